This is an optimization exercise on Yosys and OpenROAD, whose aim is small area, a short achievable clock period and few clock cycles, not a production implementation. RTL that was checked went through simulation tests only; none was proved equivalent to the original. Runs are listed by start time; runs that overlapped did not see each other's results, and the first one shown may already differ from the original design. Not every run is shown, and edits may drop behaviour that the tests do not exercise. Only the layout flow was run in runs 2, 3, 8 to 11, 13 to 20 and 26; the RTL was not checked for function there. Power figures rest on the tool's default switching activity, not on a simulated workload.

## flow/run.sh

```bash
#!/bin/bash
# synth_recipe.tcl (not shown) runs the flow's synth.tcl, then flattens the netlist and writes it again
# the make line also repeats each setting of config.mk as NAME=value (left out here)
make -C /OpenROAD-flow-scripts/flow DESIGN_CONFIG=/design/flow/config.mk WORK_HOME=/design/flow/orfs CLKGATE_MAP_FILE= SYNTH_SCRIPT=/design/flow/synth_recipe.tcl finish
```

## flow/config.mk

```make
export PLATFORM = sky130hd
export DESIGN_NAME = conv3x3_mac
export DESIGN_NICKNAME = conv3x3_mac
export VERILOG_FILES = /design/flow/design.v
export SDC_FILE = /design/flow/constraint.sdc
export NUM_CORES = 4
export LEC_CHECK = 0
export CAP_MARGIN = 20
export CORE_MARGIN = 2
export CORE_UTILIZATION = 40
export SLEW_MARGIN = 20
```

## flow/constraint.sdc

```tcl
create_clock -name core_clock -period 8.0 [get_ports {i_clk}]
set_input_delay 1.6000 -clock core_clock [delete_from_list [all_inputs] [get_ports {i_clk}]]
set_output_delay 1.6000 -clock core_clock [all_outputs]
set_load 0.01 [all_outputs]
```

## flow/design.v

```verilog
package conv_pkg;
   localparam int DATA_W      = 16;
   localparam int FRAC_W      = 8;
   localparam int ACC_W       = 48;
   localparam int KERNEL_TAPS = 9;
   localparam int TAPS_W      = KERNEL_TAPS * DATA_W;
   localparam logic signed [DATA_W-1:0] SAT_MAX = 16'sh7FFF;
   localparam logic signed [DATA_W-1:0] SAT_MIN = 16'sh8000;
endpackage
module mac9_tree #(
   parameter int DW = conv_pkg::DATA_W
) (
   input  logic                       i_clk,
   input  logic                       i_rstn,
   input  logic                       en,
   input  logic                       valid,
   input  logic                       first,
   input  logic                       last,
   input  logic signed [DW-1:0]       bias,
   input  logic [conv_pkg::KERNEL_TAPS*DW-1:0]  window,
   input  logic [conv_pkg::KERNEL_TAPS*DW-1:0]  weight,
   output logic                       sum_valid,
   output logic                       sum_first,
   output logic                       sum_last,
   output logic signed [DW-1:0]       sum_bias,
   output logic signed [2*DW+3:0]     sum
);
   localparam int PW = 2 * DW;
   localparam int SW = PW + 4;
   logic [2:0] v, f, l;
   logic signed [DW-1:0] b0, b1, b2;
   logic [conv_pkg::KERNEL_TAPS*DW-1:0] win_r, wt_r;
   logic signed [PW-1:0] prod [conv_pkg::KERNEL_TAPS];
   logic signed [SW-1:0] tree_sum, sum_r;
   always_ff @(posedge i_clk) begin
      if (!i_rstn) v <= '0;
      else if (en) v <= {v[1:0], valid};
   end
   always_ff @(posedge i_clk) begin
      if (en) begin
         f     <= {f[1:0], first};
         l     <= {l[1:0], last};
         b0    <= bias;
         b1    <= b0;
         b2    <= b1;
         win_r <= window;
         wt_r  <= weight;
         for (int k = 0; k < conv_pkg::KERNEL_TAPS; k++)
            prod[k] <= $signed(win_r[k*DW +: DW]) * $signed(wt_r[k*DW +: DW]);
         sum_r <= tree_sum;
      end
   end
   always_comb begin
      tree_sum = '0;
      for (int k = 0; k < conv_pkg::KERNEL_TAPS; k++) tree_sum = tree_sum + SW'(prod[k]);
   end
   assign sum_valid = v[2];
   assign sum_first = f[2];
   assign sum_last  = l[2];
   assign sum_bias  = b2;
   assign sum       = sum_r;
endmodule
module conv3x3_mac #(
   parameter int DATA_W = conv_pkg::DATA_W,
   parameter int FRAC_W = conv_pkg::FRAC_W,
   parameter int ACC_W  = conv_pkg::ACC_W,
   parameter bit RELU   = 1'b0
) (
   input  logic                            i_clk,
   input  logic                            i_rstn,
   input  logic [9:0]                      i_num_ci,
   input  logic                            i_valid,
   output logic                            o_ready,
   input  logic [conv_pkg::KERNEL_TAPS*DATA_W-1:0]   i_window,
   input  logic [conv_pkg::KERNEL_TAPS*DATA_W-1:0]   i_weight,
   input  logic [DATA_W-1:0]               i_bias,
   output logic                            o_valid,
   input  logic                            i_ready,
   output logic [DATA_W-1:0]               o_data
);
   logic en, accept, first, last;
   logic [9:0] ci_cnt, n_lat, n_eff;
   logic s_valid, s_first, s_last;
   logic signed [DATA_W-1:0] s_bias;
   logic signed [2*DATA_W+3:0] s_sum;
   logic signed [ACC_W-1:0] acc, acc_base, acc_next, shifted;
   logic [ACC_W-DATA_W:0] hi;
   logic ovf;
   logic [DATA_W-1:0] sat, res;
   assign en      = !(o_valid && !i_ready);
   assign o_ready = en;
   assign accept  = i_valid && en;
   assign first   = ci_cnt == 10'd0;
   assign n_eff   = first ? (i_num_ci == 10'd0 ? 10'd1 : i_num_ci) : n_lat;
   assign last    = ci_cnt == n_eff - 10'd1;
   always_ff @(posedge i_clk) begin
      if (!i_rstn) begin
         ci_cnt <= '0;
         n_lat  <= 10'd1;
      end else if (accept) begin
         ci_cnt <= last ? 10'd0 : ci_cnt + 10'd1;
         if (first) n_lat <= n_eff;
      end
   end
   mac9_tree #(.DW(DATA_W)) u_tree (
      .i_clk     (i_clk),
      .i_rstn    (i_rstn),
      .en        (en),
      .valid     (accept),
      .first     (first),
      .last      (last),
      .bias      (i_bias),
      .window    (i_window),
      .weight    (i_weight),
      .sum_valid (s_valid),
      .sum_first (s_first),
      .sum_last  (s_last),
      .sum_bias  (s_bias),
      .sum       (s_sum)
   );
   always_comb begin
      acc_base = s_first ? ACC_W'(s_bias) <<< FRAC_W : acc;
      acc_next = acc_base + ACC_W'(s_sum);
      shifted  = acc_next >>> FRAC_W;
      hi       = shifted[ACC_W-1:DATA_W-1];
      ovf      = !(&hi || ~|hi);
      sat      = ovf ? (hi[ACC_W-DATA_W] ? {1'b1, {(DATA_W-1){1'b0}}} : {1'b0, {(DATA_W-1){1'b1}}})
                     : shifted[DATA_W-1:0];
      res      = (RELU && sat[DATA_W-1]) ? '0 : sat;
   end
   always_ff @(posedge i_clk) begin
      if (!i_rstn) begin
         acc     <= '0;
         o_valid <= 1'b0;
         o_data  <= '0;
      end else if (en) begin
         o_valid <= s_valid && s_last;
         if (s_valid) acc <= s_last ? '0 : acc_next;
         if (s_valid && s_last) o_data <= res;
      end
   end
endmodule
```

==> metrics.md, run 1 <==
| Metric | Value |
|---|---|
| Via density | `about 5.0` |
| Seq/Total Area, Yosys | `roughly 18%` |
| Fin worst setup slack | `about 0.35 ns` |
| WS Path Type | `reg2reg` |
| Slew Limit Fails | `0` |
| Max-capacitance violation count | `0` |
| Critical Path RT | `between 8 and 9 ns` |
| Most used DFF post-synth | `edfxtp_1` |
| Clock Tree Buf Depth | `4` |
| Area growth syn-to-layout | `9.74%` |
| Hold WC Path Type | `reg2reg` |
| Clk root buf | `clkbuf_16` |
| Clock-pin transition on the worst setup and hold timing paths | `0.06 ns` |
| Worst Path Arrival | `between 8 and 9 ns` |
| FP Rows | `~200` |
| Gpl congestion | `about 0.93` |
| Slew headroom | `between 30% and 40%` |
| Antenna violation net count after detailed routing | `0` |
| Syn Area/Cell | `about 10 µm²` |
| Starting Density | `a little over 40%` |
| Non-filler cells, final | `about 16000` |
| Worst clock skew | `between 0.07 and 0.08 ns` |
| CP Capture Type | `flip-flop` |
| Ratio of cells with drive above 1 in the final layout | `3.64%` |
| Boundary Pins | `roughly 340` |
| Iter 0 DRT Violations | `a little over 5000` |
| Routed len/inst | `~19 µm` |
| Startpoint Class | `flip-flop` |
| Top post-synthesis cells by area | `fa_1 42%, edfxtp_1 16%, ha_1 8.8%` |
| Clock Sinks | `~750` |
| Critical path endpoint | `u_tree.sum_r[33]` |
| Post-route minimum period | `roughly 7.7 ns` |
| CTS tree | `done` |
| WP buf/inv | `6` |
| Worst skew pair latency | `0.88 ns` |
| Cell Area, Synth | `roughly 0.12 mm²` |
| Crit path max fanout | `3` |
| Vias in the first global route | `between 80000 and 90000` |
| CP startpoint | `u_tree.prod[2][1]` |
| HPWL Detailed | `262000 µm` |
| Synth warn | `3` |
| Outcome | `no timing/DRC/antenna violations` |
| Final Hold Fails | `0` |
| Netlist cell types | `a little under 100` |
| Synth top area share | `between 40% and 50%` |
| Pre-CTS setup slack | `0.0148 ns` |
| Net count after synthesis | `15723` |
| Pin count of the biggest net entering global routing | `roughly 160` |
| Reg2reg end | `u_tree.sum_r[33]` |
| Register bit count reported by yosys | `approximately 750` |
| Placed Cells incl. Taps | `16130` |
| Async set-reset flop share out of synthesis | `0%` |
| Post-Syn Instances | `approximately 12000` |
| Worst path max stage delay | `~0.50 ns` |
| Flop-to-flop setup slack | `roughly 0.35 ns` |
| PortBufs | `335` |
| Filler cells | `approximately 29000` |
| Most frequent cell after synthesis | `inv_1` |
| Setup bufs post-CTS | `0` |
| Num CTS Buffers | `between 100 and 150` |
| Tcrit/Tclk final | `95.7%` |
| Die width | `about 560 µm` |
| Final Setup Violations | `0` |
| Die footprint | `slightly above 0.3 mm²` |
| Pin slew with the least headroom to its limit | `about 1.0 ns` |
| Depth of the most critical reg-to-reg path | `30` |
| DRT Wirelength | `approximately 310000 µm` |
| Cts hold-fix bufs | `0` |
| Die Y | `between 500 and 600 µm` |
| First-pass GRT wire length | `approximately 500000 µm` |
| Fin nets | `~16000` |
| Reg2reg start | `u_tree.prod[2][1]` |
| DRC viols | `0` |
| GRT Residual Overflow | `0` |
| Routed via count | `between 80000 and 90000` |
| Max Freq | `roughly 0.13 GHz` |
| Post-synth EDFFs | `666` |
| Top cells by count, synth | `2845 x inv_1, 2560 x fa_1, 1415 x nand2_1` |
| Worst path most repeated cell | `fa_1` |
| Family with the most delay on the worst path | `adder cells` |
| Crit. path cell count | `30` |
| Cell taking the most area after synthesis | `fa_1` |
| GRT Util Overall | `about a fifth` |
| Core ar. | `0.303 mm²` |
| Antenna violations before repair | `19` |
| RSZ-0062 raised after global routing | `false` |
| H-Tree Depth | `3` |
| Drt first pass iters | `5` |
| Final TNS setup | `0 ns` |
| Slowest-stage cell, CP | `fa_1` |
==> layout by cell type, fill, tap and decap left out, types with 15 or more instances in the layout <==
cell and n:
clkbuf_16 104, nor2_1 232, nor3_1 83, buf_4 174
a31oi_1 35, or3_1 22, a211oi_1 26, nand3_1 63
nand4_1 34, nand2_1 1415, mux2_2 22, mux2i_1 15
o21a_1 47, a31o_2 17, edfxtp_1 666, xor2_1 99
ha_1 856, fa_1 2560, nor2b_1 89, and2_1 935
o21bai_1 53, inv_1 2845, nor4_1 19, dfxtp_1 88
xnor2_1 329, a21o_1 117, a21oi_1 282, o211ai_1 16
a21boi_0 22, o21ai_0 181, or2_2 15, and3_1 41
clkdlybuf4s50_1 334, a22oi_1 33, nand2b_1 167
==> registers in the layout (all words and copies together) (netlist names) <==
name          count
u_tree.prod     288
u_tree.win_r    144
u_tree.wt_r     144
acc              48
u_tree.sum_r     36
o_data           16
u_tree.b0        16
u_tree.b1        16
u_tree.b2        16
ci_cnt           10
n_lat            10
u_tree.f          3
u_tree.l          3
u_tree.v          3
o_valid           1
==> area by class of cell <==
class | instances | area [µm²] | area share, %
tap | 3978 | 4980 | 3.71
multi-input combinational | 8042 | 88400 | 66.0
inverter | 2845 | 10700 | 7.97
timing repair buffer | 511 | 4690 | 3.50
clock buffer | 115 | 2680 | 2.00
antenna | 11 | 27.5 | 0.0205
clock inverter | 65 | 793 | 0.592
sequential | 754 | 21800 | 16.2
==> through the flow <==
step                      hold WS (ns)  util (%)  area, µm²
after floorplan                  0.400         -     122000
after global placement           0.403      43.0     130000
after detailed placement         0.405      43.0     130000
after CTS                        0.416      44.2     134000
after global routing             0.426      44.2     134000
final                            0.410      44.2     134000
==> kinds of logic (layout without fill, tap and decap cells) <==
kind of cell               Yosys count  in the layout  synth area share, %
DFF                                754            754                 17.8
and+or+nand+nor                   3163           3163                 12.8
adders and majority gates         3417           3417                 50.7
muxes                               38             38                0.344
AOI/OAI and AO/OA                  995            995                 5.39
buffers and inverters             3192           3536                 9.86
xor gates and xnor gates           429            429                 3.08
other                                0             11                    0
==> what timing repair did <==
item / 4_1_cts / 5_1_grt
endpoints found under the setup margin: 1 / 5
resized for setup: 1 / 17
endpoints found under the hold margin: 0 / 0
pin swaps: 0 / 1
==> worst reg2reg max path, delay by kind of cell (launching register included) <==
| kind | cells | cell delay (ns) |
|---|---|---|
| compound gates | 12 | 2.34 |
| fa+ha+maj | 8 | 3.25 |
| simple gates | 2 | 0.35 |
| flops | 1 | 0.40 |
| buf+inv | 6 | 0.65 |
| xor+xnor | 2 | 0.30 |
==> how the worst min path moves through the flow <==
stage                                to  slack (ns)     startpoint  cells after the start
after global routing       u_tree.b1[2]        0.43   u_tree.b0[2]                      0
final                     u_tree.b1[13]        0.41  u_tree.b0[13]                      0
after CTS                 u_tree.b1[13]        0.42  u_tree.b0[13]                      0
after detailed placement  u_tree.b2[10]        0.40  u_tree.b1[10]                      0
after global placement     u_tree.b1[1]        0.40   u_tree.b0[1]                      0
after floorplan            u_tree.b1[0]        0.40   u_tree.b0[0]                      0
==> routing by layer <==
layer	track usage, %	up-vias	wire length [µm]
met3	2.25	349	15800
li1	-	36877	-
met1	29.6	41990	139000
met4	6.48	8	10600
met5	0	-	59
met2	33.8	1844	147000
Testbench counts, summed over its fixed seeds: cycles 44,974.
Power of run 1 is left out: the tool's default activity adds up to more than one toggle a clock period on the data nets, which glitch-free logic cannot reach.
--- run 2: outline of the changes from run 1 ---
flow/design.v: 142 -> 8859 lines; modules unchanged: 0
  conv3x3_mac: edited, 80 -> 8850 lines, shown in part
  removed: mac9_tree
  code outside the modules changed too, not shown
==> module conv3x3_mac, changes in run 2, first 45 of 8915 lines <==
@@ -1,79 +1,8849 @@
 module conv3x3_mac #(
-   parameter int DATA_W = conv_pkg::DATA_W,
-   parameter int FRAC_W = conv_pkg::FRAC_W,
-   parameter int ACC_W  = conv_pkg::ACC_W,
-   parameter bit RELU   = 1'b0
+   parameter bit RELU = 1'b0
 ) (
-   input  logic                            i_clk,
-   input  logic                            i_rstn,
-   input  logic [9:0]                      i_num_ci,
-   input  logic                            i_valid,
-   output logic                            o_ready,
-   input  logic [conv_pkg::KERNEL_TAPS*DATA_W-1:0]   i_window,
-   input  logic [conv_pkg::KERNEL_TAPS*DATA_W-1:0]   i_weight,
-   input  logic [DATA_W-1:0]               i_bias,
-   output logic                            o_valid,
-   input  logic                            i_ready,
-   output logic [DATA_W-1:0]               o_data
+   input  logic         i_clk,
+   input  logic         i_rstn,
+   input  logic [9:0]   i_num_ci,
+   input  logic         i_valid,
+   output logic         o_ready,
+   input  logic [143:0] i_window,
+   input  logic [143:0] i_weight,
+   input  logic [15:0]  i_bias,
+   output logic         o_valid,
+   input  logic         i_ready,
+   output logic [15:0]  o_data
 );
-   logic en, accept, first, last;
-   logic [9:0] ci_cnt, n_lat, n_eff;
-   logic s_valid, s_first, s_last;
-   logic signed [DATA_W-1:0] s_bias;
-   logic signed [2*DATA_W+3:0] s_sum;
-   logic signed [ACC_W-1:0] acc, acc_base, acc_next, shifted;
-   logic [ACC_W-DATA_W:0] hi;
-   logic ovf;
-   logic [DATA_W-1:0] sat, res;
-   assign en      = !(o_valid && !i_ready);
-   assign o_ready = en;
-   assign accept  = i_valid && en;
-   assign first   = ci_cnt == 10'd0;
-   assign n_eff   = first ? (i_num_ci == 10'd0 ? 10'd1 : i_num_ci) : n_lat;
--- a/flow/config.mk
+++ b/flow/config.mk
@@ -6,6 +6,8 @@
 export NUM_CORES = 4
 export LEC_CHECK = 0
+export ABC_AREA = 1
 export CAP_MARGIN = 20
 export CORE_MARGIN = 2
 export CORE_UTILIZATION = 40
+export SETUP_SLACK_MARGIN = 4
 export SLEW_MARGIN = 20
==> metrics.md, run 2 <==
| Metric | Value |
|---|---|
| Pin slew with the least headroom to its limit | `1.03 ns (was 1.01 ns)` |
| Worst Path Arrival | `4.77 ns (was 8.20 ns)` |
| Commonest cells after routing, fill and taps aside | `1666 x inv_1, 1261 x fa_1, 1236 x xor2_1, 1079 x o22ai_1, 724 x nand2_1 (was 2845 x inv_1, 2560 x fa_1, 1415 x nand2_1, 935 x and2_1, 856 x ha_1)` |
| Slew Limit Fails | `0 (unchanged)` |
| Hold Crit Start | `br[1] (was u_tree.b0[13])` |
| Final TNS setup | `0 ns (unchanged)` |
| Antenna violation net count after detailed routing | `0 (unchanged)` |
| Reg2reg end | `p0_8_2 (was u_tree.sum_r[33])` |
| FP Rows | `162 (was 202)` |
| Post-Syn Instances | `8316 (was 11988)` |
| Iter 0 DRT Violations | `8228 (was 5037)` |
| Area growth syn-to-layout | `12.4% (was 9.74%)` |
| DRT Wirelength | `358000 µm (was 313000 µm)` |
| Die footprint | `0.199 mm² (was 0.310 mm²)` |
| Depth of the most critical reg-to-reg path | `9 (was 30)` |
| Core ar. | `0.195 mm² (was 0.303 mm²)` |
| Net count after synthesis | `9982 (was 15723)` |
| Die Y | `446 µm (was 557 µm)` |
| Crit path max fanout | `15 (was 3)` |
| Most frequent cell after synthesis | `inv_1 (unchanged)` |
| Tcrit/Tclk final | `52.5% (was 95.7%)` |
| Drt first pass iters | `9 (was 5)` |
| Post-route minimum period | `4.20 ns (was 7.65 ns)` |
| Via density | `5.61 (was 4.97)` |
| H-Tree Depth | `3 (unchanged)` |
| Cell Chain, Critical Path | `inv_1, o22ai_1, xor2_1, nand2_1, o21ai_2, fa_1, inv_1, fa_1, fa_1` |
| Final Setup Violations | `0 (unchanged)` |
| Non-filler cells, final | `11085 (was 16321)` |
| Reg2reg start | `b2r[32] (was u_tree.prod[2][1])` |
| PortBufs | `335 (unchanged)` |
| Synth warn | `2 (was 3)` |
| Worst path most repeated cell | `fa_1 (unchanged)` |
| HPWL Detailed | `294000 µm (was 262000 µm)` |
| Boundary Pins | `336 (unchanged)` |
| Clock Tree Buf Depth | `3 (was 4)` |
| Clk root buf | `clkbuf_16 (unchanged)` |
| Syn Area/Cell | `9.41 µm² (was 10.2 µm²)` |
| Startpoint Class | `flip-flop (unchanged)` |
| Netlist cell types | `46 (was 97)` |
| Placed Cells incl. Taps | `10806 (was 16130)` |
| Num CTS Buffers | `98 (was 101)` |
| Worst clock skew | `0.0679 ns (was 0.0792 ns)` |
| End of the worst hold path | `p0_9_9 (was u_tree.b1[13])` |
| Hold Path Stages | `0 (unchanged)` |
| Async set-reset flop share out of synthesis | `0% (unchanged)` |
| Worst skew pair latency | `0.81 ns (was 0.88 ns)` |
| Commonest non-fill, non-tap cell in the layout | `inv_1 (unchanged)` |
| Register bit count reported by yosys | `839 (was 754)` |
| CTS tree | `done (unchanged)` |
| Clock-pin transition on the worst setup and hold timing paths | `0.06 ns (about the same)` |
| CP Capture Type | `flip-flop (unchanged)` |
| Slew headroom | `31.0% (was 32.0%)` |
| Fin nets | `10116 (was 15990)` |
| Final Hold Fails | `0 (unchanged)` |
| Top post-synthesis cells by area | `fa_1 32%, dfxtp_1 18%, xor2_1 14% (was fa_1 42%, edfxtp_1 16%, ha_1 8.8%)` |
| Seq/Total Area, Yosys | `23.2% (was 17.8%)` |
| Flop-to-flop setup slack | `3.80 ns (was 0.35 ns)` |
| Die width | `446 µm (was 557 µm)` |
| Vias in the first global route | `61236 (was 86495)` |
| Synth top area share | `32.4% (was 42.0%)` |
| DRC viols | `0 (unchanged)` |
| GRT Residual Overflow | `0 (unchanged)` |
| Ratio of cells with drive above 1 in the final layout | `7.41% (was 3.64%)` |
| Top reg by flops | `xr (was u_tree.prod)` |
| Slowest-stage cell, CP | `fa_1 (unchanged)` |
| WS Path Type | `reg2reg (unchanged)` |
| Gpl congestion | `1.12 (was 0.931)` |
| Max FFs per register | `144 (was 288)` |
| Routed len/inst | `32.3 µm (was 19.2 µm)` |
| First-pass GRT wire length | `491000 µm (was 501000 µm)` |
| Most used DFF post-synth | `dfxtp_1 (was edfxtp_1)` |
| Starting Density | `40.2% (was 40.3%)` |
| Worst path max stage delay | `0.65 ns (was 0.50 ns)` |
| Pin count of the biggest net entering global routing | `68 (was 161)` |
| Max Freq | `0.238 GHz (was 0.131 GHz)` |
| Cell taking the most area after synthesis | `fa_1 (unchanged)` |
| Clock Sinks | `839 (was 754)` |
| Filler cells | `18830 (was 29058)` |
| Post-synth EDFFs | `132 (was 666)` |
| Hold WC Path Type | `reg2reg (unchanged)` |
| Max-capacitance violation count | `0 (unchanged)` |
| RSZ-0062 raised after global routing | `false (unchanged)` |
| GRT Util Overall | `35.7% (was 20.9%)` |
| Top cells by count, synth | `1706 x inv_1, 1267 x fa_1, 1246 x xor2_1 (was 2845 x inv_1, 2560 x fa_1, 1415 x nand2_1)` |
| Routed via count | `62233 (was 81068)` |
| WHS | `0.320 ns (was 0.410 ns)` |
| Outcome | `no timing/DRC/antenna violations (unchanged)` |
| Critical Path RT | `8.56 ns (was 8.55 ns)` |
| Antenna violations before repair | `24 (was 19)` |
| Cell Area, Synth | `0.0782 mm² (was 0.122 mm²)` |
run 2: worst max-delay path: cells and delay by family, from the launching register on:
family	cells	cell delay (ns)
flip-flops	1	0.37
AO/OA/AOI/OAI	2	0.60
buffers and inverters	2	0.71
XOR/XNOR	1	0.27
adder cells (fa/ha/maj)	3	1.63
AND/OR/NAND/NOR	1	0.36
run 2: worst max-delay path by stage:
stage / start / endpoint / slack (ns)
detailed placement: bnr[32] / p0_8_2 / 3.30
CTS: bnr[57] / p0_11_10 / 4.00
floorplan: i_ready / o_valid / 4.27
finish: b2r[32] / p0_8_2 / 3.80
global placement: bnr[32] / p0_8_2 / 3.12
global route: b1r[26] / p0_13_9 / 3.97
run 2: cell families after synthesis:
kind of cell | count (synthesis) | share of synthesized area [%]
and+or+nand+nor | 1328 | 7.42
muxes | 87 | 1.24
DFF | 839 | 23.2
AOI/OAI and AO/OA | 1261 | 9.85
buffers and inverters | 2203 | 10.6
xor gates and xnor gates | 1250 | 14.0
adders and majority gates | 1348 | 33.7
run 2: per-layer routing:
metal  vias to the layer above  part of all wire, %  track usage, %
li1                      26180                    -               -
met1                     31511                   39            46.8
met2                      3790                   42            52.5
met3                       734                   10            8.60
met4                        18                  8.0            23.1
met5                         -                0.033               0
run 2: final cells by class:
type	instances	area (µm²)	area share [%]
multi-input cells	5274	51900	59.1
flip-flops and latches	839	18100	20.6
inverters	1791	6910	7.85
repair buffers	446	4340	4.93
well taps	2542	3180	3.62
clock buffers	131	2790	3.18
clock inverters	51	623	0.708
diodes	11	27.5	0.0313
run 2: through the flow:
step           utilization, %  setup slack, ns  instance area (µm²)
2_1_floorplan               -             4.27                78200
3_3_place_gp             42.9             3.12                83400
3_5_place_dp             42.9             3.30                83400
4_1_cts                  44.7             4.00                86900
5_1_grt                  45.2             3.97                87900
6_report                 45.2             3.80                87900
run 2: repair_timing:
action | 4_1_cts | 5_1_grt
endpoints found under the setup margin | 150 | 129
cloned | 0 | 0
hold buffers | 0 | 0
setup buffers | 5 | 81
gates resized for setup | 22 | 67
Power of run 2 is not shown: the default activity estimate is doubtful for this run.
## Run 3: large edit since run 2, in outline
flow/design.v: 8859 -> 7546 lines; modules unchanged: 0
  csa_fa: new, 10 lines
  conv3x3_mac: edited, 8850 -> 7527 lines, shown in part
==> module csa_fa as of run 3 <==
module csa_fa (
   input  logic a,
   input  logic b,
   input  logic c,
   output logic s,
   output logic co
);
   assign s  = a ^ b ^ c;
   assign co = (a & b) | (a & c) | (b & c);
endmodule
==> module conv3x3_mac as of run 3, first 59 of 7527 lines <==
module conv3x3_mac #(
   parameter bit RELU = 1'b0
) (
   input  logic         i_clk,
   input  logic         i_rstn,
   input  logic [9:0]   i_num_ci,
   input  logic         i_valid,
   output logic         o_ready,
   input  logic [143:0] i_window,
   input  logic [143:0] i_weight,
   input  logic [15:0]  i_bias,
   output logic         o_valid,
   input  logic         i_ready,
   output logic [15:0]  o_data
);
   logic       rdy_r, first_r, accept, last;
   logic [9:0] cnt;
   logic [2:0] pend;
   logic       rd, qwr;
   assign o_ready = rdy_r;
   assign accept  = i_valid & rdy_r;
   assign last    = first_r ? (i_num_ci[9:1] == 9'd0) : (cnt == 10'd1);
   always_ff @(posedge i_clk) begin
      if (!i_rstn) begin
         first_r <= 1'b1;
         pend    <= 3'd0;
         rdy_r   <= 1'b1;
      end else begin
         if (accept) begin
            first_r <= last;
            cnt     <= (first_r ? i_num_ci : cnt) - 10'd1;
         end
         pend  <= pend + {2'b0, accept & last} - {2'b0, rd};
         rdy_r <= (pend + {2'b0, accept} - {2'b0, rd}) < 3'd4;
      end
   end
   logic [143:0] xr;
   logic [71:0] b1r, b2r, bnr, b1d, b2d, bnd;
   always_comb begin
      for (int k = 0; k < 9; k++) begin
         for (int j = 0; j < 8; j++) begin
            logic w2, w1, w0;
            w2 = i_weight[16*k+2*j+1];
            w1 = i_weight[16*k+2*j];
            w0 = (j == 0) ? 1'b0 : i_weight[16*k+2*j-1];
            b1d[8*k+j] = w1 ^ w0;
            b2d[8*k+j] = (w2 & ~w1 & ~w0) | (~w2 & w1 & w0);
            bnd[8*k+j] = w2;
         end
      end
   end
   logic [15:0]  br;
   logic [2:0] v_p, f_p, l_p;
   logic f_t, v_t, l_t;
   always_ff @(posedge i_clk) begin
      xr <= i_window;
      b1r <= b1d;
      b2r <= b2d;
      bnr <= bnd;
--- a/flow/config.mk
+++ b/flow/config.mk
@@ -10,4 +10,6 @@
 export CORE_MARGIN = 2
 export CORE_UTILIZATION = 40
-export SETUP_SLACK_MARGIN = 4
+export SETUP_SLACK_MARGIN = 5
 export SLEW_MARGIN = 20
+export SYNTH_HIERARCHICAL = 1
+export SYNTH_MINIMUM_KEEP_SIZE = 0
==> metrics.md, run 3 <==
| Metric | Value |
|---|---|
| Max FFs per register | `144 (unchanged)` |
| Netlist cell types | `41 (was 46)` |
| Starting Density | `40.3% (was 40.2%)` |
| FP Rows | `158 (was 162)` |
| Max Freq | `0.271 GHz (was 0.238 GHz)` |
| Cell Area, Synth | `0.0747 mm² (was 0.0782 mm²)` |
| Commonest non-fill, non-tap cell in the layout | `xor2_1 (was inv_1)` |
| Critical Path RT | `8.72 ns (was 8.56 ns)` |
| Slew Limit Fails | `0 (unchanged)` |
| CTS tree | `done (unchanged)` |
| PortBufs | `335 (unchanged)` |
| Fin nets | `10033 (was 10116)` |
| Area growth syn-to-layout | `45.0% (was 12.4%)` |
| DRC viols | `0 (unchanged)` |
| Outcome | `finished with violations (was no timing/DRC/antenna violations)` |
| Via density | `5.87 (was 5.61)` |
| Fin worst setup slack | `4.31 ns (was 3.80 ns)` |
| WS Path Type | `reg2reg (unchanged)` |
| Register bit count reported by yosys | `839 (unchanged)` |
| Slew headroom | `36.1% (was 31.0%)` |
| CP Capture Type | `flip-flop (unchanged)` |
| Clock Sinks | `839 (unchanged)` |
| Gr busiest metal | `met2 (unchanged)` |
| Placed Area | `0.0800 mm² (was 0.0834 mm²)` |
| Startpoint Class | `flip-flop (unchanged)` |
| GRT Residual Overflow | `0 (unchanged)` |
| Synth warn | `8 (was 2)` |
| Most used DFF post-synth | `dfxtp_1 (unchanged)` |
| Post-Syn Instances | `7219 (was 8316)` |
| Gpl congestion | `1.09 (was 1.12)` |
| Clock Tree Buf Depth | `3 (unchanged)` |
| Syn Area/Cell | `10.4 µm² (was 9.41 µm²)` |
| Worst clock skew | `0.0775 ns (was 0.0679 ns)` |
| Top cells by count, synth | `1325 x fa_1, 1176 x xor2_1, 1080 x o22ai_1 (was 1706 x inv_1, 1267 x fa_1, 1246 x xor2_1)` |
| Cts hold-fix bufs | `0 (unchanged)` |
| Ratio of cells with drive above 1 in the final layout | `47.7% (was 7.41%)` |
| Routed len/inst | `33.2 µm (was 32.3 µm)` |
| Net count after synthesis | `8943 (was 9982)` |
| Top post-synthesis cells by area | `fa_1 35%, dfxtp_1 19%, xor2_1 14% (was fa_1 32%, dfxtp_1 18%, xor2_1 14%)` |
| Layout check fault list | `antenna rules` |
| Antenna violations before repair | `9 (was 24)` |
| Final Hold Fails | `0 (unchanged)` |
| Max-capacitance violation count | `0 (unchanged)` |
| Boundary Pins | `336 (unchanged)` |
| RSZ-0062 raised after global routing | `true (was false)` |
| Non-filler cells, final | `10880 (was 11085)` |
| GRT Util Overall | `36.1% (was 35.7%)` |
| Routed via count | `63914 (was 62233)` |
| Clk root buf | `clkbuf_16 (unchanged)` |
| Iter 0 DRT Violations | `8307 (was 8228)` |
| Num CTS Buffers | `98 (unchanged)` |
| GR Layer Usage met3 | `8.79% (was 8.60%)` |
| Seq/Total Area, Yosys | `24.2% (was 23.2%)` |
| H-Tree Depth | `3 (unchanged)` |
| Worst skew pair latency | `0.79 ns (was 0.81 ns)` |
| Cell taking the most area after synthesis | `fa_1 (unchanged)` |
| Tcrit/Tclk final | `46.2% (was 52.5%)` |
| Synth top area share | `35.5% (was 32.4%)` |
| Post-route minimum period | `3.69 ns (was 4.20 ns)` |
| Die Y | `436 µm (was 446 µm)` |
| DRT Wirelength | `361000 µm (was 358000 µm)` |
| Drt first pass iters | `9 (unchanged)` |
| Post-synth EDFFs | `132 (unchanged)` |
| Crit path max fanout | `5 (was 15)` |
| First-pass GRT wire length | `485000 µm (was 491000 µm)` |
| Pre-CTS setup slack | `3.15 ns (was 3.30 ns)` |
| Final TNS setup | `0 ns (unchanged)` |
| Worst Path Arrival | `4.41 ns (was 4.77 ns)` |
| Final Setup Violations | `0 (unchanged)` |
| HPWL Detailed | `260000 µm (was 294000 µm)` |
| Vias in the first global route | `63559 (was 61236)` |
| Most frequent cell after synthesis | `fa_1 (was inv_1)` |
| GR Util met2 | `53.8% (was 52.5%)` |
| Pin count of the biggest net entering global routing | `68 (unchanged)` |
| Placed Cells incl. Taps | `9609 (was 10806)` |
| Met1 GRT Util | `47.1% (was 46.8%)` |
| Finished Cell Area | `0.108 mm² (was 0.0879 mm²)` |
| Die footprint | `0.190 mm² (was 0.199 mm²)` |
| Hold WC Path Type | `reg2reg (unchanged)` |
| Clock-pin transition on the worst setup and hold timing paths | `0.06 ns (about the same)` |
| Pin slew with the least headroom to its limit | `0.959 ns (was 1.03 ns)` |
| Antenna violation net count after detailed routing | `1 (was 0)` |
| Commonest cells after routing, fill and taps aside | `909 x xor2_1, 822 x fa_2, 606 x buf_4, 578 x o22ai_1, 549 x nand2_1 (was 1666 x inv_1, 1261 x fa_1, 1236 x xor2_1, 1079 x o22ai_1, 724 x nand2_1)` |
| Die width | `436 µm (was 446 µm)` |
| Core ar. | `0.186 mm² (was 0.195 mm²)` |
| Async set-reset flop share out of synthesis | `0% (unchanged)` |
| Top reg by flops | `xr (unchanged)` |
run 3: cell count changes after synthesis, sizes merged, moves of 19 or more:
cell    change
nand2      -72
mux2       -19
nor2       +36
xor2       -70
xnor2      +71
fa         +58
o21ai      -28
buf        -90
clkinv     -21
inv      -1069
clkbuf    +143
run 3: layout make-up:
cell class / instances / area (µm²)
Timing Repair inverter: 26 / 191
Clock inverter: 53 / 797
Tap cell: 2480 / 3100
Timing Repair Buffer: 1426 / 15600
Multi-Input combinational cell: 5217 / 63500
Antenna cell: 7 / 17.5
Inverter: 701 / 3710
Fill cell: 14445 / 77200
Clock buffer: 131 / 2750
Sequential cell: 839 / 18700
run 3: modules after synthesis (local to each module, per instance):
module       copies in the design  cell area (µm²)  flops+latches
conv3x3_mac                     1            48300            839
csa_fa                       1323             20.0              0
run 3: kinds of logic (layout without fill, tap and decap cells):
group | Yosys count | in the layout | synth area share, %
AND/OR/NAND/NOR | 1266 | 1269 | 7.29
adder cells (fa/ha/maj) | 1406 | 1406 | 36.8
AO/OA/AOI/OAI | 1224 | 1224 | 10.1
multiplexers | 67 | 67 | 1.00
flip-flops | 839 | 839 | 24.2
XOR/XNOR | 1251 | 1251 | 14.7
buffers and inverters | 1166 | 2337 | 5.91
other | 0 | 7 | 0
run 3: timing repair:
| item | 4_1_cts | 5_1_grt |
|---|---|---|
| pin swaps | 794 | 660 |
| gates resized for setup | 2375 | 956 |
| setup buffers | 849 | 182 |
| endpoints found under the setup margin | 419 | 370 |
| cloned | 42 | 7 |
run 3: critical path: stages (launching register included):
cell	delay (ns)
dfxtp_4	0.37
clkinvlp_4	0.18
buf_4	0.22
o22ai_4	0.27
xor2_2	0.24
fa_2	0.52
fa_2	0.67
fa_2	0.54
fa_2	0.64
run 3: path summary, 6_finish.rpt:
kind / from / to / cells after the start / slack, ns
setup reg to reg: b1r[18] / p0_15_13 / 8 / 4.31
hold / removal: br[11] / p0_19_14 / 0 / 0.33
setup / recovery: b1r[18] / p0_15_13 / 8 / 4.31
hold reg to reg: br[11] / p0_19_14 / 0 / 0.33
run 3: metal layers:
| layer | vias to the layer above | routed length [µm] |
|---|---|---|
| met5 | - | 37 |
| met4 | 6 | 31900 |
| met3 | 1241 | 40200 |
| met2 | 4544 | 155000 |
| met1 | 32525 | 134000 |
| li1 | 25598 | - |
run 3: per-stage QoR:
| stage | hold WS, ns | util (%) |
|---|---|---|
| finish | 0.327 | 58.4 |
| detailed placement | 0.312 | 43.1 |
| global placement | 0.314 | 43.1 |
| global route | 0.329 | 58.4 |
| floorplan | 0.310 | - |
| CTS | 0.327 | 54.7 |
Power of run 3 is not shown: the default activity estimate is doubtful for this run.
==> run 4: too many edits to list; what changed since run 3 <==
flow/design.v: 7546 -> 8016 lines; modules unchanged: 1
  conv3x3_mac: edited, 7527 -> 7997 lines, shown in part
==> module conv3x3_mac, changes in run 4, first 89 of 2730 lines <==
@@ -51,5 +51,5 @@
    end
    logic [15:0]  br;
-   logic [2:0] v_p, f_p, l_p;
+   logic [3:0] v_p, f_p, l_p;
    logic f_t, v_t, l_t;
    always_ff @(posedge i_clk) begin
@@ -59,12 +59,12 @@
       bnr <= bnd;
       br <= first_r ? i_bias : 16'd0;
-      f_p <= {f_p[1:0], first_r};
-      l_p <= {l_p[1:0], last};
+      f_p <= {f_p[2:0], first_r};
+      l_p <= {l_p[2:0], last};
       if (!i_rstn) v_p <= '0;
-      else v_p <= {v_p[1:0], accept};
+      else v_p <= {v_p[2:0], accept};
    end
-   assign v_t = v_p[1];
-   assign f_t = f_p[1];
-   assign l_t = l_p[1];
+   assign v_t = v_p[2];
+   assign f_t = f_p[2];
+   assign l_t = l_p[2];
    logic [44:0] acc_s, acc_c, acc_s_d, acc_c_d;
    logic pp1;
@@ -3365,94 +3365,94 @@
    logic s3296;
    logic c3297;
-   logic g3298;
-   logic g3299;
-   logic g3300;
-   logic g3301;
-   logic g3302;
-   logic g3303;
-   logic g3304;
-   logic g3305;
-   logic g3306;
-   logic g3307;
-   logic g3308;
-   logic g3309;
-   logic g3310;
-   logic g3311;
-   logic g3312;
-   logic g3313;
-   logic g3314;
-   logic g3315;
-   logic g3316;
-   logic g3317;
-   logic g3318;
-   logic g3319;
-   logic g3320;
-   logic g3321;
-   logic g3322;
-   logic g3323;
-   logic g3324;
-   logic g3325;
-   logic g3326;
-   logic g3327;
-   logic g3328;
-   logic g3329;
-   logic g3330;
-   logic g3331;
-   logic g3332;
-   logic g3333;
-   logic g3334;
-   logic g3335;
-   logic g3336;
-   logic g3337;
-   logic g3338;
-   logic g3339;
-   logic g3340;
-   logic g3341;
-   logic g3342;
-   logic g3343;
-   logic g3344;
-   logic g3345;
-   logic g3346;
-   logic g3347;
-   logic g3348;
-   logic g3349;
-   logic g3350;
-   logic g3351;
-   logic g3352;
-   logic g3353;
-   logic g3354;
-   logic g3355;
-   logic g3356;
-   logic g3357;
--- a/flow/config.mk
+++ b/flow/config.mk
@@ -9,6 +9,7 @@
 export CAP_MARGIN = 20
 export CORE_MARGIN = 2
-export CORE_UTILIZATION = 40
-export SETUP_SLACK_MARGIN = 5
+export CORE_UTILIZATION = 65
+export PLACE_DENSITY = 0.72
+export SETUP_SLACK_MARGIN = 4.6
 export SLEW_MARGIN = 20
 export SYNTH_HIERARCHICAL = 1
==> metrics.md, run 4 <==
| Metric | Value |
|---|---|
| Top post-synthesis cells by area | `fa_1 33%, dfxtp_1 24%, xor2_1 13% (was fa_1 35%, dfxtp_1 19%, xor2_1 14%)` |
| HPWL Detailed | `246000 µm (was 260000 µm)` |
| Clock-pin transition on the worst setup and hold timing paths | `0.06 ns (about the same)` |
| Ratio of cells with drive above 1 in the final layout | `8.06% (was 47.7%)` |
| Vias in the first global route | `61774 (was 63559)` |
| Outcome | `no timing/DRC/antenna violations (was finished with violations)` |
| Pin count of the biggest net entering global routing | `81 (was 68)` |
| Top reg by flops | `xr (unchanged)` |
| Net count after synthesis | `9179 (was 8943)` |
| Most used DFF post-synth | `dfxtp_1 (unchanged)` |
| Routed via count | `62105 (was 63914)` |
| Reg area | `0.0229 mm² (was 0.0187 mm²)` |
| Max Freq | `0.284 GHz (was 0.271 GHz)` |
| Most frequent cell after synthesis | `fa_1 (unchanged)` |
| Worst skew pair latency | `0.78 ns (was 0.79 ns)` |
| Hold WC Path Type | `reg2reg (unchanged)` |
| Cts hold-fix bufs | `0 (unchanged)` |
| Final TNS setup | `0 ns (unchanged)` |
| Fin nets | `9250 (was 10033)` |
| Critical Path RT | `8.64 ns (was 8.72 ns)` |
| Commonest non-fill, non-tap cell in the layout | `fa_1 (was xor2_1)` |
| Cell taking the most area after synthesis | `fa_1 (unchanged)` |
| Pin slew with the least headroom to its limit | `1.18 ns (was 0.959 ns)` |
| Synth top area share | `33.3% (was 35.5%)` |
| Netlist cell types | `43 (was 41)` |
| Seq/Total Area, Yosys | `28.7% (was 24.2%)` |
| Placed Cells incl. Taps | `8976 (was 9609)` |
| Top cells by count, synth | `1323 x fa_1, 1176 x xor2_1, 1080 x o22ai_1 (was 1325 x fa_1, 1176 x xor2_1, 1080 x o22ai_1)` |
| Max FFs per register | `144 (unchanged)` |
| Clock Sinks | `1075 (was 839)` |
| Worst Path Arrival | `4.16 ns (was 4.41 ns)` |
| Drt first pass iters | `10 (was 9)` |
| Gpl congestion | `1.10 (was 1.09)` |
| Slew headroom | `21.3% (was 36.1%)` |
| Worst path max stage delay | `0.86 ns (was 0.67 ns)` |
| RSZ-0062 raised after global routing | `false (was true)` |
| GRT Residual Overflow | `0 (unchanged)` |
| Starting Density | `65.4% (was 40.3%)` |
| Startpoint Class | `flip-flop (unchanged)` |
| First-pass GRT wire length | `446000 µm (was 485000 µm)` |
| Syn Area/Cell | `10.7 µm² (was 10.4 µm²)` |
| Cell Area, Synth | `0.0795 mm² (was 0.0747 mm²)` |
| Async set-reset flop share out of synthesis | `0% (unchanged)` |
| Filler cells | `8303 (was 14445)` |
| Hold Crit Start | `br[11] (unchanged)` |
| Final Hold Fails | `0 (unchanged)` |
| GRT Util Overall | `50.8% (was 36.1%)` |
| Slowest-stage cell, CP | `fa_1 (was fa_2)` |
| Via density | `6.71 (was 5.87)` |
| Worst path most repeated cell | `fa_1 (was fa_2)` |
| Die Y | `354 µm (was 436 µm)` |
| Worst clock skew | `0.0615 ns (was 0.0775 ns)` |
| Die footprint | `0.125 mm² (was 0.190 mm²)` |
| CP Capture Type | `flip-flop (unchanged)` |
| PortBufs | `335 (unchanged)` |
| Boundary Pins | `336 (unchanged)` |
| Register bit count reported by yosys | `1075 (was 839)` |
| Antenna violation net count after detailed routing | `0 (was 1)` |
| Clk root buf | `clkbuf_16 (unchanged)` |
| Reg2reg start | `xr[78] (was b1r[18])` |
| Synth warn | `8 (unchanged)` |
| CP startpoint | `xr[78] (was b1r[18])` |
| FP Rows | `128 (was 158)` |
| Slew Limit Fails | `0 (unchanged)` |
| WS Path Type | `reg2reg (unchanged)` |
| Crit path max fanout | `16 (was 5)` |
| DRT Wirelength | `322000 µm (was 361000 µm)` |
| Tcrit/Tclk final | `44.1% (was 46.2%)` |
| Num CTS Buffers | `108 (was 98)` |
| Clock Tree Buf Depth | `3 (unchanged)` |
| H-Tree Depth | `3 (unchanged)` |
| Multi-input gate area | `0.0529 mm² (was 0.0635 mm²)` |
| Max-capacitance violation count | `0 (unchanged)` |
| CTS tree | `done (unchanged)` |
| Hold Path Stages | `0 (unchanged)` |
| Die width | `354 µm (was 436 µm)` |
| Post-synth EDFFs | `132 (unchanged)` |
| Depth of the most critical reg-to-reg path | `6 (was 8)` |
| Iter 0 DRT Violations | `10076 (was 8307)` |
| Core ar. | `0.122 mm² (was 0.186 mm²)` |
| Final Setup Violations | `0 (unchanged)` |
| Cell Chain, Critical Path | `inv_1, o22ai_1, xor2_1, fa_1, fa_1, fa_1 (was clkinvlp_4, buf_4, o22ai_4, xor2_2, fa_2, fa_2, fa_2, fa_2)` |
| Non-filler cells, final | `9252 (was 10880)` |
| DRC viols | `0 (unchanged)` |
| Routed len/inst | `34.8 µm (was 33.2 µm)` |
| Post-route minimum period | `3.53 ns (was 3.69 ns)` |
| Post-Syn Instances | `7453 (was 7219)` |
| Commonest cells after routing, fill and taps aside | `1318 x fa_1, 1168 x xor2_1, 1080 x o22ai_1, 907 x dfxtp_1, 684 x inv_1 (was 909 x xor2_1, 822 x fa_2, 606 x buf_4, 578 x o22ai_1, 549 x nand2_1)` |
| Antenna violations before repair | `15 (was 9)` |
| Area growth syn-to-layout | `11.6% (was 45.0%)` |
[run 4: changes by cell type after synthesis, sizes merged, moves of 3 or more]
cell and change:
ha +4, nand4 -4, nand2 -13, o21bai -3
mux2i +5, dfxtp +236
[run 4: per-stage QoR]
| stage | util, % | cell area, µm² | worst slack, ns | hold slack, ns |
|---|---|---|---|---|
| after floorplan | - | 79500 | 4.62 | 0.310 |
| after global placement | 68.6 | 83400 | 3.27 | 0.310 |
| after detailed placement | 68.6 | 83400 | 3.26 | 0.313 |
| after CTS | 72.1 | 87600 | 4.53 | 0.320 |
| after global routing | 73.0 | 88700 | 4.52 | 0.332 |
| final | 73.0 | 88700 | 4.47 | 0.325 |
[run 4: logic make-up after synthesis]
| logic type | after synthesis | synth area share [%] |
|---|---|---|
| fa+ha+maj | 1408 | 34.6 |
| simple gates | 1257 | 6.84 |
| buf+inv | 1168 | 5.57 |
| mux | 72 | 1.01 |
| compound gates | 1222 | 9.44 |
| xor+xnor | 1251 | 13.8 |
| flops | 1075 | 28.7 |
[run 4: final cells by class]
cell class                      count  share of cell area [%]
Timing Repair Buffer              427                    4.89
Tap cell                         1625                    2.29
Inverter                          702                    3.00
Clock inverter                     59                   0.801
Antenna cell                        7                  0.0197
Sequential cell                  1075                    25.8
Clock buffer                      147                    3.56
Multi-Input combinational cell   5210                    59.6
[run 4: modules after synthesis (local to each module, per instance)]
module	copies in the design	area, µm²	cells	flops+latches
csa_fa	1321	20.0	1	0
conv3x3_mac	1	53100	6132	1075
[run 4: layer usage]
metal / global-route usage [%] / wire (µm) / vias up / share of wire [%]
met3: 22.8 / 50900 / 1375 / 16
met4: 37.0 / 32200 / 22 / 10
met5: 0.868 / 404 / - / 0.13
met1: 61.0 / 104000 / 30754 / 32
met2: 72.5 / 134000 / 5506 / 42
li1: - / - / 24448 / -
[run 4: worst max-delay path: cells and delay by family (launching register included)]
kind	cells	cell delay [ns]
adders and majority gates	3	1.97
AOI/OAI and AO/OA	1	0.20
DFF	1	0.30
buffers and inverters	1	0.44
xor gates and xnor gates	1	0.49
[run 4: path summary, 6_finish.rpt]
path	slack (ns)	end
worst max-delay path	4.47	p0_28_6
worst min-delay path	0.33	p0_19_19
worst max register to register	4.47	p0_28_6
worst min register to register	0.33	p0_19_19
[run 4: repair_timing]
| item | in CTS | in global routing |
|---|---|---|
| setup endpoints to repair | 76 | 94 |
| hold endpoints to repair | 0 | 0 |
| pin swaps | 1 | 18 |
| setup buffers | 3 | 51 |
| gates resized for setup | 39 | 136 |
| cloned | 6 | 2 |
Testbench counts for the RTL of run 4, summed over its fixed seeds: cycles 45,039.
Power of run 4 is not shown: the default activity estimate is doubtful for this run.
==> inputs of run 5 (changes only) <==
--- a/flow/config.mk
+++ b/flow/config.mk
@@ -9,6 +9,5 @@
 export CAP_MARGIN = 20
 export CORE_MARGIN = 2
-export CORE_UTILIZATION = 65
-export PLACE_DENSITY = 0.72
+export CORE_UTILIZATION = 40
 export SETUP_SLACK_MARGIN = 4.6
 export SLEW_MARGIN = 20
==> metrics.md, run 5 <==
| Metric | Value |
|---|---|
| CTS tree | `done (unchanged)` |
| Critical Path RT | `8.65 ns (was 8.64 ns)` |
| H-Tree Depth | `3 (unchanged)` |
| Slew Limit Fails | `0 (unchanged)` |
| Boundary Pins | `336 (unchanged)` |
| Fin nets | `9226 (was 9250)` |
| WS Path Type | `reg2reg (unchanged)` |
| Startpoint Class | `flip-flop (unchanged)` |
| Cell taking the most area after synthesis | `fa_1 (unchanged)` |
| RSZ-0062 raised after global routing | `true (was false)` |
| GRT Util Overall | `30.7% (was 50.8%)` |
| Post-Syn Instances | `7453 (unchanged)` |
| Cell Area, Synth | `0.0795 mm² (unchanged)` |
| Async set-reset flop share out of synthesis | `0% (unchanged)` |
| Via density | `5.74 (was 6.71)` |
| Top post-synthesis cells by area | `fa_1 33%, dfxtp_1 24%, xor2_1 13% (unchanged)` |
| Max-capacitance violation count | `0 (unchanged)` |
| Routed via count | `58822 (was 62105)` |
| DRC viols | `0 (unchanged)` |
| Pin slew with the least headroom to its limit | `1.18 ns (about the same)` |
| Ratio of cells with drive above 1 in the final layout | `7.61% (was 8.06%)` |
| Die footprint | `0.202 mm² (was 0.125 mm²)` |
| Top cells by count, synth | `1323 x fa_1, 1176 x xor2_1, 1080 x o22ai_1 (unchanged)` |
| PortBufs | `335 (unchanged)` |
| Drt first pass iters | `5 (was 10)` |
| Synth warn | `8 (unchanged)` |
| Area growth syn-to-layout | `12.9% (was 11.6%)` |
| Most frequent cell after synthesis | `fa_1 (unchanged)` |
| Hold Crit Start | `f_p[0] (was br[11])` |
| Syn Area/Cell | `10.7 µm² (unchanged)` |
| Iter 0 DRT Violations | `7674 (was 10076)` |
| Vias in the first global route | `59012 (was 61774)` |
| Antenna violation net count after detailed routing | `0 (unchanged)` |
| Crit path max fanout | `9 (was 16)` |
| Worst clock skew | `0.0494 ns (was 0.0615 ns)` |
| Outcome | `no timing/DRC/antenna violations (unchanged)` |
| Final TNS setup | `0 ns (unchanged)` |
| Synth top area share | `33.3% (unchanged)` |
| Max FFs per register | `144 (unchanged)` |
| Final Setup Violations | `0 (unchanged)` |
| First-pass GRT wire length | `444000 µm (was 446000 µm)` |
| HPWL Detailed | `251000 µm (was 246000 µm)` |
| Post-route minimum period | `3.49 ns (was 3.53 ns)` |
| CP Capture Type | `flip-flop (unchanged)` |
| Gpl congestion | `1.06 (was 1.10)` |
| CP startpoint | `xr[80] (was xr[78])` |
| Antenna violations before repair | `12 (was 15)` |
| DRT Wirelength | `320000 µm (was 322000 µm)` |
| Top reg by flops | `xr (unchanged)` |
| Commonest non-fill, non-tap cell in the layout | `fa_1 (unchanged)` |
| Commonest cells after routing, fill and taps aside | `1316 x fa_1, 1175 x xor2_1, 1080 x o22ai_1, 910 x dfxtp_1, 688 x inv_1 (was 1318 x fa_1, 1168 x xor2_1, 1080 x o22ai_1, 907 x dfxtp_1, 684 x inv_1)` |
| Routed len/inst | `31.2 µm (was 34.8 µm)` |
| Pin count of the biggest net entering global routing | `81 (unchanged)` |
| Slew headroom | `21.2% (was 21.3%)` |
| Clock Sinks | `1075 (unchanged)` |
| Clock-pin transition on the worst setup and hold timing paths | `0.06 ns (about the same)` |
| Die Y | `450 µm (was 354 µm)` |
| Core ar. | `0.197 mm² (was 0.122 mm²)` |
| Clock Tree Buf Depth | `3 (unchanged)` |
| Die width | `450 µm (was 354 µm)` |
| Most used DFF post-synth | `dfxtp_1 (unchanged)` |
| Post-synth EDFFs | `132 (unchanged)` |
| Hold WC Path Type | `reg2reg (unchanged)` |
| Final Hold Fails | `0 (unchanged)` |
| Register bit count reported by yosys | `1075 (unchanged)` |
| Net count after synthesis | `9179 (unchanged)` |
| Reg2reg start | `xr[80] (was xr[78])` |
| Worst skew pair latency | `0.80 ns (was 0.78 ns)` |
| Starting Density | `40.3% (was 65.4%)` |
| Num CTS Buffers | `118 (was 108)` |
| Netlist cell types | `43 (unchanged)` |
| FP Rows | `163 (was 128)` |
| Seq/Total Area, Yosys | `28.7% (unchanged)` |
| GRT Residual Overflow | `0 (unchanged)` |
| Clk root buf | `clkbuf_16 (unchanged)` |
| Max Freq | `0.287 GHz (was 0.284 GHz)` |
| Tcrit/Tclk final | `43.6% (was 44.1%)` |
| Worst Path Arrival | `4.13 ns (was 4.16 ns)` |
run 5: cell types whose count changed in the layout (fill, tap and decap cells not counted), moves of 5 or more:
cell / delta
ha_4: -9
buf_4: -25
clkbuf_16: +7
ha_2: +8
bufinv_16: +7
buf_12: -5
clkbuf_1: -6
xor2_2: -7
xor2_1: +7
clkinv_2: +7
run 5: through the flow:
| step | util [%] | hold WS, ns | instance area [µm²] | instances | worst slack (ns) |
|---|---|---|---|---|---|
| floorplan | - | 0.310 | 79500 | 7453 | 4.62 |
| detailed placement | 42.9 | 0.312 | 84700 | 10002 | 3.49 |
| finish | 45.5 | 0.307 | 89800 | 10247 | 4.51 |
| CTS | 45.1 | 0.316 | 89100 | 10229 | 4.61 |
| global route | 45.5 | 0.320 | 89800 | 10244 | 4.58 |
| global placement | 42.9 | 0.310 | 84700 | 10002 | 3.44 |
run 5: final timing paths:
check,slack (ns),to,depth (start not counted)
setup / recovery,4.51,p0_2_1,6
hold / removal,0.31,f_p[1],0
hold reg to reg,0.31,f_p[1],0
setup reg to reg,4.51,p0_2_1,6
run 5: layer usage:
layer | global-route usage [%] | wire (µm) | up-vias
met5 | 0 | 61 | -
met4 | 19.9 | 25900 | 8
met3 | 7.42 | 33200 | 804
met2 | 47.4 | 142000 | 3760
met1 | 38.6 | 119000 | 29872
li1 | - | - | 24378
run 5: modules after synthesis (local to each module, per instance):
module | flip-flops and latches | area [µm²]
conv3x3_mac | 1075 | 53100
csa_fa | 0 | 20.0
run 5: final cells by class:
| cell class | count | area, µm² |
|---|---|---|
| Fill cell | 18411 | 108000 |
| Multi-Input combinational cell | 5211 | 52800 |
| Sequential cell | 1075 | 22900 |
| Timing Repair Buffer | 392 | 3890 |
| Tap cell | 2640 | 3300 |
| Clock buffer | 148 | 3300 |
| Inverter | 702 | 2650 |
| Clock inverter | 76 | 987 |
| Antenna cell | 3 | 7.51 |
run 5: timing repair:
| action | 4_1_cts | 5_1_grt |
|---|---|---|
| setup endpoints to repair | 74 | 81 |
| setup buffers | 2 | 11 |
| cloned | 1 | 4 |
| gates resized for setup | 33 | 108 |
| hold endpoints to repair | 0 | 0 |
| pin swaps | 0 | 11 |
| hold buffers | 0 | 0 |
run 5: critical path, cell delays in order (launching register included):
cell and delay [ns]:
dfxtp_1 0.56, inv_1 0.30, o22ai_1 0.26, xor2_1 0.58, fa_1 0.72, fa_1 0.49, fa_1 0.44
run 5: kinds of logic after synthesis:
logic type / Yosys count / share of synthesized area [%]
AOI/OAI and AO/OA: 1222 / 9.44
xor gates and xnor gates: 1251 / 13.8
adders and majority gates: 1408 / 34.6
buffers and inverters: 1168 / 5.57
DFF: 1075 / 28.7
muxes: 72 / 1.01
and+or+nand+nor: 1257 / 6.84
Power of run 5 is not shown: the default activity estimate is doubtful for this run.
==> inputs of run 6 (changes only) <==
==> flow/flow/run.sh (new file) <==
#!/bin/bash
# The standard layout (standard.sh, standard synthesis unchanged), except that the
# buffers every input and output port gets are plain buf_1 cells instead of the delay-buffer
# cell buffer_ports picks by default; repair_timing still resizes them where timing needs it.
set -euo pipefail
export BUFFER_PORTS_ARGS="-buffer_cell sky130_fd_sc_hd__buf_1"
bash standard.sh finish > standard.log 2>&1
==> flow/standard.sh (new file) <==
#!/bin/bash
# synth_recipe.tcl (not shown) runs the flow's synth.tcl, then flattens the netlist and writes it again
# the make line also repeats each setting of config.mk as NAME=value (left out here)
make -C /OpenROAD-flow-scripts/flow DESIGN_CONFIG=/design/flow/config.mk WORK_HOME=/design/flow/orfs CLKGATE_MAP_FILE= SYNTH_SCRIPT=/design/flow/synth_recipe.tcl "${@:-finish}"
removed: flow/run.sh
==> metrics.md, run 6 <==
| Metric | Value |
|---|---|
| Outcome | `no timing/DRC/antenna violations (unchanged)` |
| Worst Path Arrival | `4.10 ns (was 4.13 ns)` |
| Routed via count | `58798 (was 58822)` |
| Startpoint Class | `flip-flop (unchanged)` |
| Final Hold Fails | `0 (unchanged)` |
| Pin count of the biggest net entering global routing | `81 (unchanged)` |
| Slew Limit Fails | `0 (unchanged)` |
| PortBufs | `335 (unchanged)` |
| Post-synth EDFFs | `132 (unchanged)` |
| Clk root buf | `clkbuf_16 (unchanged)` |
| GRT Util Overall | `31.5% (was 30.7%)` |
| CP Capture Type | `flip-flop (unchanged)` |
| Starting Density | `40.3% (unchanged)` |
| Die footprint | `0.202 mm² (unchanged)` |
| HPWL Detailed | `257000 µm (was 251000 µm)` |
| Worst path most repeated cell | `fa_1 (unchanged)` |
| Drt first pass iters | `7 (was 5)` |
| CTS tree | `done (unchanged)` |
| GRT Residual Overflow | `0 (unchanged)` |
| Net count after synthesis | `9179 (unchanged)` |
| Tcrit/Tclk final | `43.0% (was 43.6%)` |
| Final TNS setup | `0 ns (unchanged)` |
| Cell Chain, Critical Path | `inv_1, o22ai_1, xor2_1, fa_1, fa_1, fa_1 (unchanged)` |
| Cell taking the most area after synthesis | `fa_1 (unchanged)` |
| Core ar. | `0.197 mm² (unchanged)` |
| Depth of the most critical reg-to-reg path | `6 (unchanged)` |
| Die width | `450 µm (unchanged)` |
| RSZ-0062 raised after global routing | `true (unchanged)` |
| Max-capacitance violation count | `0 (unchanged)` |
| Clock Tree Buf Depth | `3 (unchanged)` |
| First-pass GRT wire length | `452000 µm (was 444000 µm)` |
| Max FFs per register | `144 (unchanged)` |
| Async set-reset flop share out of synthesis | `0% (unchanged)` |
| Worst path max stage delay | `0.77 ns (was 0.72 ns)` |
| FP Rows | `163 (unchanged)` |
| Critical Path RT | `8.65 ns (about the same)` |
| Post-Syn Instances | `7453 (unchanged)` |
| H-Tree Depth | `3 (unchanged)` |
| Cts hold-fix bufs | `0 (unchanged)` |
| Clock Sinks | `1075 (unchanged)` |
| Clock-pin transition on the worst setup and hold timing paths | `0.06 ns (about the same)` |
| Num CTS Buffers | `117 (was 118)` |
| DRC viols | `0 (unchanged)` |
| Area growth syn-to-layout | `10.4% (was 12.9%)` |
| Filler cells | `18754 (was 18411)` |
| Worst clock skew | `0.0652 ns (was 0.0494 ns)` |
| Slowest-stage cell, CP | `fa_1 (unchanged)` |
| Commonest cells after routing, fill and taps aside | `1315 x fa_1, 1172 x xor2_1, 1080 x o22ai_1, 903 x dfxtp_1, 681 x inv_1 (was 1316 x fa_1, 1175 x xor2_1, 1080 x o22ai_1, 910 x dfxtp_1, 688 x inv_1)` |
| Hold Path Stages | `0 (unchanged)` |
| Antenna violations before repair | `12 (unchanged)` |
| Routed wl met2 | `146000 µm (was 142000 µm)` |
| Max layer used | `met5 (unchanged)` |
| Most frequent cell after synthesis | `fa_1 (unchanged)` |
| Die Y | `450 µm (unchanged)` |
| Syn Area/Cell | `10.7 µm² (unchanged)` |
| Most used DFF post-synth | `dfxtp_1 (unchanged)` |
| Routed len/inst | `31.7 µm (was 31.2 µm)` |
| Register bit count reported by yosys | `1075 (unchanged)` |
| Worst skew pair latency | `0.80 ns (about the same)` |
| Final Setup Violations | `0 (unchanged)` |
| WL met1 | `124000 µm (was 119000 µm)` |
| Netlist cell types | `43 (unchanged)` |
| Cell Area, Synth | `0.0795 mm² (unchanged)` |
| Top cells by count, synth | `1323 x fa_1, 1176 x xor2_1, 1080 x o22ai_1 (unchanged)` |
| Synth top area share | `33.3% (unchanged)` |
| Synth warn | `8 (unchanged)` |
| Seq/Total Area, Yosys | `28.7% (unchanged)` |
| Vias in the first global route | `59174 (was 59012)` |
| Commonest non-fill, non-tap cell in the layout | `fa_1 (unchanged)` |
| Post-route minimum period | `3.44 ns (was 3.49 ns)` |
| Slew headroom | `23.6% (was 21.2%)` |
| Top post-synthesis cells by area | `fa_1 33%, dfxtp_1 24%, xor2_1 13% (unchanged)` |
| Boundary Pins | `336 (unchanged)` |
| Top reg by flops | `xr (unchanged)` |
| Ratio of cells with drive above 1 in the final layout | `8.04% (was 7.61%)` |
| DRT Wirelength | `325000 µm (was 320000 µm)` |
| Via density | `5.73 (was 5.74)` |
| Fin nets | `9233 (was 9226)` |
| WS Path Type | `reg2reg (unchanged)` |
| Pin slew with the least headroom to its limit | `1.14 ns (was 1.18 ns)` |
| Iter 0 DRT Violations | `7350 (was 7674)` |
| Hold WC Path Type | `reg2reg (unchanged)` |
| Crit path max fanout | `16 (was 9)` |
| Met3 WL | `31400 µm (was 33200 µm)` |
| Antenna violation net count after detailed routing | `0 (unchanged)` |
| Gpl congestion | `1.02 (was 1.06)` |
| Max Freq | `0.290 GHz (was 0.287 GHz)` |
[run 6: cell types whose count changed in the layout (fill, tap and decap cells not counted), moves of 8 or more]
| cell | previous run | this run |
|---|---|---|
| ha_4 | 15 | 28 |
| clkdlybuf4s50_1 | 335 | 0 |
| buf_1 | 0 | 335 |
| buf_4 | 50 | 59 |
| bufinv_16 | 16 | 8 |
[run 6: path summary, 6_finish.rpt]
path | from | endpoint | slack (ns)
setup / recovery | xr[68] | p0_4_5 | 4.56
hold reg to reg | p0_14_21 | p1_14_3 | 0.33
hold / removal | p0_14_21 | p1_14_3 | 0.33
setup reg to reg | xr[68] | p0_4_5 | 4.56
[run 6: cell type report]
| type | instances | area, µm² | share of cell area, % |
|---|---|---|---|
| sequential | 1075 | 22900 | 26.1 |
| clock buffer | 158 | 3380 | 3.86 |
| multi-input combinational | 5210 | 53000 | 60.3 |
| tap | 2640 | 3300 | 3.76 |
| clock inverter | 64 | 693 | 0.790 |
| inverter | 702 | 2680 | 3.06 |
| antenna | 4 | 10.0 | 0.0114 |
| timing repair buffer | 401 | 1860 | 2.12 |
[run 6: per-layer routing]
| layer | vias up | track usage, % |
|---|---|---|
| li1 | 24389 | - |
| met1 | 29935 | 40.3 |
| met2 | 3659 | 48.7 |
| met3 | 805 | 7.08 |
| met4 | 10 | 18.9 |
| met5 | - | 0 |
[run 6: worst max-delay path: cells and delay by family, from the launching register on]
family                   cells  cell delay (ns)
adder cells (fa/ha/maj)      3             1.78
buffers and inverters        1             0.62
XOR/XNOR                     1             0.40
flip-flops                   1             0.29
AO/OA/AOI/OAI                1             0.20
[run 6: kinds of logic (layout without fill, tap and decap cells)]
| group | count (synthesis) | in the layout | synth area share (%) |
|---|---|---|---|
| mux | 72 | 72 | 1.01 |
| fa+ha+maj | 1408 | 1408 | 34.6 |
| xor+xnor | 1251 | 1251 | 13.8 |
| simple gates | 1257 | 1257 | 6.84 |
| other cells | 0 | 4 | 0 |
| buf+inv | 1168 | 1325 | 5.57 |
| compound gates | 1222 | 1222 | 9.44 |
| flops | 1075 | 1075 | 28.7 |
[run 6: stage by stage]
stage | hold slack (ns) | cell area, µm² | util, % | std cells | worst slack (ns)
floorplan | 0.310 | 79500 | - | 7453 | 4.62
global placement | 0.311 | 82600 | 41.9 | 10004 | 3.29
detailed placement | 0.314 | 82600 | 41.9 | 10004 | 3.31
CTS | 0.320 | 86900 | 44.0 | 10233 | 4.60
global route | 0.326 | 87800 | 44.5 | 10250 | 4.58
finish | 0.326 | 87800 | 44.5 | 10254 | 4.56
[run 6: Yosys stat by module, one instance, submodules excluded]
module	flops+latches	times used	cell area, µm²
csa_fa	0	1321	20.0
conv3x3_mac	1075	1	53100
[run 6: repair_timing]
| action | CTS | global route |
|---|---|---|
| pin swaps | 2 | 9 |
| endpoints found under the setup margin | 83 | 92 |
| gates cloned | 2 | 2 |
| resized for setup | 39 | 156 |
| setup buffers | 5 | 15 |
Power of run 6 is not shown: the default activity estimate is doubtful for this run.
==> inputs of run 7 (changes only) <==
==> flow/run.sh (new file) <==
#!/bin/bash
# synth_recipe.tcl (not shown) runs the flow's synth.tcl, then flattens the netlist and writes it again
# the make line also repeats each setting of config.mk as NAME=value (left out here)
make -C /OpenROAD-flow-scripts/flow DESIGN_CONFIG=/design/flow/config.mk WORK_HOME=/design/flow/orfs CLKGATE_MAP_FILE= SYNTH_SCRIPT=/design/flow/synth_recipe.tcl finish
--- a/flow/config.mk
+++ b/flow/config.mk
@@ -10,5 +10,5 @@
 export CORE_MARGIN = 2
 export CORE_UTILIZATION = 40
-export SETUP_SLACK_MARGIN = 4.6
+export SETUP_SLACK_MARGIN = 4.85
 export SLEW_MARGIN = 20
 export SYNTH_HIERARCHICAL = 1
removed: flow/flow/run.sh
removed: flow/standard.sh
==> metrics.md, run 7 <==
| Metric | Value |
|---|---|
| Outcome | `no timing/DRC/antenna violations (unchanged)` |
| Boundary Pins | `336 (unchanged)` |
| Most used DFF post-synth | `dfxtp_1 (unchanged)` |
| Seq/Total Area, Yosys | `28.7% (unchanged)` |
| Non-filler cells, final | `10706 (was 10254)` |
| First-pass GRT wire length | `455000 µm (was 452000 µm)` |
| Iter 0 DRT Violations | `7656 (was 7350)` |
| PwrDens | `~470 mW/mm²` |
| Hold Crit Start | `br[7] (was p0_14_21)` |
| FP Rows | `163 (unchanged)` |
| Placed Area | `0.0848 mm² (was 0.0826 mm²)` |
| Routed via count | `60966 (was 58798)` |
| Commonest cells after routing, fill and taps aside | `1251 x fa_1, 1157 x xor2_1, 1075 x o22ai_1, 872 x dfxtp_1, 561 x nand2_1 (was 1315 x fa_1, 1172 x xor2_1, 1080 x o22ai_1, 903 x dfxtp_1, 681 x inv_1)` |
| Area growth syn-to-layout | `22.0% (was 10.4%)` |
| Final Setup Violations | `0 (unchanged)` |
| WL met1 | `123000 µm (was 124000 µm)` |
| Pin slew with the least headroom to its limit | `0.828 ns (was 1.14 ns)` |
| WHS | `0.319 ns (was 0.326 ns)` |
| Vias in the first global route | `60514 (was 59174)` |
| Post-route minimum period | `3.21 ns (was 3.44 ns)` |
| Fin nets | `9686 (was 9233)` |
| Starting Density | `40.3% (unchanged)` |
| Routed wl met2 | `148000 µm (was 146000 µm)` |
| Final TNS setup | `0 ns (unchanged)` |
| GRT Residual Overflow | `0 (unchanged)` |
| Max Freq | `0.311 GHz (was 0.290 GHz)` |
| WS Path Type | `reg2reg (unchanged)` |
| PortBufs | `335 (unchanged)` |
| Synth warn | `8 (unchanged)` |
| Top post-synthesis cells by area | `fa_1 33%, dfxtp_1 24%, xor2_1 13% (unchanged)` |
| Max layer used | `met5 (unchanged)` |
| Die Y | `450 µm (unchanged)` |
| Commonest non-fill, non-tap cell in the layout | `fa_1 (unchanged)` |
| H-Tree Depth | `3 (unchanged)` |
| Worst skew pair latency | `0.78 ns (was 0.80 ns)` |
| Net count after synthesis | `9179 (unchanged)` |
| Cell Area, Synth | `0.0795 mm² (unchanged)` |
| Reg2reg start | `xr[65] (was xr[68])` |
| Filler cells | `17980 (was 18754)` |
| Max FFs per register | `144 (unchanged)` |
| Netlist cell types | `43 (unchanged)` |
| Gpl congestion | `1.02 (about the same)` |
| RSZ-0062 raised after global routing | `true (unchanged)` |
| CP Capture Type | `flip-flop (unchanged)` |
| Antenna violation net count after detailed routing | `0 (unchanged)` |
| CP startpoint | `xr[65] (was xr[68])` |
| Top cells by count, synth | `1323 x fa_1, 1176 x xor2_1, 1080 x o22ai_1 (unchanged)` |
| Leakage | `39.7 nW` |
| Clock-pin transition on the worst setup and hold timing paths | `0.06 ns (about the same)` |
| Core ar. | `0.197 mm² (unchanged)` |
| DRC viols | `0 (unchanged)` |
| GRT Util Overall | `31.6% (was 31.5%)` |
| Routed len/inst | `30.9 µm (was 31.7 µm)` |
| Antenna violations before repair | `19 (was 12)` |
| Synth top area share | `33.3% (unchanged)` |
| Register bit count reported by yosys | `1075 (unchanged)` |
| HPWL Detailed | `257000 µm (about the same)` |
| Final Hold Fails | `0 (unchanged)` |
| Worst clock skew | `0.0274 ns (was 0.0652 ns)` |
| Post-synth EDFFs | `132 (unchanged)` |
| Finished Cell Area | `0.0970 mm² (was 0.0878 mm²)` |
| Num CTS Buffers | `117 (unchanged)` |
| Crit path max fanout | `6 (was 16)` |
| Startpoint Class | `flip-flop (unchanged)` |
| Peak supply drop | `roughly 0.77 mV` |
| Pin count of the biggest net entering global routing | `81 (unchanged)` |
| Syn Area/Cell | `10.7 µm² (unchanged)` |
| Met3 WL | `34600 µm (was 31400 µm)` |
| Clock Tree Buf Depth | `3 (unchanged)` |
| Die width | `450 µm (unchanged)` |
| Die footprint | `0.202 mm² (unchanged)` |
| Most frequent cell after synthesis | `fa_1 (unchanged)` |
| Ratio of cells with drive above 1 in the final layout | `18.6% (was 8.04%)` |
| Top reg by flops | `xr (unchanged)` |
| Slew Limit Fails | `0 (unchanged)` |
| Async set-reset flop share out of synthesis | `0% (unchanged)` |
| Tcrit/Tclk final | `40.2% (was 43.0%)` |
| Worst Path Arrival | `3.85 ns (was 4.10 ns)` |
| Clk root buf | `clkbuf_16 (unchanged)` |
| Hold WC Path Type | `reg2reg (unchanged)` |
| Drt first pass iters | `6 (was 7)` |
| Via density | `5.69 (was 5.73)` |
| Slew headroom | `44.8% (was 23.6%)` |
| Critical Path RT | `8.64 ns (was 8.65 ns)` |
| Cell taking the most area after synthesis | `fa_1 (unchanged)` |
| Post-Syn Instances | `7453 (unchanged)` |
| Clock Sinks | `1075 (unchanged)` |
| Max-capacitance violation count | `0 (unchanged)` |
| Post-layout util | `49.2% (was 44.5%)` |
| CTS tree | `done (unchanged)` |
| Placed Cells incl. Taps | `10007 (was 10004)` |
| DRT Wirelength | `331000 µm (was 325000 µm)` |
-- run 7: cell families after synthesis --
logic type	share of synthesized area [%]
buffers and inverters	5.57
DFF	28.7
AOI/OAI and AO/OA	9.44
adders and majority gates	34.6
xor gates and xnor gates	13.8
and+or+nand+nor	6.84
muxes	1.01
-- run 7: final timing paths --
path	end	slack [ns]	cells past startpoint
max	p0_4_5	4.79	7
min	p0_15_21	0.32	0
max reg2reg	p0_4_5	4.79	7
min reg2reg	p0_15_21	0.32	0
-- run 7: what timing repair did --
action / 4_1_cts / 5_1_grt
pin swaps: 7 / 93
cloned: 7 / 8
setup buffers: 181 / 278
gates resized for setup: 311 / 405
setup endpoints to repair: 294 / 169
hold buffers: 0 / 0
-- run 7: area by class of cell --
type / count / area, µm² / share of cell area (%)
Antenna cell: 4 / 10.0 / 0.0103
Multi-Input combinational cell: 5211 / 54200 / 55.9
Clock buffer: 164 / 3450 / 3.55
Timing Repair inverter: 4 / 20.0 / 0.0206
Tap cell: 2640 / 3300 / 3.40
Sequential cell: 1075 / 22900 / 23.6
Timing Repair Buffer: 849 / 9030 / 9.31
Inverter: 702 / 3310 / 3.41
Clock inverter: 57 / 741 / 0.763
-- run 7: stage by stage --
step | total power, W | setup slack, ns
2_1_floorplan | 0.0234 | 4.73
3_3_place_gp | 0.0370 | 3.58
3_5_place_dp | 0.0376 | 3.61
4_1_cts | 0.0439 | 4.83
5_1_grt | 0.0473 | 4.67
6_report | 0.0455 | 4.79
-- run 7: layer usage --
| layer | vias up | global-route usage, % |
|---|---|---|
| met2 | 3849 | 48.9 |
| met4 | 14 | 19.2 |
| li1 | 25307 | - |
| met5 | - | 0 |
| met1 | 30896 | 39.9 |
| met3 | 900 | 7.80 |
-- run 7: critical path, stage by stage, from the launching register on --
cell and delay, ns:
dfxtp_1 0.35, clkinvlp_4 0.23, buf_4 0.22, o22ai_1 0.13
xor2_1 0.45, fa_1 0.53, fa_2 0.70, fa_1 0.46
-- run 7: report_power, final --
group	total (W)	internal [W]	switching [W]
clock	0.00583	0.00341	0.00241
combinational	0.0300	0.0122	0.0178
sequential	0.00972	0.00822	0.00151
-- run 7: Yosys stat by module, one instance, submodules excluded --
module	area, µm²	cells inside	copies in the design	flops+latches
conv3x3_mac	53100	6132	1	1075
csa_fa	20.0	1	1321	0
## Run 8: large edit since run 7, in outline
flow/design.v: 8016 -> 8404 lines; modules unchanged: 1
  booth_sel: new, 10 lines
  conv3x3_mac: edited, 7997 -> 8375 lines, shown in part
==> module booth_sel as of run 8 <==
module booth_sel (
   input  logic x1,
   input  logic x0,
   input  logic one,
   input  logic two,
   input  logic neg,
   output logic p
);
   assign p = neg ^ ((one & x1) | (two & x0));
endmodule
==> module conv3x3_mac, changes in run 8, first 74 of 2182 lines <==
@@ -21,4 +21,10 @@
    assign accept  = i_valid & rdy_r;
    assign last    = first_r ? (i_num_ci[9:1] == 9'd0) : (cnt == 10'd1);
+   logic [2:0] pend_inc, pend_acc;
+   logic       rdy_if_rd, rdy_if_nrd;
+   assign pend_inc   = pend + {2'b0, accept & last};
+   assign pend_acc   = pend + {2'b0, accept};
+   assign rdy_if_rd  = pend_acc <= 3'd4;
+   assign rdy_if_nrd = pend_acc < 3'd4;
    always_ff @(posedge i_clk) begin
       if (!i_rstn) begin
@@ -31,6 +37,6 @@
             cnt     <= (first_r ? i_num_ci : cnt) - 10'd1;
          end
-         pend  <= pend + {2'b0, accept & last} - {2'b0, rd};
-         rdy_r <= (pend + {2'b0, accept} - {2'b0, rd}) < 3'd4;
+         pend  <= rd ? pend_inc - 3'd1 : pend_inc;
+         rdy_r <= rd ? rdy_if_rd : rdy_if_nrd;
       end
    end
@@ -4122,8 +4128,13 @@
    logic p0_1_1;
    logic p0_1_2;
+   logic p0_1_3;
+   logic p0_1_4;
    logic p0_2_0;
    logic p0_2_1;
    logic p0_2_2;
    logic p0_2_3;
+   logic p0_2_4;
+   logic p0_2_5;
+   logic p0_2_6;
    logic p0_3_0;
    logic p0_3_1;
@@ -4131,4 +4142,8 @@
    logic p0_3_3;
    logic p0_3_4;
+   logic p0_3_5;
+   logic p0_3_6;
+   logic p0_3_7;
+   logic p0_3_8;
    logic p0_4_0;
    logic p0_4_1;
@@ -4139,4 +4154,7 @@
    logic p0_4_6;
    logic p0_4_7;
+   logic p0_4_8;
+   logic p0_4_9;
+   logic p0_4_10;
    logic p0_5_0;
    logic p0_5_1;
@@ -4147,4 +4165,9 @@
    logic p0_5_6;
    logic p0_5_7;
+   logic p0_5_8;
+   logic p0_5_9;
+   logic p0_5_10;
+   logic p0_5_11;
+   logic p0_5_12;
    logic p0_6_0;
    logic p0_6_1;
@@ -4156,4 +4179,10 @@
    logic p0_6_7;
    logic p0_6_8;
+   logic p0_6_9;
+   logic p0_6_10;
+   logic p0_6_11;
+   logic p0_6_12;
+   logic p0_6_13;
+   logic p0_6_14;
    logic p0_7_0;
    logic p0_7_1;
@@ -4168,4 +4197,9 @@
    logic p0_7_10;
removed: flow/run.sh
==> flow/flow/run.sh (new file) <==
#!/bin/bash
# The standard layout (standard.sh, standard synthesis unchanged), except that the
# buffers every input and output port gets are plain buf_1 cells instead of the delay-buffer
# cell buffer_ports picks by default; repair_timing still resizes them where timing needs it.
set -euo pipefail
export BUFFER_PORTS_ARGS="-buffer_cell sky130_fd_sc_hd__buf_1"
bash standard.sh finish > standard.log 2>&1
==> flow/standard.sh (new file) <==
#!/bin/bash
# synth_recipe.tcl (not shown) runs the flow's synth.tcl, then flattens the netlist and writes it again
# the make line also repeats each setting of config.mk as NAME=value (left out here)
make -C /OpenROAD-flow-scripts/flow DESIGN_CONFIG=/design/flow/config.mk WORK_HOME=/design/flow/orfs CLKGATE_MAP_FILE= SYNTH_SCRIPT=/design/flow/synth_recipe.tcl "${@:-finish}"
==> metrics.md, run 8 <==
| Metric | Value |
|---|---|
| Post-Syn Instances | `7704 (was 7453)` |
| Gpl congestion | `1.01 (was 1.02)` |
| Final TNS setup | `0 ns (unchanged)` |
| Max Freq | `0.307 GHz (was 0.311 GHz)` |
| Post-synth EDFFs | `116 (was 132)` |
| Die footprint | `0.212 mm² (was 0.202 mm²)` |
| Top post-synthesis cells by area | `fa_1 32%, dfxtp_1 27%, xor2_1 12% (was fa_1 33%, dfxtp_1 24%, xor2_1 13%)` |
| WS Path Type | `reg2reg (unchanged)` |
| Max-capacitance violation count | `0 (unchanged)` |
| FP Rows | `167 (was 163)` |
| Antenna violations before repair | `30 (was 19)` |
| Syn Area/Cell | `10.8 µm² (was 10.7 µm²)` |
| Routed len/inst | `30.2 µm (was 30.9 µm)` |
| Placed Cells incl. Taps | `10399 (was 10007)` |
| Area growth syn-to-layout | `13.5% (was 22.0%)` |
| Final Setup Violations | `0 (unchanged)` |
| Commonest cells after routing, fill and taps aside | `1270 x fa_1, 1174 x xor2_1, 1080 x o22ai_1, 1008 x dfxtp_1, 678 x inv_1 (was 1251 x fa_1, 1157 x xor2_1, 1075 x o22ai_1, 872 x dfxtp_1, 561 x nand2_1)` |
| Drt first pass iters | `6 (unchanged)` |
| Most frequent cell after synthesis | `fa_1 (unchanged)` |
| Top reg by flops | `xr (unchanged)` |
| Critical Path RT | `8.66 ns (was 8.64 ns)` |
| CTS tree | `done (unchanged)` |
| Final Hold Fails | `0 (unchanged)` |
| Cell taking the most area after synthesis | `fa_1 (unchanged)` |
| Iter 0 DRT Violations | `7284 (was 7656)` |
| Slew Limit Fails | `0 (unchanged)` |
| Slew headroom | `17.7% (was 44.8%)` |
| Worst path most repeated cell | `fa_1 (unchanged)` |
| Startpoint Class | `flip-flop (unchanged)` |
| Clock Sinks | `1260 (was 1075)` |
| Core ar. | `0.207 mm² (was 0.197 mm²)` |
| Clock Tree Buf Depth | `3 (unchanged)` |
| Worst path max stage delay | `0.65 ns (was 0.70 ns)` |
| Cell Chain, Critical Path | `fa_2, fa_2, fa_1, fa_1, fa_1 (was clkinvlp_4, buf_4, o22ai_1, xor2_1, fa_1, fa_2, fa_1)` |
| Tcrit/Tclk final | `40.8% (was 40.2%)` |
| Worst clock skew | `0.0363 ns (was 0.0274 ns)` |
| Vias in the first global route | `60047 (was 60514)` |
| CP Capture Type | `flip-flop (unchanged)` |
| Routed via count | `60461 (was 60966)` |
| Fin nets | `9575 (was 9686)` |
| First-pass GRT wire length | `452000 µm (was 455000 µm)` |
| Via density | `5.61 (was 5.69)` |
| Commonest non-fill, non-tap cell in the layout | `fa_1 (unchanged)` |
| Post-route minimum period | `3.26 ns (was 3.21 ns)` |
| Async set-reset flop share out of synthesis | `0% (unchanged)` |
| Cts hold-fix bufs | `0 (unchanged)` |
| Num CTS Buffers | `145 (was 117)` |
| Antenna violation net count after detailed routing | `0 (unchanged)` |
| Most used DFF post-synth | `dfxtp_1 (unchanged)` |
| Top cells by count, synth | `1321 x fa_1, 1175 x xor2_1, 1144 x dfxtp_1 (was 1323 x fa_1, 1176 x xor2_1, 1080 x o22ai_1)` |
| GRT Util Overall | `30.2% (was 31.6%)` |
| Worst skew pair latency | `0.81 ns (was 0.78 ns)` |
| DRC viols | `0 (unchanged)` |
| Max FFs per register | `144 (unchanged)` |
| Worst Path Arrival | `3.92 ns (was 3.85 ns)` |
| Slowest-stage cell, CP | `fa_2 (unchanged)` |
| Netlist cell types | `44 (was 43)` |
| Pin slew with the least headroom to its limit | `1.23 ns (was 0.828 ns)` |
| Boundary Pins | `336 (unchanged)` |
| Non-filler cells, final | `10773 (was 10706)` |
| Starting Density | `40.3% (about the same)` |
| HPWL Detailed | `254000 µm (was 257000 µm)` |
| GRT Residual Overflow | `0 (unchanged)` |
| Crit path max fanout | `1 (was 6)` |
| Pin count of the biggest net entering global routing | `92 (was 81)` |
| PortBufs | `335 (unchanged)` |
| Clk root buf | `clkbuf_16 (unchanged)` |
| Net count after synthesis | `9432 (was 9179)` |
| Seq/Total Area, Yosys | `31.6% (was 28.7%)` |
| DRT Wirelength | `326000 µm (was 331000 µm)` |
| Synth top area share | `31.7% (was 33.3%)` |
| Die width | `461 µm (was 450 µm)` |
| Synth warn | `10 (was 8)` |
| Ratio of cells with drive above 1 in the final layout | `13.1% (was 18.6%)` |
| Cell Area, Synth | `0.0835 mm² (was 0.0795 mm²)` |
| Hold WC Path Type | `reg2reg (unchanged)` |
| Clock-pin transition on the worst setup and hold timing paths | `0.06 ns (about the same)` |
| RSZ-0062 raised after global routing | `true (unchanged)` |
| Register bit count reported by yosys | `1260 (was 1075)` |
| H-Tree Depth | `4 (was 3)` |
| Outcome | `no timing/DRC/antenna violations (unchanged)` |
| Die Y | `461 µm (was 450 µm)` |
-- run 8: cell types whose count changed after synthesis, moves of 7 or more --
cell	before	now
nor2_2	10	17
buf_1	57	68
dfxtp_1	943	1144
nor2_1	318	350
nand3_1	159	167
edfxtp_1	132	116
-- run 8: cell families (layout without fill, tap and decap cells) --
family	Yosys count	in the layout	share of synthesized area, %
adder cells (fa/ha/maj)	1410	1410	33.0
AND/OR/NAND/NOR	1317	1318	6.91
flip-flops	1260	1260	31.6
XOR/XNOR	1252	1252	13.1
AO/OA/AOI/OAI	1227	1227	9.03
buffers and inverters	1169	1434	5.36
multiplexers	69	69	0.922
other	0	15	0
-- run 8: what timing repair did --
item                                    4_1_cts  5_1_grt
endpoints found under the setup margin      116       83
hold endpoints to repair                      0        0
pin swaps                                    21      117
gates cloned                                  2        7
setup buffers                                 8       71
resized for setup                           225      357
-- run 8: modules after synthesis (local to each module, per instance) --
module / cells inside / area, µm² / flops+latches / times used
csa_fa: 1 / 20.0 / 0 / 1321
conv3x3_mac: 6383 / 57000 / 1260 / 1
-- run 8: path summary, 6_finish.rpt --
check	to	cells after the start	slack, ns	from
max	p1_9_1	5	4.74	p0_9_14
min reg2reg	p0_9_21	0	0.33	br[1]
min	p0_9_21	0	0.33	br[1]
max reg2reg	p1_9_1	5	4.74	p0_9_14
-- run 8: layout make-up --
cell class                 instances  area, µm²
clock buffer                     203       4270
antenna                           15       37.5
clock inverter                    67        766
inverter                         697       2620
fill                           19188     113000
sequential                      1260      26600
multi-input combinational       5276      54500
tap                             2788       3490
timing repair buffer             467       2420
-- run 8: per-stage QoR --
step                      setup WS [ns]  cell area (µm²)  hold WS, ns  util, %
after floorplan                    4.89            83500        0.310        -
after global placement             3.74            86700        0.310     41.8
after detailed placement           3.68            86700        0.314     41.8
after CTS                          4.80            92500        0.325     44.6
after global routing               4.77            94700        0.328     45.7
final                              4.74            94700        0.325     45.7
-- run 8: worst max-delay path, delay by kind of cell, from the launching register on --
family                     cells  cell delay [ns]
DFF                            1             0.39
adders and majority gates      5             2.72
-- run 8: routing by layer --
layer / global-route usage [%] / part of all wire (%)
met1: 40.0 / 39
met2: 44.4 / 43
met3: 6.71 / 9.5
met4: 19.7 / 8.1
met5: 0 / 0.029
Power of run 8 is not shown: the default activity estimate is doubtful for this run.
## Run 9: large edit since run 8, in outline
flow/design.v: 8404 -> 8594 lines; modules unchanged: 2
  conv3x3_mac: edited, 8375 -> 8565 lines, shown in part
==> module conv3x3_mac, changes in run 9, first 89 of 1691 lines <==
@@ -57,5 +57,5 @@
    end
    logic [15:0]  br;
-   logic [3:0] v_p, f_p, l_p;
+   logic [4:0] v_p, f_p, l_p;
    logic f_t, v_t, l_t;
    always_ff @(posedge i_clk) begin
@@ -65,12 +65,12 @@
       bnr <= bnd;
       br <= first_r ? i_bias : 16'd0;
-      f_p <= {f_p[2:0], first_r};
-      l_p <= {l_p[2:0], last};
+      f_p <= {f_p[3:0], first_r};
+      l_p <= {l_p[3:0], last};
       if (!i_rstn) v_p <= '0;
-      else v_p <= {v_p[2:0], accept};
+      else v_p <= {v_p[3:0], accept};
    end
-   assign v_t = v_p[2];
-   assign f_t = f_p[2];
-   assign l_t = l_p[2];
+   assign v_t = v_p[3];
+   assign f_t = f_p[3];
+   assign l_t = l_p[3];
    logic [44:0] acc_s, acc_c, acc_s_d, acc_c_d;
    logic pp1;
@@ -3725,180 +3725,180 @@
    logic s3650;
    logic c3651;
-   logic g3652;
-   logic g3653;
-   logic g3654;
-   logic g3655;
-   logic g3656;
-   logic g3657;
-   logic g3658;
-   logic g3659;
-   logic g3660;
-   logic g3661;
-   logic g3662;
-   logic g3663;
-   logic g3664;
-   logic g3665;
-   logic g3666;
-   logic g3667;
-   logic g3668;
-   logic g3669;
-   logic g3670;
-   logic g3671;
-   logic g3672;
-   logic g3673;
-   logic g3674;
-   logic g3675;
-   logic g3676;
-   logic g3677;
-   logic g3678;
-   logic g3679;
-   logic g3680;
-   logic g3681;
-   logic g3682;
-   logic g3683;
-   logic g3684;
-   logic g3685;
-   logic g3686;
-   logic g3687;
-   logic g3688;
-   logic g3689;
-   logic g3690;
-   logic g3691;
-   logic g3692;
-   logic g3693;
-   logic g3694;
-   logic g3695;
-   logic g3696;
-   logic g3697;
-   logic g3698;
-   logic g3699;
-   logic g3700;
-   logic g3701;
-   logic g3702;
-   logic g3703;
-   logic g3704;
-   logic g3705;
-   logic g3706;
-   logic g3707;
-   logic g3708;
-   logic g3709;
-   logic g3710;
-   logic g3711;
--- a/flow/config.mk
+++ b/flow/config.mk
@@ -10,5 +10,5 @@
 export CORE_MARGIN = 2
 export CORE_UTILIZATION = 40
-export SETUP_SLACK_MARGIN = 4.85
+export SETUP_SLACK_MARGIN = 4.95
 export SLEW_MARGIN = 20
 export SYNTH_HIERARCHICAL = 1
==> metrics.md, run 9 <==
| Metric | Value |
|---|---|
| Outcome | `no timing/DRC/antenna violations (unchanged)` |
| Pin count of the biggest net entering global routing | `91 (was 92)` |
| Worst Path Arrival | `3.85 ns (was 3.92 ns)` |
| Family with the most delay on the worst path | `adder cells (unchanged)` |
| Reg2reg end | `p0_30_4 (was p1_9_1)` |
| FP Rows | `169 (was 167)` |
| Slew headroom | `19.4% (was 17.7%)` |
| Vias in the first global route | `62085 (was 60047)` |
| Die width | `467 µm (was 461 µm)` |
| Comb pwr share | `between 50 and 60%` |
| Post-synth EDFFs | `116 (unchanged)` |
| Startpoint Class | `flip-flop (unchanged)` |
| CTS tree | `done (unchanged)` |
| Multi-input gate area | `0.0546 mm² (was 0.0545 mm²)` |
| GRT Util Overall | `30.1% (was 30.2%)` |
| Crit path max fanout | `18 (was 1)` |
| Worst clock skew | `0.0512 ns (was 0.0363 ns)` |
| WP buf/inv | `0 (unchanged)` |
| Top cells by count, synth | `1321 x fa_1, 1250 x dfxtp_1, 1175 x xor2_1 (was 1321 x fa_1, 1175 x xor2_1, 1144 x dfxtp_1)` |
| Max Freq | `0.316 GHz (was 0.307 GHz)` |
| Sw power | `between 0.02 and 0.025 W` |
| Reg area | `0.0285 mm² (was 0.0266 mm²)` |
| Routed len/inst | `30.4 µm (was 30.2 µm)` |
| CP Capture Type | `flip-flop (unchanged)` |
| Reg2reg start | `bnr[23] (was p0_9_14)` |
| First-pass GRT wire length | `466000 µm (was 452000 µm)` |
| End of the worst hold path | `p1_9_3 (was p0_9_21)` |
| Slew Limit Fails | `0 (unchanged)` |
| Post-Syn Instances | `7816 (was 7704)` |
| PwrDens | `a little under 500 mW/mm²` |
| Synth top area share | `30.9% (was 31.7%)` |
| Filler cells | `19595 (was 19188)` |
| Leakage | `between 40 and 50 nW` |
| Commonest cells after routing, fill and taps aside | `1321 x fa_1, 1231 x dfxtp_1, 1174 x xor2_1, 1080 x o22ai_1, 676 x inv_1 (was 1270 x fa_1, 1174 x xor2_1, 1080 x o22ai_1, 1008 x dfxtp_1, 678 x inv_1)` |
| Num CTS Buffers | `153 (was 145)` |
| Worst skew pair latency | `0.84 ns (was 0.81 ns)` |
| Ratio of cells with drive above 1 in the final layout | `12.1% (was 13.1%)` |
| Fin nets | `9712 (was 9575)` |
| Max FFs per register | `144 (unchanged)` |
| Cell Chain, Critical Path | `xor2_1, fa_1, fa_1 (was fa_2, fa_2, fa_1, fa_1, fa_1)` |
| Hold WC Path Type | `reg2reg (unchanged)` |
| Drt first pass iters | `6 (unchanged)` |
| Syn Area/Cell | `11.0 µm² (was 10.8 µm²)` |
| Via density | `5.63 (was 5.61)` |
| Core ar. | `0.212 mm² (was 0.207 mm²)` |
| Routed via count | `61743 (was 60461)` |
| Slowest-stage cell, CP | `dfxtp_1 (was fa_2)` |
| Final TNS setup | `0 ns (unchanged)` |
| Max-capacitance violation count | `0 (unchanged)` |
| Commonest non-fill, non-tap cell in the layout | `fa_1 (unchanged)` |
| Power, Total | `between 0.04 and 0.05 W` |
| Final Setup Violations | `0 (unchanged)` |
| Register bit count reported by yosys | `1366 (was 1260)` |
| H-Tree Depth | `4 (unchanged)` |
| HPWL Detailed | `260000 µm (was 254000 µm)` |
| Critical Path RT | `8.69 ns (was 8.66 ns)` |
| Flop-to-flop setup slack | `4.84 ns (was 4.74 ns)` |
| Worst path most repeated cell | `fa_1 (unchanged)` |
| Sw Ratio | `roughly 45%` |
| Cell taking the most area after synthesis | `fa_1 (unchanged)` |
| Clock-pin transition on the worst setup and hold timing paths | `0.06 ns (about the same)` |
| Clk root buf | `clkbuf_16 (unchanged)` |
| GRT Residual Overflow | `0 (unchanged)` |
| RSZ-0062 raised after global routing | `true (unchanged)` |
| Cts hold-fix bufs | `0 (unchanged)` |
| Synth warn | `10 (unchanged)` |
| P_int | `0.0260 W` |
| Die footprint | `0.218 mm² (was 0.212 mm²)` |
| Area growth syn-to-layout | `13.9% (was 13.5%)` |
| Top reg by flops | `xr (unchanged)` |
| Post-route minimum period | `3.16 ns (was 3.26 ns)` |
| PortBufs | `335 (unchanged)` |
| DRT Wirelength | `333000 µm (was 326000 µm)` |
| Gpl congestion | `1.05 (was 1.01)` |
| Hold Crit Start | `p0_9_21 (was br[1])` |
| Seq/Total Area, Yosys | `33.3% (was 31.6%)` |
| Depth of the most critical reg-to-reg path | `3 (was 5)` |
| Starting Density | `40.3% (about the same)` |
| DRC viols | `0 (unchanged)` |
| Final Hold Fails | `0 (unchanged)` |
| Die Y | `467 µm (was 461 µm)` |
| Clock Tree Buf Depth | `3 (unchanged)` |
| Most frequent cell after synthesis | `fa_1 (unchanged)` |
| Most used DFF post-synth | `dfxtp_1 (unchanged)` |
| Top post-synthesis cells by area | `fa_1 31%, dfxtp_1 29%, xor2_1 12% (was fa_1 32%, dfxtp_1 27%, xor2_1 12%)` |
| Netlist cell types | `45 (was 44)` |
| Iter 0 DRT Violations | `7522 (was 7284)` |
| Antenna violations before repair | `22 (was 30)` |
| WS Path Type | `reg2reg (unchanged)` |
| Peak supply drop | `roughly 0.54 mV` |
| Pin slew with the least headroom to its limit | `1.21 ns (was 1.23 ns)` |
| Async set-reset flop share out of synthesis | `0% (unchanged)` |
| Boundary Pins | `336 (unchanged)` |
| Worst path max stage delay | `1.08 ns (was 0.65 ns)` |
| Clock Sinks | `1366 (was 1260)` |
| Clock power share | `15.8%` |
| Hold Path Stages | `0 (unchanged)` |
| Antenna violation net count after detailed routing | `0 (unchanged)` |
| Tcrit/Tclk final | `39.5% (was 40.8%)` |
| Finished Cell Area | `0.0975 mm² (was 0.0947 mm²)` |
| Placed Area | `0.0888 mm² (was 0.0867 mm²)` |
| Net count after synthesis | `9540 (was 9432)` |
| Cell Area, Synth | `0.0856 mm² (was 0.0835 mm²)` |
| Sequential power share | `26.7%` |
==> run 9: worst max-delay path by stage <==
| stage | cells past startpoint | end | from | slack (ns) |
|---|---|---|---|---|
| 2_1_floorplan | 13 | pend[2] | i_num_ci[2] | 4.95 |
| 3_3_place_gp | 18 | q[0][2] | acc_s[22] | 3.73 |
| 3_5_place_dp | 18 | q[0][3] | acc_s[22] | 3.78 |
| 4_1_cts | 1 | o_data[7] | q[0][7] | 4.91 |
| 5_1_grt | 22 | q[0][3] | acc_c[1] | 4.71 |
| 6_report | 3 | p0_30_4 | bnr[23] | 4.84 |
==> run 9: power groups by stage <==
stage	combinational, W	sequential, W	clock (W)
2_1_floorplan	0.0147	0.0111	0
5_1_grt	0.0292	0.0127	0.00783
3_3_place_gp	0.0260	0.0127	0
4_1_cts	0.0265	0.0126	0.00757
6_report	0.0272	0.0127	0.00747
3_5_place_dp	0.0263	0.0127	0
==> run 9: layout make-up <==
type                    instances  share of cell area, %
diodes                         27                 0.0693
multi-input cells            5277                   56.0
flip-flops and latches       1366                   29.3
repair buffers                488                   2.85
clock inverters                88                   1.14
inverters                     702                   2.70
clock buffers                 196                   4.34
well taps                    2821                   3.62
==> run 9: cell families (layout without fill, tap and decap cells) <==
| kind of cell | count (synthesis) | after routing | synth area share (%) |
|---|---|---|---|
| AO/OA/AOI/OAI | 1230 | 1230 | 8.83 |
| XOR/XNOR | 1250 | 1250 | 12.8 |
| adder cells (fa/ha/maj) | 1406 | 1406 | 32.1 |
| buffers and inverters | 1174 | 1474 | 5.26 |
| flip-flops | 1366 | 1366 | 33.3 |
| multiplexers | 67 | 67 | 0.876 |
| other | 0 | 27 | 0 |
| AND/OR/NAND/NOR | 1323 | 1324 | 6.79 |
==> run 9: routing by layer <==
layer | part of all wire, % | track usage, % | vias up | wire length (µm)
li1 | - | - | 25811 | -
met1 | 40 | 39.7 | 31616 | 132000
met2 | 44 | 46.1 | 3591 | 148000
met3 | 8.6 | 5.87 | 719 | 28600
met4 | 7.4 | 17.8 | 6 | 24600
met5 | 0.014 | 0 | - | 46
==> run 9: what timing repair did <==
item / in CTS / in global routing
pin swaps: 52 / 154
setup buffers: 57 / 42
cloned: 5 / 11
setup endpoints to repair: 67 / 69
resized for setup: 302 / 184
==> run 9: stage by stage <==
stage | instances | setup WS [ns] | hold slack, ns | utilization, %
detailed placement | 10537 | 3.78 | 0.312 | 41.8
global route | 10948 | 4.71 | 0.313 | 45.9
finish | 10965 | 4.84 | 0.314 | 45.9
global placement | 10537 | 3.73 | 0.311 | 41.8
CTS | 10883 | 4.91 | 0.301 | 45.3
floorplan | 7816 | 4.95 | 0.310 | -
==> run 9: per-module statistics from Yosys, one instance, submodules excluded <==
module / flip-flops and latches / area [µm²]
conv3x3_mac: 1366 / 59100
csa_fa: 0 / 20.0
==> run 9: worst reg2reg max path: stages (launching register included) <==
cell     delay, ns
dfxtp_1       1.08
xor2_1        0.73
fa_1          0.70
fa_1          0.54
## Run 10: large edit since run 9, in outline
flow/design.v: 8594 -> 8034 lines; modules unchanged: 2
  conv3x3_mac: edited, 8565 -> 8005 lines, shown in part
==> module conv3x3_mac, changes in run 10, first 89 of 3772 lines <==
@@ -57,5 +57,5 @@
    end
    logic [15:0]  br;
-   logic [4:0] v_p, f_p, l_p;
+   logic [3:0] v_p, f_p, l_p;
    logic f_t, v_t, l_t;
    always_ff @(posedge i_clk) begin
@@ -65,12 +65,12 @@
       bnr <= bnd;
       br <= first_r ? i_bias : 16'd0;
-      f_p <= {f_p[3:0], first_r};
-      l_p <= {l_p[3:0], last};
+      f_p <= {f_p[2:0], first_r};
+      l_p <= {l_p[2:0], last};
       if (!i_rstn) v_p <= '0;
-      else v_p <= {v_p[3:0], accept};
+      else v_p <= {v_p[2:0], accept};
    end
-   assign v_t = v_p[3];
-   assign f_t = f_p[3];
-   assign l_t = l_p[3];
+   assign v_t = v_p[2];
+   assign f_t = f_p[2];
+   assign l_t = l_p[2];
    logic [44:0] acc_s, acc_c, acc_s_d, acc_c_d;
    logic pp1;
@@ -3725,180 +3725,180 @@
    logic s3650;
    logic c3651;
-   logic s3652;
-   logic c3653;
-   logic s3654;
-   logic c3655;
-   logic s3656;
-   logic c3657;
-   logic s3658;
-   logic c3659;
-   logic s3660;
-   logic c3661;
-   logic s3662;
-   logic c3663;
-   logic s3664;
-   logic c3665;
-   logic s3666;
-   logic c3667;
-   logic s3668;
-   logic c3669;
-   logic s3670;
-   logic c3671;
-   logic s3672;
-   logic c3673;
-   logic s3674;
-   logic c3675;
-   logic s3676;
-   logic c3677;
-   logic s3678;
-   logic c3679;
-   logic s3680;
-   logic c3681;
-   logic s3682;
-   logic c3683;
-   logic s3684;
-   logic c3685;
-   logic s3686;
-   logic c3687;
-   logic s3688;
-   logic c3689;
-   logic s3690;
-   logic c3691;
-   logic s3692;
-   logic c3693;
-   logic s3694;
-   logic c3695;
-   logic s3696;
-   logic c3697;
-   logic s3698;
-   logic c3699;
-   logic s3700;
-   logic c3701;
-   logic s3702;
-   logic c3703;
-   logic s3704;
-   logic c3705;
-   logic s3706;
-   logic c3707;
-   logic s3708;
-   logic c3709;
-   logic s3710;
-   logic c3711;
--- a/flow/config.mk
+++ b/flow/config.mk
@@ -10,5 +10,7 @@
 export CORE_MARGIN = 2
 export CORE_UTILIZATION = 40
-export SETUP_SLACK_MARGIN = 4.95
+export CTS_CLUSTER_DIAMETER = 60
+export CTS_CLUSTER_SIZE = 30
+export SETUP_SLACK_MARGIN = 4.6
 export SLEW_MARGIN = 20
 export SYNTH_HIERARCHICAL = 1
==> metrics.md, run 10 <==
| Metric | Value |
|---|---|
| CP Capture Type | `flip-flop (unchanged)` |
| Worst skew pair latency | `0.78 ns (was 0.84 ns)` |
| Iter 0 DRT Violations | `7254 (was 7522)` |
| Clock Tree Buf Depth | `3 (unchanged)` |
| DRT Wirelength | `326000 µm (was 333000 µm)` |
| Multi-input gate area | `0.0536 mm² (was 0.0546 mm²)` |
| Clk root buf | `clkbuf_16 (unchanged)` |
| Worst clock skew | `0.0634 ns (was 0.0512 ns)` |
| Hold WC Path Type | `reg2reg (unchanged)` |
| Startpoint Class | `flip-flop (unchanged)` |
| Die width | `450 µm (was 467 µm)` |
| HPWL Detailed | `258000 µm (was 260000 µm)` |
| PortBufs | `335 (unchanged)` |
| Antenna violations before repair | `13 (was 22)` |
| Outcome | `no timing/DRC/antenna violations (unchanged)` |
| Area growth syn-to-layout | `10.5% (was 13.9%)` |
| DRC viols | `0 (unchanged)` |
| WS Path Type | `reg2reg (unchanged)` |
| Async set-reset flop share out of synthesis | `0% (unchanged)` |
| Vias in the first global route | `59529 (was 62085)` |
| Reg area | `0.0227 mm² (was 0.0285 mm²)` |
| Top reg by flops | `xr (unchanged)` |
| GRT Residual Overflow | `0 (unchanged)` |
| Critical Path RT | `8.63 ns (was 8.69 ns)` |
| H-Tree Depth | `3 (was 4)` |
| CTS tree | `done (unchanged)` |
| Post-route minimum period | `3.49 ns (was 3.16 ns)` |
| Register bit count reported by yosys | `1075 (was 1366)` |
| Worst path max stage delay | `0.80 ns (was 1.08 ns)` |
| Cell Area, Synth | `0.0796 mm² (was 0.0856 mm²)` |
| Worst Path Arrival | `4.12 ns (was 3.85 ns)` |
| Most frequent cell after synthesis | `fa_1 (unchanged)` |
| Fin nets | `9304 (was 9712)` |
| Ratio of cells with drive above 1 in the final layout | `8.45% (was 12.1%)` |
| Worst path most repeated cell | `fa_1 (unchanged)` |
| Most used DFF post-synth | `dfxtp_1 (unchanged)` |
| Family with the most delay on the worst path | `adder cells (unchanged)` |
| Netlist cell types | `42 (was 45)` |
| Cell Chain, Critical Path | `inv_1, o22ai_1, xor2_1, fa_1, fa_1, fa_1 (was xor2_1, fa_1, fa_1)` |
| Post-synth EDFFs | `116 (unchanged)` |
| Slew Limit Fails | `0 (unchanged)` |
| Synth top area share | `33.2% (was 30.9%)` |
| Core ar. | `0.198 mm² (was 0.212 mm²)` |
| Net count after synthesis | `9248 (was 9540)` |
| WP buf/inv | `1 (was 0)` |
| Max-capacitance violation count | `0 (unchanged)` |
| Drt first pass iters | `9 (was 6)` |
| First-pass GRT wire length | `456000 µm (was 466000 µm)` |
| Post-Syn Instances | `7520 (was 7816)` |
| Slowest-stage cell, CP | `fa_1 (was dfxtp_1)` |
| Tcrit/Tclk final | `43.6% (was 39.5%)` |
| Final Hold Fails | `0 (unchanged)` |
| Antenna violation net count after detailed routing | `0 (unchanged)` |
| Starting Density | `40.3% (about the same)` |
| Slew headroom | `19.5% (was 19.4%)` |
| Die Y | `450 µm (was 467 µm)` |
| Max Freq | `0.286 GHz (was 0.316 GHz)` |
| FP Rows | `163 (was 169)` |
| Top cells by count, synth | `1321 x fa_1, 1175 x xor2_1, 1080 x o22ai_1 (was 1321 x fa_1, 1250 x dfxtp_1, 1175 x xor2_1)` |
| Synth warn | `10 (unchanged)` |
| Filler cells | `18616 (was 19595)` |
| GRT Util Overall | `31.6% (was 30.1%)` |
| RSZ-0062 raised after global routing | `true (unchanged)` |
| Gpl congestion | `1.02 (was 1.05)` |
| Simple-Gate Fraction of Synth Area | `7.09% (was 6.79%)` |
| Final TNS setup | `0 ns (unchanged)` |
| Routed via count | `59042 (was 61743)` |
| Die footprint | `0.203 mm² (was 0.218 mm²)` |
| Clock-pin transition on the worst setup and hold timing paths | `0.09 ns (was 0.06 ns)` |
| Compound-gate portion of the synthesized area | `9.50% (was 8.83%)` |
| XOR/XNOR Fraction of Synth Area | `13.8% (was 12.8%)` |
| Mux contribution to synthesized area | `0.929% (was 0.876%)` |
| Routed len/inst | `31.6 µm (was 30.4 µm)` |
| Pin count of the biggest net entering global routing | `90 (was 91)` |
| Top post-synthesis cells by area | `fa_1 33%, dfxtp_1 24%, xor2_1 13% (was fa_1 31%, dfxtp_1 29%, xor2_1 12%)` |
| Largest family of logic cells by synthesized area | `adder cells (unchanged)` |
| Cell taking the most area after synthesis | `fa_1 (unchanged)` |
| Clock Sinks | `1075 (was 1366)` |
| Boundary Pins | `336 (unchanged)` |
| Via density | `5.73 (was 5.63)` |
| Num CTS Buffers | `94 (was 153)` |
| Crit path max fanout | `16 (was 18)` |
| Final Setup Violations | `0 (unchanged)` |
| Adder-cell share of the synthesized area | `34.6% (was 32.1%)` |
| Seq/Total Area, Yosys | `28.5% (was 33.3%)` |
| Max FFs per register | `144 (unchanged)` |
| Pin slew with the least headroom to its limit | `1.21 ns (about the same)` |
| Commonest cells after routing, fill and taps aside | `1315 x fa_1, 1173 x xor2_1, 1080 x o22ai_1, 928 x dfxtp_1, 684 x inv_1 (was 1321 x fa_1, 1231 x dfxtp_1, 1174 x xor2_1, 1080 x o22ai_1, 676 x inv_1)` |
| Syn Area/Cell | `10.6 µm² (was 11.0 µm²)` |
| Commonest non-fill, non-tap cell in the layout | `fa_1 (unchanged)` |
==> run 10: area by class of cell <==
cell class | count | area share [%]
Sequential cell | 1075 | 25.8
Clock buffer | 103 | 2.84
Clock inverter | 75 | 1.21
Antenna cell | 4 | 0.0114
Timing Repair Buffer | 432 | 2.41
Tap cell | 2640 | 3.76
Multi-Input combinational cell | 5278 | 60.9
Inverter | 695 | 3.00
==> run 10: stage by stage <==
step           setup WS [ns]  utilization [%]  cell area (µm²)  cells  hold slack [ns]
6_report                4.51             44.5            87900  10302            0.328
5_1_grt                 4.56             44.5            87900  10300            0.338
4_1_cts                 4.57             43.8            86500  10251            0.331
3_5_place_dp            3.91             41.9            82700  10071            0.313
3_3_place_gp            3.92             41.9            82700  10071            0.310
2_1_floorplan           4.67                -            79600   7520            0.310
==> run 10: modules after synthesis (local to each module, per instance) <==
module / area [µm²] / times used / cells inside / flops+latches
conv3x3_mac: 53100 / 1 / 6199 / 1075
csa_fa: 20.0 / 1321 / 1 / 0
==> run 10: repair_timing <==
item | CTS | global route
gates resized for setup | 47 | 211
hold endpoints to repair | 0 | 0
gates cloned | 2 | 2
endpoints found under the setup margin | 74 | 83
pin swaps | 0 | 36
setup buffers | 0 | 45
hold buffers | 0 | 0
==> run 10: cell families (layout without fill, tap and decap cells) <==
| family | Yosys count | count (layout) |
|---|---|---|
| flip-flops | 1075 | 1075 |
| buffers and inverters | 1168 | 1305 |
| AND/OR/NAND/NOR | 1318 | 1319 |
| XOR/XNOR | 1252 | 1252 |
| other | 0 | 4 |
| AO/OA/AOI/OAI | 1231 | 1231 |
| adder cells (fa/ha/maj) | 1410 | 1410 |
| multiplexers | 66 | 66 |
==> run 10: worst reg2reg max path, stage by stage (launching register included) <==
cell	delay, ns
dfxtp_1	0.31
inv_1	0.58
o22ai_1	0.19
xor2_1	0.36
fa_1	0.55
fa_1	0.80
fa_1	0.57
==> run 10: worst paths after layout <==
path	from	endpoint	slack, ns	cells after the start
setup / recovery	xr[83]	p0_6_8	4.51	6
hold / removal	f_p[0]	f_p[1]	0.33	0
setup reg to reg	xr[83]	p0_6_8	4.51	6
hold reg to reg	f_p[0]	f_p[1]	0.33	0
==> run 10: per-layer routing <==
layer | part of all wire [%] | GRT usage (%) | routed length (µm)
met5 | 0.0034 | 0 | 11
met3 | 9.8 | 7.58 | 31900
met2 | 44 | 48.4 | 144000
met4 | 8.2 | 19.6 | 26600
met1 | 38 | 40.3 | 123000
Power of run 10 is not shown: the default activity estimate is doubtful for this run.
==> inputs of run 11 (changes only) <==
--- a/flow/design.v
+++ b/flow/design.v
@@ -3754,56 +3754,56 @@
    logic s3650;
    logic c3651;
-   logic g3652;
-   logic g3653;
-   logic g3654;
-   logic g3655;
-   logic g3656;
-   logic g3657;
-   logic g3658;
-   logic g3659;
-   logic g3660;
-   logic g3661;
-   logic g3662;
-   logic g3663;
-   logic g3664;
-   logic g3665;
-   logic g3666;
-   logic g3667;
-   logic g3668;
-   logic g3669;
-   logic g3670;
-   logic g3671;
-   logic g3672;
-   logic g3673;
-   logic g3674;
-   logic g3675;
-   logic g3676;
-   logic g3677;
-   logic g3678;
-   logic g3679;
-   logic g3680;
-   logic g3681;
-   logic g3682;
-   logic g3683;
-   logic g3684;
-   logic g3685;
-   logic g3686;
-   logic g3687;
-   logic g3688;
-   logic g3689;
-   logic g3690;
-   logic g3691;
-   logic g3692;
-   logic g3693;
-   logic g3694;
-   logic g3695;
-   logic g3696;
-   logic g3697;
-   logic g3698;
-   logic g3699;
-   logic g3700;
-   logic g3701;
-   logic g3702;
-   logic g3703;
+   logic s3652;
+   logic c3653;
+   logic s3654;
+   logic c3655;
+   logic s3656;
+   logic c3657;
+   logic s3658;
+   logic c3659;
+   logic s3660;
+   logic c3661;
+   logic s3662;
+   logic c3663;
+   logic s3664;
+   logic c3665;
+   logic s3666;
+   logic c3667;
+   logic s3668;
+   logic c3669;
+   logic s3670;
+   logic c3671;
+   logic s3672;
+   logic c3673;
+   logic s3674;
+   logic c3675;
+   logic s3676;
+   logic c3677;
+   logic s3678;
+   logic c3679;
+   logic s3680;
+   logic c3681;
+   logic s3682;
+   logic c3683;
+   logic s3684;
+   logic c3685;
+   logic s3686;
+   logic c3687;
+   logic s3688;
+   logic c3689;
+   logic s3690;
+   logic c3691;
+   logic s3692;
+   logic c3693;
+   logic s3694;
+   logic c3695;
+   logic s3696;
+   logic c3697;
+   logic s3698;
+   logic c3699;
+   logic s3700;
+   logic c3701;
+   logic s3702;
+   logic c3703;
    logic g3704;
    logic g3705;
@@ -3844,56 +3844,56 @@
    logic g3740;
    logic g3741;
-   logic s3742;
-   logic c3743;
-   logic s3744;
-   logic c3745;
-   logic s3746;
-   logic c3747;
-   logic s3748;
-   logic c3749;
-   logic s3750;
-   logic c3751;
-   logic s3752;
-   logic c3753;
-   logic s3754;
-   logic c3755;
-   logic s3756;
-   logic c3757;
-   logic s3758;
-   logic c3759;
-   logic s3760;
-   logic c3761;
-   logic s3762;
-   logic c3763;
-   logic s3764;
-   logic c3765;
-   logic s3766;
-   logic c3767;
-   logic s3768;
-   logic c3769;
-   logic s3770;
-   logic c3771;
-   logic s3772;
-   logic c3773;
-   logic s3774;
-   logic c3775;
-   logic s3776;
-   logic c3777;
-   logic s3778;
-   logic c3779;
-   logic s3780;
-   logic c3781;
-   logic s3782;
-   logic c3783;
-   logic s3784;
-   logic c3785;
-   logic s3786;
-   logic c3787;
-   logic s3788;
-   logic c3789;
-   logic s3790;
-   logic c3791;
-   logic s3792;
-   logic c3793;
+   logic g3742;
+   logic g3743;
+   logic g3744;
+   logic g3745;
+   logic g3746;
+   logic g3747;
+   logic g3748;
+   logic g3749;
+   logic g3750;
+   logic g3751;
+   logic g3752;
+   logic g3753;
+   logic g3754;
+   logic g3755;
+   logic g3756;
+   logic g3757;
+   logic g3758;
+   logic g3759;
+   logic g3760;
+   logic g3761;
+   logic g3762;
+   logic g3763;
+   logic g3764;
+   logic g3765;
+   logic g3766;
+   logic g3767;
+   logic g3768;
+   logic g3769;
+   logic g3770;
+   logic g3771;
+   logic g3772;
+   logic g3773;
+   logic g3774;
+   logic g3775;
+   logic g3776;
+   logic g3777;
+   logic g3778;
+   logic g3779;
+   logic g3780;
+   logic g3781;
+   logic g3782;
+   logic g3783;
+   logic g3784;
+   logic g3785;
+   logic g3786;
+   logic g3787;
+   logic g3788;
+   logic g3789;
+   logic g3790;
+   logic g3791;
+   logic g3792;
+   logic g3793;
    logic s3794;
    logic c3795;
@@ -4144,12 +4144,4 @@
    logic s4040;
    logic c4041;
-   logic s4042;
-   logic c4043;
-   logic s4044;
-   logic c4045;
-   logic s4046;
-   logic c4047;
-   logic s4048;
-   logic c4049;
    logic p0_0_0;
    logic p0_0_1;
@@ -4566,56 +4558,40 @@
    logic p1_4_0;
    logic p1_5_0;
-   logic p1_5_1;
-   logic p1_5_2;
    logic p1_6_0;
    logic p1_6_1;
+   logic p1_6_2;
    logic p1_7_0;
    logic p1_7_1;
    logic p1_8_0;
-   logic p1_8_1;
-   logic p1_8_2;
    logic p1_9_0;
    logic p1_9_1;
-   logic p1_9_2;
    logic p1_10_0;
    logic p1_10_1;
-   logic p1_10_2;
    logic p1_11_0;
    logic p1_11_1;
-   logic p1_11_2;
    logic p1_12_0;
    logic p1_12_1;
    logic p1_12_2;
    logic p1_12_3;
-   logic p1_12_4;
    logic p1_13_0;
    logic p1_13_1;
    logic p1_13_2;
-   logic p1_13_3;
    logic p1_14_0;
    logic p1_14_1;
    logic p1_14_2;
-   logic p1_14_3;
    logic p1_15_0;
    logic p1_15_1;
    logic p1_15_2;
-   logic p1_15_3;
    logic p1_16_0;
    logic p1_16_1;
    logic p1_16_2;
    logic p1_16_3;
-   logic p1_16_4;
    logic p1_17_0;
    logic p1_17_1;
    logic p1_17_2;
-   logic p1_17_3;
-   logic p1_17_4;
-   logic p1_17_5;
    logic p1_18_0;
    logic p1_18_1;
    logic p1_18_2;
    logic p1_18_3;
-   logic p1_18_4;
-   logic p1_18_5;
    logic p1_19_0;
    logic p1_19_1;
@@ -4626,46 +4602,37 @@
    logic p1_20_2;
    logic p1_20_3;
-   logic p1_20_4;
    logic p1_21_0;
    logic p1_21_1;
    logic p1_21_2;
    logic p1_21_3;
-   logic p1_21_4;
    logic p1_22_0;
    logic p1_22_1;
    logic p1_22_2;
    logic p1_22_3;
-   logic p1_22_4;
    logic p1_23_0;
    logic p1_23_1;
    logic p1_23_2;
-   logic p1_23_3;
    logic p1_24_0;
    logic p1_24_1;
    logic p1_24_2;
-   logic p1_24_3;
    logic p1_25_0;
    logic p1_25_1;
    logic p1_25_2;
-   logic p1_25_3;
    logic p1_26_0;
    logic p1_26_1;
    logic p1_26_2;
-   logic p1_26_3;
    logic p1_27_0;
    logic p1_27_1;
+   logic p1_27_2;
    logic p1_28_0;
-   logic p1_28_1;
-   logic p1_28_2;
    logic p1_29_0;
    logic p1_29_1;
    logic p1_30_0;
    logic p1_30_1;
-   logic p1_30_2;
    logic p1_31_0;
+   logic p1_31_1;
    logic p1_32_0;
-   logic p1_32_1;
-   logic p1_32_2;
    logic p1_33_0;
+   logic p1_33_1;
    assign pp1 = bnr[0] ^ (b1r[0] & xr[0]);
    assign pp2 = bnr[0] ^ ((b1r[0] & xr[1]) | (b2r[0] & xr[0]));
@@ -7116,273 +7083,265 @@
    csa_fa u_s3648 (.a(c3575), .b(s3576), .c(s3292), .s(s3648), .co(c3649));
    csa_fa u_s3650 (.a(c3579), .b(c3465), .c(s3466), .s(s3650), .co(c3651));
-   assign g3652 = acc_s[0] & ~f_t;
-   assign g3653 = acc_c[0] & ~f_t;
-   assign g3654 = acc_s[1] & ~f_t;
-   assign g3655 = acc_c[1] & ~f_t;
-   assign g3656 = acc_s[2] & ~f_t;
-   assign g3657 = acc_c[2] & ~f_t;
-   assign g3658 = acc_s[3] & ~f_t;
-   assign g3659 = acc_c[3] & ~f_t;
-   assign g3660 = acc_s[4] & ~f_t;
-   assign g3661 = acc_c[4] & ~f_t;
-   assign g3662 = acc_s[5] & ~f_t;
-   assign g3663 = acc_c[5] & ~f_t;
-   assign g3664 = acc_s[6] & ~f_t;
-   assign g3665 = acc_c[6] & ~f_t;
-   assign g3666 = acc_s[7] & ~f_t;
-   assign g3667 = acc_c[7] & ~f_t;
-   assign g3668 = acc_s[8] & ~f_t;
-   assign g3669 = acc_c[8] & ~f_t;
-   assign g3670 = acc_s[9] & ~f_t;
-   assign g3671 = acc_c[9] & ~f_t;
-   assign g3672 = acc_s[10] & ~f_t;
-   assign g3673 = acc_c[10] & ~f_t;
-   assign g3674 = acc_s[11] & ~f_t;
-   assign g3675 = acc_c[11] & ~f_t;
-   assign g3676 = acc_s[12] & ~f_t;
-   assign g3677 = acc_c[12] & ~f_t;
-   assign g3678 = acc_s[13] & ~f_t;
-   assign g3679 = acc_c[13] & ~f_t;
-   assign g3680 = acc_s[14] & ~f_t;
-   assign g3681 = acc_c[14] & ~f_t;
-   assign g3682 = acc_s[15] & ~f_t;
-   assign g3683 = acc_c[15] & ~f_t;
-   assign g3684 = acc_s[16] & ~f_t;
-   assign g3685 = acc_c[16] & ~f_t;
-   assign g3686 = acc_s[17] & ~f_t;
-   assign g3687 = acc_c[17] & ~f_t;
-   assign g3688 = acc_s[18] & ~f_t;
-   assign g3689 = acc_c[18] & ~f_t;
-   assign g3690 = acc_s[19] & ~f_t;
-   assign g3691 = acc_c[19] & ~f_t;
-   assign g3692 = acc_s[20] & ~f_t;
-   assign g3693 = acc_c[20] & ~f_t;
-   assign g3694 = acc_s[21] & ~f_t;
-   assign g3695 = acc_c[21] & ~f_t;
-   assign g3696 = acc_s[22] & ~f_t;
-   assign g3697 = acc_c[22] & ~f_t;
-   assign g3698 = acc_s[23] & ~f_t;
-   assign g3699 = acc_c[23] & ~f_t;
-   assign g3700 = acc_s[24] & ~f_t;
-   assign g3701 = acc_c[24] & ~f_t;
-   assign g3702 = acc_s[25] & ~f_t;
-   assign g3703 = acc_c[25] & ~f_t;
-   assign g3704 = acc_s[26] & ~f_t;
-   assign g3705 = acc_c[26] & ~f_t;
-   assign g3706 = acc_s[27] & ~f_t;
-   assign g3707 = acc_c[27] & ~f_t;
-   assign g3708 = acc_s[28] & ~f_t;
-   assign g3709 = acc_c[28] & ~f_t;
-   assign g3710 = acc_s[29] & ~f_t;
-   assign g3711 = acc_c[29] & ~f_t;
-   assign g3712 = acc_s[30] & ~f_t;
-   assign g3713 = acc_c[30] & ~f_t;
-   assign g3714 = acc_s[31] & ~f_t;
-   assign g3715 = acc_c[31] & ~f_t;
-   assign g3716 = acc_s[32] & ~f_t;
-   assign g3717 = acc_c[32] & ~f_t;
-   assign g3718 = acc_s[33] & ~f_t;
-   assign g3719 = acc_c[33] & ~f_t;
-   assign g3720 = acc_s[34] & ~f_t;
-   assign g3721 = acc_c[34] & ~f_t;
-   assign g3722 = acc_s[35] & ~f_t;
-   assign g3723 = acc_c[35] & ~f_t;
-   assign g3724 = acc_s[36] & ~f_t;
-   assign g3725 = acc_c[36] & ~f_t;
-   assign g3726 = acc_s[37] & ~f_t;
-   assign g3727 = acc_c[37] & ~f_t;
-   assign g3728 = acc_s[38] & ~f_t;
-   assign g3729 = acc_c[38] & ~f_t;
-   assign g3730 = acc_s[39] & ~f_t;
-   assign g3731 = acc_c[39] & ~f_t;
-   assign g3732 = acc_s[40] & ~f_t;
-   assign g3733 = acc_c[40] & ~f_t;
-   assign g3734 = acc_s[41] & ~f_t;
-   assign g3735 = acc_c[41] & ~f_t;
-   assign g3736 = acc_s[42] & ~f_t;
-   assign g3737 = acc_c[42] & ~f_t;
-   assign g3738 = acc_s[43] & ~f_t;
-   assign g3739 = acc_c[43] & ~f_t;
-   assign g3740 = acc_s[44] & ~f_t;
-   assign g3741 = acc_c[44] & ~f_t;
-   assign s3742 = p1_12_0 ^ p1_12_1;
-   assign c3743 = p1_12_0 & p1_12_1;
-   assign s3744 = p1_13_0 ^ p1_13_1;
-   assign c3745 = p1_13_0 & p1_13_1;
-   assign s3746 = p1_14_0 ^ p1_14_1;
-   assign c3747 = p1_14_0 & p1_14_1;
-   assign s3748 = p1_15_0 ^ p1_15_1;
-   assign c3749 = p1_15_0 & p1_15_1;
-   csa_fa u_s3750 (.a(p1_16_0), .b(p1_16_1), .c(p1_16_2), .s(s3750), .co(c3751));
-   csa_fa u_s3752 (.a(p1_17_0), .b(p1_17_1), .c(p1_17_2), .s(s3752), .co(c3753));
-   assign s3754 = p1_17_3 ^ p1_17_4;
-   assign c3755 = p1_17_3 & p1_17_4;
-   csa_fa u_s3756 (.a(p1_18_0), .b(p1_18_1), .c(p1_18_2), .s(s3756), .co(c3757));
-   csa_fa u_s3758 (.a(p1_18_3), .b(p1_18_4), .c(p1_18_5), .s(s3758), .co(c3759));
-   csa_fa u_s3760 (.a(p1_19_0), .b(p1_19_1), .c(p1_19_2), .s(s3760), .co(c3761));
-   csa_fa u_s3762 (.a(p1_20_0), .b(p1_20_1), .c(p1_20_2), .s(s3762), .co(c3763));
-   csa_fa u_s3764 (.a(p1_21_0), .b(p1_21_1), .c(p1_21_2), .s(s3764), .co(c3765));
-   csa_fa u_s3766 (.a(p1_22_0), .b(p1_22_1), .c(p1_22_2), .s(s3766), .co(c3767));
-   assign s3768 = p1_23_0 ^ p1_23_1;
-   assign c3769 = p1_23_0 & p1_23_1;
-   assign s3770 = p1_24_0 ^ p1_24_1;
-   assign c3771 = p1_24_0 & p1_24_1;
-   assign s3772 = p1_25_0 ^ p1_25_1;
-   assign c3773 = p1_25_0 & p1_25_1;
-   assign s3774 = p1_26_0 ^ p1_26_1;
-   assign c3775 = p1_26_0 & p1_26_1;
-   assign s3776 = p1_5_0 ^ p1_5_1;
-   assign c3777 = p1_5_0 & p1_5_1;
-   assign s3778 = p1_6_0 ^ p1_6_1;
-   assign c3779 = p1_6_0 & p1_6_1;
-   assign s3780 = p1_7_0 ^ p1_7_1;
-   assign c3781 = p1_7_0 & p1_7_1;
-   csa_fa u_s3782 (.a(p1_8_0), .b(p1_8_1), .c(p1_8_2), .s(s3782), .co(c3783));
-   csa_fa u_s3784 (.a(p1_9_0), .b(p1_9_1), .c(p1_9_2), .s(s3784), .co(c3785));
-   csa_fa u_s3786 (.a(p1_10_0), .b(p1_10_1), .c(p1_10_2), .s(s3786), .co(c3787));
-   csa_fa u_s3788 (.a(p1_11_0), .b(p1_11_1), .c(p1_11_2), .s(s3788), .co(c3789));
-   csa_fa u_s3790 (.a(p1_12_2), .b(p1_12_3), .c(p1_12_4), .s(s3790), .co(c3791));
-   assign s3792 = g3676 ^ g3677;
-   assign c3793 = g3676 & g3677;
-   csa_fa u_s3794 (.a(p1_13_2), .b(p1_13_3), .c(g3678), .s(s3794), .co(c3795));
-   csa_fa u_s3796 (.a(g3679), .b(c3743), .c(s3744), .s(s3796), .co(c3797));
-   csa_fa u_s3798 (.a(p1_14_2), .b(p1_14_3), .c(g3680), .s(s3798), .co(c3799));
-   csa_fa u_s3800 (.a(g3681), .b(c3745), .c(s3746), .s(s3800), .co(c3801));
-   csa_fa u_s3802 (.a(p1_15_2), .b(p1_15_3), .c(g3682), .s(s3802), .co(c3803));
-   csa_fa u_s3804 (.a(g3683), .b(c3747), .c(s3748), .s(s3804), .co(c3805));
-   csa_fa u_s3806 (.a(p1_16_3), .b(p1_16_4), .c(g3684), .s(s3806), .co(c3807));
-   csa_fa u_s3808 (.a(g3685), .b(c3749), .c(s3750), .s(s3808), .co(c3809));
-   csa_fa u_s3810 (.a(p1_17_5), .b(g3686), .c(g3687), .s(s3810), .co(c3811));
-   csa_fa u_s3812 (.a(s3754), .b(c3751), .c(s3752), .s(s3812), .co(c3813));
-   csa_fa u_s3814 (.a(g3688), .b(g3689), .c(c3755), .s(s3814), .co(c3815));
-   csa_fa u_s3816 (.a(c3753), .b(s3756), .c(s3758), .s(s3816), .co(c3817));
-   csa_fa u_s3818 (.a(p1_19_3), .b(g3690), .c(g3691), .s(s3818), .co(c3819));
-   csa_fa u_s3820 (.a(c3757), .b(c3759), .c(s3760), .s(s3820), .co(c3821));
-   csa_fa u_s3822 (.a(p1_20_3), .b(p1_20_4), .c(g3692), .s(s3822), .co(c3823));
-   csa_fa u_s3824 (.a(g3693), .b(c3761), .c(s3762), .s(s3824), .co(c3825));
-   csa_fa u_s3826 (.a(p1_21_3), .b(p1_21_4), .c(g3694), .s(s3826), .co(c3827));
-   csa_fa u_s3828 (.a(g3695), .b(c3763), .c(s3764), .s(s3828), .co(c3829));
-   csa_fa u_s3830 (.a(p1_22_3), .b(p1_22_4), .c(g3696), .s(s3830), .co(c3831));
-   csa_fa u_s3832 (.a(g3697), .b(c3765), .c(s3766), .s(s3832), .co(c3833));
-   csa_fa u_s3834 (.a(p1_23_2), .b(p1_23_3), .c(g3698), .s(s3834), .co(c3835));
-   csa_fa u_s3836 (.a(g3699), .b(s3768), .c(c3767), .s(s3836), .co(c3837));
-   csa_fa u_s3838 (.a(p1_24_2), .b(p1_24_3), .c(g3700), .s(s3838), .co(c3839));
-   csa_fa u_s3840 (.a(g3701), .b(c3769), .c(s3770), .s(s3840), .co(c3841));
-   csa_fa u_s3842 (.a(p1_25_2), .b(p1_25_3), .c(g3702), .s(s3842), .co(c3843));
-   csa_fa u_s3844 (.a(g3703), .b(c3771), .c(s3772), .s(s3844), .co(c3845));
-   csa_fa u_s3846 (.a(p1_26_2), .b(p1_26_3), .c(g3704), .s(s3846), .co(c3847));
-   csa_fa u_s3848 (.a(g3705), .b(c3773), .c(s3774), .s(s3848), .co(c3849));
-   csa_fa u_s3850 (.a(p1_27_0), .b(p1_27_1), .c(g3706), .s(s3850), .co(c3851));
-   assign s3852 = g3707 ^ c3775;
-   assign c3853 = g3707 & c3775;
-   csa_fa u_s3854 (.a(p1_28_0), .b(p1_28_1), .c(p1_28_2), .s(s3854), .co(c3855));
-   assign s3856 = g3708 ^ g3709;
-   assign c3857 = g3708 & g3709;
-   assign s3858 = ~(p1_29_0 ^ p1_29_1);
-   assign c3859 = p1_29_0 | p1_29_1;
-   assign s3860 = g3710 ^ g3711;
-   assign c3861 = g3710 & g3711;
-   csa_fa u_s3862 (.a(p1_30_0), .b(p1_30_1), .c(p1_30_2), .s(s3862), .co(c3863));
-   assign s3864 = g3712 ^ g3713;
-   assign c3865 = g3712 & g3713;
-   assign s3866 = p1_31_0 ^ g3714;
-   assign c3867 = p1_31_0 & g3714;
-   csa_fa u_s3868 (.a(p1_32_0), .b(p1_32_1), .c(p1_32_2), .s(s3868), .co(c3869));
-   assign s3870 = p1_0_0 ^ p1_0_1;
-   assign c3871 = p1_0_0 & p1_0_1;
-   assign s3872 = p1_1_0 ^ g3654;
-   assign c3873 = p1_1_0 & g3654;
-   assign s3874 = p1_2_0 ^ g3656;
-   assign c3875 = p1_2_0 & g3656;
-   assign s3876 = p1_3_0 ^ g3658;
-   assign c3877 = p1_3_0 & g3658;
-   assign s3878 = p1_4_0 ^ g3660;
-   assign c3879 = p1_4_0 & g3660;
-   csa_fa u_s3880 (.a(p1_5_2), .b(g3662), .c(g3663), .s(s3880), .co(c3881));
-   csa_fa u_s3882 (.a(g3664), .b(g3665), .c(c3777), .s(s3882), .co(c3883));
-   csa_fa u_s3884 (.a(g3666), .b(g3667), .c(c3779), .s(s3884), .co(c3885));
-   csa_fa u_s3886 (.a(g3668), .b(g3669), .c(c3781), .s(s3886), .co(c3887));
-   csa_fa u_s3888 (.a(g3670), .b(g3671), .c(c3783), .s(s3888), .co(c3889));
-   csa_fa u_s3890 (.a(g3672), .b(g3673), .c(c3785), .s(s3890), .co(c3891));
-   csa_fa u_s3892 (.a(g3674), .b(g3675), .c(c3787), .s(s3892), .co(c3893));
-   csa_fa u_s3894 (.a(s3742), .b(s3792), .c(c3789), .s(s3894), .co(c3895));
-   csa_fa u_s3896 (.a(c3793), .b(c3791), .c(s3794), .s(s3896), .co(c3897));
-   csa_fa u_s3898 (.a(c3795), .b(s3798), .c(c3797), .s(s3898), .co(c3899));
-   csa_fa u_s3900 (.a(c3799), .b(s3802), .c(c3801), .s(s3900), .co(c3901));
-   csa_fa u_s3902 (.a(c3803), .b(s3806), .c(c3805), .s(s3902), .co(c3903));
-   csa_fa u_s3904 (.a(c3807), .b(s3810), .c(c3809), .s(s3904), .co(c3905));
-   csa_fa u_s3906 (.a(c3811), .b(s3814), .c(c3813), .s(s3906), .co(c3907));
-   csa_fa u_s3908 (.a(s3818), .b(c3815), .c(c3817), .s(s3908), .co(c3909));
-   csa_fa u_s3910 (.a(c3819), .b(s3822), .c(c3821), .s(s3910), .co(c3911));
-   csa_fa u_s3912 (.a(c3823), .b(s3826), .c(c3825), .s(s3912), .co(c3913));
-   csa_fa u_s3914 (.a(c3827), .b(s3830), .c(c3829), .s(s3914), .co(c3915));
-   csa_fa u_s3916 (.a(c3831), .b(s3834), .c(c3833), .s(s3916), .co(c3917));
-   csa_fa u_s3918 (.a(c3835), .b(s3838), .c(s3840), .s(s3918), .co(c3919));
-   csa_fa u_s3920 (.a(c3839), .b(s3842), .c(c3841), .s(s3920), .co(c3921));
-   csa_fa u_s3922 (.a(c3843), .b(s3846), .c(c3845), .s(s3922), .co(c3923));
-   csa_fa u_s3924 (.a(s3852), .b(c3847), .c(s3850), .s(s3924), .co(c3925));
-   csa_fa u_s3926 (.a(c3853), .b(s3856), .c(s3854), .s(s3926), .co(c3927));
-   csa_fa u_s3928 (.a(s3858), .b(c3857), .c(s3860), .s(s3928), .co(c3929));
-   csa_fa u_s3930 (.a(c3859), .b(c3861), .c(s3864), .s(s3930), .co(c3931));
-   csa_fa u_s3932 (.a(g3715), .b(c3865), .c(s3866), .s(s3932), .co(c3933));
-   csa_fa u_s3934 (.a(g3716), .b(g3717), .c(c3867), .s(s3934), .co(c3935));
-   csa_fa u_s3936 (.a(p1_33_0), .b(g3718), .c(g3719), .s(s3936), .co(c3937));
-   assign s3938 = ~g3720;
-   assign s3940 = ~g3722;
-   assign s3942 = ~g3724;
-   assign s3944 = ~g3726;
-   assign s3946 = ~g3728;
-   assign s3948 = ~g3730;
-   assign s3950 = ~g3732;
-   assign s3952 = ~g3734;
-   assign s3954 = ~g3736;
-   assign s3956 = ~g3738;
-   assign s3958 = ~g3740;
-   assign s3960 = g3652 ^ g3653;
-   assign c3961 = g3652 & g3653;
-   csa_fa u_s3962 (.a(g3655), .b(c3871), .c(s3872), .s(s3962), .co(c3963));
-   csa_fa u_s3964 (.a(g3657), .b(c3873), .c(s3874), .s(s3964), .co(c3965));
-   csa_fa u_s3966 (.a(g3659), .b(c3875), .c(s3876), .s(s3966), .co(c3967));
-   csa_fa u_s3968 (.a(g3661), .b(c3877), .c(s3878), .s(s3968), .co(c3969));
-   csa_fa u_s3970 (.a(s3776), .b(c3879), .c(s3880), .s(s3970), .co(c3971));
-   csa_fa u_s3972 (.a(s3778), .b(c3881), .c(s3882), .s(s3972), .co(c3973));
-   csa_fa u_s3974 (.a(s3780), .b(c3883), .c(s3884), .s(s3974), .co(c3975));
-   csa_fa u_s3976 (.a(s3782), .b(c3885), .c(s3886), .s(s3976), .co(c3977));
-   csa_fa u_s3978 (.a(s3784), .b(c3887), .c(s3888), .s(s3978), .co(c3979));
-   csa_fa u_s3980 (.a(s3786), .b(c3889), .c(s3890), .s(s3980), .co(c3981));
-   csa_fa u_s3982 (.a(s3788), .b(c3891), .c(s3892), .s(s3982), .co(c3983));
-   csa_fa u_s3984 (.a(s3790), .b(c3893), .c(s3894), .s(s3984), .co(c3985));
-   csa_fa u_s3986 (.a(s3796), .b(c3895), .c(s3896), .s(s3986), .co(c3987));
-   csa_fa u_s3988 (.a(s3800), .b(c3897), .c(s3898), .s(s3988), .co(c3989));
-   csa_fa u_s3990 (.a(s3804), .b(c3899), .c(s3900), .s(s3990), .co(c3991));
-   csa_fa u_s3992 (.a(s3808), .b(c3901), .c(s3902), .s(s3992), .co(c3993));
-   csa_fa u_s3994 (.a(s3812), .b(c3903), .c(s3904), .s(s3994), .co(c3995));
-   csa_fa u_s3996 (.a(s3816), .b(c3905), .c(s3906), .s(s3996), .co(c3997));
-   csa_fa u_s3998 (.a(s3820), .b(c3907), .c(s3908), .s(s3998), .co(c3999));
-   csa_fa u_s4000 (.a(s3824), .b(c3909), .c(s3910), .s(s4000), .co(c4001));
-   csa_fa u_s4002 (.a(s3828), .b(c3911), .c(s3912), .s(s4002), .co(c4003));
-   csa_fa u_s4004 (.a(s3832), .b(c3913), .c(s3914), .s(s4004), .co(c4005));
-   csa_fa u_s4006 (.a(s3836), .b(c3915), .c(s3916), .s(s4006), .co(c4007));
-   csa_fa u_s4008 (.a(c3837), .b(s3918), .c(c3917), .s(s4008), .co(c4009));
-   csa_fa u_s4010 (.a(s3844), .b(c3919), .c(s3920), .s(s4010), .co(c4011));
-   csa_fa u_s4012 (.a(s3848), .b(c3921), .c(s3922), .s(s4012), .co(c4013));
-   csa_fa u_s4014 (.a(c3849), .b(s3924), .c(c3923), .s(s4014), .co(c4015));
-   csa_fa u_s4016 (.a(c3851), .b(s3926), .c(c3925), .s(s4016), .co(c4017));
-   csa_fa u_s4018 (.a(c3855), .b(s3928), .c(c3927), .s(s4018), .co(c4019));
-   csa_fa u_s4020 (.a(s3862), .b(c3929), .c(s3930), .s(s4020), .co(c4021));
-   csa_fa u_s4022 (.a(c3863), .b(c3931), .c(s3932), .s(s4022), .co(c4023));
-   csa_fa u_s4024 (.a(s3868), .b(s3934), .c(c3933), .s(s4024), .co(c4025));
-   csa_fa u_s4026 (.a(c3869), .b(s3936), .c(c3935), .s(s4026), .co(c4027));
-   csa_fa u_s4028 (.a(g3721), .b(s3938), .c(c3937), .s(s4028), .co(c4029));
-   csa_fa u_s4030 (.a(g3720), .b(g3723), .c(s3940), .s(s4030), .co(c4031));
-   csa_fa u_s4032 (.a(g3722), .b(g3725), .c(s3942), .s(s4032), .co(c4033));
-   csa_fa u_s4034 (.a(g3724), .b(g3727), .c(s3944), .s(s4034), .co(c4035));
-   csa_fa u_s4036 (.a(g3726), .b(g3729), .c(s3946), .s(s4036), .co(c4037));
-   csa_fa u_s4038 (.a(g3728), .b(g3731), .c(s3948), .s(s4038), .co(c4039));
-   csa_fa u_s4040 (.a(g3730), .b(g3733), .c(s3950), .s(s4040), .co(c4041));
-   csa_fa u_s4042 (.a(g3732), .b(g3735), .c(s3952), .s(s4042), .co(c4043));
-   csa_fa u_s4044 (.a(g3734), .b(g3737), .c(s3954), .s(s4044), .co(c4045));
-   csa_fa u_s4046 (.a(g3736), .b(g3739), .c(s3956), .s(s4046), .co(c4047));
-   csa_fa u_s4048 (.a(g3738), .b(g3741), .c(s3958), .s(s4048), .co(c4049));
+   csa_fa u_s3652 (.a(c3581), .b(c3473), .c(s3474), .s(s3652), .co(c3653));
+   csa_fa u_s3654 (.a(c3585), .b(s3586), .c(s3318), .s(s3654), .co(c3655));
+   csa_fa u_s3656 (.a(c3587), .b(s3588), .c(p0_9_13), .s(s3656), .co(c3657));
+   csa_fa u_s3658 (.a(c3589), .b(s3590), .c(s3488), .s(s3658), .co(c3659));
+   csa_fa u_s3660 (.a(c3591), .b(s3592), .c(s3594), .s(s3660), .co(c3661));
+   csa_fa u_s3662 (.a(c3593), .b(c3595), .c(s3596), .s(s3662), .co(c3663));
+   csa_fa u_s3664 (.a(c3597), .b(s3598), .c(s3500), .s(s3664), .co(c3665));
+   csa_fa u_s3666 (.a(c3599), .b(s3600), .c(s3602), .s(s3666), .co(c3667));
+   csa_fa u_s3668 (.a(c3601), .b(c3603), .c(s3604), .s(s3668), .co(c3669));
+   csa_fa u_s3670 (.a(c3605), .b(c3607), .c(s3608), .s(s3670), .co(c3671));
+   csa_fa u_s3672 (.a(c3609), .b(c3611), .c(s3612), .s(s3672), .co(c3673));
+   csa_fa u_s3674 (.a(s3614), .b(s3390), .c(p0_17_21), .s(s3674), .co(c3675));
+   csa_fa u_s3676 (.a(c3613), .b(c3615), .c(s3616), .s(s3676), .co(c3677));
+   csa_fa u_s3678 (.a(s3618), .b(s3204), .c(s3206), .s(s3678), .co(c3679));
+   csa_fa u_s3680 (.a(c3617), .b(c3619), .c(s3620), .s(s3680), .co(c3681));
+   csa_fa u_s3682 (.a(c3621), .b(c3623), .c(s3624), .s(s3682), .co(c3683));
+   csa_fa u_s3684 (.a(c3625), .b(c3627), .c(s3628), .s(s3684), .co(c3685));
+   csa_fa u_s3686 (.a(c3629), .b(c3631), .c(s3632), .s(s3686), .co(c3687));
+   csa_fa u_s3688 (.a(c3633), .b(s3634), .c(s3636), .s(s3688), .co(c3689));
+   csa_fa u_s3690 (.a(c3635), .b(c3637), .c(s3638), .s(s3690), .co(c3691));
+   csa_fa u_s3692 (.a(c3639), .b(s3640), .c(s3566), .s(s3692), .co(c3693));
+   csa_fa u_s3694 (.a(c3641), .b(s3642), .c(s3450), .s(s3694), .co(c3695));
+   csa_fa u_s3696 (.a(c3645), .b(s3646), .c(s3460), .s(s3696), .co(c3697));
+   assign s3698 = ~(c3647 ^ s3648);
+   assign c3699 = c3647 | s3648;
+   csa_fa u_s3700 (.a(c3649), .b(c3577), .c(s3578), .s(s3700), .co(c3701));
+   csa_fa u_s3702 (.a(c3651), .b(c3467), .c(s3468), .s(s3702), .co(c3703));
+   assign g3704 = acc_s[0] & ~f_t;
+   assign g3705 = acc_c[0] & ~f_t;
+   assign g3706 = acc_s[1] & ~f_t;
+   assign g3707 = acc_c[1] & ~f_t;
+   assign g3708 = acc_s[2] & ~f_t;
+   assign g3709 = acc_c[2] & ~f_t;
+   assign g3710 = acc_s[3] & ~f_t;
+   assign g3711 = acc_c[3] & ~f_t;
+   assign g3712 = acc_s[4] & ~f_t;
+   assign g3713 = acc_c[4] & ~f_t;
+   assign g3714 = acc_s[5] & ~f_t;
+   assign g3715 = acc_c[5] & ~f_t;
+   assign g3716 = acc_s[6] & ~f_t;
+   assign g3717 = acc_c[6] & ~f_t;
+   assign g3718 = acc_s[7] & ~f_t;
+   assign g3719 = acc_c[7] & ~f_t;
+   assign g3720 = acc_s[8] & ~f_t;
+   assign g3721 = acc_c[8] & ~f_t;
+   assign g3722 = acc_s[9] & ~f_t;
+   assign g3723 = acc_c[9] & ~f_t;
+   assign g3724 = acc_s[10] & ~f_t;
+   assign g3725 = acc_c[10] & ~f_t;
+   assign g3726 = acc_s[11] & ~f_t;
+   assign g3727 = acc_c[11] & ~f_t;
+   assign g3728 = acc_s[12] & ~f_t;
+   assign g3729 = acc_c[12] & ~f_t;
+   assign g3730 = acc_s[13] & ~f_t;
+   assign g3731 = acc_c[13] & ~f_t;
+   assign g3732 = acc_s[14] & ~f_t;
+   assign g3733 = acc_c[14] & ~f_t;
+   assign g3734 = acc_s[15] & ~f_t;
+   assign g3735 = acc_c[15] & ~f_t;
+   assign g3736 = acc_s[16] & ~f_t;
+   assign g3737 = acc_c[16] & ~f_t;
+   assign g3738 = acc_s[17] & ~f_t;
+   assign g3739 = acc_c[17] & ~f_t;
+   assign g3740 = acc_s[18] & ~f_t;
+   assign g3741 = acc_c[18] & ~f_t;
+   assign g3742 = acc_s[19] & ~f_t;
+   assign g3743 = acc_c[19] & ~f_t;
+   assign g3744 = acc_s[20] & ~f_t;
+   assign g3745 = acc_c[20] & ~f_t;
+   assign g3746 = acc_s[21] & ~f_t;
+   assign g3747 = acc_c[21] & ~f_t;
+   assign g3748 = acc_s[22] & ~f_t;
+   assign g3749 = acc_c[22] & ~f_t;
+   assign g3750 = acc_s[23] & ~f_t;
+   assign g3751 = acc_c[23] & ~f_t;
+   assign g3752 = acc_s[24] & ~f_t;
+   assign g3753 = acc_c[24] & ~f_t;
+   assign g3754 = acc_s[25] & ~f_t;
+   assign g3755 = acc_c[25] & ~f_t;
+   assign g3756 = acc_s[26] & ~f_t;
+   assign g3757 = acc_c[26] & ~f_t;
+   assign g3758 = acc_s[27] & ~f_t;
+   assign g3759 = acc_c[27] & ~f_t;
+   assign g3760 = acc_s[28] & ~f_t;
+   assign g3761 = acc_c[28] & ~f_t;
+   assign g3762 = acc_s[29] & ~f_t;
+   assign g3763 = acc_c[29] & ~f_t;
+   assign g3764 = acc_s[30] & ~f_t;
+   assign g3765 = acc_c[30] & ~f_t;
+   assign g3766 = acc_s[31] & ~f_t;
+   assign g3767 = acc_c[31] & ~f_t;
+   assign g3768 = acc_s[32] & ~f_t;
+   assign g3769 = acc_c[32] & ~f_t;
+   assign g3770 = acc_s[33] & ~f_t;
+   assign g3771 = acc_c[33] & ~f_t;
+   assign g3772 = acc_s[34] & ~f_t;
+   assign g3773 = acc_c[34] & ~f_t;
+   assign g3774 = acc_s[35] & ~f_t;
+   assign g3775 = acc_c[35] & ~f_t;
+   assign g3776 = acc_s[36] & ~f_t;
+   assign g3777 = acc_c[36] & ~f_t;
+   assign g3778 = acc_s[37] & ~f_t;
+   assign g3779 = acc_c[37] & ~f_t;
+   assign g3780 = acc_s[38] & ~f_t;
+   assign g3781 = acc_c[38] & ~f_t;
+   assign g3782 = acc_s[39] & ~f_t;
+   assign g3783 = acc_c[39] & ~f_t;
+   assign g3784 = acc_s[40] & ~f_t;
+   assign g3785 = acc_c[40] & ~f_t;
+   assign g3786 = acc_s[41] & ~f_t;
+   assign g3787 = acc_c[41] & ~f_t;
+   assign g3788 = acc_s[42] & ~f_t;
+   assign g3789 = acc_c[42] & ~f_t;
+   assign g3790 = acc_s[43] & ~f_t;
+   assign g3791 = acc_c[43] & ~f_t;
+   assign g3792 = acc_s[44] & ~f_t;
+   assign g3793 = acc_c[44] & ~f_t;
+   assign s3794 = p1_6_0 ^ p1_6_1;
+   assign c3795 = p1_6_0 & p1_6_1;
+   assign s3796 = p1_7_0 ^ p1_7_1;
+   assign c3797 = p1_7_0 & p1_7_1;
+   csa_fa u_s3798 (.a(p1_12_0), .b(p1_12_1), .c(p1_12_2), .s(s3798), .co(c3799));
+   csa_fa u_s3800 (.a(p1_13_0), .b(p1_13_1), .c(p1_13_2), .s(s3800), .co(c3801));
+   csa_fa u_s3802 (.a(p1_14_0), .b(p1_14_1), .c(p1_14_2), .s(s3802), .co(c3803));
+   csa_fa u_s3804 (.a(p1_15_0), .b(p1_15_1), .c(p1_15_2), .s(s3804), .co(c3805));
+   csa_fa u_s3806 (.a(p1_16_0), .b(p1_16_1), .c(p1_16_2), .s(s3806), .co(c3807));
+   assign s3808 = p1_16_3 ^ g3736;
+   assign c3809 = p1_16_3 & g3736;
+   csa_fa u_s3810 (.a(p1_17_0), .b(p1_17_1), .c(p1_17_2), .s(s3810), .co(c3811));
+   assign s3812 = g3738 ^ g3739;
+   assign c3813 = g3738 & g3739;
+   csa_fa u_s3814 (.a(p1_18_0), .b(p1_18_1), .c(p1_18_2), .s(s3814), .co(c3815));
+   csa_fa u_s3816 (.a(p1_18_3), .b(g3740), .c(g3741), .s(s3816), .co(c3817));
+   csa_fa u_s3818 (.a(p1_19_0), .b(p1_19_1), .c(p1_19_2), .s(s3818), .co(c3819));
+   csa_fa u_s3820 (.a(p1_19_3), .b(g3742), .c(g3743), .s(s3820), .co(c3821));
+   csa_fa u_s3822 (.a(p1_20_0), .b(p1_20_1), .c(p1_20_2), .s(s3822), .co(c3823));
+   csa_fa u_s3824 (.a(p1_20_3), .b(g3744), .c(g3745), .s(s3824), .co(c3825));
+   csa_fa u_s3826 (.a(p1_21_0), .b(p1_21_1), .c(p1_21_2), .s(s3826), .co(c3827));
+   csa_fa u_s3828 (.a(p1_21_3), .b(g3746), .c(g3747), .s(s3828), .co(c3829));
+   csa_fa u_s3830 (.a(p1_22_0), .b(p1_22_1), .c(p1_22_2), .s(s3830), .co(c3831));
+   csa_fa u_s3832 (.a(p1_22_3), .b(g3748), .c(g3749), .s(s3832), .co(c3833));
+   csa_fa u_s3834 (.a(p1_23_0), .b(p1_23_1), .c(p1_23_2), .s(s3834), .co(c3835));
+   assign s3836 = g3750 ^ g3751;
+   assign c3837 = g3750 & g3751;
+   csa_fa u_s3838 (.a(p1_24_0), .b(p1_24_1), .c(p1_24_2), .s(s3838), .co(c3839));
+   assign s3840 = g3752 ^ g3753;
+   assign c3841 = g3752 & g3753;
+   csa_fa u_s3842 (.a(p1_25_0), .b(p1_25_1), .c(p1_25_2), .s(s3842), .co(c3843));
+   assign s3844 = g3754 ^ g3755;
+   assign c3845 = g3754 & g3755;
+   csa_fa u_s3846 (.a(p1_26_0), .b(p1_26_1), .c(p1_26_2), .s(s3846), .co(c3847));
+   assign s3848 = g3756 ^ g3757;
+   assign c3849 = g3756 & g3757;
+   csa_fa u_s3850 (.a(p1_27_0), .b(p1_27_1), .c(p1_27_2), .s(s3850), .co(c3851));
+   assign s3852 = g3758 ^ g3759;
+   assign c3853 = g3758 & g3759;
+   assign s3854 = p1_28_0 ^ g3760;
+   assign c3855 = p1_28_0 & g3760;
+   assign s3856 = p1_29_0 ^ p1_29_1;
+   assign c3857 = p1_29_0 & p1_29_1;
+   assign s3858 = p1_30_0 ^ p1_30_1;
+   assign c3859 = p1_30_0 & p1_30_1;
+   assign s3860 = p1_31_0 ^ p1_31_1;
+   assign c3861 = p1_31_0 & p1_31_1;
+   assign s3862 = p1_0_0 ^ p1_0_1;
+   assign c3863 = p1_0_0 & p1_0_1;
+   assign s3864 = p1_1_0 ^ g3706;
+   assign c3865 = p1_1_0 & g3706;
+   assign s3866 = p1_2_0 ^ g3708;
+   assign c3867 = p1_2_0 & g3708;
+   assign s3868 = p1_3_0 ^ g3710;
+   assign c3869 = p1_3_0 & g3710;
+   assign s3870 = p1_4_0 ^ g3712;
+   assign c3871 = p1_4_0 & g3712;
+   assign s3872 = p1_5_0 ^ g3714;
+   assign c3873 = p1_5_0 & g3714;
+   csa_fa u_s3874 (.a(p1_6_2), .b(g3716), .c(g3717), .s(s3874), .co(c3875));
+   csa_fa u_s3876 (.a(g3718), .b(g3719), .c(c3795), .s(s3876), .co(c3877));
+   csa_fa u_s3878 (.a(p1_8_0), .b(g3720), .c(g3721), .s(s3878), .co(c3879));
+   csa_fa u_s3880 (.a(p1_9_0), .b(p1_9_1), .c(g3722), .s(s3880), .co(c3881));
+   csa_fa u_s3882 (.a(p1_10_0), .b(p1_10_1), .c(g3724), .s(s3882), .co(c3883));
+   csa_fa u_s3884 (.a(p1_11_0), .b(p1_11_1), .c(g3726), .s(s3884), .co(c3885));
+   csa_fa u_s3886 (.a(p1_12_3), .b(g3728), .c(g3729), .s(s3886), .co(c3887));
+   csa_fa u_s3888 (.a(g3730), .b(g3731), .c(c3799), .s(s3888), .co(c3889));
+   csa_fa u_s3890 (.a(g3732), .b(g3733), .c(c3801), .s(s3890), .co(c3891));
+   csa_fa u_s3892 (.a(g3734), .b(g3735), .c(c3803), .s(s3892), .co(c3893));
+   csa_fa u_s3894 (.a(g3737), .b(s3808), .c(c3805), .s(s3894), .co(c3895));
+   csa_fa u_s3896 (.a(c3809), .b(s3812), .c(c3807), .s(s3896), .co(c3897));
+   csa_fa u_s3898 (.a(c3813), .b(c3811), .c(s3814), .s(s3898), .co(c3899));
+   csa_fa u_s3900 (.a(c3815), .b(s3818), .c(c3817), .s(s3900), .co(c3901));
+   csa_fa u_s3902 (.a(c3819), .b(s3822), .c(c3821), .s(s3902), .co(c3903));
+   csa_fa u_s3904 (.a(c3823), .b(s3826), .c(c3825), .s(s3904), .co(c3905));
+   csa_fa u_s3906 (.a(c3827), .b(s3830), .c(c3829), .s(s3906), .co(c3907));
+   csa_fa u_s3908 (.a(s3836), .b(c3831), .c(s3834), .s(s3908), .co(c3909));
+   csa_fa u_s3910 (.a(c3837), .b(s3840), .c(c3835), .s(s3910), .co(c3911));
+   csa_fa u_s3912 (.a(c3841), .b(s3844), .c(c3839), .s(s3912), .co(c3913));
+   csa_fa u_s3914 (.a(c3845), .b(s3848), .c(c3843), .s(s3914), .co(c3915));
+   csa_fa u_s3916 (.a(c3849), .b(s3852), .c(c3847), .s(s3916), .co(c3917));
+   csa_fa u_s3918 (.a(g3761), .b(c3853), .c(s3854), .s(s3918), .co(c3919));
+   csa_fa u_s3920 (.a(g3762), .b(g3763), .c(s3856), .s(s3920), .co(c3921));
+   csa_fa u_s3922 (.a(g3764), .b(g3765), .c(c3857), .s(s3922), .co(c3923));
+   csa_fa u_s3924 (.a(g3766), .b(g3767), .c(c3859), .s(s3924), .co(c3925));
+   csa_fa u_s3926 (.a(p1_32_0), .b(g3768), .c(g3769), .s(s3926), .co(c3927));
+   csa_fa u_s3928 (.a(p1_33_0), .b(p1_33_1), .c(g3770), .s(s3928), .co(c3929));
+   assign s3930 = ~g3772;
+   assign s3932 = ~g3774;
+   assign s3934 = ~g3776;
+   assign s3936 = ~g3778;
+   assign s3938 = ~g3780;
+   assign s3940 = ~g3782;
+   assign s3942 = ~g3784;
+   assign s3944 = ~g3786;
+   assign s3946 = ~g3788;
+   assign s3948 = ~g3790;
+   assign s3950 = ~g3792;
+   assign s3952 = g3704 ^ g3705;
+   assign c3953 = g3704 & g3705;
+   csa_fa u_s3954 (.a(g3707), .b(c3863), .c(s3864), .s(s3954), .co(c3955));
+   csa_fa u_s3956 (.a(g3709), .b(c3865), .c(s3866), .s(s3956), .co(c3957));
+   csa_fa u_s3958 (.a(g3711), .b(c3867), .c(s3868), .s(s3958), .co(c3959));
+   csa_fa u_s3960 (.a(g3713), .b(c3869), .c(s3870), .s(s3960), .co(c3961));
+   csa_fa u_s3962 (.a(g3715), .b(c3871), .c(s3872), .s(s3962), .co(c3963));
+   csa_fa u_s3964 (.a(s3794), .b(c3873), .c(s3874), .s(s3964), .co(c3965));
+   csa_fa u_s3966 (.a(s3796), .b(c3875), .c(s3876), .s(s3966), .co(c3967));
+   csa_fa u_s3968 (.a(c3797), .b(s3878), .c(c3877), .s(s3968), .co(c3969));
+   csa_fa u_s3970 (.a(g3723), .b(c3879), .c(s3880), .s(s3970), .co(c3971));
+   csa_fa u_s3972 (.a(g3725), .b(c3881), .c(s3882), .s(s3972), .co(c3973));
+   csa_fa u_s3974 (.a(g3727), .b(c3883), .c(s3884), .s(s3974), .co(c3975));
+   csa_fa u_s3976 (.a(s3798), .b(c3885), .c(s3886), .s(s3976), .co(c3977));
+   csa_fa u_s3978 (.a(s3800), .b(c3887), .c(s3888), .s(s3978), .co(c3979));
+   csa_fa u_s3980 (.a(s3802), .b(c3889), .c(s3890), .s(s3980), .co(c3981));
+   csa_fa u_s3982 (.a(s3804), .b(c3891), .c(s3892), .s(s3982), .co(c3983));
+   csa_fa u_s3984 (.a(s3806), .b(c3893), .c(s3894), .s(s3984), .co(c3985));
+   csa_fa u_s3986 (.a(s3810), .b(c3895), .c(s3896), .s(s3986), .co(c3987));
+   csa_fa u_s3988 (.a(s3816), .b(c3897), .c(s3898), .s(s3988), .co(c3989));
+   csa_fa u_s3990 (.a(s3820), .b(c3899), .c(s3900), .s(s3990), .co(c3991));
+   csa_fa u_s3992 (.a(s3824), .b(c3901), .c(s3902), .s(s3992), .co(c3993));
+   csa_fa u_s3994 (.a(s3828), .b(c3903), .c(s3904), .s(s3994), .co(c3995));
+   csa_fa u_s3996 (.a(s3832), .b(c3905), .c(s3906), .s(s3996), .co(c3997));
+   csa_fa u_s3998 (.a(c3833), .b(s3908), .c(c3907), .s(s3998), .co(c3999));
+   csa_fa u_s4000 (.a(s3838), .b(c3909), .c(s3910), .s(s4000), .co(c4001));
+   csa_fa u_s4002 (.a(s3842), .b(c3911), .c(s3912), .s(s4002), .co(c4003));
+   csa_fa u_s4004 (.a(s3846), .b(c3913), .c(s3914), .s(s4004), .co(c4005));
+   csa_fa u_s4006 (.a(s3850), .b(c3915), .c(s3916), .s(s4006), .co(c4007));
+   csa_fa u_s4008 (.a(c3851), .b(s3918), .c(c3917), .s(s4008), .co(c4009));
+   csa_fa u_s4010 (.a(c3855), .b(s3920), .c(c3919), .s(s4010), .co(c4011));
+   csa_fa u_s4012 (.a(s3858), .b(s3922), .c(c3921), .s(s4012), .co(c4013));
+   csa_fa u_s4014 (.a(s3860), .b(c3923), .c(s3924), .s(s4014), .co(c4015));
+   csa_fa u_s4016 (.a(c3861), .b(s3926), .c(c3925), .s(s4016), .co(c4017));
+   csa_fa u_s4018 (.a(g3771), .b(c3927), .c(s3928), .s(s4018), .co(c4019));
+   csa_fa u_s4020 (.a(g3773), .b(s3930), .c(c3929), .s(s4020), .co(c4021));
+   csa_fa u_s4022 (.a(g3772), .b(g3775), .c(s3932), .s(s4022), .co(c4023));
+   csa_fa u_s4024 (.a(g3774), .b(g3777), .c(s3934), .s(s4024), .co(c4025));
+   csa_fa u_s4026 (.a(g3776), .b(g3779), .c(s3936), .s(s4026), .co(c4027));
+   csa_fa u_s4028 (.a(g3778), .b(g3781), .c(s3938), .s(s4028), .co(c4029));
+   csa_fa u_s4030 (.a(g3780), .b(g3783), .c(s3940), .s(s4030), .co(c4031));
+   csa_fa u_s4032 (.a(g3782), .b(g3785), .c(s3942), .s(s4032), .co(c4033));
+   csa_fa u_s4034 (.a(g3784), .b(g3787), .c(s3944), .s(s4034), .co(c4035));
+   csa_fa u_s4036 (.a(g3786), .b(g3789), .c(s3946), .s(s4036), .co(c4037));
+   csa_fa u_s4038 (.a(g3788), .b(g3791), .c(s3948), .s(s4038), .co(c4039));
+   csa_fa u_s4040 (.a(g3790), .b(g3793), .c(s3950), .s(s4040), .co(c4041));
    always_ff @(posedge i_clk) begin
       p0_0_0 <= s2090;
@@ -7799,198 +7758,173 @@
       p1_3_0 <= s3470;
       p1_4_0 <= s3580;
-      p1_5_0 <= c3581;
-      p1_5_1 <= c3473;
-      p1_5_2 <= s3474;
-      p1_6_0 <= s3582;
-      p1_6_1 <= s3064;
+      p1_5_0 <= s3652;
+      p1_6_0 <= c3653;
+      p1_6_1 <= s3582;
+      p1_6_2 <= s3064;
       p1_7_0 <= c3583;
       p1_7_1 <= s3584;
-      p1_8_0 <= c3585;
-      p1_8_1 <= s3586;
-      p1_8_2 <= s3318;
-      p1_9_0 <= c3587;
-      p1_9_1 <= s3588;
-      p1_9_2 <= p0_9_13;
-      p1_10_0 <= c3589;
-      p1_10_1 <= s3590;
-      p1_10_2 <= s3488;
-      p1_11_0 <= c3591;
-      p1_11_1 <= s3592;
-      p1_11_2 <= s3594;
-      p1_12_0 <= c3593;
-      p1_12_1 <= c3595;
-      p1_12_2 <= s3596;
-      p1_12_3 <= s3496;
-      p1_12_4 <= s3344;
-      p1_13_0 <= c3597;
-      p1_13_1 <= s3598;
-      p1_13_2 <= s3500;
-      p1_13_3 <= s3502;
-      p1_14_0 <= c3599;
-      p1_14_1 <= s3600;
-      p1_14_2 <= s3602;
-      p1_14_3 <= p0_14_21;
-      p1_15_0 <= c3601;
-      p1_15_1 <= c3603;
-      p1_15_2 <= s3604;
-      p1_15_3 <= s3606;
-      p1_16_0 <= c3605;
-      p1_16_1 <= c3607;
-      p1_16_2 <= s3608;
-      p1_16_3 <= s3610;
-      p1_16_4 <= s3380;
-      p1_17_0 <= c3609;
-      p1_17_1 <= c3611;
-      p1_17_2 <= s3612;
-      p1_17_3 <= s3614;
-      p1_17_4 <= s3390;
-      p1_17_5 <= p0_17_21;
-      p1_18_0 <= c3613;
-      p1_18_1 <= c3615;
-      p1_18_2 <= s3616;
-      p1_18_3 <= s3618;
-      p1_18_4 <= s3204;
-      p1_18_5 <= s3206;
-      p1_19_0 <= c3617;
-      p1_19_1 <= c3619;
-      p1_19_2 <= s3620;
+      p1_8_0 <= s3654;
+      p1_9_0 <= c3655;
+      p1_9_1 <= s3656;
+      p1_10_0 <= c3657;
+      p1_10_1 <= s3658;
+      p1_11_0 <= c3659;
+      p1_11_1 <= s3660;
+      p1_12_0 <= c3661;
+      p1_12_1 <= s3662;
+      p1_12_2 <= s3496;
+      p1_12_3 <= s3344;
+      p1_13_0 <= c3663;
+      p1_13_1 <= s3664;
+      p1_13_2 <= s3502;
+      p1_14_0 <= c3665;
+      p1_14_1 <= s3666;
+      p1_14_2 <= p0_14_21;
+      p1_15_0 <= c3667;
+      p1_15_1 <= s3668;
+      p1_15_2 <= s3606;
+      p1_16_0 <= c3669;
+      p1_16_1 <= s3670;
+      p1_16_2 <= s3610;
+      p1_16_3 <= s3380;
+      p1_17_0 <= c3671;
+      p1_17_1 <= s3672;
+      p1_17_2 <= s3674;
+      p1_18_0 <= c3673;
+      p1_18_1 <= c3675;
+      p1_18_2 <= s3676;
+      p1_18_3 <= s3678;
+      p1_19_0 <= c3677;
+      p1_19_1 <= c3679;
+      p1_19_2 <= s3680;
       p1_19_3 <= s3622;
-      p1_20_0 <= c3621;
-      p1_20_1 <= c3623;
-      p1_20_2 <= s3624;
-      p1_20_3 <= s3626;
-      p1_20_4 <= p0_20_18;
-      p1_21_0 <= c3625;
-      p1_21_1 <= c3627;
-      p1_21_2 <= s3628;
-      p1_21_3 <= s3630;
-      p1_21_4 <= s3424;
-      p1_22_0 <= c3629;
-      p1_22_1 <= c3631;
-      p1_22_2 <= s3632;
-      p1_22_3 <= s3552;
-      p1_22_4 <= s3554;
-      p1_23_0 <= c3633;
-      p1_23_1 <= s3634;
-      p1_23_2 <= s3636;
-      p1_23_3 <= p0_23_13;
-      p1_24_0 <= c3635;
-      p1_24_1 <= c3637;
-      p1_24_2 <= s3638;
-      p1_24_3 <= s3562;
-      p1_25_0 <= c3639;
-      p1_25_1 <= s3640;
-      p1_25_2 <= s3566;
-      p1_25_3 <= s3274;
-      p1_26_0 <= c3641;
-      p1_26_1 <= s3642;
-      p1_26_2 <= s3450;
-      p1_26_3 <= s3452;
-      p1_27_0 <= c3643;
-      p1_27_1 <= s3644;
-      p1_28_0 <= c3645;
-      p1_28_1 <= s3646;
-      p1_28_2 <= s3460;
-      p1_29_0 <= c3647;
-      p1_29_1 <= s3648;
-      p1_30_0 <= c3649;
-      p1_30_1 <= c3577;
-      p1_30_2 <= s3578;
-      p1_31_0 <= s3650;
-      p1_32_0 <= c3651;
-      p1_32_1 <= c3467;
-      p1_32_2 <= s3468;
-      p1_33_0 <= c3469;
+      p1_20_0 <= c3681;
+      p1_20_1 <= s3682;
+      p1_20_2 <= s3626;
+      p1_20_3 <= p0_20_18;
+      p1_21_0 <= c3683;
+      p1_21_1 <= s3684;
+      p1_21_2 <= s3630;
+      p1_21_3 <= s3424;
+      p1_22_0 <= c3685;
+      p1_22_1 <= s3686;
+      p1_22_2 <= s3552;
+      p1_22_3 <= s3554;
+      p1_23_0 <= c3687;
+      p1_23_1 <= s3688;
+      p1_23_2 <= p0_23_13;
+      p1_24_0 <= c3689;
+      p1_24_1 <= s3690;
+      p1_24_2 <= s3562;
+      p1_25_0 <= c3691;
+      p1_25_1 <= s3692;
+      p1_25_2 <= s3274;
+      p1_26_0 <= c3693;
+      p1_26_1 <= s3694;
+      p1_26_2 <= s3452;
+      p1_27_0 <= c3695;
+      p1_27_1 <= c3643;
+      p1_27_2 <= s3644;
+      p1_28_0 <= s3696;
+      p1_29_0 <= c3697;
+      p1_29_1 <= s3698;
+      p1_30_0 <= c3699;
+      p1_30_1 <= s3700;
+      p1_31_0 <= c3701;
+      p1_31_1 <= s3650;
+      p1_32_0 <= s3702;
+      p1_33_0 <= c3703;
+      p1_33_1 <= c3469;
    end
-   assign acc_s_d[0] = s3960;
-   assign acc_c_d[0] = s3870;
-   assign acc_s_d[1] = c3961;
-   assign acc_c_d[1] = s3962;
-   assign acc_s_d[2] = c3963;
-   assign acc_c_d[2] = s3964;
-   assign acc_s_d[3] = c3965;
-   assign acc_c_d[3] = s3966;
-   assign acc_s_d[4] = c3967;
-   assign acc_c_d[4] = s3968;
-   assign acc_s_d[5] = c3969;
-   assign acc_c_d[5] = s3970;
-   assign acc_s_d[6] = c3971;
-   assign acc_c_d[6] = s3972;
-   assign acc_s_d[7] = c3973;
-   assign acc_c_d[7] = s3974;
-   assign acc_s_d[8] = c3975;
-   assign acc_c_d[8] = s3976;
-   assign acc_s_d[9] = c3977;
-   assign acc_c_d[9] = s3978;
-   assign acc_s_d[10] = c3979;
-   assign acc_c_d[10] = s3980;
-   assign acc_s_d[11] = c3981;
-   assign acc_c_d[11] = s3982;
-   assign acc_s_d[12] = c3983;
-   assign acc_c_d[12] = s3984;
-   assign acc_s_d[13] = c3985;
-   assign acc_c_d[13] = s3986;
-   assign acc_s_d[14] = c3987;
-   assign acc_c_d[14] = s3988;
-   assign acc_s_d[15] = c3989;
-   assign acc_c_d[15] = s3990;
-   assign acc_s_d[16] = c3991;
-   assign acc_c_d[16] = s3992;
-   assign acc_s_d[17] = c3993;
-   assign acc_c_d[17] = s3994;
-   assign acc_s_d[18] = c3995;
-   assign acc_c_d[18] = s3996;
-   assign acc_s_d[19] = c3997;
-   assign acc_c_d[19] = s3998;
-   assign acc_s_d[20] = c3999;
-   assign acc_c_d[20] = s4000;
-   assign acc_s_d[21] = c4001;
-   assign acc_c_d[21] = s4002;
-   assign acc_s_d[22] = c4003;
-   assign acc_c_d[22] = s4004;
-   assign acc_s_d[23] = c4005;
-   assign acc_c_d[23] = s4006;
-   assign acc_s_d[24] = c4007;
-   assign acc_c_d[24] = s4008;
-   assign acc_s_d[25] = c4009;
-   assign acc_c_d[25] = s4010;
-   assign acc_s_d[26] = c4011;
-   assign acc_c_d[26] = s4012;
-   assign acc_s_d[27] = c4013;
-   assign acc_c_d[27] = s4014;
-   assign acc_s_d[28] = c4015;
-   assign acc_c_d[28] = s4016;
-   assign acc_s_d[29] = c4017;
-   assign acc_c_d[29] = s4018;
-   assign acc_s_d[30] = c4019;
-   assign acc_c_d[30] = s4020;
-   assign acc_s_d[31] = c4021;
-   assign acc_c_d[31] = s4022;
-   assign acc_s_d[32] = c4023;
-   assign acc_c_d[32] = s4024;
-   assign acc_s_d[33] = c4025;
-   assign acc_c_d[33] = s4026;
-   assign acc_s_d[34] = c4027;
-   assign acc_c_d[34] = s4028;
-   assign acc_s_d[35] = c4029;
-   assign acc_c_d[35] = s4030;
-   assign acc_s_d[36] = c4031;
-   assign acc_c_d[36] = s4032;
-   assign acc_s_d[37] = c4033;
-   assign acc_c_d[37] = s4034;
-   assign acc_s_d[38] = c4035;
-   assign acc_c_d[38] = s4036;
-   assign acc_s_d[39] = c4037;
-   assign acc_c_d[39] = s4038;
-   assign acc_s_d[40] = c4039;
-   assign acc_c_d[40] = s4040;
-   assign acc_s_d[41] = c4041;
-   assign acc_c_d[41] = s4042;
-   assign acc_s_d[42] = c4043;
-   assign acc_c_d[42] = s4044;
-   assign acc_s_d[43] = c4045;
-   assign acc_c_d[43] = s4046;
-   assign acc_s_d[44] = c4047;
-   assign acc_c_d[44] = s4048;
+   assign acc_s_d[0] = s3952;
+   assign acc_c_d[0] = s3862;
+   assign acc_s_d[1] = c3953;
+   assign acc_c_d[1] = s3954;
+   assign acc_s_d[2] = c3955;
+   assign acc_c_d[2] = s3956;
+   assign acc_s_d[3] = c3957;
+   assign acc_c_d[3] = s3958;
+   assign acc_s_d[4] = c3959;
+   assign acc_c_d[4] = s3960;
+   assign acc_s_d[5] = c3961;
+   assign acc_c_d[5] = s3962;
+   assign acc_s_d[6] = c3963;
+   assign acc_c_d[6] = s3964;
+   assign acc_s_d[7] = c3965;
+   assign acc_c_d[7] = s3966;
+   assign acc_s_d[8] = c3967;
+   assign acc_c_d[8] = s3968;
+   assign acc_s_d[9] = c3969;
+   assign acc_c_d[9] = s3970;
+   assign acc_s_d[10] = c3971;
+   assign acc_c_d[10] = s3972;
+   assign acc_s_d[11] = c3973;
+   assign acc_c_d[11] = s3974;
+   assign acc_s_d[12] = c3975;
+   assign acc_c_d[12] = s3976;
+   assign acc_s_d[13] = c3977;
+   assign acc_c_d[13] = s3978;
+   assign acc_s_d[14] = c3979;
+   assign acc_c_d[14] = s3980;
+   assign acc_s_d[15] = c3981;
+   assign acc_c_d[15] = s3982;
+   assign acc_s_d[16] = c3983;
+   assign acc_c_d[16] = s3984;
+   assign acc_s_d[17] = c3985;
+   assign acc_c_d[17] = s3986;
+   assign acc_s_d[18] = c3987;
+   assign acc_c_d[18] = s3988;
+   assign acc_s_d[19] = c3989;
+   assign acc_c_d[19] = s3990;
+   assign acc_s_d[20] = c3991;
+   assign acc_c_d[20] = s3992;
+   assign acc_s_d[21] = c3993;
+   assign acc_c_d[21] = s3994;
+   assign acc_s_d[22] = c3995;
+   assign acc_c_d[22] = s3996;
+   assign acc_s_d[23] = c3997;
+   assign acc_c_d[23] = s3998;
+   assign acc_s_d[24] = c3999;
+   assign acc_c_d[24] = s4000;
+   assign acc_s_d[25] = c4001;
+   assign acc_c_d[25] = s4002;
+   assign acc_s_d[26] = c4003;
+   assign acc_c_d[26] = s4004;
+   assign acc_s_d[27] = c4005;
+   assign acc_c_d[27] = s4006;
+   assign acc_s_d[28] = c4007;
+   assign acc_c_d[28] = s4008;
+   assign acc_s_d[29] = c4009;
+   assign acc_c_d[29] = s4010;
+   assign acc_s_d[30] = c4011;
+   assign acc_c_d[30] = s4012;
+   assign acc_s_d[31] = c4013;
+   assign acc_c_d[31] = s4014;
+   assign acc_s_d[32] = c4015;
+   assign acc_c_d[32] = s4016;
+   assign acc_s_d[33] = c4017;
+   assign acc_c_d[33] = s4018;
+   assign acc_s_d[34] = c4019;
+   assign acc_c_d[34] = s4020;
+   assign acc_s_d[35] = c4021;
+   assign acc_c_d[35] = s4022;
+   assign acc_s_d[36] = c4023;
+   assign acc_c_d[36] = s4024;
+   assign acc_s_d[37] = c4025;
+   assign acc_c_d[37] = s4026;
+   assign acc_s_d[38] = c4027;
+   assign acc_c_d[38] = s4028;
+   assign acc_s_d[39] = c4029;
+   assign acc_c_d[39] = s4030;
+   assign acc_s_d[40] = c4031;
+   assign acc_c_d[40] = s4032;
+   assign acc_s_d[41] = c4033;
+   assign acc_c_d[41] = s4034;
+   assign acc_s_d[42] = c4035;
+   assign acc_c_d[42] = s4036;
+   assign acc_s_d[43] = c4037;
+   assign acc_c_d[43] = s4038;
+   assign acc_s_d[44] = c4039;
+   assign acc_c_d[44] = s4040;
    logic        res_r;
    always_ff @(posedge i_clk) begin
==> metrics.md, run 11 <==
| Metric | Value |
|---|---|
| Net count after synthesis | `9226 (was 9248)` |
| Fin nets | `9293 (was 9304)` |
| GRT Util Overall | `30.7% (was 31.6%)` |
| Max-capacitance violation count | `0 (unchanged)` |
| Reg2reg start | `xr[67] (was xr[83])` |
| Pin slew with the least headroom to its limit | `1.20 ns (was 1.21 ns)` |
| Final TNS setup | `0 ns (unchanged)` |
| Crit path max fanout | `16 (unchanged)` |
| Worst path max stage delay | `0.82 ns (was 0.80 ns)` |
| GRT Residual Overflow | `0 (unchanged)` |
| Placed Cells incl. Taps | `10044 (was 10071)` |
| Most used DFF post-synth | `dfxtp_1 (unchanged)` |
| Post-Syn Instances | `7502 (was 7520)` |
| Worst path most repeated cell | `fa_1 (unchanged)` |
| DRC viols | `0 (unchanged)` |
| RSZ-0062 raised after global routing | `true (unchanged)` |
| Most frequent cell after synthesis | `fa_1 (unchanged)` |
| Ratio of cells with drive above 1 in the final layout | `9.02% (was 8.45%)` |
| Post-synth EDFFs | `116 (unchanged)` |
| Worst skew pair latency | `0.80 ns (was 0.78 ns)` |
| Top cells by count, synth | `1321 x fa_1, 1173 x xor2_1, 1080 x o22ai_1 (was 1321 x fa_1, 1175 x xor2_1, 1080 x o22ai_1)` |
| H-Tree Depth | `3 (unchanged)` |
| Slew headroom | `19.7% (was 19.5%)` |
| CP startpoint | `xr[67] (was xr[83])` |
| Post-route minimum period | `3.46 ns (was 3.49 ns)` |
| Commonest cells after routing, fill and taps aside | `1315 x fa_1, 1171 x xor2_1, 1080 x o22ai_1, 902 x dfxtp_1, 677 x inv_1 (was 1315 x fa_1, 1173 x xor2_1, 1080 x o22ai_1, 928 x dfxtp_1, 684 x inv_1)` |
| PortBufs | `335 (unchanged)` |
| Slowest-stage cell, CP | `fa_1 (unchanged)` |
| Starting Density | `40.2% (was 40.3%)` |
| Seq/Total Area, Yosys | `28.0% (was 28.5%)` |
| Syn Area/Cell | `10.6 µm² (about the same)` |
| Post-layout util | `44.5% (about the same)` |
| Synth warn | `10 (unchanged)` |
| Die footprint | `0.202 mm² (was 0.203 mm²)` |
| DRT Wirelength | `317000 µm (was 326000 µm)` |
| Top reg by flops | `xr (unchanged)` |
| Boundary Pins | `336 (unchanged)` |
| Die width | `449 µm (was 450 µm)` |
| Clock Sinks | `1050 (was 1075)` |
| Startpoint Class | `flip-flop (unchanged)` |
| WS Path Type | `reg2reg (unchanged)` |
| Hold Crit Start | `f_p[1] (was f_p[0])` |
| Gpl congestion | `1.06 (was 1.02)` |
| Reg2reg end | `p0_4_5 (was p0_6_8)` |
| Flop-to-flop setup slack | `4.54 ns (was 4.51 ns)` |
| Non-filler cells, final | `10298 (was 10302)` |
| End of the worst hold path | `f_p[2] (was f_p[1])` |
| CP Capture Type | `flip-flop (unchanged)` |
| HPWL Detailed | `250000 µm (was 258000 µm)` |
| Area growth syn-to-layout | `10.7% (was 10.5%)` |
| Clock-pin transition on the worst setup and hold timing paths | `0.08 ns (was 0.09 ns)` |
| Cell taking the most area after synthesis | `fa_1 (unchanged)` |
| Clk root buf | `clkbuf_16 (unchanged)` |
| Cell Chain, Critical Path | `inv_1, o22ai_1, xor2_1, fa_1, fa_1, fa_1 (unchanged)` |
| Synth top area share | `33.3% (was 33.2%)` |
| Final Hold Fails | `0 (unchanged)` |
| Final Setup Violations | `0 (unchanged)` |
| Routed via count | `59173 (was 59042)` |
| Critical Path RT | `8.65 ns (was 8.63 ns)` |
| Outcome | `no timing/DRC/antenna violations (unchanged)` |
| Top post-synthesis cells by area | `fa_1 33%, dfxtp_1 24%, xor2_1 13% (unchanged)` |
| CTS tree | `done (unchanged)` |
| Via density | `5.75 (was 5.73)` |
| Pin count of the biggest net entering global routing | `91 (was 90)` |
| Family with the most delay on the worst path | `adder cells (unchanged)` |
| Max Freq | `0.289 GHz (was 0.286 GHz)` |
| Max FFs per register | `144 (unchanged)` |
| Die Y | `449 µm (was 450 µm)` |
| Worst Path Arrival | `4.11 ns (was 4.12 ns)` |
| Hold Path Stages | `0 (unchanged)` |
| Register bit count reported by yosys | `1050 (was 1075)` |
| Slew Limit Fails | `0 (unchanged)` |
| Async set-reset flop share out of synthesis | `0% (unchanged)` |
| Vias in the first global route | `59753 (was 59529)` |
| Drt first pass iters | `6 (was 9)` |
| Cell Area, Synth | `0.0793 mm² (was 0.0796 mm²)` |
| WP buf/inv | `1 (unchanged)` |
| Cts hold-fix bufs | `0 (unchanged)` |
| Antenna violations before repair | `14 (was 13)` |
| Routed len/inst | `30.8 µm (was 31.6 µm)` |
| Depth of the most critical reg-to-reg path | `6 (unchanged)` |
| Hold WC Path Type | `reg2reg (unchanged)` |
| Worst clock skew | `0.117 ns (was 0.0634 ns)` |
| Iter 0 DRT Violations | `7596 (was 7254)` |
| First-pass GRT wire length | `443000 µm (was 456000 µm)` |
| Commonest non-fill, non-tap cell in the layout | `fa_1 (unchanged)` |
| Clock Tree Buf Depth | `3 (unchanged)` |
| Core ar. | `0.197 mm² (was 0.198 mm²)` |
| Netlist cell types | `44 (was 42)` |
| Antenna violation net count after detailed routing | `0 (unchanged)` |
| Num CTS Buffers | `98 (was 94)` |
| FP Rows | `163 (unchanged)` |
| Tcrit/Tclk final | `43.3% (was 43.6%)` |
## run 11: changes by cell type after synthesis, sizes merged, moves of 5 or more
cell	previous run	this run
clkbuf	396	390
nand2	662	670
dfxtp	959	934
buf	77	82
inv	695	701
a21oi	38	43
## run 11: layout make-up
type                       instances  area (µm²)
timing repair buffer             438        2320
tap                             2640        3300
clock inverter                    76        1140
antenna                            6        15.0
clock buffer                     107        2550
multi-input combinational       5280       53600
sequential                      1050       22200
inverter                         701        2680
fill                           18548      109000
## run 11: layer usage
layer	track usage (%)	part of all wire [%]	vias to the layer above
li1	-	-	24580
met1	38.1	37	29928
met2	47.2	44	3744
met3	7.55	9.9	903
met4	20.8	8.7	18
met5	0	0.045	-
## run 11: modules after synthesis (local to each module, per instance)
module       cells  flops+latches  cell area, µm²
conv3x3_mac   6181           1050           52900
csa_fa           1              0            20.0
## run 11: timing repair
item / CTS / global route
cloned: 2 / 10
setup endpoints to repair: 77 / 84
setup buffers: 9 / 43
resized for setup: 73 / 161
pin swaps: 4 / 38
## run 11: through the flow
step	area, µm²	hold slack [ns]	setup WS [ns]
finish	87800	0.326	4.54
global route	87800	0.332	4.55
CTS	86500	0.328	4.59
global placement	82300	0.311	3.77
floorplan	79300	0.310	4.63
detailed placement	82300	0.312	3.77
## run 11: how the worst max path moves through the flow
stage,to,slack (ns),cells past startpoint
after floorplan,q[0][0],4.63,4
after global placement,q[0][0],3.77,17
after detailed placement,q[0][4],3.77,17
after CTS,q[0][13],4.59,19
after global routing,q[1][0],4.55,23
final,p0_4_5,4.54,6
## run 11: logic make-up (layout without fill, tap and decap cells)
| kind of cell | after synthesis | after routing | synth area share [%] |
|---|---|---|---|
| buffers and inverters | 1173 | 1322 | 5.67 |
| flip-flops | 1050 | 1050 | 28.0 |
| adder cells (fa/ha/maj) | 1406 | 1406 | 34.7 |
| multiplexers | 66 | 66 | 0.932 |
| XOR/XNOR | 1251 | 1251 | 13.8 |
| AO/OA/AOI/OAI | 1238 | 1238 | 9.58 |
| other | 0 | 6 | 0 |
| AND/OR/NAND/NOR | 1318 | 1319 | 7.34 |
Power of run 11 is not shown: the default activity estimate is doubtful for this run.
==> inputs of run 12 (changes only) <==
==> flow/design.v: back to that of run 4 <==
==> metrics.md, run 12 <==
| Metric | Value |
|---|---|
| Most frequent cell after synthesis | `fa_1 (unchanged)` |
| Critical Path RT | `8.63 ns (was 8.65 ns)` |
| Top post-synthesis cells by area | `fa_1 33%, dfxtp_1 24%, xor2_1 13% (unchanged)` |
| Max FFs per register | `144 (unchanged)` |
| Max-capacitance violation count | `0 (unchanged)` |
| Reg2reg start | `xr[68] (was xr[67])` |
| WS Path Type | `reg2reg (unchanged)` |
| PortBufs | `335 (unchanged)` |
| Clk root buf | `clkbuf_16 (unchanged)` |
| Vias in the first global route | `58891 (was 59753)` |
| FP Rows | `163 (unchanged)` |
| Critical path endpoint | `p0_4_5 (unchanged)` |
| Num CTS Buffers | `93 (was 98)` |
| Gpl congestion | `1.02 (was 1.06)` |
| Post-synth EDFFs | `132 (was 116)` |
| Slew Limit Fails | `0 (unchanged)` |
| Area growth syn-to-layout | `9.55% (was 10.7%)` |
| Syn Area/Cell | `10.7 µm² (was 10.6 µm²)` |
| Commonest cells after routing, fill and taps aside | `1318 x fa_1, 1173 x xor2_1, 1080 x o22ai_1, 908 x dfxtp_1, 685 x inv_1 (was 1315 x fa_1, 1171 x xor2_1, 1080 x o22ai_1, 902 x dfxtp_1, 677 x inv_1)` |
| H-Tree Depth | `3 (unchanged)` |
| Die Y | `450 µm (was 449 µm)` |
| Worst clock skew | `0.0613 ns (was 0.117 ns)` |
| Net count after synthesis | `9179 (was 9226)` |
| Post-Syn Instances | `7453 (was 7502)` |
| Starting Density | `40.3% (was 40.2%)` |
| Outcome | `no timing/DRC/antenna violations (unchanged)` |
| Core ar. | `0.197 mm² (about the same)` |
| Die footprint | `0.202 mm² (about the same)` |
| Netlist cell types | `43 (was 44)` |
| Commonest non-fill, non-tap cell in the layout | `fa_1 (unchanged)` |
| Antenna violations before repair | `10 (was 14)` |
| Synth warn | `8 (was 10)` |
| Hold WC Path Type | `reg2reg (unchanged)` |
| Slowest-stage cell, CP | `fa_1 (unchanged)` |
| Cell taking the most area after synthesis | `fa_1 (unchanged)` |
| Most used DFF post-synth | `dfxtp_1 (unchanged)` |
| GRT Util Overall | `31.3% (was 30.7%)` |
| Routed via count | `58435 (was 59173)` |
| Worst Path Arrival | `4.09 ns (was 4.11 ns)` |
| Cell Area, Synth | `0.0795 mm² (was 0.0793 mm²)` |
| DRT Wirelength | `323000 µm (was 317000 µm)` |
| GRT Residual Overflow | `0 (unchanged)` |
| First-pass GRT wire length | `449000 µm (was 443000 µm)` |
| Placed Cells incl. Taps | `10004 (was 10044)` |
| CTS tree | `done (unchanged)` |
| Clock Tree Buf Depth | `3 (unchanged)` |
| Cell Chain, Critical Path | `inv_1, o22ai_1, xor2_1, fa_1, fa_1, fa_1 (unchanged)` |
| Depth of the most critical reg-to-reg path | `6 (unchanged)` |
| WHS | `0.329 ns (was 0.326 ns)` |
| Fin nets | `9208 (was 9293)` |
| Ratio of cells with drive above 1 in the final layout | `7.46% (was 9.02%)` |
| Crit path max fanout | `16 (unchanged)` |
| Boundary Pins | `336 (unchanged)` |
| DRC viols | `0 (unchanged)` |
| CP startpoint | `xr[68] (was xr[67])` |
| Routed len/inst | `31.7 µm (was 30.8 µm)` |
| Final TNS setup | `0 ns (unchanged)` |
| Reg2reg end | `p0_4_5 (unchanged)` |
| RSZ-0062 raised after global routing | `true (unchanged)` |
| Pin slew with the least headroom to its limit | `1.19 ns (was 1.20 ns)` |
| Final Setup Violations | `0 (unchanged)` |
| Clock Sinks | `1075 (was 1050)` |
| Register bit count reported by yosys | `1075 (was 1050)` |
| Drt first pass iters | `7 (was 6)` |
| Worst skew pair latency | `0.79 ns (was 0.80 ns)` |
| Via density | `5.72 (was 5.75)` |
| Max Freq | `0.290 GHz (was 0.289 GHz)` |
| Top reg by flops | `xr (unchanged)` |
| Die width | `450 µm (was 449 µm)` |
| Seq/Total Area, Yosys | `28.7% (was 28.0%)` |
| Synth top area share | `33.3% (about the same)` |
| Slew headroom | `20.9% (was 19.7%)` |
| Final Hold Fails | `0 (unchanged)` |
| Clock-pin transition on the worst setup and hold timing paths | `0.08 ns (about the same)` |
| Startpoint Class | `flip-flop (unchanged)` |
| Worst path most repeated cell | `fa_1 (unchanged)` |
| CP Capture Type | `flip-flop (unchanged)` |
| HPWL Detailed | `257000 µm (was 250000 µm)` |
| Non-filler cells, final | `10209 (was 10298)` |
| Post-route minimum period | `3.45 ns (was 3.46 ns)` |
| Top cells by count, synth | `1323 x fa_1, 1176 x xor2_1, 1080 x o22ai_1 (was 1321 x fa_1, 1173 x xor2_1, 1080 x o22ai_1)` |
| Antenna violation net count after detailed routing | `0 (unchanged)` |
| Flop-to-flop setup slack | `4.55 ns (was 4.54 ns)` |
| Iter 0 DRT Violations | `6990 (was 7596)` |
| Worst path max stage delay | `0.77 ns (was 0.82 ns)` |
| Tcrit/Tclk final | `43.2% (was 43.3%)` |
| Async set-reset flop share out of synthesis | `0% (unchanged)` |
| Pin count of the biggest net entering global routing | `81 (was 91)` |
run 12: layout make-up:
| type | count | area (µm²) |
|---|---|---|
| Clock inverter | 73 | 1080 |
| Antenna cell | 8 | 20.0 |
| Tap cell | 2640 | 3300 |
| Sequential cell | 1075 | 22900 |
| Clock buffer | 101 | 2440 |
| Timing Repair Buffer | 399 | 1850 |
| Inverter | 702 | 2670 |
| Multi-Input combinational cell | 5211 | 52900 |
| Fill cell | 18757 | 110000 |
run 12: how the worst min path moves through the flow:
stage / start / endpoint / slack [ns] / cells after the start
2_1_floorplan: f_p[0] / f_p[1] / 0.31 / 0
3_3_place_gp: f_p[0] / f_p[1] / 0.31 / 0
3_5_place_dp: br[3] / p0_11_17 / 0.31 / 0
4_1_cts: br[14] / p0_22_15 / 0.32 / 0
5_1_grt: br[14] / p0_22_15 / 0.33 / 0
6_report: f_p[0] / f_p[1] / 0.33 / 0
run 12: per-layer routing:
layer	vias up	GRT usage, %	wire, µm
li1	24352	-	-
met1	29767	40.1	124000
met2	3541	48.6	145000
met3	769	6.80	30400
met4	6	18.7	24400
met5	-	0	34
run 12: worst max-delay path, delay by kind of cell (launching register included):
family                     cells  cell delay (ns)
buffers and inverters          1             0.61
xor gates and xnor gates       1             0.40
AOI/OAI and AO/OA              1             0.19
DFF                            1             0.30
adders and majority gates      3             1.78
run 12: Yosys stat by module (local to each module, per instance):
module	flops+latches	cells inside
conv3x3_mac	1075	6132
csa_fa	0	1
run 12: what timing repair did:
action	in CTS	in global routing
setup buffers	5	14
cloned	2	2
setup endpoints to repair	84	90
gates resized for setup	36	140
hold buffers	0	0
pin swaps	0	7
run 12: logic make-up (layout without fill, tap and decap cells):
logic type | count (synthesis) | count (layout) | synth area share [%]
AO/OA/AOI/OAI | 1222 | 1222 | 9.44
XOR/XNOR | 1251 | 1251 | 13.8
adder cells (fa/ha/maj) | 1408 | 1408 | 34.6
buffers and inverters | 1168 | 1275 | 5.57
flip-flops | 1075 | 1075 | 28.7
multiplexers | 72 | 72 | 1.01
other | 0 | 8 | 0
AND/OR/NAND/NOR | 1257 | 1258 | 6.84
run 12: stage by stage:
step / area, µm² / setup slack, ns / util (%)
final: 87100 / 4.55 / 44.1
after global routing: 87100 / 4.59 / 44.1
after CTS: 86300 / 4.60 / 43.7
after detailed placement: 82600 / 3.31 / 41.9
after global placement: 82600 / 3.29 / 41.9
after floorplan: 79500 / 4.62 / -
Testbench counts for the RTL of run 12, summed over its fixed seeds: cycles 45,039.
Power of run 12 is not shown: the default activity estimate is doubtful for this run.
## Run 13: large edit since run 12, in outline
flow/design.v: 8016 -> 8404 lines; modules unchanged: 1
  booth_sel: new, 10 lines
  conv3x3_mac: edited, 7997 -> 8375 lines, shown in part
==> module booth_sel as of run 13 <==
module booth_sel (
   input  logic x1,
   input  logic x0,
   input  logic one,
   input  logic two,
   input  logic neg,
   output logic p
);
   assign p = neg ^ ((one & x1) | (two & x0));
endmodule
==> module conv3x3_mac, changes in run 13, first 59 of 2215 lines <==
@@ -21,4 +21,10 @@
    assign accept  = i_valid & rdy_r;
    assign last    = first_r ? (i_num_ci[9:1] == 9'd0) : (cnt == 10'd1);
+   logic [2:0] pend_inc, pend_acc;
+   logic       rdy_if_rd, rdy_if_nrd;
+   assign pend_inc   = pend + {2'b0, accept & last};
+   assign pend_acc   = pend + {2'b0, accept};
+   assign rdy_if_rd  = pend_acc <= 3'd4;
+   assign rdy_if_nrd = pend_acc < 3'd4;
    always_ff @(posedge i_clk) begin
       if (!i_rstn) begin
@@ -31,6 +37,6 @@
             cnt     <= (first_r ? i_num_ci : cnt) - 10'd1;
          end
-         pend  <= pend + {2'b0, accept & last} - {2'b0, rd};
-         rdy_r <= (pend + {2'b0, accept} - {2'b0, rd}) < 3'd4;
+         pend  <= rd ? pend_inc - 3'd1 : pend_inc;
+         rdy_r <= rd ? rdy_if_rd : rdy_if_nrd;
       end
    end
@@ -51,20 +57,20 @@
    end
    logic [15:0]  br;
-   logic [3:0] v_p, f_p, l_p;
+   logic [2:0] v_p, f_p, l_p;
    logic f_t, v_t, l_t;
+   assign xr = i_window;
+   assign b1r = b1d;
+   assign b2r = b2d;
+   assign bnr = bnd;
+   assign br = first_r ? i_bias : 16'd0;
    always_ff @(posedge i_clk) begin
-      xr <= i_window;
-      b1r <= b1d;
-      b2r <= b2d;
-      bnr <= bnd;
-      br <= first_r ? i_bias : 16'd0;
-      f_p <= {f_p[2:0], first_r};
-      l_p <= {l_p[2:0], last};
+      f_p <= {f_p[1:0], first_r};
+      l_p <= {l_p[1:0], last};
       if (!i_rstn) v_p <= '0;
-      else v_p <= {v_p[2:0], accept};
+      else v_p <= {v_p[1:0], accept};
    end
-   assign v_t = v_p[2];
-   assign f_t = f_p[2];
-   assign l_t = l_p[2];
+   assign v_t = v_p[1];
+   assign f_t = f_p[1];
+   assign l_t = l_p[1];
    logic [44:0] acc_s, acc_c, acc_s_d, acc_c_d;
    logic pp1;
@@ -4122,8 +4128,13 @@
    logic p0_1_1;
    logic p0_1_2;
+   logic p0_1_3;
+   logic p0_1_4;
    logic p0_2_0;
==> metrics.md, run 13 <==
| Metric | Value |
|---|---|
| Vias in the first global route | `57711 (was 58891)` |
| Fin nets | `9183 (was 9208)` |
| Boundary Pins | `336 (unchanged)` |
| Area growth syn-to-layout | `16.6% (was 9.55%)` |
| Die Y | `437 µm (was 450 µm)` |
| Antenna violations before repair | `13 (was 10)` |
| Num CTS Buffers | `97 (was 93)` |
| Top cells by count, synth | `1321 x fa_1, 1168 x xor2_1, 1071 x o22ai_1 (was 1323 x fa_1, 1176 x xor2_1, 1080 x o22ai_1)` |
| Drt first pass iters | `8 (was 7)` |
| Commonest cells after routing, fill and taps aside | `1205 x fa_1, 1151 x xor2_1, 952 x o22ai_1, 761 x dfxtp_1, 582 x nand2_1 (was 1318 x fa_1, 1173 x xor2_1, 1080 x o22ai_1, 908 x dfxtp_1, 685 x inv_1)` |
| Post-synth EDFFs | `116 (was 132)` |
| Worst Path Arrival | `4.18 ns (was 4.09 ns)` |
| Hold WC Path Type | `reg2reg (unchanged)` |
| Top flop regs | `q (64), acc_c (45), acc_s (45)` |
| Pin slew with the least headroom to its limit | `0.905 ns (was 1.19 ns)` |
| Tcrit/Tclk final | `43.4% (was 43.2%)` |
| Most frequent cell after synthesis | `fa_1 (unchanged)` |
| Worst skew pair latency | `0.78 ns (was 0.79 ns)` |
| Fin worst setup slack | `4.53 ns (was 4.55 ns)` |
| RSZ-0062 raised after global routing | `true (unchanged)` |
| Seq/Total Area, Yosys | `25.0% (was 28.7%)` |
| Gpl congestion | `1.08 (was 1.02)` |
| Async set-reset flop share out of synthesis | `0% (unchanged)` |
| Flop-to-flop setup slack | `4.55 ns (about the same)` |
| Worst clock skew | `0.0476 ns (was 0.0613 ns)` |
| Final TNS setup | `0 ns (unchanged)` |
| Most used DFF post-synth | `dfxtp_1 (unchanged)` |
| Iter 0 DRT Violations | `7187 (was 6990)` |
| Outcome | `no timing/DRC/antenna violations (unchanged)` |
| HPWL Detailed | `244000 µm (was 257000 µm)` |
| Slew headroom | `39.7% (was 20.9%)` |
| Final Hold Fails | `0 (unchanged)` |
| H-Tree Depth | `3 (unchanged)` |
| GRT Residual Overflow | `0 (unchanged)` |
| Routed via count | `58148 (was 58435)` |
| DRC viols | `0 (unchanged)` |
| Synth top area share | `35.2% (was 33.3%)` |
| Clock Tree Buf Depth | `3 (unchanged)` |
| First-pass GRT wire length | `432000 µm (was 449000 µm)` |
| Clk root buf | `clkbuf_16 (unchanged)` |
| Reg2reg end | `p1_14_2 (was p0_4_5)` |
| Slew Limit Fails | `0 (unchanged)` |
| Antenna violation net count after detailed routing | `0 (unchanged)` |
| Reg area | `0.0188 mm² (was 0.0229 mm²)` |
| Synth warn | `10 (was 8)` |
| Cts hold-fix bufs | `0 (unchanged)` |
| CTS tree | `done (unchanged)` |
| Register bit count reported by yosys | `881 (was 1075)` |
| WS Path Type | `in2reg (was reg2reg)` |
| Netlist cell types | `45 (was 43)` |
| DRT Wirelength | `309000 µm (was 323000 µm)` |
| Syn Area/Cell | `10.3 µm² (was 10.7 µm²)` |
| Pre-CTS setup slack | `3.15 ns (was 3.31 ns)` |
| GRT Util Overall | `31.7% (was 31.3%)` |
| Die footprint | `0.191 mm² (was 0.202 mm²)` |
| Max Freq | `0.288 GHz (was 0.290 GHz)` |
| Hold Path Stages | `0 (unchanged)` |
| Crit path max fanout | `11 (was 16)` |
| CP Capture Type | `flip-flop (unchanged)` |
| Max-capacitance violation count | `0 (unchanged)` |
| Net count after synthesis | `9024 (was 9179)` |
| Ratio of cells with drive above 1 in the final layout | `16.0% (was 7.46%)` |
| Max FFs per register | `64 (was 144)` |
| Via density | `5.79 (was 5.72)` |
| Pin count of the biggest net entering global routing | `89 (was 81)` |
| Die width | `437 µm (was 450 µm)` |
| Cell Area, Synth | `0.0751 mm² (was 0.0795 mm²)` |
| Hold Crit Start | `f_p[0] (unchanged)` |
| Post-route minimum period | `3.47 ns (was 3.45 ns)` |
| Reg2reg start | `p0_14_21 (was xr[68])` |
| Filler cells | `17240 (was 18757)` |
| Clock Sinks | `881 (was 1075)` |
| Starting Density | `40.1% (was 40.3%)` |
| Post-Syn Instances | `7296 (was 7453)` |
| Startpoint Class | `input port (was flip-flop)` |
| Clock-pin transition on the worst setup and hold timing paths | `0.07 ns (was 0.08 ns)` |
| PortBufs | `335 (unchanged)` |
| Top reg by flops | `q (was xr)` |
| Routed len/inst | `30.8 µm (was 31.7 µm)` |
| Top post-synthesis cells by area | `fa_1 35%, dfxtp_1 20%, xor2_1 14% (was fa_1 33%, dfxtp_1 24%, xor2_1 13%)` |
| Multi-input gate area | `0.0558 mm² (was 0.0529 mm²)` |
| Final Setup Violations | `0 (unchanged)` |
| End of the worst hold path | `f_p[1] (unchanged)` |
| FP Rows | `159 (was 163)` |
| Critical Path RT | `8.71 ns (was 8.63 ns)` |
| Cell taking the most area after synthesis | `fa_1 (unchanged)` |
| Commonest non-fill, non-tap cell in the layout | `fa_1 (unchanged)` |
| Core ar. | `0.187 mm² (was 0.197 mm²)` |
| Depth of the most critical reg-to-reg path | `5 (was 6)` |
[run 13: how the worst max path moves through the flow]
stage,start,to,slack (ns),cells after the start
floorplan,i_weight[129],p0_3_8,4.42,9
global placement,i_weight[11],p0_27_9,3.16,8
detailed placement,i_weight[11],p0_27_9,3.15,8
CTS,i_weight[27],p0_27_9,4.54,8
global route,i_window[47],p0_29_6,4.50,6
finish,i_window[47],p0_29_6,4.53,6
[run 13: metrics by stage]
step	instances	hold WS, ns	util (%)	cell area [µm²]
finish	10041	0.327	46.8	87600
global route	10035	0.333	46.8	87600
CTS	9955	0.329	45.8	85800
global placement	9652	0.311	42.9	80300
detailed placement	9652	0.314	42.9	80300
floorplan	7296	0.310	-	79700
[run 13: area by class of cell]
class,count,share of cell area [%]
Multi-Input combinational cell,5362,63.7
Tap cell,2495,3.56
Timing Repair Buffer,542,4.57
Timing Repair inverter,3,0.0257
Sequential cell,881,21.5
Antenna cell,7,0.0200
Clock inverter,79,1.27
Clock buffer,104,2.91
Inverter,568,2.50
[run 13: repair_timing]
action	CTS	global route
gates resized for setup	135	231
setup endpoints to repair	624	342
gates cloned	2	7
setup buffers	118	72
pin swaps	3	12
[run 13: metal layers]
layer / routed length [µm] / up-vias / track usage (%)
met3: 27300 / 706 / 5.66
li1: - / 24417 / -
met2: 136000 / 3349 / 47.8
met1: 121000 / 29670 / 41.7
met4: 25600 / 6 / 21.2
met5: 42 / - / 0
[run 13: logic make-up (layout without fill, tap and decap cells)]
group,Yosys count,in the layout,share of synthesized area [%]
DFF,881,881,25.0
xor gates and xnor gates,1170,1170,13.6
AOI/OAI and AO/OA,1355,1356,11.1
other,0,7,0
muxes,5,5,0.0666
buffers and inverters,1059,1296,5.43
and+or+nand+nor,1416,1421,8.08
adders and majority gates,1410,1410,36.7
[run 13: critical path: stages]
cell and delay (ns):
buf_1 0.30, clkinvlp_4 0.37, o22ai_1 0.36, xor2_2 0.29, fa_1 0.65, fa_1 0.59
[run 13: per-module statistics from Yosys, one instance, submodules excluded]
module | copies in the design | cell area [µm²] | flip-flops and latches
conv3x3_mac | 1 | 48700 | 881
csa_fa | 1321 | 20.0 | 0
Power of run 13 is not shown: the default activity estimate is doubtful for this run.
==> inputs of run 14 (changes only) <==
==> flow/design.v: back to that of run 10 <==
--- a/flow/config.mk
+++ b/flow/config.mk
@@ -12,5 +12,5 @@
 export CTS_CLUSTER_DIAMETER = 60
 export CTS_CLUSTER_SIZE = 30
-export SETUP_SLACK_MARGIN = 4.6
+export SETUP_SLACK_MARGIN = 4.75
 export SLEW_MARGIN = 20
 export SYNTH_HIERARCHICAL = 1
==> metrics.md, run 14 <==
| Metric | Value |
|---|---|
| Outcome | `no timing/DRC/antenna violations (unchanged)` |
| CTS tree | `done (unchanged)` |
| Post-Syn Instances | `7520 (was 7296)` |
| Boundary Pins | `336 (unchanged)` |
| Antenna violations before repair | `13 (unchanged)` |
| Most frequent cell after synthesis | `fa_1 (unchanged)` |
| Critical Path RT | `8.66 ns (was 8.71 ns)` |
| GRT Util Overall | `32.1% (was 31.7%)` |
| Post-synth EDFFs | `116 (unchanged)` |
| Netlist cell types | `42 (was 45)` |
| Tcrit/Tclk final | `41.2% (was 43.4%)` |
| First-pass GRT wire length | `460000 µm (was 432000 µm)` |
| Post-layout util | `46.4% (was 46.8%)` |
| Worst path max stage delay | `0.79 ns (was 0.65 ns)` |
| Commonest cells after routing, fill and taps aside | `1287 x fa_1, 1165 x xor2_1, 1079 x o22ai_1, 907 x dfxtp_1, 589 x nand2_1 (was 1205 x fa_1, 1151 x xor2_1, 952 x o22ai_1, 761 x dfxtp_1, 582 x nand2_1)` |
| Most used DFF post-synth | `dfxtp_1 (unchanged)` |
| Cell Area, Synth | `0.0796 mm² (was 0.0751 mm²)` |
| Top reg by flops | `xr (was q)` |
| Clock-pin transition on the worst setup and hold timing paths | `0.08 ns (was 0.07 ns)` |
| Comb pwr share | `between 60 and 70%` |
| P_int | `about 0.022 W` |
| Peak supply drop | `a little under 0.7 mV` |
| Cell taking the most area after synthesis | `fa_1 (unchanged)` |
| CP startpoint | `b1r[11] (was i_window[47])` |
| Seq/Total Area, Yosys | `28.5% (was 25.0%)` |
| Area growth syn-to-layout | `15.2% (was 16.6%)` |
| Drt first pass iters | `6 (was 8)` |
| CP Capture Type | `flip-flop (unchanged)` |
| DRT Wirelength | `333000 µm (was 309000 µm)` |
| Starting Density | `40.3% (was 40.1%)` |
| Syn Area/Cell | `10.6 µm² (was 10.3 µm²)` |
| Worst path most repeated cell | `fa_1 (unchanged)` |
| Max FFs per register | `144 (was 64)` |
| Max Freq | `0.303 GHz (was 0.288 GHz)` |
| Leakage | `roughly 38 nW` |
| Final Setup Violations | `0 (unchanged)` |
| Register bit count reported by yosys | `1075 (was 881)` |
| WS Path Type | `reg2reg (was in2reg)` |
| Core ar. | `0.198 mm² (was 0.187 mm²)` |
| Via density | `5.70 (was 5.79)` |
| Cell Chain, Critical Path | `inv_1, o22ai_1, xor2_1, fa_1, fa_1, fa_1 (was buf_1, clkinvlp_4, o22ai_1, xor2_2, fa_1, fa_1)` |
| Synth warn | `10 (unchanged)` |
| HPWL Detailed | `261000 µm (was 244000 µm)` |
| Non-filler cells, final | `10569 (was 10041)` |
| Final Hold Fails | `0 (unchanged)` |
| Filler cells | `18326 (was 17240)` |
| Flop-to-flop setup slack | `4.70 ns (was 4.55 ns)` |
| Placed Cells incl. Taps | `10074 (was 9652)` |
| Cts hold-fix bufs | `0 (unchanged)` |
| Slew Limit Fails | `0 (unchanged)` |
| Die width | `450 µm (was 437 µm)` |
| Post-route minimum period | `3.30 ns (was 3.47 ns)` |
| Max-capacitance violation count | `0 (unchanged)` |
| Final TNS setup | `0 ns (unchanged)` |
| Top cells by count, synth | `1321 x fa_1, 1175 x xor2_1, 1080 x o22ai_1 (was 1321 x fa_1, 1168 x xor2_1, 1071 x o22ai_1)` |
| Iter 0 DRT Violations | `6698 (was 7187)` |
| Async set-reset flop share out of synthesis | `0% (unchanged)` |
| Multi-input gate area | `0.0539 mm² (was 0.0558 mm²)` |
| Die Y | `450 µm (was 437 µm)` |
| Reg2reg start | `b1r[11] (was p0_14_21)` |
| Sw power | `about 0.021 W` |
| Reg area | `0.0227 mm² (was 0.0188 mm²)` |
| Vias in the first global route | `60472 (was 57711)` |
| FP Rows | `163 (was 159)` |
| Gpl congestion | `1.01 (was 1.08)` |
| Top post-synthesis cells by area | `fa_1 33%, dfxtp_1 24%, xor2_1 13% (was fa_1 35%, dfxtp_1 20%, xor2_1 14%)` |
| Clk root buf | `clkbuf_16 (unchanged)` |
| Net count after synthesis | `9248 (was 9024)` |
| Pin count of the biggest net entering global routing | `90 (was 89)` |
| Num CTS Buffers | `89 (was 97)` |
| Die footprint | `0.203 mm² (was 0.191 mm²)` |
| RSZ-0062 raised after global routing | `true (unchanged)` |
| Worst clock skew | `0.0508 ns (was 0.0476 ns)` |
| Slowest-stage cell, CP | `fa_1 (unchanged)` |
| Crit path max fanout | `15 (was 11)` |
| Routed via count | `60261 (was 58148)` |
| Clock Tree Buf Depth | `3 (unchanged)` |
| Synth top area share | `33.2% (was 35.2%)` |
| DRC viols | `0 (unchanged)` |
| Worst skew pair latency | `0.77 ns (was 0.78 ns)` |
| H-Tree Depth | `3 (unchanged)` |
| Hold WC Path Type | `reg2reg (unchanged)` |
| Antenna violation net count after detailed routing | `0 (unchanged)` |
| Worst Path Arrival | `3.96 ns (was 4.18 ns)` |
| Clock power share | `between 10% and 20%` |
| Ratio of cells with drive above 1 in the final layout | `14.1% (was 16.0%)` |
| PortBufs | `335 (unchanged)` |
| Clock Sinks | `1075 (was 881)` |
| Commonest non-fill, non-tap cell in the layout | `fa_1 (unchanged)` |
| Pin slew with the least headroom to its limit | `1.06 ns (was 0.905 ns)` |
| PwrDens | `between 400 and 500 mW/mm²` |
| Slew headroom | `29.5% (was 39.7%)` |
| Startpoint Class | `flip-flop (was input port)` |
| Fin nets | `9577 (was 9183)` |
| Sequential power share | `22.0%` |
| Routed len/inst | `31.5 µm (was 30.8 µm)` |
| Hold Crit Start | `f_p[1] (was f_p[0])` |
| GRT Residual Overflow | `0 (unchanged)` |
| Sw Ratio | `48.5%` |
run 14: cell count changes in the layout (fill, tap and decap cells not counted), sizes merged, moves of 61 or more:
cell      delta
mux2        +63
o21ai       +64
a21oi      -128
clkinvlp   +110
nand2       -61
dfxtp      +194
xnor2       +75
buf        +189
a211oi      -63
run 14: per-module statistics from Yosys (local to each module, per instance):
module | cell area [µm²] | copies in the design | cells inside | flip-flops and latches
conv3x3_mac | 53100 | 1 | 6199 | 1075
csa_fa | 20.0 | 1321 | 1 | 0
run 14: kinds of logic (layout without fill, tap and decap cells):
kind of cell	Yosys count	in the layout	share of synthesized area (%)
adders and majority gates	1410	1410	34.6
and+or+nand+nor	1318	1318	7.09
xor gates and xnor gates	1252	1252	13.8
AOI/OAI and AO/OA	1231	1231	9.50
buffers and inverters	1168	1573	5.58
DFF	1075	1075	28.5
muxes	66	66	0.929
other	0	4	0
run 14: routing by layer:
metal  global-route usage, %  vias up  part of all wire, %
met1                    40.5    30673                   38
li1                        -    25134                    -
met2                    49.0     3636                   44
met5                       0        -                0.021
met4                    20.3        6                  8.1
met3                    8.27      812                  9.9
run 14: final timing paths:
| kind | endpoint | cells past startpoint |
|---|---|---|
| hold / removal | f_p[2] | 0 |
| hold reg to reg | f_p[2] | 0 |
| setup / recovery | p0_18_18 | 6 |
| setup reg to reg | p0_18_18 | 6 |
run 14: cell type report:
| class | count | share of cell area (%) |
|---|---|---|
| diodes | 4 | 0.0109 |
| clock buffers | 103 | 2.65 |
| clock inverters | 64 | 1.16 |
| inverters | 695 | 3.34 |
| multi-input cells | 5277 | 58.8 |
| flip-flops and latches | 1075 | 24.8 |
| well taps | 2640 | 3.60 |
| repair buffers | 711 | 5.67 |
run 14: power groups by stage:
stage,Sequential [W],Clock [W],Combinational [W]
after floorplan,0.00889,0,0.0143
after global placement,0.00960,0,0.0270
after detailed placement,0.00962,0,0.0273
after CTS,0.00954,0.00524,0.0276
after global routing,0.00967,0.00542,0.0305
final,0.00956,0.00516,0.0288
run 14: critical path: cells and delay by family (launching register included):
family / cells / cell delay [ns]
adders and majority gates: 3 / 1.82
buffers and inverters: 1 / 0.58
DFF: 1 / 0.36
AOI/OAI and AO/OA: 1 / 0.23
xor gates and xnor gates: 1 / 0.20
run 14: repair_timing:
action                                 CTS  global route
pin swaps                                3            66
gates resized for setup                224           249
setup buffers                          103           215
gates cloned                             2             4
endpoints found under the hold margin    0             0
setup endpoints to repair              136           136
run 14: stage by stage:
step	hold WS, ns	setup slack [ns]	power, W	area [µm²]
after global placement	0.310	4.06	0.0366	82700
after floorplan	0.310	4.94	0.0232	79600
final	0.329	4.70	0.0435	91700
after detailed placement	0.312	4.02	0.0369	82700
after global routing	0.335	4.70	0.0456	91700
after CTS	0.329	4.70	0.0424	88300
==> inputs of run 15 (changes only) <==
==> flow/design.v: back to that of run 13 <==
--- a/flow/config.mk
+++ b/flow/config.mk
@@ -9,8 +9,9 @@
 export CAP_MARGIN = 20
 export CORE_MARGIN = 2
-export CORE_UTILIZATION = 40
+export CORE_UTILIZATION = 55
 export CTS_CLUSTER_DIAMETER = 60
 export CTS_CLUSTER_SIZE = 30
-export SETUP_SLACK_MARGIN = 4.75
+export PLACE_DENSITY = 0.65
+export SETUP_SLACK_MARGIN = 4.6
 export SLEW_MARGIN = 20
 export SYNTH_HIERARCHICAL = 1
==> metrics.md, run 15 <==
| Metric | Value |
|---|---|
| Outcome | `no timing/DRC/antenna violations (unchanged)` |
| Synth warn | `10 (unchanged)` |
| Hold Path Stages | `0 (unchanged)` |
| Die Y | `374 µm (was 450 µm)` |
| FP Rows | `135 (was 163)` |
| Pre-CTS setup slack | `2.98 ns (was 4.02 ns)` |
| Fin worst setup slack | `4.49 ns (was 4.70 ns)` |
| Drt first pass iters | `7 (was 6)` |
| Die width | `374 µm (was 450 µm)` |
| Net count after synthesis | `9024 (was 9248)` |
| Worst skew pair latency | `0.75 ns (was 0.77 ns)` |
| DRC viols | `0 (unchanged)` |
| Fin nets | `9196 (was 9577)` |
| Clock-pin transition on the worst setup and hold timing paths | `0.08 ns (about the same)` |
| Gpl congestion | `1.04 (was 1.01)` |
| Filler cells | `10847 (was 18326)` |
| Cell Chain, Critical Path | `buf_1, clkinvlp_4, a211oi_1, a21oi_1, fa_1, fa_1 (was inv_1, o22ai_1, xor2_1, fa_1, fa_1, fa_1)` |
| Area growth syn-to-layout | `15.7% (was 15.2%)` |
| Worst Path Arrival | `4.12 ns (was 3.96 ns)` |
| RSZ-0062 raised after global routing | `true (unchanged)` |
| GRT Residual Overflow | `0 (unchanged)` |
| Boundary Pins | `336 (unchanged)` |
| Num CTS Buffers | `93 (was 89)` |
| Startpoint Class | `input port (was flip-flop)` |
| Antenna violation net count after detailed routing | `0 (unchanged)` |
| Core ar. | `0.135 mm² (was 0.198 mm²)` |
| Starting Density | `55.5% (was 40.3%)` |
| Hold WC Path Type | `reg2reg (unchanged)` |
| CP Capture Type | `flip-flop (unchanged)` |
| Clock Tree Buf Depth | `3 (unchanged)` |
| Register bit count reported by yosys | `881 (was 1075)` |
| GRT Util Overall | `44.4% (was 32.1%)` |
| Max Freq | `0.285 GHz (was 0.303 GHz)` |
| Die footprint | `0.140 mm² (was 0.203 mm²)` |
| Slew headroom | `35.6% (was 29.5%)` |
| Final TNS setup | `0 ns (unchanged)` |
| Critical Path RT | `8.61 ns (was 8.66 ns)` |
| Clock Sinks | `881 (was 1075)` |
| Post-Syn Instances | `7296 (was 7520)` |
| Top post-synthesis cells by area | `fa_1 35%, dfxtp_1 20%, xor2_1 14% (was fa_1 33%, dfxtp_1 24%, xor2_1 13%)` |
| Post-synth EDFFs | `116 (unchanged)` |
| Max-capacitance violation count | `0 (unchanged)` |
| Pin count of the biggest net entering global routing | `89 (was 90)` |
| Seq/Total Area, Yosys | `25.0% (was 28.5%)` |
| Ratio of cells with drive above 1 in the final layout | `16.6% (was 14.1%)` |
| DRT Wirelength | `314000 µm (was 333000 µm)` |
| Max FFs per register | `64 (was 144)` |
| Worst path most repeated cell | `fa_1 (unchanged)` |
| Async set-reset flop share out of synthesis | `0% (unchanged)` |
| Iter 0 DRT Violations | `7919 (was 6698)` |
| Family with the most delay on the worst path | `adder cells (unchanged)` |
| Crit path max fanout | `11 (was 15)` |
| Cell Area, Synth | `0.0751 mm² (was 0.0796 mm²)` |
| Synth top area share | `35.2% (was 33.2%)` |
| WS Path Type | `in2reg (was reg2reg)` |
| WP buf/inv | `2 (was 1)` |
| Most frequent cell after synthesis | `fa_1 (unchanged)` |
| Via density | `6.36 (was 5.70)` |
| Worst path max stage delay | `0.86 ns (was 0.79 ns)` |
| Crit. path cell count | `6 (unchanged)` |
| Top flop regs | `q (64), acc_c (45), acc_s (45)` |
| Slowest-stage cell, CP | `fa_1 (unchanged)` |
| Post-route minimum period | `3.51 ns (was 3.30 ns)` |
| Slew Limit Fails | `0 (unchanged)` |
| Pin slew with the least headroom to its limit | `0.966 ns (was 1.06 ns)` |
| Tcrit/Tclk final | `43.8% (was 41.2%)` |
| Clk root buf | `clkbuf_16 (unchanged)` |
| Cell taking the most area after synthesis | `fa_1 (unchanged)` |
| H-Tree Depth | `3 (unchanged)` |
| Top reg by flops | `q (was xr)` |
| Cts hold-fix bufs | `0 (unchanged)` |
| Final Hold Fails | `0 (unchanged)` |
| Top cells by count, synth | `1321 x fa_1, 1168 x xor2_1, 1071 x o22ai_1 (was 1321 x fa_1, 1175 x xor2_1, 1080 x o22ai_1)` |
| CTS tree | `done (unchanged)` |
| First-pass GRT wire length | `436000 µm (was 460000 µm)` |
| PortBufs | `335 (unchanged)` |
| Commonest non-fill, non-tap cell in the layout | `fa_1 (unchanged)` |
| Vias in the first global route | `58195 (was 60472)` |
| Multi-input gate area | `0.0559 mm² (was 0.0539 mm²)` |
| Reg area | `0.0188 mm² (was 0.0227 mm²)` |
| Worst clock skew | `0.0283 ns (was 0.0508 ns)` |
| Routed via count | `59310 (was 60261)` |
| Routed len/inst | `33.7 µm (was 31.5 µm)` |
| Final Setup Violations | `0 (unchanged)` |
| Depth of the most critical reg-to-reg path | `5 (was 6)` |
| Commonest cells after routing, fill and taps aside | `1196 x fa_1, 1140 x xor2_1, 947 x o22ai_1, 737 x dfxtp_1, 593 x nand2_1 (was 1287 x fa_1, 1165 x xor2_1, 1079 x o22ai_1, 907 x dfxtp_1, 589 x nand2_1)` |
| Antenna violations before repair | `20 (was 13)` |
| Syn Area/Cell | `10.3 µm² (was 10.6 µm²)` |
| Netlist cell types | `45 (was 42)` |
| HPWL Detailed | `246000 µm (was 261000 µm)` |
| Most used DFF post-synth | `dfxtp_1 (unchanged)` |
## run 15: cell types whose count changed in the layout (fill, tap and decap cells not counted), moves of 59 or more
cell	previous run	this run
o22ai_2	1	124
clkinvlp_4	127	22
xnor2_1	77	2
a211oi_1	0	63
a21oi_1	19	95
o22ai_1	1079	947
fa_1	1287	1196
mux2_2	63	0
o21ai_0	95	33
a21oi_4	4	63
dfxtp_1	907	737
buf_1	335	273
buf_4	288	162
fa_2	34	125
## run 15: metal layers
layer  wire length, µm  vias to the layer above  share of wire, %  GRT usage, %
li1                  -                    24423                 -             -
met5                92                        -             0.029             0
met2            135000                     4002                43          65.2
met3             35400                      733                11          11.6
met1            120000                    30138                38          59.8
met4             23100                       14               7.3          25.3
## run 15: path summary, 6_finish.rpt
check / from / endpoint / slack (ns)
worst min register to register: f_p[0] / f_p[1] / 0.33
worst max-delay path: i_window[79] / p0_30_4 / 4.49
worst min-delay path: f_p[0] / f_p[1] / 0.33
worst max register to register: p0_19_20 / p1_19_3 / 4.53
## run 15: cell families after synthesis
kind of cell,count (synthesis),synth area share (%)
DFF,881,25.0
adders and majority gates,1410,36.7
muxes,5,0.0666
and+or+nand+nor,1416,8.08
buffers and inverters,1059,5.43
xor gates and xnor gates,1170,13.6
AOI/OAI and AO/OA,1355,11.1
## run 15: timing repair
action | CTS | global route
setup endpoints to repair | 635 | 312
gates resized for setup | 195 | 203
pin swaps | 7 | 16
setup buffers | 154 | 43
cloned | 3 | 9
## run 15: area by class of cell
| class | count | area share (%) |
|---|---|---|
| clock inverters | 76 | 1.34 |
| clock buffers | 99 | 2.76 |
| well taps | 1781 | 2.56 |
| multi-input cells | 5362 | 64.3 |
| repair buffers | 556 | 4.80 |
| diodes | 2 | 0.00575 |
| flip-flops and latches | 881 | 21.7 |
| repair inverters | 6 | 0.0403 |
| inverters | 568 | 2.53 |
## run 15: through the flow
stage / utilization [%] / cells / hold WS, ns / area (µm²)
finish: 64.2 / 9331 / 0.329 / 87000
global route: 64.2 / 9329 / 0.333 / 87000
CTS: 63.2 / 9276 / 0.330 / 85600
detailed placement: 58.7 / 8944 / 0.313 / 79500
global placement: 58.7 / 8944 / 0.312 / 79500
floorplan: - / 7296 / 0.310 / 79700
## run 15: per-module statistics from Yosys (local to each module, per instance)
module	cells inside	flops+latches	copies in the design
conv3x3_mac	5975	881	1
csa_fa	1	0	1321
Power of run 15 is not shown: the default activity estimate is doubtful for this run.
## Run 16: large edit since run 15, in outline
flow/design.v: 8404 -> 8051 lines; modules unchanged: 2
  conv3x3_mac: edited, 8375 -> 8022 lines, shown in part
==> module conv3x3_mac, changes in run 16, first 81 of 2189 lines <==
@@ -57,20 +57,20 @@
    end
    logic [15:0]  br;
-   logic [2:0] v_p, f_p, l_p;
+   logic [3:0] v_p, f_p, l_p;
    logic f_t, v_t, l_t;
-   assign xr = i_window;
-   assign b1r = b1d;
-   assign b2r = b2d;
-   assign bnr = bnd;
-   assign br = first_r ? i_bias : 16'd0;
    always_ff @(posedge i_clk) begin
-      f_p <= {f_p[1:0], first_r};
-      l_p <= {l_p[1:0], last};
+      xr <= i_window;
+      b1r <= b1d;
+      b2r <= b2d;
+      bnr <= bnd;
+      br <= first_r ? i_bias : 16'd0;
+      f_p <= {f_p[2:0], first_r};
+      l_p <= {l_p[2:0], last};
       if (!i_rstn) v_p <= '0;
-      else v_p <= {v_p[1:0], accept};
+      else v_p <= {v_p[2:0], accept};
    end
-   assign v_t = v_p[1];
-   assign f_t = f_p[1];
-   assign l_t = l_p[1];
+   assign v_t = v_p[2];
+   assign f_t = f_p[2];
+   assign l_t = l_p[2];
    logic [44:0] acc_s, acc_c, acc_s_d, acc_c_d;
    logic pp1;
@@ -4128,13 +4128,8 @@
    logic p0_1_1;
    logic p0_1_2;
-   logic p0_1_3;
-   logic p0_1_4;
    logic p0_2_0;
    logic p0_2_1;
    logic p0_2_2;
    logic p0_2_3;
-   logic p0_2_4;
-   logic p0_2_5;
-   logic p0_2_6;
    logic p0_3_0;
    logic p0_3_1;
@@ -4142,8 +4137,4 @@
    logic p0_3_3;
    logic p0_3_4;
-   logic p0_3_5;
-   logic p0_3_6;
-   logic p0_3_7;
-   logic p0_3_8;
    logic p0_4_0;
    logic p0_4_1;
@@ -4154,7 +4145,4 @@
    logic p0_4_6;
    logic p0_4_7;
-   logic p0_4_8;
-   logic p0_4_9;
-   logic p0_4_10;
    logic p0_5_0;
    logic p0_5_1;
@@ -4165,9 +4153,4 @@
    logic p0_5_6;
    logic p0_5_7;
-   logic p0_5_8;
-   logic p0_5_9;
-   logic p0_5_10;
-   logic p0_5_11;
-   logic p0_5_12;
    logic p0_6_0;
    logic p0_6_1;
@@ -4179,10 +4162,4 @@
    logic p0_6_7;
    logic p0_6_8;
-   logic p0_6_9;
-   logic p0_6_10;
-   logic p0_6_11;
-   logic p0_6_12;
--- a/flow/config.mk
+++ b/flow/config.mk
@@ -9,8 +9,7 @@
 export CAP_MARGIN = 20
 export CORE_MARGIN = 2
-export CORE_UTILIZATION = 55
+export CORE_UTILIZATION = 40
 export CTS_CLUSTER_DIAMETER = 60
 export CTS_CLUSTER_SIZE = 30
-export PLACE_DENSITY = 0.65
 export SETUP_SLACK_MARGIN = 4.6
 export SLEW_MARGIN = 20
==> metrics.md, run 16 <==
| Metric | Value |
|---|---|
| Outcome | `no timing/DRC/antenna violations (unchanged)` |
| Cell taking the most area after synthesis | `fa_1 (unchanged)` |
| Seq/Total Area, Yosys | `29.3% (was 25.0%)` |
| First-pass GRT wire length | `431000 µm (was 436000 µm)` |
| Final Setup Violations | `0 (unchanged)` |
| Worst skew pair latency | `0.80 ns (was 0.75 ns)` |
| CTS tree | `done (unchanged)` |
| Synth warn | `10 (unchanged)` |
| H-Tree Depth | `3 (unchanged)` |
| Final Hold Fails | `0 (unchanged)` |
| Most frequent cell after synthesis | `fa_1 (unchanged)` |
| Starting Density | `40.2% (was 55.5%)` |
| Pre-CTS setup slack | `3.27 ns (was 2.98 ns)` |
| Max Freq | `0.250 GHz (was 0.285 GHz)` |
| Fin worst setup slack | `3.99 ns (was 4.49 ns)` |
| Tcrit/Tclk final | `50.1% (was 43.8%)` |
| Pin count of the biggest net entering global routing | `89 (unchanged)` |
| Startpoint Class | `flip-flop (was input port)` |
| GRT Residual Overflow | `0 (unchanged)` |
| Die Y | `444 µm (was 374 µm)` |
| Worst Path Arrival | `4.61 ns (was 4.12 ns)` |
| Top cells by count, synth | `1339 x fa_1, 1169 x xor2_1, 1080 x o22ai_1 (was 1321 x fa_1, 1168 x xor2_1, 1071 x o22ai_1)` |
| Post-Syn Instances | `6958 (was 7296)` |
| Antenna violations before repair | `7 (was 20)` |
| Clock-pin transition on the worst setup and hold timing paths | `0.10 ns (was 0.08 ns)` |
| Netlist cell types | `43 (was 45)` |
| Gpl congestion | `1.03 (was 1.04)` |
| Top reg by flops | `xr (was q)` |
| Antenna violation net count after detailed routing | `0 (unchanged)` |
| WS Path Type | `reg2reg (was in2reg)` |
| Clock Tree Buf Depth | `3 (unchanged)` |
| Iter 0 DRT Violations | `7725 (was 7919)` |
| Register bit count reported by yosys | `1075 (was 881)` |
| Post-route minimum period | `4.01 ns (was 3.51 ns)` |
| Cts hold-fix bufs | `0 (unchanged)` |
| RSZ-0062 raised after global routing | `true (unchanged)` |
| Cell Area, Synth | `0.0774 mm² (was 0.0751 mm²)` |
| Max FFs per register | `144 (was 64)` |
| Die width | `444 µm (was 374 µm)` |
| Top post-synthesis cells by area | `fa_1 35%, dfxtp_1 25%, xor2_1 13% (was fa_1 35%, dfxtp_1 20%, xor2_1 14%)` |
| HPWL Detailed | `238000 µm (was 246000 µm)` |
| Commonest non-fill, non-tap cell in the layout | `fa_1 (unchanged)` |
| Clk root buf | `clkbuf_16 (unchanged)` |
| DRC viols | `0 (unchanged)` |
| Slew headroom | `23.6% (was 35.6%)` |
| Synth top area share | `34.6% (was 35.2%)` |
| WHS | `0.308 ns (was 0.329 ns)` |
| Routed len/inst | `32.1 µm (was 33.7 µm)` |
| Post-layout util | `44.0% (was 64.2%)` |
| Hold WC Path Type | `reg2reg (unchanged)` |
| Post-synth EDFFs | `116 (unchanged)` |
| Ratio of cells with drive above 1 in the final layout | `6.63% (was 16.6%)` |
| Fin nets | `8743 (was 9196)` |
| Area growth syn-to-layout | `9.46% (was 15.7%)` |
| DRT Wirelength | `309000 µm (was 314000 µm)` |
| Worst clock skew | `0.0673 ns (was 0.0283 ns)` |
| GRT Util Overall | `30.9% (was 44.4%)` |
| Final TNS setup | `0 ns (unchanged)` |
| Most used DFF post-synth | `dfxtp_1 (unchanged)` |
| Async set-reset flop share out of synthesis | `0% (unchanged)` |
| Via density | `5.94 (was 6.36)` |
| Max-capacitance violation count | `0 (unchanged)` |
| PortBufs | `335 (unchanged)` |
| Num CTS Buffers | `89 (was 93)` |
| Pin slew with the least headroom to its limit | `1.14 ns (was 0.966 ns)` |
| Drt first pass iters | `7 (unchanged)` |
| FP Rows | `161 (was 135)` |
| Boundary Pins | `336 (unchanged)` |
| Commonest cells after routing, fill and taps aside | `1330 x fa_1, 1166 x xor2_1, 1080 x o22ai_1, 932 x dfxtp_1, 548 x inv_1 (was 1196 x fa_1, 1140 x xor2_1, 947 x o22ai_1, 737 x dfxtp_1, 593 x nand2_1)` |
| Critical Path RT | `8.60 ns (was 8.61 ns)` |
| Net count after synthesis | `8704 (was 9024)` |
| Syn Area/Cell | `11.1 µm² (was 10.3 µm²)` |
| Vias in the first global route | `57311 (was 58195)` |
| Flop-to-flop setup slack | `3.99 ns (was 4.53 ns)` |
| CP Capture Type | `flip-flop (unchanged)` |
| Clock Sinks | `1075 (was 881)` |
| Slew Limit Fails | `0 (unchanged)` |
| Core ar. | `0.192 mm² (was 0.135 mm²)` |
| Routed via count | `57033 (was 59310)` |
| Crit path max fanout | `8 (was 11)` |
| Die footprint | `0.197 mm² (was 0.140 mm²)` |
==> run 16: cells by family (layout without fill, tap and decap cells) <==
group | count (synthesis) | in the layout | synth area share (%)
AOI/OAI and AO/OA | 1226 | 1226 | 9.76
xor gates and xnor gates | 1254 | 1254 | 14.2
adders and majority gates | 1428 | 1428 | 36.1
buffers and inverters | 1029 | 1135 | 5.05
DFF | 1075 | 1075 | 29.3
muxes | 66 | 66 | 0.956
other | 0 | 9 | 0
and+or+nand+nor | 880 | 888 | 4.66
==> run 16: path summary, 6_finish.rpt <==
check,start,end,cells after the start
max,acc_s[11],q[0][6],23
min reg2reg,br[8],p0_16_22,0
min,br[8],p0_16_22,0
max reg2reg,acc_s[11],q[0][6],23
==> run 16: per-stage QoR <==
stage               std cells  instance area, µm²
floorplan                6958               77500
global placement         9401               80500
detailed placement       9401               80500
CTS                      9592               84400
global route             9602               84700
finish                   9607               84700
==> run 16: what timing repair did <==
item | CTS | global route
resized for setup | 62 | 68
gates cloned | 8 | 0
endpoints found under the setup margin | 64 | 89
setup buffers | 17 | 6
hold endpoints to repair | 0 | 0
pin swaps | 43 | 28
==> run 16: modules after synthesis (local to each module, per instance) <==
module | area, µm² | flip-flops and latches | cells inside | times used
conv3x3_mac | 50900 | 1075 | 5637 | 1
csa_fa | 20.0 | 0 | 1 | 1321
==> run 16: layout make-up <==
class                   instances  area, µm²
repair buffers                408       1860
diodes                          9       22.5
fillers                     17974     108000
well taps                    2526       3160
clock inverters                66       1030
flip-flops and latches       1075      22700
clock buffers                 100       2340
inverters                     561       2130
multi-input cells            4862      51500
==> run 16: worst max-delay path: stages, from the launching register on <==
cell	delay, ns
edfxtp_1	0.44
ha_4	0.27
buf_4	0.14
a21oi_2	0.10
nand2_1	0.09
a21oi_2	0.20
nand2_4	0.10
buf_6	0.13
a21oi_4	0.20
o311ai_4	0.12
nand3_2	0.09
nand2_2	0.05
fa_2	0.55
nand2_2	0.06
nor3_2	0.12
nand3_1	0.11
nor4_2	0.18
nand3_2	0.19
nand3_4	0.22
buf_12	0.16
nand3_1	0.07
nand2_1	0.10
nand2_1	0.06
nand2_1	0.09
==> run 16: layer usage <==
layer,track usage [%],share of wire [%],vias to the layer above
met5,0,0.014,-
met4,21.5,9.2,6
met2,46.0,43,4116
met1,38.9,36,29088
li1,-,-,22908
met3,8.53,12,915
Power of run 16 is not shown: the default activity estimate is doubtful for this run.
==> inputs of run 17 (changes only) <==
--- a/flow/config.mk
+++ b/flow/config.mk
@@ -12,5 +12,5 @@
 export CTS_CLUSTER_DIAMETER = 60
 export CTS_CLUSTER_SIZE = 30
-export SETUP_SLACK_MARGIN = 4.6
+export SETUP_SLACK_MARGIN = 4.75
 export SLEW_MARGIN = 20
 export SYNTH_HIERARCHICAL = 1
==> metrics.md, run 17 <==
| Metric | Value |
|---|---|
| Cts hold-fix bufs | `0 (unchanged)` |
| Most frequent cell after synthesis | `fa_1 (unchanged)` |
| RSZ-0062 raised after global routing | `true (unchanged)` |
| Final TNS setup | `0 ns (unchanged)` |
| Placed Area | `0.0805 mm² (about the same)` |
| Worst clock skew | `0.0595 ns (was 0.0673 ns)` |
| Die width | `444 µm (unchanged)` |
| Cell taking the most area after synthesis | `fa_1 (unchanged)` |
| Clock Sinks | `1075 (unchanged)` |
| Antenna violation net count after detailed routing | `0 (unchanged)` |
| Critical Path RT | `8.48 ns (was 8.60 ns)` |
| Post-synth EDFFs | `116 (unchanged)` |
| Top cells by count, synth | `1339 x fa_1, 1169 x xor2_1, 1080 x o22ai_1 (unchanged)` |
| Pre-CTS setup slack | `3.29 ns (was 3.27 ns)` |
| Slew Limit Fails | `0 (unchanged)` |
| Drt first pass iters | `6 (was 7)` |
| DRC viols | `0 (unchanged)` |
| Slew headroom | `26.1% (was 23.6%)` |
| Hold Path Stages | `0 (unchanged)` |
| Commonest cells after routing, fill and taps aside | `1316 x fa_1, 1166 x xor2_1, 1080 x o22ai_1, 911 x dfxtp_1, 463 x inv_1 (was 1330 x fa_1, 1166 x xor2_1, 1080 x o22ai_1, 932 x dfxtp_1, 548 x inv_1)` |
| Syn Area/Cell | `11.1 µm² (unchanged)` |
| Post-Syn Instances | `6958 (unchanged)` |
| Cell Area, Synth | `0.0774 mm² (unchanged)` |
| Clk root buf | `clkbuf_16 (unchanged)` |
| Finished Cell Area | `0.0874 mm² (was 0.0847 mm²)` |
| Die Y | `444 µm (unchanged)` |
| GRT Residual Overflow | `0 (unchanged)` |
| Outcome | `no timing/DRC/antenna violations (unchanged)` |
| Gpl congestion | `1.03 (about the same)` |
| Clock power share | `12.4%` |
| P_int | `around 0.022 W` |
| Core ar. | `0.192 mm² (unchanged)` |
| H-Tree Depth | `3 (unchanged)` |
| Starting Density | `40.2% (unchanged)` |
| FP Rows | `161 (unchanged)` |
| Max Freq | `0.248 GHz (was 0.250 GHz)` |
| Worst Path Arrival | `4.51 ns (was 4.61 ns)` |
| Max FFs per register | `144 (unchanged)` |
| Depth of the most critical reg-to-reg path | `21 (was 23)` |
| Routed via count | `57170 (was 57033)` |
| Final Hold Fails | `0 (unchanged)` |
| Startpoint Class | `flip-flop (unchanged)` |
| WHS | `0.296 ns (was 0.308 ns)` |
| Top post-synthesis cells by area | `fa_1 35%, dfxtp_1 25%, xor2_1 13% (unchanged)` |
| Top reg by flops | `xr (unchanged)` |
| CTS tree | `done (unchanged)` |
| Ratio of cells with drive above 1 in the final layout | `10.7% (was 6.63%)` |
| Reg2reg start | `acc_c[27] (was acc_s[11])` |
| Die footprint | `0.197 mm² (unchanged)` |
| GRT Util Overall | `30.9% (about the same)` |
| Hold Crit Start | `f_p[0] (was br[8])` |
| Net count after synthesis | `8704 (unchanged)` |
| Clock-pin transition on the worst setup and hold timing paths | `0.08 ns (was 0.10 ns)` |
| Most used DFF post-synth | `dfxtp_1 (unchanged)` |
| Fin nets | `8953 (was 8743)` |
| Clock Tree Buf Depth | `3 (unchanged)` |
| HPWL Detailed | `240000 µm (was 238000 µm)` |
| Boundary Pins | `336 (unchanged)` |
| Flop-to-flop setup slack | `3.97 ns (was 3.99 ns)` |
| End of the worst hold path | `f_p[1] (was p0_16_22)` |
| Hold WC Path Type | `reg2reg (unchanged)` |
| CP Capture Type | `flip-flop (unchanged)` |
| Iter 0 DRT Violations | `7865 (was 7725)` |
| DRT Wirelength | `311000 µm (was 309000 µm)` |
| Fin worst setup slack | `3.97 ns (was 3.99 ns)` |
| Reg2reg end | `q[0][3] (was q[0][6])` |
| Peak supply drop | `~0.64 mV` |
| Worst skew pair latency | `0.78 ns (was 0.80 ns)` |
| Netlist cell types | `43 (unchanged)` |
| Synth warn | `10 (unchanged)` |
| Sw power | `roughly 0.021 W` |
| PwrDens | `a little under 500 mW/mm²` |
| Antenna violations before repair | `16 (was 7)` |
| Tcrit/Tclk final | `50.4% (was 50.1%)` |
| Commonest non-fill, non-tap cell in the layout | `fa_1 (unchanged)` |
| Seq/Total Area, Yosys | `29.3% (unchanged)` |
| Synth top area share | `34.6% (unchanged)` |
| Sw Ratio | `about half` |
| Leakage | `between 30 and 40 nW` |
| PortBufs | `335 (unchanged)` |
| Crit path max fanout | `5 (was 8)` |
| Area growth syn-to-layout | `13.0% (was 9.46%)` |
| Vias in the first global route | `57300 (was 57311)` |
| Routed len/inst | `31.7 µm (was 32.1 µm)` |
| Pin slew with the least headroom to its limit | `1.11 ns (was 1.14 ns)` |
| First-pass GRT wire length | `432000 µm (was 431000 µm)` |
| Async set-reset flop share out of synthesis | `0% (unchanged)` |
| Max-capacitance violation count | `0 (unchanged)` |
| Post-route minimum period | `4.03 ns (was 4.01 ns)` |
| Num CTS Buffers | `93 (was 89)` |
| Via density | `5.82 (was 5.94)` |
| Pin count of the biggest net entering global routing | `89 (unchanged)` |
| WS Path Type | `reg2reg (unchanged)` |
| Final Setup Violations | `0 (unchanged)` |
| Sequential power share | `roughly 22%` |
| Register bit count reported by yosys | `1075 (unchanged)` |
| Comb pwr share | `around 65%` |
-- run 17: what timing repair did --
item / in CTS / in global routing
resized for setup: 88 / 132
setup buffers: 51 / 180
endpoints found under the setup margin: 136 / 132
pin swaps: 12 / 19
cloned: 5 / 5
-- run 17: logic make-up (layout without fill, tap and decap cells) --
group	count (synthesis)	after routing	share of synthesized area, %
other	0	5	0
muxes	66	66	0.956
AOI/OAI and AO/OA	1226	1226	9.76
buffers and inverters	1029	1350	5.05
and+or+nand+nor	880	888	4.66
xor gates and xnor gates	1254	1254	14.2
adders and majority gates	1428	1428	36.1
DFF	1075	1075	29.3
-- run 17: worst max-delay path by stage --
stage          cells past startpoint        to  slack, ns  startpoint
2_1_floorplan                     20   q[0][1]       4.53   acc_s[20]
3_3_place_gp                      24   q[0][1]       3.47    acc_s[1]
3_5_place_dp                      24   q[0][1]       3.29    acc_c[1]
4_1_cts                           27  q[0][14]       4.06    acc_c[1]
5_1_grt                           24  q[0][12]       3.79    acc_c[9]
6_report                          21   q[0][3]       3.97   acc_c[27]
-- run 17: area by class of cell --
| class | instances | area [µm²] |
|---|---|---|
| antenna | 5 | 12.5 |
| clock buffer | 99 | 2410 |
| clock inverter | 76 | 1280 |
| fill | 17691 | 105000 |
| inverter | 561 | 2450 |
| multi-input combinational | 4862 | 51300 |
| sequential | 1075 | 22700 |
| tap | 2526 | 3160 |
| timing repair buffer | 612 | 4020 |
| timing repair inverter | 2 | 10.0 |
-- run 17: per-layer routing --
metal	vias to the layer above	global-route usage [%]	wire [µm]
li1	23355	-	-
met1	28911	39.3	114000
met2	4008	46.3	134000
met3	884	8.20	35400
met4	12	20.6	26800
met5	-	0	75
-- run 17: Yosys stat by module, one instance, submodules excluded --
| module | cells inside | times used |
|---|---|---|
| csa_fa | 1 | 1321 |
| conv3x3_mac | 5637 | 1 |
-- run 17: metrics by stage --
stage               instances  utilization, %  power (W)
global route             9815            45.4     0.0446
detailed placement       9397            41.8     0.0361
floorplan                6958               -     0.0229
global placement         9396            41.8     0.0356
finish                   9818            45.4     0.0427
CTS                      9628            44.2     0.0415
-- run 17: worst max-delay path, cell delays in order, from the launching register on --
cell and delay [ns]:
edfxtp_1 0.42, ha_1 0.35, a21oi_1 0.27, nand2_1 0.10, nand2_1 0.06, nand2_1 0.06, a21oi_2 0.11, nand2_2 0.08
inv_2 0.08, o311ai_4 0.08, a31o_2 0.29, fa_1 0.47, nor2_1 0.10, nand3_1 0.09, nor4_2 0.23, nand4_1 0.18
buf_6 0.18, nand3_4 0.16, buf_6 0.16, nand3_1 0.12, nand3_1 0.10, nand2_1 0.07
-- run 17: power groups by stage --
stage               combinational [W]  clock, W  sequential [W]
global placement               0.0260         0         0.00960
detailed placement             0.0265         0         0.00963
CTS                            0.0266   0.00538         0.00951
finish                         0.0279   0.00530         0.00953
global route                   0.0294   0.00559         0.00964
floorplan                      0.0140         0         0.00891
==> inputs of run 18 (changes only) <==
==> flow/design.v: back to that of run 13 <==
==> metrics.md, run 18 <==
| Metric | Value |
|---|---|
| Family with the most delay on the worst path | `adder cells (was simple AND/OR/NAND/NOR gates)` |
| Worst Path Arrival | `3.96 ns (was 4.51 ns)` |
| Antenna violation net count after detailed routing | `0 (unchanged)` |
| Most frequent cell after synthesis | `fa_1 (unchanged)` |
| Most used DFF post-synth | `dfxtp_1 (unchanged)` |
| Commonest non-fill, non-tap cell in the layout | `xor2_1 (was fa_1)` |
| Cts hold-fix bufs | `0 (unchanged)` |
| Seq/Total Area, Yosys | `25.0% (was 29.3%)` |
| Hold WC Path Type | `reg2reg (unchanged)` |
| Async set-reset flop share out of synthesis | `0% (unchanged)` |
| RSZ-0062 raised after global routing | `true (unchanged)` |
| Net count after synthesis | `9024 (was 8704)` |
| Pin count of the biggest net entering global routing | `89 (unchanged)` |
| Clock Tree Buf Depth | `3 (unchanged)` |
| Final Setup Violations | `0 (unchanged)` |
| Worst path max stage delay | `0.52 ns (was 0.47 ns)` |
| Synth warn | `10 (unchanged)` |
| Starting Density | `40.1% (was 40.2%)` |
| Post-layout util | `48.9% (was 45.4%)` |
| Top post-synthesis cells by area | `fa_1 35%, dfxtp_1 20%, xor2_1 14% (was fa_1 35%, dfxtp_1 25%, xor2_1 13%)` |
| Tcrit/Tclk final | `41.8% (was 50.4%)` |
| Die Y | `437 µm (was 444 µm)` |
| CTS tree | `done (unchanged)` |
| Worst skew pair latency | `0.79 ns (was 0.78 ns)` |
| FP Rows | `159 (was 161)` |
| Cell taking the most area after synthesis | `fa_1 (unchanged)` |
| Post-route minimum period | `3.34 ns (was 4.03 ns)` |
| Placed Area | `0.0817 mm² (was 0.0805 mm²)` |
| Crit path max fanout | `16 (was 5)` |
| Iter 0 DRT Violations | `6519 (was 7865)` |
| WS Path Type | `in2reg (was reg2reg)` |
| Max Freq | `0.299 GHz (was 0.248 GHz)` |
| Fin nets | `9264 (was 8953)` |
| Post-synth EDFFs | `116 (unchanged)` |
| Cell Chain, Critical Path | `buf_1, clkinvlp_4, o22ai_2, xor2_2, fa_1, fa_1 (was ha_1, a21oi_1, nand2_1, nand2_1, nand2_1, a21oi_2, nand2_2, inv_2, o311ai_4, a31o_2, fa_1, nor2_1, nand3_1, nor4_2, nand4_1, buf_6, nand3_4, buf_6, nand3_1, nand3_1, nand2_1)` |
| Max FFs per register | `64 (was 144)` |
| Pin slew with the least headroom to its limit | `0.996 ns (was 1.11 ns)` |
| HPWL Detailed | `253000 µm (was 240000 µm)` |
| Finished Cell Area | `0.0916 mm² (was 0.0874 mm²)` |
| Clock Sinks | `881 (was 1075)` |
| Die footprint | `0.191 mm² (was 0.197 mm²)` |
| H-Tree Depth | `3 (unchanged)` |
| Cell Area, Synth | `0.0751 mm² (was 0.0774 mm²)` |
| Startpoint Class | `input port (was flip-flop)` |
| Gpl congestion | `1.05 (was 1.03)` |
| Worst clock skew | `0.0744 ns (was 0.0595 ns)` |
| DRT Wirelength | `326000 µm (was 311000 µm)` |
| Outcome | `no timing/DRC/antenna violations (unchanged)` |
| Max-capacitance violation count | `0 (unchanged)` |
| Syn Area/Cell | `10.3 µm² (was 11.1 µm²)` |
| Synth top area share | `35.2% (was 34.6%)` |
| Post-Syn Instances | `7296 (was 6958)` |
| Final TNS setup | `0 ns (unchanged)` |
| Slew headroom | `33.6% (was 26.1%)` |
| Top reg by flops | `q (was xr)` |
| GRT Residual Overflow | `0 (unchanged)` |
| Clk root buf | `clkbuf_16 (unchanged)` |
| Routed len/inst | `32.2 µm (was 31.7 µm)` |
| Via density | `5.81 (was 5.82)` |
| Area growth syn-to-layout | `21.9% (was 13.0%)` |
| Final Hold Fails | `0 (unchanged)` |
| Die width | `437 µm (was 444 µm)` |
| Non-filler cells, final | `10122 (was 9818)` |
| Worst path most repeated cell | `fa_1 (was nand2_1)` |
| Ratio of cells with drive above 1 in the final layout | `26.3% (was 10.7%)` |
| GRT Util Overall | `33.4% (was 30.9%)` |
| DRC viols | `0 (unchanged)` |
| Commonest cells after routing, fill and taps aside | `1138 x xor2_1, 864 x o22ai_1, 860 x fa_1, 692 x dfxtp_1, 517 x inv_1 (was 1316 x fa_1, 1166 x xor2_1, 1080 x o22ai_1, 911 x dfxtp_1, 463 x inv_1)` |
| Routed via count | `58830 (was 57170)` |
| Clock-pin transition on the worst setup and hold timing paths | `0.07 ns (was 0.08 ns)` |
| PortBufs | `335 (unchanged)` |
| Boundary Pins | `336 (unchanged)` |
| First-pass GRT wire length | `452000 µm (was 432000 µm)` |
| Netlist cell types | `45 (was 43)` |
| Top cells by count, synth | `1321 x fa_1, 1168 x xor2_1, 1071 x o22ai_1 (was 1339 x fa_1, 1169 x xor2_1, 1080 x o22ai_1)` |
| WP buf/inv | `2 (was 3)` |
| CP Capture Type | `flip-flop (unchanged)` |
| Top flop regs | `q (64), acc_c (45), acc_s (45)` |
| Core ar. | `0.187 mm² (was 0.192 mm²)` |
| Critical Path RT | `8.62 ns (was 8.48 ns)` |
| Placed Cells incl. Taps | `9651 (was 9397)` |
| Slowest-stage cell, CP | `fa_1 (unchanged)` |
| Antenna violations before repair | `15 (was 16)` |
| Register bit count reported by yosys | `881 (was 1075)` |
| Vias in the first global route | `58659 (was 57300)` |
| Num CTS Buffers | `99 (was 93)` |
| Slew Limit Fails | `0 (unchanged)` |
| Drt first pass iters | `6 (unchanged)` |
==> run 18: cell types whose count changed after synthesis, sizes merged, moves of 24 or more <==
cell	change
nor2	+149
mux2	-63
or2	+24
a21oi	+142
dfxtp	-194
a211oi	+62
xnor2	-83
nand2	+272
nand3	+90
buf	+36
o21ai	-64
==> run 18: what timing repair did <==
action                                  4_1_cts  5_1_grt
gates cloned                                 10        7
endpoints found under the setup margin      653      300
hold endpoints to repair                      0        0
setup buffers                               164       98
resized for setup                           349      444
pin swaps                                    11      116
==> run 18: path summary, 6_finish.rpt <==
path,start,end,slack [ns],depth (start not counted)
max,i_window[33],p0_1_4,4.66,6
min,f_p[0],f_p[1],0.33,0
max reg2reg,p0_16_27,p1_17_3,4.70,5
min reg2reg,f_p[0],f_p[1],0.33,0
==> run 18: cell type report <==
cell class / instances / area (µm²)
sequential: 881 / 18900
timing repair inverter: 9 / 62.6
antenna: 6 / 15.0
clock buffer: 103 / 2560
fill: 16891 / 95600
timing repair buffer: 616 / 5140
clock inverter: 83 / 1200
inverter: 568 / 2270
multi-input combinational: 5361 / 58300
tap: 2495 / 3120
==> run 18: metal layers <==
layer,track usage (%),vias up,share of wire [%]
met2,51.6,3241,44
met1,45.1,30382,40
li1,-,24552,-
met5,0,-,0.0067
met3,5.13,651,7.9
met4,18.1,4,7.3
==> run 18: logic make-up after synthesis <==
| family | after synthesis | synth area share (%) |
|---|---|---|
| flip-flops | 881 | 25.0 |
| multiplexers | 5 | 0.0666 |
| adder cells (fa/ha/maj) | 1410 | 36.7 |
| AND/OR/NAND/NOR | 1416 | 8.08 |
| AO/OA/AOI/OAI | 1355 | 11.1 |
| XOR/XNOR | 1170 | 13.6 |
| buffers and inverters | 1059 | 5.43 |
==> run 18: Yosys stat by module, one instance, submodules excluded <==
module / times used / cell area [µm²] / cells / flip-flops and latches
conv3x3_mac: 1 / 48700 / 5975 / 881
csa_fa: 1321 / 20.0 / 1 / 0
==> run 18: through the flow <==
step | setup WS (ns) | hold WS [ns]
6_report | 4.66 | 0.327
5_1_grt | 4.68 | 0.336
4_1_cts | 4.65 | 0.328
3_5_place_dp | 3.21 | 0.313
3_3_place_gp | 3.23 | 0.310
2_1_floorplan | 4.42 | 0.310
Power of run 18 is not shown: the default activity estimate is doubtful for this run.
==> inputs of run 19 (changes only) <==
==> flow/design.v: back to that of run 10 <==
==> flow/flow/run.sh (replaced) <==
#!/bin/bash
# The standard layout (standard.sh, standard synthesis unchanged), except:
# - the buffers every input and output port gets are plain buf_1 cells instead of the
#   delay-buffer cell buffer_ports picks by default (repair_timing still resizes them);
# - clock tree synthesis adds no dummy balancing loads.
set -euo pipefail
export BUFFER_PORTS_ARGS="-buffer_cell sky130_fd_sc_hd__buf_1"
export CTS_ARGS="-sink_clustering_enable -repair_clock_nets -sink_clustering_size 30 -sink_clustering_max_diameter 60 -dont_use_dummy_load"
bash standard.sh finish > standard.log 2>&1
==> metrics.md, run 19 <==
| Metric | Value |
|---|---|
| Worst skew pair latency | `0.77 ns (was 0.79 ns)` |
| Synth warn | `10 (unchanged)` |
| Top cells by count, synth | `1321 x fa_1, 1175 x xor2_1, 1080 x o22ai_1 (was 1321 x fa_1, 1168 x xor2_1, 1071 x o22ai_1)` |
| Mux contribution to synthesized area | `0.929% (was 0.0666%)` |
| Clock Tree Buf Depth | `3 (unchanged)` |
| Antenna violations before repair | `14 (was 15)` |
| Critical Path RT | `8.64 ns (was 8.62 ns)` |
| CP Capture Type | `flip-flop (unchanged)` |
| Most frequent cell after synthesis | `fa_1 (unchanged)` |
| Max FFs per register | `144 (was 64)` |
| Final Setup Violations | `0 (unchanged)` |
| Sw power | `between 0.02 and 0.025 W` |
| Via density | `5.74 (was 5.81)` |
| Core ar. | `0.198 mm² (was 0.187 mm²)` |
| Post-synth EDFFs | `116 (unchanged)` |
| Pin count of the biggest net entering global routing | `90 (was 89)` |
| Commonest non-fill, non-tap cell in the layout | `fa_1 (was xor2_1)` |
| Placed Cells incl. Taps | `10074 (was 9651)` |
| GRT Residual Overflow | `0 (unchanged)` |
| Cell taking the most area after synthesis | `fa_1 (unchanged)` |
| Non-filler cells, final | `10501 (was 10122)` |
| Num CTS Buffers | `89 (was 99)` |
| WS Path Type | `reg2reg (was in2reg)` |
| H-Tree Depth | `3 (unchanged)` |
| FP Rows | `163 (was 159)` |
| DRT Wirelength | `334000 µm (was 326000 µm)` |
| Die footprint | `0.203 mm² (was 0.191 mm²)` |
| Top post-synthesis cells by area | `fa_1 33%, dfxtp_1 24%, xor2_1 13% (was fa_1 35%, dfxtp_1 20%, xor2_1 14%)` |
| Hold WC Path Type | `reg2reg (unchanged)` |
| Startpoint Class | `flip-flop (was input port)` |
| Slew headroom | `24.6% (was 33.6%)` |
| Drt first pass iters | `8 (was 6)` |
| Seq/Total Area, Yosys | `28.5% (was 25.0%)` |
| Clock Sinks | `1075 (was 881)` |
| First-pass GRT wire length | `460000 µm (was 452000 µm)` |
| Worst clock skew | `0.101 ns (was 0.0744 ns)` |
| Post-layout util | `45.7% (was 48.9%)` |
| Adder-cell share of the synthesized area | `34.6% (was 36.7%)` |
| GRT Util Overall | `32.1% (was 33.4%)` |
| Worst Path Arrival | `3.96 ns (about the same)` |
| DRC viols | `0 (unchanged)` |
| Area growth syn-to-layout | `13.5% (was 21.9%)` |
| Boundary Pins | `336 (unchanged)` |
| Ratio of cells with drive above 1 in the final layout | `13.4% (was 26.3%)` |
| Max-capacitance violation count | `0 (unchanged)` |
| Clk root buf | `clkbuf_16 (unchanged)` |
| Compound-gate portion of the synthesized area | `9.50% (was 11.1%)` |
| Clock-pin transition on the worst setup and hold timing paths | `0.09 ns (was 0.07 ns)` |
| Syn Area/Cell | `10.6 µm² (was 10.3 µm²)` |
| CTS tree | `done (unchanged)` |
| XOR/XNOR Fraction of Synth Area | `13.8% (was 13.6%)` |
| RSZ-0062 raised after global routing | `true (unchanged)` |
| Pin slew with the least headroom to its limit | `1.13 ns (was 0.996 ns)` |
| Leakage | `about 37 nW` |
| P_int | `0.0217 W` |
| PwrDens | `~470 mW/mm²` |
| Iter 0 DRT Violations | `7092 (was 6519)` |
| Slew Limit Fails | `0 (unchanged)` |
| Cell Area, Synth | `0.0796 mm² (was 0.0751 mm²)` |
| Netlist cell types | `42 (was 45)` |
| Clock power share | `a little under a tenth` |
| Outcome | `no timing/DRC/antenna violations (unchanged)` |
| Async set-reset flop share out of synthesis | `0% (unchanged)` |
| Post-route minimum period | `3.32 ns (was 3.34 ns)` |
| Crit path max fanout | `15 (was 16)` |
| Die Y | `450 µm (was 437 µm)` |
| Gpl congestion | `1.01 (was 1.05)` |
| Largest family of logic cells by synthesized area | `adder cells (unchanged)` |
| Routed via count | `60309 (was 58830)` |
| Comb pwr share | `68.2%` |
| Final TNS setup | `0 ns (unchanged)` |
| Sw Ratio | `around 49%` |
| Final Hold Fails | `0 (unchanged)` |
| Max Freq | `0.301 GHz (was 0.299 GHz)` |
| Die width | `450 µm (was 437 µm)` |
| Starting Density | `40.3% (was 40.1%)` |
| Simple-Gate Fraction of Synth Area | `7.09% (was 8.08%)` |
| Sequential power share | `a little under a quarter` |
| Register bit count reported by yosys | `1075 (was 881)` |
| Finished Cell Area | `0.0904 mm² (was 0.0916 mm²)` |
| Placed Area | `0.0827 mm² (was 0.0817 mm²)` |
| Post-Syn Instances | `7520 (was 7296)` |
| Filler cells | `18488 (was 16891)` |
| Antenna violation net count after detailed routing | `0 (unchanged)` |
| Top reg by flops | `xr (was q)` |
| HPWL Detailed | `261000 µm (was 253000 µm)` |
| Peak supply drop | `~0.68 mV` |
| Synth top area share | `33.2% (was 35.2%)` |
| Commonest cells after routing, fill and taps aside | `1286 x fa_1, 1167 x xor2_1, 1078 x o22ai_1, 909 x dfxtp_1, 582 x inv_1 (was 1138 x xor2_1, 864 x o22ai_1, 860 x fa_1, 692 x dfxtp_1, 517 x inv_1)` |
| Tcrit/Tclk final | `41.5% (was 41.8%)` |
| Fin nets | `9586 (was 9264)` |
| Routed len/inst | `31.8 µm (was 32.2 µm)` |
| Net count after synthesis | `9248 (was 9024)` |
| Most used DFF post-synth | `dfxtp_1 (unchanged)` |
| PortBufs | `335 (unchanged)` |
| Vias in the first global route | `60312 (was 58659)` |
run 19: final timing paths:
| check | startpoint | endpoint | slack [ns] | cells after the start |
|---|---|---|---|---|
| hold / removal | p0_17_21 | p1_17_5 | 0.30 | 0 |
| hold reg to reg | p0_17_21 | p1_17_5 | 0.30 | 0 |
| setup reg to reg | b2r[48] | p0_2_1 | 4.68 | 6 |
| setup / recovery | b2r[48] | p0_2_1 | 4.68 | 6 |
run 19: metal layers:
metal / global-route usage, % / share of wire, % / up-vias / routed length (µm)
met1: 40.5 / 38 / 30659 / 126000
met4: 19.0 / 7.7 / 6 / 25800
met2: 49.7 / 44 / 3756 / 148000
met3: 8.11 / 10 / 827 / 33800
li1: - / - / 25061 / -
met5: 0 / 0.012 / - / 40
run 19: critical path, stage by stage (launching register included):
cell        delay (ns)
dfxtp_1           0.37
clkinvlp_4        0.35
o22ai_1           0.47
xor2_1            0.51
fa_1              0.64
fa_1              0.44
fa_1              0.44
run 19: through the flow:
stage	hold slack [ns]	total power (W)	worst slack [ns]
floorplan	0.310	0.0232	4.94
CTS	0.289	0.0411	4.73
global route	0.322	0.0444	4.70
global placement	0.310	0.0366	4.06
finish	0.303	0.0424	4.68
detailed placement	0.312	0.0369	4.02
run 19: layout make-up:
type                            count  area (µm²)  area share (%)
Timing Repair inverter              1        5.00         0.00554
Multi-Input combinational cell   5278       54000            59.7
Timing Repair Buffer              718        5110            5.65
Inverter                          695        3020            3.34
Antenna cell                        5        12.5          0.0138
Sequential cell                  1075       22700            25.2
Tap cell                         2640        3300            3.65
Clock buffer                       89        2230            2.46
run 19: cells by family after synthesis:
group,Yosys count
adders and majority gates,1410
and+or+nand+nor,1318
xor gates and xnor gates,1252
muxes,66
buffers and inverters,1168
AOI/OAI and AO/OA,1231
DFF,1075
run 19: what timing repair did:
action / CTS / global route
hold buffers: 0 / 0
pin swaps: 6 / 58
gates resized for setup: 216 / 269
setup endpoints to repair: 134 / 133
setup buffers: 130 / 195
cloned: 2 / 6
run 19: power groups by stage:
stage,Clock (W),Combinational [W],Sequential (W)
floorplan,0,0.0143,0.00889
global placement,0,0.0270,0.00960
detailed placement,0,0.0273,0.00962
CTS,0.00399,0.0276,0.00954
global route,0.00415,0.0305,0.00968
finish,0.00391,0.0289,0.00957
run 19: modules after synthesis, one instance, submodules excluded:
module	copies in the design	flip-flops and latches	area, µm²	cells
conv3x3_mac	1	1075	53100	6199
csa_fa	1321	0	20.0	1
==> inputs of run 20 (changes only) <==
--- a/flow/config.mk
+++ b/flow/config.mk
@@ -12,4 +12,5 @@
 export CTS_CLUSTER_DIAMETER = 60
 export CTS_CLUSTER_SIZE = 30
+export PLACE_DENSITY = 0.5
 export SETUP_SLACK_MARGIN = 4.75
 export SLEW_MARGIN = 20
==> metrics.md, run 20 <==
| Metric | Value |
|---|---|
| Depth of the most critical reg-to-reg path | `6 (unchanged)` |
| Critical Path RT | `8.61 ns (was 8.64 ns)` |
| PwrDens | `480 mW/mm² (was 469 mW/mm²)` |
| Via density | `5.64 (was 5.74)` |
| Slew headroom | `31.0% (was 24.6%)` |
| Routed len/inst | `32.2 µm (was 31.8 µm)` |
| WP buf/inv | `1 (unchanged)` |
| Gpl congestion | `0.991 (was 1.01)` |
| WHS | `0.313 ns (was 0.303 ns)` |
| Routed via count | `58510 (was 60309)` |
| Clock-pin transition on the worst setup and hold timing paths | `0.09 ns (about the same)` |
| Clock Tree Buf Depth | `3 (unchanged)` |
| Tcrit/Tclk final | `42.2% (was 41.5%)` |
| Max Freq | `0.296 GHz (was 0.301 GHz)` |
| Syn Area/Cell | `10.6 µm² (unchanged)` |
| Startpoint Class | `flip-flop (unchanged)` |
| Die Y | `450 µm (unchanged)` |
| Antenna violation net count after detailed routing | `0 (unchanged)` |
| DRC viols | `0 (unchanged)` |
| Fin nets | `9449 (was 9586)` |
| Placed Area | `0.0827 mm² (about the same)` |
| Worst clock skew | `0.130 ns (was 0.101 ns)` |
| Slew Limit Fails | `0 (unchanged)` |
| Slowest-stage cell, CP | `fa_1 (unchanged)` |
| Filler cells | `18708 (was 18488)` |
| Area growth syn-to-layout | `12.5% (was 13.5%)` |
| Placed Cells incl. Taps | `10067 (was 10074)` |
| Cell Chain, Critical Path | `inv_1, o22ai_1, xor2_1, fa_1, fa_1, fa_1 (was clkinvlp_4, o22ai_1, xor2_1, fa_1, fa_1, fa_1)` |
| Worst path max stage delay | `0.74 ns (was 0.64 ns)` |
| Vias in the first global route | `59345 (was 60312)` |
| WS Path Type | `reg2reg (unchanged)` |
| Core ar. | `0.198 mm² (unchanged)` |
| CTS tree | `done (unchanged)` |
| RSZ-0062 raised after global routing | `true (unchanged)` |
| DRT Wirelength | `334000 µm (about the same)` |
| Worst skew pair latency | `0.80 ns (was 0.77 ns)` |
| P_int | `0.0218 W (was 0.0217 W)` |
| CP Capture Type | `flip-flop (unchanged)` |
| Cell taking the most area after synthesis | `fa_1 (unchanged)` |
| Seq/Total Area, Yosys | `28.5% (unchanged)` |
| Finished Cell Area | `0.0895 mm² (was 0.0904 mm²)` |
| Pin count of the biggest net entering global routing | `90 (unchanged)` |
| Commonest cells after routing, fill and taps aside | `1289 x fa_1, 1168 x xor2_1, 1080 x o22ai_1, 905 x dfxtp_1, 610 x inv_1 (was 1286 x fa_1, 1167 x xor2_1, 1078 x o22ai_1, 909 x dfxtp_1, 582 x inv_1)` |
| PortBufs | `335 (unchanged)` |
| FP Rows | `163 (unchanged)` |
| Cell Area, Synth | `0.0796 mm² (unchanged)` |
| Clock Sinks | `1075 (unchanged)` |
| Top reg by flops | `xr (unchanged)` |
| HPWL Detailed | `265000 µm (was 261000 µm)` |
| Comb pwr share | `68.4% (was 68.2%)` |
| Antenna violations before repair | `13 (was 14)` |
| Worst path most repeated cell | `fa_1 (unchanged)` |
| Sw power | `0.0212 W (was 0.0207 W)` |
| First-pass GRT wire length | `462000 µm (was 460000 µm)` |
| Post-synth EDFFs | `116 (unchanged)` |
| Sequential power share | `22.1% (was 22.6%)` |
| Synth warn | `10 (unchanged)` |
| Most used DFF post-synth | `dfxtp_1 (unchanged)` |
| Die footprint | `0.203 mm² (unchanged)` |
| Final Setup Violations | `0 (unchanged)` |
| Reg2reg end | `p0_11_15 (was p0_2_1)` |
| Iter 0 DRT Violations | `5931 (was 7092)` |
| Leakage | `36.6 nW (was 37.2 nW)` |
| Worst Path Arrival | `3.99 ns (was 3.96 ns)` |
| End of the worst hold path | `l_p[2] (was p1_17_5)` |
| Hold Path Stages | `0 (unchanged)` |
| Max FFs per register | `144 (unchanged)` |
| Sw Ratio | `49.3% (was 48.8%)` |
| Die width | `450 µm (unchanged)` |
| GRT Util Overall | `32.4% (was 32.1%)` |
| Crit path max fanout | `16 (was 15)` |
| Top post-synthesis cells by area | `fa_1 33%, dfxtp_1 24%, xor2_1 13% (unchanged)` |
| Starting Density | `40.3% (unchanged)` |
| Hold Crit Start | `l_p[1] (was p0_17_21)` |
| Clk root buf | `clkbuf_16 (unchanged)` |
| Outcome | `no timing/DRC/antenna violations (unchanged)` |
| Clock power share | `9.5% (was 9.2%)` |
| Family with the most delay on the worst path | `adder cells (unchanged)` |
| Max-capacitance violation count | `0 (unchanged)` |
| Peak supply drop | `0.587 mV (was 0.680 mV)` |
| Final Hold Fails | `0 (unchanged)` |
| Post-Syn Instances | `7520 (unchanged)` |
| Netlist cell types | `42 (unchanged)` |
| Drt first pass iters | `5 (was 8)` |
| Num CTS Buffers | `96 (was 89)` |
| Power, Total | `0.0430 W (was 0.0424 W)` |
| Most frequent cell after synthesis | `fa_1 (unchanged)` |
| Commonest non-fill, non-tap cell in the layout | `fa_1 (unchanged)` |
| Flop-to-flop setup slack | `4.62 ns (was 4.68 ns)` |
| Register bit count reported by yosys | `1075 (unchanged)` |
| Synth top area share | `33.2% (unchanged)` |
| Non-filler cells, final | `10366 (was 10501)` |
| Pin slew with the least headroom to its limit | `1.04 ns (was 1.13 ns)` |
| Boundary Pins | `336 (unchanged)` |
| Final TNS setup | `0 ns (unchanged)` |
| Reg2reg start | `xr[122] (was b2r[48])` |
| Hold WC Path Type | `reg2reg (unchanged)` |
| Net count after synthesis | `9248 (unchanged)` |
| Top cells by count, synth | `1321 x fa_1, 1175 x xor2_1, 1080 x o22ai_1 (unchanged)` |
| GRT Residual Overflow | `0 (unchanged)` |
| Post-route minimum period | `3.38 ns (was 3.32 ns)` |
| Ratio of cells with drive above 1 in the final layout | `11.9% (was 13.4%)` |
| Async set-reset flop share out of synthesis | `0% (unchanged)` |
| H-Tree Depth | `3 (unchanged)` |
-- run 20: metal layers --
layer  GRT usage [%]  vias to the layer above  share of wire, %
li1                -                    24788                 -
met1            42.3                    30100                40
met2            50.2                     3000                45
met3            7.22                      614               8.8
met4            16.8                        8               6.7
met5               0                        -             0.015
-- run 20: logic make-up (layout without fill, tap and decap cells) --
kind of cell / count (synthesis) / count (layout) / share of synthesized area (%)
multiplexers: 66 / 66 / 0.929
adder cells (fa/ha/maj): 1410 / 1410 / 34.6
other: 0 / 7 / 0
buffers and inverters: 1168 / 1366 / 5.58
AO/OA/AOI/OAI: 1231 / 1231 / 9.50
flip-flops: 1075 / 1075 / 28.5
XOR/XNOR: 1252 / 1252 / 13.8
AND/OR/NAND/NOR: 1318 / 1319 / 7.09
-- run 20: metrics by stage --
stage | setup WS, ns | utilization, %
floorplan | 4.94 | -
global placement | 3.80 | 41.8
detailed placement | 3.84 | 41.8
CTS | 4.74 | 43.8
global route | 4.55 | 45.3
finish | 4.62 | 45.3
-- run 20: per-module statistics from Yosys (local to each module, per instance) --
module       cell area [µm²]  times used  flops+latches
conv3x3_mac            53100           1           1075
csa_fa                  20.0        1321              0
-- run 20: worst max-delay path by stage --
stage,cells past startpoint,slack (ns),start,endpoint
final,6,4.62,xr[122],p0_11_15
after CTS,17,4.74,acc_s[23],q[0][11]
after floorplan,4,4.94,i_ready,q[0][0]
after global placement,18,3.80,acc_s[22],q[0][11]
after detailed placement,18,3.84,acc_s[22],q[0][10]
after global routing,20,4.55,acc_s[38],q[0][11]
-- run 20: power groups by stage --
stage	Combinational, W	Sequential, W	Clock (W)
CTS	0.0283	0.00948	0.00421
floorplan	0.0143	0.00889	0
global route	0.0312	0.00961	0.00438
detailed placement	0.0281	0.00957	0
global placement	0.0278	0.00955	0
finish	0.0294	0.00949	0.00410
-- run 20: timing repair --
| action | CTS | global route |
|---|---|---|
| setup buffers | 62 | 123 |
| gates cloned | 3 | 8 |
| hold buffers | 0 | 0 |
| gates resized for setup | 202 | 318 |
| endpoints found under the setup margin | 166 | 121 |
| endpoints found under the hold margin | 0 | 0 |
| pin swaps | 8 | 100 |
-- run 20: worst reg2reg max path: stages, from the launching register on --
cell,delay (ns)
dfxtp_1,0.31
inv_1,0.60
o22ai_1,0.19
xor2_1,0.21
fa_1,0.58
fa_1,0.75
fa_1,0.61
-- run 20: area by class of cell --
type                            instances  area (µm²)  share of cell area, %
Multi-Input combinational cell       5278       54400                   60.7
Clock buffer                           96        2400                   2.68
Timing Repair Buffer                  575        3770                   4.21
Antenna cell                            7        17.5                 0.0196
Sequential cell                      1075       22800                   25.4
Tap cell                             2640        3300                   3.69
Inverter                              695        2910                   3.25
==> run 21: too many edits to list; what changed since run 20 <==
flow/design.v: 8034 -> 8035 lines; modules unchanged: 2
  conv3x3_mac: edited, 8005 -> 8006 lines, shown in part
==> module conv3x3_mac, changes in run 21, first 36 of 2473 lines <==
@@ -60,7 +60,7 @@
    logic f_t, v_t, l_t;
    always_ff @(posedge i_clk) begin
-      xr <= i_window;
-      b1r <= b1d;
-      b2r <= b2d;
+      xr <= ~i_window;
+      b1r <= ~b1d;
+      b2r <= ~b2d;
       bnr <= bnd;
       br <= first_r ? i_bias : 16'd0;
@@ -4639,1228 +4639,1228 @@
    logic p1_32_2;
    logic p1_33_0;
-   assign pp1 = bnr[0] ^ (b1r[0] & xr[0]);
-   assign pp2 = bnr[0] ^ ((b1r[0] & xr[1]) | (b2r[0] & xr[0]));
-   assign pp3 = bnr[0] ^ ((b1r[0] & xr[2]) | (b2r[0] & xr[1]));
-   assign pp4 = bnr[0] ^ ((b1r[0] & xr[3]) | (b2r[0] & xr[2]));
-   assign pp5 = bnr[0] ^ ((b1r[0] & xr[4]) | (b2r[0] & xr[3]));
-   assign pp6 = bnr[0] ^ ((b1r[0] & xr[5]) | (b2r[0] & xr[4]));
-   assign pp7 = bnr[0] ^ ((b1r[0] & xr[6]) | (b2r[0] & xr[5]));
-   assign pp8 = bnr[0] ^ ((b1r[0] & xr[7]) | (b2r[0] & xr[6]));
-   assign pp9 = bnr[0] ^ ((b1r[0] & xr[8]) | (b2r[0] & xr[7]));
-   assign pp10 = bnr[0] ^ ((b1r[0] & xr[9]) | (b2r[0] & xr[8]));
-   assign pp11 = bnr[0] ^ ((b1r[0] & xr[10]) | (b2r[0] & xr[9]));
-   assign pp12 = bnr[0] ^ ((b1r[0] & xr[11]) | (b2r[0] & xr[10]));
-   assign pp13 = bnr[0] ^ ((b1r[0] & xr[12]) | (b2r[0] & xr[11]));
-   assign pp14 = bnr[0] ^ ((b1r[0] & xr[13]) | (b2r[0] & xr[12]));
-   assign pp15 = bnr[0] ^ ((b1r[0] & xr[14]) | (b2r[0] & xr[13]));
-   assign pp16 = bnr[0] ^ ((b1r[0] & xr[15]) | (b2r[0] & xr[14]));
-   assign pp17 = ~(bnr[0] ^ ((b1r[0] & xr[15]) | (b2r[0] & xr[15])));
-   assign pp18 = bnr[1] ^ (b1r[1] & xr[0]);
-   assign pp19 = bnr[1] ^ ((b1r[1] & xr[1]) | (b2r[1] & xr[0]));
-   assign pp20 = bnr[1] ^ ((b1r[1] & xr[2]) | (b2r[1] & xr[1]));
-   assign pp21 = bnr[1] ^ ((b1r[1] & xr[3]) | (b2r[1] & xr[2]));
-   assign pp22 = bnr[1] ^ ((b1r[1] & xr[4]) | (b2r[1] & xr[3]));
--- a/flow/config.mk
+++ b/flow/config.mk
@@ -12,5 +12,4 @@
 export CTS_CLUSTER_DIAMETER = 60
 export CTS_CLUSTER_SIZE = 30
-export PLACE_DENSITY = 0.5
 export SETUP_SLACK_MARGIN = 4.75
 export SLEW_MARGIN = 20
==> metrics.md, run 21 <==
| Metric | Value |
|---|---|
| Outcome | `no timing/DRC/antenna violations (unchanged)` |
| GRT Util Overall | `30.9% (was 32.4%)` |
| Vias in the first global route | `58323 (was 59345)` |
| Max FFs per register | `144 (unchanged)` |
| Top post-synthesis cells by area | `fa_1 33%, dfxtp_1 24%, xor2_1 13% (unchanged)` |
| Pin count of the biggest net entering global routing | `90 (unchanged)` |
| Commonest cells after routing, fill and taps aside | `1321 x fa_1, 1176 x xor2_1, 1080 x o22ai_1, 728 x dfxtp_1, 567 x nand2_1 (was 1289 x fa_1, 1168 x xor2_1, 1080 x o22ai_1, 905 x dfxtp_1, 610 x inv_1)` |
| Starting Density | `40.2% (was 40.3%)` |
| HPWL Detailed | `248000 µm (was 265000 µm)` |
| Final Hold Fails | `0 (unchanged)` |
| CTS tree | `done (unchanged)` |
| RSZ-0062 raised after global routing | `true (unchanged)` |
| Hold WC Path Type | `reg2reg (unchanged)` |
| Iter 0 DRT Violations | `7354 (was 5931)` |
| Seq/Total Area, Yosys | `28.2% (was 28.5%)` |
| Non-filler cells, final | `10054 (was 10366)` |
| Depth of the most critical reg-to-reg path | `5 (was 6)` |
| Post-route minimum period | `3.35 ns (was 3.38 ns)` |
| Max-capacitance violation count | `0 (unchanged)` |
| Critical Path RT | `8.57 ns (was 8.61 ns)` |
| Synth warn | `10 (unchanged)` |
| Post-Syn Instances | `7615 (was 7520)` |
| Crit path max fanout | `16 (unchanged)` |
| Cts hold-fix bufs | `0 (unchanged)` |
| Commonest non-fill, non-tap cell in the layout | `fa_1 (unchanged)` |
| Cell Area, Synth | `0.0803 mm² (was 0.0796 mm²)` |
| Antenna violation net count after detailed routing | `0 (unchanged)` |
| Slew headroom | `21.6% (was 31.0%)` |
| Synth top area share | `32.9% (was 33.2%)` |
| CP Capture Type | `flip-flop (unchanged)` |
| WHS | `0.327 ns (was 0.313 ns)` |
| Fin nets | `9120 (was 9449)` |
| H-Tree Depth | `3 (unchanged)` |
| Antenna violations before repair | `13 (unchanged)` |
| Worst Path Arrival | `3.92 ns (was 3.99 ns)` |
| DRT Wirelength | `323000 µm (was 334000 µm)` |
| Most used DFF post-synth | `dfxtp_1 (unchanged)` |
| Tcrit/Tclk final | `41.8% (was 42.2%)` |
| PortBufs | `335 (unchanged)` |
| Die width | `452 µm (was 450 µm)` |
| Via density | `5.81 (was 5.64)` |
| Drt first pass iters | `8 (was 5)` |
| Netlist cell types | `44 (was 42)` |
| Cell taking the most area after synthesis | `fa_1 (unchanged)` |
| Placed Cells incl. Taps | `9899 (was 10067)` |
| DRC viols | `0 (unchanged)` |
| GRT Residual Overflow | `0 (unchanged)` |
| Async set-reset flop share out of synthesis | `0% (unchanged)` |
| Top cells by count, synth | `1321 x fa_1, 1176 x xor2_1, 1080 x o22ai_1 (was 1321 x fa_1, 1175 x xor2_1, 1080 x o22ai_1)` |
| Die footprint | `0.204 mm² (was 0.203 mm²)` |
| Final TNS setup | `0 ns (unchanged)` |
| Startpoint Class | `flip-flop (unchanged)` |
| Clock-pin transition on the worst setup and hold timing paths | `0.07 ns (was 0.09 ns)` |
| Final Setup Violations | `0 (unchanged)` |
| Slew Limit Fails | `0 (unchanged)` |
| Boundary Pins | `336 (unchanged)` |
| Routed via count | `58367 (was 58510)` |
| Top reg by flops | `xr (unchanged)` |
| Max Freq | `0.299 GHz (was 0.296 GHz)` |
| Clock Sinks | `1075 (unchanged)` |
| Routed len/inst | `32.1 µm (was 32.2 µm)` |
| Die Y | `452 µm (was 450 µm)` |
| Clk root buf | `clkbuf_16 (unchanged)` |
| WS Path Type | `reg2reg (unchanged)` |
| Syn Area/Cell | `10.5 µm² (was 10.6 µm²)` |
| Hold Path Stages | `0 (unchanged)` |
| Post-synth EDFFs | `116 (unchanged)` |
| Net count after synthesis | `9343 (was 9248)` |
| Pin slew with the least headroom to its limit | `1.17 ns (was 1.04 ns)` |
| Core ar. | `0.200 mm² (was 0.198 mm²)` |
| Clock Tree Buf Depth | `3 (unchanged)` |
| FP Rows | `164 (was 163)` |
| Worst clock skew | `0.0968 ns (was 0.130 ns)` |
| Area growth syn-to-layout | `8.34% (was 12.5%)` |
| Ratio of cells with drive above 1 in the final layout | `12.3% (was 11.9%)` |
| Most frequent cell after synthesis | `fa_1 (unchanged)` |
| First-pass GRT wire length | `448000 µm (was 462000 µm)` |
| Register bit count reported by yosys | `1075 (unchanged)` |
| Num CTS Buffers | `95 (was 96)` |
| Gpl congestion | `0.995 (was 0.991)` |
| Worst skew pair latency | `0.79 ns (was 0.80 ns)` |
[run 21: changes by cell type in the layout (fill, tap and decap cells not counted), moves of 39 or more]
cell / change
nand3_1: +47
clkinvlp_4: -79
dfxtp_1: -177
buf_4: -89
nor2_1: -66
dfxtp_2: +177
a21oi_1: +75
buf_12: -39
o21ai_0: -79
inv_1: -142
or2_2: +58
[run 21: area by class of cell]
class                           count  area (µm²)
Antenna cell                        8        20.0
Clock buffer                       95        2380
Fill cell                       18764      113000
Inverter                          487        1830
Multi-Input combinational cell   5283       54100
Sequential cell                  1075       23000
Tap cell                         2656        3320
Timing Repair Buffer              450        2380
[run 21: per-stage QoR]
stage / util (%) / area (µm²) / setup WS, ns
floorplan: - / 80300 / 4.94
global placement: 41.3 / 82400 / 3.89
detailed placement: 41.3 / 82400 / 3.91
CTS: 42.9 / 85600 / 4.75
global route: 43.6 / 87000 / 4.70
finish: 43.6 / 87000 / 4.65
[run 21: cell families (layout without fill, tap and decap cells)]
| group | count (synthesis) | after routing | synth area share, % |
|---|---|---|---|
| AND/OR/NAND/NOR | 1322 | 1322 | 7.40 |
| other | 0 | 8 | 0 |
| buffers and inverters | 1257 | 1032 | 5.99 |
| multiplexers | 68 | 68 | 0.943 |
| AO/OA/AOI/OAI | 1229 | 1229 | 9.40 |
| adder cells (fa/ha/maj) | 1410 | 1410 | 34.3 |
| XOR/XNOR | 1254 | 1254 | 13.7 |
| flip-flops | 1075 | 1075 | 28.2 |
[run 21: Yosys stat by module, one instance, submodules excluded]
module       cell area (µm²)  copies in the design
conv3x3_mac            53800                     1
csa_fa                  20.0                  1321
[run 21: what timing repair did]
action                                  in CTS  in global routing
cloned                                       2                 10
gates resized for setup                    240                272
endpoints found under the setup margin     136                116
setup buffers                                7                 33
pin swaps                                    7                 61
[run 21: critical path: stages (launching register included)]
cell and delay [ns]:
dfxtp_1 0.88, o22ai_1 0.22, xor2_1 0.21, fa_1 0.54
fa_1 0.73, fa_1 0.59
[run 21: path summary, 6_finish.rpt]
| check | start | end | slack (ns) |
|---|---|---|---|
| worst max-delay path | xr[115] | p0_8_10 | 4.65 |
| worst max register to register | xr[115] | p0_8_10 | 4.65 |
| worst min-delay path | f_p[1] | f_p[2] | 0.33 |
| worst min register to register | f_p[1] | f_p[2] | 0.33 |
[run 21: metal layers]
metal  global-route usage (%)  routed length [µm]  up-vias  share of wire (%)
met5                   0.0233                  50        -              0.015
met4                     19.0               25300        8                7.8
met3                     7.69               33000      854                 10
met2                     47.7              144000     3728                 45
met1                     39.0              121000    29620                 37
li1                         -                   -    24157                  -
Testbench counts for the RTL of run 21, summed over its fixed seeds: cycles 45,039.
Power of run 21 is not shown: the default activity estimate is doubtful for this run.
==> inputs of run 22 (changes only) <==
--- a/flow/config.mk
+++ b/flow/config.mk
@@ -12,4 +12,5 @@
 export CTS_CLUSTER_DIAMETER = 60
 export CTS_CLUSTER_SIZE = 30
+export PLACE_DENSITY = 0.5
 export SETUP_SLACK_MARGIN = 4.75
 export SLEW_MARGIN = 20
==> metrics.md, run 22 <==
| Metric | Value |
|---|---|
| PortBufs | `335 (unchanged)` |
| Pre-CTS setup slack | `3.95 ns (was 3.91 ns)` |
| Net count after synthesis | `9343 (unchanged)` |
| Async set-reset flop share out of synthesis | `0% (unchanged)` |
| GRT Util Overall | `31.9% (was 30.9%)` |
| Iter 0 DRT Violations | `6820 (was 7354)` |
| Die footprint | `0.204 mm² (unchanged)` |
| Clock Sinks | `1075 (unchanged)` |
| Clock-pin transition on the worst setup and hold timing paths | `0.07 ns (about the same)` |
| GRT Residual Overflow | `0 (unchanged)` |
| Die Y | `452 µm (unchanged)` |
| Cell Chain, Critical Path | `o22ai_1, xor2_1, fa_1, fa_1, fa_1 (unchanged)` |
| Most frequent cell after synthesis | `fa_1 (unchanged)` |
| Top reg by flops | `xr (unchanged)` |
| Placed Area | `0.0824 mm² (about the same)` |
| Clk root buf | `clkbuf_16 (unchanged)` |
| Worst path most repeated cell | `fa_1 (unchanged)` |
| Max Freq | `0.303 GHz (was 0.299 GHz)` |
| WS Path Type | `reg2reg (unchanged)` |
| Slew headroom | `29.7% (was 21.6%)` |
| Starting Density | `40.2% (unchanged)` |
| Pin slew with the least headroom to its limit | `1.05 ns (was 1.17 ns)` |
| Worst skew pair latency | `0.79 ns (about the same)` |
| Boundary Pins | `336 (unchanged)` |
| Non-filler cells, final | `10045 (was 10054)` |
| Ratio of cells with drive above 1 in the final layout | `12.0% (was 12.3%)` |
| Hold WC Path Type | `reg2reg (unchanged)` |
| HPWL Detailed | `257000 µm (was 248000 µm)` |
| Pin count of the biggest net entering global routing | `91 (was 90)` |
| RSZ-0062 raised after global routing | `false (was true)` |
| DRT Wirelength | `329000 µm (was 323000 µm)` |
| Final TNS setup | `0 ns (unchanged)` |
| Slowest-stage cell, CP | `fa_1 (was dfxtp_1)` |
| Post-route minimum period | `3.30 ns (was 3.35 ns)` |
| Die width | `452 µm (unchanged)` |
| H-Tree Depth | `3 (unchanged)` |
| Worst Path Arrival | `3.89 ns (was 3.92 ns)` |
| Antenna violations before repair | `10 (was 13)` |
| Area growth syn-to-layout | `8.00% (was 8.34%)` |
| Fin worst setup slack | `4.70 ns (was 4.65 ns)` |
| Startpoint Class | `flip-flop (unchanged)` |
| Placed Cells incl. Taps | `9900 (was 9899)` |
| Tcrit/Tclk final | `41.2% (was 41.8%)` |
| First-pass GRT wire length | `459000 µm (was 448000 µm)` |
| Top post-synthesis cells by area | `fa_1 33%, dfxtp_1 24%, xor2_1 13% (unchanged)` |
| Worst clock skew | `0.112 ns (was 0.0968 ns)` |
| Commonest cells after routing, fill and taps aside | `1320 x fa_1, 1176 x xor2_1, 1080 x o22ai_1, 697 x dfxtp_1, 592 x nand2_1 (was 1321 x fa_1, 1176 x xor2_1, 1080 x o22ai_1, 728 x dfxtp_1, 567 x nand2_1)` |
| Outcome | `no timing/DRC/antenna violations (unchanged)` |
| Finished Cell Area | `0.0867 mm² (was 0.0870 mm²)` |
| Drt first pass iters | `5 (was 8)` |
| Post-synth EDFFs | `116 (unchanged)` |
| DRC viols | `0 (unchanged)` |
| Register bit count reported by yosys | `1075 (unchanged)` |
| Cts hold-fix bufs | `0 (unchanged)` |
| Clock Tree Buf Depth | `3 (unchanged)` |
| Via density | `5.68 (was 5.81)` |
| Routed len/inst | `32.7 µm (was 32.1 µm)` |
| Crit path max fanout | `16 (unchanged)` |
| Commonest non-fill, non-tap cell in the layout | `fa_1 (unchanged)` |
| Num CTS Buffers | `97 (was 95)` |
| Cell taking the most area after synthesis | `fa_1 (unchanged)` |
| Final Hold Fails | `0 (unchanged)` |
| Fin nets | `9113 (was 9120)` |
| Synth top area share | `32.9% (unchanged)` |
| Post-Syn Instances | `7615 (unchanged)` |
| Worst path max stage delay | `0.93 ns (was 0.88 ns)` |
| Syn Area/Cell | `10.5 µm² (unchanged)` |
| Cell Area, Synth | `0.0803 mm² (unchanged)` |
| CP Capture Type | `flip-flop (unchanged)` |
| Most used DFF post-synth | `dfxtp_1 (unchanged)` |
| Max-capacitance violation count | `0 (unchanged)` |
| Netlist cell types | `44 (unchanged)` |
| Final Setup Violations | `0 (unchanged)` |
| Core ar. | `0.200 mm² (unchanged)` |
| Synth warn | `10 (unchanged)` |
| FP Rows | `164 (unchanged)` |
| CTS tree | `done (unchanged)` |
| Vias in the first global route | `58030 (was 58323)` |
| Top cells by count, synth | `1321 x fa_1, 1176 x xor2_1, 1080 x o22ai_1 (unchanged)` |
| Routed via count | `57036 (was 58367)` |
| Antenna violation net count after detailed routing | `0 (unchanged)` |
| Gpl congestion | `1.01 (was 0.995)` |
| Slew Limit Fails | `0 (unchanged)` |
| Max FFs per register | `144 (unchanged)` |
| Critical Path RT | `8.60 ns (was 8.57 ns)` |
| Seq/Total Area, Yosys | `28.2% (unchanged)` |
[run 22: kinds of logic (layout without fill, tap and decap cells)]
family                     count (synthesis)  after routing  share of synthesized area [%]
buffers and inverters                   1257           1024                           5.99
xor gates and xnor gates                1254           1254                           13.7
adders and majority gates               1410           1410                           34.3
other                                      0              6                              0
DFF                                     1075           1075                           28.2
AOI/OAI and AO/OA                       1229           1229                           9.40
muxes                                     68             68                          0.943
and+or+nand+nor                         1322           1323                           7.40
[run 22: layout make-up]
| type | count | area, µm² |
|---|---|---|
| inverters | 487 | 1830 |
| multi-input cells | 5284 | 53900 |
| fillers | 18980 | 113000 |
| clock buffers | 97 | 2430 |
| flip-flops and latches | 1075 | 23000 |
| repair inverters | 1 | 5.00 |
| well taps | 2656 | 3320 |
| diodes | 6 | 15.0 |
| repair buffers | 439 | 2170 |
[run 22: timing repair]
action                     in CTS  in global routing
resized for setup             247                245
pin swaps                       5                 36
cloned                          5                  1
setup buffers                   8                 28
setup endpoints to repair     160                128
[run 22: final timing paths]
path | startpoint | endpoint | slack [ns] | cells after the start
hold reg to reg | f_p[1] | f_p[2] | 0.33 | 0
setup / recovery | xr[142] | p0_20_15 | 4.70 | 5
setup reg to reg | xr[142] | p0_20_15 | 4.70 | 5
hold / removal | f_p[1] | f_p[2] | 0.33 | 0
[run 22: through the flow]
| step | hold WS, ns | util [%] |
|---|---|---|
| 6_report | 0.326 | 43.4 |
| 5_1_grt | 0.331 | 43.4 |
| 4_1_cts | 0.329 | 42.9 |
| 3_5_place_dp | 0.314 | 41.3 |
| 3_3_place_gp | 0.310 | 41.3 |
| 2_1_floorplan | 0.310 | - |
[run 22: metal layers]
metal	part of all wire (%)	vias to the layer above	wire, µm	GRT usage, %
met3	8.8	614	28900	6.58
met2	45	3085	148000	49.5
met5	0	-	0	0
met1	40	29192	131000	42.2
li1	-	24145	-	-
met4	6.3	0	20800	16.2
[run 22: modules after synthesis, one instance, submodules excluded]
module	cell area, µm²	copies in the design	cells inside	flops+latches
conv3x3_mac	53800	1	6294	1075
csa_fa	20.0	1321	1	0
[run 22: worst max-delay path: cells and delay by family, from the launching register on]
family | cells | cell delay [ns]
AO/OA/AOI/OAI | 1 | 0.16
flip-flops | 1 | 0.84
adder cells (fa/ha/maj) | 3 | 1.96
XOR/XNOR | 1 | 0.20
Power of run 22 is not shown: the default activity estimate is doubtful for this run.
==> inputs of run 23 (changes only) <==
--- a/flow/config.mk
+++ b/flow/config.mk
@@ -12,6 +12,5 @@
 export CTS_CLUSTER_DIAMETER = 60
 export CTS_CLUSTER_SIZE = 30
-export PLACE_DENSITY = 0.5
-export SETUP_SLACK_MARGIN = 4.75
+export SETUP_SLACK_MARGIN = 4.85
 export SLEW_MARGIN = 20
 export SYNTH_HIERARCHICAL = 1
==> metrics.md, run 23 <==
| Metric | Value |
|---|---|
| Gr busiest metal | `met2 (unchanged)` |
| Startpoint Class | `flip-flop (unchanged)` |
| RSZ-0062 raised after global routing | `true (was false)` |
| Antenna violations before repair | `13 (was 10)` |
| Worst Path Arrival | `3.82 ns (was 3.89 ns)` |
| Hold WC Path Type | `reg2reg (unchanged)` |
| Final Setup Violations | `0 (unchanged)` |
| Boundary Pins | `336 (unchanged)` |
| WHS | `0.327 ns (was 0.326 ns)` |
| Placed Area | `0.0824 mm² (about the same)` |
| Netlist cell types | `44 (unchanged)` |
| Post-synth EDFFs | `116 (unchanged)` |
| Die Y | `452 µm (unchanged)` |
| Pin count of the biggest net entering global routing | `90 (was 91)` |
| Vias in the first global route | `58575 (was 58030)` |
| Worst clock skew | `0.0979 ns (was 0.112 ns)` |
| Gpl congestion | `0.995 (was 1.01)` |
| Num CTS Buffers | `95 (was 97)` |
| CTS tree | `done (unchanged)` |
| Routed via count | `58547 (was 57036)` |
| Via density | `5.80 (was 5.68)` |
| Max Freq | `0.309 GHz (was 0.303 GHz)` |
| GR Util met2 | `47.9% (was 49.5%)` |
| Clock Sinks | `1075 (unchanged)` |
| Worst skew pair latency | `0.79 ns (about the same)` |
| Final TNS setup | `0 ns (unchanged)` |
| Post-Syn Instances | `7615 (unchanged)` |
| Antenna violation net count after detailed routing | `0 (unchanged)` |
| H-Tree Depth | `3 (unchanged)` |
| FP Rows | `164 (unchanged)` |
| Fin nets | `9164 (was 9113)` |
| WP buf/inv | `0 (unchanged)` |
| GRT Residual Overflow | `0 (unchanged)` |
| Clock-pin transition on the worst setup and hold timing paths | `0.08 ns (was 0.07 ns)` |
| GRT Util Overall | `31.0% (was 31.9%)` |
| Critical Path RT | `8.58 ns (was 8.60 ns)` |
| Non-filler cells, final | `10097 (was 10045)` |
| Family with the most delay on the worst path | `adder cells (unchanged)` |
| Post-route minimum period | `3.24 ns (was 3.30 ns)` |
| HPWL Detailed | `248000 µm (was 257000 µm)` |
| Top reg by flops | `xr (unchanged)` |
| Placed Cells incl. Taps | `9899 (was 9900)` |
| Slew Limit Fails | `0 (unchanged)` |
| Most frequent cell after synthesis | `fa_1 (unchanged)` |
| Final Hold Fails | `0 (unchanged)` |
| Tcrit/Tclk final | `40.5% (was 41.2%)` |
| Die footprint | `0.204 mm² (unchanged)` |
| Clock Tree Buf Depth | `3 (unchanged)` |
| Clk root buf | `clkbuf_16 (unchanged)` |
| CP Capture Type | `flip-flop (unchanged)` |
| Ratio of cells with drive above 1 in the final layout | `15.4% (was 12.0%)` |
| Worst path max stage delay | `0.84 ns (was 0.93 ns)` |
| Top post-synthesis cells by area | `fa_1 33%, dfxtp_1 24%, xor2_1 13% (unchanged)` |
| Pin slew with the least headroom to its limit | `0.918 ns (was 1.05 ns)` |
| Routed len/inst | `32.0 µm (was 32.7 µm)` |
| Max-capacitance violation count | `0 (unchanged)` |
| PortBufs | `335 (unchanged)` |
| Cell Area, Synth | `0.0803 mm² (unchanged)` |
| Net count after synthesis | `9343 (unchanged)` |
| Area growth syn-to-layout | `9.89% (was 8.00%)` |
| Cell Chain, Critical Path | `o22ai_1, xor2_1, fa_1, fa_1, fa_1 (unchanged)` |
| Max FFs per register | `144 (unchanged)` |
| Register bit count reported by yosys | `1075 (unchanged)` |
| Die width | `452 µm (unchanged)` |
| GR Layer Usage met3 | `7.65% (was 6.58%)` |
| Commonest cells after routing, fill and taps aside | `1318 x fa_1, 1176 x xor2_1, 1080 x o22ai_1, 659 x dfxtp_1, 522 x nand2_1 (was 1320 x fa_1, 1176 x xor2_1, 1080 x o22ai_1, 697 x dfxtp_1, 592 x nand2_1)` |
| First-pass GRT wire length | `449000 µm (was 459000 µm)` |
| Synth top area share | `32.9% (unchanged)` |
| DRT Wirelength | `324000 µm (was 329000 µm)` |
| Outcome | `no timing/DRC/antenna violations (unchanged)` |
| Top cells by count, synth | `1321 x fa_1, 1176 x xor2_1, 1080 x o22ai_1 (unchanged)` |
| Synth warn | `10 (unchanged)` |
| Core ar. | `0.200 mm² (unchanged)` |
| Iter 0 DRT Violations | `7333 (was 6820)` |
| Cell taking the most area after synthesis | `fa_1 (unchanged)` |
| Met1 GRT Util | `39.1% (was 42.2%)` |
| Most used DFF post-synth | `dfxtp_1 (unchanged)` |
| Starting Density | `40.2% (unchanged)` |
| Worst path most repeated cell | `fa_1 (unchanged)` |
| Slowest-stage cell, CP | `fa_1 (unchanged)` |
| Syn Area/Cell | `10.5 µm² (unchanged)` |
| WS Path Type | `reg2reg (unchanged)` |
| DRC viols | `0 (unchanged)` |
| Drt first pass iters | `7 (was 5)` |
| Async set-reset flop share out of synthesis | `0% (unchanged)` |
| Finished Cell Area | `0.0882 mm² (was 0.0867 mm²)` |
| Seq/Total Area, Yosys | `28.2% (unchanged)` |
| Slew headroom | `38.7% (was 29.7%)` |
| Filler cells | `18642 (was 18980)` |
| Commonest non-fill, non-tap cell in the layout | `fa_1 (unchanged)` |
| Crit path max fanout | `16 (unchanged)` |
[run 23: per-layer routing]
| layer | up-vias | wire length, µm |
|---|---|---|
| li1 | 24260 | - |
| met1 | 29756 | 121000 |
| met2 | 3670 | 144000 |
| met3 | 853 | 32800 |
| met4 | 8 | 25500 |
| met5 | - | 49 |
[run 23: cell type report]
type,count,area [µm²],share of cell area [%]
sequential,1075,23100,26.2
multi-input combinational,5283,54900,62.2
timing repair buffer,494,2750,3.12
tap,2656,3320,3.77
antenna,7,17.5,0.0199
inverter,487,1840,2.08
clock buffer,95,2380,2.69
[run 23: modules after synthesis (local to each module, per instance)]
| module | cells inside | flip-flops and latches |
|---|---|---|
| conv3x3_mac | 6294 | 1075 |
| csa_fa | 1 | 0 |
[run 23: logic make-up (layout without fill, tap and decap cells)]
kind of cell | count (synthesis) | after routing | share of synthesized area [%]
AND/OR/NAND/NOR | 1322 | 1322 | 7.40
other | 0 | 7 | 0
flip-flops | 1075 | 1075 | 28.2
buffers and inverters | 1257 | 1076 | 5.99
multiplexers | 68 | 68 | 0.943
XOR/XNOR | 1254 | 1254 | 13.7
adder cells (fa/ha/maj) | 1410 | 1410 | 34.3
AO/OA/AOI/OAI | 1229 | 1229 | 9.40
[run 23: path summary, 6_finish.rpt]
| kind | cells after the start | slack, ns | end | from |
|---|---|---|---|---|
| max reg2reg | 5 | 4.76 | p0_14_19 | xr[93] |
| min reg2reg | 0 | 0.33 | f_p[2] | f_p[1] |
| max | 5 | 4.76 | p0_14_19 | xr[93] |
| min | 0 | 0.33 | f_p[2] | f_p[1] |
[run 23: per-stage QoR]
stage	setup WS (ns)	util, %
finish	4.76	44.2
global route	4.73	44.2
CTS	4.85	43.2
detailed placement	3.91	41.3
global placement	3.89	41.3
floorplan	4.94	-
[run 23: what timing repair did]
item | 4_1_cts | 5_1_grt
setup endpoints to repair | 257 | 122
cloned | 3 | 12
hold buffers | 0 | 0
setup buffers | 23 | 58
pin swaps | 22 | 160
gates resized for setup | 398 | 370
Power of run 23 is not shown: the default activity estimate is doubtful for this run.
==> inputs of run 24 (changes only) <==
--- a/flow/config.mk
+++ b/flow/config.mk
@@ -12,4 +12,5 @@
 export CTS_CLUSTER_DIAMETER = 60
 export CTS_CLUSTER_SIZE = 30
+export PLACE_DENSITY = 0.5
 export SETUP_SLACK_MARGIN = 4.85
 export SLEW_MARGIN = 20
==> metrics.md, run 24 <==
| Metric | Value |
|---|---|
| RSZ-0062 raised after global routing | `true (unchanged)` |
| PortBufs | `335 (unchanged)` |
| Pin slew with the least headroom to its limit | `0.868 ns (was 0.918 ns)` |
| Seq/Total Area, Yosys | `28.2% (unchanged)` |
| H-Tree Depth | `3 (unchanged)` |
| Die footprint | `0.204 mm² (unchanged)` |
| Routed via count | `57535 (was 58547)` |
| Syn Area/Cell | `10.5 µm² (unchanged)` |
| Cell taking the most area after synthesis | `fa_1 (unchanged)` |
| Area growth syn-to-layout | `9.98% (was 9.89%)` |
| Commonest cells after routing, fill and taps aside | `1315 x fa_1, 1176 x xor2_1, 1080 x o22ai_1, 658 x dfxtp_1, 505 x nand2_1 (was 1318 x fa_1, 1176 x xor2_1, 1080 x o22ai_1, 659 x dfxtp_1, 522 x nand2_1)` |
| Via density | `5.70 (was 5.80)` |
| Net count after synthesis | `9343 (unchanged)` |
| Post-Syn Instances | `7615 (unchanged)` |
| Final Setup Violations | `0 (unchanged)` |
| Clock Tree Buf Depth | `3 (unchanged)` |
| GRT Residual Overflow | `0 (unchanged)` |
| Outcome | `no timing/DRC/antenna violations (unchanged)` |
| Worst path most repeated cell | `fa_1 (unchanged)` |
| Pin count of the biggest net entering global routing | `91 (was 90)` |
| Synth warn | `10 (unchanged)` |
| Reg area | `0.0231 mm² (about the same)` |
| Tcrit/Tclk final | `39.6% (was 40.5%)` |
| GRT Util Overall | `31.9% (was 31.0%)` |
| Cell Area, Synth | `0.0803 mm² (unchanged)` |
| Fin nets | `9157 (was 9164)` |
| Routed len/inst | `32.7 µm (was 32.0 µm)` |
| Filler cells | `18840 (was 18642)` |
| Critical Path RT | `8.58 ns (about the same)` |
| Post-synth EDFFs | `116 (unchanged)` |
| Worst path max stage delay | `0.86 ns (was 0.84 ns)` |
| Startpoint Class | `flip-flop (unchanged)` |
| Async set-reset flop share out of synthesis | `0% (unchanged)` |
| Register bit count reported by yosys | `1075 (unchanged)` |
| Simple-Gate Fraction of Synth Area | `7.40% (unchanged)` |
| Final Hold Fails | `0 (unchanged)` |
| Post-route minimum period | `3.17 ns (was 3.24 ns)` |
| Iter 0 DRT Violations | `6531 (was 7333)` |
| Vias in the first global route | `58107 (was 58575)` |
| Boundary Pins | `336 (unchanged)` |
| Worst Path Arrival | `3.76 ns (was 3.82 ns)` |
| Adder-cell share of the synthesized area | `34.3% (unchanged)` |
| Commonest non-fill, non-tap cell in the layout | `fa_1 (unchanged)` |
| CP Capture Type | `flip-flop (unchanged)` |
| Slowest-stage cell, CP | `fa_1 (unchanged)` |
| Cts hold-fix bufs | `0 (unchanged)` |
| Core ar. | `0.200 mm² (unchanged)` |
| Clock Sinks | `1075 (unchanged)` |
| Most used DFF post-synth | `dfxtp_1 (unchanged)` |
| Netlist cell types | `44 (unchanged)` |
| Mux contribution to synthesized area | `0.943% (unchanged)` |
| Crit path max fanout | `16 (unchanged)` |
| Synth top area share | `32.9% (unchanged)` |
| Top post-synthesis cells by area | `fa_1 33%, dfxtp_1 24%, xor2_1 13% (unchanged)` |
| DRT Wirelength | `330000 µm (was 324000 µm)` |
| Antenna violation net count after detailed routing | `0 (unchanged)` |
| Top reg by flops | `xr (unchanged)` |
| DRC viols | `0 (unchanged)` |
| CTS tree | `done (unchanged)` |
| Most frequent cell after synthesis | `fa_1 (unchanged)` |
| Max Freq | `0.315 GHz (was 0.309 GHz)` |
| Slew headroom | `41.9% (was 38.7%)` |
| Num CTS Buffers | `97 (was 95)` |
| Drt first pass iters | `6 (was 7)` |
| FP Rows | `164 (unchanged)` |
| Antenna violations before repair | `10 (was 13)` |
| Final TNS setup | `0 ns (unchanged)` |
| HPWL Detailed | `257000 µm (was 248000 µm)` |
| Slew Limit Fails | `0 (unchanged)` |
| Clock-pin transition on the worst setup and hold timing paths | `0.08 ns (about the same)` |
| Worst skew pair latency | `0.79 ns (about the same)` |
| Largest family of logic cells by synthesized area | `adder cells (unchanged)` |
| Ratio of cells with drive above 1 in the final layout | `15.4% (about the same)` |
| XOR/XNOR Fraction of Synth Area | `13.7% (unchanged)` |
| Die Y | `452 µm (unchanged)` |
| Cell Chain, Critical Path | `o22ai_1, xor2_1, fa_1, fa_1, fa_1 (unchanged)` |
| Starting Density | `40.2% (unchanged)` |
| Clk root buf | `clkbuf_16 (unchanged)` |
| Max-capacitance violation count | `0 (unchanged)` |
| WS Path Type | `reg2reg (unchanged)` |
| Compound-gate portion of the synthesized area | `9.40% (unchanged)` |
| Max FFs per register | `144 (unchanged)` |
| Multi-input gate area | `0.0550 mm² (was 0.0549 mm²)` |
| Hold WC Path Type | `reg2reg (unchanged)` |
| Gpl congestion | `1.01 (was 0.995)` |
| Top cells by count, synth | `1321 x fa_1, 1176 x xor2_1, 1080 x o22ai_1 (unchanged)` |
| Worst clock skew | `0.107 ns (was 0.0979 ns)` |
| Die width | `452 µm (unchanged)` |
| First-pass GRT wire length | `459000 µm (was 449000 µm)` |
## run 24: cell counts after synthesis
No cell type changed its count.
## run 24: final timing paths
kind | startpoint | endpoint | slack [ns] | cells past startpoint
max | xr[82] | p0_3_3 | 4.83 | 5
min | f_p[1] | f_p[2] | 0.33 | 0
max reg2reg | xr[82] | p0_3_3 | 4.83 | 5
min reg2reg | f_p[1] | f_p[2] | 0.33 | 0
## run 24: timing repair
action,in CTS,in global routing
setup buffers,14,58
cloned,5,9
pin swaps,13,159
endpoints found under the setup margin,281,117
gates resized for setup,402,387
## run 24: logic make-up (layout without fill, tap and decap cells)
group	after synthesis	in the layout
XOR/XNOR	1254	1254
AO/OA/AOI/OAI	1229	1229
buffers and inverters	1257	1068
adder cells (fa/ha/maj)	1410	1410
AND/OR/NAND/NOR	1322	1323
other	0	7
multiplexers	68	68
flip-flops	1075	1075
## run 24: per-stage QoR
step	util, %	area, µm²	setup slack (ns)	hold WS (ns)	instances
final	44.2	88300	4.83	0.326	10090
after global routing	44.2	88300	4.70	0.331	10084
after CTS	43.1	86100	4.85	0.329	10016
after detailed placement	41.3	82400	3.95	0.314	9900
after global placement	41.3	82400	3.93	0.310	9900
after floorplan	-	80300	4.94	0.310	7615
## run 24: final cells by class
type / instances / share of cell area [%]
Multi-Input combinational cell: 5284 / 62.2
Sequential cell: 1075 / 26.1
Tap cell: 2656 / 3.76
Timing Repair Buffer: 483 / 3.00
Clock buffer: 97 / 2.75
Inverter: 487 / 2.08
Antenna cell: 7 / 0.0198
Timing Repair inverter: 1 / 0.00567
## run 24: worst max-delay path, delay by kind of cell, from the launching register on
kind / cells / cell delay [ns]
compound gates: 1 / 0.17
fa+ha+maj: 3 / 1.98
flops: 1 / 0.65
xor+xnor: 1 / 0.19
## run 24: layer usage
metal / vias to the layer above / share of wire [%] / global-route usage [%]
met5: - / 0.0036 / 0
met4: 2 / 6.3 / 16.2
met3: 606 / 8.6 / 6.56
met2: 3089 / 45 / 49.6
met1: 29577 / 40 / 42.1
li1: 24261 / - / -
## run 24: Yosys stat by module, one instance, submodules excluded
module	times used	cells inside	cell area, µm²
conv3x3_mac	1	6294	53800
csa_fa	1321	1	20.0
Power of run 24 is not shown: the default activity estimate is doubtful for this run.
==> inputs of run 25 (changes only) <==
--- a/flow/config.mk
+++ b/flow/config.mk
@@ -13,5 +13,5 @@
 export CTS_CLUSTER_SIZE = 30
 export PLACE_DENSITY = 0.5
-export SETUP_SLACK_MARGIN = 4.85
+export SETUP_SLACK_MARGIN = 5.0
 export SLEW_MARGIN = 20
 export SYNTH_HIERARCHICAL = 1
==> metrics.md, run 25 <==
| Metric | Value |
|---|---|
| Outcome | `no timing/DRC/antenna violations (unchanged)` |
| HPWL Detailed | `255000 µm (was 257000 µm)` |
| Clock Sinks | `1075 (unchanged)` |
| Worst path most repeated cell | `nand2_1 (was fa_1)` |
| Die Y | `452 µm (unchanged)` |
| Slowest-stage cell, CP | `edfxtp_1 (was fa_1)` |
| Seq/Total Area, Yosys | `28.2% (unchanged)` |
| Tcrit/Tclk final | `39.4% (was 39.6%)` |
| Worst skew pair latency | `0.80 ns (was 0.79 ns)` |
| Post-Syn Instances | `7615 (unchanged)` |
| Reg area | `0.0233 mm² (was 0.0231 mm²)` |
| Flop-to-flop setup slack | `4.85 ns (was 4.83 ns)` |
| WP buf/inv | `5 (was 0)` |
| Worst clock skew | `0.121 ns (was 0.107 ns)` |
| Reg2reg end | `q[0][8] (was p0_3_3)` |
| Most frequent cell after synthesis | `fa_1 (unchanged)` |
| Antenna violation net count after detailed routing | `0 (unchanged)` |
| Syn Area/Cell | `10.5 µm² (unchanged)` |
| WS Path Type | `reg2reg (unchanged)` |
| PortBufs | `335 (unchanged)` |
| DRT Wirelength | `328000 µm (was 330000 µm)` |
| Vias in the first global route | `58227 (was 58107)` |
| Clk root buf | `clkbuf_16 (unchanged)` |
| Iter 0 DRT Violations | `6796 (was 6531)` |
| Depth of the most critical reg-to-reg path | `22 (was 5)` |
| Cell taking the most area after synthesis | `fa_1 (unchanged)` |
| Antenna violations before repair | `17 (was 10)` |
| FP Rows | `164 (unchanged)` |
| Die footprint | `0.204 mm² (unchanged)` |
| Num CTS Buffers | `98 (was 97)` |
| Core ar. | `0.200 mm² (unchanged)` |
| Final Setup Violations | `0 (unchanged)` |
| Max Freq | `0.317 GHz (was 0.315 GHz)` |
| Slew headroom | `30.9% (was 41.9%)` |
| Most used DFF post-synth | `dfxtp_1 (unchanged)` |
| Startpoint Class | `flip-flop (unchanged)` |
| First-pass GRT wire length | `458000 µm (was 459000 µm)` |
| Multi-input gate area | `0.0543 mm² (was 0.0550 mm²)` |
| Clock-pin transition on the worst setup and hold timing paths | `0.10 ns (was 0.08 ns)` |
| Commonest cells after routing, fill and taps aside | `1301 x fa_1, 1172 x xor2_1, 1080 x o22ai_1, 657 x dfxtp_1, 586 x nand2_1 (was 1315 x fa_1, 1176 x xor2_1, 1080 x o22ai_1, 658 x dfxtp_1, 505 x nand2_1)` |
| Routed via count | `57582 (was 57535)` |
| Post-synth EDFFs | `116 (unchanged)` |
| Worst path max stage delay | `0.44 ns (was 0.86 ns)` |
| Die width | `452 µm (unchanged)` |
| Final TNS setup | `0 ns (unchanged)` |
| Boundary Pins | `336 (unchanged)` |
| Drt first pass iters | `6 (unchanged)` |
| Crit path max fanout | `5 (was 16)` |
| Top cells by count, synth | `1321 x fa_1, 1176 x xor2_1, 1080 x o22ai_1 (unchanged)` |
| Register bit count reported by yosys | `1075 (unchanged)` |
| Critical path endpoint | `q[0][8] (was p0_3_3)` |
| H-Tree Depth | `3 (unchanged)` |
| Hold WC Path Type | `reg2reg (unchanged)` |
| RSZ-0062 raised after global routing | `true (unchanged)` |
| Starting Density | `40.2% (unchanged)` |
| Routed len/inst | `32.6 µm (was 32.7 µm)` |
| Top post-synthesis cells by area | `fa_1 33%, dfxtp_1 24%, xor2_1 13% (unchanged)` |
| WHS | `0.306 ns (was 0.326 ns)` |
| Cell Area, Synth | `0.0803 mm² (unchanged)` |
| Critical Path RT | `8.51 ns (was 8.58 ns)` |
| GRT Util Overall | `31.8% (was 31.9%)` |
| Cell Chain, Critical Path | `ha_4, buf_12, nand2_8, inv_1, a21oi_4, nand2_1, inv_1, nand3_2, nand2_2, nand2_1, nand2_1, nand2_1, nor2_1, nand2_1, nor2_2, nand3_4, nand2_8, buf_12, clkbuf_16, nand3_4, nand3_2, nand2_2 (was o22ai_1, xor2_1, fa_1, fa_1, fa_1)` |
| GRT Residual Overflow | `0 (unchanged)` |
| Area growth syn-to-layout | `9.41% (was 9.98%)` |
| Pin count of the biggest net entering global routing | `91 (unchanged)` |
| Pin slew with the least headroom to its limit | `1.04 ns (was 0.868 ns)` |
| Worst Path Arrival | `3.66 ns (was 3.76 ns)` |
| Synth warn | `10 (unchanged)` |
| DRC viols | `0 (unchanged)` |
| Max-capacitance violation count | `0 (unchanged)` |
| Gpl congestion | `1.01 (about the same)` |
| Net count after synthesis | `9343 (unchanged)` |
| Crit. path cell count | `22 (was 5)` |
| Clock Tree Buf Depth | `3 (unchanged)` |
| Post-route minimum period | `3.15 ns (was 3.17 ns)` |
| Slew Limit Fails | `0 (unchanged)` |
| Via density | `5.71 (was 5.70)` |
| CTS tree | `done (unchanged)` |
| Final Hold Fails | `0 (unchanged)` |
| Synth top area share | `32.9% (unchanged)` |
| CP startpoint | `acc_c[21] (was xr[82])` |
| Filler cells | `18891 (was 18840)` |
| Top reg by flops | `xr (unchanged)` |
| Ratio of cells with drive above 1 in the final layout | `13.8% (was 15.4%)` |
| CP Capture Type | `flip-flop (unchanged)` |
| Family with the most delay on the worst path | `simple AND/OR/NAND/NOR gates (was adder cells)` |
| Max FFs per register | `144 (unchanged)` |
| Reg2reg start | `acc_c[21] (was xr[82])` |
| Netlist cell types | `44 (unchanged)` |
| Fin nets | `9150 (was 9157)` |
| Commonest non-fill, non-tap cell in the layout | `fa_1 (unchanged)` |
| Async set-reset flop share out of synthesis | `0% (unchanged)` |
## run 25: worst reg2reg max path, stage by stage, from the launching register on
cell and delay, ns:
edfxtp_1 0.44, ha_4 0.31, buf_12 0.14, nand2_8 0.07
inv_1 0.06, a21oi_4 0.18, nand2_1 0.09, inv_1 0.08
nand3_2 0.12, nand2_2 0.11, nand2_1 0.06, nand2_1 0.06
nand2_1 0.06, nor2_1 0.09, nand2_1 0.08, nor2_2 0.16
nand3_4 0.14, nand2_8 0.11, buf_12 0.13, clkbuf_16 0.17
nand3_4 0.08, nand3_2 0.10, nand2_2 0.06
## run 25: through the flow
step                      utilization [%]  instance area (µm²)  setup slack (ns)  std cells
after floorplan                         -                80300              5.03       7615
after global placement               41.3                82500              3.94       9907
after detailed placement             41.3                82500              3.95       9907
after CTS                            43.6                87100              4.90      10057
after global routing                 44.0                87800              4.68      10077
final                                44.0                87800              4.85      10083
## run 25: cell type report
| type | instances | share of cell area, % |
|---|---|---|
| inverters | 487 | 2.09 |
| repair buffers | 475 | 3.00 |
| repair inverters | 1 | 0.00570 |
| clock buffers | 98 | 2.79 |
| multi-input cells | 5284 | 61.8 |
| well taps | 2656 | 3.78 |
| diodes | 7 | 0.0199 |
| flip-flops and latches | 1075 | 26.5 |
## run 25: per-module statistics from Yosys (local to each module, per instance)
module | flip-flops and latches | cell area [µm²] | times used | cells
conv3x3_mac | 1075 | 53800 | 1 | 6294
csa_fa | 0 | 20.0 | 1321 | 1
## run 25: kinds of logic after synthesis
| logic type | Yosys count | synth area share, % |
|---|---|---|
| mux | 68 | 0.943 |
| buf+inv | 1257 | 5.99 |
| flops | 1075 | 28.2 |
| fa+ha+maj | 1410 | 34.3 |
| xor+xnor | 1254 | 13.7 |
| simple gates | 1322 | 7.40 |
| compound gates | 1229 | 9.40 |
## run 25: metal layers
layer  GRT usage, %  share of wire [%]  up-vias  routed length, µm
met3           6.75                8.9      566              29100
met1           41.8                 40    29637             131000
li1               -                  -    24229                  -
met2           49.7                 45     3144             149000
met4           15.6                5.9        6              19500
met5              0              0.013        -                 42
## run 25: worst min-delay path by stage
stage             start  endpoint  depth (start not counted)
2_1_floorplan    f_p[0]    f_p[1]                          0
3_3_place_gp     f_p[0]    f_p[1]                          0
3_5_place_dp     l_p[0]    l_p[1]                          0
4_1_cts        p0_23_13   p1_23_3                          0
5_1_grt        p0_23_13   p1_23_3                          0
6_report       p0_23_13   p1_23_3                          0
## run 25: repair_timing
item | in CTS | in global routing
setup buffers | 45 | 12
gates resized for setup | 571 | 137
hold buffers | 0 | 0
pin swaps | 54 | 58
cloned | 7 | 7
setup endpoints to repair | 425 | 108
Power of run 25 is not shown: the default activity estimate is doubtful for this run.
## Run 26: large edit since run 25, in outline
flow/design.v: 8035 -> 8405 lines; modules unchanged: 2
  conv3x3_mac: edited, 8006 -> 8376 lines, shown in part
==> module conv3x3_mac, changes in run 26, first 94 of 2132 lines <==
@@ -4128,8 +4128,13 @@
    logic p0_1_1;
    logic p0_1_2;
+   logic p0_1_3;
+   logic p0_1_4;
    logic p0_2_0;
    logic p0_2_1;
    logic p0_2_2;
    logic p0_2_3;
+   logic p0_2_4;
+   logic p0_2_5;
+   logic p0_2_6;
    logic p0_3_0;
    logic p0_3_1;
@@ -4137,4 +4142,8 @@
    logic p0_3_3;
    logic p0_3_4;
+   logic p0_3_5;
+   logic p0_3_6;
+   logic p0_3_7;
+   logic p0_3_8;
    logic p0_4_0;
    logic p0_4_1;
@@ -4145,4 +4154,7 @@
    logic p0_4_6;
    logic p0_4_7;
+   logic p0_4_8;
+   logic p0_4_9;
+   logic p0_4_10;
    logic p0_5_0;
    logic p0_5_1;
@@ -4153,4 +4165,9 @@
    logic p0_5_6;
    logic p0_5_7;
+   logic p0_5_8;
+   logic p0_5_9;
+   logic p0_5_10;
+   logic p0_5_11;
+   logic p0_5_12;
    logic p0_6_0;
    logic p0_6_1;
@@ -4162,4 +4179,10 @@
    logic p0_6_7;
    logic p0_6_8;
+   logic p0_6_9;
+   logic p0_6_10;
+   logic p0_6_11;
+   logic p0_6_12;
+   logic p0_6_13;
+   logic p0_6_14;
    logic p0_7_0;
    logic p0_7_1;
@@ -4174,4 +4197,9 @@
    logic p0_7_10;
    logic p0_7_11;
+   logic p0_7_12;
+   logic p0_7_13;
+   logic p0_7_14;
+   logic p0_7_15;
+   logic p0_7_16;
    logic p0_8_0;
    logic p0_8_1;
@@ -4187,4 +4215,11 @@
    logic p0_8_11;
    logic p0_8_12;
+   logic p0_8_13;
+   logic p0_8_14;
+   logic p0_8_15;
+   logic p0_8_16;
+   logic p0_8_17;
+   logic p0_8_18;
+   logic p0_8_19;
    logic p0_9_0;
    logic p0_9_1;
@@ -4201,4 +4236,12 @@
    logic p0_9_12;
    logic p0_9_13;
+   logic p0_9_14;
+   logic p0_9_15;
+   logic p0_9_16;
+   logic p0_9_17;
+   logic p0_9_18;
+   logic p0_9_19;
+   logic p0_9_20;
+   logic p0_9_21;
    logic p0_10_0;
    logic p0_10_1;
@@ -4216,4 +4259,13 @@
    logic p0_10_13;
    logic p0_10_14;
+   logic p0_10_15;
+   logic p0_10_16;
+   logic p0_10_17;
+   logic p0_10_18;
==> metrics.md, run 26 <==
| Metric | Value |
|---|---|
| Clk root buf | `clkbuf_16 (unchanged)` |
| Critical Path RT | `8.72 ns (was 8.51 ns)` |
| Max-capacitance violation count | `0 (unchanged)` |
| Worst Path Arrival | `4.00 ns (was 3.66 ns)` |
| Routed len/inst | `32.2 µm (was 32.6 µm)` |
| Netlist cell types | `46 (was 44)` |
| First-pass GRT wire length | `470000 µm (was 458000 µm)` |
| Antenna violation net count after detailed routing | `0 (unchanged)` |
| Pin slew with the least headroom to its limit | `1.16 ns (was 1.04 ns)` |
| Startpoint Class | `flip-flop (unchanged)` |
| WHS | `0.305 ns (was 0.306 ns)` |
| Post-Syn Instances | `7808 (was 7615)` |
| Cell taking the most area after synthesis | `fa_1 (unchanged)` |
| Fin nets | `9403 (was 9150)` |
| Top reg by flops | `xr (unchanged)` |
| Antenna violations before repair | `22 (was 17)` |
| Most frequent cell after synthesis | `fa_1 (unchanged)` |
| Clock-pin transition on the worst setup and hold timing paths | `0.11 ns (was 0.10 ns)` |
| Outcome | `no timing/DRC/antenna violations (unchanged)` |
| Final Hold Fails | `0 (unchanged)` |
| Register bit count reported by yosys | `1260 (was 1075)` |
| Worst clock skew | `0.118 ns (was 0.121 ns)` |
| Ratio of cells with drive above 1 in the final layout | `16.8% (was 13.8%)` |
| Async set-reset flop share out of synthesis | `0% (unchanged)` |
| Commonest cells after routing, fill and taps aside | `1174 x xor2_1, 1146 x fa_1, 1080 x o22ai_1, 911 x dfxtp_1, 536 x nand2_1 (was 1301 x fa_1, 1172 x xor2_1, 1080 x o22ai_1, 657 x dfxtp_1, 586 x nand2_1)` |
| Boundary Pins | `336 (unchanged)` |
| Slew Limit Fails | `0 (unchanged)` |
| Clock Tree Buf Depth | `3 (unchanged)` |
| Vias in the first global route | `60081 (was 58227)` |
| Via density | `5.61 (was 5.71)` |
| Synth top area share | `31.5% (was 32.9%)` |
| Drt first pass iters | `8 (was 6)` |
| Core ar. | `0.209 mm² (was 0.200 mm²)` |
| Tcrit/Tclk final | `41.0% (was 39.4%)` |
| WS Path Type | `reg2reg (unchanged)` |
| Final TNS setup | `0 ns (unchanged)` |
| PortBufs | `335 (unchanged)` |
| Final Setup Violations | `0 (unchanged)` |
| Num CTS Buffers | `130 (was 98)` |
| Die width | `462 µm (was 452 µm)` |
| H-Tree Depth | `4 (was 3)` |
| Placed Cells incl. Taps | `10242 (was 9907)` |
| Hold WC Path Type | `reg2reg (unchanged)` |
| GRT Residual Overflow | `0 (unchanged)` |
| DRT Wirelength | `338000 µm (was 328000 µm)` |
| Die Y | `462 µm (was 452 µm)` |
| Gpl congestion | `1.01 (about the same)` |
| Iter 0 DRT Violations | `6825 (was 6796)` |
| Syn Area/Cell | `10.8 µm² (was 10.5 µm²)` |
| Seq/Total Area, Yosys | `31.4% (was 28.2%)` |
| RSZ-0062 raised after global routing | `true (unchanged)` |
| Most used DFF post-synth | `dfxtp_1 (unchanged)` |
| Synth warn | `10 (unchanged)` |
| Top post-synthesis cells by area | `fa_1 31%, dfxtp_1 27%, xor2_1 12% (was fa_1 33%, dfxtp_1 24%, xor2_1 13%)` |
| Non-filler cells, final | `10488 (was 10083)` |
| Post-route minimum period | `3.28 ns (was 3.15 ns)` |
| Routed via count | `58840 (was 57582)` |
| Crit path max fanout | `1 (was 5)` |
| Net count after synthesis | `9536 (was 9343)` |
| Slew headroom | `22.7% (was 30.9%)` |
| Area growth syn-to-layout | `11.7% (was 9.41%)` |
| Worst skew pair latency | `0.88 ns (was 0.80 ns)` |
| Clock Sinks | `1260 (was 1075)` |
| Max FFs per register | `144 (unchanged)` |
| FP Rows | `168 (was 164)` |
| Starting Density | `40.2% (about the same)` |
| DRC viols | `0 (unchanged)` |
| Pin count of the biggest net entering global routing | `92 (was 91)` |
| CTS tree | `done (unchanged)` |
| Die footprint | `0.214 mm² (was 0.204 mm²)` |
| CP Capture Type | `flip-flop (unchanged)` |
| Commonest non-fill, non-tap cell in the layout | `xor2_1 (was fa_1)` |
| Max Freq | `0.305 GHz (was 0.317 GHz)` |
| Cell Area, Synth | `0.0840 mm² (was 0.0803 mm²)` |
| HPWL Detailed | `263000 µm (was 255000 µm)` |
| Post-layout util | `44.9% (was 44.0%)` |
| Post-synth EDFFs | `116 (unchanged)` |
| Top cells by count, synth | `1321 x fa_1, 1174 x xor2_1, 1144 x dfxtp_1 (was 1321 x fa_1, 1176 x xor2_1, 1080 x o22ai_1)` |
| GRT Util Overall | `31.6% (was 31.8%)` |
==> run 26: changes by cell type after synthesis, moves of 4 or more <==
cell and change:
inv_2 -6, nor2_1 -4, nor2_2 -4, o21ai_0 +12, dfxtp_1 +185, inv_1 +17, buf_1 -4, buf_2 +4
==> run 26: cell families (layout without fill, tap and decap cells) <==
logic type      count (synthesis)  in the layout  share of synthesized area [%]
fa+ha+maj                    1410           1410                           32.8
mux                            65             65                          0.866
buf+inv                      1265           1129                           5.75
compound gates               1243           1243                           9.07
simple gates                 1313           1314                           7.03
flops                        1260           1260                           31.4
xor+xnor                     1252           1252                           13.1
other cells                     0             10                              0
==> run 26: routing by layer <==
layer,vias up,part of all wire (%),track usage [%]
met5,-,0.026,0
met2,2801,45,48.8
met3,521,7.4,5.39
li1,24947,-,-
met4,14,5.7,14.7
met1,30557,42,43.2
==> run 26: worst max-delay path: stages, from the launching register on <==
cell     delay [ns]
dfxtp_2        0.34
fa_2           0.66
fa_1           0.46
fa_2           0.57
fa_2           0.46
fa_2           0.63
==> run 26: layout make-up <==
type | instances | area (µm²)
Fill cell | 19681 | 115000
Multi-Input combinational cell | 5284 | 55400
Sequential cell | 1260 | 26800
Tap cell | 2805 | 3510
Clock buffer | 130 | 3250
Timing Repair Buffer | 503 | 2980
Inverter | 496 | 1870
Antenna cell | 10 | 25.0
==> run 26: worst paths after layout <==
kind | startpoint | cells after the start | end | slack [ns]
worst max-delay path | p0_20_2 | 5 | p1_20_3 | 4.72
worst min-delay path | p0_0_0 | 0 | p1_0_0 | 0.31
worst max register to register | p0_20_2 | 5 | p1_20_3 | 4.72
worst min register to register | p0_0_0 | 0 | p1_0_0 | 0.31
==> run 26: what timing repair did <==
action / 4_1_cts / 5_1_grt
setup buffers: 63 / 28
hold buffers: 0 / 0
cloned: 14 / 0
gates resized for setup: 749 / 198
pin swaps: 201 / 140
setup endpoints to repair: 175 / 129
==> run 26: per-stage QoR <==
step / cell area, µm² / setup slack [ns]
after floorplan: 84000 / 4.95
after global placement: 86300 / 3.82
after detailed placement: 86300 / 3.82
after CTS: 93000 / 4.74
after global routing: 93800 / 4.62
final: 93800 / 4.72
==> run 26: Yosys stat by module, one instance, submodules excluded <==
module       cells  flip-flops and latches
conv3x3_mac   6487                    1260
csa_fa           1                       0
Power of run 26 is not shown: the default activity estimate is doubtful for this run.
==> inputs of run 27 (changes only) <==
==> flow/design.v: back to that of run 21 <==
--- a/flow/config.mk
+++ b/flow/config.mk
@@ -12,6 +12,5 @@
 export CTS_CLUSTER_DIAMETER = 60
 export CTS_CLUSTER_SIZE = 30
-export PLACE_DENSITY = 0.5
-export SETUP_SLACK_MARGIN = 5.0
+export SETUP_SLACK_MARGIN = 4.95
 export SLEW_MARGIN = 20
 export SYNTH_HIERARCHICAL = 1
==> metrics.md, run 27 <==
| Metric | Value |
|---|---|
| Clk root buf | `clkbuf_16 (unchanged)` |
| Slew headroom | `30.5% (was 22.7%)` |
| DRC viols | `0 (unchanged)` |
| Worst skew pair latency | `0.78 ns (was 0.88 ns)` |
| Sw Ratio | `between 40% and 50%` |
| Drt first pass iters | `8 (unchanged)` |
| Top reg by flops | `xr (unchanged)` |
| Top cells by count, synth | `1321 x fa_1, 1176 x xor2_1, 1080 x o22ai_1 (was 1321 x fa_1, 1174 x xor2_1, 1144 x dfxtp_1)` |
| Clock-pin transition on the worst setup and hold timing paths | `0.09 ns (was 0.11 ns)` |
| Critical Path RT | `8.60 ns (was 8.72 ns)` |
| Post-layout util | `44.2% (was 44.9%)` |
| Vias in the first global route | `59470 (was 60081)` |
| Die width | `452 µm (was 462 µm)` |
| Max Freq | `0.318 GHz (was 0.305 GHz)` |
| DRT Wirelength | `324000 µm (was 338000 µm)` |
| Peak supply drop | `0.666 mV` |
| Routed len/inst | `32.1 µm (was 32.2 µm)` |
| Top post-synthesis cells by area | `fa_1 33%, dfxtp_1 24%, xor2_1 13% (was fa_1 31%, dfxtp_1 27%, xor2_1 12%)` |
| FP Rows | `164 (was 168)` |
| Pin count of the biggest net entering global routing | `90 (was 92)` |
| Iter 0 DRT Violations | `7832 (was 6825)` |
| Pre-CTS setup slack | `3.93 ns (was 3.82 ns)` |
| Most used DFF post-synth | `dfxtp_1 (unchanged)` |
| Comb pwr share | `around two thirds` |
| Routed via count | `58855 (was 58840)` |
| Sequential power share | `a little under a quarter` |
| Register bit count reported by yosys | `1075 (was 1260)` |
| Cell Area, Synth | `0.0803 mm² (was 0.0840 mm²)` |
| Core ar. | `0.200 mm² (was 0.209 mm²)` |
| Area growth syn-to-layout | `9.81% (was 11.7%)` |
| Max-capacitance violation count | `0 (unchanged)` |
| Filler cells | `18646 (was 19681)` |
| Cell taking the most area after synthesis | `fa_1 (unchanged)` |
| GRT Util Overall | `31.1% (was 31.6%)` |
| P_int | `0.0217 W` |
| Die Y | `452 µm (was 462 µm)` |
| CP Capture Type | `flip-flop (unchanged)` |
| PwrDens | `between 400 and 500 mW/mm²` |
| Fin nets | `9162 (was 9403)` |
| Netlist cell types | `44 (was 46)` |
| Slew Limit Fails | `0 (unchanged)` |
| Seq/Total Area, Yosys | `28.2% (was 31.4%)` |
| Final TNS setup | `0 ns (unchanged)` |
| Syn Area/Cell | `10.5 µm² (was 10.8 µm²)` |
| First-pass GRT wire length | `452000 µm (was 470000 µm)` |
| Tcrit/Tclk final | `39.3% (was 41.0%)` |
| Leakage | `approximately 36 nW` |
| Post-route minimum period | `3.15 ns (was 3.28 ns)` |
| Die footprint | `0.204 mm² (was 0.214 mm²)` |
| Starting Density | `40.2% (about the same)` |
| Via density | `5.83 (was 5.61)` |
| CTS tree | `done (unchanged)` |
| Most frequent cell after synthesis | `fa_1 (unchanged)` |
| Synth warn | `10 (unchanged)` |
| Final Setup Violations | `0 (unchanged)` |
| Synth top area share | `32.9% (was 31.5%)` |
| Antenna violation net count after detailed routing | `0 (unchanged)` |
| Boundary Pins | `336 (unchanged)` |
| Post-synth EDFFs | `116 (unchanged)` |
| Fin worst setup slack | `4.85 ns (was 4.72 ns)` |
| Commonest cells after routing, fill and taps aside | `1305 x fa_1, 1175 x xor2_1, 1080 x o22ai_1, 648 x dfxtp_1, 512 x nand2_1 (was 1174 x xor2_1, 1146 x fa_1, 1080 x o22ai_1, 911 x dfxtp_1, 536 x nand2_1)` |
| Worst clock skew | `0.0942 ns (was 0.118 ns)` |
| Final Hold Fails | `0 (unchanged)` |
| Sw power | `0.0207 W` |
| RSZ-0062 raised after global routing | `true (unchanged)` |
| Commonest non-fill, non-tap cell in the layout | `fa_1 (was xor2_1)` |
| Ratio of cells with drive above 1 in the final layout | `15.4% (was 16.8%)` |
| GRT Residual Overflow | `0 (unchanged)` |
| WS Path Type | `reg2reg (unchanged)` |
| Clock Tree Buf Depth | `3 (unchanged)` |
| Pin slew with the least headroom to its limit | `1.04 ns (was 1.16 ns)` |
| Hold WC Path Type | `reg2reg (unchanged)` |
| Worst Path Arrival | `3.75 ns (was 4.00 ns)` |
| Outcome | `no timing/DRC/antenna violations (unchanged)` |
| Async set-reset flop share out of synthesis | `0% (unchanged)` |
| Crit path max fanout | `17 (was 1)` |
| HPWL Detailed | `246000 µm (was 263000 µm)` |
| H-Tree Depth | `3 (was 4)` |
| Num CTS Buffers | `92 (was 130)` |
| Startpoint Class | `flip-flop (unchanged)` |
| Net count after synthesis | `9343 (was 9536)` |
| Antenna violations before repair | `13 (was 22)` |
| Max FFs per register | `144 (unchanged)` |
| Clock power share | `a little under a tenth` |
| Post-Syn Instances | `7615 (was 7808)` |
| Gpl congestion | `1.02 (was 1.01)` |
| PortBufs | `335 (unchanged)` |
| Clock Sinks | `1075 (was 1260)` |
-- run 27: final timing paths --
path	endpoint	start	depth (start not counted)	slack [ns]
hold reg to reg	f_p[2]	f_p[1]	0	0.33
hold / removal	f_p[2]	f_p[1]	0	0.33
setup reg to reg	p0_8_10	b1r[58]	5	4.85
setup / recovery	p0_8_10	b1r[58]	5	4.85
-- run 27: power groups by stage --
stage	clock network, W	logic, W	registers [W]
3_5_place_dp	0	0.0267	0.0101
2_1_floorplan	0	0.0144	0.00887
6_report	0.00398	0.0283	0.0101
3_3_place_gp	0	0.0263	0.0101
4_1_cts	0.00405	0.0272	0.0101
5_1_grt	0.00423	0.0298	0.0102
-- run 27: metal layers --
metal	track usage [%]	routed length (µm)	vias up
met4	21.1	27600	6
met1	39.0	118000	29752
met2	47.3	143000	3962
met5	0.396	118	-
li1	-	-	24230
met3	7.94	34900	905
-- run 27: final cells by class --
type                    instances  area, µm²  area share [%]
flip-flops and latches       1075      23200            26.4
inverters                     487       1830            2.07
well taps                    2656       3320            3.77
multi-input cells            5284      54700            62.1
clock buffers                  92       2300            2.61
repair buffers                494       2730            3.09
diodes                          9       22.5          0.0255
-- run 27: cell families after synthesis --
logic type	Yosys count	synth area share (%)
fa+ha+maj	1410	34.3
simple gates	1322	7.40
buf+inv	1257	5.99
xor+xnor	1254	13.7
compound gates	1229	9.40
flops	1075	28.2
mux	68	0.943
-- run 27: timing repair --
action / 4_1_cts / 5_1_grt
setup endpoints to repair: 382 / 108
hold buffers: 0 / 0
setup buffers: 40 / 47
gates resized for setup: 538 / 285
pin swaps: 36 / 137
cloned: 6 / 5
-- run 27: worst max-delay path, stage by stage, from the launching register on --
cell     delay (ns)
dfxtp_2        0.68
o22ai_1        0.21
xor2_1         0.22
fa_1           0.52
fa_1           0.80
fa_1           0.60
-- run 27: per-stage QoR --
stage | instance area, µm² | total power, W | instances | hold WS (ns)
after floorplan | 80300 | 0.0233 | 7615 | 0.310
after global placement | 82400 | 0.0364 | 9898 | 0.310
after detailed placement | 82400 | 0.0369 | 9898 | 0.312
after CTS | 86700 | 0.0413 | 10036 | 0.328
after global routing | 88200 | 0.0442 | 10094 | 0.333
final | 88200 | 0.0424 | 10097 | 0.325
-- run 27: per-module statistics from Yosys (local to each module, per instance) --
module	area (µm²)	copies in the design	cells inside
conv3x3_mac	53800	1	6294
csa_fa	20.0	1321	1
Testbench counts for the RTL of run 27, summed over its fixed seeds: cycles 45,039.
==> inputs of run 28 (changes only) <==
--- a/flow/design.v
+++ b/flow/design.v
@@ -3754,56 +3754,56 @@
    logic s3650;
    logic c3651;
-   logic g3652;
-   logic g3653;
-   logic g3654;
-   logic g3655;
-   logic g3656;
-   logic g3657;
-   logic g3658;
-   logic g3659;
-   logic g3660;
-   logic g3661;
-   logic g3662;
-   logic g3663;
-   logic g3664;
-   logic g3665;
-   logic g3666;
-   logic g3667;
-   logic g3668;
-   logic g3669;
-   logic g3670;
-   logic g3671;
-   logic g3672;
-   logic g3673;
-   logic g3674;
-   logic g3675;
-   logic g3676;
-   logic g3677;
-   logic g3678;
-   logic g3679;
-   logic g3680;
-   logic g3681;
-   logic g3682;
-   logic g3683;
-   logic g3684;
-   logic g3685;
-   logic g3686;
-   logic g3687;
-   logic g3688;
-   logic g3689;
-   logic g3690;
-   logic g3691;
-   logic g3692;
-   logic g3693;
-   logic g3694;
-   logic g3695;
-   logic g3696;
-   logic g3697;
-   logic g3698;
-   logic g3699;
-   logic g3700;
-   logic g3701;
-   logic g3702;
-   logic g3703;
+   logic s3652;
+   logic c3653;
+   logic s3654;
+   logic c3655;
+   logic s3656;
+   logic c3657;
+   logic s3658;
+   logic c3659;
+   logic s3660;
+   logic c3661;
+   logic s3662;
+   logic c3663;
+   logic s3664;
+   logic c3665;
+   logic s3666;
+   logic c3667;
+   logic s3668;
+   logic c3669;
+   logic s3670;
+   logic c3671;
+   logic s3672;
+   logic c3673;
+   logic s3674;
+   logic c3675;
+   logic s3676;
+   logic c3677;
+   logic s3678;
+   logic c3679;
+   logic s3680;
+   logic c3681;
+   logic s3682;
+   logic c3683;
+   logic s3684;
+   logic c3685;
+   logic s3686;
+   logic c3687;
+   logic s3688;
+   logic c3689;
+   logic s3690;
+   logic c3691;
+   logic s3692;
+   logic c3693;
+   logic s3694;
+   logic c3695;
+   logic s3696;
+   logic c3697;
+   logic s3698;
+   logic c3699;
+   logic s3700;
+   logic c3701;
+   logic s3702;
+   logic c3703;
    logic g3704;
    logic g3705;
@@ -3844,56 +3844,56 @@
    logic g3740;
    logic g3741;
-   logic s3742;
-   logic c3743;
-   logic s3744;
-   logic c3745;
-   logic s3746;
-   logic c3747;
-   logic s3748;
-   logic c3749;
-   logic s3750;
-   logic c3751;
-   logic s3752;
-   logic c3753;
-   logic s3754;
-   logic c3755;
-   logic s3756;
-   logic c3757;
-   logic s3758;
-   logic c3759;
-   logic s3760;
-   logic c3761;
-   logic s3762;
-   logic c3763;
-   logic s3764;
-   logic c3765;
-   logic s3766;
-   logic c3767;
-   logic s3768;
-   logic c3769;
-   logic s3770;
-   logic c3771;
-   logic s3772;
-   logic c3773;
-   logic s3774;
-   logic c3775;
-   logic s3776;
-   logic c3777;
-   logic s3778;
-   logic c3779;
-   logic s3780;
-   logic c3781;
-   logic s3782;
-   logic c3783;
-   logic s3784;
-   logic c3785;
-   logic s3786;
-   logic c3787;
-   logic s3788;
-   logic c3789;
-   logic s3790;
-   logic c3791;
-   logic s3792;
-   logic c3793;
+   logic g3742;
+   logic g3743;
+   logic g3744;
+   logic g3745;
+   logic g3746;
+   logic g3747;
+   logic g3748;
+   logic g3749;
+   logic g3750;
+   logic g3751;
+   logic g3752;
+   logic g3753;
+   logic g3754;
+   logic g3755;
+   logic g3756;
+   logic g3757;
+   logic g3758;
+   logic g3759;
+   logic g3760;
+   logic g3761;
+   logic g3762;
+   logic g3763;
+   logic g3764;
+   logic g3765;
+   logic g3766;
+   logic g3767;
+   logic g3768;
+   logic g3769;
+   logic g3770;
+   logic g3771;
+   logic g3772;
+   logic g3773;
+   logic g3774;
+   logic g3775;
+   logic g3776;
+   logic g3777;
+   logic g3778;
+   logic g3779;
+   logic g3780;
+   logic g3781;
+   logic g3782;
+   logic g3783;
+   logic g3784;
+   logic g3785;
+   logic g3786;
+   logic g3787;
+   logic g3788;
+   logic g3789;
+   logic g3790;
+   logic g3791;
+   logic g3792;
+   logic g3793;
    logic s3794;
    logic c3795;
@@ -4144,12 +4144,4 @@
    logic s4040;
    logic c4041;
-   logic s4042;
-   logic c4043;
-   logic s4044;
-   logic c4045;
-   logic s4046;
-   logic c4047;
-   logic s4048;
-   logic c4049;
    logic p0_0_0;
    logic p0_0_1;
@@ -4566,56 +4558,40 @@
    logic p1_4_0;
    logic p1_5_0;
-   logic p1_5_1;
-   logic p1_5_2;
    logic p1_6_0;
    logic p1_6_1;
+   logic p1_6_2;
    logic p1_7_0;
    logic p1_7_1;
    logic p1_8_0;
-   logic p1_8_1;
-   logic p1_8_2;
    logic p1_9_0;
    logic p1_9_1;
-   logic p1_9_2;
    logic p1_10_0;
    logic p1_10_1;
-   logic p1_10_2;
    logic p1_11_0;
    logic p1_11_1;
-   logic p1_11_2;
    logic p1_12_0;
    logic p1_12_1;
    logic p1_12_2;
    logic p1_12_3;
-   logic p1_12_4;
    logic p1_13_0;
    logic p1_13_1;
    logic p1_13_2;
-   logic p1_13_3;
    logic p1_14_0;
    logic p1_14_1;
    logic p1_14_2;
-   logic p1_14_3;
    logic p1_15_0;
    logic p1_15_1;
    logic p1_15_2;
-   logic p1_15_3;
    logic p1_16_0;
    logic p1_16_1;
    logic p1_16_2;
    logic p1_16_3;
-   logic p1_16_4;
    logic p1_17_0;
    logic p1_17_1;
    logic p1_17_2;
-   logic p1_17_3;
-   logic p1_17_4;
-   logic p1_17_5;
    logic p1_18_0;
    logic p1_18_1;
    logic p1_18_2;
    logic p1_18_3;
-   logic p1_18_4;
-   logic p1_18_5;
    logic p1_19_0;
    logic p1_19_1;
@@ -4626,46 +4602,37 @@
    logic p1_20_2;
    logic p1_20_3;
-   logic p1_20_4;
    logic p1_21_0;
    logic p1_21_1;
    logic p1_21_2;
    logic p1_21_3;
-   logic p1_21_4;
    logic p1_22_0;
    logic p1_22_1;
    logic p1_22_2;
    logic p1_22_3;
-   logic p1_22_4;
    logic p1_23_0;
    logic p1_23_1;
    logic p1_23_2;
-   logic p1_23_3;
    logic p1_24_0;
    logic p1_24_1;
    logic p1_24_2;
-   logic p1_24_3;
    logic p1_25_0;
    logic p1_25_1;
    logic p1_25_2;
-   logic p1_25_3;
    logic p1_26_0;
    logic p1_26_1;
    logic p1_26_2;
-   logic p1_26_3;
    logic p1_27_0;
    logic p1_27_1;
+   logic p1_27_2;
    logic p1_28_0;
-   logic p1_28_1;
-   logic p1_28_2;
    logic p1_29_0;
    logic p1_29_1;
    logic p1_30_0;
    logic p1_30_1;
-   logic p1_30_2;
    logic p1_31_0;
+   logic p1_31_1;
    logic p1_32_0;
-   logic p1_32_1;
-   logic p1_32_2;
    logic p1_33_0;
+   logic p1_33_1;
    assign pp1 = bnr[0] ^ (~b1r[0] & ~xr[0]);
    assign pp2 = bnr[0] ^ ((~b1r[0] & ~xr[1]) | (~b2r[0] & ~xr[0]));
@@ -7116,273 +7083,265 @@
    csa_fa u_s3648 (.a(c3575), .b(s3576), .c(s3292), .s(s3648), .co(c3649));
    csa_fa u_s3650 (.a(c3579), .b(c3465), .c(s3466), .s(s3650), .co(c3651));
-   assign g3652 = acc_s[0] & ~f_t;
-   assign g3653 = acc_c[0] & ~f_t;
-   assign g3654 = acc_s[1] & ~f_t;
-   assign g3655 = acc_c[1] & ~f_t;
-   assign g3656 = acc_s[2] & ~f_t;
-   assign g3657 = acc_c[2] & ~f_t;
-   assign g3658 = acc_s[3] & ~f_t;
-   assign g3659 = acc_c[3] & ~f_t;
-   assign g3660 = acc_s[4] & ~f_t;
-   assign g3661 = acc_c[4] & ~f_t;
-   assign g3662 = acc_s[5] & ~f_t;
-   assign g3663 = acc_c[5] & ~f_t;
-   assign g3664 = acc_s[6] & ~f_t;
-   assign g3665 = acc_c[6] & ~f_t;
-   assign g3666 = acc_s[7] & ~f_t;
-   assign g3667 = acc_c[7] & ~f_t;
-   assign g3668 = acc_s[8] & ~f_t;
-   assign g3669 = acc_c[8] & ~f_t;
-   assign g3670 = acc_s[9] & ~f_t;
-   assign g3671 = acc_c[9] & ~f_t;
-   assign g3672 = acc_s[10] & ~f_t;
-   assign g3673 = acc_c[10] & ~f_t;
-   assign g3674 = acc_s[11] & ~f_t;
-   assign g3675 = acc_c[11] & ~f_t;
-   assign g3676 = acc_s[12] & ~f_t;
-   assign g3677 = acc_c[12] & ~f_t;
-   assign g3678 = acc_s[13] & ~f_t;
-   assign g3679 = acc_c[13] & ~f_t;
-   assign g3680 = acc_s[14] & ~f_t;
-   assign g3681 = acc_c[14] & ~f_t;
-   assign g3682 = acc_s[15] & ~f_t;
-   assign g3683 = acc_c[15] & ~f_t;
-   assign g3684 = acc_s[16] & ~f_t;
-   assign g3685 = acc_c[16] & ~f_t;
-   assign g3686 = acc_s[17] & ~f_t;
-   assign g3687 = acc_c[17] & ~f_t;
-   assign g3688 = acc_s[18] & ~f_t;
-   assign g3689 = acc_c[18] & ~f_t;
-   assign g3690 = acc_s[19] & ~f_t;
-   assign g3691 = acc_c[19] & ~f_t;
-   assign g3692 = acc_s[20] & ~f_t;
-   assign g3693 = acc_c[20] & ~f_t;
-   assign g3694 = acc_s[21] & ~f_t;
-   assign g3695 = acc_c[21] & ~f_t;
-   assign g3696 = acc_s[22] & ~f_t;
-   assign g3697 = acc_c[22] & ~f_t;
-   assign g3698 = acc_s[23] & ~f_t;
-   assign g3699 = acc_c[23] & ~f_t;
-   assign g3700 = acc_s[24] & ~f_t;
-   assign g3701 = acc_c[24] & ~f_t;
-   assign g3702 = acc_s[25] & ~f_t;
-   assign g3703 = acc_c[25] & ~f_t;
-   assign g3704 = acc_s[26] & ~f_t;
-   assign g3705 = acc_c[26] & ~f_t;
-   assign g3706 = acc_s[27] & ~f_t;
-   assign g3707 = acc_c[27] & ~f_t;
-   assign g3708 = acc_s[28] & ~f_t;
-   assign g3709 = acc_c[28] & ~f_t;
-   assign g3710 = acc_s[29] & ~f_t;
-   assign g3711 = acc_c[29] & ~f_t;
-   assign g3712 = acc_s[30] & ~f_t;
-   assign g3713 = acc_c[30] & ~f_t;
-   assign g3714 = acc_s[31] & ~f_t;
-   assign g3715 = acc_c[31] & ~f_t;
-   assign g3716 = acc_s[32] & ~f_t;
-   assign g3717 = acc_c[32] & ~f_t;
-   assign g3718 = acc_s[33] & ~f_t;
-   assign g3719 = acc_c[33] & ~f_t;
-   assign g3720 = acc_s[34] & ~f_t;
-   assign g3721 = acc_c[34] & ~f_t;
-   assign g3722 = acc_s[35] & ~f_t;
-   assign g3723 = acc_c[35] & ~f_t;
-   assign g3724 = acc_s[36] & ~f_t;
-   assign g3725 = acc_c[36] & ~f_t;
-   assign g3726 = acc_s[37] & ~f_t;
-   assign g3727 = acc_c[37] & ~f_t;
-   assign g3728 = acc_s[38] & ~f_t;
-   assign g3729 = acc_c[38] & ~f_t;
-   assign g3730 = acc_s[39] & ~f_t;
-   assign g3731 = acc_c[39] & ~f_t;
-   assign g3732 = acc_s[40] & ~f_t;
-   assign g3733 = acc_c[40] & ~f_t;
-   assign g3734 = acc_s[41] & ~f_t;
-   assign g3735 = acc_c[41] & ~f_t;
-   assign g3736 = acc_s[42] & ~f_t;
-   assign g3737 = acc_c[42] & ~f_t;
-   assign g3738 = acc_s[43] & ~f_t;
-   assign g3739 = acc_c[43] & ~f_t;
-   assign g3740 = acc_s[44] & ~f_t;
-   assign g3741 = acc_c[44] & ~f_t;
-   assign s3742 = p1_12_0 ^ p1_12_1;
-   assign c3743 = p1_12_0 & p1_12_1;
-   assign s3744 = p1_13_0 ^ p1_13_1;
-   assign c3745 = p1_13_0 & p1_13_1;
-   assign s3746 = p1_14_0 ^ p1_14_1;
-   assign c3747 = p1_14_0 & p1_14_1;
-   assign s3748 = p1_15_0 ^ p1_15_1;
-   assign c3749 = p1_15_0 & p1_15_1;
-   csa_fa u_s3750 (.a(p1_16_0), .b(p1_16_1), .c(p1_16_2), .s(s3750), .co(c3751));
-   csa_fa u_s3752 (.a(p1_17_0), .b(p1_17_1), .c(p1_17_2), .s(s3752), .co(c3753));
-   assign s3754 = p1_17_3 ^ p1_17_4;
-   assign c3755 = p1_17_3 & p1_17_4;
-   csa_fa u_s3756 (.a(p1_18_0), .b(p1_18_1), .c(p1_18_2), .s(s3756), .co(c3757));
-   csa_fa u_s3758 (.a(p1_18_3), .b(p1_18_4), .c(p1_18_5), .s(s3758), .co(c3759));
-   csa_fa u_s3760 (.a(p1_19_0), .b(p1_19_1), .c(p1_19_2), .s(s3760), .co(c3761));
-   csa_fa u_s3762 (.a(p1_20_0), .b(p1_20_1), .c(p1_20_2), .s(s3762), .co(c3763));
-   csa_fa u_s3764 (.a(p1_21_0), .b(p1_21_1), .c(p1_21_2), .s(s3764), .co(c3765));
-   csa_fa u_s3766 (.a(p1_22_0), .b(p1_22_1), .c(p1_22_2), .s(s3766), .co(c3767));
-   assign s3768 = p1_23_0 ^ p1_23_1;
-   assign c3769 = p1_23_0 & p1_23_1;
-   assign s3770 = p1_24_0 ^ p1_24_1;
-   assign c3771 = p1_24_0 & p1_24_1;
-   assign s3772 = p1_25_0 ^ p1_25_1;
-   assign c3773 = p1_25_0 & p1_25_1;
-   assign s3774 = p1_26_0 ^ p1_26_1;
-   assign c3775 = p1_26_0 & p1_26_1;
-   assign s3776 = p1_5_0 ^ p1_5_1;
-   assign c3777 = p1_5_0 & p1_5_1;
-   assign s3778 = p1_6_0 ^ p1_6_1;
-   assign c3779 = p1_6_0 & p1_6_1;
-   assign s3780 = p1_7_0 ^ p1_7_1;
-   assign c3781 = p1_7_0 & p1_7_1;
-   csa_fa u_s3782 (.a(p1_8_0), .b(p1_8_1), .c(p1_8_2), .s(s3782), .co(c3783));
-   csa_fa u_s3784 (.a(p1_9_0), .b(p1_9_1), .c(p1_9_2), .s(s3784), .co(c3785));
-   csa_fa u_s3786 (.a(p1_10_0), .b(p1_10_1), .c(p1_10_2), .s(s3786), .co(c3787));
-   csa_fa u_s3788 (.a(p1_11_0), .b(p1_11_1), .c(p1_11_2), .s(s3788), .co(c3789));
-   csa_fa u_s3790 (.a(p1_12_2), .b(p1_12_3), .c(p1_12_4), .s(s3790), .co(c3791));
-   assign s3792 = g3676 ^ g3677;
-   assign c3793 = g3676 & g3677;
-   csa_fa u_s3794 (.a(p1_13_2), .b(p1_13_3), .c(g3678), .s(s3794), .co(c3795));
-   csa_fa u_s3796 (.a(g3679), .b(c3743), .c(s3744), .s(s3796), .co(c3797));
-   csa_fa u_s3798 (.a(p1_14_2), .b(p1_14_3), .c(g3680), .s(s3798), .co(c3799));
-   csa_fa u_s3800 (.a(g3681), .b(c3745), .c(s3746), .s(s3800), .co(c3801));
-   csa_fa u_s3802 (.a(p1_15_2), .b(p1_15_3), .c(g3682), .s(s3802), .co(c3803));
-   csa_fa u_s3804 (.a(g3683), .b(c3747), .c(s3748), .s(s3804), .co(c3805));
-   csa_fa u_s3806 (.a(p1_16_3), .b(p1_16_4), .c(g3684), .s(s3806), .co(c3807));
-   csa_fa u_s3808 (.a(g3685), .b(c3749), .c(s3750), .s(s3808), .co(c3809));
-   csa_fa u_s3810 (.a(p1_17_5), .b(g3686), .c(g3687), .s(s3810), .co(c3811));
-   csa_fa u_s3812 (.a(s3754), .b(c3751), .c(s3752), .s(s3812), .co(c3813));
-   csa_fa u_s3814 (.a(g3688), .b(g3689), .c(c3755), .s(s3814), .co(c3815));
-   csa_fa u_s3816 (.a(c3753), .b(s3756), .c(s3758), .s(s3816), .co(c3817));
-   csa_fa u_s3818 (.a(p1_19_3), .b(g3690), .c(g3691), .s(s3818), .co(c3819));
-   csa_fa u_s3820 (.a(c3757), .b(c3759), .c(s3760), .s(s3820), .co(c3821));
-   csa_fa u_s3822 (.a(p1_20_3), .b(p1_20_4), .c(g3692), .s(s3822), .co(c3823));
-   csa_fa u_s3824 (.a(g3693), .b(c3761), .c(s3762), .s(s3824), .co(c3825));
-   csa_fa u_s3826 (.a(p1_21_3), .b(p1_21_4), .c(g3694), .s(s3826), .co(c3827));
-   csa_fa u_s3828 (.a(g3695), .b(c3763), .c(s3764), .s(s3828), .co(c3829));
-   csa_fa u_s3830 (.a(p1_22_3), .b(p1_22_4), .c(g3696), .s(s3830), .co(c3831));
-   csa_fa u_s3832 (.a(g3697), .b(c3765), .c(s3766), .s(s3832), .co(c3833));
-   csa_fa u_s3834 (.a(p1_23_2), .b(p1_23_3), .c(g3698), .s(s3834), .co(c3835));
-   csa_fa u_s3836 (.a(g3699), .b(s3768), .c(c3767), .s(s3836), .co(c3837));
-   csa_fa u_s3838 (.a(p1_24_2), .b(p1_24_3), .c(g3700), .s(s3838), .co(c3839));
-   csa_fa u_s3840 (.a(g3701), .b(c3769), .c(s3770), .s(s3840), .co(c3841));
-   csa_fa u_s3842 (.a(p1_25_2), .b(p1_25_3), .c(g3702), .s(s3842), .co(c3843));
-   csa_fa u_s3844 (.a(g3703), .b(c3771), .c(s3772), .s(s3844), .co(c3845));
-   csa_fa u_s3846 (.a(p1_26_2), .b(p1_26_3), .c(g3704), .s(s3846), .co(c3847));
-   csa_fa u_s3848 (.a(g3705), .b(c3773), .c(s3774), .s(s3848), .co(c3849));
-   csa_fa u_s3850 (.a(p1_27_0), .b(p1_27_1), .c(g3706), .s(s3850), .co(c3851));
-   assign s3852 = g3707 ^ c3775;
-   assign c3853 = g3707 & c3775;
-   csa_fa u_s3854 (.a(p1_28_0), .b(p1_28_1), .c(p1_28_2), .s(s3854), .co(c3855));
-   assign s3856 = g3708 ^ g3709;
-   assign c3857 = g3708 & g3709;
-   assign s3858 = ~(p1_29_0 ^ p1_29_1);
-   assign c3859 = p1_29_0 | p1_29_1;
-   assign s3860 = g3710 ^ g3711;
-   assign c3861 = g3710 & g3711;
-   csa_fa u_s3862 (.a(p1_30_0), .b(p1_30_1), .c(p1_30_2), .s(s3862), .co(c3863));
-   assign s3864 = g3712 ^ g3713;
-   assign c3865 = g3712 & g3713;
-   assign s3866 = p1_31_0 ^ g3714;
-   assign c3867 = p1_31_0 & g3714;
-   csa_fa u_s3868 (.a(p1_32_0), .b(p1_32_1), .c(p1_32_2), .s(s3868), .co(c3869));
-   assign s3870 = p1_0_0 ^ p1_0_1;
-   assign c3871 = p1_0_0 & p1_0_1;
-   assign s3872 = p1_1_0 ^ g3654;
-   assign c3873 = p1_1_0 & g3654;
-   assign s3874 = p1_2_0 ^ g3656;
-   assign c3875 = p1_2_0 & g3656;
-   assign s3876 = p1_3_0 ^ g3658;
-   assign c3877 = p1_3_0 & g3658;
-   assign s3878 = p1_4_0 ^ g3660;
-   assign c3879 = p1_4_0 & g3660;
-   csa_fa u_s3880 (.a(p1_5_2), .b(g3662), .c(g3663), .s(s3880), .co(c3881));
-   csa_fa u_s3882 (.a(g3664), .b(g3665), .c(c3777), .s(s3882), .co(c3883));
-   csa_fa u_s3884 (.a(g3666), .b(g3667), .c(c3779), .s(s3884), .co(c3885));
-   csa_fa u_s3886 (.a(g3668), .b(g3669), .c(c3781), .s(s3886), .co(c3887));
-   csa_fa u_s3888 (.a(g3670), .b(g3671), .c(c3783), .s(s3888), .co(c3889));
-   csa_fa u_s3890 (.a(g3672), .b(g3673), .c(c3785), .s(s3890), .co(c3891));
-   csa_fa u_s3892 (.a(g3674), .b(g3675), .c(c3787), .s(s3892), .co(c3893));
-   csa_fa u_s3894 (.a(s3742), .b(s3792), .c(c3789), .s(s3894), .co(c3895));
-   csa_fa u_s3896 (.a(c3793), .b(c3791), .c(s3794), .s(s3896), .co(c3897));
-   csa_fa u_s3898 (.a(c3795), .b(s3798), .c(c3797), .s(s3898), .co(c3899));
-   csa_fa u_s3900 (.a(c3799), .b(s3802), .c(c3801), .s(s3900), .co(c3901));
-   csa_fa u_s3902 (.a(c3803), .b(s3806), .c(c3805), .s(s3902), .co(c3903));
-   csa_fa u_s3904 (.a(c3807), .b(s3810), .c(c3809), .s(s3904), .co(c3905));
-   csa_fa u_s3906 (.a(c3811), .b(s3814), .c(c3813), .s(s3906), .co(c3907));
-   csa_fa u_s3908 (.a(s3818), .b(c3815), .c(c3817), .s(s3908), .co(c3909));
-   csa_fa u_s3910 (.a(c3819), .b(s3822), .c(c3821), .s(s3910), .co(c3911));
-   csa_fa u_s3912 (.a(c3823), .b(s3826), .c(c3825), .s(s3912), .co(c3913));
-   csa_fa u_s3914 (.a(c3827), .b(s3830), .c(c3829), .s(s3914), .co(c3915));
-   csa_fa u_s3916 (.a(c3831), .b(s3834), .c(c3833), .s(s3916), .co(c3917));
-   csa_fa u_s3918 (.a(c3835), .b(s3838), .c(s3840), .s(s3918), .co(c3919));
-   csa_fa u_s3920 (.a(c3839), .b(s3842), .c(c3841), .s(s3920), .co(c3921));
-   csa_fa u_s3922 (.a(c3843), .b(s3846), .c(c3845), .s(s3922), .co(c3923));
-   csa_fa u_s3924 (.a(s3852), .b(c3847), .c(s3850), .s(s3924), .co(c3925));
-   csa_fa u_s3926 (.a(c3853), .b(s3856), .c(s3854), .s(s3926), .co(c3927));
-   csa_fa u_s3928 (.a(s3858), .b(c3857), .c(s3860), .s(s3928), .co(c3929));
-   csa_fa u_s3930 (.a(c3859), .b(c3861), .c(s3864), .s(s3930), .co(c3931));
-   csa_fa u_s3932 (.a(g3715), .b(c3865), .c(s3866), .s(s3932), .co(c3933));
-   csa_fa u_s3934 (.a(g3716), .b(g3717), .c(c3867), .s(s3934), .co(c3935));
-   csa_fa u_s3936 (.a(p1_33_0), .b(g3718), .c(g3719), .s(s3936), .co(c3937));
-   assign s3938 = ~g3720;
-   assign s3940 = ~g3722;
-   assign s3942 = ~g3724;
-   assign s3944 = ~g3726;
-   assign s3946 = ~g3728;
-   assign s3948 = ~g3730;
-   assign s3950 = ~g3732;
-   assign s3952 = ~g3734;
-   assign s3954 = ~g3736;
-   assign s3956 = ~g3738;
-   assign s3958 = ~g3740;
-   assign s3960 = g3652 ^ g3653;
-   assign c3961 = g3652 & g3653;
-   csa_fa u_s3962 (.a(g3655), .b(c3871), .c(s3872), .s(s3962), .co(c3963));
-   csa_fa u_s3964 (.a(g3657), .b(c3873), .c(s3874), .s(s3964), .co(c3965));
-   csa_fa u_s3966 (.a(g3659), .b(c3875), .c(s3876), .s(s3966), .co(c3967));
-   csa_fa u_s3968 (.a(g3661), .b(c3877), .c(s3878), .s(s3968), .co(c3969));
-   csa_fa u_s3970 (.a(s3776), .b(c3879), .c(s3880), .s(s3970), .co(c3971));
-   csa_fa u_s3972 (.a(s3778), .b(c3881), .c(s3882), .s(s3972), .co(c3973));
-   csa_fa u_s3974 (.a(s3780), .b(c3883), .c(s3884), .s(s3974), .co(c3975));
-   csa_fa u_s3976 (.a(s3782), .b(c3885), .c(s3886), .s(s3976), .co(c3977));
-   csa_fa u_s3978 (.a(s3784), .b(c3887), .c(s3888), .s(s3978), .co(c3979));
-   csa_fa u_s3980 (.a(s3786), .b(c3889), .c(s3890), .s(s3980), .co(c3981));
-   csa_fa u_s3982 (.a(s3788), .b(c3891), .c(s3892), .s(s3982), .co(c3983));
-   csa_fa u_s3984 (.a(s3790), .b(c3893), .c(s3894), .s(s3984), .co(c3985));
-   csa_fa u_s3986 (.a(s3796), .b(c3895), .c(s3896), .s(s3986), .co(c3987));
-   csa_fa u_s3988 (.a(s3800), .b(c3897), .c(s3898), .s(s3988), .co(c3989));
-   csa_fa u_s3990 (.a(s3804), .b(c3899), .c(s3900), .s(s3990), .co(c3991));
-   csa_fa u_s3992 (.a(s3808), .b(c3901), .c(s3902), .s(s3992), .co(c3993));
-   csa_fa u_s3994 (.a(s3812), .b(c3903), .c(s3904), .s(s3994), .co(c3995));
-   csa_fa u_s3996 (.a(s3816), .b(c3905), .c(s3906), .s(s3996), .co(c3997));
-   csa_fa u_s3998 (.a(s3820), .b(c3907), .c(s3908), .s(s3998), .co(c3999));
-   csa_fa u_s4000 (.a(s3824), .b(c3909), .c(s3910), .s(s4000), .co(c4001));
-   csa_fa u_s4002 (.a(s3828), .b(c3911), .c(s3912), .s(s4002), .co(c4003));
-   csa_fa u_s4004 (.a(s3832), .b(c3913), .c(s3914), .s(s4004), .co(c4005));
-   csa_fa u_s4006 (.a(s3836), .b(c3915), .c(s3916), .s(s4006), .co(c4007));
-   csa_fa u_s4008 (.a(c3837), .b(s3918), .c(c3917), .s(s4008), .co(c4009));
-   csa_fa u_s4010 (.a(s3844), .b(c3919), .c(s3920), .s(s4010), .co(c4011));
-   csa_fa u_s4012 (.a(s3848), .b(c3921), .c(s3922), .s(s4012), .co(c4013));
-   csa_fa u_s4014 (.a(c3849), .b(s3924), .c(c3923), .s(s4014), .co(c4015));
-   csa_fa u_s4016 (.a(c3851), .b(s3926), .c(c3925), .s(s4016), .co(c4017));
-   csa_fa u_s4018 (.a(c3855), .b(s3928), .c(c3927), .s(s4018), .co(c4019));
-   csa_fa u_s4020 (.a(s3862), .b(c3929), .c(s3930), .s(s4020), .co(c4021));
-   csa_fa u_s4022 (.a(c3863), .b(c3931), .c(s3932), .s(s4022), .co(c4023));
-   csa_fa u_s4024 (.a(s3868), .b(s3934), .c(c3933), .s(s4024), .co(c4025));
-   csa_fa u_s4026 (.a(c3869), .b(s3936), .c(c3935), .s(s4026), .co(c4027));
-   csa_fa u_s4028 (.a(g3721), .b(s3938), .c(c3937), .s(s4028), .co(c4029));
-   csa_fa u_s4030 (.a(g3720), .b(g3723), .c(s3940), .s(s4030), .co(c4031));
-   csa_fa u_s4032 (.a(g3722), .b(g3725), .c(s3942), .s(s4032), .co(c4033));
-   csa_fa u_s4034 (.a(g3724), .b(g3727), .c(s3944), .s(s4034), .co(c4035));
-   csa_fa u_s4036 (.a(g3726), .b(g3729), .c(s3946), .s(s4036), .co(c4037));
-   csa_fa u_s4038 (.a(g3728), .b(g3731), .c(s3948), .s(s4038), .co(c4039));
-   csa_fa u_s4040 (.a(g3730), .b(g3733), .c(s3950), .s(s4040), .co(c4041));
-   csa_fa u_s4042 (.a(g3732), .b(g3735), .c(s3952), .s(s4042), .co(c4043));
-   csa_fa u_s4044 (.a(g3734), .b(g3737), .c(s3954), .s(s4044), .co(c4045));
-   csa_fa u_s4046 (.a(g3736), .b(g3739), .c(s3956), .s(s4046), .co(c4047));
-   csa_fa u_s4048 (.a(g3738), .b(g3741), .c(s3958), .s(s4048), .co(c4049));
+   csa_fa u_s3652 (.a(c3581), .b(c3473), .c(s3474), .s(s3652), .co(c3653));
+   csa_fa u_s3654 (.a(c3585), .b(s3586), .c(s3318), .s(s3654), .co(c3655));
+   csa_fa u_s3656 (.a(c3587), .b(s3588), .c(p0_9_13), .s(s3656), .co(c3657));
+   csa_fa u_s3658 (.a(c3589), .b(s3590), .c(s3488), .s(s3658), .co(c3659));
+   csa_fa u_s3660 (.a(c3591), .b(s3592), .c(s3594), .s(s3660), .co(c3661));
+   csa_fa u_s3662 (.a(c3593), .b(c3595), .c(s3596), .s(s3662), .co(c3663));
+   csa_fa u_s3664 (.a(c3597), .b(s3598), .c(s3500), .s(s3664), .co(c3665));
+   csa_fa u_s3666 (.a(c3599), .b(s3600), .c(s3602), .s(s3666), .co(c3667));
+   csa_fa u_s3668 (.a(c3601), .b(c3603), .c(s3604), .s(s3668), .co(c3669));
+   csa_fa u_s3670 (.a(c3605), .b(c3607), .c(s3608), .s(s3670), .co(c3671));
+   csa_fa u_s3672 (.a(c3609), .b(c3611), .c(s3612), .s(s3672), .co(c3673));
+   csa_fa u_s3674 (.a(s3614), .b(s3390), .c(p0_17_21), .s(s3674), .co(c3675));
+   csa_fa u_s3676 (.a(c3613), .b(c3615), .c(s3616), .s(s3676), .co(c3677));
+   csa_fa u_s3678 (.a(s3618), .b(s3204), .c(s3206), .s(s3678), .co(c3679));
+   csa_fa u_s3680 (.a(c3617), .b(c3619), .c(s3620), .s(s3680), .co(c3681));
+   csa_fa u_s3682 (.a(c3621), .b(c3623), .c(s3624), .s(s3682), .co(c3683));
+   csa_fa u_s3684 (.a(c3625), .b(c3627), .c(s3628), .s(s3684), .co(c3685));
+   csa_fa u_s3686 (.a(c3629), .b(c3631), .c(s3632), .s(s3686), .co(c3687));
+   csa_fa u_s3688 (.a(c3633), .b(s3634), .c(s3636), .s(s3688), .co(c3689));
+   csa_fa u_s3690 (.a(c3635), .b(c3637), .c(s3638), .s(s3690), .co(c3691));
+   csa_fa u_s3692 (.a(c3639), .b(s3640), .c(s3566), .s(s3692), .co(c3693));
+   csa_fa u_s3694 (.a(c3641), .b(s3642), .c(s3450), .s(s3694), .co(c3695));
+   csa_fa u_s3696 (.a(c3645), .b(s3646), .c(s3460), .s(s3696), .co(c3697));
+   assign s3698 = ~(c3647 ^ s3648);
+   assign c3699 = c3647 | s3648;
+   csa_fa u_s3700 (.a(c3649), .b(c3577), .c(s3578), .s(s3700), .co(c3701));
+   csa_fa u_s3702 (.a(c3651), .b(c3467), .c(s3468), .s(s3702), .co(c3703));
+   assign g3704 = acc_s[0] & ~f_t;
+   assign g3705 = acc_c[0] & ~f_t;
+   assign g3706 = acc_s[1] & ~f_t;
+   assign g3707 = acc_c[1] & ~f_t;
+   assign g3708 = acc_s[2] & ~f_t;
+   assign g3709 = acc_c[2] & ~f_t;
+   assign g3710 = acc_s[3] & ~f_t;
+   assign g3711 = acc_c[3] & ~f_t;
+   assign g3712 = acc_s[4] & ~f_t;
+   assign g3713 = acc_c[4] & ~f_t;
+   assign g3714 = acc_s[5] & ~f_t;
+   assign g3715 = acc_c[5] & ~f_t;
+   assign g3716 = acc_s[6] & ~f_t;
+   assign g3717 = acc_c[6] & ~f_t;
+   assign g3718 = acc_s[7] & ~f_t;
+   assign g3719 = acc_c[7] & ~f_t;
+   assign g3720 = acc_s[8] & ~f_t;
+   assign g3721 = acc_c[8] & ~f_t;
+   assign g3722 = acc_s[9] & ~f_t;
+   assign g3723 = acc_c[9] & ~f_t;
+   assign g3724 = acc_s[10] & ~f_t;
+   assign g3725 = acc_c[10] & ~f_t;
+   assign g3726 = acc_s[11] & ~f_t;
+   assign g3727 = acc_c[11] & ~f_t;
+   assign g3728 = acc_s[12] & ~f_t;
+   assign g3729 = acc_c[12] & ~f_t;
+   assign g3730 = acc_s[13] & ~f_t;
+   assign g3731 = acc_c[13] & ~f_t;
+   assign g3732 = acc_s[14] & ~f_t;
+   assign g3733 = acc_c[14] & ~f_t;
+   assign g3734 = acc_s[15] & ~f_t;
+   assign g3735 = acc_c[15] & ~f_t;
+   assign g3736 = acc_s[16] & ~f_t;
+   assign g3737 = acc_c[16] & ~f_t;
+   assign g3738 = acc_s[17] & ~f_t;
+   assign g3739 = acc_c[17] & ~f_t;
+   assign g3740 = acc_s[18] & ~f_t;
+   assign g3741 = acc_c[18] & ~f_t;
+   assign g3742 = acc_s[19] & ~f_t;
+   assign g3743 = acc_c[19] & ~f_t;
+   assign g3744 = acc_s[20] & ~f_t;
+   assign g3745 = acc_c[20] & ~f_t;
+   assign g3746 = acc_s[21] & ~f_t;
+   assign g3747 = acc_c[21] & ~f_t;
+   assign g3748 = acc_s[22] & ~f_t;
+   assign g3749 = acc_c[22] & ~f_t;
+   assign g3750 = acc_s[23] & ~f_t;
+   assign g3751 = acc_c[23] & ~f_t;
+   assign g3752 = acc_s[24] & ~f_t;
+   assign g3753 = acc_c[24] & ~f_t;
+   assign g3754 = acc_s[25] & ~f_t;
+   assign g3755 = acc_c[25] & ~f_t;
+   assign g3756 = acc_s[26] & ~f_t;
+   assign g3757 = acc_c[26] & ~f_t;
+   assign g3758 = acc_s[27] & ~f_t;
+   assign g3759 = acc_c[27] & ~f_t;
+   assign g3760 = acc_s[28] & ~f_t;
+   assign g3761 = acc_c[28] & ~f_t;
+   assign g3762 = acc_s[29] & ~f_t;
+   assign g3763 = acc_c[29] & ~f_t;
+   assign g3764 = acc_s[30] & ~f_t;
+   assign g3765 = acc_c[30] & ~f_t;
+   assign g3766 = acc_s[31] & ~f_t;
+   assign g3767 = acc_c[31] & ~f_t;
+   assign g3768 = acc_s[32] & ~f_t;
+   assign g3769 = acc_c[32] & ~f_t;
+   assign g3770 = acc_s[33] & ~f_t;
+   assign g3771 = acc_c[33] & ~f_t;
+   assign g3772 = acc_s[34] & ~f_t;
+   assign g3773 = acc_c[34] & ~f_t;
+   assign g3774 = acc_s[35] & ~f_t;
+   assign g3775 = acc_c[35] & ~f_t;
+   assign g3776 = acc_s[36] & ~f_t;
+   assign g3777 = acc_c[36] & ~f_t;
+   assign g3778 = acc_s[37] & ~f_t;
+   assign g3779 = acc_c[37] & ~f_t;
+   assign g3780 = acc_s[38] & ~f_t;
+   assign g3781 = acc_c[38] & ~f_t;
+   assign g3782 = acc_s[39] & ~f_t;
+   assign g3783 = acc_c[39] & ~f_t;
+   assign g3784 = acc_s[40] & ~f_t;
+   assign g3785 = acc_c[40] & ~f_t;
+   assign g3786 = acc_s[41] & ~f_t;
+   assign g3787 = acc_c[41] & ~f_t;
+   assign g3788 = acc_s[42] & ~f_t;
+   assign g3789 = acc_c[42] & ~f_t;
+   assign g3790 = acc_s[43] & ~f_t;
+   assign g3791 = acc_c[43] & ~f_t;
+   assign g3792 = acc_s[44] & ~f_t;
+   assign g3793 = acc_c[44] & ~f_t;
+   assign s3794 = p1_6_0 ^ p1_6_1;
+   assign c3795 = p1_6_0 & p1_6_1;
+   assign s3796 = p1_7_0 ^ p1_7_1;
+   assign c3797 = p1_7_0 & p1_7_1;
+   csa_fa u_s3798 (.a(p1_12_0), .b(p1_12_1), .c(p1_12_2), .s(s3798), .co(c3799));
+   csa_fa u_s3800 (.a(p1_13_0), .b(p1_13_1), .c(p1_13_2), .s(s3800), .co(c3801));
+   csa_fa u_s3802 (.a(p1_14_0), .b(p1_14_1), .c(p1_14_2), .s(s3802), .co(c3803));
+   csa_fa u_s3804 (.a(p1_15_0), .b(p1_15_1), .c(p1_15_2), .s(s3804), .co(c3805));
+   csa_fa u_s3806 (.a(p1_16_0), .b(p1_16_1), .c(p1_16_2), .s(s3806), .co(c3807));
+   assign s3808 = p1_16_3 ^ g3736;
+   assign c3809 = p1_16_3 & g3736;
+   csa_fa u_s3810 (.a(p1_17_0), .b(p1_17_1), .c(p1_17_2), .s(s3810), .co(c3811));
+   assign s3812 = g3738 ^ g3739;
+   assign c3813 = g3738 & g3739;
+   csa_fa u_s3814 (.a(p1_18_0), .b(p1_18_1), .c(p1_18_2), .s(s3814), .co(c3815));
+   csa_fa u_s3816 (.a(p1_18_3), .b(g3740), .c(g3741), .s(s3816), .co(c3817));
+   csa_fa u_s3818 (.a(p1_19_0), .b(p1_19_1), .c(p1_19_2), .s(s3818), .co(c3819));
+   csa_fa u_s3820 (.a(p1_19_3), .b(g3742), .c(g3743), .s(s3820), .co(c3821));
+   csa_fa u_s3822 (.a(p1_20_0), .b(p1_20_1), .c(p1_20_2), .s(s3822), .co(c3823));
+   csa_fa u_s3824 (.a(p1_20_3), .b(g3744), .c(g3745), .s(s3824), .co(c3825));
+   csa_fa u_s3826 (.a(p1_21_0), .b(p1_21_1), .c(p1_21_2), .s(s3826), .co(c3827));
+   csa_fa u_s3828 (.a(p1_21_3), .b(g3746), .c(g3747), .s(s3828), .co(c3829));
+   csa_fa u_s3830 (.a(p1_22_0), .b(p1_22_1), .c(p1_22_2), .s(s3830), .co(c3831));
+   csa_fa u_s3832 (.a(p1_22_3), .b(g3748), .c(g3749), .s(s3832), .co(c3833));
+   csa_fa u_s3834 (.a(p1_23_0), .b(p1_23_1), .c(p1_23_2), .s(s3834), .co(c3835));
+   assign s3836 = g3750 ^ g3751;
+   assign c3837 = g3750 & g3751;
+   csa_fa u_s3838 (.a(p1_24_0), .b(p1_24_1), .c(p1_24_2), .s(s3838), .co(c3839));
+   assign s3840 = g3752 ^ g3753;
+   assign c3841 = g3752 & g3753;
+   csa_fa u_s3842 (.a(p1_25_0), .b(p1_25_1), .c(p1_25_2), .s(s3842), .co(c3843));
+   assign s3844 = g3754 ^ g3755;
+   assign c3845 = g3754 & g3755;
+   csa_fa u_s3846 (.a(p1_26_0), .b(p1_26_1), .c(p1_26_2), .s(s3846), .co(c3847));
+   assign s3848 = g3756 ^ g3757;
+   assign c3849 = g3756 & g3757;
+   csa_fa u_s3850 (.a(p1_27_0), .b(p1_27_1), .c(p1_27_2), .s(s3850), .co(c3851));
+   assign s3852 = g3758 ^ g3759;
+   assign c3853 = g3758 & g3759;
+   assign s3854 = p1_28_0 ^ g3760;
+   assign c3855 = p1_28_0 & g3760;
+   assign s3856 = p1_29_0 ^ p1_29_1;
+   assign c3857 = p1_29_0 & p1_29_1;
+   assign s3858 = p1_30_0 ^ p1_30_1;
+   assign c3859 = p1_30_0 & p1_30_1;
+   assign s3860 = p1_31_0 ^ p1_31_1;
+   assign c3861 = p1_31_0 & p1_31_1;
+   assign s3862 = p1_0_0 ^ p1_0_1;
+   assign c3863 = p1_0_0 & p1_0_1;
+   assign s3864 = p1_1_0 ^ g3706;
+   assign c3865 = p1_1_0 & g3706;
+   assign s3866 = p1_2_0 ^ g3708;
+   assign c3867 = p1_2_0 & g3708;
+   assign s3868 = p1_3_0 ^ g3710;
+   assign c3869 = p1_3_0 & g3710;
+   assign s3870 = p1_4_0 ^ g3712;
+   assign c3871 = p1_4_0 & g3712;
+   assign s3872 = p1_5_0 ^ g3714;
+   assign c3873 = p1_5_0 & g3714;
+   csa_fa u_s3874 (.a(p1_6_2), .b(g3716), .c(g3717), .s(s3874), .co(c3875));
+   csa_fa u_s3876 (.a(g3718), .b(g3719), .c(c3795), .s(s3876), .co(c3877));
+   csa_fa u_s3878 (.a(p1_8_0), .b(g3720), .c(g3721), .s(s3878), .co(c3879));
+   csa_fa u_s3880 (.a(p1_9_0), .b(p1_9_1), .c(g3722), .s(s3880), .co(c3881));
+   csa_fa u_s3882 (.a(p1_10_0), .b(p1_10_1), .c(g3724), .s(s3882), .co(c3883));
+   csa_fa u_s3884 (.a(p1_11_0), .b(p1_11_1), .c(g3726), .s(s3884), .co(c3885));
+   csa_fa u_s3886 (.a(p1_12_3), .b(g3728), .c(g3729), .s(s3886), .co(c3887));
+   csa_fa u_s3888 (.a(g3730), .b(g3731), .c(c3799), .s(s3888), .co(c3889));
+   csa_fa u_s3890 (.a(g3732), .b(g3733), .c(c3801), .s(s3890), .co(c3891));
+   csa_fa u_s3892 (.a(g3734), .b(g3735), .c(c3803), .s(s3892), .co(c3893));
+   csa_fa u_s3894 (.a(g3737), .b(s3808), .c(c3805), .s(s3894), .co(c3895));
+   csa_fa u_s3896 (.a(c3809), .b(s3812), .c(c3807), .s(s3896), .co(c3897));
+   csa_fa u_s3898 (.a(c3813), .b(c3811), .c(s3814), .s(s3898), .co(c3899));
+   csa_fa u_s3900 (.a(c3815), .b(s3818), .c(c3817), .s(s3900), .co(c3901));
+   csa_fa u_s3902 (.a(c3819), .b(s3822), .c(c3821), .s(s3902), .co(c3903));
+   csa_fa u_s3904 (.a(c3823), .b(s3826), .c(c3825), .s(s3904), .co(c3905));
+   csa_fa u_s3906 (.a(c3827), .b(s3830), .c(c3829), .s(s3906), .co(c3907));
+   csa_fa u_s3908 (.a(s3836), .b(c3831), .c(s3834), .s(s3908), .co(c3909));
+   csa_fa u_s3910 (.a(c3837), .b(s3840), .c(c3835), .s(s3910), .co(c3911));
+   csa_fa u_s3912 (.a(c3841), .b(s3844), .c(c3839), .s(s3912), .co(c3913));
+   csa_fa u_s3914 (.a(c3845), .b(s3848), .c(c3843), .s(s3914), .co(c3915));
+   csa_fa u_s3916 (.a(c3849), .b(s3852), .c(c3847), .s(s3916), .co(c3917));
+   csa_fa u_s3918 (.a(g3761), .b(c3853), .c(s3854), .s(s3918), .co(c3919));
+   csa_fa u_s3920 (.a(g3762), .b(g3763), .c(s3856), .s(s3920), .co(c3921));
+   csa_fa u_s3922 (.a(g3764), .b(g3765), .c(c3857), .s(s3922), .co(c3923));
+   csa_fa u_s3924 (.a(g3766), .b(g3767), .c(c3859), .s(s3924), .co(c3925));
+   csa_fa u_s3926 (.a(p1_32_0), .b(g3768), .c(g3769), .s(s3926), .co(c3927));
+   csa_fa u_s3928 (.a(p1_33_0), .b(p1_33_1), .c(g3770), .s(s3928), .co(c3929));
+   assign s3930 = ~g3772;
+   assign s3932 = ~g3774;
+   assign s3934 = ~g3776;
+   assign s3936 = ~g3778;
+   assign s3938 = ~g3780;
+   assign s3940 = ~g3782;
+   assign s3942 = ~g3784;
+   assign s3944 = ~g3786;
+   assign s3946 = ~g3788;
+   assign s3948 = ~g3790;
+   assign s3950 = ~g3792;
+   assign s3952 = g3704 ^ g3705;
+   assign c3953 = g3704 & g3705;
+   csa_fa u_s3954 (.a(g3707), .b(c3863), .c(s3864), .s(s3954), .co(c3955));
+   csa_fa u_s3956 (.a(g3709), .b(c3865), .c(s3866), .s(s3956), .co(c3957));
+   csa_fa u_s3958 (.a(g3711), .b(c3867), .c(s3868), .s(s3958), .co(c3959));
+   csa_fa u_s3960 (.a(g3713), .b(c3869), .c(s3870), .s(s3960), .co(c3961));
+   csa_fa u_s3962 (.a(g3715), .b(c3871), .c(s3872), .s(s3962), .co(c3963));
+   csa_fa u_s3964 (.a(s3794), .b(c3873), .c(s3874), .s(s3964), .co(c3965));
+   csa_fa u_s3966 (.a(s3796), .b(c3875), .c(s3876), .s(s3966), .co(c3967));
+   csa_fa u_s3968 (.a(c3797), .b(s3878), .c(c3877), .s(s3968), .co(c3969));
+   csa_fa u_s3970 (.a(g3723), .b(c3879), .c(s3880), .s(s3970), .co(c3971));
+   csa_fa u_s3972 (.a(g3725), .b(c3881), .c(s3882), .s(s3972), .co(c3973));
+   csa_fa u_s3974 (.a(g3727), .b(c3883), .c(s3884), .s(s3974), .co(c3975));
+   csa_fa u_s3976 (.a(s3798), .b(c3885), .c(s3886), .s(s3976), .co(c3977));
+   csa_fa u_s3978 (.a(s3800), .b(c3887), .c(s3888), .s(s3978), .co(c3979));
+   csa_fa u_s3980 (.a(s3802), .b(c3889), .c(s3890), .s(s3980), .co(c3981));
+   csa_fa u_s3982 (.a(s3804), .b(c3891), .c(s3892), .s(s3982), .co(c3983));
+   csa_fa u_s3984 (.a(s3806), .b(c3893), .c(s3894), .s(s3984), .co(c3985));
+   csa_fa u_s3986 (.a(s3810), .b(c3895), .c(s3896), .s(s3986), .co(c3987));
+   csa_fa u_s3988 (.a(s3816), .b(c3897), .c(s3898), .s(s3988), .co(c3989));
+   csa_fa u_s3990 (.a(s3820), .b(c3899), .c(s3900), .s(s3990), .co(c3991));
+   csa_fa u_s3992 (.a(s3824), .b(c3901), .c(s3902), .s(s3992), .co(c3993));
+   csa_fa u_s3994 (.a(s3828), .b(c3903), .c(s3904), .s(s3994), .co(c3995));
+   csa_fa u_s3996 (.a(s3832), .b(c3905), .c(s3906), .s(s3996), .co(c3997));
+   csa_fa u_s3998 (.a(c3833), .b(s3908), .c(c3907), .s(s3998), .co(c3999));
+   csa_fa u_s4000 (.a(s3838), .b(c3909), .c(s3910), .s(s4000), .co(c4001));
+   csa_fa u_s4002 (.a(s3842), .b(c3911), .c(s3912), .s(s4002), .co(c4003));
+   csa_fa u_s4004 (.a(s3846), .b(c3913), .c(s3914), .s(s4004), .co(c4005));
+   csa_fa u_s4006 (.a(s3850), .b(c3915), .c(s3916), .s(s4006), .co(c4007));
+   csa_fa u_s4008 (.a(c3851), .b(s3918), .c(c3917), .s(s4008), .co(c4009));
+   csa_fa u_s4010 (.a(c3855), .b(s3920), .c(c3919), .s(s4010), .co(c4011));
+   csa_fa u_s4012 (.a(s3858), .b(s3922), .c(c3921), .s(s4012), .co(c4013));
+   csa_fa u_s4014 (.a(s3860), .b(c3923), .c(s3924), .s(s4014), .co(c4015));
+   csa_fa u_s4016 (.a(c3861), .b(s3926), .c(c3925), .s(s4016), .co(c4017));
+   csa_fa u_s4018 (.a(g3771), .b(c3927), .c(s3928), .s(s4018), .co(c4019));
+   csa_fa u_s4020 (.a(g3773), .b(s3930), .c(c3929), .s(s4020), .co(c4021));
+   csa_fa u_s4022 (.a(g3772), .b(g3775), .c(s3932), .s(s4022), .co(c4023));
+   csa_fa u_s4024 (.a(g3774), .b(g3777), .c(s3934), .s(s4024), .co(c4025));
+   csa_fa u_s4026 (.a(g3776), .b(g3779), .c(s3936), .s(s4026), .co(c4027));
+   csa_fa u_s4028 (.a(g3778), .b(g3781), .c(s3938), .s(s4028), .co(c4029));
+   csa_fa u_s4030 (.a(g3780), .b(g3783), .c(s3940), .s(s4030), .co(c4031));
+   csa_fa u_s4032 (.a(g3782), .b(g3785), .c(s3942), .s(s4032), .co(c4033));
+   csa_fa u_s4034 (.a(g3784), .b(g3787), .c(s3944), .s(s4034), .co(c4035));
+   csa_fa u_s4036 (.a(g3786), .b(g3789), .c(s3946), .s(s4036), .co(c4037));
+   csa_fa u_s4038 (.a(g3788), .b(g3791), .c(s3948), .s(s4038), .co(c4039));
+   csa_fa u_s4040 (.a(g3790), .b(g3793), .c(s3950), .s(s4040), .co(c4041));
    always_ff @(posedge i_clk) begin
       p0_0_0 <= s2090;
@@ -7799,198 +7758,173 @@
       p1_3_0 <= s3470;
       p1_4_0 <= s3580;
-      p1_5_0 <= c3581;
-      p1_5_1 <= c3473;
-      p1_5_2 <= s3474;
-      p1_6_0 <= s3582;
-      p1_6_1 <= s3064;
+      p1_5_0 <= s3652;
+      p1_6_0 <= c3653;
+      p1_6_1 <= s3582;
+      p1_6_2 <= s3064;
       p1_7_0 <= c3583;
       p1_7_1 <= s3584;
-      p1_8_0 <= c3585;
-      p1_8_1 <= s3586;
-      p1_8_2 <= s3318;
-      p1_9_0 <= c3587;
-      p1_9_1 <= s3588;
-      p1_9_2 <= p0_9_13;
-      p1_10_0 <= c3589;
-      p1_10_1 <= s3590;
-      p1_10_2 <= s3488;
-      p1_11_0 <= c3591;
-      p1_11_1 <= s3592;
-      p1_11_2 <= s3594;
-      p1_12_0 <= c3593;
-      p1_12_1 <= c3595;
-      p1_12_2 <= s3596;
-      p1_12_3 <= s3496;
-      p1_12_4 <= s3344;
-      p1_13_0 <= c3597;
-      p1_13_1 <= s3598;
-      p1_13_2 <= s3500;
-      p1_13_3 <= s3502;
-      p1_14_0 <= c3599;
-      p1_14_1 <= s3600;
-      p1_14_2 <= s3602;
-      p1_14_3 <= p0_14_21;
-      p1_15_0 <= c3601;
-      p1_15_1 <= c3603;
-      p1_15_2 <= s3604;
-      p1_15_3 <= s3606;
-      p1_16_0 <= c3605;
-      p1_16_1 <= c3607;
-      p1_16_2 <= s3608;
-      p1_16_3 <= s3610;
-      p1_16_4 <= s3380;
-      p1_17_0 <= c3609;
-      p1_17_1 <= c3611;
-      p1_17_2 <= s3612;
-      p1_17_3 <= s3614;
-      p1_17_4 <= s3390;
-      p1_17_5 <= p0_17_21;
-      p1_18_0 <= c3613;
-      p1_18_1 <= c3615;
-      p1_18_2 <= s3616;
-      p1_18_3 <= s3618;
-      p1_18_4 <= s3204;
-      p1_18_5 <= s3206;
-      p1_19_0 <= c3617;
-      p1_19_1 <= c3619;
-      p1_19_2 <= s3620;
+      p1_8_0 <= s3654;
+      p1_9_0 <= c3655;
+      p1_9_1 <= s3656;
+      p1_10_0 <= c3657;
+      p1_10_1 <= s3658;
+      p1_11_0 <= c3659;
+      p1_11_1 <= s3660;
+      p1_12_0 <= c3661;
+      p1_12_1 <= s3662;
+      p1_12_2 <= s3496;
+      p1_12_3 <= s3344;
+      p1_13_0 <= c3663;
+      p1_13_1 <= s3664;
+      p1_13_2 <= s3502;
+      p1_14_0 <= c3665;
+      p1_14_1 <= s3666;
+      p1_14_2 <= p0_14_21;
+      p1_15_0 <= c3667;
+      p1_15_1 <= s3668;
+      p1_15_2 <= s3606;
+      p1_16_0 <= c3669;
+      p1_16_1 <= s3670;
+      p1_16_2 <= s3610;
+      p1_16_3 <= s3380;
+      p1_17_0 <= c3671;
+      p1_17_1 <= s3672;
+      p1_17_2 <= s3674;
+      p1_18_0 <= c3673;
+      p1_18_1 <= c3675;
+      p1_18_2 <= s3676;
+      p1_18_3 <= s3678;
+      p1_19_0 <= c3677;
+      p1_19_1 <= c3679;
+      p1_19_2 <= s3680;
       p1_19_3 <= s3622;
-      p1_20_0 <= c3621;
-      p1_20_1 <= c3623;
-      p1_20_2 <= s3624;
-      p1_20_3 <= s3626;
-      p1_20_4 <= p0_20_18;
-      p1_21_0 <= c3625;
-      p1_21_1 <= c3627;
-      p1_21_2 <= s3628;
-      p1_21_3 <= s3630;
-      p1_21_4 <= s3424;
-      p1_22_0 <= c3629;
-      p1_22_1 <= c3631;
-      p1_22_2 <= s3632;
-      p1_22_3 <= s3552;
-      p1_22_4 <= s3554;
-      p1_23_0 <= c3633;
-      p1_23_1 <= s3634;
-      p1_23_2 <= s3636;
-      p1_23_3 <= p0_23_13;
-      p1_24_0 <= c3635;
-      p1_24_1 <= c3637;
-      p1_24_2 <= s3638;
-      p1_24_3 <= s3562;
-      p1_25_0 <= c3639;
-      p1_25_1 <= s3640;
-      p1_25_2 <= s3566;
-      p1_25_3 <= s3274;
-      p1_26_0 <= c3641;
-      p1_26_1 <= s3642;
-      p1_26_2 <= s3450;
-      p1_26_3 <= s3452;
-      p1_27_0 <= c3643;
-      p1_27_1 <= s3644;
-      p1_28_0 <= c3645;
-      p1_28_1 <= s3646;
-      p1_28_2 <= s3460;
-      p1_29_0 <= c3647;
-      p1_29_1 <= s3648;
-      p1_30_0 <= c3649;
-      p1_30_1 <= c3577;
-      p1_30_2 <= s3578;
-      p1_31_0 <= s3650;
-      p1_32_0 <= c3651;
-      p1_32_1 <= c3467;
-      p1_32_2 <= s3468;
-      p1_33_0 <= c3469;
+      p1_20_0 <= c3681;
+      p1_20_1 <= s3682;
+      p1_20_2 <= s3626;
+      p1_20_3 <= p0_20_18;
+      p1_21_0 <= c3683;
+      p1_21_1 <= s3684;
+      p1_21_2 <= s3630;
+      p1_21_3 <= s3424;
+      p1_22_0 <= c3685;
+      p1_22_1 <= s3686;
+      p1_22_2 <= s3552;
+      p1_22_3 <= s3554;
+      p1_23_0 <= c3687;
+      p1_23_1 <= s3688;
+      p1_23_2 <= p0_23_13;
+      p1_24_0 <= c3689;
+      p1_24_1 <= s3690;
+      p1_24_2 <= s3562;
+      p1_25_0 <= c3691;
+      p1_25_1 <= s3692;
+      p1_25_2 <= s3274;
+      p1_26_0 <= c3693;
+      p1_26_1 <= s3694;
+      p1_26_2 <= s3452;
+      p1_27_0 <= c3695;
+      p1_27_1 <= c3643;
+      p1_27_2 <= s3644;
+      p1_28_0 <= s3696;
+      p1_29_0 <= c3697;
+      p1_29_1 <= s3698;
+      p1_30_0 <= c3699;
+      p1_30_1 <= s3700;
+      p1_31_0 <= c3701;
+      p1_31_1 <= s3650;
+      p1_32_0 <= s3702;
+      p1_33_0 <= c3703;
+      p1_33_1 <= c3469;
    end
-   assign acc_s_d[0] = s3960;
-   assign acc_c_d[0] = s3870;
-   assign acc_s_d[1] = c3961;
-   assign acc_c_d[1] = s3962;
-   assign acc_s_d[2] = c3963;
-   assign acc_c_d[2] = s3964;
-   assign acc_s_d[3] = c3965;
-   assign acc_c_d[3] = s3966;
-   assign acc_s_d[4] = c3967;
-   assign acc_c_d[4] = s3968;
-   assign acc_s_d[5] = c3969;
-   assign acc_c_d[5] = s3970;
-   assign acc_s_d[6] = c3971;
-   assign acc_c_d[6] = s3972;
-   assign acc_s_d[7] = c3973;
-   assign acc_c_d[7] = s3974;
-   assign acc_s_d[8] = c3975;
-   assign acc_c_d[8] = s3976;
-   assign acc_s_d[9] = c3977;
-   assign acc_c_d[9] = s3978;
-   assign acc_s_d[10] = c3979;
-   assign acc_c_d[10] = s3980;
-   assign acc_s_d[11] = c3981;
-   assign acc_c_d[11] = s3982;
-   assign acc_s_d[12] = c3983;
-   assign acc_c_d[12] = s3984;
-   assign acc_s_d[13] = c3985;
-   assign acc_c_d[13] = s3986;
-   assign acc_s_d[14] = c3987;
-   assign acc_c_d[14] = s3988;
-   assign acc_s_d[15] = c3989;
-   assign acc_c_d[15] = s3990;
-   assign acc_s_d[16] = c3991;
-   assign acc_c_d[16] = s3992;
-   assign acc_s_d[17] = c3993;
-   assign acc_c_d[17] = s3994;
-   assign acc_s_d[18] = c3995;
-   assign acc_c_d[18] = s3996;
-   assign acc_s_d[19] = c3997;
-   assign acc_c_d[19] = s3998;
-   assign acc_s_d[20] = c3999;
-   assign acc_c_d[20] = s4000;
-   assign acc_s_d[21] = c4001;
-   assign acc_c_d[21] = s4002;
-   assign acc_s_d[22] = c4003;
-   assign acc_c_d[22] = s4004;
-   assign acc_s_d[23] = c4005;
-   assign acc_c_d[23] = s4006;
-   assign acc_s_d[24] = c4007;
-   assign acc_c_d[24] = s4008;
-   assign acc_s_d[25] = c4009;
-   assign acc_c_d[25] = s4010;
-   assign acc_s_d[26] = c4011;
-   assign acc_c_d[26] = s4012;
-   assign acc_s_d[27] = c4013;
-   assign acc_c_d[27] = s4014;
-   assign acc_s_d[28] = c4015;
-   assign acc_c_d[28] = s4016;
-   assign acc_s_d[29] = c4017;
-   assign acc_c_d[29] = s4018;
-   assign acc_s_d[30] = c4019;
-   assign acc_c_d[30] = s4020;
-   assign acc_s_d[31] = c4021;
-   assign acc_c_d[31] = s4022;
-   assign acc_s_d[32] = c4023;
-   assign acc_c_d[32] = s4024;
-   assign acc_s_d[33] = c4025;
-   assign acc_c_d[33] = s4026;
-   assign acc_s_d[34] = c4027;
-   assign acc_c_d[34] = s4028;
-   assign acc_s_d[35] = c4029;
-   assign acc_c_d[35] = s4030;
-   assign acc_s_d[36] = c4031;
-   assign acc_c_d[36] = s4032;
-   assign acc_s_d[37] = c4033;
-   assign acc_c_d[37] = s4034;
-   assign acc_s_d[38] = c4035;
-   assign acc_c_d[38] = s4036;
-   assign acc_s_d[39] = c4037;
-   assign acc_c_d[39] = s4038;
-   assign acc_s_d[40] = c4039;
-   assign acc_c_d[40] = s4040;
-   assign acc_s_d[41] = c4041;
-   assign acc_c_d[41] = s4042;
-   assign acc_s_d[42] = c4043;
-   assign acc_c_d[42] = s4044;
-   assign acc_s_d[43] = c4045;
-   assign acc_c_d[43] = s4046;
-   assign acc_s_d[44] = c4047;
-   assign acc_c_d[44] = s4048;
+   assign acc_s_d[0] = s3952;
+   assign acc_c_d[0] = s3862;
+   assign acc_s_d[1] = c3953;
+   assign acc_c_d[1] = s3954;
+   assign acc_s_d[2] = c3955;
+   assign acc_c_d[2] = s3956;
+   assign acc_s_d[3] = c3957;
+   assign acc_c_d[3] = s3958;
+   assign acc_s_d[4] = c3959;
+   assign acc_c_d[4] = s3960;
+   assign acc_s_d[5] = c3961;
+   assign acc_c_d[5] = s3962;
+   assign acc_s_d[6] = c3963;
+   assign acc_c_d[6] = s3964;
+   assign acc_s_d[7] = c3965;
+   assign acc_c_d[7] = s3966;
+   assign acc_s_d[8] = c3967;
+   assign acc_c_d[8] = s3968;
+   assign acc_s_d[9] = c3969;
+   assign acc_c_d[9] = s3970;
+   assign acc_s_d[10] = c3971;
+   assign acc_c_d[10] = s3972;
+   assign acc_s_d[11] = c3973;
+   assign acc_c_d[11] = s3974;
+   assign acc_s_d[12] = c3975;
+   assign acc_c_d[12] = s3976;
+   assign acc_s_d[13] = c3977;
+   assign acc_c_d[13] = s3978;
+   assign acc_s_d[14] = c3979;
+   assign acc_c_d[14] = s3980;
+   assign acc_s_d[15] = c3981;
+   assign acc_c_d[15] = s3982;
+   assign acc_s_d[16] = c3983;
+   assign acc_c_d[16] = s3984;
+   assign acc_s_d[17] = c3985;
+   assign acc_c_d[17] = s3986;
+   assign acc_s_d[18] = c3987;
+   assign acc_c_d[18] = s3988;
+   assign acc_s_d[19] = c3989;
+   assign acc_c_d[19] = s3990;
+   assign acc_s_d[20] = c3991;
+   assign acc_c_d[20] = s3992;
+   assign acc_s_d[21] = c3993;
+   assign acc_c_d[21] = s3994;
+   assign acc_s_d[22] = c3995;
+   assign acc_c_d[22] = s3996;
+   assign acc_s_d[23] = c3997;
+   assign acc_c_d[23] = s3998;
+   assign acc_s_d[24] = c3999;
+   assign acc_c_d[24] = s4000;
+   assign acc_s_d[25] = c4001;
+   assign acc_c_d[25] = s4002;
+   assign acc_s_d[26] = c4003;
+   assign acc_c_d[26] = s4004;
+   assign acc_s_d[27] = c4005;
+   assign acc_c_d[27] = s4006;
+   assign acc_s_d[28] = c4007;
+   assign acc_c_d[28] = s4008;
+   assign acc_s_d[29] = c4009;
+   assign acc_c_d[29] = s4010;
+   assign acc_s_d[30] = c4011;
+   assign acc_c_d[30] = s4012;
+   assign acc_s_d[31] = c4013;
+   assign acc_c_d[31] = s4014;
+   assign acc_s_d[32] = c4015;
+   assign acc_c_d[32] = s4016;
+   assign acc_s_d[33] = c4017;
+   assign acc_c_d[33] = s4018;
+   assign acc_s_d[34] = c4019;
+   assign acc_c_d[34] = s4020;
+   assign acc_s_d[35] = c4021;
+   assign acc_c_d[35] = s4022;
+   assign acc_s_d[36] = c4023;
+   assign acc_c_d[36] = s4024;
+   assign acc_s_d[37] = c4025;
+   assign acc_c_d[37] = s4026;
+   assign acc_s_d[38] = c4027;
+   assign acc_c_d[38] = s4028;
+   assign acc_s_d[39] = c4029;
+   assign acc_c_d[39] = s4030;
+   assign acc_s_d[40] = c4031;
+   assign acc_c_d[40] = s4032;
+   assign acc_s_d[41] = c4033;
+   assign acc_c_d[41] = s4034;
+   assign acc_s_d[42] = c4035;
+   assign acc_c_d[42] = s4036;
+   assign acc_s_d[43] = c4037;
+   assign acc_c_d[43] = s4038;
+   assign acc_s_d[44] = c4039;
+   assign acc_c_d[44] = s4040;
    logic        res_r;
    localparam bit ZG = 1'b0;
==> metrics.md, run 28 <==
| Metric | Value |
|---|---|
| Outcome | `no timing/DRC/antenna violations (unchanged)` |
| Routed via count | `58378 (was 58855)` |
| Final Setup Violations | `0 (unchanged)` |
| Depth of the most critical reg-to-reg path | `20 (was 5)` |
| FP Rows | `163 (was 164)` |
| Max Freq | `0.319 GHz (was 0.318 GHz)` |
| Post-route minimum period | `3.13 ns (was 3.15 ns)` |
| Startpoint Class | `flip-flop (unchanged)` |
| WHS | `0.299 ns (was 0.325 ns)` |
| Pin count of the biggest net entering global routing | `90 (unchanged)` |
| Ratio of cells with drive above 1 in the final layout | `16.0% (was 15.4%)` |
| Async set-reset flop share out of synthesis | `0% (unchanged)` |
| Area growth syn-to-layout | `9.96% (was 9.81%)` |
| Num CTS Buffers | `99 (was 92)` |
| Core ar. | `0.198 mm² (was 0.200 mm²)` |
| Via density | `5.83 (about the same)` |
| First-pass GRT wire length | `431000 µm (was 452000 µm)` |
| Most used DFF post-synth | `dfxtp_1 (unchanged)` |
| HPWL Detailed | `234000 µm (was 246000 µm)` |
| Net count after synthesis | `9298 (was 9343)` |
| Cell taking the most area after synthesis | `fa_1 (unchanged)` |
| Mux contribution to synthesized area | `0.949% (was 0.943%)` |
| Post-Syn Instances | `7574 (was 7615)` |
| Netlist cell types | `46 (was 44)` |
| CTS tree | `done (unchanged)` |
| Starting Density | `40.3% (was 40.2%)` |
| Seq/Total Area, Yosys | `27.8% (was 28.2%)` |
| Post-synth EDFFs | `116 (unchanged)` |
| Crit path max fanout | `5 (was 17)` |
| Compound-gate portion of the synthesized area | `9.46% (was 9.40%)` |
| Tcrit/Tclk final | `39.1% (was 39.3%)` |
| Hold WC Path Type | `reg2reg (unchanged)` |
| RSZ-0062 raised after global routing | `true (unchanged)` |
| GRT Residual Overflow | `0 (unchanged)` |
| Clk root buf | `clkbuf_16 (unchanged)` |
| Synth top area share | `33.2% (was 32.9%)` |
| Synth warn | `10 (unchanged)` |
| Critical Path RT | `8.58 ns (was 8.60 ns)` |
| Max-capacitance violation count | `0 (unchanged)` |
| Commonest non-fill, non-tap cell in the layout | `fa_1 (unchanged)` |
| Multi-input gate area | `0.0552 mm² (was 0.0547 mm²)` |
| DRT Wirelength | `306000 µm (was 324000 µm)` |
| Die Y | `451 µm (was 452 µm)` |
| PortBufs | `335 (unchanged)` |
| GRT Util Overall | `29.5% (was 31.1%)` |
| Placed Cells incl. Taps | `9824 (was 9898)` |
| Adder-cell share of the synthesized area | `34.5% (was 34.3%)` |
| Most frequent cell after synthesis | `fa_1 (unchanged)` |
| Cts hold-fix bufs | `0 (unchanged)` |
| Slew Limit Fails | `0 (unchanged)` |
| Pre-CTS setup slack | `4.08 ns (was 3.93 ns)` |
| Pin slew with the least headroom to its limit | `1.10 ns (was 1.04 ns)` |
| Non-filler cells, final | `10007 (was 10097)` |
| Worst skew pair latency | `0.77 ns (was 0.78 ns)` |
| Routed len/inst | `30.6 µm (was 32.1 µm)` |
| Top cells by count, synth | `1321 x fa_1, 1177 x xor2_1, 1080 x o22ai_1 (was 1321 x fa_1, 1176 x xor2_1, 1080 x o22ai_1)` |
| Cell Area, Synth | `0.0797 mm² (was 0.0803 mm²)` |
| Clock Sinks | `1050 (was 1075)` |
| H-Tree Depth | `3 (unchanged)` |
| Fin worst setup slack | `4.87 ns (was 4.85 ns)` |
| Clock-pin transition on the worst setup and hold timing paths | `0.09 ns (about the same)` |
| Antenna violation net count after detailed routing | `0 (unchanged)` |
| Die footprint | `0.203 mm² (was 0.204 mm²)` |
| Final TNS setup | `0 ns (unchanged)` |
| Fin nets | `9091 (was 9162)` |
| Register bit count reported by yosys | `1050 (was 1075)` |
| Worst clock skew | `0.0934 ns (was 0.0942 ns)` |
| Worst Path Arrival | `3.71 ns (was 3.75 ns)` |
| CP Capture Type | `flip-flop (unchanged)` |
| Max FFs per register | `144 (unchanged)` |
| XOR/XNOR Fraction of Synth Area | `13.8% (was 13.7%)` |
| Reg area | `0.0227 mm² (was 0.0232 mm²)` |
| Iter 0 DRT Violations | `8059 (was 7832)` |
| Top reg by flops | `xr (unchanged)` |
| Top post-synthesis cells by area | `fa_1 33%, dfxtp_1 23%, xor2_1 13% (was fa_1 33%, dfxtp_1 24%, xor2_1 13%)` |
| Antenna violations before repair | `12 (was 13)` |
| Largest family of logic cells by synthesized area | `adder cells (unchanged)` |
| Hold Path Stages | `0 (unchanged)` |
| Vias in the first global route | `58643 (was 59470)` |
| Simple-Gate Fraction of Synth Area | `7.47% (was 7.40%)` |
| Drt first pass iters | `7 (was 8)` |
| Syn Area/Cell | `10.5 µm² (about the same)` |
| Clock Tree Buf Depth | `3 (unchanged)` |
| Final Hold Fails | `0 (unchanged)` |
| DRC viols | `0 (unchanged)` |
| Die width | `451 µm (was 452 µm)` |
| WS Path Type | `reg2reg (unchanged)` |
| Boundary Pins | `336 (unchanged)` |
| Slew headroom | `26.5% (was 30.5%)` |
| Commonest cells after routing, fill and taps aside | `1285 x fa_1, 1176 x xor2_1, 1080 x o22ai_1, 589 x dfxtp_1, 528 x nand2_1 (was 1305 x fa_1, 1175 x xor2_1, 1080 x o22ai_1, 648 x dfxtp_1, 512 x nand2_1)` |
| Gpl congestion | `1.04 (was 1.02)` |
| Filler cells | `18538 (was 18646)` |
run 28: cell type report:
type                       instances  area share [%]
clock buffer                      99            2.83
antenna                            2         0.00571
multi-input combinational       5283            62.9
sequential                      1050            25.9
timing repair buffer             447            2.55
inverter                         486            2.09
tap                             2640            3.77
run 28: Yosys stat by module, one instance, submodules excluded:
module / times used / area (µm²)
conv3x3_mac: 1 / 53300
csa_fa: 1321 / 20.0
run 28: final timing paths:
| path | end | start | slack, ns |
|---|---|---|---|
| setup / recovery | q[0][6] | acc_s[21] | 4.87 |
| hold / removal | p1_0_1 | p0_0_1 | 0.30 |
| setup reg to reg | q[0][6] | acc_s[21] | 4.87 |
| hold reg to reg | p1_0_1 | p0_0_1 | 0.30 |
run 28: stage by stage:
stage	utilization [%]	cell area, µm²
after floorplan	-	79800
after global placement	41.3	81700
after detailed placement	41.3	81700
after CTS	43.2	85500
after global routing	44.3	87700
final	44.3	87700
run 28: logic make-up (layout without fill, tap and decap cells):
group	Yosys count	in the layout
AND/OR/NAND/NOR	1311	1326
adder cells (fa/ha/maj)	1406	1406
flip-flops	1050	1050
other	0	2
buffers and inverters	1256	1032
XOR/XNOR	1254	1254
AO/OA/AOI/OAI	1229	1229
multiplexers	68	68
run 28: metal layers:
metal | share of wire, % | global-route usage (%)
met3 | 11 | 7.63
met2 | 44 | 44.4
met1 | 36 | 36.7
met4 | 9.1 | 21.3
met5 | 0.026 | 0
run 28: critical path, stage by stage, from the launching register on:
cell and delay, ns:
edfxtp_1 0.45, ha_4 0.31, nand2_2 0.08, nand2_2 0.09, a21oi_4 0.25, nand2_4 0.10
a21oi_4 0.18, nand2_1 0.07, nand2_1 0.08, nand2_2 0.06, nor2_2 0.11, nand3b_1 0.12
nor2_4 0.15, nand3_4 0.12, clkbuf_16 0.20, nand2_8 0.13, buf_6 0.13, nand2_8 0.06
nand3_4 0.08, nand3_2 0.07, nand2_1 0.08
run 28: what timing repair did:
| item | 4_1_cts | 5_1_grt |
|---|---|---|
| setup buffers | 11 | 55 |
| gates cloned | 5 | 11 |
| pin swaps | 27 | 169 |
| endpoints found under the setup margin | 353 | 146 |
| resized for setup | 457 | 401 |
Testbench counts for the RTL of run 28, summed over its fixed seeds: cycles 45,039.
Power of run 28 is not shown: the default activity estimate is doubtful for this run.
==> inputs of run 29 (changes only) <==
==> flow/design.v: back to that of run 21 <==
--- a/flow/config.mk
+++ b/flow/config.mk
@@ -12,4 +12,5 @@
 export CTS_CLUSTER_DIAMETER = 60
 export CTS_CLUSTER_SIZE = 30
+export PLACE_DENSITY = 0.7
 export SETUP_SLACK_MARGIN = 4.95
 export SLEW_MARGIN = 20
==> metrics.md, run 29 <==
| Metric | Value |
|---|---|
| Power, Total | `0.0418 W` |
| Placed Area | `0.0823 mm² (was 0.0817 mm²)` |
| Clock-pin transition on the worst setup and hold timing paths | `0.08 ns (was 0.09 ns)` |
| Register bit count reported by yosys | `1075 (was 1050)` |
| Crit. path cell count | `22 (was 20)` |
| Boundary Pins | `336 (unchanged)` |
| Routed len/inst | `31.6 µm (was 30.6 µm)` |
| Clk root buf | `clkbuf_16 (unchanged)` |
| CTS tree | `done (unchanged)` |
| Syn Area/Cell | `10.5 µm² (about the same)` |
| Worst Path Arrival | `3.82 ns (was 3.71 ns)` |
| Hold WC Path Type | `reg2reg (unchanged)` |
| Most frequent cell after synthesis | `fa_1 (unchanged)` |
| Top reg by flops | `xr (unchanged)` |
| Synth top area share | `32.9% (was 33.2%)` |
| Fin nets | `9140 (was 9091)` |
| Max-capacitance violation count | `0 (unchanged)` |
| PwrDens | `478 mW/mm²` |
| HPWL Detailed | `243000 µm (was 234000 µm)` |
| Slowest-stage cell, CP | `edfxtp_1 (unchanged)` |
| Final Hold Fails | `0 (unchanged)` |
| Adder-cell share of the synthesized area | `34.3% (was 34.5%)` |
| Synth warn | `10 (unchanged)` |
| Largest family of logic cells by synthesized area | `adder cells (unchanged)` |
| Outcome | `no timing/DRC/antenna violations (unchanged)` |
| Cell Chain, Critical Path | `ha_4, nand2_1, nor2_1, nand3_1, nand3b_4, nand2_1, nand2_2, nand2_2, nand3_1, nand2_1, nor2_2, nand2_2, nor2_2, nand3_2, buf_6, buf_12, nand2_8, buf_6, nand2_8, nand3_4, nand3_1, nand2_1 (was ha_4, nand2_2, nand2_2, a21oi_4, nand2_4, a21oi_4, nand2_1, nand2_1, nand2_2, nor2_2, nand3b_1, nor2_4, nand3_4, clkbuf_16, nand2_8, buf_6, nand2_8, nand3_4, nand3_2, nand2_1)` |
| Clock Sinks | `1075 (was 1050)` |
| Worst path most repeated cell | `nand2_1` |
| Via density | `5.88 (was 5.83)` |
| Most used DFF post-synth | `dfxtp_1 (unchanged)` |
| Depth of the most critical reg-to-reg path | `22 (was 20)` |
| Num CTS Buffers | `91 (was 99)` |
| Cell taking the most area after synthesis | `fa_1 (unchanged)` |
| First-pass GRT wire length | `446000 µm (was 431000 µm)` |
| Final TNS setup | `0 ns (unchanged)` |
| Peak supply drop | `~0.53 mV` |
| Seq/Total Area, Yosys | `28.2% (was 27.8%)` |
| Cell Area, Synth | `0.0803 mm² (was 0.0797 mm²)` |
| Antenna violation net count after detailed routing | `0 (unchanged)` |
| Netlist cell types | `44 (was 46)` |
| Gpl congestion | `1.05 (was 1.04)` |
| Post-route minimum period | `3.20 ns (was 3.13 ns)` |
| Top cells by count, synth | `1321 x fa_1, 1176 x xor2_1, 1080 x o22ai_1 (was 1321 x fa_1, 1177 x xor2_1, 1080 x o22ai_1)` |
| Clock Tree Buf Depth | `3 (unchanged)` |
| Tcrit/Tclk final | `40.0% (was 39.1%)` |
| Leakage | `35.4 nW` |
| GRT Util Overall | `30.6% (was 29.5%)` |
| Mux contribution to synthesized area | `0.943% (was 0.949%)` |
| Hold Path Stages | `0 (unchanged)` |
| Max FFs per register | `144 (unchanged)` |
| Family with the most delay on the worst path | `simple AND/OR/NAND/NOR gates (unchanged)` |
| Finished Cell Area | `0.0876 mm² (was 0.0877 mm²)` |
| Commonest non-fill, non-tap cell in the layout | `fa_1 (unchanged)` |
| WP buf/inv | `3 (was 2)` |
| Pin count of the biggest net entering global routing | `90 (unchanged)` |
| Net count after synthesis | `9343 (was 9298)` |
| Ratio of cells with drive above 1 in the final layout | `14.2% (was 16.0%)` |
| Startpoint Class | `flip-flop (unchanged)` |
| Worst path max stage delay | `0.44 ns (was 0.45 ns)` |
| Top post-synthesis cells by area | `fa_1 33%, dfxtp_1 24%, xor2_1 13% (was fa_1 33%, dfxtp_1 23%, xor2_1 13%)` |
| Max Freq | `0.313 GHz (was 0.319 GHz)` |
| Die width | `452 µm (was 451 µm)` |
| Core ar. | `0.200 mm² (was 0.198 mm²)` |
| Die Y | `452 µm (was 451 µm)` |
| Compound-gate portion of the synthesized area | `9.40% (was 9.46%)` |
| PortBufs | `335 (unchanged)` |
| Simple-Gate Fraction of Synth Area | `7.40% (was 7.47%)` |
| Iter 0 DRT Violations | `7993 (was 8059)` |
| Crit path max fanout | `6 (was 5)` |
| Reg2reg start | `acc_c[3] (was acc_s[21])` |
| Starting Density | `40.2% (was 40.3%)` |
| FP Rows | `164 (was 163)` |
| GRT Residual Overflow | `0 (unchanged)` |
| Hold Crit Start | `l_p[0] (was p0_0_1)` |
| DRC viols | `0 (unchanged)` |
| H-Tree Depth | `3 (unchanged)` |
| Pin slew with the least headroom to its limit | `1.05 ns (was 1.10 ns)` |
| Post-Syn Instances | `7615 (was 7574)` |
| RSZ-0062 raised after global routing | `true (unchanged)` |
| Slew Limit Fails | `0 (unchanged)` |
| Worst clock skew | `0.136 ns (was 0.0934 ns)` |
| CP startpoint | `acc_c[3] (was acc_s[21])` |
| Vias in the first global route | `59676 (was 58643)` |
| XOR/XNOR Fraction of Synth Area | `13.7% (was 13.8%)` |
| Area growth syn-to-layout | `9.08% (was 9.96%)` |
| Cts hold-fix bufs | `0 (unchanged)` |
| Routed via count | `59214 (was 58378)` |
| WS Path Type | `reg2reg (unchanged)` |
| Critical Path RT | `8.62 ns (was 8.58 ns)` |
| Commonest cells after routing, fill and taps aside | `1304 x fa_1, 1174 x xor2_1, 1080 x o22ai_1, 640 x dfxtp_1, 573 x nand2_1 (was 1285 x fa_1, 1176 x xor2_1, 1080 x o22ai_1, 589 x dfxtp_1, 528 x nand2_1)` |
| Drt first pass iters | `9 (was 7)` |
| DRT Wirelength | `319000 µm (was 306000 µm)` |
| Final Setup Violations | `0 (unchanged)` |
| Worst skew pair latency | `0.79 ns (was 0.77 ns)` |
| CP Capture Type | `flip-flop (unchanged)` |
| Filler cells | `18508 (was 18538)` |
| Post-synth EDFFs | `116 (unchanged)` |
| Slew headroom | `29.7% (was 26.5%)` |
| Async set-reset flop share out of synthesis | `0% (unchanged)` |
| Die footprint | `0.204 mm² (was 0.203 mm²)` |
| Antenna violations before repair | `10 (was 12)` |
run 29: cell types whose count changed in the layout (fill, tap and decap cells not counted), sizes merged, moves of 2 or more:
cell	delta
dfxtp	+25
buf	+22
nand2	-13
nor2	+12
diode	+6
clkbuf	-4
ha	+4
a21o	+2
run 29: per-layer routing:
layer | GRT usage (%) | up-vias | wire [µm]
li1 | - | 24202 | -
met1 | 37.8 | 29777 | 114000
met2 | 46.2 | 4262 | 139000
met3 | 8.42 | 969 | 36600
met4 | 21.9 | 4 | 29600
met5 | 0.326 | - | 110
run 29: area by class of cell:
type / count / area (µm²) / share of cell area (%)
Tap cell: 2656 / 3320 / 3.79
Inverter: 487 / 1830 / 2.09
Timing Repair Buffer: 473 / 2610 / 2.98
Clock buffer: 91 / 2280 / 2.60
Multi-Input combinational cell: 5284 / 54400 / 62.1
Sequential cell: 1075 / 23100 / 26.4
Antenna cell: 8 / 20.0 / 0.0229
run 29: kinds of logic (layout without fill, tap and decap cells):
group | after synthesis | count (layout)
other | 0 | 8
AOI/OAI and AO/OA | 1229 | 1229
muxes | 68 | 68
and+or+nand+nor | 1322 | 1323
adders and majority gates | 1410 | 1410
buffers and inverters | 1257 | 1051
xor gates and xnor gates | 1254 | 1254
DFF | 1075 | 1075
run 29: modules after synthesis (local to each module, per instance):
| module | flops+latches | cells inside |
|---|---|---|
| conv3x3_mac | 1075 | 6294 |
| csa_fa | 0 | 1 |
run 29: stage by stage:
stage	worst slack (ns)	cells	util, %	hold WS (ns)
finish	4.80	10074	43.9	0.249
global route	4.61	10069	43.9	0.277
CTS	4.89	10029	43.3	0.275
detailed placement	3.97	9890	41.2	0.312
global placement	3.91	9890	41.2	0.310
floorplan	5.03	7615	-	0.310
run 29: repair_timing:
action | CTS | global route
setup buffers | 42 | 31
resized for setup | 503 | 178
setup endpoints to repair | 397 | 148
pin swaps | 32 | 74
endpoints found under the hold margin | 0 | 0
gates cloned | 6 | 6
run 29: power breakdown:
group / internal (W) / switching (W)
clock: 0.00199 / 0.00195
combinational: 0.0114 / 0.0164
sequential: 0.00814 / 0.00199
total: 0.0215 / 0.0204
run 29: path summary, 6_finish.rpt:
path                  end  slack, ns
hold / removal     l_p[1]       0.25
setup reg to reg  q[0][7]       4.80
hold reg to reg    l_p[1]       0.25
setup / recovery  q[0][7]       4.80
Testbench counts for the RTL of run 29, summed over its fixed seeds: cycles 45,039.
==> inputs of run 30 (changes only) <==
--- a/flow/config.mk
+++ b/flow/config.mk
@@ -12,5 +12,5 @@
 export CTS_CLUSTER_DIAMETER = 60
 export CTS_CLUSTER_SIZE = 30
-export PLACE_DENSITY = 0.7
+export PLACE_DENSITY = 0.45
 export SETUP_SLACK_MARGIN = 4.95
 export SLEW_MARGIN = 20
==> metrics.md, run 30 <==
| Metric | Value |
|---|---|
| Outcome | `no timing/DRC/antenna violations (unchanged)` |
| Net count after synthesis | `9343 (unchanged)` |
| Synth warn | `10 (unchanged)` |
| Final Setup Violations | `0 (unchanged)` |
| DRT Wirelength | `342000 µm (was 319000 µm)` |
| Post-synth EDFFs | `116 (unchanged)` |
| Drt first pass iters | `7 (was 9)` |
| Antenna violations before repair | `16 (was 10)` |
| Core ar. | `0.200 mm² (unchanged)` |
| Ratio of cells with drive above 1 in the final layout | `16.0% (was 14.2%)` |
| Compound-gate portion of the synthesized area | `9.40% (unchanged)` |
| Mux contribution to synthesized area | `0.943% (unchanged)` |
| Max Freq | `0.312 GHz (was 0.313 GHz)` |
| Simple-Gate Fraction of Synth Area | `7.40% (unchanged)` |
| Cell Area, Synth | `0.0803 mm² (unchanged)` |
| Pin slew with the least headroom to its limit | `0.851 ns (was 1.05 ns)` |
| Post-Syn Instances | `7615 (unchanged)` |
| DRC viols | `0 (unchanged)` |
| GRT Util Overall | `33.2% (was 30.6%)` |
| Iter 0 DRT Violations | `6250 (was 7993)` |
| Commonest non-fill, non-tap cell in the layout | `fa_1 (unchanged)` |
| Worst skew pair latency | `0.78 ns (was 0.79 ns)` |
| Tcrit/Tclk final | `40.0% (about the same)` |
| Syn Area/Cell | `10.5 µm² (unchanged)` |
| HPWL Detailed | `269000 µm (was 243000 µm)` |
| Starting Density | `40.2% (unchanged)` |
| Die footprint | `0.204 mm² (unchanged)` |
| CTS tree | `done (unchanged)` |
| Largest family of logic cells by synthesized area | `adder cells (unchanged)` |
| Clk root buf | `clkbuf_16 (unchanged)` |
| Non-filler cells, final | `10120 (was 10074)` |
| Gpl congestion | `0.984 (was 1.05)` |
| Most frequent cell after synthesis | `fa_1 (unchanged)` |
| XOR/XNOR Fraction of Synth Area | `13.7% (unchanged)` |
| H-Tree Depth | `3 (unchanged)` |
| Max-capacitance violation count | `0 (unchanged)` |
| FP Rows | `164 (unchanged)` |
| Final Hold Fails | `0 (unchanged)` |
| Top cells by count, synth | `1321 x fa_1, 1176 x xor2_1, 1080 x o22ai_1 (unchanged)` |
| Post-route minimum period | `3.20 ns (about the same)` |
| Async set-reset flop share out of synthesis | `0% (unchanged)` |
| Pin count of the biggest net entering global routing | `69 (was 90)` |
| First-pass GRT wire length | `473000 µm (was 446000 µm)` |
| Routed len/inst | `33.8 µm (was 31.6 µm)` |
| Most used DFF post-synth | `dfxtp_1 (unchanged)` |
| CP Capture Type | `flip-flop (unchanged)` |
| Top post-synthesis cells by area | `fa_1 33%, dfxtp_1 24%, xor2_1 13% (unchanged)` |
| Max FFs per register | `144 (unchanged)` |
| Antenna violation net count after detailed routing | `0 (unchanged)` |
| Clock-pin transition on the worst setup and hold timing paths | `0.06 ns (was 0.08 ns)` |
| Critical Path RT | `8.52 ns (was 8.62 ns)` |
| Cts hold-fix bufs | `0 (unchanged)` |
| Cell taking the most area after synthesis | `fa_1 (unchanged)` |
| Final TNS setup | `0 ns (unchanged)` |
| Routed via count | `57217 (was 59214)` |
| WS Path Type | `reg2reg (unchanged)` |
| Num CTS Buffers | `97 (was 91)` |
| Pre-CTS setup slack | `3.51 ns (was 3.97 ns)` |
| Filler cells | `18899 (was 18508)` |
| PortBufs | `335 (unchanged)` |
| Seq/Total Area, Yosys | `28.2% (unchanged)` |
| Top reg by flops | `xr (unchanged)` |
| Netlist cell types | `44 (unchanged)` |
| Fin worst setup slack | `4.80 ns (about the same)` |
| Startpoint Class | `flip-flop (unchanged)` |
| Worst clock skew | `0.103 ns (was 0.136 ns)` |
| Adder-cell share of the synthesized area | `34.3% (unchanged)` |
| Slew Limit Fails | `0 (unchanged)` |
| Clock Tree Buf Depth | `3 (unchanged)` |
| Slew headroom | `43.1% (was 29.7%)` |
| Via density | `5.65 (was 5.88)` |
| GRT Residual Overflow | `0 (unchanged)` |
| Fin nets | `9189 (was 9140)` |
| Boundary Pins | `336 (unchanged)` |
| Synth top area share | `32.9% (unchanged)` |
| Register bit count reported by yosys | `1075 (unchanged)` |
| RSZ-0062 raised after global routing | `true (unchanged)` |
| Commonest cells after routing, fill and taps aside | `1301 x fa_1, 1175 x xor2_1, 1080 x o22ai_1, 644 x dfxtp_1, 518 x nand2_1 (was 1304 x fa_1, 1174 x xor2_1, 1080 x o22ai_1, 640 x dfxtp_1, 573 x nand2_1)` |
| Die Y | `452 µm (unchanged)` |
| Area growth syn-to-layout | `10.7% (was 9.08%)` |
| Vias in the first global route | `58016 (was 59676)` |
| Clock Sinks | `1075 (unchanged)` |
| Die width | `452 µm (unchanged)` |
| Hold WC Path Type | `reg2reg (unchanged)` |
| Placed Cells incl. Taps | `9894 (was 9890)` |
| Worst Path Arrival | `3.72 ns (was 3.82 ns)` |
| Crit path max fanout | `5 (was 6)` |
==> run 30: path summary, 6_finish.rpt <==
| path | depth (start not counted) | endpoint | startpoint | slack [ns] |
|---|---|---|---|---|
| max | 22 | q[0][5] | acc_s[1] | 4.80 |
| min | 0 | p0_8_12 | br[0] | 0.31 |
| max reg2reg | 22 | q[0][5] | acc_s[1] | 4.80 |
| min reg2reg | 0 | p0_8_12 | br[0] | 0.31 |
==> run 30: cells by family after synthesis <==
group	count (synthesis)
AND/OR/NAND/NOR	1322
adder cells (fa/ha/maj)	1410
flip-flops	1075
XOR/XNOR	1254
buffers and inverters	1257
multiplexers	68
AO/OA/AOI/OAI	1229
==> run 30: modules after synthesis (local to each module, per instance) <==
| module | area [µm²] | times used | flops+latches | cells inside |
|---|---|---|---|---|
| conv3x3_mac | 53800 | 1 | 1075 | 6294 |
| csa_fa | 20.0 | 1321 | 0 | 1 |
==> run 30: per-stage QoR <==
stage | hold WS (ns) | util, % | instance area, µm²
after detailed placement | 0.312 | 41.3 | 82400
after global placement | 0.313 | 41.3 | 82400
final | 0.309 | 44.5 | 88900
after global routing | 0.315 | 44.5 | 88900
after CTS | 0.316 | 44.0 | 87900
after floorplan | 0.310 | - | 80300
==> run 30: layout make-up <==
class / instances / area, µm² / area share, %
timing repair inverter: 1 / 5.00 / 0.00563
multi-input combinational: 5284 / 55000 / 61.8
inverter: 487 / 1830 / 2.06
clock buffer: 97 / 2430 / 2.73
sequential: 1075 / 23300 / 26.2
antenna: 5 / 12.5 / 0.0141
tap: 2656 / 3320 / 3.74
timing repair buffer: 515 / 3090 / 3.48
==> run 30: worst max-delay path, cell delays in order (launching register included) <==
cell	delay, ns
edfxtp_1	0.43
ha_4	0.30
nand3_1	0.07
nand2_2	0.11
nand2_1	0.07
nand2_2	0.10
nand2_2	0.07
nand2_4	0.11
buf_4	0.12
nand3_1	0.11
nand3_1	0.12
nand2_2	0.08
nor2_1	0.12
nand3b_1	0.11
nor2_2	0.14
nand3_4	0.16
nand2_8	0.15
buf_12	0.11
buf_12	0.11
buf_16	0.14
nand3_4	0.07
nand3_2	0.09
nand2_1	0.05
==> run 30: routing by layer <==
layer | share of wire [%] | vias up | GRT usage (%)
li1 | - | 24291 | -
met5 | 0.016 | - | 0
met1 | 42 | 29752 | 45.4
met2 | 45 | 2681 | 51.6
met4 | 5.6 | 8 | 14.8
met3 | 7.5 | 485 | 5.69
==> run 30: what timing repair did <==
| action | CTS | global route |
|---|---|---|
| setup endpoints to repair | 424 | 93 |
| setup buffers | 64 | 45 |
| endpoints found under the hold margin | 0 | 0 |
| pin swaps | 77 | 93 |
| cloned | 13 | 2 |
| gates resized for setup | 703 | 174 |
Power of run 30 is not shown: the default activity estimate is doubtful for this run.
==> inputs of run 31 (changes only) <==
==> flow/design.v: back to that of run 28 <==
--- a/flow/config.mk
+++ b/flow/config.mk
@@ -12,5 +12,5 @@
 export CTS_CLUSTER_DIAMETER = 60
 export CTS_CLUSTER_SIZE = 30
-export PLACE_DENSITY = 0.45
+export PLACE_DENSITY = 0.5
 export SETUP_SLACK_MARGIN = 4.95
 export SLEW_MARGIN = 20
==> metrics.md, run 31 <==
| Metric | Value |
|---|---|
| Clk root buf | `clkbuf_16 (unchanged)` |
| Worst clock skew | `0.0820 ns (was 0.103 ns)` |
| Adder-cell share of the synthesized area | `34.5% (was 34.3%)` |
| Simple-Gate Fraction of Synth Area | `7.47% (was 7.40%)` |
| Worst skew pair latency | `0.78 ns (about the same)` |
| Async set-reset flop share out of synthesis | `0% (unchanged)` |
| Final Setup Violations | `0 (unchanged)` |
| Critical Path RT | `8.69 ns (was 8.52 ns)` |
| Top reg by flops | `xr (unchanged)` |
| PortBufs | `335 (unchanged)` |
| Fin nets | `9097 (was 9189)` |
| Post-Syn Instances | `7574 (was 7615)` |
| H-Tree Depth | `3 (unchanged)` |
| Final Hold Fails | `0 (unchanged)` |
| Clock Sinks | `1050 (was 1075)` |
| Compound-gate portion of the synthesized area | `9.46% (was 9.40%)` |
| Netlist cell types | `46 (was 44)` |
| Family with the most delay on the worst path | `adder cells (was simple AND/OR/NAND/NOR gates)` |
| Num CTS Buffers | `101 (was 97)` |
| Startpoint Class | `flip-flop (unchanged)` |
| Starting Density | `40.3% (was 40.2%)` |
| Slew Limit Fails | `0 (unchanged)` |
| Post-synth EDFFs | `116 (unchanged)` |
| Core ar. | `0.198 mm² (was 0.200 mm²)` |
| Boundary Pins | `336 (unchanged)` |
| Die footprint | `0.203 mm² (was 0.204 mm²)` |
| Synth top area share | `33.2% (was 32.9%)` |
| Gpl congestion | `0.987 (was 0.984)` |
| Die Y | `451 µm (was 452 µm)` |
| Crit path max fanout | `1 (was 5)` |
| Most frequent cell after synthesis | `fa_1 (unchanged)` |
| Routed len/inst | `32.5 µm (was 33.8 µm)` |
| Commonest cells after routing, fill and taps aside | `1287 x fa_1, 1174 x xor2_1, 1080 x o22ai_1, 599 x dfxtp_1, 546 x nand2_1 (was 1301 x fa_1, 1175 x xor2_1, 1080 x o22ai_1, 644 x dfxtp_1, 518 x nand2_1)` |
| Seq/Total Area, Yosys | `27.8% (was 28.2%)` |
| Slew headroom | `33.7% (was 43.1%)` |
| Multi-input gate area | `0.0544 mm² (was 0.0550 mm²)` |
| CTS tree | `done (unchanged)` |
| HPWL Detailed | `253000 µm (was 269000 µm)` |
| Max Freq | `0.319 GHz (was 0.312 GHz)` |
| Commonest non-fill, non-tap cell in the layout | `fa_1 (unchanged)` |
| Most used DFF post-synth | `dfxtp_1 (unchanged)` |
| Via density | `5.74 (was 5.65)` |
| XOR/XNOR Fraction of Synth Area | `13.8% (was 13.7%)` |
| Drt first pass iters | `7 (unchanged)` |
| Cell taking the most area after synthesis | `fa_1 (unchanged)` |
| Largest family of logic cells by synthesized area | `adder cells (unchanged)` |
| Pin count of the biggest net entering global routing | `90 (was 69)` |
| RSZ-0062 raised after global routing | `true (unchanged)` |
| Worst path max stage delay | `0.65 ns (was 0.43 ns)` |
| Antenna violation net count after detailed routing | `0 (unchanged)` |
| Worst Path Arrival | `3.83 ns (was 3.72 ns)` |
| Cts hold-fix bufs | `0 (unchanged)` |
| Top cells by count, synth | `1321 x fa_1, 1177 x xor2_1, 1080 x o22ai_1 (was 1321 x fa_1, 1176 x xor2_1, 1080 x o22ai_1)` |
| Syn Area/Cell | `10.5 µm² (about the same)` |
| Slowest-stage cell, CP | `fa_2 (was edfxtp_1)` |
| Area growth syn-to-layout | `9.25% (was 10.7%)` |
| Reg area | `0.0228 mm² (was 0.0233 mm²)` |
| Max FFs per register | `144 (unchanged)` |
| Mux contribution to synthesized area | `0.949% (was 0.943%)` |
| DRT Wirelength | `326000 µm (was 342000 µm)` |
| GRT Residual Overflow | `0 (unchanged)` |
| Tcrit/Tclk final | `39.2% (was 40.0%)` |
| First-pass GRT wire length | `457000 µm (was 473000 µm)` |
| Pin slew with the least headroom to its limit | `0.990 ns (was 0.851 ns)` |
| Top post-synthesis cells by area | `fa_1 33%, dfxtp_1 23%, xor2_1 13% (was fa_1 33%, dfxtp_1 24%, xor2_1 13%)` |
| Antenna violations before repair | `14 (was 16)` |
| Hold WC Path Type | `reg2reg (unchanged)` |
| Routed via count | `57546 (was 57217)` |
| Synth warn | `10 (unchanged)` |
| Cell Area, Synth | `0.0797 mm² (was 0.0803 mm²)` |
| Final TNS setup | `0 ns (unchanged)` |
| GRT Util Overall | `31.7% (was 33.2%)` |
| Net count after synthesis | `9298 (was 9343)` |
| Die width | `451 µm (was 452 µm)` |
| CP Capture Type | `flip-flop (unchanged)` |
| Clock-pin transition on the worst setup and hold timing paths | `0.10 ns (was 0.06 ns)` |
| Max-capacitance violation count | `0 (unchanged)` |
| Cell Chain, Critical Path | `fa_1, fa_1, fa_2, fa_1, fa_2 (was ha_4, nand3_1, nand2_2, nand2_1, nand2_2, nand2_2, nand2_4, buf_4, nand3_1, nand3_1, nand2_2, nor2_1, nand3b_1, nor2_2, nand3_4, nand2_8, buf_12, buf_12, buf_16, nand3_4, nand3_2, nand2_1)` |
| Outcome | `no timing/DRC/antenna violations (unchanged)` |
| Vias in the first global route | `58950 (was 58016)` |
| Filler cells | `18818 (was 18899)` |
| Ratio of cells with drive above 1 in the final layout | `14.9% (was 16.0%)` |
| WP buf/inv | `0 (was 4)` |
| Iter 0 DRT Violations | `6566 (was 6250)` |
| Clock Tree Buf Depth | `3 (unchanged)` |
| Post-route minimum period | `3.13 ns (was 3.20 ns)` |
| Worst path most repeated cell | `fa_1 (was nand2_2)` |
| WS Path Type | `reg2reg (unchanged)` |
| Register bit count reported by yosys | `1050 (was 1075)` |
| DRC viols | `0 (unchanged)` |
| FP Rows | `163 (was 164)` |
==> run 31: cell types whose count changed after synthesis, sizes merged, moves of 2 or more <==
cell,change
a21o,-2
buf,-6
clkbuf,+6
dfxtp,-25
ha,-4
nor2,-12
==> run 31: timing repair <==
item                                   in CTS  in global routing
gates cloned                                4                  3
gates resized for setup                   615                130
setup endpoints to repair                 422                111
pin swaps                                  70                 61
endpoints found under the hold margin       0                  0
setup buffers                              44                 16
==> run 31: kinds of logic (layout without fill, tap and decap cells) <==
group                    Yosys count  after routing
buffers and inverters           1256           1046
other                              0              6
flip-flops                      1050           1050
AND/OR/NAND/NOR                 1311           1318
multiplexers                      68             68
AO/OA/AOI/OAI                   1229           1229
adder cells (fa/ha/maj)         1406           1406
XOR/XNOR                        1254           1254
==> run 31: layout make-up <==
type                            count  share of cell area [%]
Multi-Input combinational cell   5275                    62.5
Sequential cell                  1050                    26.1
Tap cell                         2640                    3.79
Clock buffer                      101                    2.90
Timing Repair Buffer              459                    2.58
Inverter                          486                    2.09
Antenna cell                        6                  0.0172
==> run 31: per-stage QoR <==
| stage | setup WS (ns) | instances | hold WS, ns | area (µm²) | utilization, % |
|---|---|---|---|---|---|
| floorplan | 5.03 | 7574 | 0.310 | 79800 | - |
| global placement | 4.01 | 9843 | 0.310 | 81800 | 41.4 |
| detailed placement | 4.00 | 9843 | 0.312 | 81800 | 41.4 |
| CTS | 4.90 | 9992 | 0.279 | 86500 | 43.7 |
| global route | 4.74 | 10012 | 0.289 | 87100 | 44.0 |
| finish | 4.87 | 10017 | 0.286 | 87100 | 44.0 |
==> run 31: worst paths after layout <==
check	startpoint	endpoint	slack, ns	cells after the start
worst max-delay path	p0_23_0	p1_23_1	4.87	5
worst min-delay path	br[3]	p0_11_17	0.29	0
worst max register to register	p0_23_0	p1_23_1	4.87	5
worst min register to register	br[3]	p0_11_17	0.29	0
==> run 31: per-module statistics from Yosys (local to each module, per instance) <==
module / times used / area (µm²)
csa_fa: 1321 / 20.0
conv3x3_mac: 1 / 53300
==> run 31: routing by layer <==
metal	up-vias	wire, µm	GRT usage, %
met1	29705	128000	41.2
met3	663	28400	6.60
met2	3100	147000	49.4
li1	24070	-	-
met5	-	56	0
met4	8	22800	17.3
Testbench counts for the RTL of run 31, summed over its fixed seeds: cycles 45,039.
Power of run 31 is not shown: the default activity estimate is doubtful for this run.
==> inputs of run 32 (changes only) <==
--- a/flow/config.mk
+++ b/flow/config.mk
@@ -13,5 +13,5 @@
 export CTS_CLUSTER_SIZE = 30
 export PLACE_DENSITY = 0.5
-export SETUP_SLACK_MARGIN = 4.95
+export SETUP_SLACK_MARGIN = 5.0
 export SLEW_MARGIN = 20
 export SYNTH_HIERARCHICAL = 1
==> metrics.md, run 32 <==
| Metric | Value |
|---|---|
| DRC viols | `0 (unchanged)` |
| Fin nets | `9107 (was 9097)` |
| H-Tree Depth | `3 (unchanged)` |
| Cell Chain, Critical Path | `fa_1, fa_2, fa_2, fa_2, fa_2 (was fa_1, fa_1, fa_2, fa_1, fa_2)` |
| PortBufs | `335 (unchanged)` |
| Num CTS Buffers | `101 (unchanged)` |
| Most used DFF post-synth | `dfxtp_1 (unchanged)` |
| Cell Area, Synth | `0.0797 mm² (unchanged)` |
| Die footprint | `0.203 mm² (unchanged)` |
| FP Rows | `163 (unchanged)` |
| Worst skew pair latency | `0.79 ns (was 0.78 ns)` |
| CP Capture Type | `flip-flop (unchanged)` |
| Critical Path RT | `8.69 ns (about the same)` |
| Post-route minimum period | `3.13 ns (about the same)` |
| Seq/Total Area, Yosys | `27.8% (unchanged)` |
| Clock Tree Buf Depth | `3 (unchanged)` |
| Worst clock skew | `0.0811 ns (was 0.0820 ns)` |
| Top cells by count, synth | `1321 x fa_1, 1177 x xor2_1, 1080 x o22ai_1 (unchanged)` |
| WP buf/inv | `0 (unchanged)` |
| Outcome | `no timing/DRC/antenna violations (unchanged)` |
| Crit path max fanout | `1 (unchanged)` |
| Register bit count reported by yosys | `1050 (unchanged)` |
| Gpl congestion | `0.987 (unchanged)` |
| Slew headroom | `33.4% (was 33.7%)` |
| Final TNS setup | `0 ns (unchanged)` |
| Die width | `451 µm (unchanged)` |
| Antenna violation net count after detailed routing | `0 (unchanged)` |
| Starting Density | `40.3% (unchanged)` |
| First-pass GRT wire length | `457000 µm (about the same)` |
| Placed Cells incl. Taps | `9843 (unchanged)` |
| Cell taking the most area after synthesis | `fa_1 (unchanged)` |
| Worst Path Arrival | `3.82 ns (was 3.83 ns)` |
| Commonest cells after routing, fill and taps aside | `1255 x fa_1, 1174 x xor2_1, 1080 x o22ai_1, 581 x dfxtp_1, 535 x nand2_1 (was 1287 x fa_1, 1174 x xor2_1, 1080 x o22ai_1, 599 x dfxtp_1, 546 x nand2_1)` |
| HPWL Detailed | `253000 µm (unchanged)` |
| Top post-synthesis cells by area | `fa_1 33%, dfxtp_1 23%, xor2_1 13% (unchanged)` |
| Routed via count | `57645 (was 57546)` |
| Clock Sinks | `1050 (unchanged)` |
| Async set-reset flop share out of synthesis | `0% (unchanged)` |
| Boundary Pins | `336 (unchanged)` |
| Post-synth EDFFs | `116 (unchanged)` |
| Max FFs per register | `144 (unchanged)` |
| Max-capacitance violation count | `0 (unchanged)` |
| Final Hold Fails | `0 (unchanged)` |
| Antenna violations before repair | `15 (was 14)` |
| Net count after synthesis | `9298 (unchanged)` |
| Max Freq | `0.319 GHz (about the same)` |
| Die Y | `451 µm (unchanged)` |
| WS Path Type | `reg2reg (unchanged)` |
| Clock-pin transition on the worst setup and hold timing paths | `0.10 ns (about the same)` |
| Pin count of the biggest net entering global routing | `90 (unchanged)` |
| Worst path max stage delay | `0.64 ns (was 0.65 ns)` |
| Post-layout util | `44.4% (was 44.0%)` |
| DRT Wirelength | `327000 µm (was 326000 µm)` |
| Vias in the first global route | `59005 (was 58950)` |
| Cts hold-fix bufs | `0 (unchanged)` |
| Post-Syn Instances | `7574 (unchanged)` |
| WHS | `0.293 ns (was 0.286 ns)` |
| Commonest non-fill, non-tap cell in the layout | `fa_1 (unchanged)` |
| Slowest-stage cell, CP | `fa_2 (unchanged)` |
| Tcrit/Tclk final | `39.1% (was 39.2%)` |
| Via density | `5.75 (was 5.74)` |
| Netlist cell types | `46 (unchanged)` |
| Family with the most delay on the worst path | `adder cells (unchanged)` |
| Hold WC Path Type | `reg2reg (unchanged)` |
| Routed len/inst | `32.6 µm (was 32.5 µm)` |
| Final Setup Violations | `0 (unchanged)` |
| Startpoint Class | `flip-flop (unchanged)` |
| Area growth syn-to-layout | `10.2% (was 9.25%)` |
| Worst path most repeated cell | `fa_2 (was fa_1)` |
| CTS tree | `done (unchanged)` |
| Most frequent cell after synthesis | `fa_1 (unchanged)` |
| Top reg by flops | `xr (unchanged)` |
| Iter 0 DRT Violations | `6829 (was 6566)` |
| Drt first pass iters | `8 (was 7)` |
| Synth top area share | `33.2% (unchanged)` |
| RSZ-0062 raised after global routing | `true (unchanged)` |
| Syn Area/Cell | `10.5 µm² (unchanged)` |
| Core ar. | `0.198 mm² (unchanged)` |
| Ratio of cells with drive above 1 in the final layout | `16.0% (was 14.9%)` |
| Synth warn | `10 (unchanged)` |
| Non-filler cells, final | `10025 (was 10017)` |
| Clk root buf | `clkbuf_16 (unchanged)` |
| GRT Util Overall | `31.7% (about the same)` |
| GRT Residual Overflow | `0 (unchanged)` |
| Slew Limit Fails | `0 (unchanged)` |
| Pin slew with the least headroom to its limit | `0.999 ns (was 0.990 ns)` |
## run 32: repair_timing
action	CTS	global route
gates cloned	5	8
setup buffers	45	19
pin swaps	92	73
gates resized for setup	702	231
endpoints found under the setup margin	458	129
## run 32: path summary, 6_finish.rpt
path                 from       end  slack (ns)  cells past startpoint
hold / removal      br[3]  p0_11_17        0.29                      0
setup / recovery  p0_23_0   p1_23_1        4.87                      5
hold reg to reg     br[3]  p0_11_17        0.29                      0
setup reg to reg  p0_23_0   p1_23_1        4.87                      5
## run 32: cells by family after synthesis
logic type / Yosys count / share of synthesized area (%)
AOI/OAI and AO/OA: 1229 / 9.46
and+or+nand+nor: 1311 / 7.47
DFF: 1050 / 27.8
muxes: 68 / 0.949
xor gates and xnor gates: 1254 / 13.8
buffers and inverters: 1256 / 6.04
adders and majority gates: 1406 / 34.5
## run 32: cell type report
| cell class | count | area, µm² |
|---|---|---|
| fillers | 18723 | 110000 |
| multi-input cells | 5281 | 54900 |
| flip-flops and latches | 1050 | 23000 |
| well taps | 2640 | 3300 |
| clock buffers | 101 | 2530 |
| repair buffers | 463 | 2320 |
| inverters | 486 | 1820 |
| diodes | 4 | 10.0 |
## run 32: per-layer routing
metal / GRT usage (%) / up-vias / share of wire [%] / routed length, µm
met5: 0 / - / 0.024 / 78
met4: 17.2 / 12 / 6.9 / 22600
met3: 6.54 / 649 / 8.6 / 28300
met2: 49.5 / 3154 / 45 / 148000
met1: 41.3 / 29725 / 39 / 128000
li1: - / 24105 / - / -
## run 32: through the flow
stage,cell area (µm²),setup slack (ns)
2_1_floorplan,79800,5.03
3_3_place_gp,81800,4.01
3_5_place_dp,81800,4.00
4_1_cts,86900,4.90
5_1_grt,87800,4.73
6_report,87800,4.87
## run 32: modules after synthesis, one instance, submodules excluded
module | flops+latches | area, µm² | cells | times used
conv3x3_mac | 1050 | 53300 | 6253 | 1
csa_fa | 0 | 20.0 | 1 | 1321
Power of run 32 is not shown: the default activity estimate is doubtful for this run.
==> inputs of run 33 (changes only) <==
--- a/flow/config.mk
+++ b/flow/config.mk
@@ -9,9 +9,9 @@
 export CAP_MARGIN = 20
 export CORE_MARGIN = 2
-export CORE_UTILIZATION = 40
+export CORE_UTILIZATION = 50
 export CTS_CLUSTER_DIAMETER = 60
 export CTS_CLUSTER_SIZE = 30
-export PLACE_DENSITY = 0.5
-export SETUP_SLACK_MARGIN = 5.0
+export PLACE_DENSITY = 0.6
+export SETUP_SLACK_MARGIN = 4.95
 export SLEW_MARGIN = 20
 export SYNTH_HIERARCHICAL = 1
==> metrics.md, run 33 <==
| Metric | Value |
|---|---|
| Netlist cell types | `46 (unchanged)` |
| Die footprint | `0.163 mm² (was 0.203 mm²)` |
| First-pass GRT wire length | `434000 µm (was 457000 µm)` |
| Most frequent cell after synthesis | `fa_1 (unchanged)` |
| Net count after synthesis | `9298 (unchanged)` |
| Via density | `6.18 (was 5.75)` |
| Cell taking the most area after synthesis | `fa_1 (unchanged)` |
| Max FFs per register | `144 (unchanged)` |
| Max Freq | `0.319 GHz (about the same)` |
| Most used DFF post-synth | `dfxtp_1 (unchanged)` |
| Cell Chain, Critical Path | `o22ai_1, xor2_1, fa_1, fa_1, fa_1 (was fa_1, fa_2, fa_2, fa_2, fa_2)` |
| Cell Area, Synth | `0.0797 mm² (unchanged)` |
| Cts hold-fix bufs | `0 (unchanged)` |
| Slew headroom | `30.5% (was 33.4%)` |
| Antenna violation net count after detailed routing | `0 (unchanged)` |
| Die width | `403 µm (was 451 µm)` |
| Die Y | `403 µm (was 451 µm)` |
| Multi-input gate area | `0.0547 mm² (was 0.0549 mm²)` |
| Commonest cells after routing, fill and taps aside | `1304 x fa_1, 1176 x xor2_1, 1079 x o22ai_1, 587 x dfxtp_1, 545 x nand2_1 (was 1255 x fa_1, 1174 x xor2_1, 1080 x o22ai_1, 581 x dfxtp_1, 535 x nand2_1)` |
| Post-synth EDFFs | `116 (unchanged)` |
| Seq/Total Area, Yosys | `27.8% (unchanged)` |
| Critical Path RT | `8.63 ns (was 8.69 ns)` |
| GRT Residual Overflow | `0 (unchanged)` |
| Hold Crit Start | `p0_23_13 (was br[3])` |
| Final Hold Fails | `0 (unchanged)` |
| H-Tree Depth | `3 (unchanged)` |
| Top cells by count, synth | `1321 x fa_1, 1177 x xor2_1, 1080 x o22ai_1 (unchanged)` |
| Top post-synthesis cells by area | `fa_1 33%, dfxtp_1 23%, xor2_1 13% (unchanged)` |
| Drt first pass iters | `8 (unchanged)` |
| FP Rows | `146 (was 163)` |
| Worst Path Arrival | `3.77 ns (was 3.82 ns)` |
| HPWL Detailed | `240000 µm (was 253000 µm)` |
| Family with the most delay on the worst path | `adder cells (unchanged)` |
| Reg2reg start | `xr[32] (was p0_23_0)` |
| Clock-pin transition on the worst setup and hold timing paths | `0.08 ns (was 0.10 ns)` |
| Final TNS setup | `0 ns (unchanged)` |
| WP buf/inv | `0 (unchanged)` |
| Post-Syn Instances | `7574 (unchanged)` |
| Worst clock skew | `0.125 ns (was 0.0811 ns)` |
| GRT Util Overall | `37.7% (was 31.7%)` |
| Clk root buf | `clkbuf_16 (unchanged)` |
| Ratio of cells with drive above 1 in the final layout | `15.1% (was 16.0%)` |
| Routed via count | `58313 (was 57645)` |
| Worst path most repeated cell | `fa_1 (was fa_2)` |
| Slowest-stage cell, CP | `fa_1 (was fa_2)` |
| Area growth syn-to-layout | `8.33% (was 10.2%)` |
| Register bit count reported by yosys | `1050 (unchanged)` |
| Async set-reset flop share out of synthesis | `0% (unchanged)` |
| CTS tree | `done (unchanged)` |
| Pin count of the biggest net entering global routing | `81 (was 90)` |
| CP startpoint | `xr[32] (was p0_23_0)` |
| Post-route minimum period | `3.13 ns (about the same)` |
| Vias in the first global route | `58027 (was 59005)` |
| Worst skew pair latency | `0.77 ns (was 0.79 ns)` |
| Pin slew with the least headroom to its limit | `1.03 ns (was 0.999 ns)` |
| Hold WC Path Type | `reg2reg (unchanged)` |
| Filler cells | `13766 (was 18723)` |
| Syn Area/Cell | `10.5 µm² (unchanged)` |
| Tcrit/Tclk final | `39.2% (was 39.1%)` |
| Iter 0 DRT Violations | `8287 (was 6829)` |
| Max-capacitance violation count | `0 (unchanged)` |
| Clock Tree Buf Depth | `3 (unchanged)` |
| DRT Wirelength | `310000 µm (was 327000 µm)` |
| Num CTS Buffers | `93 (was 101)` |
| Antenna violations before repair | `14 (was 15)` |
| CP Capture Type | `flip-flop (unchanged)` |
| Reg area | `0.0227 mm² (was 0.0230 mm²)` |
| Final Setup Violations | `0 (unchanged)` |
| Startpoint Class | `flip-flop (unchanged)` |
| DRC viols | `0 (unchanged)` |
| Outcome | `no timing/DRC/antenna violations (unchanged)` |
| Starting Density | `50.4% (was 40.3%)` |
| Core ar. | `0.158 mm² (was 0.198 mm²)` |
| RSZ-0062 raised after global routing | `true (unchanged)` |
| Crit path max fanout | `16 (was 1)` |
| Boundary Pins | `336 (unchanged)` |
| Slew Limit Fails | `0 (unchanged)` |
| Top reg by flops | `xr (unchanged)` |
| Gpl congestion | `1.06 (was 0.987)` |
| Synth top area share | `33.2% (unchanged)` |
| Clock Sinks | `1050 (unchanged)` |
| Synth warn | `10 (unchanged)` |
| Worst path max stage delay | `0.75 ns (was 0.64 ns)` |
| Commonest non-fill, non-tap cell in the layout | `fa_1 (unchanged)` |
| Fin nets | `9090 (was 9107)` |
| PortBufs | `335 (unchanged)` |
| WS Path Type | `reg2reg (unchanged)` |
| Routed len/inst | `32.9 µm (was 32.6 µm)` |
==> run 33: final cells by class <==
type                    count  share of cell area, %
well taps                2072                   3.00
flip-flops and latches   1050                   26.2
inverters                 486                   2.12
clock buffers              93                   2.69
repair buffers            455                   2.57
diodes                      2                0.00579
multi-input cells        5279                   63.4
repair inverters            1                0.00579
==> run 33: per-stage QoR <==
| stage | instance area (µm²) | util, % | hold slack (ns) | worst slack [ns] | std cells |
|---|---|---|---|---|---|
| 5_1_grt | 86400 | 54.5 | 0.303 | 4.77 | 9436 |
| 4_1_cts | 85200 | 53.8 | 0.301 | 4.95 | 9391 |
| 6_report | 86400 | 54.5 | 0.302 | 4.87 | 9438 |
| 3_5_place_dp | 81000 | 51.2 | 0.312 | 4.08 | 9262 |
| 3_3_place_gp | 81000 | 51.2 | 0.310 | 4.09 | 9262 |
| 2_1_floorplan | 79800 | - | 0.310 | 5.03 | 7574 |
==> run 33: kinds of logic (layout without fill, tap and decap cells) <==
family	count (synthesis)	after routing	synth area share (%)
xor gates and xnor gates	1254	1254	13.8
adders and majority gates	1406	1406	34.5
AOI/OAI and AO/OA	1229	1229	9.46
buffers and inverters	1256	1035	6.04
muxes	68	68	0.949
DFF	1050	1050	27.8
other	0	2	0
and+or+nand+nor	1311	1322	7.47
==> run 33: per-module statistics from Yosys (local to each module, per instance) <==
module,area [µm²],times used,cells inside,flops+latches
conv3x3_mac,53300,1,6253,1050
csa_fa,20.0,1321,1,0
==> run 33: per-layer routing <==
layer  GRT usage (%)  part of all wire (%)  vias to the layer above
met5               0                 0.024                        -
met4            22.0                   7.4                       10
met3            8.44                    11                      709
met2            57.6                    44                     3840
met1            49.4                    37                    29685
li1                -                     -                    24069
==> run 33: what timing repair did <==
action,CTS,global route
setup buffers,33,35
endpoints found under the setup margin,376,118
cloned,3,10
resized for setup,543,217
pin swaps,65,116
==> run 33: path summary, 6_finish.rpt <==
| path | cells past startpoint | slack (ns) | endpoint |
|---|---|---|---|
| max | 5 | 4.87 | p0_3_4 |
| min | 0 | 0.30 | p1_23_2 |
| min reg2reg | 0 | 0.30 | p1_23_2 |
| max reg2reg | 5 | 4.87 | p0_3_4 |
Power of run 33 is not shown: the default activity estimate is doubtful for this run.
==> inputs of run 34 (changes only) <==
--- a/flow/flow/run.sh
+++ b/flow/flow/run.sh
@@ -6,4 +6,4 @@
 set -euo pipefail
 export BUFFER_PORTS_ARGS="-buffer_cell sky130_fd_sc_hd__buf_1"
-export CTS_ARGS="-sink_clustering_enable -repair_clock_nets -sink_clustering_size 30 -sink_clustering_max_diameter 60 -dont_use_dummy_load"
+export CTS_ARGS="-sink_clustering_enable -repair_clock_nets -sink_clustering_size 24 -sink_clustering_max_diameter 50 -dont_use_dummy_load"
 bash standard.sh finish > standard.log 2>&1
--- a/flow/config.mk
+++ b/flow/config.mk
@@ -9,8 +9,8 @@
 export CAP_MARGIN = 20
 export CORE_MARGIN = 2
-export CORE_UTILIZATION = 50
-export CTS_CLUSTER_DIAMETER = 60
-export CTS_CLUSTER_SIZE = 30
-export PLACE_DENSITY = 0.6
+export CORE_UTILIZATION = 40
+export CTS_CLUSTER_DIAMETER = 50
+export CTS_CLUSTER_SIZE = 24
+export PLACE_DENSITY = 0.5
 export SETUP_SLACK_MARGIN = 4.95
 export SLEW_MARGIN = 20
==> metrics.md, run 34 <==
| Metric | Value |
|---|---|
| Finished Cell Area | `0.0876 mm² (was 0.0864 mm²)` |
| GRT Residual Overflow | `0 (unchanged)` |
| Routed len/inst | `32.5 µm (was 32.9 µm)` |
| First-pass GRT wire length | `457000 µm (was 434000 µm)` |
| HPWL Detailed | `253000 µm (was 240000 µm)` |
| Area growth syn-to-layout | `9.87% (was 8.33%)` |
| Reg2reg start | `p0_23_9 (was xr[32])` |
| Gpl congestion | `0.987 (was 1.06)` |
| Synth warn | `10 (unchanged)` |
| Cell taking the most area after synthesis | `fa_1 (unchanged)` |
| Register bit count reported by yosys | `1050 (unchanged)` |
| GRT Util Overall | `31.8% (was 37.7%)` |
| Critical Path RT | `8.71 ns (was 8.63 ns)` |
| Synth top area share | `33.2% (unchanged)` |
| Max Freq | `0.320 GHz (was 0.319 GHz)` |
| Top cells by count, synth | `1321 x fa_1, 1177 x xor2_1, 1080 x o22ai_1 (unchanged)` |
| Commonest non-fill, non-tap cell in the layout | `fa_1 (unchanged)` |
| Vias in the first global route | `59120 (was 58027)` |
| Antenna violation net count after detailed routing | `0 (unchanged)` |
| Slew Limit Fails | `0 (unchanged)` |
| Flop-to-flop setup slack | `4.88 ns (was 4.87 ns)` |
| Clk root buf | `clkbuf_16 (unchanged)` |
| Iter 0 DRT Violations | `6584 (was 8287)` |
| Depth of the most critical reg-to-reg path | `5 (unchanged)` |
| Cell Area, Synth | `0.0797 mm² (unchanged)` |
| CTS tree | `done (unchanged)` |
| Worst skew pair latency | `0.83 ns (was 0.77 ns)` |
| Hold Path Stages | `0 (unchanged)` |
| Num CTS Buffers | `130 (was 93)` |
| Top post-synthesis cells by area | `fa_1 33%, dfxtp_1 23%, xor2_1 13% (unchanged)` |
| Drt first pass iters | `7 (was 8)` |
| Antenna violations before repair | `18 (was 14)` |
| RSZ-0062 raised after global routing | `true (unchanged)` |
| Post-route minimum period | `3.12 ns (was 3.13 ns)` |
| End of the worst hold path | `p0_11_17 (was p1_23_2)` |
| Placed Area | `0.0818 mm² (was 0.0810 mm²)` |
| Worst Path Arrival | `3.83 ns (was 3.77 ns)` |
| Max FFs per register | `144 (unchanged)` |
| Async set-reset flop share out of synthesis | `0% (unchanged)` |
| Final Setup Violations | `0 (unchanged)` |
| Fin worst setup slack | `4.88 ns (was 4.87 ns)` |
| Commonest cells after routing, fill and taps aside | `1296 x fa_1, 1175 x xor2_1, 1080 x o22ai_1, 603 x dfxtp_1, 552 x nand2_1 (was 1304 x fa_1, 1176 x xor2_1, 1079 x o22ai_1, 587 x dfxtp_1, 545 x nand2_1)` |
| Post-layout util | `44.3% (was 54.5%)` |
| Crit path max fanout | `1 (was 16)` |
| FP Rows | `163 (was 146)` |
| Pin count of the biggest net entering global routing | `90 (was 81)` |
| Via density | `5.75 (was 6.18)` |
| Tcrit/Tclk final | `39.0% (was 39.2%)` |
| Clock Sinks | `1050 (unchanged)` |
| Post-Syn Instances | `7574 (unchanged)` |
| DRC viols | `0 (unchanged)` |
| Pin slew with the least headroom to its limit | `1.00 ns (was 1.03 ns)` |
| Slew headroom | `33.1% (was 30.5%)` |
| Seq/Total Area, Yosys | `27.8% (unchanged)` |
| Outcome | `no timing/DRC/antenna violations (unchanged)` |
| Cts hold-fix bufs | `0 (unchanged)` |
| Boundary Pins | `336 (unchanged)` |
| Startpoint Class | `flip-flop (unchanged)` |
| Ratio of cells with drive above 1 in the final layout | `14.8% (was 15.1%)` |
| Starting Density | `40.3% (was 50.4%)` |
| Hold WC Path Type | `reg2reg (unchanged)` |
| Final Hold Fails | `0 (unchanged)` |
| PortBufs | `335 (unchanged)` |
| Fin nets | `9120 (was 9090)` |
| Die Y | `451 µm (was 403 µm)` |
| Routed via count | `57683 (was 58313)` |
| Max-capacitance violation count | `0 (unchanged)` |
| Worst clock skew | `0.113 ns (was 0.125 ns)` |
| WS Path Type | `reg2reg (unchanged)` |
| Hold Crit Start | `br[3] (was p0_23_13)` |
| Top reg by flops | `xr (unchanged)` |
| Reg2reg end | `p1_23_1 (was p0_3_4)` |
| Clock Tree Buf Depth | `3 (unchanged)` |
| Most used DFF post-synth | `dfxtp_1 (unchanged)` |
| DRT Wirelength | `326000 µm (was 310000 µm)` |
| Netlist cell types | `46 (unchanged)` |
| Die width | `451 µm (was 403 µm)` |
| Most frequent cell after synthesis | `fa_1 (unchanged)` |
| Die footprint | `0.203 mm² (was 0.163 mm²)` |
| Pre-CTS setup slack | `4.00 ns (was 4.08 ns)` |
| Net count after synthesis | `9298 (unchanged)` |
| Clock-pin transition on the worst setup and hold timing paths | `0.09 ns (was 0.08 ns)` |
| Syn Area/Cell | `10.5 µm² (unchanged)` |
| Final TNS setup | `0 ns (unchanged)` |
| Core ar. | `0.198 mm² (was 0.158 mm²)` |
| Post-synth EDFFs | `116 (unchanged)` |
| CP Capture Type | `flip-flop (unchanged)` |
| H-Tree Depth | `4 (was 3)` |
## run 34: timing repair
item,4_1_cts,5_1_grt
pin swaps,53,57
gates cloned,4,4
setup buffers,41,12
endpoints found under the setup margin,397,118
gates resized for setup,569,115
## run 34: critical path, stage by stage, from the launching register on
cell     delay (ns)
dfxtp_1        0.32
fa_1           0.58
fa_1           0.47
fa_1           0.55
fa_1           0.46
fa_2           0.65
## run 34: metal layers
metal  GRT usage (%)  vias to the layer above  part of all wire, %
met3            7.15                      642                  9.0
met4            16.9                       20                  6.7
li1                -                    24127                    -
met2            49.6                     3137                   45
met1            41.0                    29757                   39
met5               0                        -                0.040
## run 34: modules after synthesis (local to each module, per instance)
module	cells inside	copies in the design
conv3x3_mac	6253	1
csa_fa	1	1321
## run 34: worst max-delay path by stage
stage,from,to,slack (ns)
6_report,p0_23_9,p1_23_1,4.88
5_1_grt,acc_s[15],q[0][13],4.74
4_1_cts,p0_23_9,p1_23_1,4.91
3_5_place_dp,acc_s[11],q[0][4],4.00
3_3_place_gp,acc_s[13],q[0][3],4.01
2_1_floorplan,i_num_ci[5],pend[2],5.03
## run 34: cells by family (layout without fill, tap and decap cells)
logic type	Yosys count	after routing	share of synthesized area, %
AOI/OAI and AO/OA	1229	1229	9.46
xor gates and xnor gates	1254	1254	13.8
adders and majority gates	1406	1406	34.5
buffers and inverters	1256	1068	6.04
DFF	1050	1050	27.8
muxes	68	68	0.949
other	0	3	0
and+or+nand+nor	1311	1319	7.47
## run 34: layout make-up
| cell class | instances | area, µm² |
|---|---|---|
| clock buffer | 130 | 3250 |
| multi-input combinational | 5276 | 54400 |
| tap | 2640 | 3300 |
| fill | 18769 | 110000 |
| antenna | 3 | 7.51 |
| timing repair buffer | 452 | 2190 |
| inverter | 486 | 1820 |
| sequential | 1050 | 22700 |
## run 34: per-stage QoR
| step | cells | hold WS (ns) |
|---|---|---|
| after floorplan | 7574 | 0.310 |
| after global routing | 10035 | 0.309 |
| after detailed placement | 9843 | 0.312 |
| after CTS | 10018 | 0.294 |
| after global placement | 9843 | 0.310 |
| final | 10037 | 0.293 |
Power of run 34 is not shown: the default activity estimate is doubtful for this run.
==> inputs of run 35 (changes only) <==
--- a/flow/flow/run.sh
+++ b/flow/flow/run.sh
@@ -6,4 +6,4 @@
 set -euo pipefail
 export BUFFER_PORTS_ARGS="-buffer_cell sky130_fd_sc_hd__buf_1"
-export CTS_ARGS="-sink_clustering_enable -repair_clock_nets -sink_clustering_size 24 -sink_clustering_max_diameter 50 -dont_use_dummy_load"
+export CTS_ARGS="-sink_clustering_enable -repair_clock_nets -sink_clustering_size 30 -sink_clustering_max_diameter 60 -dont_use_dummy_load"
 bash standard.sh finish > standard.log 2>&1
--- a/flow/config.mk
+++ b/flow/config.mk
@@ -10,6 +10,7 @@
 export CORE_MARGIN = 2
 export CORE_UTILIZATION = 40
-export CTS_CLUSTER_DIAMETER = 50
-export CTS_CLUSTER_SIZE = 24
+export CTS_CLUSTER_DIAMETER = 60
+export CTS_CLUSTER_SIZE = 30
+export GPL_ROUTABILITY_DRIVEN = 0
 export PLACE_DENSITY = 0.5
 export SETUP_SLACK_MARGIN = 4.95
==> metrics.md, run 35 <==
| Metric | Value |
|---|---|
| Syn Area/Cell | `10.5 µm² (unchanged)` |
| Async set-reset flop share out of synthesis | `0% (unchanged)` |
| Cell taking the most area after synthesis | `fa_1 (unchanged)` |
| Pin slew with the least headroom to its limit | `1.05 ns (was 1.00 ns)` |
| Tcrit/Tclk final | `38.7% (was 39.0%)` |
| WP buf/inv | `0 (unchanged)` |
| Post-synth EDFFs | `116 (unchanged)` |
| Worst path most repeated cell | `fa_1 (unchanged)` |
| Commonest cells after routing, fill and taps aside | `1296 x fa_1, 1175 x xor2_1, 1080 x o22ai_1, 598 x dfxtp_1, 544 x nand2_1 (was 1296 x fa_1, 1175 x xor2_1, 1080 x o22ai_1, 603 x dfxtp_1, 552 x nand2_1)` |
| Die footprint | `0.203 mm² (unchanged)` |
| Pin count of the biggest net entering global routing | `90 (unchanged)` |
| Top reg by flops | `xr (unchanged)` |
| Hold WC Path Type | `reg2reg (unchanged)` |
| Antenna violation net count after detailed routing | `0 (unchanged)` |
| Post-route minimum period | `3.09 ns (was 3.12 ns)` |
| Top post-synthesis cells by area | `fa_1 33%, dfxtp_1 23%, xor2_1 13% (unchanged)` |
| CTS tree | `done (unchanged)` |
| Slew Limit Fails | `0 (unchanged)` |
| RSZ-0062 raised after global routing | `true (unchanged)` |
| FP Rows | `163 (unchanged)` |
| Vias in the first global route | `58283 (was 59120)` |
| Synth warn | `10 (unchanged)` |
| Synth top area share | `33.2% (unchanged)` |
| H-Tree Depth | `3 (was 4)` |
| Max-capacitance violation count | `0 (unchanged)` |
| Routed via count | `57213 (was 57683)` |
| Drt first pass iters | `9 (was 7)` |
| Most frequent cell after synthesis | `fa_1 (unchanged)` |
| PortBufs | `335 (unchanged)` |
| Reg area | `0.0227 mm² (about the same)` |
| Filler cells | `18660 (was 18769)` |
| Area growth syn-to-layout | `9.29% (was 9.87%)` |
| Die width | `451 µm (unchanged)` |
| WS Path Type | `reg2reg (unchanged)` |
| Worst Path Arrival | `3.72 ns (was 3.83 ns)` |
| CP Capture Type | `flip-flop (unchanged)` |
| Ratio of cells with drive above 1 in the final layout | `14.9% (was 14.8%)` |
| Boundary Pins | `336 (unchanged)` |
| Outcome | `no timing/DRC/antenna violations (unchanged)` |
| First-pass GRT wire length | `442000 µm (was 457000 µm)` |
| Final Hold Fails | `0 (unchanged)` |
| Max Freq | `0.323 GHz (was 0.320 GHz)` |
| Iter 0 DRT Violations | `6788 (was 6584)` |
| Top cells by count, synth | `1321 x fa_1, 1177 x xor2_1, 1080 x o22ai_1 (unchanged)` |
| Routed len/inst | `31.4 µm (was 32.5 µm)` |
| Crit path max fanout | `1 (unchanged)` |
| Via density | `5.70 (was 5.75)` |
| Cell Area, Synth | `0.0797 mm² (unchanged)` |
| Core ar. | `0.198 mm² (unchanged)` |
| GRT Util Overall | `30.5% (was 31.8%)` |
| Cell Chain, Critical Path | `fa_1, fa_1, fa_1, fa_1, fa_2 (unchanged)` |
| DRC viols | `0 (unchanged)` |
| Worst clock skew | `0.144 ns (was 0.113 ns)` |
| Fin nets | `9112 (was 9120)` |
| Family with the most delay on the worst path | `adder cells (unchanged)` |
| Clock Sinks | `1050 (unchanged)` |
| Most used DFF post-synth | `dfxtp_1 (unchanged)` |
| Slew headroom | `30.1% (was 33.1%)` |
| Critical Path RT | `8.63 ns (was 8.71 ns)` |
| GRT Residual Overflow | `0 (unchanged)` |
| Net count after synthesis | `9298 (unchanged)` |
| HPWL Detailed | `244000 µm (was 253000 µm)` |
| Post-Syn Instances | `7574 (unchanged)` |
| Startpoint Class | `flip-flop (unchanged)` |
| Multi-input gate area | `0.0545 mm² (was 0.0544 mm²)` |
| Antenna violations before repair | `14 (was 18)` |
| Clock Tree Buf Depth | `3 (unchanged)` |
| Clk root buf | `clkbuf_16 (unchanged)` |
| Starting Density | `40.3% (unchanged)` |
| Final TNS setup | `0 ns (unchanged)` |
| Register bit count reported by yosys | `1050 (unchanged)` |
| Worst skew pair latency | `0.80 ns (was 0.83 ns)` |
| Die Y | `451 µm (unchanged)` |
| Netlist cell types | `46 (unchanged)` |
| Num CTS Buffers | `100 (was 130)` |
| Max FFs per register | `144 (unchanged)` |
| Clock-pin transition on the worst setup and hold timing paths | `0.08 ns (was 0.09 ns)` |
| Flop-to-flop setup slack | `4.91 ns (was 4.88 ns)` |
| Worst path max stage delay | `0.62 ns (was 0.65 ns)` |
| Final Setup Violations | `0 (unchanged)` |
| Slowest-stage cell, CP | `fa_1 (was fa_2)` |
| Commonest non-fill, non-tap cell in the layout | `fa_1 (unchanged)` |
| DRT Wirelength | `314000 µm (was 326000 µm)` |
| Seq/Total Area, Yosys | `27.8% (unchanged)` |
run 35: cell counts after synthesis:
No cell type changed its count.
run 35: through the flow:
step / setup slack, ns / cell area [µm²] / hold slack, ns / cells / util, %
after CTS: 4.93 / 86000 / 0.251 / 9983 / 43.5
after global placement: 4.14 / 81800 / 0.310 / 9839 / 41.3
after detailed placement: 4.08 / 81800 / 0.312 / 9839 / 41.4
final: 4.91 / 87200 / 0.263 / 10031 / 44.1
after floorplan: 5.03 / 79800 / 0.310 / 7574 / -
after global routing: 4.76 / 87100 / 0.252 / 10027 / 44.1
run 35: cell type report:
class / count / share of cell area [%]
inverter: 486 / 2.09
timing repair buffer: 469 / 2.69
clock buffer: 100 / 2.87
sequential: 1050 / 26.0
antenna: 5 / 0.0144
tap: 2640 / 3.79
multi-input combinational: 5281 / 62.5
run 35: final timing paths:
path / cells past startpoint / end / from
setup / recovery: 5 / p1_18_2 / p0_16_4
hold / removal: 0 / p1_14_2 / p0_14_21
setup reg to reg: 5 / p1_18_2 / p0_16_4
hold reg to reg: 0 / p1_14_2 / p0_14_21
run 35: cell families after synthesis:
group | synth area share, %
AO/OA/AOI/OAI | 9.46
XOR/XNOR | 13.8
flip-flops | 27.8
AND/OR/NAND/NOR | 7.47
multiplexers | 0.949
buffers and inverters | 6.04
adder cells (fa/ha/maj) | 34.5
run 35: Yosys stat by module, one instance, submodules excluded:
module / times used / area [µm²]
conv3x3_mac: 1 / 53300
csa_fa: 1321 / 20.0
run 35: metal layers:
layer,track usage [%],routed length [µm],up-vias
met3,6.65,27600,630
met2,47.1,141000,3134
met5,0,58,-
met4,17.0,22100,8
met1,39.7,123000,29328
li1,-,-,24113
run 35: repair_timing:
item,in CTS,in global routing
setup buffers,38,36
setup endpoints to repair,376,106
hold buffers,0,0
pin swaps,50,101
gates resized for setup,515,207
cloned,6,7
Power of run 35 is not shown: the default activity estimate is doubtful for this run.

==> separate check: timing with driven ports <==
The results above use ideal ports. As a check the final layouts listed here were re-extracted and re-timed, cells and wires unchanged.
Step 1: set_driving_cell puts a clkbuf_16 on i_clk and a buf_2 on each other input, an assumption about the parent block.
Step 2 also shifts input and output timing later by t, the mid clock arrival at the registers, as if the neighbouring blocks saw the same clock.
Three values: ideal, step 1, step 2; two values: the first two.
run	t, ns	setup slack, ns	hold WS [ns]	slew at the worst register clock pin (ns)	pins driven straight from the clock port
run 1	0.923	0.348 / 0.348 / 0.348	0.410 / 0.410 / 0.410	0.07 / 0.07	1
run 2	0.872	3.799 / 3.799 / 3.592	0.320 / 0.320 / 0.320	0.09 / 0.09	1
run 3	0.844	4.308 / 4.308 / 4.226	0.327 / 0.327 / 0.327	0.07 / 0.07	1
run 4	0.839	4.473 / 4.473 / 3.844	0.325 / 0.325 / 0.325	0.08 / 0.08	1
run 5	0.863	4.513 / 4.513 / 3.896	0.307 / 0.307 / 0.307	0.07 / 0.07	1
run 6	0.863	4.557 / 4.557 / 4.004	0.326 / 0.326 / 0.326	0.09 / 0.09	1
run 7	0.863	4.785 / 4.785 / 4.140	0.319 / 0.319 / 0.319	0.07 / 0.07	1
run 8	0.890	4.738 / 4.738 / 4.250	0.325 / 0.325 / 0.325	0.07 / 0.07	1
run 9	0.911	4.838 / 4.838 / 4.389	0.314 / 0.314 / 0.314	0.07 / 0.07	1
run 10	0.841	4.508 / 4.508 / 4.061	0.328 / 0.328 / 0.328	0.10 / 0.10	1
run 11	0.854	4.537 / 4.537 / 4.093	0.326 / 0.326 / 0.326	0.10 / 0.10	1
run 12	0.855	4.547 / 4.547 / 3.994	0.329 / 0.329 / 0.329	0.09 / 0.09	1
run 13	0.839	4.530 / 4.548 / 3.728	0.327 / 0.327 / 0.327	0.11 / 0.11	1
run 14	0.851	4.701 / 4.701 / 4.260	0.329 / 0.329 / 0.329	0.09 / 0.09	1
run 15	0.827	4.494 / 4.530 / 3.707	0.329 / 0.329 / 0.329	0.10 / 0.10	1
run 16	0.849	3.994 / 3.994 / 3.994	0.308 / 0.308 / 0.308	0.11 / 0.11	1
run 17	0.845	3.966 / 3.966 / 3.966	0.296 / 0.296 / 0.296	0.10 / 0.10	1
run 18	0.838	4.657 / 4.698 / 3.889	0.327 / 0.327 / 0.327	0.10 / 0.10	1
run 19	0.818	4.679 / 4.679 / 4.234	0.303 / 0.303 / 0.303	0.09 / 0.09	1
run 20	0.828	4.621 / 4.621 / 4.086	0.313 / 0.313 / 0.313	0.11 / 0.11	1
run 21	0.834	4.654 / 4.654 / 4.334	0.327 / 0.327 / 0.327	0.10 / 0.10	1
run 22	0.841	4.703 / 4.703 / 4.312	0.326 / 0.326 / 0.326	0.09 / 0.09	1
run 23	0.835	4.760 / 4.760 / 4.516	0.327 / 0.327 / 0.327	0.10 / 0.10	1
run 24	0.842	4.828 / 4.828 / 4.196	0.326 / 0.326 / 0.326	0.09 / 0.09	1
run 25	0.830	4.845 / 4.845 / 4.311	0.306 / 0.306 / 0.306	0.10 / 0.10	1
run 26	0.893	4.718 / 4.718 / 4.494	0.305 / 0.305 / 0.305	0.11 / 0.11	1
run 27	0.824	4.854 / 4.854 / 4.430	0.325 / 0.325 / 0.325	0.10 / 0.10	1
run 28	0.829	4.870 / 4.870 / 4.344	0.299 / 0.299 / 0.299	0.10 / 0.10	1
run 29	0.805	4.800 / 4.800 / 4.314	0.249 / 0.249 / 0.249	0.11 / 0.11	1
run 30	0.827	4.796 / 4.796 / 4.366	0.309 / 0.309 / 0.309	0.10 / 0.10	1
run 31	0.840	4.866 / 4.866 / 4.277	0.286 / 0.286 / 0.286	0.11 / 0.11	1
run 32	0.836	4.870 / 4.870 / 4.521	0.293 / 0.293 / 0.293	0.10 / 0.10	1
run 33	0.797	4.866 / 4.866 / 4.538	0.302 / 0.302 / 0.302	0.10 / 0.10	1
run 34	0.866	4.878 / 4.878 / 4.272	0.293 / 0.293 / 0.293	0.09 / 0.09	1
run 35	0.818	4.906 / 4.906 / 4.471	0.263 / 0.263 / 0.263	0.10 / 0.10	1
For run 13, which loses most, drivers alone change the setup slack by +0.018 ns; drivers and shift together by -0.802 ns.
